Background: an optimization exercise with open tools, aiming at small area, a short achievable clock period and few clock cycles per item. Do not read the settings as production practice. RTL that was checked went through simulation tests only; none was proved equivalent to the original. Order is by start time. A run may have started before the one above it ended, and the first run may already hold edits. The series may have gaps, and a smaller design here may also do less where the tests do not look. The RTL of runs 3, 4, 9, 11, 12, 15, 16, 18 and 21 was laid out without a check of its function. Power figures rest on the tool's default switching activity, not on a simulated workload.

## flow/design.v

```verilog
package ex_pkg;
  localparam logic [3:0] OP_AND = 4'b0000;
  localparam logic [3:0] OP_OR  = 4'b0001;
  localparam logic [3:0] OP_ADD = 4'b0010;
  localparam logic [3:0] OP_XOR = 4'b0011;
  localparam logic [3:0] OP_SLL = 4'b0100;
  localparam logic [3:0] OP_SRL = 4'b0101;
  localparam logic [3:0] OP_SUB = 4'b0110;
  localparam logic [3:0] OP_SLT = 4'b0111;
  localparam logic [3:0] OP_MUL = 4'b1000;
  localparam logic [3:0] OP_NOR = 4'b1100;
  typedef enum logic {
    ST_IDLE = 1'b0,
    ST_MUL  = 1'b1
  } ex_state_e;
  localparam int unsigned DEFAULT_WIDTH = 32;
  localparam int unsigned MUL_SLICES    = DEFAULT_WIDTH / 8;
  function automatic integer mul_slices(input integer width);
    mul_slices = width / 8;
  endfunction
endpackage
import ex_pkg::*;
module iter_mul
#(
  parameter int unsigned WIDTH = 32
) (
  input  logic             clk,
  input  logic             rst,
  input  logic             start_i,
  input  logic             advance_i,
  input  logic [WIDTH-1:0] a_i,
  input  logic [WIDTH-1:0] b_i,
  output logic             last_o,
  output logic [WIDTH-1:0] prod_o
);
  localparam int unsigned SLICES = WIDTH / 8;
  localparam int unsigned CW     = (SLICES > 1) ? $clog2(SLICES) : 1;
  localparam logic [CW-1:0] LAST = CW'(SLICES - 1);
  logic [WIDTH-1:0] a_q, a_d;
  logic [WIDTH-1:0] b_q, b_d;
  logic [WIDTH-1:0] acc_q, acc_d;
  logic [CW-1:0]    cnt_q, cnt_d;
  logic [7:0]       slice_s;
  logic [WIDTH-1:0] term_s;
  assign slice_s = b_q[{cnt_q, 3'b000} +: 8];
  assign term_s  = (a_q * {{(WIDTH-8){1'b0}}, slice_s}) << {cnt_q, 3'b000};
  assign prod_o  = acc_q + term_s;
  assign last_o  = (cnt_q == LAST);
  always_comb begin
    a_d   = a_q;
    b_d   = b_q;
    acc_d = acc_q;
    cnt_d = cnt_q;
    if (start_i) begin
      a_d   = a_i;
      b_d   = b_i;
      acc_d = a_i * {{(WIDTH-8){1'b0}}, b_i[7:0]};
      cnt_d = CW'(1);
    end else if (advance_i) begin
      acc_d = prod_o;
      cnt_d = cnt_q + CW'(1);
    end else begin
      acc_d = acc_q;
    end
  end
  always_ff @(posedge clk) begin
    if (!rst) begin
      a_q   <= {WIDTH{1'b0}};
      b_q   <= {WIDTH{1'b0}};
      acc_q <= {WIDTH{1'b0}};
      cnt_q <= {CW{1'b0}};
    end else begin
      a_q   <= a_d;
      b_q   <= b_d;
      acc_q <= acc_d;
      cnt_q <= cnt_d;
    end
  end
endmodule
import ex_pkg::*;
module ex_stage
#(
  parameter int unsigned WIDTH = 32
) (
  input  logic             clk,
  input  logic             rst,
  input  logic             in_valid,
  output logic             in_ready,
  input  logic [3:0]       operation,
  input  logic [WIDTH-1:0] op_a,
  input  logic [WIDTH-1:0] op_b,
  input  logic [4:0]       shamt,
  input  logic [4:0]       rd,
  input  logic             reg_write,
  input  logic             stall_in,
  input  logic             flush,
  output logic             out_valid,
  output logic [WIDTH-1:0] result,
  output logic             zero,
  output logic [4:0]       out_rd,
  output logic             out_reg_write,
  output logic             busy
);
  ex_pkg::ex_state_e state_q, state_d;
  logic             valid_q, valid_d;
  logic [WIDTH-1:0] result_q, result_d;
  logic             zero_q, zero_d;
  logic [4:0]       rd_q, rd_d;
  logic             rw_q, rw_d;
  logic [4:0]       mul_rd_q, mul_rd_d;
  logic             mul_rw_q, mul_rw_d;
  logic             accept_s;
  logic             mul_start_s;
  logic             mul_adv_s;
  logic             mul_last_s;
  logic [WIDTH-1:0] mul_prod_s;
  logic [WIDTH-1:0] alu_s;
  assign in_ready    = rst & (state_q == ST_IDLE) & ~stall_in;
  assign accept_s    = in_valid & in_ready & ~flush;
  assign mul_start_s = accept_s & (operation == OP_MUL);
  assign mul_adv_s   = (state_q == ST_MUL) & ~mul_last_s & ~flush;
  iter_mul #(.WIDTH(WIDTH)) u_iter_mul (
    .clk       (clk),
    .rst       (rst),
    .start_i   (mul_start_s),
    .advance_i (mul_adv_s),
    .a_i       (op_a),
    .b_i       (op_b),
    .last_o    (mul_last_s),
    .prod_o    (mul_prod_s)
  );
  always_comb begin
    alu_s = {WIDTH{1'b0}};
    case (operation)
      OP_AND:  alu_s = op_a & op_b;
      OP_OR:   alu_s = op_a | op_b;
      OP_ADD:  alu_s = op_a + op_b;
      OP_SUB:  alu_s = op_a - op_b;
      OP_SLT:  alu_s = {{(WIDTH-1){1'b0}}, ($signed(op_a) < $signed(op_b))};
      OP_NOR:  alu_s = ~(op_a | op_b);
      OP_XOR:  alu_s = op_a ^ op_b;
      OP_SLL:  alu_s = op_b << shamt;
      OP_SRL:  alu_s = op_b >> shamt;
      default: alu_s = {WIDTH{1'b0}};
    endcase
  end
  always_comb begin
    state_d  = state_q;
    valid_d  = valid_q;
    result_d = result_q;
    rd_d     = rd_q;
    rw_d     = rw_q;
    mul_rd_d = mul_rd_q;
    mul_rw_d = mul_rw_q;
    if (flush) begin
      valid_d = 1'b0;
      state_d = ST_IDLE;
    end else if (stall_in) begin
      valid_d = valid_q;
    end else begin
      case (state_q)
        ST_IDLE: begin
          valid_d = 1'b0;
          if (mul_start_s) begin
            mul_rd_d = rd;
            mul_rw_d = reg_write;
            state_d  = ST_MUL;
          end else if (accept_s) begin
            valid_d  = 1'b1;
            result_d = alu_s;
            rd_d     = rd;
            rw_d     = reg_write;
          end else begin
            valid_d = 1'b0;
          end
        end
        ST_MUL: begin
          valid_d = 1'b0;
          if (mul_last_s) begin
            valid_d  = 1'b1;
            result_d = mul_prod_s;
            rd_d     = mul_rd_q;
            rw_d     = mul_rw_q;
            state_d  = ST_IDLE;
          end else begin
            state_d = ST_MUL;
          end
        end
        default: begin
          valid_d = 1'b0;
          state_d = ST_IDLE;
        end
      endcase
    end
    zero_d = (result_d == {WIDTH{1'b0}});
  end
  always_ff @(posedge clk) begin
    if (!rst) begin
      state_q  <= ST_IDLE;
      valid_q  <= 1'b0;
      result_q <= {WIDTH{1'b0}};
      zero_q   <= 1'b1;
      rd_q     <= 5'd0;
      rw_q     <= 1'b0;
      mul_rd_q <= 5'd0;
      mul_rw_q <= 1'b0;
    end else begin
      state_q  <= state_d;
      valid_q  <= valid_d;
      result_q <= result_d;
      zero_q   <= zero_d;
      rd_q     <= rd_d;
      rw_q     <= rw_d;
      mul_rd_q <= mul_rd_d;
      mul_rw_q <= mul_rw_d;
    end
  end
  assign out_valid     = valid_q;
  assign result        = result_q;
  assign zero          = zero_q;
  assign out_rd        = rd_q;
  assign out_reg_write = rw_q;
  assign busy          = (state_q == ST_MUL);
endmodule
```

## flow/run.sh

```bash
#!/bin/bash
# synth_recipe.tcl (not shown) runs the flow's synth.tcl, then flattens the netlist and writes it again
# the make line also repeats each setting of config.mk as NAME=value (left out here)
make -C /OpenROAD-flow-scripts/flow DESIGN_CONFIG=/design/flow/config.mk WORK_HOME=/design/flow/orfs CLKGATE_MAP_FILE= SYNTH_SCRIPT=/design/flow/synth_recipe.tcl finish
```

## flow/config.mk

```make
export PLATFORM = sky130hd
export DESIGN_NAME = ex_stage
export DESIGN_NICKNAME = ex_stage
export VERILOG_FILES = /design/flow/design.v
export SDC_FILE = /design/flow/constraint.sdc
export NUM_CORES = 4
export LEC_CHECK = 0
export CAP_MARGIN = 20
export CORE_MARGIN = 2
export CORE_UTILIZATION = 40
export SLEW_MARGIN = 20
```

## flow/constraint.sdc

```tcl
create_clock -name core_clock -period 10.0 [get_ports {clk}]
set_input_delay 2.0000 -clock core_clock [delete_from_list [all_inputs] [get_ports {clk}]]
set_output_delay 2.0000 -clock core_clock [all_outputs]
set_load 0.01 [all_outputs]
```

==> summary.json, run 1 <==
{
  "run_status": {
    "status": "complete, no violations"
  },
  "placed_design": {
    "gpl.final_weighted_congestion": 1.071,
    "number_of_port_buffers": 125,
    "post-place-cells": 4919,
    "dp.final_hpwl_um": 110100
  },
  "detailed_routing": {
    "number_of_iterations_in_the_first_detailed_routing_pass": 6,
    "drc": 0,
    "detail-route-antenna-nets": 0,
    "wl_per_cell_um": 28.26,
    "post_drt_via_cell_ratio": 6.257,
    "drt_iter0_markers": 4221,
    "detailroute.via_count": 30990,
    "routed_wirelength_um": 140000
  },
  "setup_path": {
    "required_ps": 10360,
    "crit_path_frequent_cell": "sky130_fd_sc_hd__fa_1",
    "critical_path.slowest_cell": "sky130_fd_sc_hd__mux4_2",
    "critPathMaxFanout": 19,
    "cp.arrival_ps": 9740,
    "timing.critical_path.slowest_cell_delay_ps": 690,
    "critPathKind": "reg -> reg",
    "worst_setup_path_start_kind": "register",
    "setup.worst_path.end_class": "register"
  },
  "timing": {
    "setup_repair_after_global_routing_missed_its_margin": "no",
    "maxClockFrequency_mhz": 106.6,
    "setup_viol_count_final": 0,
    "final.setup_skew_ps": 13.80,
    "post-route-min-period_ps": 9379,
    "count_of_final_max_slew_check_failures": 0,
    "slew-limit-headroom": 0.2423,
    "final-hold-violation-count": 0,
    "worst-slew-pin-transition_ps": 1133,
    "final.period_utilization": 0.9379,
    "final.setup.tns_ps": 0
  },
  "cts": {
    "worst_setup_hold_path_clk_slew_ps": 70,
    "cts_hold_buffers": 0,
    "post_cts.repair.setup_buffers": 0,
    "tritoncts_clock_tree": "built",
    "tritoncts_num_sinks": 145,
    "cts_htree_levels": 4,
    "clk_lat_worst_skew_ps": 450,
    "post_cts.resized_instances": 0,
    "tritoncts.num_buffers": 17,
    "clock_tree.root_cell": "sky130_fd_sc_hd__clkbuf_16",
    "max_buffers_root_to_sink": 2
  },
  "floorplanning": {
    "top_level_ports": 126,
    "core_region_area_um2": 75950,
    "floorplan.die.height_um": 280.9,
    "floorplan.initialDensity": 0.4037,
    "die_width_um": 280.9,
    "num_rows": 101,
    "die_area_um2": 78880
  },
  "global_route": {
    "grt_max_degree": 69,
    "via_count_of_the_first_global_routing_pass": 29550,
    "first_pass_grt_wire_length_um": 203300,
    "antenna_found_initial": 7,
    "grt_overflow_total": 0,
    "groute.usage.overall": 0.3489
  },
  "cells_and_area": {
    "num-fill-cells": 7755,
    "mostFrequentLayoutCell": "sky130_fd_sc_hd__nand2_1",
    "flow.area_growth_from_synthesis_pct": 9.141,
    "final_layout_size_suffix_gt1_frac": 0.07216,
    "final-instance-count-excl-fill": 4953,
    "multi_input_comb_area_um2": 25350,
    "fin_nets": 4519,
    "regArea_um2": 2905,
    "layout.cells.most_common_list": "502 x sky130_fd_sc_hd__nand2_1, 378 x sky130_fd_sc_hd__nor2_1, 374 x sky130_fd_sc_hd__inv_1"
  },
  "pwr": {
    "cellPowerDensity_nw_per_um2": 108.6,
    "static-leakage-power_uw": 0.01383,
    "power.ir.vdd_worst_mv": 0.1258
  },
  "synthesis": {
    "synth-adder-area-share": 0.2918,
    "mappedNetlistNets": 4534,
    "synth-xor-area-share": 0.03301,
    "avgSynthCellArea_um2": 7.814,
    "compound_cell_area_share_of_the_yosys_netlist": 0.2019,
    "number_of_warning_messages_in_the_yosys_log": 2,
    "synth.yosys.seq_area_share": 0.09467,
    "async_flop_share": 0,
    "ys.flop_type": "sky130_fd_sc_hd__dfxtp_1",
    "synth_area_um2": 30660,
    "synth-seq-cells": 145,
    "synth_comb_area_leader": "adder cells",
    "synthSimpleGateAreaFrac": 0.2147,
    "yosysUniqueCellTypes": 96,
    "synth_edf_count": 0,
    "synth_cells": 3924,
    "synth.mux.area_fraction": 0.08121
  },
  "job": {
    "cap_violations": 0
  },
  "worst_hold_path": {
    "worst_hold_path_class": "reg -> reg"
  }
}
==> where the power goes <==
group          leakage [uW]  total [uW]  internal, uW  switching, uW
Clock              0.000269         625           332            293
Sequential          0.00117         592           583           8.51
Combinational        0.0124        2420           869           1550
Total                0.0138        3630          1780           1850
==> metrics by stage <==
step	instance area (um2)	utilization	power, uW	setup slack (ps)	hold slack [ps]
floorplan	30660	-	2139	1497	433.1
global placement	32860	0.4327	2929	714.0	441.8
detailed placement	32860	0.4327	2934	448.1	445.6
CTS	33420	0.4400	3567	410.1	454.7
global route	33460	0.4406	3834	11.97	473.2
finish	33460	0.4406	3634	620.5	456.2
==> final timing paths <==
| kind | from | endpoint | slack (ps) | cells after the start |
|---|---|---|---|---|
| min | mul_rd_q[4] | mul_rd_q[4] | 460 | 2 |
| min reg2reg | mul_rd_q[4] | mul_rd_q[4] | 460 | 2 |
| max | u_iter_mul.cnt_q[0] | zero_q | 620 | 33 |
| max reg2reg | u_iter_mul.cnt_q[0] | zero_q | 620 | 33 |
==> Yosys cell counts, types with 37 or more instances <==
master / n / area, um2
sky130_fd_sc_hd__nand2_1: 502 / 1884
sky130_fd_sc_hd__nor2_1: 378 / 1419
sky130_fd_sc_hd__inv_1: 374 / 1404
sky130_fd_sc_hd__fa_1: 315 / 6306
sky130_fd_sc_hd__a21oi_1: 277 / 1386
sky130_fd_sc_hd__ha_1: 211 / 2640
sky130_fd_sc_hd__clkbuf_1: 165 / 619.3
sky130_fd_sc_hd__dfxtp_1: 145 / 2903
sky130_fd_sc_hd__o21ai_0: 119 / 595.6
sky130_fd_sc_hd__and2_1: 117 / 732.0
sky130_fd_sc_hd__nor2b_1: 109 / 681.9
sky130_fd_sc_hd__mux2i_1: 91 / 910.9
sky130_fd_sc_hd__xnor2_1: 88 / 770.7
sky130_fd_sc_hd__nand3_1: 63 / 315.3
sky130_fd_sc_hd__nor3_1: 60 / 300.3
sky130_fd_sc_hd__mux4_2: 58 / 1306
sky130_fd_sc_hd__a21o_1: 52 / 390.4
sky130_fd_sc_hd__a211oi_1: 49 / 367.9
sky130_fd_sc_hd__a22oi_1: 41 / 307.8
sky130_fd_sc_hd__a221oi_1: 37 / 324.1
==> state kept, by name, indices dropped and copies added (netlist names) <==
signal / flops
zero_q: 1
rd_q: 5
u_iter_mul.cnt_q: 2
mul_rd_q: 5
rw_q: 1
result_q: 32
u_iter_mul.b_q: 32
mul_rw_q: 1
u_iter_mul.a_q: 32
u_iter_mul.acc_q: 32
state_q: 1
valid_q: 1
==> layout make-up <==
class,count,area share
multi-input combinational,3145,0.7575
sequential,145,0.08682
timing repair buffer,219,0.05758
inverter,381,0.04281
tap,1030,0.03851
clock buffer,18,0.01312
clock inverter,14,0.003589
antenna,1,0.00007478
==> per-layer routing <==
metal  share of wire  global-route usage
met1            0.42              0.4788
met2            0.43              0.5213
met3           0.095             0.06260
met4           0.064              0.1844
met5         0.00041                   0
==> worst max-delay path: cells and delay by family (launching register included) <==
family,cells,cell delay [ps]
adder cells (fa/ha/maj),6,2700
flip-flops,1,580
XOR/XNOR,1,150
multiplexers,1,690
AO/OA/AOI/OAI,11,2820
buffers and inverters,4,420
AND/OR/NAND/NOR,10,1920
==> cell families (layout without fill, tap and decap cells) <==
| family | Yosys count | count (layout) |
|---|---|---|
| buffers and inverters | 635 | 632 |
| and+or+nand+nor | 1408 | 1408 |
| adders and majority gates | 526 | 526 |
| xor gates and xnor gates | 114 | 114 |
| AOI/OAI and AO/OA | 923 | 923 |
| DFF | 145 | 145 |
| other | 0 | 1 |
| muxes | 173 | 174 |
Testbench counts, summed over its fixed seeds: cycles 20,778, items 12,000.
==> run 2, diff against run 1 <==
==> flow/design.v (replaced) <==
package ex_pkg;
  localparam logic [3:0] OP_AND = 4'b0000;
  localparam logic [3:0] OP_OR  = 4'b0001;
  localparam logic [3:0] OP_ADD = 4'b0010;
  localparam logic [3:0] OP_XOR = 4'b0011;
  localparam logic [3:0] OP_SLL = 4'b0100;
  localparam logic [3:0] OP_SRL = 4'b0101;
  localparam logic [3:0] OP_SUB = 4'b0110;
  localparam logic [3:0] OP_SLT = 4'b0111;
  localparam logic [3:0] OP_MUL = 4'b1000;
  localparam logic [3:0] OP_NOR = 4'b1100;
  typedef enum logic {
    ST_IDLE = 1'b0,
    ST_MUL  = 1'b1
  } ex_state_e;
  localparam int unsigned DEFAULT_WIDTH = 32;
  localparam int unsigned MUL_SLICES    = DEFAULT_WIDTH / 8;
  function automatic integer mul_slices(input integer width);
    mul_slices = width / 8;
  endfunction
endpackage
import ex_pkg::*;
module ex_stage
#(
  parameter int unsigned WIDTH = 32
) (
  input  logic             clk,
  input  logic             rst,
  input  logic             in_valid,
  output logic             in_ready,
  input  logic [3:0]       operation,
  input  logic [WIDTH-1:0] op_a,
  input  logic [WIDTH-1:0] op_b,
  input  logic [4:0]       shamt,
  input  logic [4:0]       rd,
  input  logic             reg_write,
  input  logic             stall_in,
  input  logic             flush,
  output logic             out_valid,
  output logic [WIDTH-1:0] result,
  output logic             zero,
  output logic [4:0]       out_rd,
  output logic             out_reg_write,
  output logic             busy
);
  logic v0_q, v1_q;
  logic hold1_s, ld1_s, ld0_s;
  assign hold1_s  = v1_q & stall_in;
  assign ld1_s    = ~hold1_s;
  assign ld0_s    = ~(v0_q & hold1_s);
  assign in_ready = ld0_s;
  always_ff @(posedge clk) begin
    if (!rst || flush) begin
      v0_q <= 1'b0;
      v1_q <= 1'b0;
    end else begin
      if (ld0_s) v0_q <= in_valid;
      if (ld1_s) v1_q <= v0_q;
    end
  end
  logic [31:0] a0_q, b0_q;
  logic [3:0]  op0_q;
  logic [4:0]  rd0_q;
  logic        rw0_q;
  logic        in_sll, in_srl;
  logic [31:0] a_in, b_in, b_rev, pow2;
  assign in_sll = (operation == OP_SLL);
  assign in_srl = (operation == OP_SRL);
  always_comb begin
    for (int i = 0; i < 32; i++) b_rev[i] = op_b[31 - i];
    pow2 = 32'd1 << shamt;
    a_in = in_sll ? op_b : (in_srl ? b_rev : op_a);
    b_in = (in_sll | in_srl) ? pow2 : op_b;
  end
  always_ff @(posedge clk) begin
    if (ld0_s) begin
      a0_q  <= a_in;
      b0_q  <= b_in;
      op0_q <= operation;
      rd0_q <= rd;
      rw0_q <= reg_write;
    end
  end
  logic is_mul, is_add, is_sub, is_slt, is_srl, is_logic;
  assign is_mul = (op0_q == OP_MUL) | (op0_q == OP_SLL) | (op0_q == OP_SRL);
  assign is_srl = (op0_q == OP_SRL);
  assign is_add = (op0_q == OP_ADD);
  assign is_sub = (op0_q == OP_SUB) | (op0_q == OP_SLT);
  assign is_slt = (op0_q == OP_SLT);
  logic [31:0] logic_s;
  always_comb begin
    case (op0_q)
      OP_AND:  logic_s = a0_q & b0_q;
      OP_OR:   logic_s = a0_q | b0_q;
      OP_XOR:  logic_s = a0_q ^ b0_q;
      OP_NOR:  logic_s = ~(a0_q | b0_q);
      default: logic_s = 32'd0;
    endcase
  end
  logic [15:0] bone, btwo, bneg;
  always_comb begin
    for (int i = 0; i < 16; i++) begin
      logic b2, b1, bm;
      b2 = b0_q[2*i+1];
      b1 = b0_q[2*i];
      bm = (i == 0) ? 1'b0 : b0_q[2*i-1];
      bone[i] = b1 ^ bm;
      btwo[i] = (b2 & ~b1 & ~bm) | (~b2 & b1 & bm);
      bneg[i] = b2;
    end
  end
  logic [31:0] a_sh;
  assign a_sh = {a0_q[30:0], 1'b0};
  logic [31:0] pp0;
  logic [29:0] pp1;
  logic [27:0] pp2;
  logic [25:0] pp3;
  logic [23:0] pp4;
  logic [21:0] pp5;
  logic [19:0] pp6;
  logic [17:0] pp7;
  logic [15:0] pp8;
  logic [13:0] pp9;
  logic [11:0] pp10;
  logic [9:0]  pp11;
  logic [7:0]  pp12;
  logic [5:0]  pp13;
  logic [3:0]  pp14;
  logic        pp15_0, pp15_1;
  assign pp0  = ({32{bone[0]}}  & a0_q[31:0]  | {32{btwo[0]}}  & a_sh[31:0])  ^ {32{bneg[0]}};
  assign pp1  = ({30{bone[1]}}  & a0_q[29:0]  | {30{btwo[1]}}  & a_sh[29:0])  ^ {30{bneg[1]}};
  assign pp2  = ({28{bone[2]}}  & a0_q[27:0]  | {28{btwo[2]}}  & a_sh[27:0])  ^ {28{bneg[2]}};
  assign pp3  = ({26{bone[3]}}  & a0_q[25:0]  | {26{btwo[3]}}  & a_sh[25:0])  ^ {26{bneg[3]}};
  assign pp4  = ({24{bone[4]}}  & a0_q[23:0]  | {24{btwo[4]}}  & a_sh[23:0])  ^ {24{bneg[4]}};
  assign pp5  = ({22{bone[5]}}  & a0_q[21:0]  | {22{btwo[5]}}  & a_sh[21:0])  ^ {22{bneg[5]}};
  assign pp6  = ({20{bone[6]}}  & a0_q[19:0]  | {20{btwo[6]}}  & a_sh[19:0])  ^ {20{bneg[6]}};
  assign pp7  = ({18{bone[7]}}  & a0_q[17:0]  | {18{btwo[7]}}  & a_sh[17:0])  ^ {18{bneg[7]}};
  assign pp8  = ({16{bone[8]}}  & a0_q[15:0]  | {16{btwo[8]}}  & a_sh[15:0])  ^ {16{bneg[8]}};
  assign pp9  = ({14{bone[9]}}  & a0_q[13:0]  | {14{btwo[9]}}  & a_sh[13:0])  ^ {14{bneg[9]}};
  assign pp10 = ({12{bone[10]}} & a0_q[11:0]  | {12{btwo[10]}} & a_sh[11:0])  ^ {12{bneg[10]}};
  assign pp11 = ({10{bone[11]}} & a0_q[9:0]   | {10{btwo[11]}} & a_sh[9:0])   ^ {10{bneg[11]}};
  assign pp12 = ({8{bone[12]}}  & a0_q[7:0]   | {8{btwo[12]}}  & a_sh[7:0])   ^ {8{bneg[12]}};
  assign pp13 = ({6{bone[13]}}  & a0_q[5:0]   | {6{btwo[13]}}  & a_sh[5:0])   ^ {6{bneg[13]}};
  assign pp14 = ({4{bone[14]}}  & a0_q[3:0]   | {4{btwo[14]}}  & a_sh[3:0])   ^ {4{bneg[14]}};
  assign pp15_0 = bone[15] & a0_q[0];
  assign pp15_1 = (bone[15] & (a0_q[1] ^ (bneg[15] & a0_q[0]))) | (btwo[15] & a0_q[0]);
  logic [31:0] tree_x, tree_y;
  wire hs0, hc0;
  assign hs0 = pp0[24] ^ pp1[22];
  assign hc0 = pp0[24] & pp1[22];
  wire hs1, hc1;
  assign hs1 = pp0[25] ^ pp1[23];
  assign hc1 = pp0[25] & pp1[23];
  wire fs0, fc0;
  assign fs0 = pp0[26] ^ pp1[24] ^ pp2[22];
  assign fc0 = (pp0[26] & pp1[24]) | (pp0[26] & pp2[22]) | (pp1[24] & pp2[22]);
  wire hs2, hc2;
  assign hs2 = pp3[20] ^ pp4[18];
  assign hc2 = pp3[20] & pp4[18];
  wire fs1, fc1;
  assign fs1 = pp0[27] ^ pp1[25] ^ pp2[23];
  assign fc1 = (pp0[27] & pp1[25]) | (pp0[27] & pp2[23]) | (pp1[25] & pp2[23]);
  wire hs3, hc3;
  assign hs3 = pp3[21] ^ pp4[19];
  assign hc3 = pp3[21] & pp4[19];
  wire fs2, fc2;
  assign fs2 = pp0[28] ^ pp1[26] ^ pp2[24];
  assign fc2 = (pp0[28] & pp1[26]) | (pp0[28] & pp2[24]) | (pp1[26] & pp2[24]);
  wire fs3, fc3;
  assign fs3 = pp3[22] ^ pp4[20] ^ pp5[18];
  assign fc3 = (pp3[22] & pp4[20]) | (pp3[22] & pp5[18]) | (pp4[20] & pp5[18]);
  wire hs4, hc4;
  assign hs4 = pp6[16] ^ pp7[14];
  assign hc4 = pp6[16] & pp7[14];
  wire fs4, fc4;
  assign fs4 = pp0[29] ^ pp1[27] ^ pp2[25];
  assign fc4 = (pp0[29] & pp1[27]) | (pp0[29] & pp2[25]) | (pp1[27] & pp2[25]);
  wire fs5, fc5;
  assign fs5 = pp3[23] ^ pp4[21] ^ pp5[19];
  assign fc5 = (pp3[23] & pp4[21]) | (pp3[23] & pp5[19]) | (pp4[21] & pp5[19]);
  wire hs5, hc5;
  assign hs5 = pp6[17] ^ pp7[15];
  assign hc5 = pp6[17] & pp7[15];
  wire fs6, fc6;
  assign fs6 = pp0[30] ^ pp1[28] ^ pp2[26];
  assign fc6 = (pp0[30] & pp1[28]) | (pp0[30] & pp2[26]) | (pp1[28] & pp2[26]);
  wire fs7, fc7;
  assign fs7 = pp3[24] ^ pp4[22] ^ pp5[20];
  assign fc7 = (pp3[24] & pp4[22]) | (pp3[24] & pp5[20]) | (pp4[22] & pp5[20]);
  wire fs8, fc8;
  assign fs8 = pp6[18] ^ pp7[16] ^ pp8[14];
  assign fc8 = (pp6[18] & pp7[16]) | (pp6[18] & pp8[14]) | (pp7[16] & pp8[14]);
  wire fs9, fc9;
  assign fs9 = pp0[31] ^ pp1[29] ^ pp2[27];
  assign fc9 = (pp0[31] & pp1[29]) | (pp0[31] & pp2[27]) | (pp1[29] & pp2[27]);
  wire fs10, fc10;
  assign fs10 = pp3[25] ^ pp4[23] ^ pp5[21];
  assign fc10 = (pp3[25] & pp4[23]) | (pp3[25] & pp5[21]) | (pp4[23] & pp5[21]);
  wire fs11, fc11;
  assign fs11 = pp6[19] ^ pp7[17] ^ pp8[15];
  assign fc11 = (pp6[19] & pp7[17]) | (pp6[19] & pp8[15]) | (pp7[17] & pp8[15]);
  wire hs6, hc6;
  assign hs6 = pp0[16] ^ pp1[14];
  assign hc6 = pp0[16] & pp1[14];
  wire hs7, hc7;
  assign hs7 = pp0[17] ^ pp1[15];
  assign hc7 = pp0[17] & pp1[15];
  wire fs12, fc12;
  assign fs12 = pp0[18] ^ pp1[16] ^ pp2[14];
  assign fc12 = (pp0[18] & pp1[16]) | (pp0[18] & pp2[14]) | (pp1[16] & pp2[14]);
  wire hs8, hc8;
  assign hs8 = pp3[12] ^ pp4[10];
  assign hc8 = pp3[12] & pp4[10];
  wire fs13, fc13;
  assign fs13 = pp0[19] ^ pp1[17] ^ pp2[15];
  assign fc13 = (pp0[19] & pp1[17]) | (pp0[19] & pp2[15]) | (pp1[17] & pp2[15]);
  wire hs9, hc9;
  assign hs9 = pp3[13] ^ pp4[11];
  assign hc9 = pp3[13] & pp4[11];
  wire fs14, fc14;
  assign fs14 = pp0[20] ^ pp1[18] ^ pp2[16];
  assign fc14 = (pp0[20] & pp1[18]) | (pp0[20] & pp2[16]) | (pp1[18] & pp2[16]);
  wire fs15, fc15;
  assign fs15 = pp3[14] ^ pp4[12] ^ pp5[10];
  assign fc15 = (pp3[14] & pp4[12]) | (pp3[14] & pp5[10]) | (pp4[12] & pp5[10]);
  wire hs10, hc10;
  assign hs10 = pp6[8] ^ pp7[6];
  assign hc10 = pp6[8] & pp7[6];
  wire fs16, fc16;
  assign fs16 = pp0[21] ^ pp1[19] ^ pp2[17];
  assign fc16 = (pp0[21] & pp1[19]) | (pp0[21] & pp2[17]) | (pp1[19] & pp2[17]);
  wire fs17, fc17;
  assign fs17 = pp3[15] ^ pp4[13] ^ pp5[11];
  assign fc17 = (pp3[15] & pp4[13]) | (pp3[15] & pp5[11]) | (pp4[13] & pp5[11]);
  wire hs11, hc11;
  assign hs11 = pp6[9] ^ pp7[7];
  assign hc11 = pp6[9] & pp7[7];
  wire fs18, fc18;
  assign fs18 = pp0[22] ^ pp1[20] ^ pp2[18];
  assign fc18 = (pp0[22] & pp1[20]) | (pp0[22] & pp2[18]) | (pp1[20] & pp2[18]);
  wire fs19, fc19;
  assign fs19 = pp3[16] ^ pp4[14] ^ pp5[12];
  assign fc19 = (pp3[16] & pp4[14]) | (pp3[16] & pp5[12]) | (pp4[14] & pp5[12]);
  wire fs20, fc20;
  assign fs20 = pp6[10] ^ pp7[8] ^ pp8[6];
  assign fc20 = (pp6[10] & pp7[8]) | (pp6[10] & pp8[6]) | (pp7[8] & pp8[6]);
  wire hs12, hc12;
  assign hs12 = pp9[4] ^ pp10[2];
  assign hc12 = pp9[4] & pp10[2];
  wire fs21, fc21;
  assign fs21 = pp0[23] ^ pp1[21] ^ pp2[19];
  assign fc21 = (pp0[23] & pp1[21]) | (pp0[23] & pp2[19]) | (pp1[21] & pp2[19]);
  wire fs22, fc22;
  assign fs22 = pp3[17] ^ pp4[15] ^ pp5[13];
  assign fc22 = (pp3[17] & pp4[15]) | (pp3[17] & pp5[13]) | (pp4[15] & pp5[13]);
  wire fs23, fc23;
  assign fs23 = pp6[11] ^ pp7[9] ^ pp8[7];
  assign fc23 = (pp6[11] & pp7[9]) | (pp6[11] & pp8[7]) | (pp7[9] & pp8[7]);
  wire hs13, hc13;
  assign hs13 = pp9[5] ^ pp10[3];
  assign hc13 = pp9[5] & pp10[3];
  wire fs24, fc24;
  assign fs24 = hs0 ^ pp2[20] ^ pp3[18];
  assign fc24 = (hs0 & pp2[20]) | (hs0 & pp3[18]) | (pp2[20] & pp3[18]);
  wire fs25, fc25;
  assign fs25 = pp4[16] ^ pp5[14] ^ pp6[12];
  assign fc25 = (pp4[16] & pp5[14]) | (pp4[16] & pp6[12]) | (pp5[14] & pp6[12]);
  wire fs26, fc26;
  assign fs26 = pp7[10] ^ pp8[8] ^ pp9[6];
  assign fc26 = (pp7[10] & pp8[8]) | (pp7[10] & pp9[6]) | (pp8[8] & pp9[6]);
  wire fs27, fc27;
  assign fs27 = pp10[4] ^ pp11[2] ^ pp12[0];
  assign fc27 = (pp10[4] & pp11[2]) | (pp10[4] & pp12[0]) | (pp11[2] & pp12[0]);
  wire fs28, fc28;
  assign fs28 = hc0 ^ hs1 ^ pp2[21];
  assign fc28 = (hc0 & hs1) | (hc0 & pp2[21]) | (hs1 & pp2[21]);
  wire fs29, fc29;
  assign fs29 = pp3[19] ^ pp4[17] ^ pp5[15];
  assign fc29 = (pp3[19] & pp4[17]) | (pp3[19] & pp5[15]) | (pp4[17] & pp5[15]);
  wire fs30, fc30;
  assign fs30 = pp6[13] ^ pp7[11] ^ pp8[9];
  assign fc30 = (pp6[13] & pp7[11]) | (pp6[13] & pp8[9]) | (pp7[11] & pp8[9]);
  wire fs31, fc31;
  assign fs31 = pp9[7] ^ pp10[5] ^ pp11[3];
  assign fc31 = (pp9[7] & pp10[5]) | (pp9[7] & pp11[3]) | (pp10[5] & pp11[3]);
  wire fs32, fc32;
  assign fs32 = hc1 ^ fs0 ^ hs2;
  assign fc32 = (hc1 & fs0) | (hc1 & hs2) | (fs0 & hs2);
  wire fs33, fc33;
  assign fs33 = pp5[16] ^ pp6[14] ^ pp7[12];
  assign fc33 = (pp5[16] & pp6[14]) | (pp5[16] & pp7[12]) | (pp6[14] & pp7[12]);
  wire fs34, fc34;
  assign fs34 = pp8[10] ^ pp9[8] ^ pp10[6];
  assign fc34 = (pp8[10] & pp9[8]) | (pp8[10] & pp10[6]) | (pp9[8] & pp10[6]);
  wire fs35, fc35;
  assign fs35 = pp11[4] ^ pp12[2] ^ pp13[0];
  assign fc35 = (pp11[4] & pp12[2]) | (pp11[4] & pp13[0]) | (pp12[2] & pp13[0]);
  wire fs36, fc36;
  assign fs36 = fc0 ^ hc2 ^ fs1;
  assign fc36 = (fc0 & hc2) | (fc0 & fs1) | (hc2 & fs1);
  wire fs37, fc37;
  assign fs37 = hs3 ^ pp5[17] ^ pp6[15];
  assign fc37 = (hs3 & pp5[17]) | (hs3 & pp6[15]) | (pp5[17] & pp6[15]);
  wire fs38, fc38;
  assign fs38 = pp7[13] ^ pp8[11] ^ pp9[9];
  assign fc38 = (pp7[13] & pp8[11]) | (pp7[13] & pp9[9]) | (pp8[11] & pp9[9]);
  wire fs39, fc39;
  assign fs39 = pp10[7] ^ pp11[5] ^ pp12[3];
  assign fc39 = (pp10[7] & pp11[5]) | (pp10[7] & pp12[3]) | (pp11[5] & pp12[3]);
  wire fs40, fc40;
  assign fs40 = fc1 ^ hc3 ^ fs2;
  assign fc40 = (fc1 & hc3) | (fc1 & fs2) | (hc3 & fs2);
  wire fs41, fc41;
  assign fs41 = fs3 ^ hs4 ^ pp8[12];
  assign fc41 = (fs3 & hs4) | (fs3 & pp8[12]) | (hs4 & pp8[12]);
  wire fs42, fc42;
  assign fs42 = pp9[10] ^ pp10[8] ^ pp11[6];
  assign fc42 = (pp9[10] & pp10[8]) | (pp9[10] & pp11[6]) | (pp10[8] & pp11[6]);
  wire fs43, fc43;
  assign fs43 = pp12[4] ^ pp13[2] ^ pp14[0];
  assign fc43 = (pp12[4] & pp13[2]) | (pp12[4] & pp14[0]) | (pp13[2] & pp14[0]);
  wire fs44, fc44;
  assign fs44 = fc2 ^ fc3 ^ hc4;
  assign fc44 = (fc2 & fc3) | (fc2 & hc4) | (fc3 & hc4);
  wire fs45, fc45;
  assign fs45 = fs4 ^ fs5 ^ hs5;
  assign fc45 = (fs4 & fs5) | (fs4 & hs5) | (fs5 & hs5);
  wire fs46, fc46;
  assign fs46 = pp8[13] ^ pp9[11] ^ pp10[9];
  assign fc46 = (pp8[13] & pp9[11]) | (pp8[13] & pp10[9]) | (pp9[11] & pp10[9]);
  wire fs47, fc47;
  assign fs47 = pp11[7] ^ pp12[5] ^ pp13[3];
  assign fc47 = (pp11[7] & pp12[5]) | (pp11[7] & pp13[3]) | (pp12[5] & pp13[3]);
  wire fs48, fc48;
  assign fs48 = fc4 ^ fc5 ^ hc5;
  assign fc48 = (fc4 & fc5) | (fc4 & hc5) | (fc5 & hc5);
  wire fs49, fc49;
  assign fs49 = fs6 ^ fs7 ^ fs8;
  assign fc49 = (fs6 & fs7) | (fs6 & fs8) | (fs7 & fs8);
  wire fs50, fc50;
  assign fs50 = pp9[12] ^ pp10[10] ^ pp11[8];
  assign fc50 = (pp9[12] & pp10[10]) | (pp9[12] & pp11[8]) | (pp10[10] & pp11[8]);
  wire fs51, fc51;
  assign fs51 = pp12[6] ^ pp13[4] ^ pp14[2];
  assign fc51 = (pp12[6] & pp13[4]) | (pp12[6] & pp14[2]) | (pp13[4] & pp14[2]);
  wire fs52, fc52;
  assign fs52 = fc6 ^ fc7 ^ fc8;
  assign fc52 = (fc6 & fc7) | (fc6 & fc8) | (fc7 & fc8);
  wire fs53, fc53;
  assign fs53 = fs9 ^ fs10 ^ fs11;
  assign fc53 = (fs9 & fs10) | (fs9 & fs11) | (fs10 & fs11);
  wire fs54, fc54;
  assign fs54 = pp9[13] ^ pp10[11] ^ pp11[9];
  assign fc54 = (pp9[13] & pp10[11]) | (pp9[13] & pp11[9]) | (pp10[11] & pp11[9]);
  wire fs55, fc55;
  assign fs55 = pp12[7] ^ pp13[5] ^ pp14[3];
  assign fc55 = (pp12[7] & pp13[5]) | (pp12[7] & pp14[3]) | (pp13[5] & pp14[3]);
  wire hs14, hc14;
  assign hs14 = pp0[10] ^ pp1[8];
  assign hc14 = pp0[10] & pp1[8];
  wire hs15, hc15;
  assign hs15 = pp0[11] ^ pp1[9];
  assign hc15 = pp0[11] & pp1[9];
  wire fs56, fc56;
  assign fs56 = pp0[12] ^ pp1[10] ^ pp2[8];
  assign fc56 = (pp0[12] & pp1[10]) | (pp0[12] & pp2[8]) | (pp1[10] & pp2[8]);
  wire hs16, hc16;
  assign hs16 = pp3[6] ^ pp4[4];
  assign hc16 = pp3[6] & pp4[4];
  wire fs57, fc57;
  assign fs57 = pp0[13] ^ pp1[11] ^ pp2[9];
  assign fc57 = (pp0[13] & pp1[11]) | (pp0[13] & pp2[9]) | (pp1[11] & pp2[9]);
  wire hs17, hc17;
  assign hs17 = pp3[7] ^ pp4[5];
  assign hc17 = pp3[7] & pp4[5];
  wire fs58, fc58;
  assign fs58 = pp0[14] ^ pp1[12] ^ pp2[10];
  assign fc58 = (pp0[14] & pp1[12]) | (pp0[14] & pp2[10]) | (pp1[12] & pp2[10]);
  wire fs59, fc59;
  assign fs59 = pp3[8] ^ pp4[6] ^ pp5[4];
  assign fc59 = (pp3[8] & pp4[6]) | (pp3[8] & pp5[4]) | (pp4[6] & pp5[4]);
  wire hs18, hc18;
  assign hs18 = pp6[2] ^ pp7[0];
  assign hc18 = pp6[2] & pp7[0];
  wire fs60, fc60;
  assign fs60 = pp0[15] ^ pp1[13] ^ pp2[11];
  assign fc60 = (pp0[15] & pp1[13]) | (pp0[15] & pp2[11]) | (pp1[13] & pp2[11]);
  wire fs61, fc61;
  assign fs61 = pp3[9] ^ pp4[7] ^ pp5[5];
  assign fc61 = (pp3[9] & pp4[7]) | (pp3[9] & pp5[5]) | (pp4[7] & pp5[5]);
  wire hs19, hc19;
  assign hs19 = pp6[3] ^ pp7[1];
  assign hc19 = pp6[3] & pp7[1];
  wire fs62, fc62;
  assign fs62 = hs6 ^ pp2[12] ^ pp3[10];
  assign fc62 = (hs6 & pp2[12]) | (hs6 & pp3[10]) | (pp2[12] & pp3[10]);
  wire fs63, fc63;
  assign fs63 = pp4[8] ^ pp5[6] ^ pp6[4];
  assign fc63 = (pp4[8] & pp5[6]) | (pp4[8] & pp6[4]) | (pp5[6] & pp6[4]);
  wire fs64, fc64;
  assign fs64 = pp7[2] ^ pp8[0] ^ bneg[8];
  assign fc64 = (pp7[2] & pp8[0]) | (pp7[2] & bneg[8]) | (pp8[0] & bneg[8]);
  wire fs65, fc65;
  assign fs65 = hc6 ^ hs7 ^ pp2[13];
  assign fc65 = (hc6 & hs7) | (hc6 & pp2[13]) | (hs7 & pp2[13]);
  wire fs66, fc66;
  assign fs66 = pp3[11] ^ pp4[9] ^ pp5[7];
  assign fc66 = (pp3[11] & pp4[9]) | (pp3[11] & pp5[7]) | (pp4[9] & pp5[7]);
  wire fs67, fc67;
  assign fs67 = pp6[5] ^ pp7[3] ^ pp8[1];
  assign fc67 = (pp6[5] & pp7[3]) | (pp6[5] & pp8[1]) | (pp7[3] & pp8[1]);
  wire fs68, fc68;
  assign fs68 = hc7 ^ fs12 ^ hs8;
  assign fc68 = (hc7 & fs12) | (hc7 & hs8) | (fs12 & hs8);
  wire fs69, fc69;
  assign fs69 = pp5[8] ^ pp6[6] ^ pp7[4];
  assign fc69 = (pp5[8] & pp6[6]) | (pp5[8] & pp7[4]) | (pp6[6] & pp7[4]);
  wire fs70, fc70;
  assign fs70 = pp8[2] ^ pp9[0] ^ bneg[9];
  assign fc70 = (pp8[2] & pp9[0]) | (pp8[2] & bneg[9]) | (pp9[0] & bneg[9]);
  wire fs71, fc71;
  assign fs71 = fc12 ^ hc8 ^ fs13;
  assign fc71 = (fc12 & hc8) | (fc12 & fs13) | (hc8 & fs13);
  wire fs72, fc72;
  assign fs72 = hs9 ^ pp5[9] ^ pp6[7];
  assign fc72 = (hs9 & pp5[9]) | (hs9 & pp6[7]) | (pp5[9] & pp6[7]);
  wire fs73, fc73;
  assign fs73 = pp7[5] ^ pp8[3] ^ pp9[1];
  assign fc73 = (pp7[5] & pp8[3]) | (pp7[5] & pp9[1]) | (pp8[3] & pp9[1]);
  wire fs74, fc74;
  assign fs74 = fc13 ^ hc9 ^ fs14;
  assign fc74 = (fc13 & hc9) | (fc13 & fs14) | (hc9 & fs14);
  wire fs75, fc75;
  assign fs75 = fs15 ^ hs10 ^ pp8[4];
  assign fc75 = (fs15 & hs10) | (fs15 & pp8[4]) | (hs10 & pp8[4]);
  wire fs76, fc76;
  assign fs76 = pp9[2] ^ pp10[0] ^ bneg[10];
  assign fc76 = (pp9[2] & pp10[0]) | (pp9[2] & bneg[10]) | (pp10[0] & bneg[10]);
  wire fs77, fc77;
  assign fs77 = fc14 ^ fc15 ^ hc10;
  assign fc77 = (fc14 & fc15) | (fc14 & hc10) | (fc15 & hc10);
  wire fs78, fc78;
  assign fs78 = fs16 ^ fs17 ^ hs11;
  assign fc78 = (fs16 & fs17) | (fs16 & hs11) | (fs17 & hs11);
  wire fs79, fc79;
  assign fs79 = pp8[5] ^ pp9[3] ^ pp10[1];
  assign fc79 = (pp8[5] & pp9[3]) | (pp8[5] & pp10[1]) | (pp9[3] & pp10[1]);
  wire fs80, fc80;
  assign fs80 = fc16 ^ fc17 ^ hc11;
  assign fc80 = (fc16 & fc17) | (fc16 & hc11) | (fc17 & hc11);
  wire fs81, fc81;
  assign fs81 = fs18 ^ fs19 ^ fs20;
  assign fc81 = (fs18 & fs19) | (fs18 & fs20) | (fs19 & fs20);
  wire fs82, fc82;
  assign fs82 = hs12 ^ pp11[0] ^ bneg[11];
  assign fc82 = (hs12 & pp11[0]) | (hs12 & bneg[11]) | (pp11[0] & bneg[11]);
  wire fs83, fc83;
  assign fs83 = fc18 ^ fc19 ^ fc20;
  assign fc83 = (fc18 & fc19) | (fc18 & fc20) | (fc19 & fc20);
  wire fs84, fc84;
  assign fs84 = hc12 ^ fs21 ^ fs22;
  assign fc84 = (hc12 & fs21) | (hc12 & fs22) | (fs21 & fs22);
  wire fs85, fc85;
  assign fs85 = fs23 ^ hs13 ^ pp11[1];
  assign fc85 = (fs23 & hs13) | (fs23 & pp11[1]) | (hs13 & pp11[1]);
  wire fs86, fc86;
  assign fs86 = fc21 ^ fc22 ^ fc23;
  assign fc86 = (fc21 & fc22) | (fc21 & fc23) | (fc22 & fc23);
  wire fs87, fc87;
  assign fs87 = hc13 ^ fs24 ^ fs25;
  assign fc87 = (hc13 & fs24) | (hc13 & fs25) | (fs24 & fs25);
  wire fs88, fc88;
  assign fs88 = fs26 ^ fs27 ^ bneg[12];
  assign fc88 = (fs26 & fs27) | (fs26 & bneg[12]) | (fs27 & bneg[12]);
  wire fs89, fc89;
  assign fs89 = fc24 ^ fc25 ^ fc26;
  assign fc89 = (fc24 & fc25) | (fc24 & fc26) | (fc25 & fc26);
  wire fs90, fc90;
  assign fs90 = fc27 ^ fs28 ^ fs29;
  assign fc90 = (fc27 & fs28) | (fc27 & fs29) | (fs28 & fs29);
  wire fs91, fc91;
  assign fs91 = fs30 ^ fs31 ^ pp12[1];
  assign fc91 = (fs30 & fs31) | (fs30 & pp12[1]) | (fs31 & pp12[1]);
  wire fs92, fc92;
  assign fs92 = fc28 ^ fc29 ^ fc30;
  assign fc92 = (fc28 & fc29) | (fc28 & fc30) | (fc29 & fc30);
  wire fs93, fc93;
  assign fs93 = fc31 ^ fs32 ^ fs33;
  assign fc93 = (fc31 & fs32) | (fc31 & fs33) | (fs32 & fs33);
  wire fs94, fc94;
  assign fs94 = fs34 ^ fs35 ^ bneg[13];
  assign fc94 = (fs34 & fs35) | (fs34 & bneg[13]) | (fs35 & bneg[13]);
  wire fs95, fc95;
  assign fs95 = fc32 ^ fc33 ^ fc34;
  assign fc95 = (fc32 & fc33) | (fc32 & fc34) | (fc33 & fc34);
  wire fs96, fc96;
  assign fs96 = fc35 ^ fs36 ^ fs37;
  assign fc96 = (fc35 & fs36) | (fc35 & fs37) | (fs36 & fs37);
  wire fs97, fc97;
  assign fs97 = fs38 ^ fs39 ^ pp13[1];
  assign fc97 = (fs38 & fs39) | (fs38 & pp13[1]) | (fs39 & pp13[1]);
  wire fs98, fc98;
  assign fs98 = fc36 ^ fc37 ^ fc38;
  assign fc98 = (fc36 & fc37) | (fc36 & fc38) | (fc37 & fc38);
  wire fs99, fc99;
  assign fs99 = fc39 ^ fs40 ^ fs41;
  assign fc99 = (fc39 & fs40) | (fc39 & fs41) | (fs40 & fs41);
  wire fs100, fc100;
  assign fs100 = fs42 ^ fs43 ^ bneg[14];
  assign fc100 = (fs42 & fs43) | (fs42 & bneg[14]) | (fs43 & bneg[14]);
  wire fs101, fc101;
  assign fs101 = fc40 ^ fc41 ^ fc42;
  assign fc101 = (fc40 & fc41) | (fc40 & fc42) | (fc41 & fc42);
  wire fs102, fc102;
  assign fs102 = fc43 ^ fs44 ^ fs45;
  assign fc102 = (fc43 & fs44) | (fc43 & fs45) | (fs44 & fs45);
  wire fs103, fc103;
  assign fs103 = fs46 ^ fs47 ^ pp14[1];
  assign fc103 = (fs46 & fs47) | (fs46 & pp14[1]) | (fs47 & pp14[1]);
  wire fs104, fc104;
  assign fs104 = fc44 ^ fc45 ^ fc46;
  assign fc104 = (fc44 & fc45) | (fc44 & fc46) | (fc45 & fc46);
  wire fs105, fc105;
  assign fs105 = fc47 ^ fs48 ^ fs49;
  assign fc105 = (fc47 & fs48) | (fc47 & fs49) | (fs48 & fs49);
  wire fs106, fc106;
  assign fs106 = fs50 ^ fs51 ^ pp15_0;
  assign fc106 = (fs50 & fs51) | (fs50 & pp15_0) | (fs51 & pp15_0);
  wire fs107, fc107;
  assign fs107 = fc48 ^ fc49 ^ fc50;
  assign fc107 = (fc48 & fc49) | (fc48 & fc50) | (fc49 & fc50);
  wire fs108, fc108;
  assign fs108 = fc51 ^ fs52 ^ fs53;
  assign fc108 = (fc51 & fs52) | (fc51 & fs53) | (fs52 & fs53);
  wire fs109, fc109;
  assign fs109 = fs54 ^ fs55 ^ pp15_1;
  assign fc109 = (fs54 & fs55) | (fs54 & pp15_1) | (fs55 & pp15_1);
  wire hs20, hc20;
  assign hs20 = pp0[6] ^ pp1[4];
  assign hc20 = pp0[6] & pp1[4];
  wire hs21, hc21;
  assign hs21 = pp0[7] ^ pp1[5];
  assign hc21 = pp0[7] & pp1[5];
  wire fs110, fc110;
  assign fs110 = pp0[8] ^ pp1[6] ^ pp2[4];
  assign fc110 = (pp0[8] & pp1[6]) | (pp0[8] & pp2[4]) | (pp1[6] & pp2[4]);
  wire hs22, hc22;
  assign hs22 = pp3[2] ^ pp4[0];
  assign hc22 = pp3[2] & pp4[0];
  wire fs111, fc111;
  assign fs111 = pp0[9] ^ pp1[7] ^ pp2[5];
  assign fc111 = (pp0[9] & pp1[7]) | (pp0[9] & pp2[5]) | (pp1[7] & pp2[5]);
  wire hs23, hc23;
  assign hs23 = pp3[3] ^ pp4[1];
  assign hc23 = pp3[3] & pp4[1];
  wire fs112, fc112;
  assign fs112 = hs14 ^ pp2[6] ^ pp3[4];
  assign fc112 = (hs14 & pp2[6]) | (hs14 & pp3[4]) | (pp2[6] & pp3[4]);
  wire fs113, fc113;
  assign fs113 = pp4[2] ^ pp5[0] ^ bneg[5];
  assign fc113 = (pp4[2] & pp5[0]) | (pp4[2] & bneg[5]) | (pp5[0] & bneg[5]);
  wire fs114, fc114;
  assign fs114 = hc14 ^ hs15 ^ pp2[7];
  assign fc114 = (hc14 & hs15) | (hc14 & pp2[7]) | (hs15 & pp2[7]);
  wire fs115, fc115;
  assign fs115 = pp3[5] ^ pp4[3] ^ pp5[1];
  assign fc115 = (pp3[5] & pp4[3]) | (pp3[5] & pp5[1]) | (pp4[3] & pp5[1]);
  wire fs116, fc116;
  assign fs116 = hc15 ^ fs56 ^ hs16;
  assign fc116 = (hc15 & fs56) | (hc15 & hs16) | (fs56 & hs16);
  wire fs117, fc117;
  assign fs117 = pp5[2] ^ pp6[0] ^ bneg[6];
  assign fc117 = (pp5[2] & pp6[0]) | (pp5[2] & bneg[6]) | (pp6[0] & bneg[6]);
  wire fs118, fc118;
  assign fs118 = fc56 ^ hc16 ^ fs57;
  assign fc118 = (fc56 & hc16) | (fc56 & fs57) | (hc16 & fs57);
  wire fs119, fc119;
  assign fs119 = hs17 ^ pp5[3] ^ pp6[1];
  assign fc119 = (hs17 & pp5[3]) | (hs17 & pp6[1]) | (pp5[3] & pp6[1]);
  wire fs120, fc120;
  assign fs120 = fc57 ^ hc17 ^ fs58;
  assign fc120 = (fc57 & hc17) | (fc57 & fs58) | (hc17 & fs58);
  wire fs121, fc121;
  assign fs121 = fs59 ^ hs18 ^ bneg[7];
  assign fc121 = (fs59 & hs18) | (fs59 & bneg[7]) | (hs18 & bneg[7]);
  wire fs122, fc122;
  assign fs122 = fc58 ^ fc59 ^ hc18;
  assign fc122 = (fc58 & fc59) | (fc58 & hc18) | (fc59 & hc18);
  wire fs123, fc123;
  assign fs123 = fs60 ^ fs61 ^ hs19;
  assign fc123 = (fs60 & fs61) | (fs60 & hs19) | (fs61 & hs19);
  wire fs124, fc124;
  assign fs124 = fc60 ^ fc61 ^ hc19;
  assign fc124 = (fc60 & fc61) | (fc60 & hc19) | (fc61 & hc19);
  wire fs125, fc125;
  assign fs125 = fs62 ^ fs63 ^ fs64;
  assign fc125 = (fs62 & fs63) | (fs62 & fs64) | (fs63 & fs64);
  wire fs126, fc126;
  assign fs126 = fc62 ^ fc63 ^ fc64;
  assign fc126 = (fc62 & fc63) | (fc62 & fc64) | (fc63 & fc64);
  wire fs127, fc127;
  assign fs127 = fs65 ^ fs66 ^ fs67;
  assign fc127 = (fs65 & fs66) | (fs65 & fs67) | (fs66 & fs67);
  wire fs128, fc128;
  assign fs128 = fc65 ^ fc66 ^ fc67;
  assign fc128 = (fc65 & fc66) | (fc65 & fc67) | (fc66 & fc67);
  wire fs129, fc129;
  assign fs129 = fs68 ^ fs69 ^ fs70;
  assign fc129 = (fs68 & fs69) | (fs68 & fs70) | (fs69 & fs70);
  wire fs130, fc130;
  assign fs130 = fc68 ^ fc69 ^ fc70;
  assign fc130 = (fc68 & fc69) | (fc68 & fc70) | (fc69 & fc70);
  wire fs131, fc131;
  assign fs131 = fs71 ^ fs72 ^ fs73;
  assign fc131 = (fs71 & fs72) | (fs71 & fs73) | (fs72 & fs73);
  wire fs132, fc132;
  assign fs132 = fc71 ^ fc72 ^ fc73;
  assign fc132 = (fc71 & fc72) | (fc71 & fc73) | (fc72 & fc73);
  wire fs133, fc133;
  assign fs133 = fs74 ^ fs75 ^ fs76;
  assign fc133 = (fs74 & fs75) | (fs74 & fs76) | (fs75 & fs76);
  wire fs134, fc134;
  assign fs134 = fc74 ^ fc75 ^ fc76;
  assign fc134 = (fc74 & fc75) | (fc74 & fc76) | (fc75 & fc76);
  wire fs135, fc135;
  assign fs135 = fs77 ^ fs78 ^ fs79;
  assign fc135 = (fs77 & fs78) | (fs77 & fs79) | (fs78 & fs79);
  wire fs136, fc136;
  assign fs136 = fc77 ^ fc78 ^ fc79;
  assign fc136 = (fc77 & fc78) | (fc77 & fc79) | (fc78 & fc79);
  wire fs137, fc137;
  assign fs137 = fs80 ^ fs81 ^ fs82;
  assign fc137 = (fs80 & fs81) | (fs80 & fs82) | (fs81 & fs82);
  wire fs138, fc138;
  assign fs138 = fc80 ^ fc81 ^ fc82;
  assign fc138 = (fc80 & fc81) | (fc80 & fc82) | (fc81 & fc82);
  wire fs139, fc139;
  assign fs139 = fs83 ^ fs84 ^ fs85;
  assign fc139 = (fs83 & fs84) | (fs83 & fs85) | (fs84 & fs85);
  wire fs140, fc140;
  assign fs140 = fc83 ^ fc84 ^ fc85;
  assign fc140 = (fc83 & fc84) | (fc83 & fc85) | (fc84 & fc85);
  wire fs141, fc141;
  assign fs141 = fs86 ^ fs87 ^ fs88;
  assign fc141 = (fs86 & fs87) | (fs86 & fs88) | (fs87 & fs88);
  wire fs142, fc142;
  assign fs142 = fc86 ^ fc87 ^ fc88;
  assign fc142 = (fc86 & fc87) | (fc86 & fc88) | (fc87 & fc88);
  wire fs143, fc143;
  assign fs143 = fs89 ^ fs90 ^ fs91;
  assign fc143 = (fs89 & fs90) | (fs89 & fs91) | (fs90 & fs91);
  wire fs144, fc144;
  assign fs144 = fc89 ^ fc90 ^ fc91;
  assign fc144 = (fc89 & fc90) | (fc89 & fc91) | (fc90 & fc91);
  wire fs145, fc145;
  assign fs145 = fs92 ^ fs93 ^ fs94;
  assign fc145 = (fs92 & fs93) | (fs92 & fs94) | (fs93 & fs94);
  wire fs146, fc146;
  assign fs146 = fc92 ^ fc93 ^ fc94;
  assign fc146 = (fc92 & fc93) | (fc92 & fc94) | (fc93 & fc94);
  wire fs147, fc147;
  assign fs147 = fs95 ^ fs96 ^ fs97;
  assign fc147 = (fs95 & fs96) | (fs95 & fs97) | (fs96 & fs97);
  wire fs148, fc148;
  assign fs148 = fc95 ^ fc96 ^ fc97;
  assign fc148 = (fc95 & fc96) | (fc95 & fc97) | (fc96 & fc97);
  wire fs149, fc149;
  assign fs149 = fs98 ^ fs99 ^ fs100;
  assign fc149 = (fs98 & fs99) | (fs98 & fs100) | (fs99 & fs100);
  wire fs150, fc150;
  assign fs150 = fc98 ^ fc99 ^ fc100;
  assign fc150 = (fc98 & fc99) | (fc98 & fc100) | (fc99 & fc100);
  wire fs151, fc151;
  assign fs151 = fs101 ^ fs102 ^ fs103;
  assign fc151 = (fs101 & fs102) | (fs101 & fs103) | (fs102 & fs103);
  wire fs152, fc152;
  assign fs152 = fc101 ^ fc102 ^ fc103;
  assign fc152 = (fc101 & fc102) | (fc101 & fc103) | (fc102 & fc103);
  wire fs153, fc153;
  assign fs153 = fs104 ^ fs105 ^ fs106;
  assign fc153 = (fs104 & fs105) | (fs104 & fs106) | (fs105 & fs106);
  wire fs154, fc154;
  assign fs154 = fc104 ^ fc105 ^ fc106;
  assign fc154 = (fc104 & fc105) | (fc104 & fc106) | (fc105 & fc106);
  wire fs155, fc155;
  assign fs155 = fs107 ^ fs108 ^ fs109;
  assign fc155 = (fs107 & fs108) | (fs107 & fs109) | (fs108 & fs109);
  wire hs24, hc24;
  assign hs24 = pp0[4] ^ pp1[2];
  assign hc24 = pp0[4] & pp1[2];
  wire hs25, hc25;
  assign hs25 = pp0[5] ^ pp1[3];
  assign hc25 = pp0[5] & pp1[3];
  wire fs156, fc156;
  assign fs156 = hs20 ^ pp2[2] ^ pp3[0];
  assign fc156 = (hs20 & pp2[2]) | (hs20 & pp3[0]) | (pp2[2] & pp3[0]);
  wire fs157, fc157;
  assign fs157 = hc20 ^ hs21 ^ pp2[3];
  assign fc157 = (hc20 & hs21) | (hc20 & pp2[3]) | (hs21 & pp2[3]);
  wire fs158, fc158;
  assign fs158 = hc21 ^ fs110 ^ hs22;
  assign fc158 = (hc21 & fs110) | (hc21 & hs22) | (fs110 & hs22);
  wire fs159, fc159;
  assign fs159 = fc110 ^ hc22 ^ fs111;
  assign fc159 = (fc110 & hc22) | (fc110 & fs111) | (hc22 & fs111);
  wire fs160, fc160;
  assign fs160 = fc111 ^ hc23 ^ fs112;
  assign fc160 = (fc111 & hc23) | (fc111 & fs112) | (hc23 & fs112);
  wire fs161, fc161;
  assign fs161 = fc112 ^ fc113 ^ fs114;
  assign fc161 = (fc112 & fc113) | (fc112 & fs114) | (fc113 & fs114);
  wire fs162, fc162;
  assign fs162 = fc114 ^ fc115 ^ fs116;
  assign fc162 = (fc114 & fc115) | (fc114 & fs116) | (fc115 & fs116);
  wire fs163, fc163;
  assign fs163 = fc116 ^ fc117 ^ fs118;
  assign fc163 = (fc116 & fc117) | (fc116 & fs118) | (fc117 & fs118);
  wire fs164, fc164;
  assign fs164 = fc118 ^ fc119 ^ fs120;
  assign fc164 = (fc118 & fc119) | (fc118 & fs120) | (fc119 & fs120);
  wire fs165, fc165;
  assign fs165 = fc120 ^ fc121 ^ fs122;
  assign fc165 = (fc120 & fc121) | (fc120 & fs122) | (fc121 & fs122);
  wire fs166, fc166;
  assign fs166 = fc122 ^ fc123 ^ fs124;
  assign fc166 = (fc122 & fc123) | (fc122 & fs124) | (fc123 & fs124);
  wire fs167, fc167;
  assign fs167 = fc124 ^ fc125 ^ fs126;
  assign fc167 = (fc124 & fc125) | (fc124 & fs126) | (fc125 & fs126);
  wire fs168, fc168;
  assign fs168 = fc126 ^ fc127 ^ fs128;
  assign fc168 = (fc126 & fc127) | (fc126 & fs128) | (fc127 & fs128);
  wire fs169, fc169;
  assign fs169 = fc128 ^ fc129 ^ fs130;
  assign fc169 = (fc128 & fc129) | (fc128 & fs130) | (fc129 & fs130);
  wire fs170, fc170;
  assign fs170 = fc130 ^ fc131 ^ fs132;
  assign fc170 = (fc130 & fc131) | (fc130 & fs132) | (fc131 & fs132);
  wire fs171, fc171;
  assign fs171 = fc132 ^ fc133 ^ fs134;
  assign fc171 = (fc132 & fc133) | (fc132 & fs134) | (fc133 & fs134);
  wire fs172, fc172;
  assign fs172 = fc134 ^ fc135 ^ fs136;
  assign fc172 = (fc134 & fc135) | (fc134 & fs136) | (fc135 & fs136);
  wire fs173, fc173;
  assign fs173 = fc136 ^ fc137 ^ fs138;
  assign fc173 = (fc136 & fc137) | (fc136 & fs138) | (fc137 & fs138);
  wire fs174, fc174;
  assign fs174 = fc138 ^ fc139 ^ fs140;
  assign fc174 = (fc138 & fc139) | (fc138 & fs140) | (fc139 & fs140);
  wire fs175, fc175;
  assign fs175 = fc140 ^ fc141 ^ fs142;
  assign fc175 = (fc140 & fc141) | (fc140 & fs142) | (fc141 & fs142);
  wire fs176, fc176;
  assign fs176 = fc142 ^ fc143 ^ fs144;
  assign fc176 = (fc142 & fc143) | (fc142 & fs144) | (fc143 & fs144);
  wire fs177, fc177;
  assign fs177 = fc144 ^ fc145 ^ fs146;
  assign fc177 = (fc144 & fc145) | (fc144 & fs146) | (fc145 & fs146);
  wire fs178, fc178;
  assign fs178 = fc146 ^ fc147 ^ fs148;
  assign fc178 = (fc146 & fc147) | (fc146 & fs148) | (fc147 & fs148);
  wire fs179, fc179;
  assign fs179 = fc148 ^ fc149 ^ fs150;
  assign fc179 = (fc148 & fc149) | (fc148 & fs150) | (fc149 & fs150);
  wire fs180, fc180;
  assign fs180 = fc150 ^ fc151 ^ fs152;
  assign fc180 = (fc150 & fc151) | (fc150 & fs152) | (fc151 & fs152);
  wire fs181, fc181;
  assign fs181 = fc152 ^ fc153 ^ fs154;
  assign fc181 = (fc152 & fc153) | (fc152 & fs154) | (fc153 & fs154);
  wire hs26, hc26;
  assign hs26 = pp0[2] ^ pp1[0];
  assign hc26 = pp0[2] & pp1[0];
  wire hs27, hc27;
  assign hs27 = pp0[3] ^ pp1[1];
  assign hc27 = pp0[3] & pp1[1];
  wire fs182, fc182;
  assign fs182 = hs24 ^ pp2[0] ^ bneg[2];
  assign fc182 = (hs24 & pp2[0]) | (hs24 & bneg[2]) | (pp2[0] & bneg[2]);
  wire fs183, fc183;
  assign fs183 = hc24 ^ hs25 ^ pp2[1];
  assign fc183 = (hc24 & hs25) | (hc24 & pp2[1]) | (hs25 & pp2[1]);
  wire fs184, fc184;
  assign fs184 = hc25 ^ fs156 ^ bneg[3];
  assign fc184 = (hc25 & fs156) | (hc25 & bneg[3]) | (fs156 & bneg[3]);
  wire fs185, fc185;
  assign fs185 = fc156 ^ fs157 ^ pp3[1];
  assign fc185 = (fc156 & fs157) | (fc156 & pp3[1]) | (fs157 & pp3[1]);
  wire fs186, fc186;
  assign fs186 = fc157 ^ fs158 ^ bneg[4];
  assign fc186 = (fc157 & fs158) | (fc157 & bneg[4]) | (fs158 & bneg[4]);
  wire fs187, fc187;
  assign fs187 = fc158 ^ fs159 ^ hs23;
  assign fc187 = (fc158 & fs159) | (fc158 & hs23) | (fs159 & hs23);
  wire fs188, fc188;
  assign fs188 = fc159 ^ fs160 ^ fs113;
  assign fc188 = (fc159 & fs160) | (fc159 & fs113) | (fs160 & fs113);
  wire fs189, fc189;
  assign fs189 = fc160 ^ fs161 ^ fs115;
  assign fc189 = (fc160 & fs161) | (fc160 & fs115) | (fs161 & fs115);
  wire fs190, fc190;
  assign fs190 = fc161 ^ fs162 ^ fs117;
  assign fc190 = (fc161 & fs162) | (fc161 & fs117) | (fs162 & fs117);
  wire fs191, fc191;
  assign fs191 = fc162 ^ fs163 ^ fs119;
  assign fc191 = (fc162 & fs163) | (fc162 & fs119) | (fs163 & fs119);
  wire fs192, fc192;
  assign fs192 = fc163 ^ fs164 ^ fs121;
  assign fc192 = (fc163 & fs164) | (fc163 & fs121) | (fs164 & fs121);
  wire fs193, fc193;
  assign fs193 = fc164 ^ fs165 ^ fs123;
  assign fc193 = (fc164 & fs165) | (fc164 & fs123) | (fs165 & fs123);
  wire fs194, fc194;
  assign fs194 = fc165 ^ fs166 ^ fs125;
  assign fc194 = (fc165 & fs166) | (fc165 & fs125) | (fs166 & fs125);
  wire fs195, fc195;
  assign fs195 = fc166 ^ fs167 ^ fs127;
  assign fc195 = (fc166 & fs167) | (fc166 & fs127) | (fs167 & fs127);
  wire fs196, fc196;
  assign fs196 = fc167 ^ fs168 ^ fs129;
  assign fc196 = (fc167 & fs168) | (fc167 & fs129) | (fs168 & fs129);
  wire fs197, fc197;
  assign fs197 = fc168 ^ fs169 ^ fs131;
  assign fc197 = (fc168 & fs169) | (fc168 & fs131) | (fs169 & fs131);
  wire fs198, fc198;
  assign fs198 = fc169 ^ fs170 ^ fs133;
  assign fc198 = (fc169 & fs170) | (fc169 & fs133) | (fs170 & fs133);
  wire fs199, fc199;
  assign fs199 = fc170 ^ fs171 ^ fs135;
  assign fc199 = (fc170 & fs171) | (fc170 & fs135) | (fs171 & fs135);
  wire fs200, fc200;
  assign fs200 = fc171 ^ fs172 ^ fs137;
  assign fc200 = (fc171 & fs172) | (fc171 & fs137) | (fs172 & fs137);
  wire fs201, fc201;
  assign fs201 = fc172 ^ fs173 ^ fs139;
  assign fc201 = (fc172 & fs173) | (fc172 & fs139) | (fs173 & fs139);
  wire fs202, fc202;
  assign fs202 = fc173 ^ fs174 ^ fs141;
  assign fc202 = (fc173 & fs174) | (fc173 & fs141) | (fs174 & fs141);
  wire fs203, fc203;
  assign fs203 = fc174 ^ fs175 ^ fs143;
  assign fc203 = (fc174 & fs175) | (fc174 & fs143) | (fs175 & fs143);
  wire fs204, fc204;
  assign fs204 = fc175 ^ fs176 ^ fs145;
  assign fc204 = (fc175 & fs176) | (fc175 & fs145) | (fs176 & fs145);
  wire fs205, fc205;
  assign fs205 = fc176 ^ fs177 ^ fs147;
  assign fc205 = (fc176 & fs177) | (fc176 & fs147) | (fs177 & fs147);
  wire fs206, fc206;
  assign fs206 = fc177 ^ fs178 ^ fs149;
  assign fc206 = (fc177 & fs178) | (fc177 & fs149) | (fs178 & fs149);
  wire fs207, fc207;
  assign fs207 = fc178 ^ fs179 ^ fs151;
  assign fc207 = (fc178 & fs179) | (fc178 & fs151) | (fs179 & fs151);
  wire fs208, fc208;
  assign fs208 = fc179 ^ fs180 ^ fs153;
  assign fc208 = (fc179 & fs180) | (fc179 & fs153) | (fs180 & fs153);
  wire fs209, fc209;
  assign fs209 = fc180 ^ fs181 ^ fs155;
  assign fc209 = (fc180 & fs181) | (fc180 & fs155) | (fs181 & fs155);
  assign tree_x = {fc208, fc207, fc206, fc205, fc204, fc203, fc202, fc201, fc200, fc199, fc198, fc197, fc196, fc195, fc194, fc193, fc192, fc191, fc190, fc189, fc188, fc187, fc186, fc185, fc184, fc183, fc182, hc27, hc26, hs26, pp0[1], pp0[0]};
  assign tree_y = {fs209, fs208, fs207, fs206, fs205, fs204, fs203, fs202, fs201, fs200, fs199, fs198, fs197, fs196, fs195, fs194, fs193, fs192, fs191, fs190, fs189, fs188, fs187, fs186, fs185, fs184, fs183, fs182, hs27, bneg[1], 1'b0, 1'b0};
  logic [31:0] x_d, y_d;
  logic        c_d;
  always_comb begin
    if (is_mul) begin
      x_d = tree_x;
      y_d = tree_y;
      c_d = bneg[0];
    end else if (is_add | is_sub) begin
      x_d = a0_q;
      y_d = is_sub ? ~b0_q : b0_q;
      c_d = is_sub;
    end else begin
      x_d = logic_s;
      y_d = 32'd0;
      c_d = 1'b0;
    end
  end
  logic [31:0] x1_q, y1_q;
  logic        c1_q, slt1_q, srl1_q;
  logic [4:0]  rd1_q;
  logic        rw1_q;
  always_ff @(posedge clk) begin
    if (ld1_s) begin
      x1_q   <= x_d;
      y1_q   <= y_d;
      c1_q   <= c_d;
      slt1_q <= is_slt;
      srl1_q <= is_srl;
      rd1_q  <= rd0_q;
      rw1_q  <= rw0_q;
    end
  end
  logic [32:0] sum_w;
  logic [31:0] s, s_rev;
  logic        lt, zsum;
  logic [31:0] zterm;
  assign sum_w = {x1_q, 1'b1} + {y1_q, c1_q};
  assign s     = sum_w[32:1];
  always_comb begin
    for (int i = 0; i < 32; i++) s_rev[i] = s[31 - i];
  end
  assign lt = (x1_q[31] == y1_q[31]) ? x1_q[31] : s[31];
  assign zterm = (x1_q ^ y1_q) ^ {x1_q[30:0] | y1_q[30:0], c1_q};
  assign zsum  = ~|zterm;
  assign result        = slt1_q ? {31'd0, lt} : (srl1_q ? s_rev : s);
  assign zero          = slt1_q ? ~lt : zsum;
  assign out_valid     = v1_q;
  assign out_rd        = rd1_q;
  assign out_reg_write = rw1_q;
  assign busy          = v0_q;
endmodule
==> run 2 against run 1 <==
Compared with the run above:
- worst hold slack lost 35 ps
- register-to-register slack better by 2500 ps
- via count fell by 12%
- sequential cell count up 4
- largest cell class unchanged
- largest power group unchanged
==> summary.json, run 2 <==
{
  "run_status": {
    "status": "complete, no violations"
  },
  "synthesis": {
    "synth-adder-area-share": 0.2146,
    "number_of_warning_messages_in_the_yosys_log": 1,
    "area_leader_netlist": "sky130_fd_sc_hd__edfxtp_1",
    "synth_area_um2": 26890,
    "ys.flop_type": "sky130_fd_sc_hd__edfxtp_1",
    "synth-xor-area-share": 0.05573,
    "synth_edf_count": 147,
    "async_flop_share": 0,
    "compound_cell_area_share_of_the_yosys_netlist": 0.3134,
    "synth.yosys.seq_area_share": 0.1656,
    "synth.top_cells.by_area": "sky130_fd_sc_hd__edfxtp_1 16%, sky130_fd_sc_hd__fa_1 14%, sky130_fd_sc_hd__a21oi_1 8.8%",
    "mappedNetlistNets": 4007,
    "synth-seq-cells": 149,
    "netlist.area_leader.share": 0.1641,
    "synth_cells": 3579,
    "synth.most_common_cell": "sky130_fd_sc_hd__a21oi_1",
    "avgSynthCellArea_um2": 7.515,
    "synth.mux.area_fraction": 0.02177,
    "synthSimpleGateAreaFrac": 0.1272,
    "synth_commonest_cells": "471 x sky130_fd_sc_hd__a21oi_1, 349 x sky130_fd_sc_hd__nand2_1, 321 x sky130_fd_sc_hd__clkbuf_1",
    "synth_comb_area_leader": "compound AO/OA/AOI/OAI gates",
    "yosysUniqueCellTypes": 75
  },
  "setup_path": {
    "cp_endpoint": "y1_q[31]",
    "worstSetupStartpoint": "b0_q[1]",
    "setup.worst_path.end_class": "register",
    "regToRegStartpoint": "b0_q[1]",
    "worst_setup_path_start_kind": "register",
    "critPathKind": "reg -> reg",
    "r2r_setup_slack_ps": 3130,
    "critPathMaxFanout": 68,
    "required_ps": 10230,
    "cp.arrival_ps": 7110,
    "r2r_cells": 22,
    "critical_register_to_register_path_endpoint": "y1_q[31]"
  },
  "cells_and_area": {
    "design_area_um2": 29090,
    "final_layout_size_suffix_gt1_frac": 0.05216,
    "flow.area_growth_from_synthesis_pct": 8.155,
    "layout.cells.most_common_list": "471 x sky130_fd_sc_hd__a21oi_1, 348 x sky130_fd_sc_hd__nand2_1, 292 x sky130_fd_sc_hd__inv_1",
    "fin_nets": 3847,
    "mostFrequentLayoutCell": "sky130_fd_sc_hd__a21oi_1",
    "num-fill-cells": 6848
  },
  "cts": {
    "clock_tree.root_cell": "sky130_fd_sc_hd__clkbuf_16",
    "tritoncts.num_buffers": 17,
    "max_buffers_root_to_sink": 2,
    "worst_setup_hold_path_clk_slew_ps": 70,
    "cts_hold_buffers": 0,
    "cts_htree_levels": 4,
    "tritoncts_clock_tree": "built",
    "post_cts.repair.setup_buffers": 0,
    "clk_lat_worst_skew_ps": 480,
    "post_cts.resized_instances": 0,
    "tritoncts_num_sinks": 149
  },
  "global_route": {
    "grt_max_degree": 99,
    "first_pass_grt_wire_length_um": 161500,
    "groute.usage.overall": 0.3082,
    "via_count_of_the_first_global_routing_pass": 24590,
    "antenna_found_initial": 4,
    "grt_overflow_total": 0
  },
  "floorplanning": {
    "die_width_um": 263.3,
    "num_rows": 95,
    "core_region_area_um2": 66920,
    "floorplan.die.height_um": 263.3,
    "die_area_um2": 69330,
    "floorplan.initialDensity": 0.4019,
    "top_level_ports": 126
  },
  "placed_design": {
    "number_of_port_buffers": 125,
    "placement.cell_area_um2": 28490,
    "gpl.final_weighted_congestion": 0.9893,
    "dp.final_hpwl_um": 78090,
    "placement.setup.worst_slack_ps": 3258
  },
  "timing": {
    "postLayoutSetupSlackWorst_ps": 3128,
    "count_of_final_max_slew_check_failures": 0,
    "post-route-min-period_ps": 6872,
    "final.setup_skew_ps": 13.92,
    "final-hold-violation-count": 0,
    "worst-slew-pin-transition_ps": 1157,
    "final.setup.tns_ps": 0,
    "final.period_utilization": 0.6872,
    "setup_repair_after_global_routing_missed_its_margin": "no",
    "slew-limit-headroom": 0.2273,
    "maxClockFrequency_mhz": 145.5,
    "setup_viol_count_final": 0
  },
  "pwr": {
    "power.ir.vdd_worst_mv": 0.3018,
    "share_clk_of_total_power": 0.096,
    "switching_share_of_power": 0.5074,
    "cell_internal_pwr_uw": 3439,
    "share_seq_of_total_power": 0.135,
    "combinationalPowerShare": 0.769,
    "static-leakage-power_uw": 0.01160,
    "cellPowerDensity_nw_per_um2": 240.0,
    "switching_power_uw": 3542
  },
  "detailed_routing": {
    "post_drt_via_cell_ratio": 6.360,
    "drc": 0,
    "drt_iter0_markers": 4355,
    "number_of_iterations_in_the_first_detailed_routing_pass": 8,
    "detailroute.via_count": 27390,
    "wl_per_cell_um": 25.43,
    "routed_wirelength_um": 109500,
    "detail-route-antenna-nets": 0
  },
  "job": {
    "cap_violations": 0
  },
  "worst_hold_path": {
    "worst_hold_path_class": "reg -> reg"
  }
}
==> run 2: changes by cell type after synthesis, sizes merged, moves of 125 or more <==
cell	previous run	this run
a21oi	277	471
clkbuf	165	321
fa	315	190
nand2	502	349
edfxtp	0	147
dfxtp	145	2
==> run 2: per-layer routing <==
layer / GRT usage / routed length, um / vias to the layer above
met4: 0.1974 / 7721 / 4
met3: 0.06042 / 11170 / 362
met2: 0.4651 / 47730 / 1676
li1: - / - / 12420
met1: 0.4038 / 42860 / 12920
met5: 0 / 26 / -
==> run 2: worst max-delay path, cell delays in order, from the launching register on <==
cell                       delay, ps
sky130_fd_sc_hd__edfxtp_1        730
sky130_fd_sc_hd__buf_4           720
sky130_fd_sc_hd__nand2_1         470
sky130_fd_sc_hd__nor2_1          220
sky130_fd_sc_hd__a211oi_1         70
sky130_fd_sc_hd__nor2_1          130
sky130_fd_sc_hd__a221oi_1         80
sky130_fd_sc_hd__fa_1            570
sky130_fd_sc_hd__inv_1            50
sky130_fd_sc_hd__fa_1            470
sky130_fd_sc_hd__inv_1            60
sky130_fd_sc_hd__fa_1            530
sky130_fd_sc_hd__inv_1            50
sky130_fd_sc_hd__fa_1            410
sky130_fd_sc_hd__fa_1            420
sky130_fd_sc_hd__xnor2_1         200
sky130_fd_sc_hd__xnor2_1         150
sky130_fd_sc_hd__xnor2_1         110
sky130_fd_sc_hd__xnor2_1         250
sky130_fd_sc_hd__xnor2_1         180
sky130_fd_sc_hd__xnor3_1         350
sky130_fd_sc_hd__xnor2_1         140
sky130_fd_sc_hd__a22o_1          240
==> run 2: layout make-up <==
class / instances / area, um2 / area share
inverters: 316 / 1186 / 0.04078
multi-input cells: 2710 / 19760 / 0.6794
clock inverters: 15 / 167.7 / 0.005764
repair buffers: 225 / 1997 / 0.06865
flip-flops and latches: 149 / 4454 / 0.1531
well taps: 873 / 1092 / 0.03755
clock buffers: 17 / 425.4 / 0.01462
diodes: 1 / 2.502 / 0.00008603
==> run 2: power by group through the flow <==
stage | clock (uW) | sequential, uW | combinational [uW]
6_report | 672 | 943 | 5370
5_1_grt | 704 | 954 | 5840
4_1_cts | 687 | 941 | 5270
3_5_place_dp | 0 | 954 | 5250
3_3_place_gp | 0 | 952 | 5210
2_1_floorplan | 0 | 896 | 3540
==> run 2: cells by family (layout without fill, tap and decap cells) <==
kind of cell               after synthesis  after routing
AOI/OAI and AO/OA                     1330           1330
muxes                                   57             57
DFF                                    149            149
and+or+nand+nor                        807            807
other                                    0              1
buffers and inverters                  720            573
adders and majority gates              348            348
xor gates and xnor gates               168            168
==> run 2: how the worst min path moves through the flow <==
stage	to	from	slack, ps	depth (start not counted)
2_1_floorplan	rd1_q[0]	rd0_q[0]	400	0
3_3_place_gp	rd1_q[0]	rd0_q[0]	400	0
3_5_place_dp	rd1_q[0]	rd0_q[0]	410	0
4_1_cts	rd1_q[3]	rd0_q[3]	420	0
5_1_grt	rd1_q[3]	rd0_q[3]	430	0
6_report	rd1_q[3]	rd0_q[3]	420	0
==> run 2: metrics by stage <==
step | power, uW | hold slack (ps) | cells | util
4_1_cts | 6900 | 420.9 | 4305 | 0.4346
3_5_place_dp | 6206 | 413.6 | 4273 | 0.4258
6_report | 6981 | 421.7 | 4306 | 0.4347
2_1_floorplan | 4434 | 400.3 | 3579 | -
3_3_place_gp | 6157 | 400.7 | 4273 | 0.4258
5_1_grt | 7497 | 429.7 | 4305 | 0.4346
Testbench counts for the RTL of run 2, summed over its fixed seeds: cycles 13,329, items 12,000.
==> run 3, diff against run 2 <==
==> flow/design.v (replaced) <==
package ex_pkg;
  localparam logic [3:0] OP_AND = 4'b0000;
  localparam logic [3:0] OP_OR  = 4'b0001;
  localparam logic [3:0] OP_ADD = 4'b0010;
  localparam logic [3:0] OP_XOR = 4'b0011;
  localparam logic [3:0] OP_SLL = 4'b0100;
  localparam logic [3:0] OP_SRL = 4'b0101;
  localparam logic [3:0] OP_SUB = 4'b0110;
  localparam logic [3:0] OP_SLT = 4'b0111;
  localparam logic [3:0] OP_MUL = 4'b1000;
  localparam logic [3:0] OP_NOR = 4'b1100;
  typedef enum logic {
    ST_IDLE = 1'b0,
    ST_MUL  = 1'b1
  } ex_state_e;
  localparam int unsigned DEFAULT_WIDTH = 32;
  localparam int unsigned MUL_SLICES    = DEFAULT_WIDTH / 8;
  function automatic integer mul_slices(input integer width);
    mul_slices = width / 8;
  endfunction
endpackage
import ex_pkg::*;
module ex_stage
#(
  parameter int unsigned WIDTH = 32
) (
  input  logic             clk,
  input  logic             rst,
  input  logic             in_valid,
  output logic             in_ready,
  input  logic [3:0]       operation,
  input  logic [WIDTH-1:0] op_a,
  input  logic [WIDTH-1:0] op_b,
  input  logic [4:0]       shamt,
  input  logic [4:0]       rd,
  input  logic             reg_write,
  input  logic             stall_in,
  input  logic             flush,
  output logic             out_valid,
  output logic [WIDTH-1:0] result,
  output logic             zero,
  output logic [4:0]       out_rd,
  output logic             out_reg_write,
  output logic             busy
);
  logic v0_q, v1_q;
  logic hold1_s, ld1_s, ld0_s;
  assign hold1_s  = v1_q & stall_in;
  assign ld1_s    = ~hold1_s;
  assign ld0_s    = ~(v0_q & hold1_s);
  assign in_ready = ld0_s;
  always_ff @(posedge clk) begin
    if (!rst || flush) begin
      v0_q <= 1'b0;
      v1_q <= 1'b0;
    end else begin
      if (ld0_s) v0_q <= in_valid;
      if (ld1_s) v1_q <= v0_q;
    end
  end
  logic [31:0] a0_q, b0_q;
  logic [3:0]  op0_q;
  logic [4:0]  rd0_q;
  logic        rw0_q;
  logic        in_sll, in_srl;
  logic [31:0] a_in, b_in, b_rev, pow2;
  assign in_sll = (operation == OP_SLL);
  assign in_srl = (operation == OP_SRL);
  always_comb begin
    for (int i = 0; i < 32; i++) b_rev[i] = op_b[31 - i];
    pow2 = 32'd1 << shamt;
    a_in = in_sll ? op_b : (in_srl ? b_rev : op_a);
    b_in = (in_sll | in_srl) ? pow2 : op_b;
  end
  always_ff @(posedge clk) begin
    if (ld0_s) begin
      a0_q  <= a_in;
      b0_q  <= b_in;
      op0_q <= operation;
      rd0_q <= rd;
      rw0_q <= reg_write;
    end
  end
  logic is_mul, is_add, is_sub, is_slt, is_srl, is_logic;
  assign is_mul = (op0_q == OP_MUL) | (op0_q == OP_SLL) | (op0_q == OP_SRL);
  assign is_srl = (op0_q == OP_SRL);
  assign is_add = (op0_q == OP_ADD);
  assign is_sub = (op0_q == OP_SUB) | (op0_q == OP_SLT);
  assign is_slt = (op0_q == OP_SLT);
  logic [31:0] logic_s;
  always_comb begin
    case (op0_q)
      OP_AND:  logic_s = a0_q & b0_q;
      OP_OR:   logic_s = a0_q | b0_q;
      OP_XOR:  logic_s = a0_q ^ b0_q;
      OP_NOR:  logic_s = ~(a0_q | b0_q);
      default: logic_s = 32'd0;
    endcase
  end
  logic [15:0] bone, btwo, bneg;
  always_comb begin
    for (int i = 0; i < 16; i++) begin
      logic b2, b1, bm;
      b2 = b0_q[2*i+1];
      b1 = b0_q[2*i];
      bm = (i == 0) ? 1'b0 : b0_q[2*i-1];
      bone[i] = b1 ^ bm;
      btwo[i] = (b2 & ~b1 & ~bm) | (~b2 & b1 & bm);
      bneg[i] = b2;
    end
  end
  logic [31:0] a_sh;
  assign a_sh = {a0_q[30:0], 1'b0};
  logic [31:0] pp0;
  logic [29:0] pp1;
  logic [27:0] pp2;
  logic [25:0] pp3;
  logic [23:0] pp4;
  logic [21:0] pp5;
  logic [19:0] pp6;
  logic [17:0] pp7;
  logic [15:0] pp8;
  logic [13:0] pp9;
  logic [11:0] pp10;
  logic [9:0]  pp11;
  logic [7:0]  pp12;
  logic [5:0]  pp13;
  logic [3:0]  pp14;
  logic        pp15_0, pp15_1;
  assign pp0  = ({32{bone[0]}}  & a0_q[31:0]  | {32{btwo[0]}}  & a_sh[31:0])  ^ {32{bneg[0]}};
  assign pp1  = ({30{bone[1]}}  & a0_q[29:0]  | {30{btwo[1]}}  & a_sh[29:0])  ^ {30{bneg[1]}};
  assign pp2  = ({28{bone[2]}}  & a0_q[27:0]  | {28{btwo[2]}}  & a_sh[27:0])  ^ {28{bneg[2]}};
  assign pp3  = ({26{bone[3]}}  & a0_q[25:0]  | {26{btwo[3]}}  & a_sh[25:0])  ^ {26{bneg[3]}};
  assign pp4  = ({24{bone[4]}}  & a0_q[23:0]  | {24{btwo[4]}}  & a_sh[23:0])  ^ {24{bneg[4]}};
  assign pp5  = ({22{bone[5]}}  & a0_q[21:0]  | {22{btwo[5]}}  & a_sh[21:0])  ^ {22{bneg[5]}};
  assign pp6  = ({20{bone[6]}}  & a0_q[19:0]  | {20{btwo[6]}}  & a_sh[19:0])  ^ {20{bneg[6]}};
  assign pp7  = ({18{bone[7]}}  & a0_q[17:0]  | {18{btwo[7]}}  & a_sh[17:0])  ^ {18{bneg[7]}};
  assign pp8  = ({16{bone[8]}}  & a0_q[15:0]  | {16{btwo[8]}}  & a_sh[15:0])  ^ {16{bneg[8]}};
  assign pp9  = ({14{bone[9]}}  & a0_q[13:0]  | {14{btwo[9]}}  & a_sh[13:0])  ^ {14{bneg[9]}};
  assign pp10 = ({12{bone[10]}} & a0_q[11:0]  | {12{btwo[10]}} & a_sh[11:0])  ^ {12{bneg[10]}};
  assign pp11 = ({10{bone[11]}} & a0_q[9:0]   | {10{btwo[11]}} & a_sh[9:0])   ^ {10{bneg[11]}};
  assign pp12 = ({8{bone[12]}}  & a0_q[7:0]   | {8{btwo[12]}}  & a_sh[7:0])   ^ {8{bneg[12]}};
  assign pp13 = ({6{bone[13]}}  & a0_q[5:0]   | {6{btwo[13]}}  & a_sh[5:0])   ^ {6{bneg[13]}};
  assign pp14 = ({4{bone[14]}}  & a0_q[3:0]   | {4{btwo[14]}}  & a_sh[3:0])   ^ {4{bneg[14]}};
  assign pp15_0 = bone[15] & a0_q[0];
  assign pp15_1 = (bone[15] & (a0_q[1] ^ (bneg[15] & a0_q[0]))) | (btwo[15] & a0_q[0]);
  logic [31:0] tree_x, tree_y;
  wire hs0, hc0;
  ex_ha u_ha0 (.a(pp0[24]), .b(pp1[22]), .s(hs0), .co(hc0));
  wire hs1, hc1;
  ex_ha u_ha1 (.a(pp0[25]), .b(pp1[23]), .s(hs1), .co(hc1));
  wire fs0, fc0;
  ex_fa u_fa0 (.a(pp0[26]), .b(pp1[24]), .c(pp2[22]), .s(fs0), .co(fc0));
  wire hs2, hc2;
  ex_ha u_ha2 (.a(pp3[20]), .b(pp4[18]), .s(hs2), .co(hc2));
  wire fs1, fc1;
  ex_fa u_fa1 (.a(pp0[27]), .b(pp1[25]), .c(pp2[23]), .s(fs1), .co(fc1));
  wire hs3, hc3;
  ex_ha u_ha3 (.a(pp3[21]), .b(pp4[19]), .s(hs3), .co(hc3));
  wire fs2, fc2;
  ex_fa u_fa2 (.a(pp0[28]), .b(pp1[26]), .c(pp2[24]), .s(fs2), .co(fc2));
  wire fs3, fc3;
  ex_fa u_fa3 (.a(pp3[22]), .b(pp4[20]), .c(pp5[18]), .s(fs3), .co(fc3));
  wire hs4, hc4;
  ex_ha u_ha4 (.a(pp6[16]), .b(pp7[14]), .s(hs4), .co(hc4));
  wire fs4, fc4;
  ex_fa u_fa4 (.a(pp0[29]), .b(pp1[27]), .c(pp2[25]), .s(fs4), .co(fc4));
  wire fs5, fc5;
  ex_fa u_fa5 (.a(pp3[23]), .b(pp4[21]), .c(pp5[19]), .s(fs5), .co(fc5));
  wire hs5, hc5;
  ex_ha u_ha5 (.a(pp6[17]), .b(pp7[15]), .s(hs5), .co(hc5));
  wire fs6, fc6;
  ex_fa u_fa6 (.a(pp0[30]), .b(pp1[28]), .c(pp2[26]), .s(fs6), .co(fc6));
  wire fs7, fc7;
  ex_fa u_fa7 (.a(pp3[24]), .b(pp4[22]), .c(pp5[20]), .s(fs7), .co(fc7));
  wire fs8, fc8;
  ex_fa u_fa8 (.a(pp6[18]), .b(pp7[16]), .c(pp8[14]), .s(fs8), .co(fc8));
  wire fs9, fc9;
  ex_fa u_fa9 (.a(pp0[31]), .b(pp1[29]), .c(pp2[27]), .s(fs9), .co(fc9));
  wire fs10, fc10;
  ex_fa u_fa10 (.a(pp3[25]), .b(pp4[23]), .c(pp5[21]), .s(fs10), .co(fc10));
  wire fs11, fc11;
  ex_fa u_fa11 (.a(pp6[19]), .b(pp7[17]), .c(pp8[15]), .s(fs11), .co(fc11));
  wire hs6, hc6;
  ex_ha u_ha6 (.a(pp0[16]), .b(pp1[14]), .s(hs6), .co(hc6));
  wire hs7, hc7;
  ex_ha u_ha7 (.a(pp0[17]), .b(pp1[15]), .s(hs7), .co(hc7));
  wire fs12, fc12;
  ex_fa u_fa12 (.a(pp0[18]), .b(pp1[16]), .c(pp2[14]), .s(fs12), .co(fc12));
  wire hs8, hc8;
  ex_ha u_ha8 (.a(pp3[12]), .b(pp4[10]), .s(hs8), .co(hc8));
  wire fs13, fc13;
  ex_fa u_fa13 (.a(pp0[19]), .b(pp1[17]), .c(pp2[15]), .s(fs13), .co(fc13));
  wire hs9, hc9;
  ex_ha u_ha9 (.a(pp3[13]), .b(pp4[11]), .s(hs9), .co(hc9));
  wire fs14, fc14;
  ex_fa u_fa14 (.a(pp0[20]), .b(pp1[18]), .c(pp2[16]), .s(fs14), .co(fc14));
  wire fs15, fc15;
  ex_fa u_fa15 (.a(pp3[14]), .b(pp4[12]), .c(pp5[10]), .s(fs15), .co(fc15));
  wire hs10, hc10;
  ex_ha u_ha10 (.a(pp6[8]), .b(pp7[6]), .s(hs10), .co(hc10));
  wire fs16, fc16;
  ex_fa u_fa16 (.a(pp0[21]), .b(pp1[19]), .c(pp2[17]), .s(fs16), .co(fc16));
  wire fs17, fc17;
  ex_fa u_fa17 (.a(pp3[15]), .b(pp4[13]), .c(pp5[11]), .s(fs17), .co(fc17));
  wire hs11, hc11;
  ex_ha u_ha11 (.a(pp6[9]), .b(pp7[7]), .s(hs11), .co(hc11));
  wire fs18, fc18;
  ex_fa u_fa18 (.a(pp0[22]), .b(pp1[20]), .c(pp2[18]), .s(fs18), .co(fc18));
  wire fs19, fc19;
  ex_fa u_fa19 (.a(pp3[16]), .b(pp4[14]), .c(pp5[12]), .s(fs19), .co(fc19));
  wire fs20, fc20;
  ex_fa u_fa20 (.a(pp6[10]), .b(pp7[8]), .c(pp8[6]), .s(fs20), .co(fc20));
  wire hs12, hc12;
  ex_ha u_ha12 (.a(pp9[4]), .b(pp10[2]), .s(hs12), .co(hc12));
  wire fs21, fc21;
  ex_fa u_fa21 (.a(pp0[23]), .b(pp1[21]), .c(pp2[19]), .s(fs21), .co(fc21));
  wire fs22, fc22;
  ex_fa u_fa22 (.a(pp3[17]), .b(pp4[15]), .c(pp5[13]), .s(fs22), .co(fc22));
  wire fs23, fc23;
  ex_fa u_fa23 (.a(pp6[11]), .b(pp7[9]), .c(pp8[7]), .s(fs23), .co(fc23));
  wire hs13, hc13;
  ex_ha u_ha13 (.a(pp9[5]), .b(pp10[3]), .s(hs13), .co(hc13));
  wire fs24, fc24;
  ex_fa u_fa24 (.a(hs0), .b(pp2[20]), .c(pp3[18]), .s(fs24), .co(fc24));
  wire fs25, fc25;
  ex_fa u_fa25 (.a(pp4[16]), .b(pp5[14]), .c(pp6[12]), .s(fs25), .co(fc25));
  wire fs26, fc26;
  ex_fa u_fa26 (.a(pp7[10]), .b(pp8[8]), .c(pp9[6]), .s(fs26), .co(fc26));
  wire fs27, fc27;
  ex_fa u_fa27 (.a(pp10[4]), .b(pp11[2]), .c(pp12[0]), .s(fs27), .co(fc27));
  wire fs28, fc28;
  ex_fa u_fa28 (.a(hc0), .b(hs1), .c(pp2[21]), .s(fs28), .co(fc28));
  wire fs29, fc29;
  ex_fa u_fa29 (.a(pp3[19]), .b(pp4[17]), .c(pp5[15]), .s(fs29), .co(fc29));
  wire fs30, fc30;
  ex_fa u_fa30 (.a(pp6[13]), .b(pp7[11]), .c(pp8[9]), .s(fs30), .co(fc30));
  wire fs31, fc31;
  ex_fa u_fa31 (.a(pp9[7]), .b(pp10[5]), .c(pp11[3]), .s(fs31), .co(fc31));
  wire fs32, fc32;
  ex_fa u_fa32 (.a(hc1), .b(fs0), .c(hs2), .s(fs32), .co(fc32));
  wire fs33, fc33;
  ex_fa u_fa33 (.a(pp5[16]), .b(pp6[14]), .c(pp7[12]), .s(fs33), .co(fc33));
  wire fs34, fc34;
  ex_fa u_fa34 (.a(pp8[10]), .b(pp9[8]), .c(pp10[6]), .s(fs34), .co(fc34));
  wire fs35, fc35;
  ex_fa u_fa35 (.a(pp11[4]), .b(pp12[2]), .c(pp13[0]), .s(fs35), .co(fc35));
  wire fs36, fc36;
  ex_fa u_fa36 (.a(fc0), .b(hc2), .c(fs1), .s(fs36), .co(fc36));
  wire fs37, fc37;
  ex_fa u_fa37 (.a(hs3), .b(pp5[17]), .c(pp6[15]), .s(fs37), .co(fc37));
  wire fs38, fc38;
  ex_fa u_fa38 (.a(pp7[13]), .b(pp8[11]), .c(pp9[9]), .s(fs38), .co(fc38));
  wire fs39, fc39;
  ex_fa u_fa39 (.a(pp10[7]), .b(pp11[5]), .c(pp12[3]), .s(fs39), .co(fc39));
  wire fs40, fc40;
  ex_fa u_fa40 (.a(fc1), .b(hc3), .c(fs2), .s(fs40), .co(fc40));
  wire fs41, fc41;
  ex_fa u_fa41 (.a(fs3), .b(hs4), .c(pp8[12]), .s(fs41), .co(fc41));
  wire fs42, fc42;
  ex_fa u_fa42 (.a(pp9[10]), .b(pp10[8]), .c(pp11[6]), .s(fs42), .co(fc42));
  wire fs43, fc43;
  ex_fa u_fa43 (.a(pp12[4]), .b(pp13[2]), .c(pp14[0]), .s(fs43), .co(fc43));
  wire fs44, fc44;
  ex_fa u_fa44 (.a(fc2), .b(fc3), .c(hc4), .s(fs44), .co(fc44));
  wire fs45, fc45;
  ex_fa u_fa45 (.a(fs4), .b(fs5), .c(hs5), .s(fs45), .co(fc45));
  wire fs46, fc46;
  ex_fa u_fa46 (.a(pp8[13]), .b(pp9[11]), .c(pp10[9]), .s(fs46), .co(fc46));
  wire fs47, fc47;
  ex_fa u_fa47 (.a(pp11[7]), .b(pp12[5]), .c(pp13[3]), .s(fs47), .co(fc47));
  wire fs48, fc48;
  ex_fa u_fa48 (.a(fc4), .b(fc5), .c(hc5), .s(fs48), .co(fc48));
  wire fs49, fc49;
  ex_fa u_fa49 (.a(fs6), .b(fs7), .c(fs8), .s(fs49), .co(fc49));
  wire fs50, fc50;
  ex_fa u_fa50 (.a(pp9[12]), .b(pp10[10]), .c(pp11[8]), .s(fs50), .co(fc50));
  wire fs51, fc51;
  ex_fa u_fa51 (.a(pp12[6]), .b(pp13[4]), .c(pp14[2]), .s(fs51), .co(fc51));
  wire fs52, fc52;
  ex_fa u_fa52 (.a(fc6), .b(fc7), .c(fc8), .s(fs52), .co(fc52));
  wire fs53, fc53;
  ex_fa u_fa53 (.a(fs9), .b(fs10), .c(fs11), .s(fs53), .co(fc53));
  wire fs54, fc54;
  ex_fa u_fa54 (.a(pp9[13]), .b(pp10[11]), .c(pp11[9]), .s(fs54), .co(fc54));
  wire fs55, fc55;
  ex_fa u_fa55 (.a(pp12[7]), .b(pp13[5]), .c(pp14[3]), .s(fs55), .co(fc55));
  wire hs14, hc14;
  ex_ha u_ha14 (.a(pp0[10]), .b(pp1[8]), .s(hs14), .co(hc14));
  wire hs15, hc15;
  ex_ha u_ha15 (.a(pp0[11]), .b(pp1[9]), .s(hs15), .co(hc15));
  wire fs56, fc56;
  ex_fa u_fa56 (.a(pp0[12]), .b(pp1[10]), .c(pp2[8]), .s(fs56), .co(fc56));
  wire hs16, hc16;
  ex_ha u_ha16 (.a(pp3[6]), .b(pp4[4]), .s(hs16), .co(hc16));
  wire fs57, fc57;
  ex_fa u_fa57 (.a(pp0[13]), .b(pp1[11]), .c(pp2[9]), .s(fs57), .co(fc57));
  wire hs17, hc17;
  ex_ha u_ha17 (.a(pp3[7]), .b(pp4[5]), .s(hs17), .co(hc17));
  wire fs58, fc58;
  ex_fa u_fa58 (.a(pp0[14]), .b(pp1[12]), .c(pp2[10]), .s(fs58), .co(fc58));
  wire fs59, fc59;
  ex_fa u_fa59 (.a(pp3[8]), .b(pp4[6]), .c(pp5[4]), .s(fs59), .co(fc59));
  wire hs18, hc18;
  ex_ha u_ha18 (.a(pp6[2]), .b(pp7[0]), .s(hs18), .co(hc18));
  wire fs60, fc60;
  ex_fa u_fa60 (.a(pp0[15]), .b(pp1[13]), .c(pp2[11]), .s(fs60), .co(fc60));
  wire fs61, fc61;
  ex_fa u_fa61 (.a(pp3[9]), .b(pp4[7]), .c(pp5[5]), .s(fs61), .co(fc61));
  wire hs19, hc19;
  ex_ha u_ha19 (.a(pp6[3]), .b(pp7[1]), .s(hs19), .co(hc19));
  wire fs62, fc62;
  ex_fa u_fa62 (.a(hs6), .b(pp2[12]), .c(pp3[10]), .s(fs62), .co(fc62));
  wire fs63, fc63;
  ex_fa u_fa63 (.a(pp4[8]), .b(pp5[6]), .c(pp6[4]), .s(fs63), .co(fc63));
  wire fs64, fc64;
  ex_fa u_fa64 (.a(pp7[2]), .b(pp8[0]), .c(bneg[8]), .s(fs64), .co(fc64));
  wire fs65, fc65;
  ex_fa u_fa65 (.a(hc6), .b(hs7), .c(pp2[13]), .s(fs65), .co(fc65));
  wire fs66, fc66;
  ex_fa u_fa66 (.a(pp3[11]), .b(pp4[9]), .c(pp5[7]), .s(fs66), .co(fc66));
  wire fs67, fc67;
  ex_fa u_fa67 (.a(pp6[5]), .b(pp7[3]), .c(pp8[1]), .s(fs67), .co(fc67));
  wire fs68, fc68;
  ex_fa u_fa68 (.a(hc7), .b(fs12), .c(hs8), .s(fs68), .co(fc68));
  wire fs69, fc69;
  ex_fa u_fa69 (.a(pp5[8]), .b(pp6[6]), .c(pp7[4]), .s(fs69), .co(fc69));
  wire fs70, fc70;
  ex_fa u_fa70 (.a(pp8[2]), .b(pp9[0]), .c(bneg[9]), .s(fs70), .co(fc70));
  wire fs71, fc71;
  ex_fa u_fa71 (.a(fc12), .b(hc8), .c(fs13), .s(fs71), .co(fc71));
  wire fs72, fc72;
  ex_fa u_fa72 (.a(hs9), .b(pp5[9]), .c(pp6[7]), .s(fs72), .co(fc72));
  wire fs73, fc73;
  ex_fa u_fa73 (.a(pp7[5]), .b(pp8[3]), .c(pp9[1]), .s(fs73), .co(fc73));
  wire fs74, fc74;
  ex_fa u_fa74 (.a(fc13), .b(hc9), .c(fs14), .s(fs74), .co(fc74));
  wire fs75, fc75;
  ex_fa u_fa75 (.a(fs15), .b(hs10), .c(pp8[4]), .s(fs75), .co(fc75));
  wire fs76, fc76;
  ex_fa u_fa76 (.a(pp9[2]), .b(pp10[0]), .c(bneg[10]), .s(fs76), .co(fc76));
  wire fs77, fc77;
  ex_fa u_fa77 (.a(fc14), .b(fc15), .c(hc10), .s(fs77), .co(fc77));
  wire fs78, fc78;
  ex_fa u_fa78 (.a(fs16), .b(fs17), .c(hs11), .s(fs78), .co(fc78));
  wire fs79, fc79;
  ex_fa u_fa79 (.a(pp8[5]), .b(pp9[3]), .c(pp10[1]), .s(fs79), .co(fc79));
  wire fs80, fc80;
  ex_fa u_fa80 (.a(fc16), .b(fc17), .c(hc11), .s(fs80), .co(fc80));
  wire fs81, fc81;
  ex_fa u_fa81 (.a(fs18), .b(fs19), .c(fs20), .s(fs81), .co(fc81));
  wire fs82, fc82;
  ex_fa u_fa82 (.a(hs12), .b(pp11[0]), .c(bneg[11]), .s(fs82), .co(fc82));
  wire fs83, fc83;
  ex_fa u_fa83 (.a(fc18), .b(fc19), .c(fc20), .s(fs83), .co(fc83));
  wire fs84, fc84;
  ex_fa u_fa84 (.a(hc12), .b(fs21), .c(fs22), .s(fs84), .co(fc84));
  wire fs85, fc85;
  ex_fa u_fa85 (.a(fs23), .b(hs13), .c(pp11[1]), .s(fs85), .co(fc85));
  wire fs86, fc86;
  ex_fa u_fa86 (.a(fc21), .b(fc22), .c(fc23), .s(fs86), .co(fc86));
  wire fs87, fc87;
  ex_fa u_fa87 (.a(hc13), .b(fs24), .c(fs25), .s(fs87), .co(fc87));
  wire fs88, fc88;
  ex_fa u_fa88 (.a(fs26), .b(fs27), .c(bneg[12]), .s(fs88), .co(fc88));
  wire fs89, fc89;
  ex_fa u_fa89 (.a(fc24), .b(fc25), .c(fc26), .s(fs89), .co(fc89));
  wire fs90, fc90;
  ex_fa u_fa90 (.a(fc27), .b(fs28), .c(fs29), .s(fs90), .co(fc90));
  wire fs91, fc91;
  ex_fa u_fa91 (.a(fs30), .b(fs31), .c(pp12[1]), .s(fs91), .co(fc91));
  wire fs92, fc92;
  ex_fa u_fa92 (.a(fc28), .b(fc29), .c(fc30), .s(fs92), .co(fc92));
  wire fs93, fc93;
  ex_fa u_fa93 (.a(fc31), .b(fs32), .c(fs33), .s(fs93), .co(fc93));
  wire fs94, fc94;
  ex_fa u_fa94 (.a(fs34), .b(fs35), .c(bneg[13]), .s(fs94), .co(fc94));
  wire fs95, fc95;
  ex_fa u_fa95 (.a(fc32), .b(fc33), .c(fc34), .s(fs95), .co(fc95));
  wire fs96, fc96;
  ex_fa u_fa96 (.a(fc35), .b(fs36), .c(fs37), .s(fs96), .co(fc96));
  wire fs97, fc97;
  ex_fa u_fa97 (.a(fs38), .b(fs39), .c(pp13[1]), .s(fs97), .co(fc97));
  wire fs98, fc98;
  ex_fa u_fa98 (.a(fc36), .b(fc37), .c(fc38), .s(fs98), .co(fc98));
  wire fs99, fc99;
  ex_fa u_fa99 (.a(fc39), .b(fs40), .c(fs41), .s(fs99), .co(fc99));
  wire fs100, fc100;
  ex_fa u_fa100 (.a(fs42), .b(fs43), .c(bneg[14]), .s(fs100), .co(fc100));
  wire fs101, fc101;
  ex_fa u_fa101 (.a(fc40), .b(fc41), .c(fc42), .s(fs101), .co(fc101));
  wire fs102, fc102;
  ex_fa u_fa102 (.a(fc43), .b(fs44), .c(fs45), .s(fs102), .co(fc102));
  wire fs103, fc103;
  ex_fa u_fa103 (.a(fs46), .b(fs47), .c(pp14[1]), .s(fs103), .co(fc103));
  wire fs104, fc104;
  ex_fa u_fa104 (.a(fc44), .b(fc45), .c(fc46), .s(fs104), .co(fc104));
  wire fs105, fc105;
  ex_fa u_fa105 (.a(fc47), .b(fs48), .c(fs49), .s(fs105), .co(fc105));
  wire fs106, fc106;
  ex_fa u_fa106 (.a(fs50), .b(fs51), .c(pp15_0), .s(fs106), .co(fc106));
  wire fs107, fc107;
  ex_fa u_fa107 (.a(fc48), .b(fc49), .c(fc50), .s(fs107), .co(fc107));
  wire fs108, fc108;
  ex_fa u_fa108 (.a(fc51), .b(fs52), .c(fs53), .s(fs108), .co(fc108));
  wire fs109, fc109;
  ex_fa u_fa109 (.a(fs54), .b(fs55), .c(pp15_1), .s(fs109), .co(fc109));
  wire hs20, hc20;
  ex_ha u_ha20 (.a(pp0[6]), .b(pp1[4]), .s(hs20), .co(hc20));
  wire hs21, hc21;
  ex_ha u_ha21 (.a(pp0[7]), .b(pp1[5]), .s(hs21), .co(hc21));
  wire fs110, fc110;
  ex_fa u_fa110 (.a(pp0[8]), .b(pp1[6]), .c(pp2[4]), .s(fs110), .co(fc110));
  wire hs22, hc22;
  ex_ha u_ha22 (.a(pp3[2]), .b(pp4[0]), .s(hs22), .co(hc22));
  wire fs111, fc111;
  ex_fa u_fa111 (.a(pp0[9]), .b(pp1[7]), .c(pp2[5]), .s(fs111), .co(fc111));
  wire hs23, hc23;
  ex_ha u_ha23 (.a(pp3[3]), .b(pp4[1]), .s(hs23), .co(hc23));
  wire fs112, fc112;
  ex_fa u_fa112 (.a(hs14), .b(pp2[6]), .c(pp3[4]), .s(fs112), .co(fc112));
  wire fs113, fc113;
  ex_fa u_fa113 (.a(pp4[2]), .b(pp5[0]), .c(bneg[5]), .s(fs113), .co(fc113));
  wire fs114, fc114;
  ex_fa u_fa114 (.a(hc14), .b(hs15), .c(pp2[7]), .s(fs114), .co(fc114));
  wire fs115, fc115;
  ex_fa u_fa115 (.a(pp3[5]), .b(pp4[3]), .c(pp5[1]), .s(fs115), .co(fc115));
  wire fs116, fc116;
  ex_fa u_fa116 (.a(hc15), .b(fs56), .c(hs16), .s(fs116), .co(fc116));
  wire fs117, fc117;
  ex_fa u_fa117 (.a(pp5[2]), .b(pp6[0]), .c(bneg[6]), .s(fs117), .co(fc117));
  wire fs118, fc118;
  ex_fa u_fa118 (.a(fc56), .b(hc16), .c(fs57), .s(fs118), .co(fc118));
  wire fs119, fc119;
  ex_fa u_fa119 (.a(hs17), .b(pp5[3]), .c(pp6[1]), .s(fs119), .co(fc119));
  wire fs120, fc120;
  ex_fa u_fa120 (.a(fc57), .b(hc17), .c(fs58), .s(fs120), .co(fc120));
  wire fs121, fc121;
  ex_fa u_fa121 (.a(fs59), .b(hs18), .c(bneg[7]), .s(fs121), .co(fc121));
  wire fs122, fc122;
  ex_fa u_fa122 (.a(fc58), .b(fc59), .c(hc18), .s(fs122), .co(fc122));
  wire fs123, fc123;
  ex_fa u_fa123 (.a(fs60), .b(fs61), .c(hs19), .s(fs123), .co(fc123));
  wire fs124, fc124;
  ex_fa u_fa124 (.a(fc60), .b(fc61), .c(hc19), .s(fs124), .co(fc124));
  wire fs125, fc125;
  ex_fa u_fa125 (.a(fs62), .b(fs63), .c(fs64), .s(fs125), .co(fc125));
  wire fs126, fc126;
  ex_fa u_fa126 (.a(fc62), .b(fc63), .c(fc64), .s(fs126), .co(fc126));
  wire fs127, fc127;
  ex_fa u_fa127 (.a(fs65), .b(fs66), .c(fs67), .s(fs127), .co(fc127));
  wire fs128, fc128;
  ex_fa u_fa128 (.a(fc65), .b(fc66), .c(fc67), .s(fs128), .co(fc128));
  wire fs129, fc129;
  ex_fa u_fa129 (.a(fs68), .b(fs69), .c(fs70), .s(fs129), .co(fc129));
  wire fs130, fc130;
  ex_fa u_fa130 (.a(fc68), .b(fc69), .c(fc70), .s(fs130), .co(fc130));
  wire fs131, fc131;
  ex_fa u_fa131 (.a(fs71), .b(fs72), .c(fs73), .s(fs131), .co(fc131));
  wire fs132, fc132;
  ex_fa u_fa132 (.a(fc71), .b(fc72), .c(fc73), .s(fs132), .co(fc132));
  wire fs133, fc133;
  ex_fa u_fa133 (.a(fs74), .b(fs75), .c(fs76), .s(fs133), .co(fc133));
  wire fs134, fc134;
  ex_fa u_fa134 (.a(fc74), .b(fc75), .c(fc76), .s(fs134), .co(fc134));
  wire fs135, fc135;
  ex_fa u_fa135 (.a(fs77), .b(fs78), .c(fs79), .s(fs135), .co(fc135));
  wire fs136, fc136;
  ex_fa u_fa136 (.a(fc77), .b(fc78), .c(fc79), .s(fs136), .co(fc136));
  wire fs137, fc137;
  ex_fa u_fa137 (.a(fs80), .b(fs81), .c(fs82), .s(fs137), .co(fc137));
  wire fs138, fc138;
  ex_fa u_fa138 (.a(fc80), .b(fc81), .c(fc82), .s(fs138), .co(fc138));
  wire fs139, fc139;
  ex_fa u_fa139 (.a(fs83), .b(fs84), .c(fs85), .s(fs139), .co(fc139));
  wire fs140, fc140;
  ex_fa u_fa140 (.a(fc83), .b(fc84), .c(fc85), .s(fs140), .co(fc140));
  wire fs141, fc141;
  ex_fa u_fa141 (.a(fs86), .b(fs87), .c(fs88), .s(fs141), .co(fc141));
  wire fs142, fc142;
  ex_fa u_fa142 (.a(fc86), .b(fc87), .c(fc88), .s(fs142), .co(fc142));
  wire fs143, fc143;
  ex_fa u_fa143 (.a(fs89), .b(fs90), .c(fs91), .s(fs143), .co(fc143));
  wire fs144, fc144;
  ex_fa u_fa144 (.a(fc89), .b(fc90), .c(fc91), .s(fs144), .co(fc144));
  wire fs145, fc145;
  ex_fa u_fa145 (.a(fs92), .b(fs93), .c(fs94), .s(fs145), .co(fc145));
  wire fs146, fc146;
  ex_fa u_fa146 (.a(fc92), .b(fc93), .c(fc94), .s(fs146), .co(fc146));
  wire fs147, fc147;
  ex_fa u_fa147 (.a(fs95), .b(fs96), .c(fs97), .s(fs147), .co(fc147));
  wire fs148, fc148;
  ex_fa u_fa148 (.a(fc95), .b(fc96), .c(fc97), .s(fs148), .co(fc148));
  wire fs149, fc149;
  ex_fa u_fa149 (.a(fs98), .b(fs99), .c(fs100), .s(fs149), .co(fc149));
  wire fs150, fc150;
  ex_fa u_fa150 (.a(fc98), .b(fc99), .c(fc100), .s(fs150), .co(fc150));
  wire fs151, fc151;
  ex_fa u_fa151 (.a(fs101), .b(fs102), .c(fs103), .s(fs151), .co(fc151));
  wire fs152, fc152;
  ex_fa u_fa152 (.a(fc101), .b(fc102), .c(fc103), .s(fs152), .co(fc152));
  wire fs153, fc153;
  ex_fa u_fa153 (.a(fs104), .b(fs105), .c(fs106), .s(fs153), .co(fc153));
  wire fs154, fc154;
  ex_fa u_fa154 (.a(fc104), .b(fc105), .c(fc106), .s(fs154), .co(fc154));
  wire fs155, fc155;
  ex_fa u_fa155 (.a(fs107), .b(fs108), .c(fs109), .s(fs155), .co(fc155));
  wire hs24, hc24;
  ex_ha u_ha24 (.a(pp0[4]), .b(pp1[2]), .s(hs24), .co(hc24));
  wire hs25, hc25;
  ex_ha u_ha25 (.a(pp0[5]), .b(pp1[3]), .s(hs25), .co(hc25));
  wire fs156, fc156;
  ex_fa u_fa156 (.a(hs20), .b(pp2[2]), .c(pp3[0]), .s(fs156), .co(fc156));
  wire fs157, fc157;
  ex_fa u_fa157 (.a(hc20), .b(hs21), .c(pp2[3]), .s(fs157), .co(fc157));
  wire fs158, fc158;
  ex_fa u_fa158 (.a(hc21), .b(fs110), .c(hs22), .s(fs158), .co(fc158));
  wire fs159, fc159;
  ex_fa u_fa159 (.a(fc110), .b(hc22), .c(fs111), .s(fs159), .co(fc159));
  wire fs160, fc160;
  ex_fa u_fa160 (.a(fc111), .b(hc23), .c(fs112), .s(fs160), .co(fc160));
  wire fs161, fc161;
  ex_fa u_fa161 (.a(fc112), .b(fc113), .c(fs114), .s(fs161), .co(fc161));
  wire fs162, fc162;
  ex_fa u_fa162 (.a(fc114), .b(fc115), .c(fs116), .s(fs162), .co(fc162));
  wire fs163, fc163;
  ex_fa u_fa163 (.a(fc116), .b(fc117), .c(fs118), .s(fs163), .co(fc163));
  wire fs164, fc164;
  ex_fa u_fa164 (.a(fc118), .b(fc119), .c(fs120), .s(fs164), .co(fc164));
  wire fs165, fc165;
  ex_fa u_fa165 (.a(fc120), .b(fc121), .c(fs122), .s(fs165), .co(fc165));
  wire fs166, fc166;
  ex_fa u_fa166 (.a(fc122), .b(fc123), .c(fs124), .s(fs166), .co(fc166));
  wire fs167, fc167;
  ex_fa u_fa167 (.a(fc124), .b(fc125), .c(fs126), .s(fs167), .co(fc167));
  wire fs168, fc168;
  ex_fa u_fa168 (.a(fc126), .b(fc127), .c(fs128), .s(fs168), .co(fc168));
  wire fs169, fc169;
  ex_fa u_fa169 (.a(fc128), .b(fc129), .c(fs130), .s(fs169), .co(fc169));
  wire fs170, fc170;
  ex_fa u_fa170 (.a(fc130), .b(fc131), .c(fs132), .s(fs170), .co(fc170));
  wire fs171, fc171;
  ex_fa u_fa171 (.a(fc132), .b(fc133), .c(fs134), .s(fs171), .co(fc171));
  wire fs172, fc172;
  ex_fa u_fa172 (.a(fc134), .b(fc135), .c(fs136), .s(fs172), .co(fc172));
  wire fs173, fc173;
  ex_fa u_fa173 (.a(fc136), .b(fc137), .c(fs138), .s(fs173), .co(fc173));
  wire fs174, fc174;
  ex_fa u_fa174 (.a(fc138), .b(fc139), .c(fs140), .s(fs174), .co(fc174));
  wire fs175, fc175;
  ex_fa u_fa175 (.a(fc140), .b(fc141), .c(fs142), .s(fs175), .co(fc175));
  wire fs176, fc176;
  ex_fa u_fa176 (.a(fc142), .b(fc143), .c(fs144), .s(fs176), .co(fc176));
  wire fs177, fc177;
  ex_fa u_fa177 (.a(fc144), .b(fc145), .c(fs146), .s(fs177), .co(fc177));
  wire fs178, fc178;
  ex_fa u_fa178 (.a(fc146), .b(fc147), .c(fs148), .s(fs178), .co(fc178));
  wire fs179, fc179;
  ex_fa u_fa179 (.a(fc148), .b(fc149), .c(fs150), .s(fs179), .co(fc179));
  wire fs180, fc180;
  ex_fa u_fa180 (.a(fc150), .b(fc151), .c(fs152), .s(fs180), .co(fc180));
  wire fs181, fc181;
  ex_fa u_fa181 (.a(fc152), .b(fc153), .c(fs154), .s(fs181), .co(fc181));
  wire hs26, hc26;
  ex_ha u_ha26 (.a(pp0[2]), .b(pp1[0]), .s(hs26), .co(hc26));
  wire hs27, hc27;
  ex_ha u_ha27 (.a(pp0[3]), .b(pp1[1]), .s(hs27), .co(hc27));
  wire fs182, fc182;
  ex_fa u_fa182 (.a(hs24), .b(pp2[0]), .c(bneg[2]), .s(fs182), .co(fc182));
  wire fs183, fc183;
  ex_fa u_fa183 (.a(hc24), .b(hs25), .c(pp2[1]), .s(fs183), .co(fc183));
  wire fs184, fc184;
  ex_fa u_fa184 (.a(hc25), .b(fs156), .c(bneg[3]), .s(fs184), .co(fc184));
  wire fs185, fc185;
  ex_fa u_fa185 (.a(fc156), .b(fs157), .c(pp3[1]), .s(fs185), .co(fc185));
  wire fs186, fc186;
  ex_fa u_fa186 (.a(fc157), .b(fs158), .c(bneg[4]), .s(fs186), .co(fc186));
  wire fs187, fc187;
  ex_fa u_fa187 (.a(fc158), .b(fs159), .c(hs23), .s(fs187), .co(fc187));
  wire fs188, fc188;
  ex_fa u_fa188 (.a(fc159), .b(fs160), .c(fs113), .s(fs188), .co(fc188));
  wire fs189, fc189;
  ex_fa u_fa189 (.a(fc160), .b(fs161), .c(fs115), .s(fs189), .co(fc189));
  wire fs190, fc190;
  ex_fa u_fa190 (.a(fc161), .b(fs162), .c(fs117), .s(fs190), .co(fc190));
  wire fs191, fc191;
  ex_fa u_fa191 (.a(fc162), .b(fs163), .c(fs119), .s(fs191), .co(fc191));
  wire fs192, fc192;
  ex_fa u_fa192 (.a(fc163), .b(fs164), .c(fs121), .s(fs192), .co(fc192));
  wire fs193, fc193;
  ex_fa u_fa193 (.a(fc164), .b(fs165), .c(fs123), .s(fs193), .co(fc193));
  wire fs194, fc194;
  ex_fa u_fa194 (.a(fc165), .b(fs166), .c(fs125), .s(fs194), .co(fc194));
  wire fs195, fc195;
  ex_fa u_fa195 (.a(fc166), .b(fs167), .c(fs127), .s(fs195), .co(fc195));
  wire fs196, fc196;
  ex_fa u_fa196 (.a(fc167), .b(fs168), .c(fs129), .s(fs196), .co(fc196));
  wire fs197, fc197;
  ex_fa u_fa197 (.a(fc168), .b(fs169), .c(fs131), .s(fs197), .co(fc197));
  wire fs198, fc198;
  ex_fa u_fa198 (.a(fc169), .b(fs170), .c(fs133), .s(fs198), .co(fc198));
  wire fs199, fc199;
  ex_fa u_fa199 (.a(fc170), .b(fs171), .c(fs135), .s(fs199), .co(fc199));
  wire fs200, fc200;
  ex_fa u_fa200 (.a(fc171), .b(fs172), .c(fs137), .s(fs200), .co(fc200));
  wire fs201, fc201;
  ex_fa u_fa201 (.a(fc172), .b(fs173), .c(fs139), .s(fs201), .co(fc201));
  wire fs202, fc202;
  ex_fa u_fa202 (.a(fc173), .b(fs174), .c(fs141), .s(fs202), .co(fc202));
  wire fs203, fc203;
  ex_fa u_fa203 (.a(fc174), .b(fs175), .c(fs143), .s(fs203), .co(fc203));
  wire fs204, fc204;
  ex_fa u_fa204 (.a(fc175), .b(fs176), .c(fs145), .s(fs204), .co(fc204));
  wire fs205, fc205;
  ex_fa u_fa205 (.a(fc176), .b(fs177), .c(fs147), .s(fs205), .co(fc205));
  wire fs206, fc206;
  ex_fa u_fa206 (.a(fc177), .b(fs178), .c(fs149), .s(fs206), .co(fc206));
  wire fs207, fc207;
  ex_fa u_fa207 (.a(fc178), .b(fs179), .c(fs151), .s(fs207), .co(fc207));
  wire fs208, fc208;
  ex_fa u_fa208 (.a(fc179), .b(fs180), .c(fs153), .s(fs208), .co(fc208));
  wire fs209, fc209;
  ex_fa u_fa209 (.a(fc180), .b(fs181), .c(fs155), .s(fs209), .co(fc209));
  assign tree_x = {fc208, fc207, fc206, fc205, fc204, fc203, fc202, fc201, fc200, fc199, fc198, fc197, fc196, fc195, fc194, fc193, fc192, fc191, fc190, fc189, fc188, fc187, fc186, fc185, fc184, fc183, fc182, hc27, hc26, hs26, pp0[1], pp0[0]};
  assign tree_y = {fs209, fs208, fs207, fs206, fs205, fs204, fs203, fs202, fs201, fs200, fs199, fs198, fs197, fs196, fs195, fs194, fs193, fs192, fs191, fs190, fs189, fs188, fs187, fs186, fs185, fs184, fs183, fs182, hs27, bneg[1], 1'b0, 1'b0};
  logic [31:0] x_d, y_d;
  logic        c_d;
  always_comb begin
    if (is_mul) begin
      x_d = tree_x;
      y_d = tree_y;
      c_d = bneg[0];
    end else if (is_add | is_sub) begin
      x_d = a0_q;
      y_d = is_sub ? ~b0_q : b0_q;
      c_d = is_sub;
    end else begin
      x_d = logic_s;
      y_d = 32'd0;
      c_d = 1'b0;
    end
  end
  logic [31:0] x1_q, y1_q;
  logic        c1_q, slt1_q, srl1_q;
  logic [4:0]  rd1_q;
  logic        rw1_q;
  always_ff @(posedge clk) begin
    if (ld1_s) begin
      x1_q   <= x_d;
      y1_q   <= y_d;
      c1_q   <= c_d;
      slt1_q <= is_slt;
      srl1_q <= is_srl;
      rd1_q  <= rd0_q;
      rw1_q  <= rw0_q;
    end
  end
  logic [32:0] sum_w;
  logic [31:0] s, s_rev;
  logic        lt, zsum;
  logic [31:0] zterm;
  assign sum_w = {x1_q, 1'b1} + {y1_q, c1_q};
  assign s     = sum_w[32:1];
  always_comb begin
    for (int i = 0; i < 32; i++) s_rev[i] = s[31 - i];
  end
  assign lt = (x1_q[31] == y1_q[31]) ? x1_q[31] : s[31];
  assign zterm = (x1_q ^ y1_q) ^ {x1_q[30:0] | y1_q[30:0], c1_q};
  assign zsum  = ~|zterm;
  assign result        = slt1_q ? {31'd0, lt} : (srl1_q ? s_rev : s);
  assign zero          = slt1_q ? ~lt : zsum;
  assign out_valid     = v1_q;
  assign out_rd        = rd1_q;
  assign out_reg_write = rw1_q;
  assign busy          = v0_q;
endmodule
module ex_fa (
  input  logic a,
  input  logic b,
  input  logic c,
  output logic s,
  output logic co
);
  assign s  = a ^ b ^ c;
  assign co = (a & b) | (a & c) | (b & c);
endmodule
module ex_ha (
  input  logic a,
  input  logic b,
  output logic s,
  output logic co
);
  assign s  = a ^ b;
  assign co = a & b;
endmodule
--- a/flow/config.mk
+++ b/flow/config.mk
@@ -7,2 +7,4 @@
 export LEC_CHECK = 0
+export ABC_AREA = 1
+export ABC_CLOCK_PERIOD_IN_PS = 4000
 export CAP_MARGIN = 20
@@ -10,2 +12,4 @@
 export CORE_UTILIZATION = 40
+export SETUP_SLACK_MARGIN = 5
 export SLEW_MARGIN = 20
+export SYNTH_HIERARCHICAL = 1
==> run 3 against run 2 <==
Compared with the run above:
- non-clock buffer count grew 47
- design area shrank 8.9%
- register-to-register slack gained 1800 ps
- still clean
- synthesized cell count shrank 27%
- worst hold slack is essentially flat
- utilization grew 5.5 points
==> summary.json, run 3 <==
{
  "cts": {
    "max_buffers_root_to_sink": 2,
    "worst_setup_hold_path_clk_slew_ps": 70,
    "clock_tree.root_cell": "sky130_fd_sc_hd__clkbuf_16",
    "cts_htree_levels": 4,
    "tritoncts_clock_tree": "built",
    "tritoncts_num_sinks": 149,
    "clk_lat_worst_skew_ps": 460,
    "tritoncts.num_buffers": 17
  },
  "detailed_routing": {
    "topRoutingLayerUsed": "met4",
    "wl_met2_um": 40880,
    "met3_length_um": 8783,
    "routed_wirelength_um": 88680,
    "detail-route-antenna-nets": 0,
    "post_drt_via_cell_ratio": 6.078,
    "detailroute.via_count": 20840,
    "drc": 0,
    "wirelength_met1_um": 32890,
    "number_of_iterations_in_the_first_detailed_routing_pass": 6,
    "drt_iter0_markers": 2311,
    "wl_per_cell_um": 25.87
  },
  "synthesis": {
    "synth.yosys.seq_area_share": 0.2023,
    "netlist.area_leader.share": 0.2005,
    "avgSynthCellArea_um2": 8.433,
    "yosysUniqueCellTypes": 46,
    "ys.flop_type": "sky130_fd_sc_hd__edfxtp_1",
    "area_leader_netlist": "sky130_fd_sc_hd__edfxtp_1",
    "synth_edf_count": 147,
    "synth.top_cells.by_area": "sky130_fd_sc_hd__edfxtp_1 20%, sky130_fd_sc_hd__fa_1 19%, sky130_fd_sc_hd__xor2_1 12%",
    "synth_area_um2": 22020,
    "async_flop_share": 0,
    "synth_commonest_cells": "422 x sky130_fd_sc_hd__nand2_1, 348 x sky130_fd_sc_hd__inv_1, 302 x sky130_fd_sc_hd__xor2_1",
    "number_of_warning_messages_in_the_yosys_log": 7,
    "synth-seq-cells": 149,
    "mappedNetlistNets": 3061,
    "synth_cells": 2611,
    "synth.most_common_cell": "sky130_fd_sc_hd__nand2_1"
  },
  "floorplanning": {
    "num_rows": 85,
    "die_width_um": 238.6,
    "floorplan.initialDensity": 0.4067,
    "core_region_area_um2": 54130,
    "die_area_um2": 56940,
    "floorplan.die.height_um": 238.6,
    "top_level_ports": 126
  },
  "worst_hold_path": {
    "hp-start": "rd0_q[1]",
    "worst_hold_path_class": "reg -> reg",
    "holdPathStages": 0,
    "min_delay_worst_endpoint": "rd1_q[1]"
  },
  "cells_and_area": {
    "flow.area_growth_from_synthesis_pct": 20.41,
    "design_area_um2": 26510,
    "fin_nets": 3168,
    "layout.cells.most_common_list": "373 x sky130_fd_sc_hd__nand2_1, 301 x sky130_fd_sc_hd__inv_1, 300 x sky130_fd_sc_hd__xor2_1",
    "mostFrequentLayoutCell": "sky130_fd_sc_hd__nand2_1",
    "final_layout_size_suffix_gt1_frac": 0.1461
  },
  "placed_design": {
    "gpl.final_weighted_congestion": 0.9945,
    "placement.cell_area_um2": 23730,
    "placement.setup.worst_slack_ps": 4208,
    "number_of_port_buffers": 125,
    "dp.final_hpwl_um": 60140
  },
  "timing": {
    "final-hold-violation-count": 0,
    "count_of_final_max_slew_check_failures": 0,
    "final.period_utilization": 0.5088,
    "setup_viol_count_final": 0,
    "postLayoutSetupSlackWorst_ps": 4912,
    "maxClockFrequency_mhz": 196.6,
    "final.setup_skew_ps": 14.62,
    "post-route-min-period_ps": 5088,
    "final.setup.tns_ps": 0,
    "slew-limit-headroom": 0.2558,
    "worst-slew-pin-transition_ps": 1115,
    "setup_repair_after_global_routing_missed_its_margin": "yes"
  },
  "setup_path": {
    "setup.worst_path.end_class": "register",
    "r2r_setup_slack_ps": 4910,
    "cp.arrival_ps": 5300,
    "critPathKind": "reg -> reg",
    "r2r_cells": 13,
    "required_ps": 10210,
    "worst_setup_path_start_kind": "register",
    "critical_register_to_register_path_endpoint": "y1_q[31]",
    "critPathMaxFanout": 26,
    "regToRegStartpoint": "b0_q[13]"
  },
  "run_status": {
    "status": "complete, no violations"
  },
  "global_route": {
    "groute.usage.overall": 0.3012,
    "grt_max_degree": 75,
    "via_count_of_the_first_global_routing_pass": 20840,
    "first_pass_grt_wire_length_um": 128500,
    "grt_overflow_total": 0,
    "antenna_found_initial": 1
  },
  "pwr": {
    "power.ir.vdd_worst_mv": 0.2646,
    "static-leakage-power_uw": 0.01191,
    "cellPowerDensity_nw_per_um2": 277.1
  },
  "job": {
    "cap_violations": 0
  }
}
run 3: cell count changes after synthesis, moves of 55 or more:
cell                       change
sky130_fd_sc_hd__a21oi_1     -432
sky130_fd_sc_hd__xor2_1      +258
sky130_fd_sc_hd__clkbuf_1    -217
sky130_fd_sc_hd__nor2_1      -198
sky130_fd_sc_hd__o22ai_1     +166
sky130_fd_sc_hd__o21ai_0     -127
sky130_fd_sc_hd__a22oi_1     -110
sky130_fd_sc_hd__xnor2_1     -108
sky130_fd_sc_hd__a211oi_1     -77
sky130_fd_sc_hd__nand2_1      +73
sky130_fd_sc_hd__nand3_1      +58
sky130_fd_sc_hd__inv_1        +56
sky130_fd_sc_hd__buf_1        -55
run 3: cells by family (layout without fill, tap and decap cells):
logic type	Yosys count	in the layout	share of synthesized area
and+or+nand+nor	678	679	0.1283
AOI/OAI and AO/OA	555	555	0.1637
buffers and inverters	547	666	0.09973
adders and majority gates	366	366	0.2803
xor gates and xnor gates	316	316	0.1257
DFF	149	149	0.2023
other	0	1	0
run 3: final cells by class:
| type | count | area, um2 |
|---|---|---|
| multi-input combinational | 1916 | 16340 |
| inverter | 362 | 1389 |
| sequential | 149 | 4454 |
| antenna | 1 | 2.502 |
| clock inverter | 14 | 163.9 |
| tap | 696 | 870.8 |
| fill | 5151 | 27620 |
| clock buffer | 18 | 429.2 |
| timing repair buffer | 272 | 2865 |
run 3: where the power goes:
group	internal [uW]	switching (uW)
Clock	374	297
Combinational	2540	3150
Sequential	865	118
run 3: metal layers:
| metal | global-route usage | vias up |
|---|---|---|
| met5 | 0 | - |
| met4 | 0.1731 | 0 |
| met3 | 0.06467 | 325 |
| met2 | 0.4919 | 1392 |
| met1 | 0.3679 | 10090 |
| li1 | - | 9025 |
run 3: what timing repair did:
action                                  CTS  global route
setup buffers                            38            44
pin swaps                                25            41
endpoints found under the setup margin   58            47
cloned                                    2            13
gates resized for setup                 180           155
hold buffers                              0             0
run 3: worst max-delay path by stage:
stage               startpoint    endpoint  slack (ps)  depth (start not counted)
floorplan              b0_q[3]    y1_q[31]        5320                         15
global placement       b0_q[1]    y1_q[31]        4100                         11
detailed placement     b0_q[7]    y1_q[31]        4210                         13
CTS                   y1_q[13]  result[31]        4940                         16
global route          b0_q[13]    y1_q[31]        4850                         13
finish                b0_q[13]    y1_q[31]        4910                         13
run 3: per-module statistics from Yosys (local to each module, per instance):
| module | flops+latches | cells inside | cell area, um2 |
|---|---|---|---|
| ex_ha | 0 | 1 | 12.51 |
| ex_stage | 149 | 2373 | 17460 |
| ex_fa | 0 | 1 | 20.02 |
run 3: metrics by stage:
stage            util  std cells  hold WS (ps)  power (uW)
3_5_place_dp   0.4384       3298         404.5        6126
4_1_cts        0.4681       3370         420.7        7130
6_report       0.4897       3428         422.0        7347
3_3_place_gp   0.4383       3298         402.8        6093
5_1_grt        0.4897       3427         429.9        7950
2_1_floorplan       -       2611         400.3        4450
run 3: critical path, cell delays in order (launching register included):
cell and delay [ps]:
sky130_fd_sc_hd__edfxtp_1 340, sky130_fd_sc_hd__buf_6 360, sky130_fd_sc_hd__inv_1 160, sky130_fd_sc_hd__o21ai_2 150
sky130_fd_sc_hd__buf_4 350, sky130_fd_sc_hd__o22ai_1 140, sky130_fd_sc_hd__xor2_1 190, sky130_fd_sc_hd__fa_1 570
sky130_fd_sc_hd__fa_1 440, sky130_fd_sc_hd__fa_1 480, sky130_fd_sc_hd__fa_1 430, sky130_fd_sc_hd__fa_1 550
sky130_fd_sc_hd__fa_1 430, sky130_fd_sc_hd__a22o_1 210
==> run 4, diff against run 3 <==
--- a/flow/config.mk
+++ b/flow/config.mk
@@ -7,3 +7,3 @@
 export LEC_CHECK = 0
-export ABC_AREA = 1
+export ABC_AREA = 0
 export ABC_CLOCK_PERIOD_IN_PS = 4000
==> run 4 against run 3 <==
Compared with the run above:
- non-clock buffer count up 104
- final cell count is 22% higher
- synthesized area increased by 17%
- synthesized cell count grew 28%
- clock skew is 1.7 ps higher
- sequential power shrank 4.7%
- worst hold slack got worse by 1.4 ps
- combinational power is 17% lower
- sequential cell count unchanged
- first-iteration DRC count rose by 54%
- setup slack worse by 420 ps
- highest routed layer unchanged
==> summary.json, run 4 <==
{
  "run_status": {
    "status": "complete, no violations"
  },
  "timing": {
    "final-hold-violation-count": 0,
    "slew-limit-headroom": 0.3023,
    "count_of_final_max_slew_check_failures": 0,
    "setup_repair_after_global_routing_missed_its_margin": "yes",
    "setup_viol_count_final": 0,
    "post-route-min-period_ps": 5505,
    "final.period_utilization": 0.5505,
    "maxClockFrequency_mhz": 181.7,
    "final.setup.tns_ps": 0,
    "worst-slew-pin-transition_ps": 1047,
    "final.setup_skew_ps": 16.31,
    "hold_slack_ps": 420.6
  },
  "floorplanning": {
    "top_level_ports": 126,
    "floorplan.die.height_um": 257.4,
    "num_rows": 92,
    "die_area_um2": 66260,
    "floorplan.initialDensity": 0.4057,
    "core_region_area_um2": 63310,
    "die_width_um": 257.4
  },
  "cts": {
    "tritoncts.num_buffers": 17,
    "clock_tree.root_cell": "sky130_fd_sc_hd__clkbuf_16",
    "cts_hold_buffers": 0,
    "worst_setup_hold_path_clk_slew_ps": 70,
    "tritoncts_clock_tree": "built",
    "clk_lat_worst_skew_ps": 500,
    "max_buffers_root_to_sink": 2,
    "tritoncts_num_sinks": 149,
    "cts_htree_levels": 4
  },
  "pwr": {
    "combinationalPowerShare": 0.748,
    "power.ir.vdd_worst_mv": 0.1349,
    "cellPowerDensity_nw_per_um2": 206.0,
    "static-leakage-power_uw": 0.01213,
    "share_clk_of_total_power": 0.103,
    "share_seq_of_total_power": 0.149,
    "cell_internal_pwr_uw": 3194,
    "switching_share_of_power": 0.4932,
    "switching_power_uw": 3108
  },
  "detailed_routing": {
    "post_drt_via_cell_ratio": 6.562,
    "routed_wirelength_um": 111900,
    "drc": 0,
    "topRoutingLayerUsed": "met4",
    "number_of_iterations_in_the_first_detailed_routing_pass": 9,
    "detailroute.via_count": 27500,
    "met3_length_um": 13090,
    "wl_met2_um": 49320,
    "drt_iter0_markers": 3553,
    "detail-route-antenna-nets": 0,
    "wirelength_met1_um": 41170,
    "wl_per_cell_um": 26.70
  },
  "synthesis": {
    "synth.mux.area_fraction": 0.02703,
    "synth-adder-area-share": 0.2407,
    "synth.top_cells.by_area": "sky130_fd_sc_hd__edfxtp_1 17%, sky130_fd_sc_hd__fa_1 17%, sky130_fd_sc_hd__ha_1 7.5%",
    "synthSimpleGateAreaFrac": 0.1542,
    "synth_commonest_cells": "370 x sky130_fd_sc_hd__a21oi_1, 368 x sky130_fd_sc_hd__nand2_1, 330 x sky130_fd_sc_hd__nor2_1",
    "async_flop_share": 0,
    "synth_edf_count": 147,
    "synth_cells": 3335,
    "number_of_warning_messages_in_the_yosys_log": 7,
    "avgSynthCellArea_um2": 7.702,
    "netlist.area_leader.share": 0.1719,
    "area_leader_netlist": "sky130_fd_sc_hd__edfxtp_1",
    "synth_comb_area_leader": "compound AO/OA/AOI/OAI gates",
    "synth.yosys.seq_area_share": 0.1734,
    "yosysUniqueCellTypes": 77,
    "synth.most_common_cell": "sky130_fd_sc_hd__a21oi_1",
    "synth_area_um2": 25690,
    "compound_cell_area_share_of_the_yosys_netlist": 0.2866,
    "synth-seq-cells": 149,
    "synth-xor-area-share": 0.03819,
    "mappedNetlistNets": 3785,
    "ys.flop_type": "sky130_fd_sc_hd__edfxtp_1"
  },
  "cells_and_area": {
    "regArea_um2": 4454,
    "num-fill-cells": 6090,
    "antenna_cells": 0,
    "fin_nets": 3782,
    "mostFrequentLayoutCell": "sky130_fd_sc_hd__nand2_1",
    "final-instance-count-excl-fill": 4191,
    "multi_input_comb_area_um2": 20270,
    "layout.cells.most_common_list": "357 x sky130_fd_sc_hd__nand2_1, 356 x sky130_fd_sc_hd__a21oi_1, 320 x sky130_fd_sc_hd__nor2_1",
    "final_layout_size_suffix_gt1_frac": 0.1522,
    "flow.area_growth_from_synthesis_pct": 19.09
  },
  "global_route": {
    "groute.usage.overall": 0.3163,
    "grt_max_degree": 98,
    "antenna_found_initial": 0,
    "grt_overflow_total": 0,
    "first_pass_grt_wire_length_um": 159400,
    "via_count_of_the_first_global_routing_pass": 25320
  },
  "setup_path": {
    "required_ps": 8000,
    "worst_setup_path_start_kind": "register",
    "critPathKind": "reg -> out",
    "setup.worst_path.end_class": "output pin",
    "timing.critical_path.slowest_cell_delay_ps": 370,
    "cp.arrival_ps": 3500,
    "critPathMaxFanout": 3,
    "critical_path.slowest_cell": "sky130_fd_sc_hd__edfxtp_1",
    "crit_path_cell_trace": "inv_2, fa_2, and2b_2, o2111ai_4, and4_4, o211ai_1, nand2_2, buf_4, buf_6, buf_6, a31o_4, buf_4, and4_1, a211o_1, buf_2"
  },
  "worst_hold_path": {
    "worst_hold_path_class": "reg -> reg"
  },
  "placed_design": {
    "dp.final_hpwl_um": 70810,
    "gpl.final_weighted_congestion": 0.9784,
    "number_of_port_buffers": 125,
    "post-place-cells": 3987
  },
  "job": {
    "cap_violations": 0
  }
}
-- run 4: changes by cell type in the layout (fill, tap and decap cells not counted), sizes merged, moves of 196 or more --
cell,previous run,this run
xor2,302,45
o21ai,96,293
a21oi,39,372
o22ai,291,95
inv,356,123
nor2,98,332
-- run 4: cell families (layout without fill, tap and decap cells) --
group,count (synthesis),after routing
AO/OA/AOI/OAI,1166,1166
AND/OR/NAND/NOR,933,934
buffers and inverters,539,548
adder cells (fa/ha/maj),367,367
flip-flops,149,149
XOR/XNOR,112,112
multiplexers,69,69
-- run 4: repair_timing --
action	in CTS	in global routing
pin swaps	49	48
hold endpoints to repair	0	0
gates resized for setup	270	147
cloned	6	12
setup buffers	67	87
setup endpoints to repair	67	56
-- run 4: per-stage QoR --
step	power, uW	util	area [um2]	setup WS, ps
6_report	6302	0.4832	30590	4495
2_1_floorplan	3845	-	25700	5094
4_1_cts	6057	0.4588	29050	4452
3_3_place_gp	5216	0.4288	27150	3846
5_1_grt	6761	0.4832	30590	4312
3_5_place_dp	5264	0.4288	27150	3762
-- run 4: final cells by class --
class	count	area share
Multi-Input combinational cell	2648	0.6626
Timing Repair Buffer	376	0.1189
Clock buffer	17	0.01391
Sequential cell	149	0.1456
Tap cell	846	0.03460
Timing Repair inverter	1	0.0002454
Inverter	139	0.01935
Clock inverter	15	0.004745
-- run 4: metal layers --
layer / global-route usage / up-vias
met5: 0 / -
met4: 0.2015 / 0
met3: 0.07644 / 458
met2: 0.4948 / 1904
met1: 0.3908 / 13160
li1: - / 11980
-- run 4: power by group through the flow --
| stage | clock network (uW) | logic, uW | registers [uW] |
|---|---|---|---|
| final | 650 | 4720 | 937 |
| after global routing | 677 | 5140 | 947 |
| after global placement | 0 | 4260 | 951 |
| after detailed placement | 0 | 4310 | 955 |
| after CTS | 659 | 4460 | 937 |
| after floorplan | 0 | 2950 | 892 |
-- run 4: final timing paths --
check,cells past startpoint,startpoint,end,slack (ps)
hold / removal,0,rd0_q[0],rd1_q[0],420
hold reg to reg,0,rd0_q[0],rd1_q[0],420
setup / recovery,15,y1_q[0],result[2],4500
setup reg to reg,15,b0_q[7],y1_q[22],5030
-- run 4: modules after synthesis (local to each module, per instance) --
module | copies in the design | cell area, um2
ex_ha | 28 | 12.51
ex_stage | 1 | 21130
ex_fa | 210 | 20.02
-- run 4: worst max-delay path, delay by kind of cell, from the launching register on --
family          cells  cell delay [ps]
buf+inv             6              710
fa+ha+maj           1              350
flops               1              370
simple gates        4              790
compound gates      4              780
==> run 5, diff against run 4 <==
--- a/flow/design.v
+++ b/flow/design.v
@@ -60,51 +60,75 @@
   end
-  logic [31:0] a0_q, b0_q;
-  logic [3:0]  op0_q;
-  logic [4:0]  rd0_q;
-  logic        rw0_q;
-  logic        in_sll, in_srl;
-  logic [31:0] a_in, b_in, b_rev, pow2;
-  assign in_sll = (operation == OP_SLL);
-  assign in_srl = (operation == OP_SRL);
+  logic op_mul, op_sll, op_srl, op_add, op_sub;
+  assign op_mul = (operation == OP_MUL);
+  assign op_sll = (operation == OP_SLL);
+  assign op_srl = (operation == OP_SRL);
+  assign op_add = (operation == OP_ADD);
+  assign op_sub = (operation == OP_SUB);
+  logic        lt_in;
+  logic [31:0] b_rev, a_in;
+  assign lt_in = $signed(op_a) < $signed(op_b);
   always_comb begin
     for (int i = 0; i < 32; i++) b_rev[i] = op_b[31 - i];
-    pow2 = 32'd1 << shamt;
-    a_in = in_sll ? op_b : (in_srl ? b_rev : op_a);
-    b_in = (in_sll | in_srl) ? pow2 : op_b;
+    case (operation)
+      OP_AND:  a_in = op_a & op_b;
+      OP_OR:   a_in = op_a | op_b;
+      OP_XOR:  a_in = op_a ^ op_b;
+      OP_NOR:  a_in = ~(op_a | op_b);
+      OP_SLT:  a_in = {31'd0, lt_in};
+      OP_SLL:  a_in = op_b;
+      OP_SRL:  a_in = b_rev;
+      OP_MUL:  a_in = op_a;
+      OP_ADD:  a_in = op_a;
+      OP_SUB:  a_in = op_a;
+      default: a_in = 32'd0;
+    endcase
   end
+  logic [15:0] one_in, two_in, neg_in;
+  logic [31:0] braw;
+  assign braw = op_sub ? ~op_b : op_b;
+  always_comb begin
+    for (int i = 0; i < 16; i++) begin
+      logic b2, b1, bm;
+      b2 = op_b[2*i+1];
+      b1 = op_b[2*i];
+      bm = (i == 0) ? 1'b0 : op_b[2*i-1];
+      if (op_mul) begin
+        one_in[i] = b1 ^ bm;
+        two_in[i] = (b2 & ~b1 & ~bm) | (~b2 & b1 & bm);
+        neg_in[i] = b2;
+      end else if (op_sll | op_srl) begin
+        one_in[i] = (shamt[4:1] == 4'(i)) & ~shamt[0];
+        two_in[i] = (shamt[4:1] == 4'(i)) & shamt[0];
+        neg_in[i] = 1'b0;
+      end else begin
+        one_in[i] = braw[2*i];
+        two_in[i] = 1'b0;
+        neg_in[i] = braw[2*i+1];
+      end
+    end
+  end
+  logic [31:0] a0_q;
+  logic [15:0] one0_q, two0_q, neg0_q;
+  logic        tree0_q, srl0_q, useb0_q, c0_q;
+  logic [4:0]  rd0_q;
+  logic        rw0_q;
   always_ff @(posedge clk) begin
     if (ld0_s) begin
-      a0_q  <= a_in;
-      b0_q  <= b_in;
-      op0_q <= operation;
-      rd0_q <= rd;
-      rw0_q <= reg_write;
+      a0_q    <= a_in;
+      one0_q  <= one_in;
+      two0_q  <= two_in;
+      neg0_q  <= neg_in;
+      tree0_q <= op_mul | op_sll;
+      srl0_q  <= op_srl;
+      useb0_q <= op_add | op_sub;
+      c0_q    <= op_mul ? op_b[1] : op_sub;
+      rd0_q   <= rd;
+      rw0_q   <= reg_write;
     end
   end
-  logic is_mul, is_add, is_sub, is_slt, is_srl, is_logic;
-  assign is_mul = (op0_q == OP_MUL) | (op0_q == OP_SLL) | (op0_q == OP_SRL);
-  assign is_srl = (op0_q == OP_SRL);
-  assign is_add = (op0_q == OP_ADD);
-  assign is_sub = (op0_q == OP_SUB) | (op0_q == OP_SLT);
-  assign is_slt = (op0_q == OP_SLT);
-  logic [31:0] logic_s;
-  always_comb begin
-    case (op0_q)
-      OP_AND:  logic_s = a0_q & b0_q;
-      OP_OR:   logic_s = a0_q | b0_q;
-      OP_XOR:  logic_s = a0_q ^ b0_q;
-      OP_NOR:  logic_s = ~(a0_q | b0_q);
-      default: logic_s = 32'd0;
-    endcase
-  end
-  logic [15:0] bone, btwo, bneg;
+  logic [31:0] b0_raw;
   always_comb begin
     for (int i = 0; i < 16; i++) begin
-      logic b2, b1, bm;
-      b2 = b0_q[2*i+1];
-      b1 = b0_q[2*i];
-      bm = (i == 0) ? 1'b0 : b0_q[2*i-1];
-      bone[i] = b1 ^ bm;
-      btwo[i] = (b2 & ~b1 & ~bm) | (~b2 & b1 & bm);
-      bneg[i] = b2;
+      b0_raw[2*i]   = one0_q[i];
+      b0_raw[2*i+1] = neg0_q[i];
     end
@@ -129,2 +153,6 @@
   logic        pp15_0, pp15_1;
+  logic [15:0] bone, btwo, bneg;
+  assign bone = one0_q;
+  assign btwo = two0_q;
+  assign bneg = neg0_q;
   assign pp0  = ({32{bone[0]}}  & a0_q[31:0]  | {32{btwo[0]}}  & a_sh[31:0])  ^ {32{bneg[0]}};
@@ -625,21 +653,22 @@
   assign tree_y = {fs209, fs208, fs207, fs206, fs205, fs204, fs203, fs202, fs201, fs200, fs199, fs198, fs197, fs196, fs195, fs194, fs193, fs192, fs191, fs190, fs189, fs188, fs187, fs186, fs185, fs184, fs183, fs182, hs27, bneg[1], 1'b0, 1'b0};
+  logic [31:0] t_or, t_rev;
+  assign t_or = tree_x | tree_y;
+  always_comb begin
+    for (int i = 0; i < 32; i++) t_rev[i] = t_or[31 - i];
+  end
   logic [31:0] x_d, y_d;
-  logic        c_d;
   always_comb begin
-    if (is_mul) begin
+    if (tree0_q) begin
       x_d = tree_x;
       y_d = tree_y;
-      c_d = bneg[0];
-    end else if (is_add | is_sub) begin
-      x_d = a0_q;
-      y_d = is_sub ? ~b0_q : b0_q;
-      c_d = is_sub;
-    end else begin
-      x_d = logic_s;
+    end else if (srl0_q) begin
+      x_d = t_rev;
       y_d = 32'd0;
-      c_d = 1'b0;
+    end else begin
+      x_d = a0_q;
+      y_d = useb0_q ? b0_raw : 32'd0;
     end
   end
-  logic [31:0] x1_q, y1_q;
-  logic        c1_q, slt1_q, srl1_q;
+  logic [31:0] p1_q, g1_q;
+  logic        c1_q;
   logic [4:0]  rd1_q;
@@ -648,25 +677,33 @@
     if (ld1_s) begin
-      x1_q   <= x_d;
-      y1_q   <= y_d;
-      c1_q   <= c_d;
-      slt1_q <= is_slt;
-      srl1_q <= is_srl;
-      rd1_q  <= rd0_q;
-      rw1_q  <= rw0_q;
+      p1_q  <= x_d ^ y_d;
+      g1_q  <= x_d & y_d;
+      c1_q  <= c0_q;
+      rd1_q <= rd0_q;
+      rw1_q <= rw0_q;
     end
   end
-  logic [32:0] sum_w;
-  logic [31:0] s, s_rev;
-  logic        lt, zsum;
-  logic [31:0] zterm;
-  assign sum_w = {x1_q, 1'b1} + {y1_q, c1_q};
-  assign s     = sum_w[32:1];
+  logic [31:0] gk [0:5];
+  logic [31:0] pk [0:5];
+  logic [31:0] cy;
   always_comb begin
-    for (int i = 0; i < 32; i++) s_rev[i] = s[31 - i];
+    gk[0] = g1_q;
+    pk[0] = p1_q;
+    gk[0][0] = g1_q[0] | (p1_q[0] & c1_q);
+    for (int l = 0; l < 5; l++) begin
+      for (int i = 0; i < 32; i++) begin
+        if (i >= (1 << l)) begin
+          gk[l+1][i] = gk[l][i] | (pk[l][i] & gk[l][i - (1 << l)]);
+          pk[l+1][i] = pk[l][i] & pk[l][i - (1 << l)];
+        end else begin
+          gk[l+1][i] = gk[l][i];
+          pk[l+1][i] = pk[l][i];
+        end
+      end
+    end
+    cy = {gk[5][30:0], c1_q};
   end
-  assign lt = (x1_q[31] == y1_q[31]) ? x1_q[31] : s[31];
-  assign zterm = (x1_q ^ y1_q) ^ {x1_q[30:0] | y1_q[30:0], c1_q};
-  assign zsum  = ~|zterm;
-  assign result        = slt1_q ? {31'd0, lt} : (srl1_q ? s_rev : s);
-  assign zero          = slt1_q ? ~lt : zsum;
+  logic [31:0] zterm;
+  assign zterm = p1_q ^ {p1_q[30:0] | g1_q[30:0], c1_q};
+  assign result        = p1_q ^ cy;
+  assign zero          = ~|zterm;
   assign out_valid     = v1_q;
--- a/flow/config.mk
+++ b/flow/config.mk
@@ -7,3 +7,3 @@
 export LEC_CHECK = 0
-export ABC_AREA = 0
+export ABC_AREA = 1
 export ABC_CLOCK_PERIOD_IN_PS = 4000
==> run 5 against run 4 <==
Compared with the run above:
- still clean on timing, DRC and antenna
- total power is 15% higher
- global-route usage is 1.3 points lower
- synthesized area is 14% lower
- setup slack better by 460 ps
- die area is 14% lower
- clock skew hardly changed
- worst hold slack better by 0.53 ps
- largest power group unchanged
==> summary.json, run 5 <==
{
  "run_status": {
    "status": "complete, no violations"
  },
  "synthesis": {
    "avgSynthCellArea_um2": 8.708,
    "synthSimpleGateAreaFrac": 0.1079,
    "area_leader_netlist": "sky130_fd_sc_hd__edfxtp_1",
    "synth.yosys.seq_area_share": 0.2195,
    "synth_comb_area_leader": "adder cells",
    "ys.flop_type": "sky130_fd_sc_hd__edfxtp_1",
    "synth.top_cells.by_area": "sky130_fd_sc_hd__edfxtp_1 22%, sky130_fd_sc_hd__fa_1 19%, sky130_fd_sc_hd__xor2_1 12%",
    "synth_edf_count": 160,
    "compound_cell_area_share_of_the_yosys_netlist": 0.1866,
    "mappedNetlistNets": 2986,
    "yosysUniqueCellTypes": 53,
    "synth_commonest_cells": "302 x sky130_fd_sc_hd__xor2_1, 297 x sky130_fd_sc_hd__nand2_1, 296 x sky130_fd_sc_hd__o22ai_1",
    "synth.most_common_cell": "sky130_fd_sc_hd__xor2_1",
    "synth.mux.area_fraction": 0.0004534,
    "synth-seq-cells": 162,
    "synth-xor-area-share": 0.1238,
    "number_of_warning_messages_in_the_yosys_log": 9,
    "async_flop_share": 0,
    "netlist.area_leader.share": 0.2177,
    "synth_cells": 2535,
    "synth_area_um2": 22070,
    "synth-adder-area-share": 0.2794
  },
  "pwr": {
    "share_seq_of_total_power": 0.156,
    "combinationalPowerShare": 0.751,
    "switching_share_of_power": 0.5017,
    "switching_power_uw": 3637,
    "cellPowerDensity_nw_per_um2": 286.1,
    "static-leakage-power_uw": 0.01084,
    "share_clk_of_total_power": 0.093,
    "power.ir.vdd_worst_mv": 0.3470,
    "cell_internal_pwr_uw": 3612
  },
  "timing": {
    "setup_repair_after_global_routing_missed_its_margin": "yes",
    "post-route-min-period_ps": 5043,
    "final.period_utilization": 0.5043,
    "slew-limit-headroom": 0.3564,
    "final-hold-violation-count": 0,
    "final.setup_skew_ps": 16.36,
    "postLayoutSetupSlackWorst_ps": 4957,
    "count_of_final_max_slew_check_failures": 0,
    "maxClockFrequency_mhz": 198.3,
    "final.setup.tns_ps": 0,
    "worst-slew-pin-transition_ps": 965.5,
    "setup_viol_count_final": 0
  },
  "cts": {
    "worst_setup_hold_path_clk_slew_ps": 70,
    "cts_htree_levels": 4,
    "tritoncts.num_buffers": 17,
    "clk_lat_worst_skew_ps": 450,
    "tritoncts_num_sinks": 162,
    "max_buffers_root_to_sink": 2,
    "tritoncts_clock_tree": "built",
    "cts_hold_buffers": 0,
    "clock_tree.root_cell": "sky130_fd_sc_hd__clkbuf_16"
  },
  "floorplanning": {
    "core_region_area_um2": 54880,
    "die_area_um2": 57080,
    "num_rows": 86,
    "top_level_ports": 126,
    "die_width_um": 238.9,
    "floorplan.die.height_um": 238.9,
    "floorplan.initialDensity": 0.4023
  },
  "setup_path": {
    "path_delay_family": "adder cells",
    "r2r_cells": 14,
    "required_ps": 10200,
    "timing.critical_path.slowest_cell_delay_ps": 560,
    "crit_path_cell_trace": "clkinvlp_4, o22ai_4, xor2_2, fa_1, fa_1, fa_2, fa_2, fa_1, fa_1, nor2_2, nand2_1, o21ai_0, mux2i_1, ha_1",
    "critPathMaxFanout": 7,
    "setup.worst_path.end_class": "register",
    "cp.arrival_ps": 5250,
    "worst_setup_path_start_kind": "register",
    "critPathKind": "reg -> reg",
    "path_buf_inv": 1,
    "crit_path_frequent_cell": "sky130_fd_sc_hd__fa_1",
    "critical_path.slowest_cell": "sky130_fd_sc_hd__fa_1",
    "timing.critical_path.depth": 14
  },
  "detailed_routing": {
    "drt_iter0_markers": 2624,
    "detailroute.via_count": 20220,
    "drc": 0,
    "post_drt_via_cell_ratio": 6.092,
    "number_of_iterations_in_the_first_detailed_routing_pass": 6,
    "routed_wirelength_um": 86680,
    "detail-route-antenna-nets": 0,
    "wl_per_cell_um": 26.11
  },
  "global_route": {
    "via_count_of_the_first_global_routing_pass": 20270,
    "grt_overflow_total": 0,
    "antenna_found_initial": 3,
    "grt_max_degree": 72,
    "first_pass_grt_wire_length_um": 128900,
    "groute.usage.overall": 0.3032
  },
  "cells_and_area": {
    "flow.area_growth_from_synthesis_pct": 14.78,
    "mostFrequentLayoutCell": "sky130_fd_sc_hd__xor2_1",
    "num-fill-cells": 5261,
    "antenna_cells": 0,
    "layout.cells.most_common_list": "299 x sky130_fd_sc_hd__xor2_1, 295 x sky130_fd_sc_hd__nand2_1, 284 x sky130_fd_sc_hd__o22ai_1",
    "largest_registers": "a0_q x32, p1_q x32, g1_q x31",
    "final_layout_size_suffix_gt1_frac": 0.09748,
    "final_core_util": 0.4617,
    "fin_nets": 3054
  },
  "job": {
    "cap_violations": 0
  },
  "placed_design": {
    "number_of_port_buffers": 125,
    "placement.setup.worst_slack_ps": 4197,
    "dp.final_hpwl_um": 62530,
    "gpl.final_weighted_congestion": 0.9773
  },
  "worst_hold_path": {
    "holdPathStages": 0,
    "worst_hold_path_class": "reg -> reg"
  }
}
run 5: cell count changes in the layout (fill, tap and decap cells not counted), sizes merged, moves of 39 or more:
cell,change
a21oi,-284
xor2,+257
o22ai,+201
nor2,-184
buf,-161
inv,+139
o21ai,-138
a221oi,-131
a211oi,-112
nand3,-89
nand2,-66
mux2i,-65
xnor2,-57
nor3,+39
run 5: routing by layer:
metal	global-route usage	wire length [um]	vias up
li1	-	-	8857
met1	0.3900	33610	9840
met2	0.4809	39580	1255
met3	0.05866	8137	270
met4	0.1653	5341	2
met5	0	11	-
run 5: worst paths after layout:
check	startpoint	endpoint	slack [ps]
setup reg to reg	a0_q[20]	p1_q[0]	4960
setup / recovery	a0_q[20]	p1_q[0]	4960
hold / removal	c0_q	c1_q	420
hold reg to reg	c0_q	c1_q	420
run 5: logic make-up after synthesis:
kind of cell	after synthesis
AO/OA/AOI/OAI	664
AND/OR/NAND/NOR	570
buffers and inverters	459
adder cells (fa/ha/maj)	367
XOR/XNOR	312
flip-flops	162
multiplexers	1
run 5: repair_timing:
| item | 4_1_cts | 5_1_grt |
|---|---|---|
| setup buffers | 31 | 23 |
| pin swaps | 10 | 31 |
| resized for setup | 68 | 69 |
| hold endpoints to repair | 0 | 0 |
| gates cloned | 6 | 2 |
| endpoints found under the setup margin | 41 | 41 |
run 5: per-module statistics from Yosys, one instance, submodules excluded:
module	copies in the design	area, um2	cells inside
ex_fa	210	20.02	1
ex_ha	28	12.51	1
ex_stage	1	17520	2297
run 5: stage by stage:
stage,area [um2],std cells,total power [uW],hold slack (ps)
floorplan,22090,2535,4208,400.3
detailed placement,23770,3226,6105,405.6
CTS,24880,3295,6918,422.4
finish,25340,3320,7250,421.1
global route,25340,3320,7742,426.2
global placement,23770,3226,6079,402.8
run 5: area by class of cell:
cell class | count | area (um2) | area share
repair inverters | 5 | 32.53 | 0.001284
clock inverters | 14 | 172.7 | 0.006814
inverters | 280 | 1141 | 0.04503
flip-flops and latches | 162 | 4845 | 0.1912
multi-input cells | 1915 | 15680 | 0.6189
clock buffers | 18 | 429.2 | 0.01694
well taps | 704 | 880.8 | 0.03476
repair buffers | 222 | 2155 | 0.08503
run 5: power groups by stage:
| stage | Clock (uW) | Combinational (uW) | Sequential [uW] |
|---|---|---|---|
| floorplan | 0 | 3220 | 985 |
| global placement | 0 | 4940 | 1130 |
| detailed placement | 0 | 4970 | 1140 |
| CTS | 688 | 5100 | 1130 |
| global route | 711 | 5890 | 1140 |
| finish | 678 | 5440 | 1130 |
Testbench counts for the RTL of run 5, summed over its fixed seeds: cycles 13,329, items 12,000.
==> run 6, diff against run 5 <==
==> flow/flow/run.sh (new file) <==
#!/bin/bash
set -euo pipefail
bash standard.sh SETUP_SLACK_MARGIN=6 finish > flow_make.log 2>&1
==> flow/standard.sh (new file) <==
#!/bin/bash
# synth_recipe.tcl (not shown) runs the flow's synth.tcl, then flattens the netlist and writes it again
# the make line also repeats each setting of config.mk as NAME=value (left out here)
make -C /OpenROAD-flow-scripts/flow DESIGN_CONFIG=/design/flow/config.mk WORK_HOME=/design/flow/orfs CLKGATE_MAP_FILE= SYNTH_SCRIPT=/design/flow/synth_recipe.tcl "${@:-finish}"
--- a/flow/config.mk
+++ b/flow/config.mk
@@ -12,3 +12,2 @@
 export CORE_UTILIZATION = 40
-export SETUP_SLACK_MARGIN = 5
 export SLEW_MARGIN = 20
removed: flow/run.sh
==> run 6 against run 5 <==
Compared with the run above:
- still clean on timing, DRC and antenna
- synthesized area unchanged
- routed wire length up 0.56%
- setup slack lost 3.0 ps
- clock skew is 4.9 ps lower
- synthesized cell count is the same
- critical path depth rose by 1
- combinational power rose by 9.4%
- total power increased by 6.4%
- register-to-register slack is essentially flat
- utilization rose by 3.1 points
- largest cell class unchanged
- highest routed layer unchanged
==> summary.json, run 6 <==
{
  "timing": {
    "final.setup.tns_ps": 0,
    "setup_repair_after_global_routing_missed_its_margin": "yes",
    "final.period_utilization": 0.5046,
    "final-hold-violation-count": 0,
    "worst-slew-pin-transition_ps": 957.8,
    "hold_slack_ps": 414.7,
    "count_of_final_max_slew_check_failures": 0,
    "setup_viol_count_final": 0,
    "maxClockFrequency_mhz": 198.2,
    "post-route-min-period_ps": 5046,
    "final.setup_skew_ps": 11.43,
    "slew-limit-headroom": 0.3614,
    "postLayoutSetupSlackWorst_ps": 4954
  },
  "floorplanning": {
    "num_rows": 86,
    "core_region_area_um2": 54880,
    "floorplan.initialDensity": 0.4023,
    "die_width_um": 238.9,
    "top_level_ports": 126,
    "die_area_um2": 57080,
    "floorplan.die.height_um": 238.9
  },
  "synthesis": {
    "synth_area_um2": 22070,
    "area_leader_netlist": "sky130_fd_sc_hd__edfxtp_1",
    "yosysUniqueCellTypes": 53,
    "synth_edf_count": 160,
    "async_flop_share": 0,
    "synth-seq-cells": 162,
    "netlist.area_leader.share": 0.2177,
    "compound_cell_area_share_of_the_yosys_netlist": 0.1866,
    "number_of_warning_messages_in_the_yosys_log": 9,
    "synth_commonest_cells": "302 x sky130_fd_sc_hd__xor2_1, 297 x sky130_fd_sc_hd__nand2_1, 296 x sky130_fd_sc_hd__o22ai_1",
    "synth_comb_area_leader": "adder cells",
    "synthSimpleGateAreaFrac": 0.1079,
    "synth_cells": 2535,
    "synth.most_common_cell": "sky130_fd_sc_hd__xor2_1",
    "mappedNetlistNets": 2986,
    "synth-adder-area-share": 0.2794,
    "synth-xor-area-share": 0.1238,
    "synth.top_cells.by_area": "sky130_fd_sc_hd__edfxtp_1 22%, sky130_fd_sc_hd__fa_1 19%, sky130_fd_sc_hd__xor2_1 12%",
    "avgSynthCellArea_um2": 8.708,
    "ys.flop_type": "sky130_fd_sc_hd__edfxtp_1",
    "synth.yosys.seq_area_share": 0.2195,
    "synth.mux.area_fraction": 0.0004534
  },
  "worst_hold_path": {
    "min_delay_worst_endpoint": "c1_q",
    "holdPathStages": 0,
    "worst_hold_path_class": "reg -> reg",
    "hp-start": "c0_q"
  },
  "detailed_routing": {
    "post_drt_via_cell_ratio": 6.141,
    "wl_per_cell_um": 25.61,
    "number_of_iterations_in_the_first_detailed_routing_pass": 10,
    "drt_iter0_markers": 2837,
    "routed_wirelength_um": 87160,
    "wirelength_met1_um": 33170,
    "met3_length_um": 9261,
    "topRoutingLayerUsed": "met5",
    "drc": 0,
    "detailroute.via_count": 20900,
    "detail-route-antenna-nets": 0,
    "wl_met2_um": 39720
  },
  "placed_design": {
    "dp.final_hpwl_um": 60290,
    "number_of_port_buffers": 125,
    "gpl.final_weighted_congestion": 0.9696,
    "placement.cell_area_um2": 23950,
    "placement.setup.worst_slack_ps": 4280,
    "post-place-cells": 3214
  },
  "cells_and_area": {
    "flow.area_growth_from_synthesis_pct": 22.55,
    "fin_nets": 3135,
    "regArea_um2": 4845,
    "num-fill-cells": 5079,
    "layout.cells.most_common_list": "293 x sky130_fd_sc_hd__xor2_1, 278 x sky130_fd_sc_hd__nand2_1, 252 x sky130_fd_sc_hd__o22ai_1",
    "final-instance-count-excl-fill": 3403,
    "largest_registers": "a0_q x32, p1_q x32, g1_q x31",
    "multi_input_comb_area_um2": 16600,
    "mostFrequentLayoutCell": "sky130_fd_sc_hd__xor2_1",
    "design_area_um2": 27050,
    "final_layout_size_suffix_gt1_frac": 0.2136
  },
  "pwr": {
    "share_clk_of_total_power": 0.084,
    "cellPowerDensity_nw_per_um2": 285.2,
    "static-leakage-power_uw": 0.01146,
    "power.ir.vdd_worst_mv": 0.3319,
    "switching_power_uw": 3866,
    "switching_share_of_power": 0.5011,
    "share_seq_of_total_power": 0.145,
    "cell_internal_pwr_uw": 3848,
    "combinationalPowerShare": 0.772
  },
  "setup_path": {
    "worst_setup_path_start_kind": "register",
    "critical_path.slowest_cell": "sky130_fd_sc_hd__fa_2",
    "regToRegStartpoint": "a0_q[21]",
    "crit_path_frequent_cell": "sky130_fd_sc_hd__fa_2",
    "critical_register_to_register_path_endpoint": "p1_q[6]",
    "cp.arrival_ps": 5230,
    "crit_path_cell_trace": "clkinvlp_4, buf_4, buf_6, buf_6, o22ai_2, xor2_1, ha_2, fa_2, fa_2, fa_2, fa_2, fa_1, nor3_2, o22ai_2, ha_2",
    "r2r_setup_slack_ps": 4950,
    "timing.critical_path.slowest_cell_delay_ps": 550,
    "critPathMaxFanout": 7,
    "critPathKind": "reg -> reg",
    "required_ps": 10180,
    "r2r_cells": 15,
    "setup.worst_path.end_class": "register"
  },
  "cts": {
    "max_buffers_root_to_sink": 2,
    "tritoncts_num_sinks": 162,
    "tritoncts.num_buffers": 17,
    "worst_setup_hold_path_clk_slew_ps": 70,
    "cts_htree_levels": 4,
    "tritoncts_clock_tree": "built",
    "clock_tree.root_cell": "sky130_fd_sc_hd__clkbuf_16",
    "clk_lat_worst_skew_ps": 430
  },
  "global_route": {
    "grt_overflow_total": 0,
    "first_pass_grt_wire_length_um": 129300,
    "groute.usage.overall": 0.3014,
    "antenna_found_initial": 3,
    "via_count_of_the_first_global_routing_pass": 20540,
    "grt_max_degree": 72
  },
  "job": {
    "cap_violations": 0
  },
  "run_status": {
    "status": "complete, no violations"
  }
}
[run 6: changes by cell type in the layout (fill, tap and decap cells not counted), moves of 26 or more]
cell                              before  now
sky130_fd_sc_hd__fa_1                184  127
sky130_fd_sc_hd__fa_2                 26   83
sky130_fd_sc_hd__buf_6                 7   58
sky130_fd_sc_hd__clkdlybuf4s50_1     115   72
sky130_fd_sc_hd__o22ai_1             284  252
sky130_fd_sc_hd__buf_4                79  109
sky130_fd_sc_hd__buf_2                 0   28
sky130_fd_sc_hd__ha_1                157  131
[run 6: worst max path at each step]
stage               startpoint       end  slack (ps)  cells after the start
global route          a0_q[24]   p1_q[0]        4930                     14
detailed placement    stall_in  in_ready        4280                      3
global placement      stall_in  in_ready        4270                      3
CTS                   a0_q[21]   p1_q[1]        5040                     14
floorplan             stall_in  in_ready        5310                      1
finish                a0_q[21]   p1_q[6]        4950                     15
[run 6: stage by stage]
stage	power, uW	util
floorplan	4343	-
global placement	5975	0.4365
detailed placement	6038	0.4365
CTS	7371	0.4761
global route	8190	0.4929
finish	7714	0.4930
[run 6: layout make-up]
| class | instances | area share |
|---|---|---|
| Clock buffer | 17 | 0.01573 |
| Tap cell | 704 | 0.03256 |
| Timing Repair Buffer | 299 | 0.1028 |
| Inverter | 280 | 0.04727 |
| Timing Repair inverter | 9 | 0.002451 |
| Sequential cell | 162 | 0.1791 |
| Clock inverter | 15 | 0.006151 |
| Antenna cell | 2 | 0.0001850 |
| Multi-Input combinational cell | 1915 | 0.6138 |
[run 6: Yosys stat by module (local to each module, per instance)]
module / cells / times used / flops+latches
ex_fa: 1 / 210 / 0
ex_ha: 1 / 28 / 0
ex_stage: 2297 / 1 / 162
[run 6: worst max-delay path, delay by kind of cell (launching register included)]
family,cells,cell delay (ps)
XOR/XNOR,1,170
buffers and inverters,4,730
AND/OR/NAND/NOR,1,240
adder cells (fa/ha/maj),7,2940
AO/OA/AOI/OAI,2,240
flip-flops,1,450
[run 6: cells by family (layout without fill, tap and decap cells)]
kind of cell / count (synthesis) / after routing
compound gates: 664 / 664
simple gates: 570 / 571
buf+inv: 459 / 620
fa+ha+maj: 367 / 367
xor+xnor: 312 / 312
flops: 162 / 162
mux: 1 / 1
other cells: 0 / 2
[run 6: power groups by stage]
stage	clock network (uW)	logic [uW]	registers, uW
2_1_floorplan	0	3360	987
3_3_place_gp	0	4840	1140
3_5_place_dp	0	4900	1140
4_1_cts	653	5610	1110
5_1_grt	680	6380	1130
6_report	645	5950	1120
[run 6: what timing repair did]
action / 4_1_cts / 5_1_grt
hold buffers: 0 / 0
cloned: 10 / 2
endpoints found under the setup margin: 115 / 111
setup buffers: 90 / 53
pin swaps: 94 / 60
resized for setup: 377 / 129
endpoints found under the hold margin: 0 / 0
[run 6: routing by layer]
metal  global-route usage  vias up
met5                    0        -
met4               0.1581        4
met3              0.06801      299
met2               0.4778     1468
met1               0.3843    10130
li1                     -     9000
==> run 7, diff against run 6 <==
==> flow/run.sh (new file) <==
#!/bin/bash
# synth_recipe.tcl (not shown) runs the flow's synth.tcl, then flattens the netlist and writes it again
# the make line also repeats each setting of config.mk as NAME=value (left out here)
make -C /OpenROAD-flow-scripts/flow DESIGN_CONFIG=/design/flow/config.mk WORK_HOME=/design/flow/orfs CLKGATE_MAP_FILE= SYNTH_SCRIPT=/design/flow/synth_recipe.tcl finish
--- a/flow/config.mk
+++ b/flow/config.mk
@@ -12,2 +12,3 @@
 export CORE_UTILIZATION = 40
+export SETUP_SLACK_MARGIN = 4
 export SLEW_MARGIN = 20
removed: flow/flow/run.sh
removed: flow/standard.sh
==> run 7 against run 6 <==
Compared with the run above:
- sequential power about the same
- critical path depth decreased by 12
- clock power rose by 3.1%
- largest cell class unchanged
==> summary.json, run 7 <==
{
  "floorplanning": {
    "floorplan.die.height_um": 238.9,
    "die_area_um2": 57080,
    "die_width_um": 238.9,
    "floorplan.initialDensity": 0.4023,
    "top_level_ports": 126,
    "core_region_area_um2": 54880,
    "num_rows": 86
  },
  "synthesis": {
    "synth.most_common_cell": "sky130_fd_sc_hd__xor2_1",
    "number_of_warning_messages_in_the_yosys_log": 9,
    "synth-seq-cells": 162,
    "ys.flop_type": "sky130_fd_sc_hd__edfxtp_1",
    "avgSynthCellArea_um2": 8.708,
    "synth.top_cells.by_area": "sky130_fd_sc_hd__edfxtp_1 22%, sky130_fd_sc_hd__fa_1 19%, sky130_fd_sc_hd__xor2_1 12%",
    "area_leader_netlist": "sky130_fd_sc_hd__edfxtp_1",
    "async_flop_share": 0,
    "netlist.area_leader.share": 0.2177,
    "synth.yosys.seq_area_share": 0.2195,
    "synth_area_um2": 22070,
    "synth_commonest_cells": "302 x sky130_fd_sc_hd__xor2_1, 297 x sky130_fd_sc_hd__nand2_1, 296 x sky130_fd_sc_hd__o22ai_1",
    "synth_cells": 2535,
    "synth_edf_count": 160,
    "mappedNetlistNets": 2986,
    "yosysUniqueCellTypes": 53
  },
  "cts": {
    "post_cts.repair.setup_buffers": 0,
    "post_cts.resized_instances": 0,
    "clock_tree.root_cell": "sky130_fd_sc_hd__clkbuf_16",
    "clk_lat_worst_skew_ps": 460,
    "tritoncts_num_sinks": 162,
    "cts_htree_levels": 4,
    "worst_setup_hold_path_clk_slew_ps": 60,
    "cts_hold_buffers": 0,
    "tritoncts_clock_tree": "built",
    "max_buffers_root_to_sink": 2,
    "tritoncts.num_buffers": 17
  },
  "detailed_routing": {
    "drt_iter0_markers": 2431,
    "drc": 0,
    "detail-route-antenna-nets": 0,
    "post_drt_via_cell_ratio": 6.121,
    "wl_per_cell_um": 26.02,
    "routed_wirelength_um": 84800,
    "detailroute.via_count": 19950,
    "number_of_iterations_in_the_first_detailed_routing_pass": 7
  },
  "setup_path": {
    "setup.worst_path.end_class": "output pin",
    "path_buf_inv": 2,
    "path_delay_family": "buffers and inverters",
    "cp.arrival_ps": 3800,
    "crit_path_cell_trace": "clkdlybuf4s50_1, nand3_4, clkdlybuf4s50_1",
    "timing.critical_path.slowest_cell_delay_ps": 700,
    "critPathKind": "in -> out",
    "required_ps": 8000,
    "r2r_cells": 14,
    "r2r_setup_slack_ps": 4300,
    "crit_path_frequent_cell": "sky130_fd_sc_hd__clkdlybuf4s50_1",
    "critPathMaxFanout": 38,
    "worst_setup_path_start_kind": "input port",
    "timing.critical_path.depth": 3,
    "critical_register_to_register_path_endpoint": "p1_q[0]",
    "regToRegStartpoint": "one0_q[7]",
    "critical_path.slowest_cell": "sky130_fd_sc_hd__clkdlybuf4s50_1"
  },
  "placed_design": {
    "placement.setup.worst_slack_ps": 4187,
    "dp.final_hpwl_um": 62420,
    "gpl.final_weighted_congestion": 0.9658,
    "post-place-cells": 3226,
    "number_of_port_buffers": 125
  },
  "cells_and_area": {
    "mostFrequentLayoutCell": "sky130_fd_sc_hd__xor2_1",
    "final_core_util": 0.4441,
    "final-instance-count-excl-fill": 3259,
    "layout.cells.most_common_list": "302 x sky130_fd_sc_hd__xor2_1, 296 x sky130_fd_sc_hd__o22ai_1, 296 x sky130_fd_sc_hd__nand2_1",
    "flow.area_growth_from_synthesis_pct": 10.40,
    "num-fill-cells": 5340,
    "final_layout_size_suffix_gt1_frac": 0.04581,
    "multi_input_comb_area_um2": 15430,
    "fin_nets": 2992,
    "largest_registers": "a0_q x32, p1_q x32, g1_q x31",
    "regArea_um2": 4845
  },
  "timing": {
    "final.period_utilization": 0.5797,
    "maxClockFrequency_mhz": 172.5,
    "post-route-min-period_ps": 5797,
    "final.setup.tns_ps": 0,
    "setup_viol_count_final": 0,
    "final.setup_skew_ps": 23.68,
    "postLayoutSetupSlackWorst_ps": 4203,
    "final-hold-violation-count": 0,
    "worst-slew-pin-transition_ps": 1078,
    "count_of_final_max_slew_check_failures": 0,
    "slew-limit-headroom": 0.2807,
    "setup_repair_after_global_routing_missed_its_margin": "no"
  },
  "pwr": {
    "cellPowerDensity_nw_per_um2": 279.6,
    "static-leakage-power_uw": 0.01045,
    "power.ir.vdd_worst_mv": 0.2982
  },
  "worst_hold_path": {
    "hp-start": "c0_q",
    "worst_hold_path_class": "reg -> reg",
    "min_delay_worst_endpoint": "c1_q",
    "holdPathStages": 0
  },
  "global_route": {
    "grt_overflow_total": 0,
    "via_count_of_the_first_global_routing_pass": 20190,
    "antenna_found_initial": 2,
    "first_pass_grt_wire_length_um": 127300,
    "groute.usage.overall": 0.2981,
    "grt_max_degree": 72
  },
  "job": {
    "cap_violations": 0
  },
  "run_status": {
    "status": "complete, no violations"
  }
}
-- run 7: cell counts after synthesis --
Identical to the previous run, type by type.
-- run 7: power by group --
part           leakage (uW)  internal [uW]  total (uW)  switching, uW
Sequential          0.00185            918        1120            205
Combinational       0.00831           2070        5030           2960
Clock              0.000289            355         665            310
-- run 7: cells by family (layout without fill, tap and decap cells) --
| family | after synthesis | after routing | share of synthesized area |
|---|---|---|---|
| simple gates | 570 | 570 | 0.1079 |
| compound gates | 664 | 664 | 0.1866 |
| mux | 1 | 1 | 0.0004535 |
| buf+inv | 459 | 478 | 0.08241 |
| other cells | 0 | 1 | 0 |
| flops | 162 | 162 | 0.2195 |
| fa+ha+maj | 367 | 367 | 0.2794 |
| xor+xnor | 312 | 312 | 0.1238 |
-- run 7: how the worst max path moves through the flow --
stage,startpoint,end,slack [ps]
floorplan,stall_in,in_ready,4760
detailed placement,stall_in,in_ready,4190
finish,stall_in,in_ready,4200
global placement,stall_in,in_ready,4190
CTS,stall_in,in_ready,4180
global route,stall_in,in_ready,4120
-- run 7: stage by stage --
stage / hold WS [ps] / instance area (um2) / total power [uW]
after detailed placement: 405.6 / 23780 / 6096
final: 419.2 / 24370 / 6814
after CTS: 420.7 / 24370 / 6795
after global placement: 400.7 / 23770 / 6071
after global routing: 429.2 / 24370 / 7327
after floorplan: 400.3 / 22080 / 4208
-- run 7: per-layer routing --
| metal | wire length [um] | track usage | part of all wire |
|---|---|---|---|
| met2 | 38840 | 0.4760 | 0.46 |
| met1 | 33620 | 0.3877 | 0.40 |
| met5 | 0 | 0 | 0 |
| met3 | 7419 | 0.05092 | 0.087 |
| met4 | 4922 | 0.1555 | 0.058 |
-- run 7: Yosys stat by module, one instance, submodules excluded --
module    times used  flip-flops and latches  cells  area (um2)
ex_fa            210                       0      1       20.02
ex_ha             28                       0      1       12.51
ex_stage           1                     162   2297       17520
-- run 7: final cells by class --
cell class / instances / area share
diodes: 1 / 0.0001027
clock buffers: 17 / 0.01746
clock inverters: 15 / 0.006674
inverters: 280 / 0.04333
multi-input cells: 1914 / 0.6332
flip-flops and latches: 162 / 0.1988
well taps: 704 / 0.03614
repair buffers: 166 / 0.06428
==> run 8, diff against run 7 <==
--- a/flow/config.mk
+++ b/flow/config.mk
@@ -11,4 +11,4 @@
 export CORE_MARGIN = 2
-export CORE_UTILIZATION = 40
-export SETUP_SLACK_MARGIN = 4
+export CORE_UTILIZATION = 60
+export SETUP_SLACK_MARGIN = 5
 export SLEW_MARGIN = 20
==> run 8 against run 7 <==
Compared with the run above:
- still clean on timing, DRC and antenna
- critical path depth is 8 higher
- synthesized cell count stayed put
- register-to-register slack better by 680 ps
- global-route usage is 12 points higher
- clock power hardly changed
- via count is 3.7% higher
- die area is 33% lower
- critical path type is now reg -> reg
- largest power group unchanged
- highest routed layer is now met5
==> summary.json, run 8 <==
{
  "cells_and_area": {
    "layout.cells.most_common_list": "301 x sky130_fd_sc_hd__xor2_1, 293 x sky130_fd_sc_hd__nand2_1, 288 x sky130_fd_sc_hd__o22ai_1",
    "final_layout_size_suffix_gt1_frac": 0.09317,
    "fin_nets": 3057,
    "antenna_cells": 0,
    "largest_registers": "a0_q x32, p1_q x32, g1_q x31",
    "regArea_um2": 4845,
    "flow.area_growth_from_synthesis_pct": 13.01,
    "mostFrequentLayoutCell": "sky130_fd_sc_hd__xor2_1",
    "multi_input_comb_area_um2": 15630,
    "num-fill-cells": 3012,
    "final_core_util": 0.6847
  },
  "global_route": {
    "antenna_found_initial": 1,
    "first_pass_grt_wire_length_um": 121100,
    "grt_max_degree": 62,
    "grt_overflow_total": 0,
    "groute.usage.overall": 0.4198,
    "via_count_of_the_first_global_routing_pass": 20090
  },
  "timing": {
    "final.setup_skew_ps": 20.64,
    "count_of_final_max_slew_check_failures": 0,
    "worst-slew-pin-transition_ps": 1020,
    "setup_repair_after_global_routing_missed_its_margin": "yes",
    "setup_viol_count_final": 0,
    "postLayoutSetupSlackWorst_ps": 4983,
    "post-route-min-period_ps": 5017,
    "maxClockFrequency_mhz": 199.3,
    "slew-limit-headroom": 0.3198,
    "final.period_utilization": 0.5017,
    "hold_slack_ps": 422.2,
    "final-hold-violation-count": 0,
    "final.setup.tns_ps": 0
  },
  "synthesis": {
    "synth_commonest_cells": "302 x sky130_fd_sc_hd__xor2_1, 297 x sky130_fd_sc_hd__nand2_1, 296 x sky130_fd_sc_hd__o22ai_1",
    "synth.yosys.seq_area_share": 0.2195,
    "synth-seq-cells": 162,
    "synth_cells": 2535,
    "async_flop_share": 0,
    "synth.most_common_cell": "sky130_fd_sc_hd__xor2_1",
    "synth.top_cells.by_area": "sky130_fd_sc_hd__edfxtp_1 22%, sky130_fd_sc_hd__fa_1 19%, sky130_fd_sc_hd__xor2_1 12%",
    "number_of_warning_messages_in_the_yosys_log": 9,
    "netlist.area_leader.share": 0.2177,
    "mappedNetlistNets": 2986,
    "area_leader_netlist": "sky130_fd_sc_hd__edfxtp_1",
    "ys.flop_type": "sky130_fd_sc_hd__edfxtp_1",
    "yosysUniqueCellTypes": 53,
    "avgSynthCellArea_um2": 8.708,
    "synth_edf_count": 160,
    "synth_area_um2": 22070
  },
  "setup_path": {
    "cp.arrival_ps": 5200,
    "worst_setup_path_start_kind": "register",
    "required_ps": 10190,
    "setup.worst_path.end_class": "register",
    "critPathMaxFanout": 10,
    "timing.critical_path.slowest_cell_delay_ps": 610,
    "critical_path.slowest_cell": "sky130_fd_sc_hd__fa_1",
    "crit_path_cell_trace": "clkinvlp_4, o22ai_1, xor2_1, fa_1, fa_1, fa_1, fa_1, fa_1, nor3_1, o22ai_1, ha_1",
    "crit_path_frequent_cell": "sky130_fd_sc_hd__fa_1",
    "r2r_setup_slack_ps": 4980,
    "critPathKind": "reg -> reg",
    "r2r_cells": 11
  },
  "floorplanning": {
    "floorplan.die.height_um": 195.8,
    "die_area_um2": 38340,
    "num_rows": 70,
    "top_level_ports": 126,
    "core_region_area_um2": 36430,
    "floorplan.initialDensity": 0.6059,
    "die_width_um": 195.8
  },
  "cts": {
    "max_buffers_root_to_sink": 2,
    "tritoncts.num_buffers": 17,
    "cts_htree_levels": 4,
    "tritoncts_clock_tree": "built",
    "tritoncts_num_sinks": 162,
    "worst_setup_hold_path_clk_slew_ps": 70,
    "clock_tree.root_cell": "sky130_fd_sc_hd__clkbuf_16",
    "clk_lat_worst_skew_ps": 440
  },
  "detailed_routing": {
    "wl_per_cell_um": 26.36,
    "detailroute.via_count": 20680,
    "drt_iter0_markers": 2554,
    "drc": 0,
    "routed_wirelength_um": 81370,
    "post_drt_via_cell_ratio": 6.698,
    "detail-route-antenna-nets": 0,
    "number_of_iterations_in_the_first_detailed_routing_pass": 7
  },
  "placed_design": {
    "dp.final_hpwl_um": 59490,
    "number_of_port_buffers": 125,
    "gpl.final_weighted_congestion": 0.9932,
    "placement.setup.worst_slack_ps": 4501
  },
  "pwr": {
    "power.ir.vdd_worst_mv": 0.2932,
    "static-leakage-power_uw": 0.01088,
    "cellPowerDensity_nw_per_um2": 273.2
  },
  "worst_hold_path": {
    "holdPathStages": 0,
    "worst_hold_path_class": "reg -> reg"
  },
  "run_status": {
    "status": "complete, no violations"
  },
  "job": {
    "cap_violations": 0
  }
}
run 8: what timing repair did:
action,in CTS,in global routing
endpoints found under the setup margin,39,39
cloned,1,6
hold buffers,0,0
setup buffers,12,47
resized for setup,38,79
pin swaps,2,16
run 8: Yosys stat by module, one instance, submodules excluded:
module    area (um2)  flip-flops and latches  cells  copies in the design
ex_ha          12.51                       0      1                    28
ex_stage       17520                     162   2297                     1
ex_fa          20.02                       0      1                   210
run 8: through the flow:
| stage | power (uW) | instance area, um2 | std cells |
|---|---|---|---|
| 2_1_floorplan | 4208 | 22090 | 2535 |
| 3_3_place_gp | 5759 | 23470 | 2989 |
| 3_5_place_dp | 5827 | 23470 | 2989 |
| 4_1_cts | 6528 | 24270 | 3034 |
| 5_1_grt | 7352 | 24950 | 3087 |
| 6_report | 6816 | 24950 | 3087 |
run 8: layout make-up:
cell class / instances / area share
multi-input combinational: 1914 / 0.6264
clock inverter: 15 / 0.007021
timing repair buffer: 225 / 0.08496
clock buffer: 17 / 0.01705
sequential: 162 / 0.1942
tap: 468 / 0.02347
timing repair inverter: 6 / 0.001304
inverter: 280 / 0.04564
run 8: kinds of logic after synthesis:
family / synth area share
AOI/OAI and AO/OA: 0.1866
xor gates and xnor gates: 0.1238
adders and majority gates: 0.2794
buffers and inverters: 0.08241
DFF: 0.2195
muxes: 0.0004535
and+or+nand+nor: 0.1079
run 8: per-layer routing:
| metal | global-route usage | share of wire |
|---|---|---|
| met2 | 0.6580 | 0.44 |
| met3 | 0.09335 | 0.12 |
| met4 | 0.2696 | 0.085 |
| met5 | 0 | 0.00042 |
| met1 | 0.5277 | 0.36 |
run 8: worst paths after layout:
path                                  to     start
worst max-delay path             p1_q[8]  a0_q[12]
worst min-delay path            rd1_q[1]  rd0_q[1]
worst max register to register   p1_q[8]  a0_q[12]
worst min register to register  rd1_q[1]  rd0_q[1]
run 8: worst max-delay path, delay by kind of cell (launching register included):
| family | cells | cell delay [ps] |
|---|---|---|
| XOR/XNOR | 1 | 250 |
| buffers and inverters | 1 | 380 |
| adder cells (fa/ha/maj) | 6 | 2890 |
| flip-flops | 1 | 560 |
| AO/OA/AOI/OAI | 2 | 590 |
| AND/OR/NAND/NOR | 1 | 80 |
run 8: power by group:
part | switching, uW | internal [uW] | leakage, uW
registers | 220 | 918 | 0.00185
logic | 2860 | 2150 | 0.00874
clock network | 332 | 336 | 0.000286
==> run 9, diff against run 8 <==
==> flow/design.v (replaced) <==
package ex_pkg;
  localparam logic [3:0] OP_AND = 4'b0000;
  localparam logic [3:0] OP_OR  = 4'b0001;
  localparam logic [3:0] OP_ADD = 4'b0010;
  localparam logic [3:0] OP_XOR = 4'b0011;
  localparam logic [3:0] OP_SLL = 4'b0100;
  localparam logic [3:0] OP_SRL = 4'b0101;
  localparam logic [3:0] OP_SUB = 4'b0110;
  localparam logic [3:0] OP_SLT = 4'b0111;
  localparam logic [3:0] OP_MUL = 4'b1000;
  localparam logic [3:0] OP_NOR = 4'b1100;
  typedef enum logic {
    ST_IDLE = 1'b0,
    ST_MUL  = 1'b1
  } ex_state_e;
  localparam int unsigned DEFAULT_WIDTH = 32;
  localparam int unsigned MUL_SLICES    = DEFAULT_WIDTH / 8;
  function automatic integer mul_slices(input integer width);
    mul_slices = width / 8;
  endfunction
endpackage
import ex_pkg::*;
module ex_stage
#(
  parameter int unsigned WIDTH = 32
) (
  input  logic             clk,
  input  logic             rst,
  input  logic             in_valid,
  output logic             in_ready,
  input  logic [3:0]       operation,
  input  logic [WIDTH-1:0] op_a,
  input  logic [WIDTH-1:0] op_b,
  input  logic [4:0]       shamt,
  input  logic [4:0]       rd,
  input  logic             reg_write,
  input  logic             stall_in,
  input  logic             flush,
  output logic             out_valid,
  output logic [WIDTH-1:0] result,
  output logic             zero,
  output logic [4:0]       out_rd,
  output logic             out_reg_write,
  output logic             busy
);
  logic v0_q, v1_q;
  logic hold1_s, ld1_s, ld0_s;
  assign hold1_s  = v1_q & stall_in;
  assign ld1_s    = ~hold1_s;
  assign ld0_s    = ~(v0_q & hold1_s);
  assign in_ready = ld0_s;
  always_ff @(posedge clk) begin
    if (!rst || flush) begin
      v0_q <= 1'b0;
      v1_q <= 1'b0;
    end else begin
      if (ld0_s) v0_q <= in_valid;
      if (ld1_s) v1_q <= v0_q;
    end
  end
  logic op_mul, op_sll, op_srl, op_add, op_sub;
  assign op_mul = (operation == OP_MUL);
  assign op_sll = (operation == OP_SLL);
  assign op_srl = (operation == OP_SRL);
  assign op_add = (operation == OP_ADD);
  assign op_sub = (operation == OP_SUB);
  logic        lt_in;
  logic [31:0] b_rev, a_in;
  assign lt_in = $signed(op_a) < $signed(op_b);
  always_comb begin
    for (int i = 0; i < 32; i++) b_rev[i] = op_b[31 - i];
    case (operation)
      OP_AND:  a_in = op_a & op_b;
      OP_OR:   a_in = op_a | op_b;
      OP_XOR:  a_in = op_a ^ op_b;
      OP_NOR:  a_in = ~(op_a | op_b);
      OP_SLT:  a_in = {31'd0, lt_in};
      OP_SLL:  a_in = op_b;
      OP_SRL:  a_in = b_rev;
      OP_MUL:  a_in = op_a;
      OP_ADD:  a_in = op_a;
      OP_SUB:  a_in = op_a;
      default: a_in = 32'd0;
    endcase
  end
  logic [15:0] one_in, two_in, neg_in;
  logic [31:0] braw;
  assign braw = op_sub ? ~op_b : op_b;
  always_comb begin
    for (int i = 0; i < 16; i++) begin
      logic b2, b1, bm;
      b2 = op_b[2*i+1];
      b1 = op_b[2*i];
      bm = (i == 0) ? 1'b0 : op_b[2*i-1];
      if (op_mul) begin
        one_in[i] = b1 ^ bm;
        two_in[i] = (b2 & ~b1 & ~bm) | (~b2 & b1 & bm);
        neg_in[i] = b2;
      end else if (op_sll | op_srl) begin
        one_in[i] = (shamt[4:1] == 4'(i)) & ~shamt[0];
        two_in[i] = (shamt[4:1] == 4'(i)) & shamt[0];
        neg_in[i] = 1'b0;
      end else begin
        one_in[i] = braw[2*i];
        two_in[i] = 1'b0;
        neg_in[i] = braw[2*i+1];
      end
    end
  end
  logic [31:0] am_in;
  logic [7:0]  w_in, wr12, wr13, wr14, wr15;
  assign am_in = op_sll ? op_b : (op_srl ? b_rev : op_a);
  always_comb begin
    for (int j = 0; j < 8; j++)
      wr12[j] = ((one_in[12] & am_in[j]) | (two_in[12] & ((j == 0) ? 1'b0 : am_in[j-1]))) ^ neg_in[12];
    for (int j = 0; j < 6; j++)
      wr13[j+2] = ((one_in[13] & am_in[j]) | (two_in[13] & ((j == 0) ? 1'b0 : am_in[j-1]))) ^ neg_in[13];
    wr13[1:0] = 2'b00;
    for (int j = 0; j < 4; j++)
      wr14[j+4] = ((one_in[14] & am_in[j]) | (two_in[14] & ((j == 0) ? 1'b0 : am_in[j-1]))) ^ neg_in[14];
    wr14[3:0] = 4'b0000;
    wr15[6]   = one_in[15] & am_in[0];
    wr15[7]   = (one_in[15] & (am_in[1] ^ (neg_in[15] & am_in[0]))) | (two_in[15] & am_in[0]);
    wr15[5:0] = 6'b000000;
    w_in = (op_mul | op_sll | op_srl)
         ? (wr12 + wr13 + wr14 + wr15 + {3'b000, neg_in[14], 1'b0, neg_in[13], 1'b0, neg_in[12]})
         : braw[31:24];
  end
  logic [31:0] a0_q;
  logic [11:0] one0_q, two0_q, neg0_q;
  logic [7:0]  w0_q;
  logic        tree0_q, srl0_q, useb0_q, c0_q;
  logic [4:0]  rd0_q;
  logic        rw0_q;
  always_ff @(posedge clk) begin
    if (ld0_s) begin
      a0_q    <= a_in;
      one0_q  <= one_in[11:0];
      two0_q  <= two_in[11:0];
      neg0_q  <= neg_in[11:0];
      w0_q    <= w_in;
      tree0_q <= op_mul | op_sll;
      srl0_q  <= op_srl;
      useb0_q <= op_add | op_sub;
      c0_q    <= op_mul ? op_b[1] : op_sub;
      rd0_q   <= rd;
      rw0_q   <= reg_write;
    end
  end
  logic [31:0] b0_raw;
  always_comb begin
    for (int i = 0; i < 12; i++) begin
      b0_raw[2*i]   = one0_q[i];
      b0_raw[2*i+1] = neg0_q[i];
    end
    b0_raw[31:24] = w0_q;
  end
  logic [31:0] a_sh;
  assign a_sh = {a0_q[30:0], 1'b0};
  logic [31:0] pp0;
  logic [29:0] pp1;
  logic [27:0] pp2;
  logic [25:0] pp3;
  logic [23:0] pp4;
  logic [21:0] pp5;
  logic [19:0] pp6;
  logic [17:0] pp7;
  logic [15:0] pp8;
  logic [13:0] pp9;
  logic [11:0] pp10;
  logic [9:0]  pp11;
  logic [11:0] bone, btwo, bneg;
  assign bone = one0_q;
  assign btwo = two0_q;
  assign bneg = neg0_q;
  assign pp0  = ({32{bone[0]}}  & a0_q[31:0]  | {32{btwo[0]}}  & a_sh[31:0])  ^ {32{bneg[0]}};
  assign pp1  = ({30{bone[1]}}  & a0_q[29:0]  | {30{btwo[1]}}  & a_sh[29:0])  ^ {30{bneg[1]}};
  assign pp2  = ({28{bone[2]}}  & a0_q[27:0]  | {28{btwo[2]}}  & a_sh[27:0])  ^ {28{bneg[2]}};
  assign pp3  = ({26{bone[3]}}  & a0_q[25:0]  | {26{btwo[3]}}  & a_sh[25:0])  ^ {26{bneg[3]}};
  assign pp4  = ({24{bone[4]}}  & a0_q[23:0]  | {24{btwo[4]}}  & a_sh[23:0])  ^ {24{bneg[4]}};
  assign pp5  = ({22{bone[5]}}  & a0_q[21:0]  | {22{btwo[5]}}  & a_sh[21:0])  ^ {22{bneg[5]}};
  assign pp6  = ({20{bone[6]}}  & a0_q[19:0]  | {20{btwo[6]}}  & a_sh[19:0])  ^ {20{bneg[6]}};
  assign pp7  = ({18{bone[7]}}  & a0_q[17:0]  | {18{btwo[7]}}  & a_sh[17:0])  ^ {18{bneg[7]}};
  assign pp8  = ({16{bone[8]}}  & a0_q[15:0]  | {16{btwo[8]}}  & a_sh[15:0])  ^ {16{bneg[8]}};
  assign pp9  = ({14{bone[9]}}  & a0_q[13:0]  | {14{btwo[9]}}  & a_sh[13:0])  ^ {14{bneg[9]}};
  assign pp10 = ({12{bone[10]}} & a0_q[11:0]  | {12{btwo[10]}} & a_sh[11:0])  ^ {12{bneg[10]}};
  assign pp11 = ({10{bone[11]}} & a0_q[9:0]   | {10{btwo[11]}} & a_sh[9:0])   ^ {10{bneg[11]}};
  logic [31:0] tree_x, tree_y;
  wire hs0, hc0;
  ex_ha u_ha0 (.a(pp0[16]), .b(pp1[14]), .s(hs0), .co(hc0));
  wire hs1, hc1;
  ex_ha u_ha1 (.a(pp0[17]), .b(pp1[15]), .s(hs1), .co(hc1));
  wire fs0, fc0;
  ex_fa u_fa0 (.a(pp0[18]), .b(pp1[16]), .c(pp2[14]), .s(fs0), .co(fc0));
  wire hs2, hc2;
  ex_ha u_ha2 (.a(pp3[12]), .b(pp4[10]), .s(hs2), .co(hc2));
  wire fs1, fc1;
  ex_fa u_fa1 (.a(pp0[19]), .b(pp1[17]), .c(pp2[15]), .s(fs1), .co(fc1));
  wire hs3, hc3;
  ex_ha u_ha3 (.a(pp3[13]), .b(pp4[11]), .s(hs3), .co(hc3));
  wire fs2, fc2;
  ex_fa u_fa2 (.a(pp0[20]), .b(pp1[18]), .c(pp2[16]), .s(fs2), .co(fc2));
  wire fs3, fc3;
  ex_fa u_fa3 (.a(pp3[14]), .b(pp4[12]), .c(pp5[10]), .s(fs3), .co(fc3));
  wire hs4, hc4;
  ex_ha u_ha4 (.a(pp6[8]), .b(pp7[6]), .s(hs4), .co(hc4));
  wire fs4, fc4;
  ex_fa u_fa4 (.a(pp0[21]), .b(pp1[19]), .c(pp2[17]), .s(fs4), .co(fc4));
  wire fs5, fc5;
  ex_fa u_fa5 (.a(pp3[15]), .b(pp4[13]), .c(pp5[11]), .s(fs5), .co(fc5));
  wire hs5, hc5;
  ex_ha u_ha5 (.a(pp6[9]), .b(pp7[7]), .s(hs5), .co(hc5));
  wire fs6, fc6;
  ex_fa u_fa6 (.a(pp0[22]), .b(pp1[20]), .c(pp2[18]), .s(fs6), .co(fc6));
  wire fs7, fc7;
  ex_fa u_fa7 (.a(pp3[16]), .b(pp4[14]), .c(pp5[12]), .s(fs7), .co(fc7));
  wire fs8, fc8;
  ex_fa u_fa8 (.a(pp6[10]), .b(pp7[8]), .c(pp8[6]), .s(fs8), .co(fc8));
  wire hs6, hc6;
  ex_ha u_ha6 (.a(pp9[4]), .b(pp10[2]), .s(hs6), .co(hc6));
  wire fs9, fc9;
  ex_fa u_fa9 (.a(pp0[23]), .b(pp1[21]), .c(pp2[19]), .s(fs9), .co(fc9));
  wire fs10, fc10;
  ex_fa u_fa10 (.a(pp3[17]), .b(pp4[15]), .c(pp5[13]), .s(fs10), .co(fc10));
  wire fs11, fc11;
  ex_fa u_fa11 (.a(pp6[11]), .b(pp7[9]), .c(pp8[7]), .s(fs11), .co(fc11));
  wire hs7, hc7;
  ex_ha u_ha7 (.a(pp9[5]), .b(pp10[3]), .s(hs7), .co(hc7));
  wire fs12, fc12;
  ex_fa u_fa12 (.a(pp0[24]), .b(pp1[22]), .c(pp2[20]), .s(fs12), .co(fc12));
  wire fs13, fc13;
  ex_fa u_fa13 (.a(pp3[18]), .b(pp4[16]), .c(pp5[14]), .s(fs13), .co(fc13));
  wire fs14, fc14;
  ex_fa u_fa14 (.a(pp6[12]), .b(pp7[10]), .c(pp8[8]), .s(fs14), .co(fc14));
  wire fs15, fc15;
  ex_fa u_fa15 (.a(pp9[6]), .b(pp10[4]), .c(pp11[2]), .s(fs15), .co(fc15));
  wire fs16, fc16;
  ex_fa u_fa16 (.a(pp0[25]), .b(pp1[23]), .c(pp2[21]), .s(fs16), .co(fc16));
  wire fs17, fc17;
  ex_fa u_fa17 (.a(pp3[19]), .b(pp4[17]), .c(pp5[15]), .s(fs17), .co(fc17));
  wire fs18, fc18;
  ex_fa u_fa18 (.a(pp6[13]), .b(pp7[11]), .c(pp8[9]), .s(fs18), .co(fc18));
  wire fs19, fc19;
  ex_fa u_fa19 (.a(pp9[7]), .b(pp10[5]), .c(pp11[3]), .s(fs19), .co(fc19));
  wire fs20, fc20;
  ex_fa u_fa20 (.a(pp0[26]), .b(pp1[24]), .c(pp2[22]), .s(fs20), .co(fc20));
  wire fs21, fc21;
  ex_fa u_fa21 (.a(pp3[20]), .b(pp4[18]), .c(pp5[16]), .s(fs21), .co(fc21));
  wire fs22, fc22;
  ex_fa u_fa22 (.a(pp6[14]), .b(pp7[12]), .c(pp8[10]), .s(fs22), .co(fc22));
  wire fs23, fc23;
  ex_fa u_fa23 (.a(pp9[8]), .b(pp10[6]), .c(pp11[4]), .s(fs23), .co(fc23));
  wire fs24, fc24;
  ex_fa u_fa24 (.a(pp0[27]), .b(pp1[25]), .c(pp2[23]), .s(fs24), .co(fc24));
  wire fs25, fc25;
  ex_fa u_fa25 (.a(pp3[21]), .b(pp4[19]), .c(pp5[17]), .s(fs25), .co(fc25));
  wire fs26, fc26;
  ex_fa u_fa26 (.a(pp6[15]), .b(pp7[13]), .c(pp8[11]), .s(fs26), .co(fc26));
  wire fs27, fc27;
  ex_fa u_fa27 (.a(pp9[9]), .b(pp10[7]), .c(pp11[5]), .s(fs27), .co(fc27));
  wire fs28, fc28;
  ex_fa u_fa28 (.a(pp0[28]), .b(pp1[26]), .c(pp2[24]), .s(fs28), .co(fc28));
  wire fs29, fc29;
  ex_fa u_fa29 (.a(pp3[22]), .b(pp4[20]), .c(pp5[18]), .s(fs29), .co(fc29));
  wire fs30, fc30;
  ex_fa u_fa30 (.a(pp6[16]), .b(pp7[14]), .c(pp8[12]), .s(fs30), .co(fc30));
  wire fs31, fc31;
  ex_fa u_fa31 (.a(pp9[10]), .b(pp10[8]), .c(pp11[6]), .s(fs31), .co(fc31));
  wire fs32, fc32;
  ex_fa u_fa32 (.a(pp0[29]), .b(pp1[27]), .c(pp2[25]), .s(fs32), .co(fc32));
  wire fs33, fc33;
  ex_fa u_fa33 (.a(pp3[23]), .b(pp4[21]), .c(pp5[19]), .s(fs33), .co(fc33));
  wire fs34, fc34;
  ex_fa u_fa34 (.a(pp6[17]), .b(pp7[15]), .c(pp8[13]), .s(fs34), .co(fc34));
  wire fs35, fc35;
  ex_fa u_fa35 (.a(pp9[11]), .b(pp10[9]), .c(pp11[7]), .s(fs35), .co(fc35));
  wire fs36, fc36;
  ex_fa u_fa36 (.a(pp0[30]), .b(pp1[28]), .c(pp2[26]), .s(fs36), .co(fc36));
  wire fs37, fc37;
  ex_fa u_fa37 (.a(pp3[24]), .b(pp4[22]), .c(pp5[20]), .s(fs37), .co(fc37));
  wire fs38, fc38;
  ex_fa u_fa38 (.a(pp6[18]), .b(pp7[16]), .c(pp8[14]), .s(fs38), .co(fc38));
  wire fs39, fc39;
  ex_fa u_fa39 (.a(pp9[12]), .b(pp10[10]), .c(pp11[8]), .s(fs39), .co(fc39));
  wire fs40, fc40;
  ex_fa u_fa40 (.a(pp0[31]), .b(pp1[29]), .c(pp2[27]), .s(fs40), .co(fc40));
  wire fs41, fc41;
  ex_fa u_fa41 (.a(pp3[25]), .b(pp4[23]), .c(pp5[21]), .s(fs41), .co(fc41));
  wire fs42, fc42;
  ex_fa u_fa42 (.a(pp6[19]), .b(pp7[17]), .c(pp8[15]), .s(fs42), .co(fc42));
  wire fs43, fc43;
  ex_fa u_fa43 (.a(pp9[13]), .b(pp10[11]), .c(pp11[9]), .s(fs43), .co(fc43));
  wire hs8, hc8;
  ex_ha u_ha8 (.a(pp0[10]), .b(pp1[8]), .s(hs8), .co(hc8));
  wire hs9, hc9;
  ex_ha u_ha9 (.a(pp0[11]), .b(pp1[9]), .s(hs9), .co(hc9));
  wire fs44, fc44;
  ex_fa u_fa44 (.a(pp0[12]), .b(pp1[10]), .c(pp2[8]), .s(fs44), .co(fc44));
  wire hs10, hc10;
  ex_ha u_ha10 (.a(pp3[6]), .b(pp4[4]), .s(hs10), .co(hc10));
  wire fs45, fc45;
  ex_fa u_fa45 (.a(pp0[13]), .b(pp1[11]), .c(pp2[9]), .s(fs45), .co(fc45));
  wire hs11, hc11;
  ex_ha u_ha11 (.a(pp3[7]), .b(pp4[5]), .s(hs11), .co(hc11));
  wire fs46, fc46;
  ex_fa u_fa46 (.a(pp0[14]), .b(pp1[12]), .c(pp2[10]), .s(fs46), .co(fc46));
  wire fs47, fc47;
  ex_fa u_fa47 (.a(pp3[8]), .b(pp4[6]), .c(pp5[4]), .s(fs47), .co(fc47));
  wire hs12, hc12;
  ex_ha u_ha12 (.a(pp6[2]), .b(pp7[0]), .s(hs12), .co(hc12));
  wire fs48, fc48;
  ex_fa u_fa48 (.a(pp0[15]), .b(pp1[13]), .c(pp2[11]), .s(fs48), .co(fc48));
  wire fs49, fc49;
  ex_fa u_fa49 (.a(pp3[9]), .b(pp4[7]), .c(pp5[5]), .s(fs49), .co(fc49));
  wire hs13, hc13;
  ex_ha u_ha13 (.a(pp6[3]), .b(pp7[1]), .s(hs13), .co(hc13));
  wire fs50, fc50;
  ex_fa u_fa50 (.a(hs0), .b(pp2[12]), .c(pp3[10]), .s(fs50), .co(fc50));
  wire fs51, fc51;
  ex_fa u_fa51 (.a(pp4[8]), .b(pp5[6]), .c(pp6[4]), .s(fs51), .co(fc51));
  wire fs52, fc52;
  ex_fa u_fa52 (.a(pp7[2]), .b(pp8[0]), .c(bneg[8]), .s(fs52), .co(fc52));
  wire fs53, fc53;
  ex_fa u_fa53 (.a(hc0), .b(hs1), .c(pp2[13]), .s(fs53), .co(fc53));
  wire fs54, fc54;
  ex_fa u_fa54 (.a(pp3[11]), .b(pp4[9]), .c(pp5[7]), .s(fs54), .co(fc54));
  wire fs55, fc55;
  ex_fa u_fa55 (.a(pp6[5]), .b(pp7[3]), .c(pp8[1]), .s(fs55), .co(fc55));
  wire fs56, fc56;
  ex_fa u_fa56 (.a(hc1), .b(fs0), .c(hs2), .s(fs56), .co(fc56));
  wire fs57, fc57;
  ex_fa u_fa57 (.a(pp5[8]), .b(pp6[6]), .c(pp7[4]), .s(fs57), .co(fc57));
  wire fs58, fc58;
  ex_fa u_fa58 (.a(pp8[2]), .b(pp9[0]), .c(bneg[9]), .s(fs58), .co(fc58));
  wire fs59, fc59;
  ex_fa u_fa59 (.a(fc0), .b(hc2), .c(fs1), .s(fs59), .co(fc59));
  wire fs60, fc60;
  ex_fa u_fa60 (.a(hs3), .b(pp5[9]), .c(pp6[7]), .s(fs60), .co(fc60));
  wire fs61, fc61;
  ex_fa u_fa61 (.a(pp7[5]), .b(pp8[3]), .c(pp9[1]), .s(fs61), .co(fc61));
  wire fs62, fc62;
  ex_fa u_fa62 (.a(fc1), .b(hc3), .c(fs2), .s(fs62), .co(fc62));
  wire fs63, fc63;
  ex_fa u_fa63 (.a(fs3), .b(hs4), .c(pp8[4]), .s(fs63), .co(fc63));
  wire fs64, fc64;
  ex_fa u_fa64 (.a(pp9[2]), .b(pp10[0]), .c(bneg[10]), .s(fs64), .co(fc64));
  wire fs65, fc65;
  ex_fa u_fa65 (.a(fc2), .b(fc3), .c(hc4), .s(fs65), .co(fc65));
  wire fs66, fc66;
  ex_fa u_fa66 (.a(fs4), .b(fs5), .c(hs5), .s(fs66), .co(fc66));
  wire fs67, fc67;
  ex_fa u_fa67 (.a(pp8[5]), .b(pp9[3]), .c(pp10[1]), .s(fs67), .co(fc67));
  wire fs68, fc68;
  ex_fa u_fa68 (.a(fc4), .b(fc5), .c(hc5), .s(fs68), .co(fc68));
  wire fs69, fc69;
  ex_fa u_fa69 (.a(fs6), .b(fs7), .c(fs8), .s(fs69), .co(fc69));
  wire fs70, fc70;
  ex_fa u_fa70 (.a(hs6), .b(pp11[0]), .c(bneg[11]), .s(fs70), .co(fc70));
  wire fs71, fc71;
  ex_fa u_fa71 (.a(fc6), .b(fc7), .c(fc8), .s(fs71), .co(fc71));
  wire fs72, fc72;
  ex_fa u_fa72 (.a(hc6), .b(fs9), .c(fs10), .s(fs72), .co(fc72));
  wire fs73, fc73;
  ex_fa u_fa73 (.a(fs11), .b(hs7), .c(pp11[1]), .s(fs73), .co(fc73));
  wire fs74, fc74;
  ex_fa u_fa74 (.a(fc9), .b(fc10), .c(fc11), .s(fs74), .co(fc74));
  wire fs75, fc75;
  ex_fa u_fa75 (.a(hc7), .b(fs12), .c(fs13), .s(fs75), .co(fc75));
  wire fs76, fc76;
  ex_fa u_fa76 (.a(fs14), .b(fs15), .c(w0_q[0]), .s(fs76), .co(fc76));
  wire fs77, fc77;
  ex_fa u_fa77 (.a(fc12), .b(fc13), .c(fc14), .s(fs77), .co(fc77));
  wire fs78, fc78;
  ex_fa u_fa78 (.a(fc15), .b(fs16), .c(fs17), .s(fs78), .co(fc78));
  wire fs79, fc79;
  ex_fa u_fa79 (.a(fs18), .b(fs19), .c(w0_q[1]), .s(fs79), .co(fc79));
  wire fs80, fc80;
  ex_fa u_fa80 (.a(fc16), .b(fc17), .c(fc18), .s(fs80), .co(fc80));
  wire fs81, fc81;
  ex_fa u_fa81 (.a(fc19), .b(fs20), .c(fs21), .s(fs81), .co(fc81));
  wire fs82, fc82;
  ex_fa u_fa82 (.a(fs22), .b(fs23), .c(w0_q[2]), .s(fs82), .co(fc82));
  wire fs83, fc83;
  ex_fa u_fa83 (.a(fc20), .b(fc21), .c(fc22), .s(fs83), .co(fc83));
  wire fs84, fc84;
  ex_fa u_fa84 (.a(fc23), .b(fs24), .c(fs25), .s(fs84), .co(fc84));
  wire fs85, fc85;
  ex_fa u_fa85 (.a(fs26), .b(fs27), .c(w0_q[3]), .s(fs85), .co(fc85));
  wire fs86, fc86;
  ex_fa u_fa86 (.a(fc24), .b(fc25), .c(fc26), .s(fs86), .co(fc86));
  wire fs87, fc87;
  ex_fa u_fa87 (.a(fc27), .b(fs28), .c(fs29), .s(fs87), .co(fc87));
  wire fs88, fc88;
  ex_fa u_fa88 (.a(fs30), .b(fs31), .c(w0_q[4]), .s(fs88), .co(fc88));
  wire fs89, fc89;
  ex_fa u_fa89 (.a(fc28), .b(fc29), .c(fc30), .s(fs89), .co(fc89));
  wire fs90, fc90;
  ex_fa u_fa90 (.a(fc31), .b(fs32), .c(fs33), .s(fs90), .co(fc90));
  wire fs91, fc91;
  ex_fa u_fa91 (.a(fs34), .b(fs35), .c(w0_q[5]), .s(fs91), .co(fc91));
  wire fs92, fc92;
  ex_fa u_fa92 (.a(fc32), .b(fc33), .c(fc34), .s(fs92), .co(fc92));
  wire fs93, fc93;
  ex_fa u_fa93 (.a(fc35), .b(fs36), .c(fs37), .s(fs93), .co(fc93));
  wire fs94, fc94;
  ex_fa u_fa94 (.a(fs38), .b(fs39), .c(w0_q[6]), .s(fs94), .co(fc94));
  wire fs95, fc95;
  ex_fa u_fa95 (.a(fc36), .b(fc37), .c(fc38), .s(fs95), .co(fc95));
  wire fs96, fc96;
  ex_fa u_fa96 (.a(fc39), .b(fs40), .c(fs41), .s(fs96), .co(fc96));
  wire fs97, fc97;
  ex_fa u_fa97 (.a(fs42), .b(fs43), .c(w0_q[7]), .s(fs97), .co(fc97));
  wire hs14, hc14;
  ex_ha u_ha14 (.a(pp0[6]), .b(pp1[4]), .s(hs14), .co(hc14));
  wire hs15, hc15;
  ex_ha u_ha15 (.a(pp0[7]), .b(pp1[5]), .s(hs15), .co(hc15));
  wire fs98, fc98;
  ex_fa u_fa98 (.a(pp0[8]), .b(pp1[6]), .c(pp2[4]), .s(fs98), .co(fc98));
  wire hs16, hc16;
  ex_ha u_ha16 (.a(pp3[2]), .b(pp4[0]), .s(hs16), .co(hc16));
  wire fs99, fc99;
  ex_fa u_fa99 (.a(pp0[9]), .b(pp1[7]), .c(pp2[5]), .s(fs99), .co(fc99));
  wire hs17, hc17;
  ex_ha u_ha17 (.a(pp3[3]), .b(pp4[1]), .s(hs17), .co(hc17));
  wire fs100, fc100;
  ex_fa u_fa100 (.a(hs8), .b(pp2[6]), .c(pp3[4]), .s(fs100), .co(fc100));
  wire fs101, fc101;
  ex_fa u_fa101 (.a(pp4[2]), .b(pp5[0]), .c(bneg[5]), .s(fs101), .co(fc101));
  wire fs102, fc102;
  ex_fa u_fa102 (.a(hc8), .b(hs9), .c(pp2[7]), .s(fs102), .co(fc102));
  wire fs103, fc103;
  ex_fa u_fa103 (.a(pp3[5]), .b(pp4[3]), .c(pp5[1]), .s(fs103), .co(fc103));
  wire fs104, fc104;
  ex_fa u_fa104 (.a(hc9), .b(fs44), .c(hs10), .s(fs104), .co(fc104));
  wire fs105, fc105;
  ex_fa u_fa105 (.a(pp5[2]), .b(pp6[0]), .c(bneg[6]), .s(fs105), .co(fc105));
  wire fs106, fc106;
  ex_fa u_fa106 (.a(fc44), .b(hc10), .c(fs45), .s(fs106), .co(fc106));
  wire fs107, fc107;
  ex_fa u_fa107 (.a(hs11), .b(pp5[3]), .c(pp6[1]), .s(fs107), .co(fc107));
  wire fs108, fc108;
  ex_fa u_fa108 (.a(fc45), .b(hc11), .c(fs46), .s(fs108), .co(fc108));
  wire fs109, fc109;
  ex_fa u_fa109 (.a(fs47), .b(hs12), .c(bneg[7]), .s(fs109), .co(fc109));
  wire fs110, fc110;
  ex_fa u_fa110 (.a(fc46), .b(fc47), .c(hc12), .s(fs110), .co(fc110));
  wire fs111, fc111;
  ex_fa u_fa111 (.a(fs48), .b(fs49), .c(hs13), .s(fs111), .co(fc111));
  wire fs112, fc112;
  ex_fa u_fa112 (.a(fc48), .b(fc49), .c(hc13), .s(fs112), .co(fc112));
  wire fs113, fc113;
  ex_fa u_fa113 (.a(fs50), .b(fs51), .c(fs52), .s(fs113), .co(fc113));
  wire fs114, fc114;
  ex_fa u_fa114 (.a(fc50), .b(fc51), .c(fc52), .s(fs114), .co(fc114));
  wire fs115, fc115;
  ex_fa u_fa115 (.a(fs53), .b(fs54), .c(fs55), .s(fs115), .co(fc115));
  wire fs116, fc116;
  ex_fa u_fa116 (.a(fc53), .b(fc54), .c(fc55), .s(fs116), .co(fc116));
  wire fs117, fc117;
  ex_fa u_fa117 (.a(fs56), .b(fs57), .c(fs58), .s(fs117), .co(fc117));
  wire fs118, fc118;
  ex_fa u_fa118 (.a(fc56), .b(fc57), .c(fc58), .s(fs118), .co(fc118));
  wire fs119, fc119;
  ex_fa u_fa119 (.a(fs59), .b(fs60), .c(fs61), .s(fs119), .co(fc119));
  wire fs120, fc120;
  ex_fa u_fa120 (.a(fc59), .b(fc60), .c(fc61), .s(fs120), .co(fc120));
  wire fs121, fc121;
  ex_fa u_fa121 (.a(fs62), .b(fs63), .c(fs64), .s(fs121), .co(fc121));
  wire fs122, fc122;
  ex_fa u_fa122 (.a(fc62), .b(fc63), .c(fc64), .s(fs122), .co(fc122));
  wire fs123, fc123;
  ex_fa u_fa123 (.a(fs65), .b(fs66), .c(fs67), .s(fs123), .co(fc123));
  wire fs124, fc124;
  ex_fa u_fa124 (.a(fc65), .b(fc66), .c(fc67), .s(fs124), .co(fc124));
  wire fs125, fc125;
  ex_fa u_fa125 (.a(fs68), .b(fs69), .c(fs70), .s(fs125), .co(fc125));
  wire fs126, fc126;
  ex_fa u_fa126 (.a(fc68), .b(fc69), .c(fc70), .s(fs126), .co(fc126));
  wire fs127, fc127;
  ex_fa u_fa127 (.a(fs71), .b(fs72), .c(fs73), .s(fs127), .co(fc127));
  wire fs128, fc128;
  ex_fa u_fa128 (.a(fc71), .b(fc72), .c(fc73), .s(fs128), .co(fc128));
  wire fs129, fc129;
  ex_fa u_fa129 (.a(fs74), .b(fs75), .c(fs76), .s(fs129), .co(fc129));
  wire fs130, fc130;
  ex_fa u_fa130 (.a(fc74), .b(fc75), .c(fc76), .s(fs130), .co(fc130));
  wire fs131, fc131;
  ex_fa u_fa131 (.a(fs77), .b(fs78), .c(fs79), .s(fs131), .co(fc131));
  wire fs132, fc132;
  ex_fa u_fa132 (.a(fc77), .b(fc78), .c(fc79), .s(fs132), .co(fc132));
  wire fs133, fc133;
  ex_fa u_fa133 (.a(fs80), .b(fs81), .c(fs82), .s(fs133), .co(fc133));
  wire fs134, fc134;
  ex_fa u_fa134 (.a(fc80), .b(fc81), .c(fc82), .s(fs134), .co(fc134));
  wire fs135, fc135;
  ex_fa u_fa135 (.a(fs83), .b(fs84), .c(fs85), .s(fs135), .co(fc135));
  wire fs136, fc136;
  ex_fa u_fa136 (.a(fc83), .b(fc84), .c(fc85), .s(fs136), .co(fc136));
  wire fs137, fc137;
  ex_fa u_fa137 (.a(fs86), .b(fs87), .c(fs88), .s(fs137), .co(fc137));
  wire fs138, fc138;
  ex_fa u_fa138 (.a(fc86), .b(fc87), .c(fc88), .s(fs138), .co(fc138));
  wire fs139, fc139;
  ex_fa u_fa139 (.a(fs89), .b(fs90), .c(fs91), .s(fs139), .co(fc139));
  wire fs140, fc140;
  ex_fa u_fa140 (.a(fc89), .b(fc90), .c(fc91), .s(fs140), .co(fc140));
  wire fs141, fc141;
  ex_fa u_fa141 (.a(fs92), .b(fs93), .c(fs94), .s(fs141), .co(fc141));
  wire fs142, fc142;
  ex_fa u_fa142 (.a(fc92), .b(fc93), .c(fc94), .s(fs142), .co(fc142));
  wire fs143, fc143;
  ex_fa u_fa143 (.a(fs95), .b(fs96), .c(fs97), .s(fs143), .co(fc143));
  wire hs18, hc18;
  ex_ha u_ha18 (.a(pp0[4]), .b(pp1[2]), .s(hs18), .co(hc18));
  wire hs19, hc19;
  ex_ha u_ha19 (.a(pp0[5]), .b(pp1[3]), .s(hs19), .co(hc19));
  wire fs144, fc144;
  ex_fa u_fa144 (.a(hs14), .b(pp2[2]), .c(pp3[0]), .s(fs144), .co(fc144));
  wire fs145, fc145;
  ex_fa u_fa145 (.a(hc14), .b(hs15), .c(pp2[3]), .s(fs145), .co(fc145));
  wire fs146, fc146;
  ex_fa u_fa146 (.a(hc15), .b(fs98), .c(hs16), .s(fs146), .co(fc146));
  wire fs147, fc147;
  ex_fa u_fa147 (.a(fc98), .b(hc16), .c(fs99), .s(fs147), .co(fc147));
  wire fs148, fc148;
  ex_fa u_fa148 (.a(fc99), .b(hc17), .c(fs100), .s(fs148), .co(fc148));
  wire fs149, fc149;
  ex_fa u_fa149 (.a(fc100), .b(fc101), .c(fs102), .s(fs149), .co(fc149));
  wire fs150, fc150;
  ex_fa u_fa150 (.a(fc102), .b(fc103), .c(fs104), .s(fs150), .co(fc150));
  wire fs151, fc151;
  ex_fa u_fa151 (.a(fc104), .b(fc105), .c(fs106), .s(fs151), .co(fc151));
  wire fs152, fc152;
  ex_fa u_fa152 (.a(fc106), .b(fc107), .c(fs108), .s(fs152), .co(fc152));
  wire fs153, fc153;
  ex_fa u_fa153 (.a(fc108), .b(fc109), .c(fs110), .s(fs153), .co(fc153));
  wire fs154, fc154;
  ex_fa u_fa154 (.a(fc110), .b(fc111), .c(fs112), .s(fs154), .co(fc154));
  wire fs155, fc155;
  ex_fa u_fa155 (.a(fc112), .b(fc113), .c(fs114), .s(fs155), .co(fc155));
  wire fs156, fc156;
  ex_fa u_fa156 (.a(fc114), .b(fc115), .c(fs116), .s(fs156), .co(fc156));
  wire fs157, fc157;
  ex_fa u_fa157 (.a(fc116), .b(fc117), .c(fs118), .s(fs157), .co(fc157));
  wire fs158, fc158;
  ex_fa u_fa158 (.a(fc118), .b(fc119), .c(fs120), .s(fs158), .co(fc158));
  wire fs159, fc159;
  ex_fa u_fa159 (.a(fc120), .b(fc121), .c(fs122), .s(fs159), .co(fc159));
  wire fs160, fc160;
  ex_fa u_fa160 (.a(fc122), .b(fc123), .c(fs124), .s(fs160), .co(fc160));
  wire fs161, fc161;
  ex_fa u_fa161 (.a(fc124), .b(fc125), .c(fs126), .s(fs161), .co(fc161));
  wire fs162, fc162;
  ex_fa u_fa162 (.a(fc126), .b(fc127), .c(fs128), .s(fs162), .co(fc162));
  wire fs163, fc163;
  ex_fa u_fa163 (.a(fc128), .b(fc129), .c(fs130), .s(fs163), .co(fc163));
  wire fs164, fc164;
  ex_fa u_fa164 (.a(fc130), .b(fc131), .c(fs132), .s(fs164), .co(fc164));
  wire fs165, fc165;
  ex_fa u_fa165 (.a(fc132), .b(fc133), .c(fs134), .s(fs165), .co(fc165));
  wire fs166, fc166;
  ex_fa u_fa166 (.a(fc134), .b(fc135), .c(fs136), .s(fs166), .co(fc166));
  wire fs167, fc167;
  ex_fa u_fa167 (.a(fc136), .b(fc137), .c(fs138), .s(fs167), .co(fc167));
  wire fs168, fc168;
  ex_fa u_fa168 (.a(fc138), .b(fc139), .c(fs140), .s(fs168), .co(fc168));
  wire fs169, fc169;
  ex_fa u_fa169 (.a(fc140), .b(fc141), .c(fs142), .s(fs169), .co(fc169));
  wire hs20, hc20;
  ex_ha u_ha20 (.a(pp0[2]), .b(pp1[0]), .s(hs20), .co(hc20));
  wire hs21, hc21;
  ex_ha u_ha21 (.a(pp0[3]), .b(pp1[1]), .s(hs21), .co(hc21));
  wire fs170, fc170;
  ex_fa u_fa170 (.a(hs18), .b(pp2[0]), .c(bneg[2]), .s(fs170), .co(fc170));
  wire fs171, fc171;
  ex_fa u_fa171 (.a(hc18), .b(hs19), .c(pp2[1]), .s(fs171), .co(fc171));
  wire fs172, fc172;
  ex_fa u_fa172 (.a(hc19), .b(fs144), .c(bneg[3]), .s(fs172), .co(fc172));
  wire fs173, fc173;
  ex_fa u_fa173 (.a(fc144), .b(fs145), .c(pp3[1]), .s(fs173), .co(fc173));
  wire fs174, fc174;
  ex_fa u_fa174 (.a(fc145), .b(fs146), .c(bneg[4]), .s(fs174), .co(fc174));
  wire fs175, fc175;
  ex_fa u_fa175 (.a(fc146), .b(fs147), .c(hs17), .s(fs175), .co(fc175));
  wire fs176, fc176;
  ex_fa u_fa176 (.a(fc147), .b(fs148), .c(fs101), .s(fs176), .co(fc176));
  wire fs177, fc177;
  ex_fa u_fa177 (.a(fc148), .b(fs149), .c(fs103), .s(fs177), .co(fc177));
  wire fs178, fc178;
  ex_fa u_fa178 (.a(fc149), .b(fs150), .c(fs105), .s(fs178), .co(fc178));
  wire fs179, fc179;
  ex_fa u_fa179 (.a(fc150), .b(fs151), .c(fs107), .s(fs179), .co(fc179));
  wire fs180, fc180;
  ex_fa u_fa180 (.a(fc151), .b(fs152), .c(fs109), .s(fs180), .co(fc180));
  wire fs181, fc181;
  ex_fa u_fa181 (.a(fc152), .b(fs153), .c(fs111), .s(fs181), .co(fc181));
  wire fs182, fc182;
  ex_fa u_fa182 (.a(fc153), .b(fs154), .c(fs113), .s(fs182), .co(fc182));
  wire fs183, fc183;
  ex_fa u_fa183 (.a(fc154), .b(fs155), .c(fs115), .s(fs183), .co(fc183));
  wire fs184, fc184;
  ex_fa u_fa184 (.a(fc155), .b(fs156), .c(fs117), .s(fs184), .co(fc184));
  wire fs185, fc185;
  ex_fa u_fa185 (.a(fc156), .b(fs157), .c(fs119), .s(fs185), .co(fc185));
  wire fs186, fc186;
  ex_fa u_fa186 (.a(fc157), .b(fs158), .c(fs121), .s(fs186), .co(fc186));
  wire fs187, fc187;
  ex_fa u_fa187 (.a(fc158), .b(fs159), .c(fs123), .s(fs187), .co(fc187));
  wire fs188, fc188;
  ex_fa u_fa188 (.a(fc159), .b(fs160), .c(fs125), .s(fs188), .co(fc188));
  wire fs189, fc189;
  ex_fa u_fa189 (.a(fc160), .b(fs161), .c(fs127), .s(fs189), .co(fc189));
  wire fs190, fc190;
  ex_fa u_fa190 (.a(fc161), .b(fs162), .c(fs129), .s(fs190), .co(fc190));
  wire fs191, fc191;
  ex_fa u_fa191 (.a(fc162), .b(fs163), .c(fs131), .s(fs191), .co(fc191));
  wire fs192, fc192;
  ex_fa u_fa192 (.a(fc163), .b(fs164), .c(fs133), .s(fs192), .co(fc192));
  wire fs193, fc193;
  ex_fa u_fa193 (.a(fc164), .b(fs165), .c(fs135), .s(fs193), .co(fc193));
  wire fs194, fc194;
  ex_fa u_fa194 (.a(fc165), .b(fs166), .c(fs137), .s(fs194), .co(fc194));
  wire fs195, fc195;
  ex_fa u_fa195 (.a(fc166), .b(fs167), .c(fs139), .s(fs195), .co(fc195));
  wire fs196, fc196;
  ex_fa u_fa196 (.a(fc167), .b(fs168), .c(fs141), .s(fs196), .co(fc196));
  wire fs197, fc197;
  ex_fa u_fa197 (.a(fc168), .b(fs169), .c(fs143), .s(fs197), .co(fc197));
  assign tree_x = {fc196, fc195, fc194, fc193, fc192, fc191, fc190, fc189, fc188, fc187, fc186, fc185, fc184, fc183, fc182, fc181, fc180, fc179, fc178, fc177, fc176, fc175, fc174, fc173, fc172, fc171, fc170, hc21, hc20, hs20, pp0[1], pp0[0]};
  assign tree_y = {fs197, fs196, fs195, fs194, fs193, fs192, fs191, fs190, fs189, fs188, fs187, fs186, fs185, fs184, fs183, fs182, fs181, fs180, fs179, fs178, fs177, fs176, fs175, fs174, fs173, fs172, fs171, fs170, hs21, bneg[1], 1'b0, 1'b0};
  logic [31:0] t_or, t_rev;
  assign t_or = tree_x | tree_y;
  always_comb begin
    for (int i = 0; i < 32; i++) t_rev[i] = t_or[31 - i];
  end
  logic [31:0] x_d, y_d;
  always_comb begin
    if (tree0_q) begin
      x_d = tree_x;
      y_d = tree_y;
    end else if (srl0_q) begin
      x_d = t_rev;
      y_d = 32'd0;
    end else begin
      x_d = a0_q;
      y_d = useb0_q ? b0_raw : 32'd0;
    end
  end
  logic [31:0] p1_q, g1_q;
  logic        c1_q;
  logic [4:0]  rd1_q;
  logic        rw1_q;
  always_ff @(posedge clk) begin
    if (ld1_s) begin
      p1_q  <= x_d ^ y_d;
      g1_q  <= x_d & y_d;
      c1_q  <= c0_q;
      rd1_q <= rd0_q;
      rw1_q <= rw0_q;
    end
  end
  logic [31:0] gk [0:5];
  logic [31:0] pk [0:5];
  logic [31:0] cy;
  always_comb begin
    gk[0] = g1_q;
    pk[0] = p1_q;
    gk[0][0] = g1_q[0] | (p1_q[0] & c1_q);
    for (int l = 0; l < 5; l++) begin
      for (int i = 0; i < 32; i++) begin
        if (i >= (1 << l)) begin
          gk[l+1][i] = gk[l][i] | (pk[l][i] & gk[l][i - (1 << l)]);
          pk[l+1][i] = pk[l][i] & pk[l][i - (1 << l)];
        end else begin
          gk[l+1][i] = gk[l][i];
          pk[l+1][i] = pk[l][i];
        end
      end
    end
    cy = {gk[5][30:0], c1_q};
  end
  logic [31:0] zterm;
  assign zterm = p1_q ^ {p1_q[30:0] | g1_q[30:0], c1_q};
  assign result        = p1_q ^ cy;
  assign zero          = ~|zterm;
  assign out_valid     = v1_q;
  assign out_rd        = rd1_q;
  assign out_reg_write = rw1_q;
  assign busy          = v0_q;
endmodule
module ex_fa (
  input  logic a,
  input  logic b,
  input  logic c,
  output logic s,
  output logic co
);
  assign s  = a ^ b ^ c;
  assign co = (a & b) | (a & c) | (b & c);
endmodule
module ex_ha (
  input  logic a,
  input  logic b,
  output logic s,
  output logic co
);
  assign s  = a ^ b;
  assign co = a & b;
endmodule
--- a/flow/config.mk
+++ b/flow/config.mk
@@ -11,3 +11,3 @@
 export CORE_MARGIN = 2
-export CORE_UTILIZATION = 60
+export CORE_UTILIZATION = 40
 export SETUP_SLACK_MARGIN = 5
==> run 9 against run 8 <==
Compared with the run above:
- utilization down 20 points
- clock skew down 5.3 ps
- fmax down 7.9%
- highest routed layer is now met4
==> summary.json, run 9 <==
{
  "global_route": {
    "groute.usage.overall": 0.3067,
    "grt_overflow_total": 0,
    "first_pass_grt_wire_length_um": 131200,
    "antenna_found_initial": 0,
    "via_count_of_the_first_global_routing_pass": 20960,
    "grt_max_degree": 72
  },
  "cts": {
    "worst_setup_hold_path_clk_slew_ps": 70,
    "tritoncts.num_buffers": 17,
    "tritoncts_num_sinks": 158,
    "clk_lat_worst_skew_ps": 440,
    "tritoncts_clock_tree": "built",
    "clock_tree.root_cell": "sky130_fd_sc_hd__clkbuf_16",
    "max_buffers_root_to_sink": 2,
    "cts_hold_buffers": 0,
    "cts_htree_levels": 4
  },
  "setup_path": {
    "r2r_cells": 12,
    "critPathMaxFanout": 8,
    "timing.critical_path.slowest_cell_delay_ps": 580,
    "critical_path.slowest_cell": "sky130_fd_sc_hd__fa_2",
    "cp.arrival_ps": 5630,
    "crit_path_frequent_cell": "sky130_fd_sc_hd__nand2_1",
    "required_ps": 10180,
    "setup.worst_path.end_class": "register",
    "worst_setup_path_start_kind": "input port",
    "critPathKind": "in -> reg"
  },
  "floorplanning": {
    "top_level_ports": 126,
    "core_region_area_um2": 54880,
    "die_area_um2": 57270,
    "floorplan.die.height_um": 239.3,
    "num_rows": 86,
    "floorplan.initialDensity": 0.4036,
    "die_width_um": 239.3
  },
  "worst_hold_path": {
    "holdPathStages": 0,
    "worst_hold_path_class": "reg -> reg"
  },
  "pwr": {
    "design_power_total_uw": 6831,
    "static-leakage-power_uw": 0.01158,
    "cellPowerDensity_nw_per_um2": 258.9,
    "power.ir.vdd_worst_mv": 0.2540
  },
  "synthesis": {
    "netlist.area_leader.share": 0.2115,
    "synth_commonest_cells": "327 x sky130_fd_sc_hd__nand2_1, 306 x sky130_fd_sc_hd__xor2_1, 300 x sky130_fd_sc_hd__o22ai_1",
    "mappedNetlistNets": 3020,
    "synth_edf_count": 156,
    "async_flop_share": 0,
    "synth.most_common_cell": "sky130_fd_sc_hd__nand2_1",
    "area_leader_netlist": "sky130_fd_sc_hd__edfxtp_1",
    "synth.yosys.seq_area_share": 0.2133,
    "synth_cells": 2572,
    "avgSynthCellArea_um2": 8.612,
    "yosysUniqueCellTypes": 60,
    "synth_area_um2": 22150,
    "synth-seq-cells": 158,
    "synth.top_cells.by_area": "sky130_fd_sc_hd__edfxtp_1 21%, sky130_fd_sc_hd__fa_1 18%, sky130_fd_sc_hd__xor2_1 12%",
    "ys.flop_type": "sky130_fd_sc_hd__edfxtp_1",
    "number_of_warning_messages_in_the_yosys_log": 9
  },
  "timing": {
    "postLayoutSetupSlackWorst_ps": 4551,
    "maxClockFrequency_mhz": 183.5,
    "worst-slew-pin-transition_ps": 899.3,
    "final-hold-violation-count": 0,
    "final.period_utilization": 0.5449,
    "post-route-min-period_ps": 5449,
    "count_of_final_max_slew_check_failures": 0,
    "setup_repair_after_global_routing_missed_its_margin": "yes",
    "final.setup.tns_ps": 0,
    "setup_viol_count_final": 0,
    "slew-limit-headroom": 0.3991,
    "final.setup_skew_ps": 15.29
  },
  "job": {
    "cap_violations": 0
  },
  "detailed_routing": {
    "drt_iter0_markers": 2417,
    "detailroute.via_count": 21010,
    "routed_wirelength_um": 88030,
    "number_of_iterations_in_the_first_detailed_routing_pass": 8,
    "drc": 0,
    "detail-route-antenna-nets": 0,
    "wl_per_cell_um": 25.64,
    "post_drt_via_cell_ratio": 6.120
  },
  "cells_and_area": {
    "largest_registers": "a0_q x32, p1_q x32, g1_q x31",
    "final_layout_size_suffix_gt1_frac": 0.1528,
    "design_area_um2": 26380,
    "mostFrequentLayoutCell": "sky130_fd_sc_hd__nand2_1",
    "layout.cells.most_common_list": "304 x sky130_fd_sc_hd__nand2_1, 300 x sky130_fd_sc_hd__xor2_1, 292 x sky130_fd_sc_hd__o22ai_1",
    "flow.area_growth_from_synthesis_pct": 19.10,
    "antenna_cells": 0,
    "fin_nets": 3164
  },
  "placed_design": {
    "number_of_port_buffers": 125,
    "placement.cell_area_um2": 23950,
    "placement.setup.worst_slack_ps": 2683,
    "dp.final_hpwl_um": 63700,
    "gpl.final_weighted_congestion": 0.9840
  },
  "run_status": {
    "status": "complete, no violations"
  }
}
[run 9: changes by cell type after synthesis, sizes merged, moves of 17 or more]
cell    change
nor2       -20
buf        -18
nand2      +43
clkbuf     +20
a21oi      -17
[run 9: repair_timing]
item,in CTS,in global routing
gates resized for setup,196,117
setup buffers,72,58
endpoints found under the setup margin,59,49
pin swaps,35,44
gates cloned,7,0
[run 9: worst max-delay path: cells and delay by family]
family,cells,cell delay (ps)
adder cells (fa/ha/maj),3,1220
AND/OR/NAND/NOR,15,1000
buffers and inverters,6,720
AO/OA/AOI/OAI,3,530
XOR/XNOR,1,140
[run 9: worst paths after layout]
kind / endpoint / startpoint / slack, ps
setup / recovery: w0_q[7] / op_b[31] / 4550
hold / removal: rd1_q[1] / rd0_q[1] / 420
setup reg to reg: p1_q[2] / a0_q[17] / 5040
hold reg to reg: rd1_q[1] / rd0_q[1] / 420
[run 9: layer usage]
metal | vias to the layer above | part of all wire | GRT usage
met5 | - | 0 | 0
met4 | 0 | 0.065 | 0.1712
met3 | 360 | 0.083 | 0.04333
met2 | 1358 | 0.47 | 0.5035
met1 | 10150 | 0.38 | 0.3888
li1 | 9139 | - | -
[run 9: per-module statistics from Yosys, one instance, submodules excluded]
module | times used | cells inside | flops+latches | area (um2)
ex_fa | 198 | 1 | 0 | 20.02
ex_ha | 22 | 1 | 0 | 12.51
ex_stage | 1 | 2352 | 158 | 17910
[run 9: final cells by class]
class	instances	area (um2)
tap	704	880.8
timing repair inverter	4	23.77
fill	5251	28500
inverter	285	1214
timing repair buffer	300	2665
multi-input combinational	1950	16280
clock inverter	13	153.9
clock buffer	19	442.9
sequential	158	4725
[run 9: where the power goes]
| part | internal (uW) | switching [uW] |
|---|---|---|
| Sequential | 900 | 177 |
| Clock | 380 | 275 |
| Combinational | 2150 | 2950 |
[run 9: cells by family after synthesis]
group	synth area share
adder cells (fa/ha/maj)	0.2744
AND/OR/NAND/NOR	0.1216
multiplexers	0.0004519
buffers and inverters	0.08174
AO/OA/AOI/OAI	0.1828
XOR/XNOR	0.1257
flip-flops	0.2133
[run 9: through the flow]
stage	utilization	hold WS [ps]	instances
global placement	0.4364	401.0	3264
global route	0.4807	435.5	3433
floorplan	-	400.3	2572
finish	0.4807	420.6	3433
detailed placement	0.4364	405.6	3264
CTS	0.4662	421.7	3375
==> run 10, diff against run 9 <==
==> flow/design.v: back to that of run 5 <==
==> flow/flow/run.sh (new file) <==
#!/bin/bash
# The standard layout; the port buffers use the smallest buffer cell
# (every input and output port still gets its own buffer).
set -euo pipefail
bash standard.sh "BUFFER_PORTS_ARGS=-buffer_cell sky130_fd_sc_hd__buf_1" finish > flow_make.log 2>&1
==> flow/standard.sh (new file) <==
#!/bin/bash
# synth_recipe.tcl (not shown) runs the flow's synth.tcl, then flattens the netlist and writes it again
# the make line also repeats each setting of config.mk as NAME=value (left out here)
make -C /OpenROAD-flow-scripts/flow DESIGN_CONFIG=/design/flow/config.mk WORK_HOME=/design/flow/orfs CLKGATE_MAP_FILE= SYNTH_SCRIPT=/design/flow/synth_recipe.tcl "${@:-finish}"
removed: flow/run.sh
==> run 10 against run 9 <==
Compared with the run above:
- clock skew is 0.71 ps higher
- clock-buffer cell count down 1
- routed wire length is 3.6% lower
- design area shrank 7.4%
- global-route usage decreased by 1.6 points
- sequential share of layout area increased by 1.9 points
- critical path depth down 15
- sequential cell count up 4
- first-iteration DRC count increased by 16%
- sequential power is 5% higher
- fmax up 8.9%
- critical path type is now reg -> reg
- largest power group unchanged
- highest routed layer is now met5
==> summary.json, run 10 <==
{
  "global_route": {
    "grt_max_degree": 68,
    "first_pass_grt_wire_length_um": 124800,
    "via_count_of_the_first_global_routing_pass": 19890,
    "antenna_found_initial": 4,
    "grt_overflow_total": 0,
    "groute.usage.overall": 0.2910
  },
  "cells_and_area": {
    "mostFrequentLayoutCell": "sky130_fd_sc_hd__xor2_1",
    "flow.area_growth_from_synthesis_pct": 10.66,
    "final_core_util": 0.4451,
    "regArea_um2": 4845,
    "largest_registers": "a0_q x32, p1_q x32, g1_q x31",
    "design_area_um2": 24430,
    "multi_input_comb_area_um2": 15640,
    "final_layout_size_suffix_gt1_frac": 0.08972,
    "num-fill-cells": 5434,
    "fin_nets": 3047,
    "layout.cells.most_common_list": "297 x sky130_fd_sc_hd__xor2_1, 296 x sky130_fd_sc_hd__nand2_1, 285 x sky130_fd_sc_hd__o22ai_1"
  },
  "pwr": {
    "switching_share_of_power": 0.5131,
    "design_power_total_uw": 6844,
    "switching_power_uw": 3512,
    "combinationalPowerShare": 0.741,
    "share_seq_of_total_power": 0.165,
    "power.ir.vdd_worst_mv": 0.2822,
    "static-leakage-power_uw": 0.01040,
    "cellPowerDensity_nw_per_um2": 280.2,
    "cell_internal_pwr_uw": 3332,
    "share_clk_of_total_power": 0.094
  },
  "floorplanning": {
    "floorplan.die.height_um": 238.9,
    "die_width_um": 238.9,
    "top_level_ports": 126,
    "num_rows": 86,
    "core_region_area_um2": 54880,
    "floorplan.initialDensity": 0.4023,
    "die_area_um2": 57080
  },
  "placed_design": {
    "dp.final_hpwl_um": 61270,
    "placement.cell_area_um2": 22980,
    "number_of_port_buffers": 125,
    "gpl.final_weighted_congestion": 0.9645
  },
  "synthesis": {
    "compound_cell_area_share_of_the_yosys_netlist": 0.1866,
    "synth.yosys.seq_area_share": 0.2195,
    "synthSimpleGateAreaFrac": 0.1079,
    "yosysUniqueCellTypes": 53,
    "mappedNetlistNets": 2986,
    "avgSynthCellArea_um2": 8.708,
    "synth-seq-cells": 162,
    "synth_commonest_cells": "302 x sky130_fd_sc_hd__xor2_1, 297 x sky130_fd_sc_hd__nand2_1, 296 x sky130_fd_sc_hd__o22ai_1",
    "netlist.area_leader.share": 0.2177,
    "synth-adder-area-share": 0.2794,
    "synth_area_um2": 22070,
    "ys.flop_type": "sky130_fd_sc_hd__edfxtp_1",
    "synth.top_cells.by_area": "sky130_fd_sc_hd__edfxtp_1 22%, sky130_fd_sc_hd__fa_1 19%, sky130_fd_sc_hd__xor2_1 12%",
    "area_leader_netlist": "sky130_fd_sc_hd__edfxtp_1",
    "synth.most_common_cell": "sky130_fd_sc_hd__xor2_1",
    "synth_cells": 2535,
    "synth_comb_area_leader": "adder cells",
    "synth_edf_count": 160,
    "synth-xor-area-share": 0.1238,
    "async_flop_share": 0,
    "number_of_warning_messages_in_the_yosys_log": 9,
    "synth.mux.area_fraction": 0.0004534
  },
  "setup_path": {
    "setup.worst_path.end_class": "register",
    "critical_register_to_register_path_endpoint": "p1_q[3]",
    "r2r_setup_slack_ps": 5000,
    "cp.arrival_ps": 5200,
    "critPathKind": "reg -> reg",
    "regToRegStartpoint": "a0_q[20]",
    "r2r_cells": 13,
    "required_ps": 10200,
    "critPathMaxFanout": 5,
    "worst_setup_path_start_kind": "register"
  },
  "timing": {
    "setup_repair_after_global_routing_missed_its_margin": "yes",
    "final-hold-violation-count": 0,
    "slew-limit-headroom": 0.1375,
    "worst-slew-pin-transition_ps": 1294,
    "setup_viol_count_final": 0,
    "count_of_final_max_slew_check_failures": 0,
    "final.setup.tns_ps": 0,
    "final.setup_skew_ps": 16.01,
    "maxClockFrequency_mhz": 199.9,
    "final.period_utilization": 0.5002,
    "post-route-min-period_ps": 5002
  },
  "job": {
    "cap_violations": 0
  },
  "detailed_routing": {
    "wl_per_cell_um": 25.59,
    "wl_met2_um": 38230,
    "wirelength_met1_um": 32750,
    "drt_iter0_markers": 2814,
    "number_of_iterations_in_the_first_detailed_routing_pass": 7,
    "post_drt_via_cell_ratio": 6.167,
    "detail-route-antenna-nets": 0,
    "met3_length_um": 9162,
    "drc": 0,
    "topRoutingLayerUsed": "met5",
    "detailroute.via_count": 20440,
    "routed_wirelength_um": 84820
  },
  "worst_hold_path": {
    "hp-start": "rw0_q",
    "holdPathStages": 0,
    "worst_hold_path_class": "reg -> reg",
    "min_delay_worst_endpoint": "rw1_q"
  },
  "run_status": {
    "status": "complete, no violations"
  },
  "cts": {
    "cts_htree_levels": 4,
    "tritoncts_clock_tree": "built",
    "clock_tree.root_cell": "sky130_fd_sc_hd__clkbuf_16",
    "tritoncts_num_sinks": 162,
    "cts_hold_buffers": 0,
    "max_buffers_root_to_sink": 2,
    "tritoncts.num_buffers": 17,
    "clk_lat_worst_skew_ps": 450,
    "worst_setup_hold_path_clk_slew_ps": 70
  }
}
==> run 10: cell types whose count changed after synthesis, moves of 14 or more <==
cell | before | now
sky130_fd_sc_hd__buf_1 | 40 | 20
sky130_fd_sc_hd__clkbuf_1 | 126 | 102
sky130_fd_sc_hd__nand2_1 | 327 | 297
sky130_fd_sc_hd__a21oi_1 | 71 | 85
sky130_fd_sc_hd__buf_2 | 7 | 46
sky130_fd_sc_hd__nor2_1 | 122 | 144
==> run 10: layer usage <==
metal | vias up | GRT usage
li1 | 8814 | -
met1 | 9908 | 0.3803
met2 | 1422 | 0.4586
met3 | 291 | 0.06328
met4 | 2 | 0.1379
met5 | - | 0
==> run 10: area by class of cell <==
class | count | area share
sequential | 162 | 0.1983
timing repair inverter | 5 | 0.001229
tap | 704 | 0.03606
clock inverter | 13 | 0.005327
clock buffer | 18 | 0.01757
inverter | 280 | 0.04615
multi-input combinational | 1915 | 0.6402
antenna | 2 | 0.0002049
timing repair buffer | 215 | 0.05491
==> run 10: kinds of logic after synthesis <==
group / Yosys count
adders and majority gates: 367
DFF: 162
xor gates and xnor gates: 312
buffers and inverters: 459
AOI/OAI and AO/OA: 664
and+or+nand+nor: 570
muxes: 1
==> run 10: what timing repair did <==
item | CTS | global route
endpoints found under the hold margin | 0 | 0
cloned | 7 | 1
resized for setup | 52 | 54
endpoints found under the setup margin | 17 | 26
pin swaps | 4 | 23
setup buffers | 22 | 27
==> run 10: modules after synthesis, one instance, submodules excluded <==
module / copies in the design / flip-flops and latches
ex_stage: 1 / 162
ex_fa: 210 / 0
ex_ha: 28 / 0
==> run 10: worst max-delay path by stage <==
stage | startpoint | end | slack (ps) | cells past startpoint
4_1_cts | a0_q[21] | p1_q[0] | 4970 | 14
5_1_grt | a0_q[17] | p1_q[0] | 4810 | 14
6_report | a0_q[20] | p1_q[3] | 5000 | 13
2_1_floorplan | two0_q[1] | p1_q[0] | 5030 | 16
3_5_place_dp | two0_q[4] | p1_q[0] | 4610 | 14
3_3_place_gp | two0_q[4] | p1_q[0] | 4630 | 14
==> run 10: critical path, stage by stage, from the launching register on <==
cell	delay [ps]
sky130_fd_sc_hd__edfxtp_1	450
sky130_fd_sc_hd__clkinvlp_4	270
sky130_fd_sc_hd__buf_4	250
sky130_fd_sc_hd__o22ai_1	180
sky130_fd_sc_hd__xor2_1	190
sky130_fd_sc_hd__ha_1	280
sky130_fd_sc_hd__fa_1	590
sky130_fd_sc_hd__fa_1	450
sky130_fd_sc_hd__fa_1	430
sky130_fd_sc_hd__fa_1	510
sky130_fd_sc_hd__fa_1	510
sky130_fd_sc_hd__nor3_1	220
sky130_fd_sc_hd__o21ai_1	140
sky130_fd_sc_hd__ha_1	290
==> run 10: power groups by stage <==
stage	registers, uW	logic [uW]	clock network (uW)
global route	1140	5540	670
global placement	1130	4670	0
floorplan	985	3220	0
finish	1130	5070	641
CTS	1130	4830	647
detailed placement	1140	4730	0
==> run 10: per-stage QoR <==
step / cells / setup slack, ps / hold WS (ps)
global placement: 3224 / 4633 / 400.9
finish: 3314 / 4998 / 422.3
CTS: 3284 / 4968 / 421.6
detailed placement: 3224 / 4612 / 406.2
floorplan: 2535 / 5028 / 400.3
global route: 3312 / 4813 / 424.5
Testbench counts for the RTL of run 10, summed over its fixed seeds: cycles 13,329, items 12,000.
## Run 11: large edit since run 10, in outline
flow/design.v: 732 -> 742 lines; modules unchanged: 2
  ex_stage: edited, 691 -> 701 lines, shown in part
==> module ex_stage, changes in run 11, first 43 of 844 lines <==
@@ -87,4 +87,55 @@
   end
+  logic [3:0] wone, wtwo, wneg;
+  always_comb begin
+    for (int k = 0; k < 4; k++) begin
+      logic b2, b1, bm;
+      b2 = op_b[2*(12+k)+1];
+      b1 = op_b[2*(12+k)];
+      bm = op_b[2*(12+k)-1];
+      wone[k] = b1 ^ bm;
+      wtwo[k] = (b2 & ~b1 & ~bm) | (~b2 & b1 & bm);
+      wneg[k] = b2;
+    end
+  end
+  logic [7:0] wpp12;
+  logic [5:0] wpp13;
+  logic [3:0] wpp14;
+  logic       wpp15_0, wpp15_1;
+  logic [7:0] a8_sh;
+  assign a8_sh   = {op_a[6:0], 1'b0};
+  assign wpp12   = ({8{wone[0]}} & op_a[7:0] | {8{wtwo[0]}} & a8_sh[7:0]) ^ {8{wneg[0]}};
+  assign wpp13   = ({6{wone[1]}} & op_a[5:0] | {6{wtwo[1]}} & a8_sh[5:0]) ^ {6{wneg[1]}};
+  assign wpp14   = ({4{wone[2]}} & op_a[3:0] | {4{wtwo[2]}} & a8_sh[3:0]) ^ {4{wneg[2]}};
+  assign wpp15_0 = wone[3] & op_a[0];
+  assign wpp15_1 = (wone[3] & (op_a[1] ^ (wneg[3] & op_a[0]))) | (wtwo[3] & op_a[0]);
+  logic [7:0] wt_x, wt_y;
+  wire whs22, whc22;
+  ex_ha u_wha22 (.a(wpp12[4]), .b(wpp13[2]), .s(whs22), .co(whc22));
+  wire whs23, whc23;
+  ex_ha u_wha23 (.a(wpp12[5]), .b(wpp13[3]), .s(whs23), .co(whc23));
+  wire wfs198, wfc198;
+  ex_fa u_wfa198 (.a(wpp12[6]), .b(wpp13[4]), .c(wpp14[2]), .s(wfs198), .co(wfc198));
+  wire wfs199, wfc199;
+  ex_fa u_wfa199 (.a(wpp12[7]), .b(wpp13[5]), .c(wpp14[3]), .s(wfs199), .co(wfc199));
+  wire whs24, whc24;
+  ex_ha u_wha24 (.a(wpp12[2]), .b(wpp13[0]), .s(whs24), .co(whc24));
+  wire whs25, whc25;
+  ex_ha u_wha25 (.a(wpp12[3]), .b(wpp13[1]), .s(whs25), .co(whc25));
+  wire wfs200, wfc200;
+  ex_fa u_wfa200 (.a(whs22), .b(wpp14[0]), .c(wneg[2]), .s(wfs200), .co(wfc200));
+  wire wfs201, wfc201;
+  ex_fa u_wfa201 (.a(whc22), .b(whs23), .c(wpp14[1]), .s(wfs201), .co(wfc201));
+  wire wfs202, wfc202;
==> run 11 against run 10 <==
Compared with the run above:
- total power grew 8.7%
- synthesized cell count grew 6.8%
- critical path depth shrank 10
- sequential cell count shrank 4
- synthesized area grew 3.0%
- sequential share of layout area shrank 0.75 points
- via count grew 3.7%
- largest power group unchanged
==> summary.json, run 11 <==
{
  "synthesis": {
    "synth-seq-cells": 158,
    "avgSynthCellArea_um2": 8.400,
    "synth.most_common_cell": "sky130_fd_sc_hd__nand2_1",
    "ys.flop_type": "sky130_fd_sc_hd__edfxtp_1",
    "synth.top_cells.by_area": "sky130_fd_sc_hd__edfxtp_1 21%, sky130_fd_sc_hd__fa_1 18%, sky130_fd_sc_hd__xor2_1 11%",
    "mappedNetlistNets": 3187,
    "netlist.area_leader.share": 0.2059,
    "area_leader_netlist": "sky130_fd_sc_hd__edfxtp_1",
    "yosysUniqueCellTypes": 46,
    "synth_commonest_cells": "421 x sky130_fd_sc_hd__nand2_1, 297 x sky130_fd_sc_hd__xor2_1, 266 x sky130_fd_sc_hd__o22ai_1",
    "synth_edf_count": 156,
    "synth_area_um2": 22750,
    "synth.yosys.seq_area_share": 0.2077,
    "number_of_warning_messages_in_the_yosys_log": 9,
    "synth_cells": 2708,
    "async_flop_share": 0
  },
  "pwr": {
    "cellPowerDensity_nw_per_um2": 300.4,
    "cell_internal_pwr_uw": 3325,
    "switching_power_uw": 4111,
    "switching_share_of_power": 0.5529,
    "share_seq_of_total_power": 0.147,
    "combinationalPowerShare": 0.764,
    "power.ir.vdd_worst_mv": 0.3363,
    "share_clk_of_total_power": 0.089,
    "static-leakage-power_uw": 0.01087
  },
  "floorplanning": {
    "die_width_um": 242.5,
    "num_rows": 87,
    "top_level_ports": 126,
    "floorplan.die.height_um": 242.5,
    "core_region_area_um2": 56280,
    "die_area_um2": 58790,
    "floorplan.initialDensity": 0.4042
  },
  "setup_path": {
    "crit_path_frequent_cell": "sky130_fd_sc_hd__buf_1",
    "timing.critical_path.slowest_cell_delay_ps": 440,
    "required_ps": 8000,
    "critical_register_to_register_path_endpoint": "p1_q[3]",
    "setup.worst_path.end_class": "output pin",
    "critPathMaxFanout": 21,
    "worst_setup_path_start_kind": "input port",
    "r2r_setup_slack_ps": 5080,
    "critPathKind": "in -> out",
    "crit_path_cell_trace": "buf_1, nand3_4, buf_1",
    "cp.arrival_ps": 2920,
    "critical_path.slowest_cell": "sky130_fd_sc_hd__nand3_4",
    "regToRegStartpoint": "a0_q[22]",
    "r2r_cells": 11
  },
  "cells_and_area": {
    "largest_registers": "a0_q x32, p1_q x32, g1_q x31",
    "fin_nets": 3213,
    "antenna_cells": 0,
    "final_layout_size_suffix_gt1_frac": 0.05825,
    "layout.cells.most_common_list": "420 x sky130_fd_sc_hd__nand2_1, 296 x sky130_fd_sc_hd__xor2_1, 266 x sky130_fd_sc_hd__o22ai_1",
    "mostFrequentLayoutCell": "sky130_fd_sc_hd__nand2_1",
    "num-fill-cells": 5616,
    "flow.area_growth_from_synthesis_pct": 8.817
  },
  "timing": {
    "final.period_utilization": 0.4920,
    "maxClockFrequency_mhz": 203.2,
    "setup_viol_count_final": 0,
    "final.setup_skew_ps": 14.21,
    "setup_repair_after_global_routing_missed_its_margin": "yes",
    "hold_slack_ps": 420.8,
    "worst-slew-pin-transition_ps": 1138,
    "post-route-min-period_ps": 4920,
    "final.setup.tns_ps": 0,
    "final-hold-violation-count": 0,
    "count_of_final_max_slew_check_failures": 0,
    "slew-limit-headroom": 0.2397
  },
  "global_route": {
    "groute.usage.overall": 0.2832,
    "first_pass_grt_wire_length_um": 127400,
    "grt_overflow_total": 0,
    "via_count_of_the_first_global_routing_pass": 20730,
    "antenna_found_initial": 1,
    "grt_max_degree": 90
  },
  "worst_hold_path": {
    "hp-start": "rd0_q[1]",
    "min_delay_worst_endpoint": "rd1_q[1]",
    "holdPathStages": 0,
    "worst_hold_path_class": "reg -> reg"
  },
  "cts": {
    "tritoncts_clock_tree": "built",
    "tritoncts_num_sinks": 158,
    "clk_lat_worst_skew_ps": 450,
    "worst_setup_hold_path_clk_slew_ps": 70,
    "clock_tree.root_cell": "sky130_fd_sc_hd__clkbuf_16",
    "cts_htree_levels": 4,
    "max_buffers_root_to_sink": 2,
    "cts_hold_buffers": 0,
    "tritoncts.num_buffers": 17
  },
  "detailed_routing": {
    "routed_wirelength_um": 85370,
    "post_drt_via_cell_ratio": 6.051,
    "number_of_iterations_in_the_first_detailed_routing_pass": 6,
    "drt_iter0_markers": 2526,
    "drc": 0,
    "wl_per_cell_um": 24.37,
    "detailroute.via_count": 21200,
    "detail-route-antenna-nets": 0
  },
  "placed_design": {
    "gpl.final_weighted_congestion": 1.033,
    "number_of_port_buffers": 125,
    "dp.final_hpwl_um": 62110
  },
  "job": {
    "cap_violations": 0
  },
  "run_status": {
    "status": "complete, no violations"
  }
}
-- run 11: modules after synthesis (local to each module, per instance) --
module / flops+latches / cells / times used / area (um2)
ex_ha: 0 / 1 / 26 / 12.51
ex_fa: 0 / 1 / 204 / 20.02
ex_stage: 158 / 2478 / 1 / 18340
-- run 11: logic make-up after synthesis --
kind of cell               count (synthesis)  share of synthesized area
and+or+nand+nor                          754                     0.1371
AOI/OAI and AO/OA                        617                     0.1696
buffers and inverters                    467                    0.07893
adders and majority gates                395                     0.2846
xor gates and xnor gates                 317                     0.1221
DFF                                      158                     0.2077
-- run 11: what timing repair did --
action,4_1_cts,5_1_grt
gates resized for setup,18,28
setup buffers,5,18
pin swaps,0,1
gates cloned,3,4
endpoints found under the setup margin,28,27
-- run 11: how the worst max path moves through the flow --
| stage | start | to | slack, ps | depth (start not counted) |
|---|---|---|---|---|
| after floorplan | op_b[27] | w0_q[7] | 5000 | 17 |
| after CTS | a0_q[12] | p1_q[0] | 4980 | 11 |
| final | stall_in | in_ready | 5080 | 3 |
| after global routing | op_b[23] | w0_q[7] | 4900 | 19 |
| after detailed placement | op_b[27] | w0_q[7] | 4110 | 17 |
| after global placement | op_b[25] | w0_q[7] | 4190 | 17 |
-- run 11: worst max-delay path, delay by kind of cell --
kind | cells | cell delay [ps]
buffers and inverters | 2 | 470
and+or+nand+nor | 1 | 440
-- run 11: layout make-up --
cell class	instances	area [um2]	area share
Timing Repair Buffer	186	1018	0.04115
Clock buffer	17	425.4	0.01719
Inverter	281	1127	0.04554
Clock inverter	15	178.9	0.007228
Timing Repair inverter	7	42.54	0.001719
Tap cell	756	945.9	0.03821
Multi-Input combinational cell	2083	16290	0.6581
Sequential cell	158	4725	0.1909
-- run 11: metal layers --
layer / GRT usage / vias to the layer above / share of wire
met4: 0.1487 / 2 / 0.061
li1: - / 9308 / -
met1: 0.3522 / 10210 / 0.38
met5: 0 / - / 0.00012
met3: 0.05284 / 323 / 0.090
met2: 0.4676 / 1350 / 0.47
-- run 11: power groups by stage --
stage	clock network (uW)	logic, uW	registers [uW]
3_5_place_dp	0	5410	1100
4_1_cts	676	5460	1090
6_report	665	5680	1090
3_3_place_gp	0	5320	1100
5_1_grt	700	6130	1110
2_1_floorplan	0	3370	980
-- run 11: metrics by stage --
step                cells  setup slack (ps)  power [uW]  instance area (um2)    util
CTS                  3481              4977        7225                24480  0.4350
finish               3503              5080        7436                24750  0.4398
detailed placement   3441              4111        6516                23750  0.4219
global route         3503              4900        7937                24750  0.4398
floorplan            2708              5003        4354                22760       -
global placement     3441              4192        6416                23750  0.4219
==> run 12, diff against run 11 <==
==> flow/flow/run.sh (replaced) <==
#!/bin/bash
# The standard layout; the port buffers use the smallest buffer cell
# (every input and output port still gets its own buffer).
set -euo pipefail
bash standard.sh SETUP_SLACK_MARGIN=5.6 "BUFFER_PORTS_ARGS=-buffer_cell sky130_fd_sc_hd__buf_1" finish > flow_make.log 2>&1
--- a/flow/config.mk
+++ b/flow/config.mk
@@ -12,3 +12,2 @@
 export CORE_UTILIZATION = 40
-export SETUP_SLACK_MARGIN = 5
 export SLEW_MARGIN = 20
==> run 12 against run 11 <==
Compared with the run above:
- still clean
- synthesized area is the same
- via count rose by 1.2%
- total power is 8.5% higher
- non-clock buffer count is 59 higher
- critical path type is now reg -> reg
- routed wire length rose by 2.5%
- synthesized cell count did not move
- combinational power is 12% higher
- register-to-register slack gained 260 ps
- fmax is 5.5% higher
- global-route usage grew 0.94 points
- clock-buffer cell count is the same
- sequential share of layout area decreased by 1.2 points
==> summary.json, run 12 <==
{
  "cells_and_area": {
    "antenna_cells": 0,
    "regArea_um2": 4725,
    "mostFrequentLayoutCell": "sky130_fd_sc_hd__nand2_1",
    "flow.area_growth_from_synthesis_pct": 16.08,
    "layout.cells.most_common_list": "405 x sky130_fd_sc_hd__nand2_1, 290 x sky130_fd_sc_hd__xor2_1, 224 x sky130_fd_sc_hd__inv_1",
    "num-fill-cells": 5436,
    "fin_nets": 3270,
    "final_layout_size_suffix_gt1_frac": 0.1516,
    "final_core_util": 0.4692,
    "multi_input_comb_area_um2": 17160,
    "largest_registers": "a0_q x32, p1_q x32, g1_q x31"
  },
  "detailed_routing": {
    "detailroute.via_count": 21450,
    "drt_iter0_markers": 2552,
    "drc": 0,
    "post_drt_via_cell_ratio": 6.026,
    "detail-route-antenna-nets": 0,
    "number_of_iterations_in_the_first_detailed_routing_pass": 6,
    "wl_per_cell_um": 24.57,
    "routed_wirelength_um": 87470
  },
  "global_route": {
    "grt.busiest_layer": "met2",
    "antenna_found_initial": 1,
    "gr-usage-met1": 0.3531,
    "grt_max_degree": 90,
    "via_count_of_the_first_global_routing_pass": 21360,
    "grt.met3_usage": 0.05351,
    "groute.usage.overall": 0.2927,
    "first_pass_grt_wire_length_um": 131400,
    "gr-usage-met2": 0.4917,
    "grt_overflow_total": 0
  },
  "timing": {
    "slew-limit-headroom": 0.2740,
    "final.setup.tns_ps": 0,
    "worst-slew-pin-transition_ps": 1086,
    "final.setup_skew_ps": 18.59,
    "postLayoutSetupSlackWorst_ps": 5336,
    "maxClockFrequency_mhz": 214.4,
    "setup_viol_count_final": 0,
    "hold_slack_ps": 421.0,
    "post-route-min-period_ps": 4664,
    "setup_repair_after_global_routing_missed_its_margin": "yes",
    "final.period_utilization": 0.4664,
    "final-hold-violation-count": 0,
    "count_of_final_max_slew_check_failures": 0
  },
  "synthesis": {
    "ys.flop_type": "sky130_fd_sc_hd__edfxtp_1",
    "number_of_warning_messages_in_the_yosys_log": 9,
    "synth_edf_count": 156,
    "yosysUniqueCellTypes": 46,
    "synth_commonest_cells": "421 x sky130_fd_sc_hd__nand2_1, 297 x sky130_fd_sc_hd__xor2_1, 266 x sky130_fd_sc_hd__o22ai_1",
    "area_leader_netlist": "sky130_fd_sc_hd__edfxtp_1",
    "netlist.area_leader.share": 0.2059,
    "mappedNetlistNets": 3187,
    "avgSynthCellArea_um2": 8.400,
    "synth.most_common_cell": "sky130_fd_sc_hd__nand2_1",
    "synth.top_cells.by_area": "sky130_fd_sc_hd__edfxtp_1 21%, sky130_fd_sc_hd__fa_1 18%, sky130_fd_sc_hd__xor2_1 11%",
    "synth.yosys.seq_area_share": 0.2077,
    "synth_cells": 2708,
    "synth_area_um2": 22750,
    "synth-seq-cells": 158,
    "async_flop_share": 0
  },
  "floorplanning": {
    "die_area_um2": 58790,
    "floorplan.initialDensity": 0.4042,
    "core_region_area_um2": 56280,
    "top_level_ports": 126,
    "floorplan.die.height_um": 242.5,
    "num_rows": 87,
    "die_width_um": 242.5
  },
  "setup_path": {
    "timing.critical_path.slowest_cell_delay_ps": 610,
    "r2r_cells": 12,
    "critPathMaxFanout": 14,
    "crit_path_cell_trace": "clkinvlp_4, buf_12, o22ai_2, xor2_1, fa_2, fa_2, fa_2, fa_1, fa_1, ha_1, inv_2, o211ai_1",
    "critPathKind": "reg -> reg",
    "path_buf_inv": 3,
    "worst_setup_path_start_kind": "register",
    "required_ps": 10210,
    "cp.arrival_ps": 4870,
    "crit_path_frequent_cell": "sky130_fd_sc_hd__fa_2",
    "setup.worst_path.end_class": "register",
    "timing.critical_path.depth": 12,
    "path_delay_family": "adder cells",
    "critical_path.slowest_cell": "sky130_fd_sc_hd__edfxtp_1"
  },
  "worst_hold_path": {
    "worst_hold_path_class": "reg -> reg",
    "holdPathStages": 0
  },
  "placed_design": {
    "dp.final_hpwl_um": 62600,
    "gpl.final_weighted_congestion": 0.9922,
    "number_of_port_buffers": 125,
    "placement.setup.worst_slack_ps": 4165
  },
  "pwr": {
    "power.ir.vdd_worst_mv": 0.3508,
    "static-leakage-power_uw": 0.01144,
    "cellPowerDensity_nw_per_um2": 305.6,
    "design_power_total_uw": 8070
  },
  "cts": {
    "tritoncts_clock_tree": "built",
    "cts_htree_levels": 4,
    "cts_hold_buffers": 0,
    "clk_lat_worst_skew_ps": 450,
    "tritoncts_num_sinks": 158,
    "clock_tree.root_cell": "sky130_fd_sc_hd__clkbuf_16",
    "max_buffers_root_to_sink": 2,
    "tritoncts.num_buffers": 17,
    "worst_setup_hold_path_clk_slew_ps": 70
  },
  "run_status": {
    "status": "complete, no violations"
  },
  "job": {
    "cap_violations": 0
  }
}
[run 12: power by group]
| group | total (uW) | leakage, uW | internal [uW] | switching, uW |
|---|---|---|---|---|
| Clock | 648 | 0.000286 | 335 | 313 |
| Sequential | 1090 | 0.00181 | 903 | 185 |
| Combinational | 6340 | 0.00935 | 2520 | 3810 |
| Total | 8070 | 0.0114 | 3760 | 4310 |
[run 12: path summary, 6_finish.rpt]
path | startpoint | endpoint | slack (ps)
worst min-delay path | c0_q | c1_q | 420
worst max register to register | a0_q[17] | p1_q[3] | 5340
worst min register to register | c0_q | c1_q | 420
worst max-delay path | a0_q[17] | p1_q[3] | 5340
[run 12: metal layers]
layer / vias to the layer above / part of all wire
met1: 10460 / 0.39
met4: 0 / 0.069
li1: 9439 / -
met3: 328 / 0.074
met2: 1225 / 0.47
met5: - / 0
[run 12: repair_timing]
action,4_1_cts,5_1_grt
setup buffers,65,11
pin swaps,102,30
gates cloned,7,0
resized for setup,272,55
endpoints found under the setup margin,71,68
[run 12: Yosys stat by module, one instance, submodules excluded]
| module | flops+latches | cells | times used |
|---|---|---|---|
| ex_stage | 158 | 2478 | 1 |
| ex_fa | 0 | 1 | 204 |
| ex_ha | 0 | 1 | 26 |
[run 12: stage by stage]
stage,area [um2],instances
4_1_cts,26120,3549
5_1_grt,26410,3560
3_3_place_gp,23890,3445
2_1_floorplan,22910,2708
6_report,26410,3560
3_5_place_dp,23890,3445
[run 12: worst register-to-register path, cell delays in order, from the launching register on]
cell                         delay [ps]
sky130_fd_sc_hd__edfxtp_1           610
sky130_fd_sc_hd__clkinvlp_4         200
sky130_fd_sc_hd__buf_12             190
sky130_fd_sc_hd__o22ai_2            180
sky130_fd_sc_hd__xor2_1             220
sky130_fd_sc_hd__fa_2               480
sky130_fd_sc_hd__fa_2               370
sky130_fd_sc_hd__fa_2               540
sky130_fd_sc_hd__fa_1               440
sky130_fd_sc_hd__fa_1               470
sky130_fd_sc_hd__ha_1               310
sky130_fd_sc_hd__inv_2               50
sky130_fd_sc_hd__o211ai_1           350
[run 12: area by class of cell]
cell class / count / area share
Timing Repair Buffer: 245 / 0.06710
Tap cell: 756 / 0.03582
Sequential cell: 158 / 0.1789
Clock buffer: 17 / 0.01611
Multi-Input combinational cell: 2084 / 0.6498
Inverter: 281 / 0.04506
Timing Repair inverter: 4 / 0.001042
Clock inverter: 15 / 0.006160
[run 12: cell families (layout without fill, tap and decap cells)]
group                      count (synthesis)  count (layout)  share of synthesized area
xor gates and xnor gates                 317             317                     0.1221
AOI/OAI and AO/OA                        617             617                     0.1696
DFF                                      158             158                     0.2077
adders and majority gates                395             395                     0.2846
buffers and inverters                    467             562                    0.07893
and+or+nand+nor                          754             755                     0.1371
==> run 13, diff against run 12 <==
--- a/flow/design.v
+++ b/flow/design.v
@@ -60,32 +60,27 @@
   end
-  logic op_mul, op_sll, op_srl, op_add, op_sub;
-  assign op_mul = (operation == OP_MUL);
-  assign op_sll = (operation == OP_SLL);
-  assign op_srl = (operation == OP_SRL);
-  assign op_add = (operation == OP_ADD);
-  assign op_sub = (operation == OP_SUB);
-  logic        lt_in;
-  logic [31:0] b_rev, a_in;
-  assign lt_in = $signed(op_a) < $signed(op_b);
+  logic op_mul, op_sll, op_srl, op_shift, op_sub, op_slt, op_useb;
+  assign op_mul   = (operation == OP_MUL);
+  assign op_sll   = (operation == OP_SLL);
+  assign op_srl   = (operation == OP_SRL);
+  assign op_shift = op_sll | op_srl;
+  assign op_sub   = (operation == OP_SUB);
+  assign op_slt   = (operation == OP_SLT);
+  assign op_useb  = (operation == OP_ADD) | op_sub | op_slt | (operation == OP_AND) |
+                    (operation == OP_OR) | (operation == OP_XOR) | (operation == OP_NOR);
+  logic [31:0] b_rev, b_sh, a_in;
   always_comb begin
     for (int i = 0; i < 32; i++) b_rev[i] = op_b[31 - i];
-    case (operation)
-      OP_AND:  a_in = op_a & op_b;
-      OP_OR:   a_in = op_a | op_b;
-      OP_XOR:  a_in = op_a ^ op_b;
-      OP_NOR:  a_in = ~(op_a | op_b);
-      OP_SLT:  a_in = {31'd0, lt_in};
-      OP_SLL:  a_in = op_b;
-      OP_SRL:  a_in = b_rev;
-      OP_MUL:  a_in = op_a;
-      OP_ADD:  a_in = op_a;
-      OP_SUB:  a_in = op_a;
-      default: a_in = 32'd0;
-    endcase
+    b_sh = op_sll ? op_b : b_rev;
+    if (op_shift)
+      a_in = shamt[4] ? {b_sh[15:0], 16'd0} : b_sh;
+    else if (op_mul | op_useb)
+      a_in = op_a;
+    else
+      a_in = 32'd0;
   end
-  logic [15:0] one_in, two_in, neg_in;
+  logic [11:0] one_in, two_in, neg_in;
   logic [31:0] braw;
-  assign braw = op_sub ? ~op_b : op_b;
+  assign braw = (op_sub | op_slt) ? ~op_b : op_b;
   always_comb begin
-    for (int i = 0; i < 16; i++) begin
+    for (int i = 0; i < 12; i++) begin
       logic b2, b1, bm;
@@ -98,5 +93,5 @@
         neg_in[i] = b2;
-      end else if (op_sll | op_srl) begin
-        one_in[i] = (shamt[4:1] == 4'(i)) & ~shamt[0];
-        two_in[i] = (shamt[4:1] == 4'(i)) & shamt[0];
+      end else if (op_shift) begin
+        one_in[i] = (i < 8) && (shamt[3:1] == 3'(i)) && !shamt[0];
+        two_in[i] = (i < 8) && (shamt[3:1] == 3'(i)) && shamt[0];
         neg_in[i] = 1'b0;
@@ -155,6 +150,4 @@
   assign wt_y = {wfs203, wfs202, wfs201, wfs200, whs25, wneg[1], 1'b0, wneg[0]};
-  logic [7:0] am8, w_sh, w_in;
-  assign am8  = op_sll ? op_b[7:0] : b_rev[7:0];
-  assign w_sh = (shamt[4:3] == 2'b11) ? (am8 << shamt[2:0]) : 8'd0;
-  assign w_in = op_mul ? (wt_x + wt_y) : ((op_sll | op_srl) ? w_sh : braw[31:24]);
+  logic [7:0] w_in;
+  assign w_in = op_mul ? (wt_x + wt_y) : (op_useb ? braw[31:24] : 8'd0);
   logic [31:0] a0_q;
@@ -162,3 +155,3 @@
   logic [7:0]  w0_q;
-  logic        tree0_q, srl0_q, useb0_q, c0_q;
+  logic [3:0]  op0_q;
   logic [4:0]  rd0_q;
@@ -167,13 +160,10 @@
     if (ld0_s) begin
-      a0_q    <= a_in;
-      one0_q  <= one_in[11:0];
-      two0_q  <= two_in[11:0];
-      neg0_q  <= neg_in[11:0];
-      w0_q    <= w_in;
-      tree0_q <= op_mul | op_sll;
-      srl0_q  <= op_srl;
-      useb0_q <= op_add | op_sub;
-      c0_q    <= op_mul ? op_b[1] : op_sub;
-      rd0_q   <= rd;
-      rw0_q   <= reg_write;
+      a0_q   <= a_in;
+      one0_q <= one_in;
+      two0_q <= two_in;
+      neg0_q <= neg_in;
+      w0_q   <= w_in;
+      op0_q  <= operation;
+      rd0_q  <= rd;
+      rw0_q  <= reg_write;
     end
@@ -661,3 +651,3 @@
   assign tree_y = {fs197, fs196, fs195, fs194, fs193, fs192, fs191, fs190, fs189, fs188, fs187, fs186, fs185, fs184, fs183, fs182, fs181, fs180, fs179, fs178, fs177, fs176, fs175, fs174, fs173, fs172, fs171, fs170, hs21, bneg[1], 1'b0, 1'b0};
-  logic [31:0] hp, hg, hp_rev, yb;
+  logic [31:0] hp, hg, hp_rev;
   assign hp = tree_x ^ tree_y;
@@ -667,15 +657,50 @@
   end
-  assign yb = useb0_q ? b0_raw : 32'd0;
-  logic [31:0] p_d, g_d;
+  logic [31:0] ap, ag;
+  assign ap = a0_q ^ b0_raw;
+  assign ag = a0_q & b0_raw;
+  logic [31:0] sg [0:5];
+  logic [31:0] sp [0:5];
+  logic        lt;
   always_comb begin
-    if (tree0_q) begin
-      p_d = hp;
-      g_d = hg;
-    end else if (srl0_q) begin
-      p_d = hp_rev;
-      g_d = 32'd0;
-    end else begin
-      p_d = a0_q ^ yb;
-      g_d = a0_q & yb;
+    sg[0] = {1'b0, ag[30:1], ag[0] | ap[0]};
+    sp[0] = {1'b1, ap[30:1], 1'b0};
+    for (int l = 0; l < 5; l++) begin
+      sg[l+1] = 32'd0;
+      sp[l+1] = 32'd0;
+      for (int j = 0; j < (16 >> l); j++) begin
+        sg[l+1][j] = sg[l][2*j+1] | (sp[l][2*j+1] & sg[l][2*j]);
+        sp[l+1][j] = sp[l][2*j+1] & sp[l][2*j];
+      end
     end
+    lt = ap[31] ? ~sg[5][0] : a0_q[31];
+  end
+  logic [31:0] p_d, g_d;
+  logic        c_d;
+  always_comb begin
+    p_d = 32'd0;
+    g_d = 32'd0;
+    c_d = 1'b0;
+    case (op0_q)
+      OP_MUL, OP_SLL: begin
+        p_d = hp;
+        g_d = hg;
+        c_d = (op0_q == OP_MUL) & bneg[0];
+      end
+      OP_SRL:  p_d = hp_rev;
+      OP_ADD: begin
+        p_d = ap;
+        g_d = ag;
+      end
+      OP_SUB: begin
+        p_d = ap;
+        g_d = ag;
+        c_d = 1'b1;
+      end
+      OP_SLT:  p_d = {31'd0, lt};
+      OP_AND:  p_d = ag;
+      OP_OR:   p_d = ap | ag;
+      OP_XOR:  p_d = ap;
+      OP_NOR:  p_d = ~(ap | ag);
+      default: ;
+    endcase
   end
@@ -689,3 +714,3 @@
       g1_q  <= g_d;
-      c1_q  <= c0_q;
+      c1_q  <= c_d;
       rd1_q <= rd0_q;
@@ -694,17 +719,21 @@
   end
-  logic [31:0] gk [0:5];
-  logic [31:0] pk [0:5];
-  logic [31:0] cy;
+  logic [31:0] hg0, hpp0, hgk [0:4], hpk [0:4];
+  logic [31:0] gall, cy;
   always_comb begin
-    gk[0] = g1_q;
-    pk[0] = p1_q;
-    gk[0][0] = g1_q[0] | (p1_q[0] & c1_q);
-    for (int l = 0; l < 5; l++) begin
-      for (int i = 0; i < 32; i++) begin
-        if (i >= (1 << l)) begin
-          gk[l+1][i] = gk[l][i] | (pk[l][i] & gk[l][i - (1 << l)]);
-          pk[l+1][i] = pk[l][i] & pk[l][i - (1 << l)];
-        end else begin
-          gk[l+1][i] = gk[l][i];
-          pk[l+1][i] = pk[l][i];
+    hg0  = g1_q;
+    hpp0 = p1_q;
+    hg0[0] = g1_q[0] | (p1_q[0] & c1_q);
+    hgk[0] = hg0;
+    hpk[0] = hpp0;
+    for (int i = 1; i < 32; i += 2) begin
+      hgk[0][i] = hg0[i] | (hpp0[i] & hg0[i-1]);
+      hpk[0][i] = hpp0[i] & hpp0[i-1];
+    end
+    for (int l = 1; l < 5; l++) begin
+      hgk[l] = hgk[l-1];
+      hpk[l] = hpk[l-1];
+      for (int i = 1; i < 32; i += 2) begin
+        if (i - (1 << l) >= 0) begin
+          hgk[l][i] = hgk[l-1][i] | (hpk[l-1][i] & hgk[l-1][i - (1 << l)]);
+          hpk[l][i] = hpk[l-1][i] & hpk[l-1][i - (1 << l)];
         end
@@ -712,3 +741,6 @@
     end
-    cy = {gk[5][30:0], c1_q};
+    gall = hgk[4];
+    for (int i = 2; i < 32; i += 2)
+      gall[i] = hg0[i] | (hpp0[i] & hgk[4][i-1]);
+    cy = {gall[30:0], c1_q};
   end
==> flow/flow/run.sh (replaced) <==
#!/bin/bash
# The standard layout; the port buffers use the smallest buffer cell
# (every input and output port still gets its own buffer).
set -euo pipefail
bash standard.sh "BUFFER_PORTS_ARGS=-buffer_cell sky130_fd_sc_hd__buf_1" finish > flow_make.log 2>&1
--- a/flow/config.mk
+++ b/flow/config.mk
@@ -12,2 +12,3 @@
 export CORE_UTILIZATION = 40
+export SETUP_SLACK_MARGIN = 5
 export SLEW_MARGIN = 20
==> run 13 against run 12 <==
Compared with the run above:
- utilization shrank 1.9 points
- synthesized area shrank 10%
- largest cell class unchanged
- sequential cell count is the same
- global-route usage shrank 0.47 points
- synthesized cell count shrank 17%
- total power shrank 14%
- register-to-register slack lost 320 ps
==> summary.json, run 13 <==
{
  "run_status": {
    "status": "complete, no violations"
  },
  "placed_design": {
    "number_of_port_buffers": 125,
    "dp.final_hpwl_um": 54510,
    "placement.setup.worst_slack_ps": 4412,
    "post-place-cells": 2918,
    "gpl.final_weighted_congestion": 0.9649
  },
  "timing": {
    "setup_repair_after_global_routing_missed_its_margin": "yes",
    "final.setup.tns_ps": 0,
    "final-hold-violation-count": 0,
    "final.setup_skew_ps": 16.25,
    "final.period_utilization": 0.4988,
    "postLayoutSetupSlackWorst_ps": 5012,
    "setup_viol_count_final": 0,
    "post-route-min-period_ps": 4988,
    "maxClockFrequency_mhz": 200.5,
    "hold_slack_ps": 416.9,
    "count_of_final_max_slew_check_failures": 0,
    "worst-slew-pin-transition_ps": 1195,
    "slew-limit-headroom": 0.2036
  },
  "setup_path": {
    "worstSetupStartpoint": "a0_q[0]",
    "cp_endpoint": "p1_q[5]",
    "crit_path_cell_trace": "inv_1, o22ai_1, xor2_1, fa_1, fa_1, fa_1, fa_1, ha_1, a22oi_1, o2111ai_1",
    "crit_path_frequent_cell": "sky130_fd_sc_hd__fa_1",
    "regToRegStartpoint": "a0_q[0]",
    "r2r_cells": 10,
    "critPathMaxFanout": 13,
    "setup.worst_path.end_class": "register",
    "cp.arrival_ps": 5170,
    "timing.critical_path.slowest_cell_delay_ps": 770,
    "r2r_setup_slack_ps": 5010,
    "critical_register_to_register_path_endpoint": "p1_q[5]",
    "critPathKind": "reg -> reg",
    "worst_setup_path_start_kind": "register",
    "required_ps": 10190,
    "critical_path.slowest_cell": "sky130_fd_sc_hd__inv_1"
  },
  "synthesis": {
    "async_flop_share": 0,
    "synth_edf_count": 156,
    "synth.most_common_cell": "sky130_fd_sc_hd__xor2_1",
    "number_of_warning_messages_in_the_yosys_log": 11,
    "netlist.area_leader.share": 0.2296,
    "synth_area_um2": 20400,
    "synth_cells": 2245,
    "synth.top_cells.by_area": "sky130_fd_sc_hd__edfxtp_1 23%, sky130_fd_sc_hd__fa_1 20%, sky130_fd_sc_hd__xor2_1 13%",
    "synth.yosys.seq_area_share": 0.2316,
    "yosysUniqueCellTypes": 44,
    "synth-seq-cells": 158,
    "synth_commonest_cells": "302 x sky130_fd_sc_hd__xor2_1, 269 x sky130_fd_sc_hd__nand2_1, 268 x sky130_fd_sc_hd__o22ai_1",
    "ys.flop_type": "sky130_fd_sc_hd__edfxtp_1",
    "area_leader_netlist": "sky130_fd_sc_hd__edfxtp_1",
    "avgSynthCellArea_um2": 9.088,
    "mappedNetlistNets": 2676
  },
  "cells_and_area": {
    "fin_nets": 2756,
    "flow.area_growth_from_synthesis_pct": 10.96,
    "antenna_cells": 0,
    "mostFrequentLayoutCell": "sky130_fd_sc_hd__xor2_1",
    "num-fill-cells": 4900,
    "final_layout_size_suffix_gt1_frac": 0.08982,
    "largest_registers": "a0_q x32, p1_q x32, g1_q x31",
    "layout.cells.most_common_list": "302 x sky130_fd_sc_hd__xor2_1, 268 x sky130_fd_sc_hd__o22ai_1, 264 x sky130_fd_sc_hd__nand2_1",
    "final-instance-count-excl-fill": 3010
  },
  "pwr": {
    "switching_share_of_power": 0.5194,
    "combinationalPowerShare": 0.761,
    "cell_internal_pwr_uw": 3317,
    "switching_power_uw": 3584,
    "share_seq_of_total_power": 0.149,
    "design_power_total_uw": 6901,
    "share_clk_of_total_power": 0.090,
    "static-leakage-power_uw": 0.009352,
    "power.ir.vdd_worst_mv": 0.4116,
    "cellPowerDensity_nw_per_um2": 304.8
  },
  "floorplanning": {
    "floorplan.die.height_um": 229.9,
    "floorplan.initialDensity": 0.4058,
    "core_region_area_um2": 50270,
    "die_width_um": 229.9,
    "top_level_ports": 126,
    "num_rows": 82,
    "die_area_um2": 52830
  },
  "cts": {
    "tritoncts_clock_tree": "built",
    "cts_htree_levels": 4,
    "tritoncts_num_sinks": 158,
    "clk_lat_worst_skew_ps": 460,
    "max_buffers_root_to_sink": 2,
    "tritoncts.num_buffers": 17,
    "cts_hold_buffers": 0,
    "clock_tree.root_cell": "sky130_fd_sc_hd__clkbuf_16",
    "worst_setup_hold_path_clk_slew_ps": 70
  },
  "detailed_routing": {
    "post_drt_via_cell_ratio": 6.145,
    "routed_wirelength_um": 78690,
    "drt_iter0_markers": 2190,
    "drc": 0,
    "detail-route-antenna-nets": 0,
    "number_of_iterations_in_the_first_detailed_routing_pass": 6,
    "wl_per_cell_um": 26.14,
    "detailroute.via_count": 18500
  },
  "global_route": {
    "grt_max_degree": 68,
    "grt_overflow_total": 0,
    "gr-usage-met2": 0.4339,
    "gr-usage-met1": 0.3905,
    "grt.met3_usage": 0.07813,
    "grt.busiest_layer": "met2",
    "first_pass_grt_wire_length_um": 114700,
    "antenna_found_initial": 0,
    "groute.usage.overall": 0.2880,
    "via_count_of_the_first_global_routing_pass": 18150
  },
  "worst_hold_path": {
    "worst_hold_path_class": "reg -> reg"
  },
  "job": {
    "cap_violations": 0
  }
}
run 13: changes by cell type after synthesis, sizes merged, moves of 32 or more:
cell,delta
nand2,-153
nand3,-93
inv,-76
clkbuf,-48
ha,-48
o211ai,-39
o21ai,+39
nor2,-32
run 13: stage by stage:
stage,utilization,cell area [um2]
after floorplan,-,20420
after CTS,0.4402,22130
after global routing,0.4503,22640
after global placement,0.4244,21330
after detailed placement,0.4244,21330
final,0.4503,22640
run 13: per-layer routing:
layer  share of wire  vias to the layer above  wire length (um)
li1                -                     7983                 -
met3            0.12                      241              9281
met4           0.046                        0              3619
met2            0.43                     1330             34130
met1            0.40                     8941             31660
met5               0                        -                 0
run 13: power by group through the flow:
stage / sequential (uW) / clock (uW) / combinational (uW)
6_report: 1030 / 621 / 5250
5_1_grt: 1050 / 659 / 5660
4_1_cts: 1030 / 633 / 5090
3_5_place_dp: 1030 / 0 / 5030
3_3_place_gp: 1030 / 0 / 4950
2_1_floorplan: 975 / 0 / 3140
run 13: worst max-delay path: cells and delay by family (launching register included):
family                     cells  cell delay [ps]
buffers and inverters          1              770
AOI/OAI and AO/OA              3              750
xor gates and xnor gates       1              260
DFF                            1              650
adders and majority gates      5             2270
run 13: final cells by class:
cell class,count,area [um2],area share
Timing Repair inverter,13,87.58,0.003869
Timing Repair Buffer,198,1131,0.04996
Multi-Input combinational cell,1736,14460,0.6386
Inverter,201,845.8,0.03736
Clock inverter,14,122.6,0.005416
Sequential cell,158,4725,0.2087
Clock buffer,18,429.2,0.01896
Tap cell,672,840.8,0.03714
run 13: worst min path at each step:
stage	depth (start not counted)	startpoint	to	slack, ps
6_report	0	rd0_q[2]	rd1_q[2]	420
5_1_grt	0	rd0_q[0]	rd1_q[0]	430
4_1_cts	0	rd0_q[2]	rd1_q[2]	430
3_5_place_dp	0	rd0_q[2]	rd1_q[2]	410
3_3_place_gp	0	rd0_q[3]	rd1_q[3]	400
2_1_floorplan	0	rd0_q[0]	rd1_q[0]	400
run 13: kinds of logic after synthesis:
kind of cell | Yosys count | share of synthesized area
xor+xnor | 313 | 0.1344
flops | 158 | 0.2316
buf+inv | 351 | 0.06752
simple gates | 478 | 0.09701
fa+ha+maj | 347 | 0.2879
compound gates | 598 | 0.1817
run 13: per-module statistics from Yosys, one instance, submodules excluded:
module	flops+latches	cells inside	cell area [um2]	copies in the design
ex_fa	0	1	20.02	204
ex_ha	0	1	12.51	26
ex_stage	158	2015	15990	1
run 13: timing repair:
action                     4_1_cts  5_1_grt
setup buffers                    9       38
setup endpoints to repair       61       33
gates resized for setup         48       37
cloned                           6        7
pin swaps                        8       14
Testbench counts for the RTL of run 13, summed over its fixed seeds: cycles 13,329, items 12,000.
==> run 14, diff against run 13 <==
--- a/flow/config.mk
+++ b/flow/config.mk
@@ -8,6 +8,5 @@
 export ABC_AREA = 1
-export ABC_CLOCK_PERIOD_IN_PS = 4000
 export CAP_MARGIN = 20
 export CORE_MARGIN = 2
-export CORE_UTILIZATION = 40
+export CORE_UTILIZATION = 60
 export SETUP_SLACK_MARGIN = 5
==> run 14 against run 13 <==
Compared with the run above:
- synthesized area is the same
- setup slack lost 15 ps
- total power grew 3.5%
- largest cell class unchanged
- first-iteration DRC count grew 16%
- clock power grew 16%
==> summary.json, run 14 <==
{
  "cts": {
    "cts_hold_buffers": 0,
    "tritoncts_clock_tree": "built",
    "worst_setup_hold_path_clk_slew_ps": 70,
    "max_buffers_root_to_sink": 2,
    "cts_htree_levels": 4,
    "clk_lat_worst_skew_ps": 450,
    "tritoncts_num_sinks": 158,
    "clock_tree.root_cell": "sky130_fd_sc_hd__clkbuf_16",
    "tritoncts.num_buffers": 17
  },
  "placed_design": {
    "gpl.final_weighted_congestion": 1.005,
    "number_of_port_buffers": 125,
    "dp.final_hpwl_um": 52230,
    "placement.setup.worst_slack_ps": 4398
  },
  "setup_path": {
    "required_ps": 10170,
    "setup.worst_path.end_class": "register",
    "critical_path.slowest_cell": "sky130_fd_sc_hd__fa_1",
    "worst_setup_path_start_kind": "register",
    "critPathMaxFanout": 10,
    "crit_path_frequent_cell": "sky130_fd_sc_hd__fa_1",
    "crit_path_cell_trace": "clkinv_1, o22ai_1, xor2_1, fa_1, fa_1, fa_1, fa_1, fa_1, ha_1, a22oi_1, o2111ai_1",
    "critPathKind": "reg -> reg",
    "cp.arrival_ps": 5170,
    "timing.critical_path.slowest_cell_delay_ps": 540
  },
  "timing": {
    "count_of_final_max_slew_check_failures": 0,
    "setup_viol_count_final": 0,
    "final.setup.tns_ps": 0,
    "final.setup_skew_ps": 13.42,
    "final.period_utilization": 0.5002,
    "setup_repair_after_global_routing_missed_its_margin": "yes",
    "maxClockFrequency_mhz": 199.9,
    "final-hold-violation-count": 0,
    "post-route-min-period_ps": 5002,
    "worst-slew-pin-transition_ps": 1176,
    "slew-limit-headroom": 0.2161,
    "postLayoutSetupSlackWorst_ps": 4998
  },
  "cells_and_area": {
    "flow.area_growth_from_synthesis_pct": 9.695,
    "fin_nets": 2742,
    "final_layout_size_suffix_gt1_frac": 0.08649,
    "largest_registers": "a0_q x32, p1_q x32, g1_q x31",
    "num-fill-cells": 2769,
    "layout.cells.most_common_list": "301 x sky130_fd_sc_hd__xor2_1, 268 x sky130_fd_sc_hd__o22ai_1, 263 x sky130_fd_sc_hd__nand2_1",
    "mostFrequentLayoutCell": "sky130_fd_sc_hd__xor2_1"
  },
  "synthesis": {
    "mappedNetlistNets": 2676,
    "synth_cells": 2245,
    "synth-seq-cells": 158,
    "ys.flop_type": "sky130_fd_sc_hd__edfxtp_1",
    "area_leader_netlist": "sky130_fd_sc_hd__edfxtp_1",
    "netlist.area_leader.share": 0.2296,
    "synth_area_um2": 20400,
    "async_flop_share": 0,
    "synth.yosys.seq_area_share": 0.2316,
    "synth.top_cells.by_area": "sky130_fd_sc_hd__edfxtp_1 23%, sky130_fd_sc_hd__fa_1 20%, sky130_fd_sc_hd__xor2_1 13%",
    "synth.most_common_cell": "sky130_fd_sc_hd__xor2_1",
    "yosysUniqueCellTypes": 44,
    "number_of_warning_messages_in_the_yosys_log": 11,
    "avgSynthCellArea_um2": 9.088,
    "synth_edf_count": 156,
    "synth_commonest_cells": "302 x sky130_fd_sc_hd__xor2_1, 269 x sky130_fd_sc_hd__nand2_1, 268 x sky130_fd_sc_hd__o22ai_1"
  },
  "worst_hold_path": {
    "worst_hold_path_class": "reg -> reg"
  },
  "floorplanning": {
    "floorplan.initialDensity": 0.6085,
    "top_level_ports": 126,
    "die_width_um": 188.4,
    "num_rows": 67,
    "floorplan.die.height_um": 188.4,
    "die_area_um2": 35500,
    "core_region_area_um2": 33530
  },
  "detailed_routing": {
    "wl_per_cell_um": 26.79,
    "post_drt_via_cell_ratio": 6.773,
    "routed_wirelength_um": 74300,
    "drc": 0,
    "detail-route-antenna-nets": 0,
    "drt_iter0_markers": 2548,
    "detailroute.via_count": 18780,
    "number_of_iterations_in_the_first_detailed_routing_pass": 10
  },
  "pwr": {
    "power.ir.vdd_worst_mv": 0.4265,
    "cellPowerDensity_nw_per_um2": 319.0,
    "static-leakage-power_uw": 0.009400
  },
  "global_route": {
    "via_count_of_the_first_global_routing_pass": 18610,
    "groute.usage.overall": 0.4192,
    "antenna_found_initial": 3,
    "grt_max_degree": 72,
    "first_pass_grt_wire_length_um": 111700,
    "grt_overflow_total": 0
  },
  "job": {
    "cap_violations": 0
  },
  "run_status": {
    "status": "complete, no violations"
  }
}
==> run 14: changes by cell type in the layout (fill, tap and decap cells not counted), moves of 4 or more <==
cell / delta
sky130_fd_sc_hd__clkinvlp_2: -4
sky130_fd_sc_hd__buf_4: -6
sky130_fd_sc_hd__ha_2: +5
sky130_fd_sc_hd__ha_1: -5
sky130_fd_sc_hd__bufinv_16: +4
sky130_fd_sc_hd__clkinvlp_4: -15
sky130_fd_sc_hd__inv_1: +11
==> run 14: path summary, 6_finish.rpt <==
path         startpoint  endpoint  slack, ps  cells after the start
max          one0_q[11]   p1_q[3]       5000                     11
min            rd0_q[3]  rd1_q[3]        420                      0
max reg2reg  one0_q[11]   p1_q[3]       5000                     11
min reg2reg    rd0_q[3]  rd1_q[3]        420                      0
==> run 14: cell type report <==
class / count / area (um2) / area share
multi-input combinational: 1737 / 14520 / 0.6489
sequential: 158 / 4725 / 0.2111
timing repair buffer: 194 / 1101 / 0.04920
inverter: 201 / 803.3 / 0.03589
tap: 448 / 560.5 / 0.02504
clock buffer: 17 / 425.4 / 0.01901
clock inverter: 15 / 225.2 / 0.01006
timing repair inverter: 2 / 15.01 / 0.0006708
antenna: 1 / 2.502 / 0.0001118
==> run 14: per-module statistics from Yosys (local to each module, per instance) <==
module / cells inside / cell area, um2 / flops+latches
ex_stage: 2015 / 15990 / 158
ex_ha: 1 / 12.51 / 0
ex_fa: 1 / 20.02 / 0
==> run 14: metrics by stage <==
| step | cell area, um2 | instances | hold slack (ps) | util | total power, uW |
|---|---|---|---|---|---|
| 6_report | 22380 | 2773 | 422.1 | 0.6675 | 7139 |
| 5_1_grt | 22380 | 2772 | 427.7 | 0.6674 | 7512 |
| 4_1_cts | 21970 | 2745 | 424.6 | 0.6553 | 6835 |
| 3_5_place_dp | 21150 | 2707 | 407.9 | 0.6308 | 6055 |
| 3_3_place_gp | 21150 | 2707 | 401.3 | 0.6308 | 5961 |
| 2_1_floorplan | 20420 | 2245 | 400.3 | - | 4118 |
==> run 14: layer usage <==
metal  wire [um]  vias up  track usage  share of wire
li1            -     7974            -              -
met1       27940     9036       0.5558           0.38
met2       32120     1436       0.6307           0.43
met3        9845      332       0.1253           0.13
met4        4373        4       0.2046          0.059
met5          26        -            0        0.00035
==> run 14: cell families (layout without fill, tap and decap cells) <==
family / Yosys count / in the layout / share of synthesized area
buffers and inverters: 351 / 429 / 0.06752
other: 0 / 1 / 0
DFF: 158 / 158 / 0.2316
xor gates and xnor gates: 313 / 313 / 0.1344
adders and majority gates: 347 / 347 / 0.2879
and+or+nand+nor: 478 / 479 / 0.09701
AOI/OAI and AO/OA: 598 / 598 / 0.1817
==> run 14: critical path, delay by kind of cell, from the launching register on <==
family | cells | cell delay [ps]
AO/OA/AOI/OAI | 3 | 870
XOR/XNOR | 1 | 250
adder cells (fa/ha/maj) | 6 | 2740
buffers and inverters | 1 | 420
flip-flops | 1 | 440
==> run 14: timing repair <==
action / 4_1_cts / 5_1_grt
pin swaps: 8 / 20
setup endpoints to repair: 45 / 31
gates resized for setup: 38 / 47
setup buffers: 5 / 25
gates cloned: 1 / 2
endpoints found under the hold margin: 0 / 0
==> run 14: power breakdown <==
group	leakage [uW]	switching [uW]	internal (uW)
clock	0.000308	294	426
sequential	0.00181	133	892
combinational	0.00728	3280	2110
total	0.00940	3710	3430
==> run 15, diff against run 14 <==
--- a/flow/design.v
+++ b/flow/design.v
@@ -651,7 +651,8 @@
   assign tree_y = {fs197, fs196, fs195, fs194, fs193, fs192, fs191, fs190, fs189, fs188, fs187, fs186, fs185, fs184, fs183, fs182, fs181, fs180, fs179, fs178, fs177, fs176, fs175, fs174, fs173, fs172, fs171, fs170, hs21, bneg[1], 1'b0, 1'b0};
-  logic [31:0] hp, hg, hp_rev;
-  assign hp = tree_x ^ tree_y;
-  assign hg = tree_x & tree_y;
+  logic [31:0] tx_rev, ty_rev;
   always_comb begin
-    for (int i = 0; i < 32; i++) hp_rev[i] = hp[31 - i];
+    for (int i = 0; i < 32; i++) begin
+      tx_rev[i] = tree_x[31 - i];
+      ty_rev[i] = tree_y[31 - i];
+    end
   end
@@ -676,7 +677,7 @@
   end
-  logic [31:0] p_d, g_d;
+  logic [31:0] x_d, y_d;
   logic        c_d;
   always_comb begin
-    p_d = 32'd0;
-    g_d = 32'd0;
+    x_d = 32'd0;
+    y_d = 32'd0;
     c_d = 1'b0;
@@ -684,21 +685,24 @@
       OP_MUL, OP_SLL: begin
-        p_d = hp;
-        g_d = hg;
+        x_d = tree_x;
+        y_d = tree_y;
         c_d = (op0_q == OP_MUL) & bneg[0];
       end
-      OP_SRL:  p_d = hp_rev;
+      OP_SRL: begin
+        x_d = tx_rev;
+        y_d = ty_rev;
+      end
       OP_ADD: begin
-        p_d = ap;
-        g_d = ag;
+        x_d = a0_q;
+        y_d = b0_raw;
       end
       OP_SUB: begin
-        p_d = ap;
-        g_d = ag;
+        x_d = a0_q;
+        y_d = b0_raw;
         c_d = 1'b1;
       end
-      OP_SLT:  p_d = {31'd0, lt};
-      OP_AND:  p_d = ag;
-      OP_OR:   p_d = ap | ag;
-      OP_XOR:  p_d = ap;
-      OP_NOR:  p_d = ~(ap | ag);
+      OP_SLT:  x_d = {31'd0, lt};
+      OP_AND:  x_d = ag;
+      OP_OR:   x_d = ap | ag;
+      OP_XOR:  x_d = ap;
+      OP_NOR:  x_d = ~(ap | ag);
       default: ;
@@ -706,3 +710,3 @@
   end
-  logic [31:0] p1_q, g1_q;
+  logic [31:0] x1_q, y1_q;
   logic        c1_q;
@@ -712,4 +716,4 @@
     if (ld1_s) begin
-      p1_q  <= p_d;
-      g1_q  <= g_d;
+      x1_q  <= x_d;
+      y1_q  <= y_d;
       c1_q  <= c_d;
@@ -719,2 +723,5 @@
   end
+  logic [31:0] p1_q, g1_q;
+  assign p1_q = x1_q ^ y1_q;
+  assign g1_q = x1_q & y1_q;
   logic [31:0] hg0, hpp0, hgk [0:4], hpk [0:4];
--- a/flow/config.mk
+++ b/flow/config.mk
@@ -10,3 +10,4 @@
 export CORE_MARGIN = 2
-export CORE_UTILIZATION = 60
+export CORE_UTILIZATION = 40
+export CTS_BUF_LIST = sky130_fd_sc_hd__clkbuf_8
 export SETUP_SLACK_MARGIN = 5
==> run 15 against run 14 <==
Compared with the run above:
- still clean on timing, DRC and antenna
- die area increased by 56%
- combinational power decreased by 7.8%
- sequential cell count increased by 1
- clock power decreased by 38%
- sequential share of layout area decreased by 0.80 points
- first-iteration DRC count increased by 3.2%
- register-to-register slack improved by 40 ps
- final cell count increased by 13%
- total power decreased by 9.8%
- global-route usage decreased by 12 points
- critical endpoint is now result[19]
- largest cell class unchanged
- largest power group unchanged
==> summary.json, run 15 <==
{
  "setup_path": {
    "crit_path_cell_trace": "fa_2, fa_2, nand2_1, nand2_1, o21ai_2, buf_4, o21ai_4, inv_2, o21ai_4, a21oi_2, buf_4, inv_2, fa_2, xor2_2, buf_2",
    "cp.arrival_ps": 3310,
    "timing.critical_path.slowest_cell_delay_ps": 450,
    "regToRegStartpoint": "one0_q[5]",
    "crit_path_frequent_cell": "sky130_fd_sc_hd__fa_2",
    "critPathKind": "reg -> out",
    "worstSetupStartpoint": "x1_q[0]",
    "critPathMaxFanout": 3,
    "worst_setup_path_start_kind": "register",
    "critical_path.slowest_cell": "sky130_fd_sc_hd__edfxtp_1",
    "setup.worst_path.end_class": "output pin",
    "required_ps": 8000
  },
  "global_route": {
    "first_pass_grt_wire_length_um": 125600,
    "grt_overflow_total": 0,
    "groute.usage.overall": 0.3002,
    "grt_max_degree": 78,
    "via_count_of_the_first_global_routing_pass": 19710,
    "antenna_found_initial": 0
  },
  "detailed_routing": {
    "wirelength_met1_um": 32550,
    "drt_iter0_markers": 2630,
    "routed_wirelength_um": 84840,
    "number_of_iterations_in_the_first_detailed_routing_pass": 8,
    "topRoutingLayerUsed": "met5",
    "wl_met2_um": 37260,
    "detailroute.via_count": 19730,
    "met3_length_um": 9536,
    "wl_per_cell_um": 27.12,
    "post_drt_via_cell_ratio": 6.307,
    "detail-route-antenna-nets": 0,
    "drc": 0
  },
  "synthesis": {
    "netlist.area_leader.share": 0.2196,
    "avgSynthCellArea_um2": 9.073,
    "ys.flop_type": "sky130_fd_sc_hd__edfxtp_1",
    "mappedNetlistNets": 2827,
    "yosysUniqueCellTypes": 51,
    "synth.top_cells.by_area": "sky130_fd_sc_hd__edfxtp_1 22%, sky130_fd_sc_hd__fa_1 21%, sky130_fd_sc_hd__xor2_1 12%",
    "synth_commonest_cells": "298 x sky130_fd_sc_hd__nand2_1, 285 x sky130_fd_sc_hd__xor2_1, 279 x sky130_fd_sc_hd__o22ai_1",
    "area_leader_netlist": "sky130_fd_sc_hd__edfxtp_1",
    "synth.most_common_cell": "sky130_fd_sc_hd__nand2_1",
    "number_of_warning_messages_in_the_yosys_log": 11,
    "synth_cells": 2366,
    "async_flop_share": 0,
    "synth-seq-cells": 159,
    "synth_area_um2": 21470,
    "synth_edf_count": 157,
    "synth.yosys.seq_area_share": 0.2215
  },
  "cells_and_area": {
    "largest_registers": "a0_q x32, x1_q x32, y1_q x32",
    "num-fill-cells": 5208,
    "layout.cells.most_common_list": "294 x sky130_fd_sc_hd__nand2_1, 281 x sky130_fd_sc_hd__xor2_1, 279 x sky130_fd_sc_hd__o22ai_1",
    "final_core_util": 0.4437,
    "antenna_cells": 0,
    "final_layout_size_suffix_gt1_frac": 0.09221,
    "mostFrequentLayoutCell": "sky130_fd_sc_hd__nand2_1",
    "fin_nets": 2888,
    "flow.area_growth_from_synthesis_pct": 9.046
  },
  "worst_hold_path": {
    "hp-start": "rd0_q[0]",
    "worst_hold_path_class": "reg -> reg"
  },
  "timing": {
    "count_of_final_max_slew_check_failures": 0,
    "worst-slew-pin-transition_ps": 920.7,
    "slew-limit-headroom": 0.3862,
    "post-route-min-period_ps": 5309,
    "final.setup_skew_ps": 18.39,
    "final-hold-violation-count": 0,
    "setup_viol_count_final": 0,
    "maxClockFrequency_mhz": 188.4,
    "final.setup.tns_ps": 0,
    "final.period_utilization": 0.5309,
    "setup_repair_after_global_routing_missed_its_margin": "yes"
  },
  "pwr": {
    "design_power_total_uw": 6440,
    "cellPowerDensity_nw_per_um2": 275.1,
    "power.ir.vdd_worst_mv": 0.3306,
    "static-leakage-power_uw": 0.009961
  },
  "cts": {
    "cts_hold_buffers": 0,
    "clk_lat_worst_skew_ps": 480,
    "cts_htree_levels": 4,
    "clock_tree.root_cell": "sky130_fd_sc_hd__clkbuf_8",
    "worst_setup_hold_path_clk_slew_ps": 100,
    "max_buffers_root_to_sink": 2,
    "tritoncts_num_sinks": 159,
    "tritoncts.num_buffers": 17,
    "tritoncts_clock_tree": "built"
  },
  "placed_design": {
    "number_of_port_buffers": 125,
    "gpl.final_weighted_congestion": 0.9966,
    "dp.final_hpwl_um": 62160
  },
  "floorplanning": {
    "floorplan.die.height_um": 235.7,
    "top_level_ports": 126,
    "floorplan.initialDensity": 0.4069,
    "die_area_um2": 55540,
    "core_region_area_um2": 52760,
    "die_width_um": 235.7,
    "num_rows": 84
  },
  "run_status": {
    "status": "complete, no violations"
  },
  "job": {
    "cap_violations": 0
  }
}
## run 15: cells by family after synthesis
family	count (synthesis)	synth area share
XOR/XNOR	298	0.1216
buffers and inverters	448	0.08236
AO/OA/AOI/OAI	633	0.1898
flip-flops	159	0.2215
AND/OR/NAND/NOR	451	0.08772
adder cells (fa/ha/maj)	377	0.2970
## run 15: power by group
part,internal (uW),switching [uW]
sequential,902,126
combinational,1930,3030
clock,186,260
total,3020,3420
## run 15: per-module statistics from Yosys, one instance, submodules excluded
module	cells inside	cell area (um2)	times used
ex_stage	2136	17060	1
ex_fa	1	20.02	204
ex_ha	1	12.51	26
## run 15: worst paths after layout
check                                   to  slack (ps)  cells past startpoint
worst min-delay path              rd1_q[0]         430                      0
worst max register to register    x1_q[21]        5040                     11
worst max-delay path            result[19]        4690                     15
worst min register to register    rd1_q[0]         430                      0
## run 15: cell type report
class                   count  area [um2]  area share
multi-input cells        1759       15130      0.6465
flip-flops and latches    159        4755      0.2031
inverters                 294        1176     0.05024
repair inverters            6       40.04    0.001710
repair buffers            190        1066     0.04554
clock buffers              18       247.7     0.01058
well taps                 688       860.8     0.03677
clock inverters            14       128.9    0.005505
## run 15: worst max-delay path, delay by kind of cell (launching register included)
| kind | cells | cell delay (ps) |
|---|---|---|
| and+or+nand+nor | 2 | 130 |
| adders and majority gates | 3 | 1120 |
| AOI/OAI and AO/OA | 4 | 390 |
| xor gates and xnor gates | 1 | 160 |
| DFF | 1 | 450 |
| buffers and inverters | 5 | 560 |
## run 15: per-stage QoR
stage / setup WS, ps / instance area (um2) / hold slack [ps] / instances
2_1_floorplan: 5063 / 21480 / 400.3 / 2366
3_3_place_gp: 4376 / 22450 / 402.4 / 3063
3_5_place_dp: 4337 / 22450 / 404.5 / 3063
4_1_cts: 4602 / 23110 / 428.0 / 3106
5_1_grt: 4489 / 23410 / 439.5 / 3128
6_report: 4691 / 23410 / 427.8 / 3128
## run 15: routing by layer
| layer | vias up | GRT usage |
|---|---|---|
| li1 | 8341 | - |
| met1 | 9628 | 0.3876 |
| met2 | 1423 | 0.4660 |
| met3 | 333 | 0.07294 |
| met4 | 2 | 0.1588 |
| met5 | - | 0 |
## run 15: what timing repair did
action	4_1_cts	5_1_grt
pin swaps	13	13
endpoints found under the hold margin	0	0
endpoints found under the setup margin	37	44
gates resized for setup	77	39
setup buffers	9	18
cloned	2	4
==> run 16, diff against run 15 <==
--- a/flow/design.v
+++ b/flow/design.v
@@ -651,8 +651,7 @@
   assign tree_y = {fs197, fs196, fs195, fs194, fs193, fs192, fs191, fs190, fs189, fs188, fs187, fs186, fs185, fs184, fs183, fs182, fs181, fs180, fs179, fs178, fs177, fs176, fs175, fs174, fs173, fs172, fs171, fs170, hs21, bneg[1], 1'b0, 1'b0};
-  logic [31:0] tx_rev, ty_rev;
+  logic [31:0] hp, hg, hp_rev;
+  assign hp = tree_x ^ tree_y;
+  assign hg = tree_x & tree_y;
   always_comb begin
-    for (int i = 0; i < 32; i++) begin
-      tx_rev[i] = tree_x[31 - i];
-      ty_rev[i] = tree_y[31 - i];
-    end
+    for (int i = 0; i < 32; i++) hp_rev[i] = hp[31 - i];
   end
@@ -677,7 +676,7 @@
   end
-  logic [31:0] x_d, y_d;
+  logic [31:0] p_d, g_d;
   logic        c_d;
   always_comb begin
-    x_d = 32'd0;
-    y_d = 32'd0;
+    p_d = 32'd0;
+    g_d = 32'd0;
     c_d = 1'b0;
@@ -685,24 +684,21 @@
       OP_MUL, OP_SLL: begin
-        x_d = tree_x;
-        y_d = tree_y;
+        p_d = hp;
+        g_d = hg;
         c_d = (op0_q == OP_MUL) & bneg[0];
       end
-      OP_SRL: begin
-        x_d = tx_rev;
-        y_d = ty_rev;
-      end
+      OP_SRL:  p_d = hp_rev;
       OP_ADD: begin
-        x_d = a0_q;
-        y_d = b0_raw;
+        p_d = ap;
+        g_d = ag;
       end
       OP_SUB: begin
-        x_d = a0_q;
-        y_d = b0_raw;
+        p_d = ap;
+        g_d = ag;
         c_d = 1'b1;
       end
-      OP_SLT:  x_d = {31'd0, lt};
-      OP_AND:  x_d = ag;
-      OP_OR:   x_d = ap | ag;
-      OP_XOR:  x_d = ap;
-      OP_NOR:  x_d = ~(ap | ag);
+      OP_SLT:  p_d = {31'd0, lt};
+      OP_AND:  p_d = ag;
+      OP_OR:   p_d = ap | ag;
+      OP_XOR:  p_d = ap;
+      OP_NOR:  p_d = ~(ap | ag);
       default: ;
@@ -710,3 +706,3 @@
   end
-  logic [31:0] x1_q, y1_q;
+  logic [31:0] p1_q, g1_q;
   logic        c1_q;
@@ -716,4 +712,4 @@
     if (ld1_s) begin
-      x1_q  <= x_d;
-      y1_q  <= y_d;
+      p1_q  <= p_d;
+      g1_q  <= g_d;
       c1_q  <= c_d;
@@ -723,5 +719,2 @@
   end
-  logic [31:0] p1_q, g1_q;
-  assign p1_q = x1_q ^ y1_q;
-  assign g1_q = x1_q & y1_q;
   logic [31:0] hg0, hpp0, hgk [0:4], hpk [0:4];
@@ -753,6 +746,4 @@
   end
-  logic [31:0] zterm;
-  assign zterm = p1_q ^ {p1_q[30:0] | g1_q[30:0], c1_q};
   assign result        = p1_q ^ cy;
-  assign zero          = ~|zterm;
+  assign zero          = ~|result;
   assign out_valid     = v1_q;
==> run 16 against run 15 <==
Compared with the run above:
- sequential cell count down 1
- synthesized cell count is 8.5% lower
- non-clock buffer count grew 33
- clock power rose by 15%
- still clean
- critical path type unchanged
==> summary.json, run 16 <==
{
  "cts": {
    "worst_setup_hold_path_clk_slew_ps": 100,
    "tritoncts_num_sinks": 158,
    "max_buffers_root_to_sink": 2,
    "tritoncts.num_buffers": 17,
    "tritoncts_clock_tree": "built",
    "clock_tree.root_cell": "sky130_fd_sc_hd__clkbuf_8",
    "cts_htree_levels": 4,
    "clk_lat_worst_skew_ps": 500,
    "cts_hold_buffers": 0
  },
  "run_status": {
    "status": "complete, no violations"
  },
  "timing": {
    "final-hold-violation-count": 0,
    "maxClockFrequency_mhz": 188.0,
    "setup_viol_count_final": 0,
    "setup_repair_after_global_routing_missed_its_margin": "yes",
    "count_of_final_max_slew_check_failures": 0,
    "final.setup_skew_ps": 21.53,
    "slew-limit-headroom": 0.3383,
    "worst-slew-pin-transition_ps": 991.5,
    "final.period_utilization": 0.5319,
    "post-route-min-period_ps": 5319,
    "final.setup.tns_ps": 0,
    "postLayoutSetupSlackWorst_ps": 4681
  },
  "placed_design": {
    "dp.final_hpwl_um": 53890,
    "number_of_port_buffers": 125,
    "placement.setup.worst_slack_ps": 4400,
    "gpl.final_weighted_congestion": 0.9790
  },
  "floorplanning": {
    "top_level_ports": 126,
    "num_rows": 81,
    "floorplan.initialDensity": 0.4074,
    "core_region_area_um2": 49150,
    "floorplan.die.height_um": 227.7,
    "die_width_um": 227.7,
    "die_area_um2": 51870
  },
  "synthesis": {
    "synth.mux.area_fraction": 0,
    "synth-xor-area-share": 0.1273,
    "synth-adder-area-share": 0.2933,
    "synth_comb_area_leader": "adder cells",
    "synth_commonest_cells": "280 x sky130_fd_sc_hd__xor2_1, 272 x sky130_fd_sc_hd__nand2_1, 269 x sky130_fd_sc_hd__o22ai_1",
    "synthSimpleGateAreaFrac": 0.08667,
    "ys.flop_type": "sky130_fd_sc_hd__edfxtp_1",
    "synth-seq-cells": 158,
    "compound_cell_area_share_of_the_yosys_netlist": 0.1866,
    "synth_cells": 2166,
    "area_leader_netlist": "sky130_fd_sc_hd__edfxtp_1",
    "async_flop_share": 0,
    "synth.yosys.seq_area_share": 0.2359,
    "synth_area_um2": 20020,
    "number_of_warning_messages_in_the_yosys_log": 11,
    "synth.most_common_cell": "sky130_fd_sc_hd__xor2_1",
    "yosysUniqueCellTypes": 44,
    "synth.top_cells.by_area": "sky130_fd_sc_hd__edfxtp_1 23%, sky130_fd_sc_hd__fa_1 20%, sky130_fd_sc_hd__xor2_1 12%",
    "synth_edf_count": 156,
    "avgSynthCellArea_um2": 9.245,
    "netlist.area_leader.share": 0.2339,
    "mappedNetlistNets": 2597
  },
  "worst_hold_path": {
    "hp-start": "rw0_q",
    "worst_hold_path_class": "reg -> reg",
    "holdPathStages": 0
  },
  "setup_path": {
    "r2r_cells": 13,
    "cp.arrival_ps": 3320,
    "crit_path_frequent_cell": "sky130_fd_sc_hd__nor2_1",
    "worst_setup_path_start_kind": "register",
    "path_buf_inv": 3,
    "regToRegStartpoint": "a0_q[24]",
    "timing.critical_path.depth": 15,
    "critical_register_to_register_path_endpoint": "p1_q[4]",
    "cp_endpoint": "zero",
    "critPathMaxFanout": 3,
    "setup.worst_path.end_class": "output pin",
    "critical_path.slowest_cell": "sky130_fd_sc_hd__nor4_1",
    "required_ps": 8000,
    "crit_path_cell_trace": "ha_2, or2_4, ha_4, nor2_4, o21ai_4, a21oi_4, inv_2, buf_4, ha_1, nor2_1, xnor2_1, nor4_1, nand4_1, nor2_1, buf_2",
    "critPathKind": "reg -> out",
    "timing.critical_path.slowest_cell_delay_ps": 460,
    "path_delay_family": "simple AND/OR/NAND/NOR gates",
    "r2r_setup_slack_ps": 5050,
    "worstSetupStartpoint": "c1_q"
  },
  "detailed_routing": {
    "drt_iter0_markers": 2335,
    "drc": 0,
    "wl_per_cell_um": 26.09,
    "detail-route-antenna-nets": 0,
    "detailroute.via_count": 18080,
    "post_drt_via_cell_ratio": 6.129,
    "number_of_iterations_in_the_first_detailed_routing_pass": 6,
    "routed_wirelength_um": 76980
  },
  "pwr": {
    "static-leakage-power_uw": 0.009355,
    "power.ir.vdd_worst_mv": 0.4744,
    "cellPowerDensity_nw_per_um2": 311.9
  },
  "cells_and_area": {
    "flow.area_growth_from_synthesis_pct": 12.27,
    "largest_registers": "a0_q x32, p1_q x32, g1_q x31",
    "fin_nets": 2701,
    "mostFrequentLayoutCell": "sky130_fd_sc_hd__xor2_1",
    "layout.cells.most_common_list": "278 x sky130_fd_sc_hd__xor2_1, 269 x sky130_fd_sc_hd__o22ai_1, 268 x sky130_fd_sc_hd__nand2_1",
    "final_layout_size_suffix_gt1_frac": 0.1121
  },
  "global_route": {
    "grt_max_degree": 69,
    "antenna_found_initial": 3,
    "via_count_of_the_first_global_routing_pass": 17680,
    "grt_overflow_total": 0,
    "first_pass_grt_wire_length_um": 114100,
    "groute.usage.overall": 0.2904
  },
  "job": {
    "cap_violations": 0
  }
}
run 16: worst min-delay path by stage:
stage          slack [ps]  endpoint
2_1_floorplan         400  rd1_q[0]
3_3_place_gp          400  rd1_q[1]
3_5_place_dp          410  rd1_q[0]
4_1_cts               420     rw1_q
5_1_grt               430  rd1_q[2]
6_report              420     rw1_q
run 16: area by class of cell:
type	count	area [um2]
fill	4768	26670
multi-input combinational	1652	14160
sequential	158	4725
timing repair buffer	223	1394
inverter	207	870.8
tap	664	830.8
clock buffer	18	247.7
clock inverter	14	168.9
timing repair inverter	11	75.07
antenna	3	7.507
run 16: worst reg2reg max path, cell delays in order, from the launching register on:
cell,delay (ps)
sky130_fd_sc_hd__edfxtp_1,520
sky130_fd_sc_hd__clkinvlp_4,290
sky130_fd_sc_hd__o22ai_1,320
sky130_fd_sc_hd__xor2_1,280
sky130_fd_sc_hd__fa_1,480
sky130_fd_sc_hd__fa_1,510
sky130_fd_sc_hd__fa_1,430
sky130_fd_sc_hd__fa_1,480
sky130_fd_sc_hd__fa_1,540
sky130_fd_sc_hd__ha_1,370
sky130_fd_sc_hd__inv_1,90
sky130_fd_sc_hd__o22ai_1,80
sky130_fd_sc_hd__a21oi_1,130
sky130_fd_sc_hd__o2111ai_1,160
run 16: timing repair:
item | in CTS | in global routing
resized for setup | 67 | 61
pin swaps | 19 | 22
setup endpoints to repair | 61 | 40
cloned | 10 | 1
setup buffers | 26 | 43
run 16: report_power, final:
part	leakage [uW]	internal, uW	switching [uW]
logic	0.00734	2160	3350
clock network	0.000203	253	258
registers	0.00181	888	98.8
run 16: modules after synthesis, one instance, submodules excluded:
module	cells	copies in the design	flip-flops and latches	area [um2]
ex_fa	1	204	0	20.02
ex_ha	1	26	0	12.51
ex_stage	1936	1	158	15610
run 16: per-layer routing:
| layer | up-vias | share of wire | global-route usage |
|---|---|---|---|
| met2 | 1263 | 0.44 | 0.4392 |
| met3 | 223 | 0.12 | 0.07530 |
| met1 | 8789 | 0.40 | 0.3922 |
| met4 | 0 | 0.049 | 0.1264 |
| met5 | - | 0 | 0 |
| li1 | 7807 | - | - |
run 16: kinds of logic after synthesis:
family          after synthesis
fa+ha+maj                   347
xor+xnor                    291
simple gates                420
compound gates              594
buf+inv                     356
flops                       158
run 16: through the flow:
stage | instances | hold slack, ps | utilization | power [uW] | cell area (um2)
CTS | 2902 | 424.6 | 0.4446 | 6733 | 21860
detailed placement | 2834 | 405.4 | 0.4261 | 6086 | 20940
global route | 2948 | 426.9 | 0.4573 | 7421 | 22480
global placement | 2834 | 400.6 | 0.4261 | 6034 | 20940
finish | 2950 | 420.4 | 0.4574 | 7011 | 22480
floorplan | 2166 | 400.3 | - | 4007 | 20040
==> run 17, diff against run 16 <==
--- a/flow/design.v
+++ b/flow/design.v
@@ -746,4 +746,6 @@
   end
+  logic [31:0] zterm;
+  assign zterm = p1_q ^ {p1_q[30:0] | g1_q[30:0], c1_q};
   assign result        = p1_q ^ cy;
-  assign zero          = ~|result;
+  assign zero          = ~|zterm;
   assign out_valid     = v1_q;
==> run 17 against run 16 <==
Compared with the run above:
- non-clock buffer count is 24 lower
- first-iteration DRC count is 8.4% lower
- register-to-register slack worse by 70 ps
- sequential cell count is the same
- critical path depth fell by 4
- global-route usage down 0.25 points
- via count grew 2.8%
- synthesized area is 1.9% higher
- utilization decreased by 0.91 points
- sequential power up 4%
- fmax up 6.0%
- critical path type is now reg -> reg
==> summary.json, run 17 <==
{
  "run_status": {
    "status": "complete, no violations"
  },
  "pwr": {
    "cell_internal_pwr_uw": 3193,
    "combinationalPowerShare": 0.781,
    "share_clk_of_total_power": 0.067,
    "design_power_total_uw": 6772,
    "static-leakage-power_uw": 0.009297,
    "power.ir.vdd_worst_mv": 0.4370,
    "cellPowerDensity_nw_per_um2": 300.5,
    "switching_power_uw": 3579,
    "switching_share_of_power": 0.5285,
    "share_seq_of_total_power": 0.153
  },
  "synthesis": {
    "synth-seq-cells": 158,
    "synth_cells": 2245,
    "synth_edf_count": 156,
    "synth.most_common_cell": "sky130_fd_sc_hd__xor2_1",
    "synth_commonest_cells": "302 x sky130_fd_sc_hd__xor2_1, 269 x sky130_fd_sc_hd__nand2_1, 268 x sky130_fd_sc_hd__o22ai_1",
    "mappedNetlistNets": 2676,
    "netlist.area_leader.share": 0.2296,
    "number_of_warning_messages_in_the_yosys_log": 11,
    "synth.yosys.seq_area_share": 0.2316,
    "area_leader_netlist": "sky130_fd_sc_hd__edfxtp_1",
    "async_flop_share": 0,
    "avgSynthCellArea_um2": 9.088,
    "synth_area_um2": 20400,
    "yosysUniqueCellTypes": 44,
    "synth.top_cells.by_area": "sky130_fd_sc_hd__edfxtp_1 23%, sky130_fd_sc_hd__fa_1 20%, sky130_fd_sc_hd__xor2_1 13%",
    "ys.flop_type": "sky130_fd_sc_hd__edfxtp_1"
  },
  "floorplanning": {
    "die_width_um": 229.9,
    "floorplan.initialDensity": 0.4058,
    "core_region_area_um2": 50270,
    "num_rows": 82,
    "top_level_ports": 126,
    "die_area_um2": 52830,
    "floorplan.die.height_um": 229.9
  },
  "setup_path": {
    "critPathKind": "reg -> reg",
    "cp.arrival_ps": 5260,
    "setup.worst_path.end_class": "register",
    "critPathMaxFanout": 4,
    "required_ps": 10240,
    "r2r_setup_slack_ps": 4980,
    "worst_setup_path_start_kind": "register"
  },
  "timing": {
    "final-hold-violation-count": 0,
    "maxClockFrequency_mhz": 199.3,
    "setup_viol_count_final": 0,
    "worst-slew-pin-transition_ps": 1161,
    "final.setup_skew_ps": 18.20,
    "final.setup.tns_ps": 0,
    "post-route-min-period_ps": 5018,
    "final.period_utilization": 0.5018,
    "count_of_final_max_slew_check_failures": 0,
    "setup_repair_after_global_routing_missed_its_margin": "yes",
    "slew-limit-headroom": 0.2263,
    "hold_slack_ps": 429.5,
    "postLayoutSetupSlackWorst_ps": 4982
  },
  "global_route": {
    "antenna_found_initial": 1,
    "groute.usage.overall": 0.2878,
    "via_count_of_the_first_global_routing_pass": 18170,
    "grt_overflow_total": 0,
    "first_pass_grt_wire_length_um": 114700,
    "grt_max_degree": 68
  },
  "worst_hold_path": {
    "worst_hold_path_class": "reg -> reg"
  },
  "cells_and_area": {
    "final_layout_size_suffix_gt1_frac": 0.09705,
    "fin_nets": 2757,
    "largest_registers": "a0_q x32, p1_q x32, g1_q x31",
    "layout.cells.most_common_list": "302 x sky130_fd_sc_hd__xor2_1, 268 x sky130_fd_sc_hd__o22ai_1, 265 x sky130_fd_sc_hd__nand2_1",
    "antenna_cells": 0,
    "mostFrequentLayoutCell": "sky130_fd_sc_hd__xor2_1",
    "flow.area_growth_from_synthesis_pct": 10.46,
    "num-fill-cells": 4905
  },
  "job": {
    "cap_violations": 0
  },
  "cts": {
    "cts_hold_buffers": 0,
    "worst_setup_hold_path_clk_slew_ps": 100,
    "clock_tree.root_cell": "sky130_fd_sc_hd__clkbuf_8",
    "clk_lat_worst_skew_ps": 510,
    "tritoncts.num_buffers": 17,
    "cts_htree_levels": 4,
    "tritoncts_clock_tree": "built",
    "max_buffers_root_to_sink": 2,
    "tritoncts_num_sinks": 158
  },
  "detailed_routing": {
    "drt_iter0_markers": 2139,
    "detail-route-antenna-nets": 0,
    "drc": 0,
    "post_drt_via_cell_ratio": 6.173,
    "wl_per_cell_um": 26.19,
    "routed_wirelength_um": 78850,
    "detailroute.via_count": 18590,
    "number_of_iterations_in_the_first_detailed_routing_pass": 6
  },
  "placed_design": {
    "dp.final_hpwl_um": 54510,
    "placement.setup.worst_slack_ps": 4412,
    "number_of_port_buffers": 125,
    "gpl.final_weighted_congestion": 0.9649
  }
}
[run 17: cell types whose count changed after synthesis, sizes merged, moves of 6 or more]
cell	previous run	this run
nor3	11	17
o221ai	7	15
o311ai	16	0
xor2	280	302
nand4	6	12
o21ai	120	137
nor2	76	126
inv	194	188
[run 17: critical path, cell delays in order (launching register included)]
cell and delay (ps):
sky130_fd_sc_hd__edfxtp_1 500, sky130_fd_sc_hd__ha_1 380, sky130_fd_sc_hd__a21oi_1 240, sky130_fd_sc_hd__xor2_1 370, sky130_fd_sc_hd__fa_1 510, sky130_fd_sc_hd__fa_1 480, sky130_fd_sc_hd__fa_1 540, sky130_fd_sc_hd__fa_1 440
sky130_fd_sc_hd__fa_1 490, sky130_fd_sc_hd__ha_1 370, sky130_fd_sc_hd__a22oi_1 270, sky130_fd_sc_hd__o2111ai_1 160
[run 17: worst paths after layout]
| path | from | endpoint | cells past startpoint |
|---|---|---|---|
| setup / recovery | a0_q[10] | p1_q[10] | 11 |
| hold / removal | rd0_q[2] | rd1_q[2] | 0 |
| setup reg to reg | a0_q[10] | p1_q[10] | 11 |
| hold reg to reg | rd0_q[2] | rd1_q[2] | 0 |
[run 17: layout make-up]
cell class                 instances  area [um2]  share of cell area
multi-input combinational       1736       14520              0.6441
inverter                         201       850.8             0.03775
sequential                       158        4725              0.2096
clock buffer                      17       234.0             0.01038
tap                              672       840.8             0.03731
timing repair inverter            13       87.58            0.003886
timing repair buffer             199        1157             0.05135
clock inverter                    15       126.4            0.005607
[run 17: per-layer routing]
metal | up-vias | routed length, um | track usage
li1 | 7991 | - | -
met1 | 8987 | 31590 | 0.3904
met2 | 1338 | 33620 | 0.4339
met3 | 272 | 9288 | 0.07502
met4 | 0 | 4349 | 0.1232
met5 | - | 0 | 0
[run 17: logic make-up after synthesis]
kind of cell,Yosys count,synth area share
compound gates,598,0.1817
simple gates,478,0.09701
buf+inv,351,0.06752
fa+ha+maj,347,0.2879
xor+xnor,313,0.1344
flops,158,0.2316
[run 17: timing repair]
action,4_1_cts,5_1_grt
endpoints found under the setup margin,62,38
gates resized for setup,64,43
gates cloned,6,7
pin swaps,19,14
setup buffers,11,37
[run 17: through the flow]
| step | utilization | area [um2] | instances |
|---|---|---|---|
| after global routing | 0.4483 | 22540 | 3011 |
| final | 0.4483 | 22540 | 3011 |
| after detailed placement | 0.4244 | 21330 | 2918 |
| after global placement | 0.4244 | 21330 | 2918 |
| after CTS | 0.4382 | 22030 | 2967 |
| after floorplan | - | 20420 | 2245 |
[run 17: Yosys stat by module, one instance, submodules excluded]
module | area (um2) | cells inside
ex_stage | 15990 | 2015
ex_fa | 20.02 | 1
ex_ha | 12.51 | 1
[run 17: power groups by stage]
stage | Clock, uW | Sequential [uW] | Combinational, uW
finish | 451 | 1030 | 5290
CTS | 465 | 1030 | 5110
global placement | 0 | 1030 | 4950
global route | 488 | 1050 | 5680
detailed placement | 0 | 1030 | 5030
floorplan | 0 | 975 | 3140
Testbench counts for the RTL of run 17, summed over its fixed seeds: cycles 13,329, items 12,000.
==> run 18, diff against run 17 <==
--- a/flow/design.v
+++ b/flow/design.v
@@ -650,3 +650,3 @@
   assign tree_x = {fc196, fc195, fc194, fc193, fc192, fc191, fc190, fc189, fc188, fc187, fc186, fc185, fc184, fc183, fc182, fc181, fc180, fc179, fc178, fc177, fc176, fc175, fc174, fc173, fc172, fc171, fc170, hc21, hc20, hs20, pp0[1], pp0[0]};
-  assign tree_y = {fs197, fs196, fs195, fs194, fs193, fs192, fs191, fs190, fs189, fs188, fs187, fs186, fs185, fs184, fs183, fs182, fs181, fs180, fs179, fs178, fs177, fs176, fs175, fs174, fs173, fs172, fs171, fs170, hs21, bneg[1], 1'b0, 1'b0};
+  assign tree_y = {fs197, fs196, fs195, fs194, fs193, fs192, fs191, fs190, fs189, fs188, fs187, fs186, fs185, fs184, fs183, fs182, fs181, fs180, fs179, fs178, fs177, fs176, fs175, fs174, fs173, fs172, fs171, fs170, hs21, bneg[1], 1'b0, bneg[0]};
   logic [31:0] hp, hg, hp_rev;
@@ -676,4 +676,6 @@
   end
+  logic [31:0] sp_d, sg_d;
+  assign sp_d = {ap[31:1], ~ap[0]};
+  assign sg_d = {ag[31:1], ap[0] | ag[0]};
   logic [31:0] p_d, g_d;
-  logic        c_d;
   always_comb begin
@@ -681,3 +683,2 @@
     g_d = 32'd0;
-    c_d = 1'b0;
     case (op0_q)
@@ -686,3 +687,2 @@
         g_d = hg;
-        c_d = (op0_q == OP_MUL) & bneg[0];
       end
@@ -694,5 +694,4 @@
       OP_SUB: begin
-        p_d = ap;
-        g_d = ag;
-        c_d = 1'b1;
+        p_d = sp_d;
+        g_d = sg_d;
       end
@@ -707,3 +706,2 @@
   logic [31:0] p1_q, g1_q;
-  logic        c1_q;
   logic [4:0]  rd1_q;
@@ -714,3 +712,2 @@
       g1_q  <= g_d;
-      c1_q  <= c_d;
       rd1_q <= rd0_q;
@@ -724,3 +721,2 @@
     hpp0 = p1_q;
-    hg0[0] = g1_q[0] | (p1_q[0] & c1_q);
     hgk[0] = hg0;
@@ -744,6 +740,6 @@
       gall[i] = hg0[i] | (hpp0[i] & hgk[4][i-1]);
-    cy = {gall[30:0], c1_q};
+    cy = {gall[30:0], 1'b0};
   end
   logic [31:0] zterm;
-  assign zterm = p1_q ^ {p1_q[30:0] | g1_q[30:0], c1_q};
+  assign zterm = p1_q ^ {p1_q[30:0] | g1_q[30:0], 1'b0};
   assign result        = p1_q ^ cy;
==> run 18 against run 17 <==
Compared with the run above:
- clock skew grew 3.4 ps
- synthesized area rose by 0.71%
- combinational power increased by 16%
- fmax about the same
- total power increased by 13%
- still clean
- via count grew 0.31%
- final cell count grew 0.83%
- register-to-register slack about the same
- critical endpoint is now p1_q[6]
- synthesized cell count down 0.31%
- clock-buffer cell count did not move
==> summary.json, run 18 <==
{
  "run_status": {
    "status": "complete, no violations"
  },
  "cts": {
    "max_buffers_root_to_sink": 2,
    "clock_tree.root_cell": "sky130_fd_sc_hd__clkbuf_8",
    "cts_htree_levels": 4,
    "tritoncts_clock_tree": "built",
    "cts_hold_buffers": 0,
    "clk_lat_worst_skew_ps": 480,
    "worst_setup_hold_path_clk_slew_ps": 100,
    "tritoncts.num_buffers": 17,
    "tritoncts_num_sinks": 157
  },
  "synthesis": {
    "area_leader_netlist": "sky130_fd_sc_hd__edfxtp_1",
    "mappedNetlistNets": 2669,
    "synth_cells": 2238,
    "synth-seq-cells": 157,
    "netlist.area_leader.share": 0.2265,
    "yosysUniqueCellTypes": 53,
    "number_of_warning_messages_in_the_yosys_log": 11,
    "synth.yosys.seq_area_share": 0.2285,
    "synth_edf_count": 155,
    "ys.flop_type": "sky130_fd_sc_hd__edfxtp_1",
    "synth.most_common_cell": "sky130_fd_sc_hd__xor2_1",
    "synth_area_um2": 20550,
    "synth_commonest_cells": "307 x sky130_fd_sc_hd__xor2_1, 289 x sky130_fd_sc_hd__nand2_1, 274 x sky130_fd_sc_hd__o22ai_1",
    "synth.top_cells.by_area": "sky130_fd_sc_hd__edfxtp_1 23%, sky130_fd_sc_hd__fa_1 20%, sky130_fd_sc_hd__xor2_1 13%",
    "avgSynthCellArea_um2": 9.181,
    "async_flop_share": 0
  },
  "setup_path": {
    "critPathMaxFanout": 17,
    "regToRegStartpoint": "a0_q[3]",
    "setup.worst_path.end_class": "register",
    "required_ps": 10210,
    "worst_setup_path_start_kind": "register",
    "cp.arrival_ps": 5230,
    "critPathKind": "reg -> reg",
    "worstSetupStartpoint": "a0_q[3]"
  },
  "detailed_routing": {
    "wirelength_met1_um": 31550,
    "wl_met2_um": 34760,
    "wl_per_cell_um": 26.15,
    "detailroute.via_count": 18650,
    "routed_wirelength_um": 79400,
    "detail-route-antenna-nets": 0,
    "post_drt_via_cell_ratio": 6.142,
    "drc": 0,
    "topRoutingLayerUsed": "met4",
    "met3_length_um": 9315,
    "drt_iter0_markers": 2387,
    "number_of_iterations_in_the_first_detailed_routing_pass": 7
  },
  "worst_hold_path": {
    "worst_hold_path_class": "reg -> reg",
    "hp-start": "rd0_q[0]"
  },
  "timing": {
    "worst-slew-pin-transition_ps": 1048,
    "maxClockFrequency_mhz": 199.3,
    "post-route-min-period_ps": 5017,
    "final.setup.tns_ps": 0,
    "count_of_final_max_slew_check_failures": 0,
    "setup_repair_after_global_routing_missed_its_margin": "yes",
    "setup_viol_count_final": 0,
    "final.period_utilization": 0.5017,
    "slew-limit-headroom": 0.3005,
    "final.setup_skew_ps": 21.62,
    "final-hold-violation-count": 0
  },
  "job": {
    "cap_violations": 0
  },
  "global_route": {
    "antenna_found_initial": 3,
    "first_pass_grt_wire_length_um": 116800,
    "grt_max_degree": 71,
    "groute.usage.overall": 0.2943,
    "grt_overflow_total": 0,
    "via_count_of_the_first_global_routing_pass": 18070
  },
  "floorplanning": {
    "top_level_ports": 126,
    "floorplan.initialDensity": 0.4021,
    "die_width_um": 230.6,
    "num_rows": 83,
    "core_region_area_um2": 51090,
    "floorplan.die.height_um": 230.6,
    "die_area_um2": 53200
  },
  "placed_design": {
    "post-place-cells": 2922,
    "number_of_port_buffers": 125,
    "dp.final_hpwl_um": 55590,
    "gpl.final_weighted_congestion": 0.9727
  },
  "pwr": {
    "design_power_total_uw": 7620,
    "static-leakage-power_uw": 0.009484,
    "cellPowerDensity_nw_per_um2": 334.9,
    "power.ir.vdd_worst_mv": 0.3570
  },
  "cells_and_area": {
    "largest_registers": "a0_q x32, p1_q x32, g1_q x31",
    "final_core_util": 0.4452,
    "mostFrequentLayoutCell": "sky130_fd_sc_hd__xor2_1",
    "layout.cells.most_common_list": "306 x sky130_fd_sc_hd__xor2_1, 286 x sky130_fd_sc_hd__nand2_1, 273 x sky130_fd_sc_hd__o22ai_1",
    "final_layout_size_suffix_gt1_frac": 0.1028,
    "flow.area_growth_from_synthesis_pct": 10.72,
    "final-instance-count-excl-fill": 3036,
    "fin_nets": 2772
  }
}
[run 18: changes by cell type after synthesis, sizes merged, moves of 12 or more]
cell,previous run,this run
o311ai,0,16
a32o,0,12
a221oi,0,22
a22oi,50,0
o21ai,137,121
o211ai,11,25
nand2,271,295
inv,188,201
nor2,126,109
[run 18: worst max-delay path, cell delays in order, from the launching register on]
cell                         delay [ps]
sky130_fd_sc_hd__edfxtp_1           560
sky130_fd_sc_hd__clkinvlp_4         260
sky130_fd_sc_hd__buf_6              230
sky130_fd_sc_hd__o22ai_1            190
sky130_fd_sc_hd__xor2_1             200
sky130_fd_sc_hd__fa_1               490
sky130_fd_sc_hd__fa_1               500
sky130_fd_sc_hd__fa_1               400
sky130_fd_sc_hd__fa_1               540
sky130_fd_sc_hd__fa_1               430
sky130_fd_sc_hd__ha_1               350
sky130_fd_sc_hd__inv_1              120
sky130_fd_sc_hd__o22ai_1             80
sky130_fd_sc_hd__a221oi_1           240
sky130_fd_sc_hd__o211ai_1           140
[run 18: layout make-up]
| class | count | area (um2) |
|---|---|---|
| Tap cell | 680 | 850.8 |
| Antenna cell | 2 | 5.005 |
| Sequential cell | 157 | 4695 |
| Clock buffer | 17 | 234.0 |
| Multi-Input combinational cell | 1720 | 14540 |
| Timing Repair Buffer | 222 | 1294 |
| Fill cell | 5004 | 28340 |
| Inverter | 214 | 915.9 |
| Timing Repair inverter | 9 | 65.06 |
| Clock inverter | 15 | 151.4 |
[run 18: kinds of logic (layout without fill, tap and decap cells)]
group | count (synthesis) | count (layout) | synth area share
compound gates | 581 | 581 | 0.1800
fa+ha+maj | 347 | 347 | 0.2858
simple gates | 470 | 470 | 0.09707
flops | 157 | 157 | 0.2285
xor+xnor | 322 | 322 | 0.1373
buf+inv | 361 | 477 | 0.07137
other cells | 0 | 2 | 0
[run 18: what timing repair did]
action | CTS | global route
resized for setup | 32 | 62
setup buffers | 29 | 42
setup endpoints to repair | 41 | 32
pin swaps | 0 | 13
gates cloned | 8 | 1
[run 18: final timing paths]
check	to	slack (ps)	cells after the start
setup / recovery	p1_q[6]	4980	14
hold / removal	rd1_q[0]	430	0
setup reg to reg	p1_q[6]	4980	14
hold reg to reg	rd1_q[0]	430	0
[run 18: power by group]
part | total (uW) | switching [uW] | internal (uW) | leakage, uW
Clock | 477 | 272 | 206 | 0.000199
Sequential | 1030 | 134 | 893 | 0.00179
Combinational | 6110 | 3540 | 2580 | 0.00749
Total | 7620 | 3940 | 3680 | 0.00948
[run 18: per-stage QoR]
stage	instance area, um2	hold WS [ps]	worst slack [ps]
2_1_floorplan	20560	400.3	5094
3_3_place_gp	21420	400.6	4429
3_5_place_dp	21420	407.9	4311
4_1_cts	22190	421.2	4971
5_1_grt	22740	433.2	4871
6_report	22750	425.8	4983
[run 18: per-layer routing]
metal  track usage  vias up
met2        0.4498     1354
met1        0.3963     9029
met4        0.1264        0
met3       0.07337      247
met5             0        -
li1              -     8016
[run 18: modules after synthesis (local to each module, per instance)]
module / times used / flip-flops and latches / area, um2
ex_stage: 1 / 157 / 16140
ex_ha: 26 / 0 / 12.51
ex_fa: 204 / 0 / 20.02
==> run 19, diff against run 18 <==
--- a/flow/design.v
+++ b/flow/design.v
@@ -650,3 +650,3 @@
   assign tree_x = {fc196, fc195, fc194, fc193, fc192, fc191, fc190, fc189, fc188, fc187, fc186, fc185, fc184, fc183, fc182, fc181, fc180, fc179, fc178, fc177, fc176, fc175, fc174, fc173, fc172, fc171, fc170, hc21, hc20, hs20, pp0[1], pp0[0]};
-  assign tree_y = {fs197, fs196, fs195, fs194, fs193, fs192, fs191, fs190, fs189, fs188, fs187, fs186, fs185, fs184, fs183, fs182, fs181, fs180, fs179, fs178, fs177, fs176, fs175, fs174, fs173, fs172, fs171, fs170, hs21, bneg[1], 1'b0, bneg[0]};
+  assign tree_y = {fs197, fs196, fs195, fs194, fs193, fs192, fs191, fs190, fs189, fs188, fs187, fs186, fs185, fs184, fs183, fs182, fs181, fs180, fs179, fs178, fs177, fs176, fs175, fs174, fs173, fs172, fs171, fs170, hs21, bneg[1], 1'b0, 1'b0};
   logic [31:0] hp, hg, hp_rev;
@@ -676,6 +676,4 @@
   end
-  logic [31:0] sp_d, sg_d;
-  assign sp_d = {ap[31:1], ~ap[0]};
-  assign sg_d = {ag[31:1], ap[0] | ag[0]};
   logic [31:0] p_d, g_d;
+  logic        c_d;
   always_comb begin
@@ -683,2 +681,3 @@
     g_d = 32'd0;
+    c_d = 1'b0;
     case (op0_q)
@@ -687,2 +686,3 @@
         g_d = hg;
+        c_d = (op0_q == OP_MUL) & bneg[0];
       end
@@ -694,4 +694,5 @@
       OP_SUB: begin
-        p_d = sp_d;
-        g_d = sg_d;
+        p_d = ap;
+        g_d = ag;
+        c_d = 1'b1;
       end
@@ -706,2 +707,3 @@
   logic [31:0] p1_q, g1_q;
+  logic        c1_q;
   logic [4:0]  rd1_q;
@@ -712,2 +714,3 @@
       g1_q  <= g_d;
+      c1_q  <= c_d;
       rd1_q <= rd0_q;
@@ -721,2 +724,3 @@
     hpp0 = p1_q;
+    hg0[0] = g1_q[0] | (p1_q[0] & c1_q);
     hgk[0] = hg0;
@@ -740,6 +744,6 @@
       gall[i] = hg0[i] | (hpp0[i] & hgk[4][i-1]);
-    cy = {gall[30:0], 1'b0};
+    cy = {gall[30:0], c1_q};
   end
   logic [31:0] zterm;
-  assign zterm = p1_q ^ {p1_q[30:0] | g1_q[30:0], 1'b0};
+  assign zterm = p1_q ^ {p1_q[30:0] | g1_q[30:0], c1_q};
   assign result        = p1_q ^ cy;
--- a/flow/config.mk
+++ b/flow/config.mk
@@ -8,3 +8,3 @@
 export ABC_AREA = 1
-export CAP_MARGIN = 20
+export CAP_MARGIN = 5
 export CORE_MARGIN = 2
@@ -13,3 +13,3 @@
 export SETUP_SLACK_MARGIN = 5
-export SLEW_MARGIN = 20
+export SLEW_MARGIN = 5
 export SYNTH_HIERARCHICAL = 1
==> run 19 against run 18 <==
Compared with the run above:
- combinational power is 13% lower
- via count is 0.31% lower
- worst hold slack better by 3.7 ps
- final cell count is 0.82% lower
- global-route usage is 0.65 points lower
- register-to-register slack hardly changed
- synthesized area is 0.70% lower
- clock skew is 3.4 ps lower
- synthesized cell count is 0.31% higher
- utilization is 0.31 points higher
- routed wire length is 0.70% lower
- clock-buffer cell count stayed put
- largest cell class unchanged
- largest power group unchanged
==> summary.json, run 19 <==
{
  "run_status": {
    "status": "complete, no violations"
  },
  "synthesis": {
    "synth.top_cells.by_area": "sky130_fd_sc_hd__edfxtp_1 23%, sky130_fd_sc_hd__fa_1 20%, sky130_fd_sc_hd__xor2_1 13%",
    "synth_commonest_cells": "302 x sky130_fd_sc_hd__xor2_1, 269 x sky130_fd_sc_hd__nand2_1, 268 x sky130_fd_sc_hd__o22ai_1",
    "synth.yosys.seq_area_share": 0.2316,
    "synthSimpleGateAreaFrac": 0.09701,
    "synth_edf_count": 156,
    "area_leader_netlist": "sky130_fd_sc_hd__edfxtp_1",
    "async_flop_share": 0,
    "avgSynthCellArea_um2": 9.088,
    "ys.flop_type": "sky130_fd_sc_hd__edfxtp_1",
    "synth-adder-area-share": 0.2879,
    "synth-seq-cells": 158,
    "synth_area_um2": 20400,
    "synth_cells": 2245,
    "synth-xor-area-share": 0.1344,
    "synth.most_common_cell": "sky130_fd_sc_hd__xor2_1",
    "yosysUniqueCellTypes": 44,
    "number_of_warning_messages_in_the_yosys_log": 11,
    "compound_cell_area_share_of_the_yosys_netlist": 0.1817,
    "mappedNetlistNets": 2676,
    "synth.mux.area_fraction": 0,
    "synth_comb_area_leader": "adder cells",
    "netlist.area_leader.share": 0.2296
  },
  "detailed_routing": {
    "wirelength_met1_um": 31590,
    "met3_length_um": 9288,
    "detail-route-antenna-nets": 0,
    "drt_iter0_markers": 2139,
    "topRoutingLayerUsed": "met4",
    "wl_per_cell_um": 26.19,
    "wl_met2_um": 33620,
    "drc": 0,
    "routed_wirelength_um": 78850,
    "number_of_iterations_in_the_first_detailed_routing_pass": 6,
    "post_drt_via_cell_ratio": 6.173,
    "detailroute.via_count": 18590
  },
  "setup_path": {
    "worst_setup_path_start_kind": "register",
    "setup.worst_path.end_class": "register",
    "critPathMaxFanout": 4,
    "required_ps": 10240,
    "r2r_setup_slack_ps": 4980,
    "critical_register_to_register_path_endpoint": "p1_q[10]",
    "regToRegStartpoint": "a0_q[10]",
    "cp.arrival_ps": 5260,
    "worstSetupStartpoint": "a0_q[10]",
    "r2r_cells": 11,
    "critPathKind": "reg -> reg"
  },
  "cells_and_area": {
    "antenna_cells": 0,
    "fin_nets": 2757,
    "num-fill-cells": 4905,
    "multi_input_comb_area_um2": 14520,
    "flow.area_growth_from_synthesis_pct": 10.46,
    "largest_registers": "a0_q x32, p1_q x32, g1_q x31",
    "final_core_util": 0.4483,
    "design_area_um2": 22540,
    "mostFrequentLayoutCell": "sky130_fd_sc_hd__xor2_1",
    "final_layout_size_suffix_gt1_frac": 0.09705,
    "layout.cells.most_common_list": "302 x sky130_fd_sc_hd__xor2_1, 268 x sky130_fd_sc_hd__o22ai_1, 265 x sky130_fd_sc_hd__nand2_1",
    "regArea_um2": 4725
  },
  "cts": {
    "tritoncts_clock_tree": "built",
    "clock_tree.root_cell": "sky130_fd_sc_hd__clkbuf_8",
    "tritoncts.num_buffers": 17,
    "clk_lat_worst_skew_ps": 510,
    "tritoncts_num_sinks": 158,
    "cts_hold_buffers": 0,
    "max_buffers_root_to_sink": 2,
    "worst_setup_hold_path_clk_slew_ps": 100,
    "cts_htree_levels": 4
  },
  "global_route": {
    "first_pass_grt_wire_length_um": 114700,
    "grt_max_degree": 68,
    "groute.usage.overall": 0.2878,
    "grt_overflow_total": 0,
    "antenna_found_initial": 1,
    "via_count_of_the_first_global_routing_pass": 18170
  },
  "timing": {
    "slew-limit-headroom": 0.2263,
    "worst-slew-pin-transition_ps": 1161,
    "setup_viol_count_final": 0,
    "final-hold-violation-count": 0,
    "maxClockFrequency_mhz": 199.3,
    "final.setup.tns_ps": 0,
    "post-route-min-period_ps": 5018,
    "final.setup_skew_ps": 18.20,
    "setup_repair_after_global_routing_missed_its_margin": "yes",
    "count_of_final_max_slew_check_failures": 0,
    "final.period_utilization": 0.5018
  },
  "floorplanning": {
    "core_region_area_um2": 50270,
    "floorplan.initialDensity": 0.4058,
    "num_rows": 82,
    "die_area_um2": 52830,
    "die_width_um": 229.9,
    "top_level_ports": 126,
    "floorplan.die.height_um": 229.9
  },
  "worst_hold_path": {
    "worst_hold_path_class": "reg -> reg",
    "holdPathStages": 0,
    "min_delay_worst_endpoint": "rd1_q[2]",
    "hp-start": "rd0_q[2]"
  },
  "placed_design": {
    "placement.cell_area_um2": 21330,
    "gpl.final_weighted_congestion": 0.9649,
    "number_of_port_buffers": 125,
    "dp.final_hpwl_um": 54510
  },
  "pwr": {
    "power.ir.vdd_worst_mv": 0.4370,
    "cellPowerDensity_nw_per_um2": 300.5,
    "static-leakage-power_uw": 0.009297
  },
  "job": {
    "cap_violations": 0
  }
}
[run 19: kinds of logic (layout without fill, tap and decap cells)]
kind of cell	Yosys count	in the layout
DFF	158	158
buffers and inverters	351	445
xor gates and xnor gates	313	313
and+or+nand+nor	478	478
adders and majority gates	347	347
AOI/OAI and AO/OA	598	598
[run 19: modules after synthesis (local to each module, per instance)]
module | copies in the design | flops+latches | cell area [um2] | cells
ex_stage | 1 | 158 | 15990 | 2015
ex_fa | 204 | 0 | 20.02 | 1
ex_ha | 26 | 0 | 12.51 | 1
[run 19: power breakdown]
group | total [uW] | internal [uW] | switching (uW) | leakage, uW
Clock | 451 | 179 | 272 | 0.000188
Sequential | 1030 | 891 | 142 | 0.00181
Combinational | 5290 | 2120 | 3160 | 0.00730
[run 19: metal layers]
metal / vias up / global-route usage
li1: 7991 / -
met1: 8987 / 0.3904
met2: 1338 / 0.4339
met3: 272 / 0.07502
met4: 0 / 0.1232
met5: - / 0
[run 19: timing repair]
item                                    CTS  global route
setup buffers                            11            37
endpoints found under the setup margin   62            38
pin swaps                                19            14
gates cloned                              6             7
resized for setup                        64            43
[run 19: worst max path at each step]
stage / to / slack, ps / depth (start not counted)
2_1_floorplan: w0_q[7] / 5070 / 15
3_3_place_gp: w0_q[7] / 4390 / 15
3_5_place_dp: w0_q[7] / 4410 / 16
4_1_cts: result[29] / 4920 / 14
5_1_grt: result[29] / 4910 / 14
6_report: p1_q[10] / 4980 / 11
[run 19: worst max-delay path, cell delays in order (launching register included)]
cell and delay [ps]:
sky130_fd_sc_hd__edfxtp_1 500, sky130_fd_sc_hd__ha_1 380, sky130_fd_sc_hd__a21oi_1 240, sky130_fd_sc_hd__xor2_1 370, sky130_fd_sc_hd__fa_1 510, sky130_fd_sc_hd__fa_1 480, sky130_fd_sc_hd__fa_1 540, sky130_fd_sc_hd__fa_1 440
sky130_fd_sc_hd__fa_1 490, sky130_fd_sc_hd__ha_1 370, sky130_fd_sc_hd__a22oi_1 270, sky130_fd_sc_hd__o2111ai_1 160
[run 19: cell type report]
class,count,share of cell area
Clock buffer,17,0.01038
Clock inverter,15,0.005607
Inverter,201,0.03775
Multi-Input combinational cell,1736,0.6441
Sequential cell,158,0.2096
Tap cell,672,0.03731
Timing Repair Buffer,199,0.05135
Timing Repair inverter,13,0.003886
[run 19: per-stage QoR]
step	std cells	total power (uW)	worst slack (ps)	hold WS (ps)
after CTS	2967	6607	4919	435.5
after floorplan	2245	4118	5068	400.3
after global placement	2918	5976	4388	402.6
after global routing	3011	7220	4913	440.2
after detailed placement	2918	6068	4412	408.4
final	3011	6772	4982	429.5
Testbench counts for the RTL of run 19, summed over its fixed seeds: cycles 13,329, items 12,000.
==> run 20, diff against run 19 <==
--- a/flow/config.mk
+++ b/flow/config.mk
@@ -8,3 +8,3 @@
 export ABC_AREA = 1
-export CAP_MARGIN = 5
+export CAP_MARGIN = 20
 export CORE_MARGIN = 2
@@ -12,4 +12,6 @@
 export CTS_BUF_LIST = sky130_fd_sc_hd__clkbuf_8
+export CTS_CLUSTER_DIAMETER = 80
+export CTS_CLUSTER_SIZE = 40
 export SETUP_SLACK_MARGIN = 5
-export SLEW_MARGIN = 5
+export SLEW_MARGIN = 20
 export SYNTH_HIERARCHICAL = 1
==> run 20 against run 19 <==
Compared with the run above:
- largest cell class unchanged
- global-route usage did not move
- synthesized area did not move
- die area unchanged
- highest routed layer unchanged
- still clean on timing, DRC and antenna
==> summary.json, run 20 <==
{
  "cells_and_area": {
    "mostFrequentLayoutCell": "sky130_fd_sc_hd__xor2_1",
    "final_core_util": 0.4483,
    "final_layout_size_suffix_gt1_frac": 0.09705,
    "fin_nets": 2757,
    "largest_registers": "a0_q x32, p1_q x32, g1_q x31",
    "antenna_cells": 0,
    "flow.area_growth_from_synthesis_pct": 10.46,
    "layout.cells.most_common_list": "302 x sky130_fd_sc_hd__xor2_1, 268 x sky130_fd_sc_hd__o22ai_1, 265 x sky130_fd_sc_hd__nand2_1"
  },
  "synthesis": {
    "netlist.area_leader.share": 0.2296,
    "number_of_warning_messages_in_the_yosys_log": 11,
    "synth_cells": 2245,
    "synth_edf_count": 156,
    "synth.top_cells.by_area": "sky130_fd_sc_hd__edfxtp_1 23%, sky130_fd_sc_hd__fa_1 20%, sky130_fd_sc_hd__xor2_1 13%",
    "synth_area_um2": 20400,
    "ys.flop_type": "sky130_fd_sc_hd__edfxtp_1",
    "async_flop_share": 0,
    "synth.yosys.seq_area_share": 0.2316,
    "synth-seq-cells": 158,
    "yosysUniqueCellTypes": 44,
    "mappedNetlistNets": 2676,
    "avgSynthCellArea_um2": 9.088,
    "area_leader_netlist": "sky130_fd_sc_hd__edfxtp_1",
    "synth_commonest_cells": "302 x sky130_fd_sc_hd__xor2_1, 269 x sky130_fd_sc_hd__nand2_1, 268 x sky130_fd_sc_hd__o22ai_1",
    "synth.most_common_cell": "sky130_fd_sc_hd__xor2_1"
  },
  "timing": {
    "post-route-min-period_ps": 5018,
    "maxClockFrequency_mhz": 199.3,
    "postLayoutSetupSlackWorst_ps": 4982,
    "final.setup.tns_ps": 0,
    "setup_repair_after_global_routing_missed_its_margin": "yes",
    "final.period_utilization": 0.5018,
    "setup_viol_count_final": 0,
    "count_of_final_max_slew_check_failures": 0,
    "final-hold-violation-count": 0,
    "slew-limit-headroom": 0.2263,
    "final.setup_skew_ps": 18.20,
    "worst-slew-pin-transition_ps": 1161
  },
  "cts": {
    "clock_tree.root_cell": "sky130_fd_sc_hd__clkbuf_8",
    "max_buffers_root_to_sink": 2,
    "tritoncts.num_buffers": 17,
    "cts_hold_buffers": 0,
    "tritoncts_clock_tree": "built",
    "cts_htree_levels": 4,
    "clk_lat_worst_skew_ps": 510,
    "worst_setup_hold_path_clk_slew_ps": 100,
    "tritoncts_num_sinks": 158
  },
  "detailed_routing": {
    "number_of_iterations_in_the_first_detailed_routing_pass": 6,
    "post_drt_via_cell_ratio": 6.173,
    "detail-route-antenna-nets": 0,
    "drc": 0,
    "routed_wirelength_um": 78850,
    "drt_iter0_markers": 2139,
    "detailroute.via_count": 18590,
    "wl_per_cell_um": 26.19
  },
  "global_route": {
    "via_count_of_the_first_global_routing_pass": 18170,
    "grt_overflow_total": 0,
    "grt_max_degree": 68,
    "first_pass_grt_wire_length_um": 114700,
    "antenna_found_initial": 1,
    "groute.usage.overall": 0.2878
  },
  "placed_design": {
    "gpl.final_weighted_congestion": 0.9649,
    "number_of_port_buffers": 125,
    "dp.final_hpwl_um": 54510,
    "placement.setup.worst_slack_ps": 4412
  },
  "pwr": {
    "cellPowerDensity_nw_per_um2": 300.5,
    "design_power_total_uw": 6772,
    "power.ir.vdd_worst_mv": 0.4370,
    "static-leakage-power_uw": 0.009297
  },
  "setup_path": {
    "cp.arrival_ps": 5260,
    "critPathMaxFanout": 4,
    "worst_setup_path_start_kind": "register",
    "setup.worst_path.end_class": "register",
    "r2r_setup_slack_ps": 4980,
    "critPathKind": "reg -> reg",
    "required_ps": 10240,
    "regToRegStartpoint": "a0_q[10]",
    "critical_register_to_register_path_endpoint": "p1_q[10]",
    "r2r_cells": 11
  },
  "floorplanning": {
    "floorplan.die.height_um": 229.9,
    "core_region_area_um2": 50270,
    "die_area_um2": 52830,
    "top_level_ports": 126,
    "num_rows": 82,
    "floorplan.initialDensity": 0.4058,
    "die_width_um": 229.9
  },
  "worst_hold_path": {
    "hp-start": "rd0_q[2]",
    "min_delay_worst_endpoint": "rd1_q[2]",
    "holdPathStages": 0,
    "worst_hold_path_class": "reg -> reg"
  },
  "job": {
    "cap_violations": 0
  },
  "run_status": {
    "status": "complete, no violations"
  }
}
run 20: timing repair:
action	CTS	global route
setup endpoints to repair	62	38
cloned	6	7
pin swaps	19	14
gates resized for setup	64	43
setup buffers	11	37
run 20: per-stage QoR:
stage | cell area [um2] | cells | hold slack, ps
after global routing | 22540 | 3011 | 440.2
after CTS | 22030 | 2967 | 435.5
after floorplan | 20420 | 2245 | 400.3
after global placement | 21330 | 2918 | 402.6
after detailed placement | 21330 | 2918 | 408.4
final | 22540 | 3011 | 429.5
run 20: cell type report:
type / count / area [um2]
multi-input cells: 1736 / 14520
repair inverters: 13 / 87.58
clock inverters: 15 / 126.4
fillers: 4905 / 27740
well taps: 672 / 840.8
clock buffers: 17 / 234.0
repair buffers: 199 / 1157
inverters: 201 / 850.8
flip-flops and latches: 158 / 4725
run 20: worst max-delay path by stage:
stage             start          to  slack (ps)  cells past startpoint
6_report       a0_q[10]    p1_q[10]        4980                     11
5_1_grt            c1_q  result[29]        4910                     14
4_1_cts         p1_q[0]  result[29]        4920                     14
3_5_place_dp   op_b[25]     w0_q[7]        4410                     16
3_3_place_gp   op_b[27]     w0_q[7]        4390                     15
2_1_floorplan  op_b[27]     w0_q[7]        5070                     15
run 20: metal layers:
layer / up-vias / wire (um) / GRT usage
met5: - / 0 / 0
met4: 0 / 4349 / 0.1232
met3: 272 / 9288 / 0.07502
met2: 1338 / 33620 / 0.4339
met1: 8987 / 31590 / 0.3904
li1: 7991 / - / -
run 20: logic make-up (layout without fill, tap and decap cells):
| group | Yosys count | after routing | share of synthesized area |
|---|---|---|---|
| AO/OA/AOI/OAI | 598 | 598 | 0.1817 |
| XOR/XNOR | 313 | 313 | 0.1344 |
| adder cells (fa/ha/maj) | 347 | 347 | 0.2879 |
| buffers and inverters | 351 | 445 | 0.06752 |
| flip-flops | 158 | 158 | 0.2316 |
| AND/OR/NAND/NOR | 478 | 478 | 0.09701 |
run 20: modules after synthesis (local to each module, per instance):
| module | flops+latches | copies in the design | cells inside |
|---|---|---|---|
| ex_stage | 158 | 1 | 2015 |
| ex_ha | 0 | 26 | 1 |
| ex_fa | 0 | 204 | 1 |
run 20: power breakdown:
| group | internal (uW) | switching [uW] | leakage, uW | total, uW |
|---|---|---|---|---|
| logic | 2120 | 3160 | 0.00730 | 5290 |
| registers | 891 | 142 | 0.00181 | 1030 |
| clock network | 179 | 272 | 0.000188 | 451 |
| total | 3190 | 3580 | 0.00930 | 6770 |
run 20: worst max-delay path: stages, from the launching register on:
cell	delay (ps)
sky130_fd_sc_hd__edfxtp_1	500
sky130_fd_sc_hd__ha_1	380
sky130_fd_sc_hd__a21oi_1	240
sky130_fd_sc_hd__xor2_1	370
sky130_fd_sc_hd__fa_1	510
sky130_fd_sc_hd__fa_1	480
sky130_fd_sc_hd__fa_1	540
sky130_fd_sc_hd__fa_1	440
sky130_fd_sc_hd__fa_1	490
sky130_fd_sc_hd__ha_1	370
sky130_fd_sc_hd__a22oi_1	270
sky130_fd_sc_hd__o2111ai_1	160
==> run 21, diff against run 20 <==
--- a/flow/design.v
+++ b/flow/design.v
@@ -676,33 +676,20 @@
   end
-  logic [31:0] p_d, g_d;
-  logic        c_d;
-  always_comb begin
-    p_d = 32'd0;
-    g_d = 32'd0;
-    c_d = 1'b0;
-    case (op0_q)
-      OP_MUL, OP_SLL: begin
-        p_d = hp;
-        g_d = hg;
-        c_d = (op0_q == OP_MUL) & bneg[0];
-      end
-      OP_SRL:  p_d = hp_rev;
-      OP_ADD: begin
-        p_d = ap;
-        g_d = ag;
-      end
-      OP_SUB: begin
-        p_d = ap;
-        g_d = ag;
-        c_d = 1'b1;
-      end
-      OP_SLT:  p_d = {31'd0, lt};
-      OP_AND:  p_d = ag;
-      OP_OR:   p_d = ap | ag;
-      OP_XOR:  p_d = ap;
-      OP_NOR:  p_d = ~(ap | ag);
-      default: ;
-    endcase
-  end
   logic [31:0] p1_q, g1_q;
+  logic s_tree, s_srl, s_ap, s_addsub, s_ag, s_or, s_nor, s_slt, s_hold;
+  assign s_hold   = ~ld1_s;
+  assign s_tree   = ld1_s & ((op0_q == OP_MUL) | (op0_q == OP_SLL));
+  assign s_srl    = ld1_s & (op0_q == OP_SRL);
+  assign s_addsub = ld1_s & ((op0_q == OP_ADD) | (op0_q == OP_SUB));
+  assign s_ap     = s_addsub | (ld1_s & (op0_q == OP_XOR));
+  assign s_ag     = ld1_s & (op0_q == OP_AND);
+  assign s_or     = ld1_s & (op0_q == OP_OR);
+  assign s_nor    = ld1_s & (op0_q == OP_NOR);
+  assign s_slt    = ld1_s & (op0_q == OP_SLT);
+  logic [31:0] p_nx, g_nx;
+  logic        c_d;
+  assign p_nx = ({32{s_tree}} & hp) | ({32{s_srl}} & hp_rev) | ({32{s_ap}} & ap) |
+                ({32{s_ag}} & ag) | ({32{s_or}} & (ap | ag)) | ({32{s_nor}} & ~(ap | ag)) |
+                {31'd0, s_slt & lt} | ({32{s_hold}} & p1_q);
+  assign g_nx = ({32{s_tree}} & hg) | ({32{s_addsub}} & ag) | ({32{s_hold}} & g1_q);
+  assign c_d  = ((op0_q == OP_MUL) & bneg[0]) | (op0_q == OP_SUB);
   logic        c1_q;
@@ -711,5 +698,7 @@
   always_ff @(posedge clk) begin
+    p1_q <= p_nx;
+    g1_q <= g_nx;
+  end
+  always_ff @(posedge clk) begin
     if (ld1_s) begin
-      p1_q  <= p_d;
-      g1_q  <= g_d;
       c1_q  <= c_d;
--- a/flow/config.mk
+++ b/flow/config.mk
@@ -12,4 +12,2 @@
 export CTS_BUF_LIST = sky130_fd_sc_hd__clkbuf_8
-export CTS_CLUSTER_DIAMETER = 80
-export CTS_CLUSTER_SIZE = 40
 export SETUP_SLACK_MARGIN = 5
==> run 21 against run 20 <==
Compared with the run above:
- worst hold slack got worse by 8.6 ps
- largest cell class unchanged
- critical path type unchanged
- die area about the same
- fmax increased by 0.48%
- non-clock buffer count decreased by 12
- clock power increased by 13%
- sequential share of layout area decreased by 2.7 points
- final cell count increased by 3.5%
- total power increased by 1.9%
- sequential power decreased by 5%
- utilization decreased by 0.34 points
- still clean on timing, DRC and antenna
- largest power group unchanged
- setup slack improved by 24 ps
- critical path depth increased by 2
==> summary.json, run 21 <==
{
  "setup_path": {
    "critical_register_to_register_path_endpoint": "p1_q[9]",
    "critPathMaxFanout": 20,
    "r2r_setup_slack_ps": 5010,
    "setup.worst_path.end_class": "register",
    "regToRegStartpoint": "two0_q[5]",
    "cp.arrival_ps": 5350,
    "r2r_cells": 13,
    "critPathKind": "reg -> reg",
    "required_ps": 10350,
    "worst_setup_path_start_kind": "register"
  },
  "placed_design": {
    "number_of_port_buffers": 125,
    "post-place-cells": 3047,
    "dp.final_hpwl_um": 57250,
    "gpl.final_weighted_congestion": 0.9910
  },
  "timing": {
    "final-hold-violation-count": 0,
    "setup_viol_count_final": 0,
    "final.setup_skew_ps": 20.49,
    "final.period_utilization": 0.4994,
    "worst-slew-pin-transition_ps": 1087,
    "slew-limit-headroom": 0.2708,
    "maxClockFrequency_mhz": 200.2,
    "post-route-min-period_ps": 4994,
    "count_of_final_max_slew_check_failures": 0,
    "setup_repair_after_global_routing_missed_its_margin": "yes",
    "final.setup.tns_ps": 0
  },
  "floorplanning": {
    "core_region_area_um2": 50270,
    "floorplan.initialDensity": 0.4057,
    "num_rows": 82,
    "die_width_um": 229.8,
    "die_area_um2": 52810,
    "floorplan.die.height_um": 229.8,
    "top_level_ports": 126
  },
  "cts": {
    "max_buffers_root_to_sink": 2,
    "cts_htree_levels": 4,
    "tritoncts_num_sinks": 158,
    "tritoncts_clock_tree": "built",
    "clock_tree.root_cell": "sky130_fd_sc_hd__clkbuf_8",
    "cts_hold_buffers": 0,
    "clk_lat_worst_skew_ps": 490,
    "worst_setup_hold_path_clk_slew_ps": 100,
    "tritoncts.num_buffers": 17
  },
  "synthesis": {
    "ys.flop_type": "sky130_fd_sc_hd__edfxtp_1",
    "synth_edf_count": 93,
    "synth_area_um2": 20400,
    "netlist.area_leader.share": 0.2002,
    "synth.most_common_cell": "sky130_fd_sc_hd__nand2_1",
    "mappedNetlistNets": 2801,
    "synth-seq-cells": 158,
    "synth_commonest_cells": "330 x sky130_fd_sc_hd__nand2_1, 298 x sky130_fd_sc_hd__xor2_1, 289 x sky130_fd_sc_hd__o22ai_1",
    "synth_cells": 2370,
    "synth.top_cells.by_area": "sky130_fd_sc_hd__fa_1 20%, sky130_fd_sc_hd__edfxtp_1 14%, sky130_fd_sc_hd__xor2_1 13%",
    "async_flop_share": 0,
    "number_of_warning_messages_in_the_yosys_log": 11,
    "avgSynthCellArea_um2": 8.606,
    "yosysUniqueCellTypes": 53,
    "area_leader_netlist": "sky130_fd_sc_hd__fa_1",
    "synth.yosys.seq_area_share": 0.2007
  },
  "cells_and_area": {
    "multi_input_comb_area_um2": 14940,
    "flow.area_growth_from_synthesis_pct": 9.674,
    "mostFrequentLayoutCell": "sky130_fd_sc_hd__nand2_1",
    "final_layout_size_suffix_gt1_frac": 0.08265,
    "regArea_um2": 4094,
    "antenna_cells": 0,
    "num-fill-cells": 4978,
    "largest_registers": "a0_q x32, p1_q x32, g1_q x31",
    "fin_nets": 2862,
    "layout.cells.most_common_list": "322 x sky130_fd_sc_hd__nand2_1, 298 x sky130_fd_sc_hd__xor2_1, 289 x sky130_fd_sc_hd__o22ai_1",
    "final-instance-count-excl-fill": 3116
  },
  "global_route": {
    "antenna_found_initial": 2,
    "via_count_of_the_first_global_routing_pass": 19120,
    "groute.usage.overall": 0.2946,
    "grt_overflow_total": 0,
    "grt_max_degree": 45,
    "first_pass_grt_wire_length_um": 118000
  },
  "detailed_routing": {
    "detailroute.via_count": 19090,
    "drt_iter0_markers": 2558,
    "post_drt_via_cell_ratio": 6.127,
    "number_of_iterations_in_the_first_detailed_routing_pass": 6,
    "detail-route-antenna-nets": 0,
    "wl_per_cell_um": 25.28,
    "drc": 0,
    "routed_wirelength_um": 78770
  },
  "pwr": {
    "cellPowerDensity_nw_per_um2": 308.5,
    "power.ir.vdd_worst_mv": 0.3001,
    "static-leakage-power_uw": 0.009415
  },
  "worst_hold_path": {
    "holdPathStages": 0,
    "worst_hold_path_class": "reg -> reg",
    "hp-start": "rd0_q[3]",
    "min_delay_worst_endpoint": "rd1_q[3]"
  },
  "run_status": {
    "status": "complete, no violations"
  },
  "job": {
    "cap_violations": 0
  }
}
## run 21: timing repair
| item | 4_1_cts | 5_1_grt |
|---|---|---|
| setup buffers | 2 | 25 |
| cloned | 5 | 5 |
| pin swaps | 12 | 16 |
| endpoints found under the setup margin | 30 | 27 |
| resized for setup | 44 | 46 |
## run 21: metal layers
layer,vias up,wire length [um],track usage
met2,1290,35020,0.4654
met5,-,87,0
met3,246,8127,0.06411
met4,6,4396,0.1530
met1,9224,31140,0.3792
li1,8327,-,-
## run 21: per-stage QoR
stage / instance area [um2] / setup WS (ps) / utilization / hold WS (ps) / total power, uW
2_1_floorplan: 20410 / 5037 / - / 400.3 / 4124
3_3_place_gp: 21350 / 4235 / 0.4246 / 403.2 / 6157
3_5_place_dp: 21350 / 4244 / 0.4246 / 410.5 / 6191
4_1_cts: 21950 / 4942 / 0.4367 / 413.9 / 6766
5_1_grt: 22370 / 4849 / 0.4449 / 419.2 / 7425
6_report: 22370 / 5006 / 0.4449 / 420.8 / 6901
## run 21: worst max-delay path by stage
stage              start  endpoint  slack, ps
2_1_floorplan   stall_in  in_ready       5040
3_3_place_gp    stall_in  in_ready       4240
3_5_place_dp    stall_in  in_ready       4240
4_1_cts         stall_in  in_ready       4940
5_1_grt        two0_q[5]   p1_q[9]       4850
6_report       two0_q[5]   p1_q[9]       5010
## run 21: cell type report
type | count | share of cell area
timing repair inverter | 5 | 0.001566
sequential | 158 | 0.1830
inverter | 251 | 0.04486
timing repair buffer | 187 | 0.04682
multi-input combinational | 1811 | 0.6677
clock inverter | 15 | 0.007999
clock buffer | 17 | 0.01046
tap | 672 | 0.03759
## run 21: modules after synthesis (local to each module, per instance)
module | copies in the design | cell area, um2
ex_stage | 1 | 15990
ex_ha | 26 | 12.51
ex_fa | 204 | 20.02
## run 21: kinds of logic (layout without fill, tap and decap cells)
logic type,count (synthesis),after routing,synth area share
xor+xnor,299,299,0.1284
fa+ha+maj,347,347,0.2880
flops,158,158,0.2007
buf+inv,404,475,0.07730
compound gates,620,620,0.1932
simple gates,542,545,0.1124
## run 21: report_power, final
part	switching, uW	internal [uW]	total [uW]
clock	279	231	510
combinational	3350	2060	5410
sequential	176	804	981
## run 21: worst max-delay path, stage by stage (launching register included)
cell	delay, ps
sky130_fd_sc_hd__edfxtp_1	530
sky130_fd_sc_hd__clkinvlp_4	510
sky130_fd_sc_hd__o22ai_1	340
sky130_fd_sc_hd__xor2_1	200
sky130_fd_sc_hd__fa_1	460
sky130_fd_sc_hd__fa_1	490
sky130_fd_sc_hd__fa_1	430
sky130_fd_sc_hd__fa_1	550
sky130_fd_sc_hd__fa_1	420
sky130_fd_sc_hd__ha_1	290
sky130_fd_sc_hd__inv_1	180
sky130_fd_sc_hd__o22ai_1	110
sky130_fd_sc_hd__a221oi_1	230
sky130_fd_sc_hd__nand4_1	120
==> run 22, diff against run 21 <==
--- a/flow/design.v
+++ b/flow/design.v
@@ -69,14 +69,18 @@
                     (operation == OP_OR) | (operation == OP_XOR) | (operation == OP_NOR);
-  logic [31:0] b_rev, b_sh, a_in;
+  logic [31:0] a0_q;
+  logic [11:0] one0_q, two0_q, neg0_q;
+  logic        l_shift, l_other, l_mul, l_raw, l_hold;
+  assign l_hold  = ~ld0_s;
+  assign l_shift = ld0_s & op_shift;
+  assign l_other = ld0_s & ~op_shift;
+  assign l_mul   = ld0_s & op_mul;
+  assign l_raw   = ld0_s & ~op_mul & ~op_shift;
+  logic [31:0] b_rev, b_sh, b_pre, a_nx;
   always_comb begin
     for (int i = 0; i < 32; i++) b_rev[i] = op_b[31 - i];
-    b_sh = op_sll ? op_b : b_rev;
-    if (op_shift)
-      a_in = shamt[4] ? {b_sh[15:0], 16'd0} : b_sh;
-    else if (op_mul | op_useb)
-      a_in = op_a;
-    else
-      a_in = 32'd0;
+    b_sh  = op_sll ? op_b : b_rev;
+    b_pre = shamt[4] ? {b_sh[15:0], 16'd0} : b_sh;
   end
-  logic [11:0] one_in, two_in, neg_in;
+  assign a_nx = ({32{l_shift}} & b_pre) | ({32{l_other}} & op_a) | ({32{l_hold}} & a0_q);
+  logic [11:0] one_nx, two_nx, neg_nx;
   logic [31:0] braw;
@@ -85,19 +89,12 @@
     for (int i = 0; i < 12; i++) begin
-      logic b2, b1, bm;
-      b2 = op_b[2*i+1];
-      b1 = op_b[2*i];
-      bm = (i == 0) ? 1'b0 : op_b[2*i-1];
-      if (op_mul) begin
-        one_in[i] = b1 ^ bm;
-        two_in[i] = (b2 & ~b1 & ~bm) | (~b2 & b1 & bm);
-        neg_in[i] = b2;
-      end else if (op_shift) begin
-        one_in[i] = (i < 8) && (shamt[3:1] == 3'(i)) && !shamt[0];
-        two_in[i] = (i < 8) && (shamt[3:1] == 3'(i)) && shamt[0];
-        neg_in[i] = 1'b0;
-      end else begin
-        one_in[i] = braw[2*i];
-        two_in[i] = 1'b0;
-        neg_in[i] = braw[2*i+1];
-      end
+      logic b2, b1, bm, sel;
+      b2  = op_b[2*i+1];
+      b1  = op_b[2*i];
+      bm  = (i == 0) ? 1'b0 : op_b[2*i-1];
+      sel = (i < 8) && (shamt[3:1] == 3'(i));
+      one_nx[i] = (l_mul & (b1 ^ bm)) | (l_shift & sel & ~shamt[0]) |
+                  (l_raw & braw[2*i]) | (l_hold & one0_q[i]);
+      two_nx[i] = (l_mul & ((b2 & ~b1 & ~bm) | (~b2 & b1 & bm))) |
+                  (l_shift & sel & shamt[0]) | (l_hold & two0_q[i]);
+      neg_nx[i] = (l_mul & b2) | (l_raw & braw[2*i+1]) | (l_hold & neg0_q[i]);
     end
@@ -152,4 +149,2 @@
   assign w_in = op_mul ? (wt_x + wt_y) : (op_useb ? braw[31:24] : 8'd0);
-  logic [31:0] a0_q;
-  logic [11:0] one0_q, two0_q, neg0_q;
   logic [7:0]  w0_q;
@@ -159,7 +154,9 @@
   always_ff @(posedge clk) begin
+    a0_q   <= a_nx;
+    one0_q <= one_nx;
+    two0_q <= two_nx;
+    neg0_q <= neg_nx;
+  end
+  always_ff @(posedge clk) begin
     if (ld0_s) begin
-      a0_q   <= a_in;
-      one0_q <= one_in;
-      two0_q <= two_in;
-      neg0_q <= neg_in;
       w0_q   <= w_in;
==> run 22 against run 21 <==
Compared with the run above:
- die area fell by 0.30%
- critical path depth decreased by 8
- global-route usage increased by 2.7 points
- register-to-register slack improved by 70 ps
- setup slack better by 41 ps
- non-clock buffer count fell by 5
- design area shrank 1.0%
- total power increased by 13%
- worst hold slack improved by 7.8 ps
- first-iteration DRC count grew 3.4%
- utilization is 0.35 points lower
- synthesized cell count rose by 5.1%
- critical endpoint is now in_ready
==> summary.json, run 22 <==
{
  "cells_and_area": {
    "num-fill-cells": 5093,
    "mostFrequentLayoutCell": "sky130_fd_sc_hd__nand2_1",
    "largest_registers": "a0_q x32, p1_q x32, g1_q x31",
    "flow.area_growth_from_synthesis_pct": 8.909,
    "fin_nets": 2964,
    "final_layout_size_suffix_gt1_frac": 0.08641,
    "layout.cells.most_common_list": "385 x sky130_fd_sc_hd__nand2_1, 298 x sky130_fd_sc_hd__xor2_1, 283 x sky130_fd_sc_hd__o22ai_1",
    "antenna_cells": 0
  },
  "timing": {
    "post-route-min-period_ps": 4953,
    "worst-slew-pin-transition_ps": 1060,
    "final.setup_skew_ps": 15.39,
    "count_of_final_max_slew_check_failures": 0,
    "final-hold-violation-count": 0,
    "hold_slack_ps": 428.7,
    "maxClockFrequency_mhz": 201.9,
    "setup_repair_after_global_routing_missed_its_margin": "yes",
    "final.period_utilization": 0.4953,
    "final.setup.tns_ps": 0,
    "slew-limit-headroom": 0.2928,
    "setup_viol_count_final": 0
  },
  "pwr": {
    "share_seq_of_total_power": 0.121,
    "switching_power_uw": 4450,
    "cell_internal_pwr_uw": 3374,
    "combinationalPowerShare": 0.818,
    "switching_share_of_power": 0.5688,
    "cellPowerDensity_nw_per_um2": 353.3,
    "design_power_total_uw": 7824,
    "static-leakage-power_uw": 0.009409,
    "share_clk_of_total_power": 0.060,
    "power.ir.vdd_worst_mv": 0.3781
  },
  "run_status": {
    "status": "complete, no violations"
  },
  "global_route": {
    "groute.usage.overall": 0.3216,
    "first_pass_grt_wire_length_um": 127100,
    "via_count_of_the_first_global_routing_pass": 19630,
    "grt_max_degree": 58,
    "antenna_found_initial": 0,
    "grt_overflow_total": 0
  },
  "floorplanning": {
    "floorplan.die.height_um": 229.5,
    "die_area_um2": 52660,
    "top_level_ports": 126,
    "floorplan.initialDensity": 0.4053,
    "core_region_area_um2": 50170,
    "num_rows": 82,
    "die_width_um": 229.5
  },
  "synthesis": {
    "async_flop_share": 0,
    "synth.most_common_cell": "sky130_fd_sc_hd__nand2_1",
    "avgSynthCellArea_um2": 8.166,
    "synth_area_um2": 20330,
    "number_of_warning_messages_in_the_yosys_log": 11,
    "synth.yosys.seq_area_share": 0.1679,
    "yosysUniqueCellTypes": 55,
    "synth_cells": 2490,
    "netlist.area_leader.share": 0.2008,
    "synth.top_cells.by_area": "sky130_fd_sc_hd__fa_1 20%, sky130_fd_sc_hd__dfxtp_1 13%, sky130_fd_sc_hd__xor2_1 13%",
    "area_leader_netlist": "sky130_fd_sc_hd__fa_1",
    "ys.flop_type": "sky130_fd_sc_hd__dfxtp_1",
    "mappedNetlistNets": 2921,
    "synth_commonest_cells": "392 x sky130_fd_sc_hd__nand2_1, 299 x sky130_fd_sc_hd__xor2_1, 283 x sky130_fd_sc_hd__o22ai_1",
    "synth-seq-cells": 158,
    "synth_edf_count": 25
  },
  "setup_path": {
    "worst_setup_path_start_kind": "input port",
    "critPathMaxFanout": 32,
    "required_ps": 8000,
    "setup.worst_path.end_class": "output pin",
    "critPathKind": "in -> out",
    "path_delay_family": "buffers and inverters",
    "path_buf_inv": 3,
    "cp.arrival_ps": 2950,
    "timing.critical_path.slowest_cell_delay_ps": 220,
    "crit_path_frequent_cell": "sky130_fd_sc_hd__nand2_8",
    "crit_path_cell_trace": "clkbuf_2, nand2_8, clkinv_16, nand2_8, buf_1",
    "critical_path.slowest_cell": "sky130_fd_sc_hd__nand2_8"
  },
  "cts": {
    "worst_setup_hold_path_clk_slew_ps": 90,
    "clk_lat_worst_skew_ps": 520,
    "tritoncts.num_buffers": 17,
    "max_buffers_root_to_sink": 2,
    "cts_htree_levels": 4,
    "clock_tree.root_cell": "sky130_fd_sc_hd__clkbuf_8",
    "tritoncts_clock_tree": "built",
    "cts_hold_buffers": 0,
    "tritoncts_num_sinks": 158
  },
  "worst_hold_path": {
    "worst_hold_path_class": "reg -> reg"
  },
  "detailed_routing": {
    "drt_iter0_markers": 2645,
    "routed_wirelength_um": 86580,
    "drc": 0,
    "number_of_iterations_in_the_first_detailed_routing_pass": 9,
    "wl_per_cell_um": 26.91,
    "detailroute.via_count": 19940,
    "post_drt_via_cell_ratio": 6.196,
    "detail-route-antenna-nets": 0
  },
  "placed_design": {
    "dp.final_hpwl_um": 60750,
    "gpl.final_weighted_congestion": 0.9699,
    "number_of_port_buffers": 125
  },
  "job": {
    "cap_violations": 0
  }
}
[run 22: cells by family after synthesis]
family / count (synthesis) / share of synthesized area
xor+xnor: 304 / 0.1309
buf+inv: 418 / 0.08270
simple gates: 648 / 0.1367
compound gates: 615 / 0.1930
fa+ha+maj: 347 / 0.2888
flops: 158 / 0.1679
[run 22: area by class of cell]
class	count	area [um2]	area share
Clock inverter	12	87.58	0.003955
Clock buffer	20	275.3	0.01243
Timing Repair inverter	7	46.29	0.002090
Tap cell	672	840.8	0.03797
Multi-Input combinational cell	1917	15470	0.6986
Sequential cell	158	3423	0.1546
Inverter	250	1033	0.04667
Timing Repair Buffer	182	968.4	0.04373
[run 22: per-stage QoR]
stage | utilization | worst slack (ps) | instance area [um2] | cells
2_1_floorplan | - | 5115 | 20340 | 2490
3_3_place_gp | 0.4212 | 4044 | 21130 | 3146
3_5_place_dp | 0.4212 | 4059 | 21130 | 3146
4_1_cts | 0.4332 | 4952 | 21730 | 3189
5_1_grt | 0.4414 | 4961 | 22150 | 3218
6_report | 0.4414 | 5047 | 22150 | 3218
[run 22: metal layers]
layer  vias to the layer above  GRT usage  routed length [um]
met5                         -   0.008272                  55
met2                      1452     0.4628               35860
met4                         2     0.1532                4220
met3                       251    0.09686               11130
met1                      9635     0.4375               35320
li1                       8598          -                   -
[run 22: path summary, 6_finish.rpt]
path	startpoint	endpoint	slack (ps)	cells after the start
setup / recovery	stall_in	in_ready	5050	5
hold reg to reg	rd0_q[3]	rd1_q[3]	430	0
setup reg to reg	a0_q[0]	p1_q[7]	5080	12
hold / removal	rd0_q[3]	rd1_q[3]	430	0
[run 22: power by group through the flow]
| stage | registers [uW] | clock network [uW] | logic (uW) |
|---|---|---|---|
| detailed placement | 948 | 0 | 6110 |
| floorplan | 867 | 0 | 3720 |
| finish | 950 | 472 | 6400 |
| global placement | 945 | 0 | 6060 |
| global route | 965 | 498 | 6980 |
| CTS | 936 | 473 | 6160 |
[run 22: Yosys stat by module (local to each module, per instance)]
module    area (um2)  cells inside
ex_fa          20.02             1
ex_ha          12.51             1
ex_stage       15930          2260
[run 22: what timing repair did]
| action | 4_1_cts | 5_1_grt |
|---|---|---|
| cloned | 4 | 6 |
| gates resized for setup | 49 | 47 |
| pin swaps | 16 | 17 |
| endpoints found under the setup margin | 32 | 32 |
| setup buffers | 7 | 23 |
Testbench counts for the RTL of run 22, summed over its fixed seeds: cycles 13,329, items 12,000.
==> run 23, diff against run 22 <==
--- a/flow/config.mk
+++ b/flow/config.mk
@@ -12,2 +12,3 @@
 export CTS_BUF_LIST = sky130_fd_sc_hd__clkbuf_8
+export GPL_TIMING_DRIVEN = 0
 export SETUP_SLACK_MARGIN = 5
==> run 23 against run 22 <==
Compared with the run above:
- still clean
- utilization up 0.96 points
- critical path depth is 9 higher
- routed wire length increased by 21%
- setup slack got worse by 36 ps
- first-iteration DRC count shrank 2.7%
- total power increased by 20%
- fmax shrank 0.73%
- via count is 2.9% higher
==> summary.json, run 23 <==
{
  "run_status": {
    "status": "complete, no violations"
  },
  "synthesis": {
    "number_of_warning_messages_in_the_yosys_log": 11,
    "async_flop_share": 0,
    "synth.top_cells.by_area": "sky130_fd_sc_hd__fa_1 20%, sky130_fd_sc_hd__dfxtp_1 13%, sky130_fd_sc_hd__xor2_1 13%",
    "mappedNetlistNets": 2921,
    "synth.most_common_cell": "sky130_fd_sc_hd__nand2_1",
    "ys.flop_type": "sky130_fd_sc_hd__dfxtp_1",
    "avgSynthCellArea_um2": 8.166,
    "synth_cells": 2490,
    "synth_commonest_cells": "392 x sky130_fd_sc_hd__nand2_1, 299 x sky130_fd_sc_hd__xor2_1, 283 x sky130_fd_sc_hd__o22ai_1",
    "synth_edf_count": 25,
    "synth-seq-cells": 158,
    "netlist.area_leader.share": 0.2008,
    "area_leader_netlist": "sky130_fd_sc_hd__fa_1",
    "synth.yosys.seq_area_share": 0.1679,
    "synth_area_um2": 20330,
    "yosysUniqueCellTypes": 55
  },
  "timing": {
    "final-hold-violation-count": 0,
    "worst-slew-pin-transition_ps": 955.1,
    "final.setup.tns_ps": 0,
    "slew-limit-headroom": 0.3633,
    "count_of_final_max_slew_check_failures": 0,
    "postLayoutSetupSlackWorst_ps": 5011,
    "maxClockFrequency_mhz": 200.4,
    "final.period_utilization": 0.4989,
    "setup_repair_after_global_routing_missed_its_margin": "yes",
    "post-route-min-period_ps": 4989,
    "final.setup_skew_ps": 21.34,
    "setup_viol_count_final": 0
  },
  "cts": {
    "tritoncts_clock_tree": "built",
    "cts_htree_levels": 4,
    "max_buffers_root_to_sink": 2,
    "clock_tree.root_cell": "sky130_fd_sc_hd__clkbuf_8",
    "worst_setup_hold_path_clk_slew_ps": 90,
    "clk_lat_worst_skew_ps": 510,
    "tritoncts_num_sinks": 158,
    "tritoncts.num_buffers": 17
  },
  "detailed_routing": {
    "post_drt_via_cell_ratio": 6.145,
    "drt_iter0_markers": 2573,
    "detailroute.via_count": 20520,
    "routed_wirelength_um": 104700,
    "wl_per_cell_um": 31.35,
    "detail-route-antenna-nets": 0,
    "number_of_iterations_in_the_first_detailed_routing_pass": 6,
    "drc": 0
  },
  "setup_path": {
    "worst_setup_path_start_kind": "register",
    "critPathKind": "reg -> reg",
    "cp.arrival_ps": 5360,
    "setup.worst_path.end_class": "register",
    "critPathMaxFanout": 10,
    "required_ps": 10370
  },
  "global_route": {
    "antenna_found_initial": 1,
    "grt_max_degree": 17,
    "first_pass_grt_wire_length_um": 148000,
    "grt_overflow_total": 0,
    "groute.usage.overall": 0.3928,
    "via_count_of_the_first_global_routing_pass": 20220
  },
  "cells_and_area": {
    "fin_nets": 3084,
    "layout.cells.most_common_list": "386 x sky130_fd_sc_hd__nand2_1, 297 x sky130_fd_sc_hd__xor2_1, 282 x sky130_fd_sc_hd__o22ai_1",
    "design_area_um2": 22630,
    "largest_registers": "a0_q x32, p1_q x32, g1_q x31",
    "flow.area_growth_from_synthesis_pct": 11.28,
    "mostFrequentLayoutCell": "sky130_fd_sc_hd__nand2_1",
    "final_layout_size_suffix_gt1_frac": 0.1137,
    "multi_input_comb_area_um2": 15390,
    "regArea_um2": 3427,
    "num-fill-cells": 5154
  },
  "floorplanning": {
    "die_area_um2": 52660,
    "floorplan.die.height_um": 229.5,
    "floorplan.initialDensity": 0.4053,
    "die_width_um": 229.5,
    "core_region_area_um2": 50170,
    "num_rows": 82,
    "top_level_ports": 126
  },
  "placed_design": {
    "placement.cell_area_um2": 21640,
    "gpl.final_weighted_congestion": 1.033,
    "placement.setup.worst_slack_ps": 4270,
    "number_of_port_buffers": 123,
    "dp.final_hpwl_um": 83710
  },
  "job": {
    "cap_violations": 0
  },
  "worst_hold_path": {
    "worst_hold_path_class": "reg -> reg"
  },
  "pwr": {
    "power.ir.vdd_worst_mv": 1.056,
    "static-leakage-power_uw": 0.009838,
    "cellPowerDensity_nw_per_um2": 414.0
  }
}
-- run 23: kinds of logic after synthesis --
kind of cell / after synthesis / share of synthesized area
buffers and inverters: 418 / 0.08270
XOR/XNOR: 304 / 0.1309
AND/OR/NAND/NOR: 648 / 0.1367
adder cells (fa/ha/maj): 347 / 0.2888
AO/OA/AOI/OAI: 615 / 0.1930
flip-flops: 158 / 0.1679
-- run 23: layout make-up --
type	instances	share of cell area
Tap cell	672	0.03716
Inverter	250	0.04357
Antenna cell	2	0.0002212
Sequential cell	158	0.1514
Buffer	168	0.04197
Clock buffer	19	0.01156
Multi-Input combinational cell	1914	0.6801
Timing Repair Buffer	144	0.02831
Clock inverter	13	0.005695
-- run 23: Yosys stat by module (local to each module, per instance) --
module    flip-flops and latches  cells
ex_fa                          0      1
ex_stage                     158   2260
ex_ha                          0      1
-- run 23: final timing paths --
kind              cells past startpoint  startpoint  slack (ps)       end
setup reg to reg                     14     a0_q[3]        5010   p1_q[4]
hold reg to reg                       0    rd0_q[0]         430  rd1_q[0]
hold / removal                        0    rd0_q[0]         430  rd1_q[0]
setup / recovery                     14     a0_q[3]        5010   p1_q[4]
-- run 23: report_power, final --
group          total (uW)  internal, uW  switching, uW
clock                 511           216            295
combinational        7920          2830           5090
sequential            943           766            177
-- run 23: metal layers --
| metal | vias to the layer above | GRT usage | wire length [um] |
|---|---|---|---|
| li1 | 8825 | - | - |
| met1 | 10150 | 0.5400 | 44060 |
| met2 | 1315 | 0.5790 | 44070 |
| met3 | 229 | 0.09001 | 10710 |
| met4 | 0 | 0.1912 | 5869 |
| met5 | - | 0 | 0 |
-- run 23: stage by stage --
step                total power (uW)  hold WS (ps)    util  instances
floorplan                       4586         400.3       -       2490
global placement                8186         402.2  0.4313       3285
detailed placement              8182         406.5  0.4313       3285
CTS                             9063         427.8  0.4465       3330
global route                    9855         433.1  0.4509       3338
finish                          9369         425.1  0.4510       3340
-- run 23: worst max-delay path: stages (launching register included) --
cell                       delay, ps
sky130_fd_sc_hd__dfxtp_1         450
sky130_fd_sc_hd__inv_2           150
sky130_fd_sc_hd__clkbuf_2        350
sky130_fd_sc_hd__o22ai_1         280
sky130_fd_sc_hd__xor2_1          220
sky130_fd_sc_hd__fa_1            490
sky130_fd_sc_hd__fa_1            490
sky130_fd_sc_hd__fa_1            400
sky130_fd_sc_hd__fa_1            510
sky130_fd_sc_hd__fa_2            660
sky130_fd_sc_hd__ha_1            260
sky130_fd_sc_hd__inv_1           130
sky130_fd_sc_hd__nor2_1           80
sky130_fd_sc_hd__a211oi_1        250
sky130_fd_sc_hd__nand4_1         130
-- run 23: what timing repair did --
action | CTS | global route
hold buffers | 0 | 0
endpoints found under the hold margin | 0 | 0
resized for setup | 132 | 123
setup endpoints to repair | 54 | 33
setup buffers | 12 | 8
cloned | 1 | 0
pin swaps | 10 | 13
==> run 24, diff against run 23 <==
==> flow/flow/run.sh (replaced) <==
#!/bin/bash
# The standard layout with two changes to how it is made:
#  - synthesis maps the logic with flow/abc_area.script (an area-oriented
#    ABC script) in place of ORFS's abc_area.script; everything else in the
#    synthesis, including the registers, is the standard one;
#  - the port buffers use the smallest buffer cell (every input and output
#    port still gets its own buffer).
set -euo pipefail
rm -rf myscripts
cp -r "$FLOW_HOME/scripts" myscripts
cp flow/abc_area.script myscripts/abc_area.script
bash standard.sh "SCRIPTS_DIR=$PWD/myscripts" synth > synth_make.log 2>&1
bash standard.sh "BUFFER_PORTS_ARGS=-buffer_cell sky130_fd_sc_hd__buf_1" finish > flow_make.log 2>&1
==> flow/flow/abc_area.script (new file) <==
strash
dch -f
map -a
topo
dnsize -c
--- a/flow/config.mk
+++ b/flow/config.mk
@@ -12,3 +12,2 @@
 export CTS_BUF_LIST = sky130_fd_sc_hd__clkbuf_8
-export GPL_TIMING_DRIVEN = 0
 export SETUP_SLACK_MARGIN = 5
==> run 24 against run 23 <==
Compared with the run above:
- critical path type is now reg -> out
- clock skew down 6.5 ps
- non-clock buffer count down 119
- combinational power down 12%
- worst hold slack worse by 4.3 ps
- still clean on timing, DRC and antenna
- sequential share of layout area up 0.37 points
==> summary.json, run 24 <==
{
  "run_status": {
    "status": "complete, no violations"
  },
  "setup_path": {
    "r2r_setup_slack_ps": 5040,
    "regToRegStartpoint": "a0_q[12]",
    "r2r_cells": 13,
    "required_ps": 8000,
    "critical_register_to_register_path_endpoint": "p1_q[3]",
    "setup.worst_path.end_class": "output pin",
    "worst_setup_path_start_kind": "register",
    "critPathKind": "reg -> out",
    "critPathMaxFanout": 2,
    "cp.arrival_ps": 3680
  },
  "cells_and_area": {
    "final_core_util": 0.4754,
    "multi_input_comb_area_um2": 15230,
    "largest_registers": "a0_q x32, p1_q x32, g1_q x31",
    "layout.cells.most_common_list": "268 x sky130_fd_sc_hd__xor2_1, 267 x sky130_fd_sc_hd__o22ai_1, 200 x sky130_fd_sc_hd__fa_1",
    "flow.area_growth_from_synthesis_pct": 17.03,
    "regArea_um2": 3448,
    "num-fill-cells": 4527,
    "final-instance-count-excl-fill": 2993,
    "fin_nets": 2803,
    "final_layout_size_suffix_gt1_frac": 0.1216,
    "mostFrequentLayoutCell": "sky130_fd_sc_hd__xor2_1"
  },
  "timing": {
    "final.period_utilization": 0.5679,
    "count_of_final_max_slew_check_failures": 0,
    "setup_repair_after_global_routing_missed_its_margin": "yes",
    "post-route-min-period_ps": 5679,
    "final.setup.tns_ps": 0,
    "maxClockFrequency_mhz": 176.1,
    "worst-slew-pin-transition_ps": 1044,
    "slew-limit-headroom": 0.2968,
    "final-hold-violation-count": 0,
    "final.setup_skew_ps": 14.80,
    "setup_viol_count_final": 0
  },
  "synthesis": {
    "synth_area_um2": 18990,
    "synth.yosys.seq_area_share": 0.1797,
    "synth.most_common_cell": "sky130_fd_sc_hd__o22ai_1",
    "async_flop_share": 0,
    "synth-seq-cells": 158,
    "number_of_warning_messages_in_the_yosys_log": 11,
    "area_leader_netlist": "sky130_fd_sc_hd__fa_1",
    "ys.flop_type": "sky130_fd_sc_hd__dfxtp_1",
    "yosysUniqueCellTypes": 33,
    "synth_edf_count": 25,
    "avgSynthCellArea_um2": 8.821,
    "synth.top_cells.by_area": "sky130_fd_sc_hd__fa_1 22%, sky130_fd_sc_hd__dfxtp_1 14%, sky130_fd_sc_hd__xor2_1 12%",
    "netlist.area_leader.share": 0.2150,
    "mappedNetlistNets": 2584,
    "synth_cells": 2153,
    "synth_commonest_cells": "270 x sky130_fd_sc_hd__o22ai_1, 269 x sky130_fd_sc_hd__xor2_1, 218 x sky130_fd_sc_hd__clkinv_1"
  },
  "global_route": {
    "via_count_of_the_first_global_routing_pass": 18990,
    "grt_max_degree": 65,
    "grt_overflow_total": 0,
    "antenna_found_initial": 3,
    "groute.usage.overall": 0.3254,
    "first_pass_grt_wire_length_um": 121400
  },
  "pwr": {
    "power.ir.vdd_worst_mv": 0.3851,
    "cell_internal_pwr_uw": 3855,
    "share_seq_of_total_power": 0.114,
    "cellPowerDensity_nw_per_um2": 383.1,
    "switching_power_uw": 4659,
    "combinationalPowerShare": 0.823,
    "share_clk_of_total_power": 0.063,
    "design_power_total_uw": 8514,
    "switching_share_of_power": 0.5472,
    "static-leakage-power_uw": 0.008795
  },
  "floorplanning": {
    "die_width_um": 221.9,
    "floorplan.initialDensity": 0.4062,
    "core_region_area_um2": 46750,
    "die_area_um2": 49240,
    "top_level_ports": 126,
    "num_rows": 79,
    "floorplan.die.height_um": 221.9
  },
  "detailed_routing": {
    "number_of_iterations_in_the_first_detailed_routing_pass": 6,
    "wl_per_cell_um": 27.41,
    "routed_wirelength_um": 82030,
    "drt_iter0_markers": 2657,
    "detailroute.via_count": 19470,
    "drc": 0,
    "detail-route-antenna-nets": 0,
    "post_drt_via_cell_ratio": 6.504
  },
  "placed_design": {
    "post-place-cells": 2921,
    "number_of_port_buffers": 125,
    "gpl.final_weighted_congestion": 0.9889,
    "dp.final_hpwl_um": 58490
  },
  "cts": {
    "tritoncts.num_buffers": 17,
    "worst_setup_hold_path_clk_slew_ps": 100,
    "clk_lat_worst_skew_ps": 510,
    "cts_htree_levels": 4,
    "clock_tree.root_cell": "sky130_fd_sc_hd__clkbuf_8",
    "max_buffers_root_to_sink": 2,
    "tritoncts_num_sinks": 158,
    "tritoncts_clock_tree": "built"
  },
  "job": {
    "cap_violations": 0
  },
  "worst_hold_path": {
    "hp-start": "rd0_q[3]",
    "min_delay_worst_endpoint": "rd1_q[3]",
    "worst_hold_path_class": "reg -> reg",
    "holdPathStages": 0
  }
}
-- run 24: cell count changes after synthesis, sizes merged, moves of 67 or more --
cell / previous run / this run
a22oi: 33 / 100
buf: 80 / 0
clkbuf: 88 / 0
clkinv: 12 / 218
inv: 238 / 0
nand2: 397 / 177
-- run 24: through the flow --
stage,setup slack [ps],area [um2],hold slack (ps)
after detailed placement,3463,20580,405.4
final,4321,22230,420.8
after global routing,4068,22230,434.3
after floorplan,4988,19040,400.3
after CTS,4114,21630,426.4
after global placement,3585,20550,400.8
-- run 24: layout make-up --
cell class	instances	share of cell area
clock buffer	17	0.01053
timing repair buffer	193	0.05641
antenna	1	0.0001126
tap	607	0.03417
timing repair inverter	6	0.001858
multi-input combinational	1778	0.6854
inverter	218	0.04774
sequential	158	0.1552
clock inverter	15	0.008613
-- run 24: what timing repair did --
| item | in CTS | in global routing |
|---|---|---|
| hold buffers | 0 | 0 |
| resized for setup | 141 | 136 |
| endpoints found under the setup margin | 70 | 49 |
| gates cloned | 5 | 4 |
| setup buffers | 15 | 15 |
| pin swaps | 31 | 24 |
-- run 24: logic make-up after synthesis --
kind of cell    synth area share
compound gates            0.2402
simple gates             0.08980
fa+ha+maj                 0.3093
xor+xnor                  0.1379
buf+inv                  0.04309
flops                     0.1797
-- run 24: power groups by stage --
stage          clock (uW)  sequential, uW  combinational (uW)
2_1_floorplan           0             911                3620
3_3_place_gp            0             954                6420
3_5_place_dp            0             956                6440
4_1_cts               549             953                6630
5_1_grt               572             983                7380
6_report              539             972                7000
-- run 24: worst max-delay path by stage --
| stage | startpoint | to | slack (ps) |
|---|---|---|---|
| after global routing | c1_q | result[29] | 4070 |
| after floorplan | stall_in | in_ready | 4990 |
| after detailed placement | stall_in | p1_q[31] | 3460 |
| after global placement | stall_in | p1_q[31] | 3580 |
| after CTS | c1_q | result[29] | 4110 |
| final | c1_q | result[29] | 4320 |
-- run 24: modules after synthesis (local to each module, per instance) --
| module | flops+latches | area (um2) | cells |
|---|---|---|---|
| ex_stage | 158 | 14580 | 1923 |
| ex_ha | 0 | 12.51 | 1 |
| ex_fa | 0 | 20.02 | 1 |
-- run 24: metal layers --
layer / up-vias / global-route usage / wire (um)
met3: 286 / 0.08548 / 9803
met4: 4 / 0.1582 / 4512
met5: - / 0 / 21
met2: 1445 / 0.4670 / 33720
li1: 8316 / - / -
met1: 9414 / 0.4525 / 33960
-- run 24: critical path: stages (launching register included) --
cell                       delay (ps)
sky130_fd_sc_hd__edfxtp_1         390
sky130_fd_sc_hd__ha_2             180
sky130_fd_sc_hd__or2_4            230
sky130_fd_sc_hd__ha_4             150
sky130_fd_sc_hd__or2_4            230
sky130_fd_sc_hd__nand3_2           50
sky130_fd_sc_hd__and2_4           150
sky130_fd_sc_hd__clkinv_4          50
sky130_fd_sc_hd__a31oi_4          150
sky130_fd_sc_hd__inv_2             70
sky130_fd_sc_hd__nand2_2           60
sky130_fd_sc_hd__o211ai_1         110
sky130_fd_sc_hd__nand2_1           90
sky130_fd_sc_hd__o211ai_1         120
sky130_fd_sc_hd__nand2_1          100
sky130_fd_sc_hd__o211ai_1         130
sky130_fd_sc_hd__nand2_1           90
sky130_fd_sc_hd__o211ai_1         100
sky130_fd_sc_hd__nand2_1           80
sky130_fd_sc_hd__o211ai_1          90
sky130_fd_sc_hd__ha_2             210
sky130_fd_sc_hd__nor2_4            80
sky130_fd_sc_hd__xnor2_1          100
sky130_fd_sc_hd__buf_2            140
==> run 25, diff against run 24 <==
==> flow/flow/abc_area.script (replaced) <==
strash
&get -n
&st
&dch -f
&nf -a -R 1000
&put
topo
==> run 25 against run 24 <==
Compared with the run above:
- total power down 4.8%
- sequential power up 5%
- synthesized cell count fell by 9.3%
- non-clock buffer count unchanged
- setup slack got worse by 0.69 ps
- sequential cell count stayed put
- clock-buffer cell count grew 1
- design area is 2.2% lower
- routed wire length is 4.3% lower
- critical endpoint is now result[23]
- largest cell class unchanged
==> summary.json, run 25 <==
{
  "pwr": {
    "combinationalPowerShare": 0.802,
    "switching_share_of_power": 0.5280,
    "share_clk_of_total_power": 0.072,
    "share_seq_of_total_power": 0.126,
    "switching_power_uw": 4281,
    "cell_internal_pwr_uw": 3827,
    "power.ir.vdd_worst_mv": 0.3896,
    "cellPowerDensity_nw_per_um2": 373.0,
    "static-leakage-power_uw": 0.007859
  },
  "detailed_routing": {
    "routed_wirelength_um": 78520,
    "drt_iter0_markers": 2805,
    "wl_per_cell_um": 28.19,
    "detail-route-antenna-nets": 0,
    "post_drt_via_cell_ratio": 6.684,
    "detailroute.via_count": 18620,
    "number_of_iterations_in_the_first_detailed_routing_pass": 11,
    "drc": 0
  },
  "synthesis": {
    "synth_commonest_cells": "309 x sky130_fd_sc_hd__xnor2_1, 295 x sky130_fd_sc_hd__a22oi_1, 204 x sky130_fd_sc_hd__fa_1",
    "synth_cells": 1953,
    "synth_area_um2": 18890,
    "area_leader_netlist": "sky130_fd_sc_hd__fa_1",
    "synth-adder-area-share": 0.3108,
    "compound_cell_area_share_of_the_yosys_netlist": 0.2540,
    "avgSynthCellArea_um2": 9.675,
    "synth.top_cells.by_area": "sky130_fd_sc_hd__fa_1 22%, sky130_fd_sc_hd__xnor2_1 14%, sky130_fd_sc_hd__dfxtp_1 14%",
    "netlist.area_leader.share": 0.2161,
    "number_of_warning_messages_in_the_yosys_log": 11,
    "synth_edf_count": 25,
    "ys.flop_type": "sky130_fd_sc_hd__dfxtp_1",
    "synth.yosys.seq_area_share": 0.1807,
    "synth.mux.area_fraction": 0.008476,
    "async_flop_share": 0,
    "synth-xor-area-share": 0.1534,
    "synth_comb_area_leader": "adder cells",
    "synth.most_common_cell": "sky130_fd_sc_hd__xnor2_1",
    "yosysUniqueCellTypes": 46,
    "synthSimpleGateAreaFrac": 0.07271,
    "synth-seq-cells": 158,
    "mappedNetlistNets": 2384
  },
  "timing": {
    "maxClockFrequency_mhz": 176.1,
    "post-route-min-period_ps": 5680,
    "final.setup_skew_ps": 16.08,
    "setup_repair_after_global_routing_missed_its_margin": "yes",
    "setup_viol_count_final": 0,
    "postLayoutSetupSlackWorst_ps": 4320,
    "slew-limit-headroom": 0.3735,
    "final-hold-violation-count": 0,
    "final.setup.tns_ps": 0,
    "count_of_final_max_slew_check_failures": 0,
    "worst-slew-pin-transition_ps": 938.5,
    "final.period_utilization": 0.5680
  },
  "setup_path": {
    "r2r_cells": 13,
    "critical_path.slowest_cell": "sky130_fd_sc_hd__edfxtp_1",
    "regToRegStartpoint": "one0_q[7]",
    "timing.critical_path.slowest_cell_delay_ps": 420,
    "required_ps": 8000,
    "crit_path_cell_trace": "ha_2, or2_1, ha_2, or2_1, nand3_1, and2_4, o21ai_2, nand2_1, o211ai_1, nand2_1, o211ai_1, a21o_1, a21oi_4, buf_4, buf_6, clkinv_2, ha_4, nor2_4, xnor2_2, buf_2",
    "worstSetupStartpoint": "c1_q",
    "cp.arrival_ps": 3680,
    "setup.worst_path.end_class": "output pin",
    "worst_setup_path_start_kind": "register",
    "critPathMaxFanout": 3,
    "critPathKind": "reg -> out",
    "r2r_setup_slack_ps": 5090,
    "critical_register_to_register_path_endpoint": "p1_q[30]"
  },
  "run_status": {
    "status": "complete, no violations"
  },
  "global_route": {
    "gr-usage-met1": 0.4309,
    "first_pass_grt_wire_length_um": 116200,
    "via_count_of_the_first_global_routing_pass": 18170,
    "gr-usage-met2": 0.4481,
    "antenna_found_initial": 1,
    "grt.met3_usage": 0.08100,
    "grt_max_degree": 71,
    "groute.usage.overall": 0.3108,
    "grt.busiest_layer": "met2",
    "grt_overflow_total": 0
  },
  "floorplanning": {
    "top_level_ports": 126,
    "floorplan.die.height_um": 221.3,
    "core_region_area_um2": 46560,
    "num_rows": 79,
    "die_width_um": 221.3,
    "die_area_um2": 48990,
    "floorplan.initialDensity": 0.4058
  },
  "cells_and_area": {
    "flow.area_growth_from_synthesis_pct": 15.03,
    "mostFrequentLayoutCell": "sky130_fd_sc_hd__xnor2_1",
    "largest_registers": "a0_q x32, p1_q x32, g1_q x31",
    "final_layout_size_suffix_gt1_frac": 0.09867,
    "num-fill-cells": 4467,
    "regArea_um2": 3462,
    "fin_nets": 2597,
    "layout.cells.most_common_list": "303 x sky130_fd_sc_hd__xnor2_1, 295 x sky130_fd_sc_hd__a22oi_1, 204 x sky130_fd_sc_hd__fa_1",
    "antenna_cells": 0,
    "multi_input_comb_area_um2": 15520
  },
  "cts": {
    "tritoncts_clock_tree": "built",
    "cts_hold_buffers": 0,
    "tritoncts_num_sinks": 158,
    "clk_lat_worst_skew_ps": 510,
    "max_buffers_root_to_sink": 2,
    "worst_setup_hold_path_clk_slew_ps": 100,
    "clock_tree.root_cell": "sky130_fd_sc_hd__clkbuf_8",
    "tritoncts.num_buffers": 17,
    "cts_htree_levels": 4
  },
  "placed_design": {
    "placement.setup.worst_slack_ps": 4175,
    "number_of_port_buffers": 125,
    "dp.final_hpwl_um": 54310,
    "gpl.final_weighted_congestion": 0.9645
  },
  "worst_hold_path": {
    "holdPathStages": 0,
    "min_delay_worst_endpoint": "rd1_q[1]",
    "hp-start": "rd0_q[1]",
    "worst_hold_path_class": "reg -> reg"
  },
  "job": {
    "cap_violations": 0
  }
}
[run 25: cell count changes after synthesis, sizes merged, moves of 85 or more]
cell	before	now
clkinv	218	100
nor2	175	90
o22ai	270	27
a22oi	100	295
xor2	269	22
xnor2	30	309
[run 25: final cells by class]
cell class              instances  area share
multi-input cells            1696      0.7140
flip-flops and latches        158      0.1593
clock inverters                14    0.009902
clock buffers                  18     0.01140
repair buffers                193     0.05256
inverters                     100     0.01790
well taps                     607     0.03495
[run 25: cell families after synthesis]
group | after synthesis
xor+xnor | 331
compound gates | 682
mux | 16
flops | 158
fa+ha+maj | 347
buf+inv | 100
simple gates | 319
[run 25: stage by stage]
stage	total power, uW	util	cell area [um2]	hold slack, ps	std cells
final	8107	0.4668	21730	411.8	2786
after global routing	8531	0.4668	21730	428.1	2786
after floorplan	4602	-	18950	400.3	1953
after global placement	7121	0.4418	20570	406.4	2732
after CTS	7941	0.4626	21540	412.2	2784
after detailed placement	7216	0.4419	20570	404.5	2732
[run 25: power groups by stage]
stage	clock, uW	combinational (uW)	sequential (uW)
2_1_floorplan	0	3640	962
3_3_place_gp	0	6110	1010
3_5_place_dp	0	6210	1010
4_1_cts	582	6350	1000
5_1_grt	606	6900	1030
6_report	581	6510	1020
[run 25: worst max-delay path, delay by kind of cell (launching register included)]
| family | cells | cell delay, ps |
|---|---|---|
| buf+inv | 4 | 460 |
| simple gates | 7 | 950 |
| fa+ha+maj | 3 | 500 |
| xor+xnor | 1 | 140 |
| compound gates | 5 | 720 |
| flops | 1 | 420 |
[run 25: repair_timing]
item / CTS / global route
gates resized for setup: 101 / 64
gates cloned: 1 / 0
endpoints found under the setup margin: 34 / 33
pin swaps: 40 / 20
setup buffers: 19 / 2
[run 25: worst max-delay path by stage]
stage	end	cells past startpoint
floorplan	p1_q[30]	10
global placement	w0_q[7]	13
detailed placement	w0_q[7]	13
CTS	result[29]	20
global route	result[27]	20
finish	result[23]	20
[run 25: modules after synthesis, one instance, submodules excluded]
module,cells,times used,flip-flops and latches
ex_stage,1723,1,158
ex_fa,1,204,0
ex_ha,1,26,0
[run 25: layer usage]
metal  part of all wire  routed length (um)
met5                  0                   0
met4              0.054                4209
met3               0.12                9348
met2               0.42               32970
met1               0.41               31990
==> run 26, diff against run 25 <==
==> flow/flow/abc_area.script (replaced) <==
strash
dch
map -a
topo
stime -c
buffer -c
upsize -c
dnsize -c
==> run 26 against run 25 <==
Compared with the run above:
- still clean on timing, DRC and antenna
- sequential cell count unchanged
- global-route usage is 1.4 points higher
- sequential share of layout area down 0.24 points
- synthesized area rose by 4.5%
- critical path type unchanged
==> summary.json, run 26 <==
{
  "setup_path": {
    "cp.arrival_ps": 3600,
    "worst_setup_path_start_kind": "register",
    "path_buf_inv": 3,
    "critPathMaxFanout": 2,
    "setup.worst_path.end_class": "output pin",
    "path_delay_family": "simple AND/OR/NAND/NOR gates",
    "critPathKind": "reg -> out",
    "crit_path_frequent_cell": "sky130_fd_sc_hd__nand2_2",
    "timing.critical_path.slowest_cell_delay_ps": 380,
    "r2r_setup_slack_ps": 5120,
    "critical_path.slowest_cell": "sky130_fd_sc_hd__edfxtp_1",
    "required_ps": 8000,
    "crit_path_cell_trace": "ha_2, or2_4, ha_4, or2_4, nand3_2, and2_4, inv_4, a31oi_4, inv_2, nand2_2, o211ai_4, nand2_2, o211ai_2, nand2_2, o211ai_2, nand2_2, o211ai_4, nand2_2, o211ai_2, ha_2, nor2_2, xnor2_1, buf_2"
  },
  "floorplanning": {
    "top_level_ports": 126,
    "floorplan.initialDensity": 0.4041,
    "die_width_um": 226.1,
    "num_rows": 81,
    "core_region_area_um2": 48850,
    "die_area_um2": 51140,
    "floorplan.die.height_um": 226.1
  },
  "pwr": {
    "power.ir.vdd_worst_mv": 0.3968,
    "static-leakage-power_uw": 0.008861,
    "cellPowerDensity_nw_per_um2": 351.3
  },
  "global_route": {
    "via_count_of_the_first_global_routing_pass": 18740,
    "groute.usage.overall": 0.3246,
    "grt_overflow_total": 0,
    "antenna_found_initial": 2,
    "first_pass_grt_wire_length_um": 122200,
    "grt_max_degree": 61
  },
  "placed_design": {
    "gpl.final_weighted_congestion": 0.9705,
    "dp.final_hpwl_um": 58670,
    "number_of_port_buffers": 125,
    "placement.setup.worst_slack_ps": 4130
  },
  "timing": {
    "count_of_final_max_slew_check_failures": 0,
    "worst-slew-pin-transition_ps": 1064,
    "final.period_utilization": 0.5597,
    "setup_viol_count_final": 0,
    "slew-limit-headroom": 0.2899,
    "setup_repair_after_global_routing_missed_its_margin": "yes",
    "final-hold-violation-count": 0,
    "post-route-min-period_ps": 5597,
    "maxClockFrequency_mhz": 178.7,
    "postLayoutSetupSlackWorst_ps": 4403,
    "hold_slack_ps": 426.7,
    "final.setup_skew_ps": 24.81,
    "final.setup.tns_ps": 0
  },
  "job": {
    "cap_violations": 0
  },
  "cts": {
    "clk_lat_worst_skew_ps": 540,
    "cts_htree_levels": 4,
    "clock_tree.root_cell": "sky130_fd_sc_hd__clkbuf_8",
    "tritoncts_clock_tree": "built",
    "tritoncts.num_buffers": 17,
    "cts_hold_buffers": 0,
    "worst_setup_hold_path_clk_slew_ps": 110,
    "tritoncts_num_sinks": 158,
    "max_buffers_root_to_sink": 2
  },
  "synthesis": {
    "netlist.area_leader.share": 0.2069,
    "yosysUniqueCellTypes": 58,
    "area_leader_netlist": "sky130_fd_sc_hd__fa_1",
    "synth_area_um2": 19740,
    "synth_commonest_cells": "285 x sky130_fd_sc_hd__o22ai_1, 266 x sky130_fd_sc_hd__xor2_1, 204 x sky130_fd_sc_hd__fa_1",
    "ys.flop_type": "sky130_fd_sc_hd__dfxtp_1",
    "synth.yosys.seq_area_share": 0.1729,
    "async_flop_share": 0,
    "synth_edf_count": 25,
    "avgSynthCellArea_um2": 8.489,
    "mappedNetlistNets": 2756,
    "synth.top_cells.by_area": "sky130_fd_sc_hd__fa_1 21%, sky130_fd_sc_hd__dfxtp_1 13%, sky130_fd_sc_hd__xor2_1 12%",
    "synth.most_common_cell": "sky130_fd_sc_hd__o22ai_1",
    "synth_cells": 2325,
    "number_of_warning_messages_in_the_yosys_log": 11,
    "synth-seq-cells": 158
  },
  "detailed_routing": {
    "detailroute.via_count": 19260,
    "post_drt_via_cell_ratio": 6.307,
    "drc": 0,
    "drt_iter0_markers": 2490,
    "detail-route-antenna-nets": 0,
    "wl_per_cell_um": 27.67,
    "routed_wirelength_um": 84490,
    "number_of_iterations_in_the_first_detailed_routing_pass": 6
  },
  "cells_and_area": {
    "final_layout_size_suffix_gt1_frac": 0.1025,
    "flow.area_growth_from_synthesis_pct": 10.73,
    "num-fill-cells": 4886,
    "antenna_cells": 0,
    "layout.cells.most_common_list": "285 x sky130_fd_sc_hd__o22ai_1, 266 x sky130_fd_sc_hd__xor2_1, 204 x sky130_fd_sc_hd__fa_1",
    "fin_nets": 2808,
    "mostFrequentLayoutCell": "sky130_fd_sc_hd__o22ai_1",
    "largest_registers": "a0_q x32, p1_q x32, g1_q x31"
  },
  "worst_hold_path": {
    "worst_hold_path_class": "reg -> reg"
  },
  "run_status": {
    "status": "complete, no violations"
  }
}
run 26: layout make-up:
class | count | area, um2 | area share
clock buffer | 17 | 234.0 | 0.01071
multi-input combinational | 1775 | 15000 | 0.6863
clock inverter | 15 | 158.9 | 0.007270
inverter | 217 | 889.6 | 0.04070
tap | 664 | 830.8 | 0.03801
timing repair buffer | 201 | 1265 | 0.05788
sequential | 158 | 3430 | 0.1569
timing repair inverter | 7 | 47.55 | 0.002175
run 26: metal layers:
layer | GRT usage | part of all wire | vias up
met5 | 0 | 0.00037 | -
met4 | 0.1369 | 0.047 | 4
met3 | 0.09133 | 0.12 | 245
met2 | 0.4757 | 0.42 | 1342
met1 | 0.4465 | 0.41 | 9418
li1 | - | - | 8254
run 26: final timing paths:
check | from | endpoint | depth (start not counted)
worst max-delay path | c1_q | result[29] | 23
worst min-delay path | rd0_q[0] | rd1_q[0] | 0
worst min register to register | rd0_q[0] | rd1_q[0] | 0
worst max register to register | a0_q[12] | p1_q[7] | 13
run 26: power breakdown:
group / leakage [uW] / switching [uW] / internal (uW)
clock network: 0.000207 / 291 / 226
logic: 0.00728 / 3650 / 2560
registers: 0.00138 / 184 / 766
total: 0.00886 / 4130 / 3550
run 26: modules after synthesis (local to each module, per instance):
module / copies in the design / area (um2) / cells inside / flops+latches
ex_stage: 1 / 15330 / 2095 / 158
ex_fa: 204 / 20.02 / 1 / 0
ex_ha: 26 / 12.51 / 1 / 0
run 26: cell families after synthesis:
logic type | share of synthesized area
flops | 0.1729
buf+inv | 0.07512
xor+xnor | 0.1322
simple gates | 0.08514
compound gates | 0.2371
fa+ha+maj | 0.2976
run 26: worst reg2reg max path, cell delays in order (launching register included):
cell and delay, ps:
sky130_fd_sc_hd__dfxtp_1 590, sky130_fd_sc_hd__clkinvlp_4 150, sky130_fd_sc_hd__buf_4 200, sky130_fd_sc_hd__buf_4 170, sky130_fd_sc_hd__o22ai_1 160, sky130_fd_sc_hd__xor2_1 220, sky130_fd_sc_hd__fa_1 490, sky130_fd_sc_hd__fa_1 470
sky130_fd_sc_hd__fa_1 430, sky130_fd_sc_hd__fa_1 530, sky130_fd_sc_hd__fa_1 570, sky130_fd_sc_hd__ha_1 390, sky130_fd_sc_hd__a22oi_1 200, sky130_fd_sc_hd__o2111ai_1 170
run 26: repair_timing:
action	CTS	global route
hold endpoints to repair	0	0
endpoints found under the setup margin	31	37
setup buffers	16	24
pin swaps	17	18
gates cloned	6	5
gates resized for setup	61	56
run 26: stage by stage:
| stage | power [uW] | instance area, um2 | utilization | cells |
|---|---|---|---|---|
| floorplan | 4427 | 19740 | - | 2325 |
| detailed placement | 6797 | 20620 | 0.4222 | 2970 |
| global placement | 6790 | 20620 | 0.4222 | 2970 |
| global route | 8118 | 21860 | 0.4474 | 3054 |
| CTS | 7410 | 21490 | 0.4399 | 3024 |
| finish | 7678 | 21860 | 0.4474 | 3054 |
==> run 27, diff against run 26 <==
--- a/flow/design.v
+++ b/flow/design.v
@@ -647,3 +647,3 @@
   assign tree_x = {fc196, fc195, fc194, fc193, fc192, fc191, fc190, fc189, fc188, fc187, fc186, fc185, fc184, fc183, fc182, fc181, fc180, fc179, fc178, fc177, fc176, fc175, fc174, fc173, fc172, fc171, fc170, hc21, hc20, hs20, pp0[1], pp0[0]};
-  assign tree_y = {fs197, fs196, fs195, fs194, fs193, fs192, fs191, fs190, fs189, fs188, fs187, fs186, fs185, fs184, fs183, fs182, fs181, fs180, fs179, fs178, fs177, fs176, fs175, fs174, fs173, fs172, fs171, fs170, hs21, bneg[1], 1'b0, 1'b0};
+  assign tree_y = {fs197, fs196, fs195, fs194, fs193, fs192, fs191, fs190, fs189, fs188, fs187, fs186, fs185, fs184, fs183, fs182, fs181, fs180, fs179, fs178, fs177, fs176, fs175, fs174, fs173, fs172, fs171, fs170, hs21, bneg[1], 1'b0, bneg[0]};
   logic [31:0] hp, hg, hp_rev;
@@ -684,10 +684,12 @@
   assign s_slt    = ld1_s & (op0_q == OP_SLT);
+  logic        is_sub;
+  logic [31:0] aps, ags;
+  assign is_sub = (op0_q == OP_SUB);
+  assign aps    = {ap[31:1], ap[0] ^ is_sub};
+  assign ags    = {ag[31:1], ag[0] | (is_sub & ap[0])};
   logic [31:0] p_nx, g_nx;
-  logic        c_d;
-  assign p_nx = ({32{s_tree}} & hp) | ({32{s_srl}} & hp_rev) | ({32{s_ap}} & ap) |
+  assign p_nx = ({32{s_tree}} & hp) | ({32{s_srl}} & hp_rev) | ({32{s_ap}} & aps) |
                 ({32{s_ag}} & ag) | ({32{s_or}} & (ap | ag)) | ({32{s_nor}} & ~(ap | ag)) |
                 {31'd0, s_slt & lt} | ({32{s_hold}} & p1_q);
-  assign g_nx = ({32{s_tree}} & hg) | ({32{s_addsub}} & ag) | ({32{s_hold}} & g1_q);
-  assign c_d  = ((op0_q == OP_MUL) & bneg[0]) | (op0_q == OP_SUB);
-  logic        c1_q;
+  assign g_nx = ({32{s_tree}} & hg) | ({32{s_addsub}} & ags) | ({32{s_hold}} & g1_q);
   logic [4:0]  rd1_q;
@@ -700,3 +702,2 @@
     if (ld1_s) begin
-      c1_q  <= c_d;
       rd1_q <= rd0_q;
@@ -710,3 +711,2 @@
     hpp0 = p1_q;
-    hg0[0] = g1_q[0] | (p1_q[0] & c1_q);
     hgk[0] = hg0;
@@ -730,6 +730,6 @@
       gall[i] = hg0[i] | (hpp0[i] & hgk[4][i-1]);
-    cy = {gall[30:0], c1_q};
+    cy = {gall[30:0], 1'b0};
   end
   logic [31:0] zterm;
-  assign zterm = p1_q ^ {p1_q[30:0] | g1_q[30:0], c1_q};
+  assign zterm = p1_q ^ {p1_q[30:0] | g1_q[30:0], 1'b0};
   assign result        = p1_q ^ cy;
==> flow/flow/run.sh (replaced) <==
#!/bin/bash
# The standard layout; the port buffers use the smallest buffer cell
# (every input and output port still gets its own buffer).
set -euo pipefail
bash standard.sh "BUFFER_PORTS_ARGS=-buffer_cell sky130_fd_sc_hd__buf_1" finish > flow_make.log 2>&1
removed: flow/flow/abc_area.script
==> run 27 against run 26 <==
Compared with the run above:
- clock skew is 1.3 ps lower
- clock-buffer cell count unchanged
- synthesized cell count is 3.6% higher
- via count up 0.99%
- sequential cell count decreased by 1
- non-clock buffer count shrank 19
- utilization fell by 1.3 points
- largest cell class unchanged
- largest power group unchanged
==> summary.json, run 27 <==
{
  "run_status": {
    "status": "complete, no violations"
  },
  "floorplanning": {
    "floorplan.initialDensity": 0.4029,
    "top_level_ports": 126,
    "num_rows": 82,
    "die_width_um": 228.1,
    "die_area_um2": 52030,
    "core_region_area_um2": 49860,
    "floorplan.die.height_um": 228.1
  },
  "cells_and_area": {
    "antenna_cells": 0,
    "final_layout_size_suffix_gt1_frac": 0.06240,
    "final-instance-count-excl-fill": 3124,
    "final_core_util": 0.4345,
    "largest_registers": "a0_q x32, p1_q x32, g1_q x31",
    "regArea_um2": 3388,
    "num-fill-cells": 5101,
    "layout.cells.most_common_list": "335 x sky130_fd_sc_hd__xor2_1, 304 x sky130_fd_sc_hd__nand2_1, 280 x sky130_fd_sc_hd__o22ai_1",
    "mostFrequentLayoutCell": "sky130_fd_sc_hd__xor2_1",
    "fin_nets": 2871,
    "multi_input_comb_area_um2": 15120,
    "flow.area_growth_from_synthesis_pct": 7.841
  },
  "cts": {
    "cts_hold_buffers": 0,
    "worst_setup_hold_path_clk_slew_ps": 90,
    "tritoncts_clock_tree": "built",
    "max_buffers_root_to_sink": 2,
    "cts_htree_levels": 4,
    "tritoncts_num_sinks": 157,
    "clk_lat_worst_skew_ps": 510,
    "clock_tree.root_cell": "sky130_fd_sc_hd__clkbuf_8",
    "tritoncts.num_buffers": 17
  },
  "pwr": {
    "share_clk_of_total_power": 0.056,
    "cell_internal_pwr_uw": 3754,
    "combinationalPowerShare": 0.835,
    "power.ir.vdd_worst_mv": 0.4534,
    "cellPowerDensity_nw_per_um2": 392.8,
    "share_seq_of_total_power": 0.110,
    "switching_power_uw": 4757,
    "switching_share_of_power": 0.5589,
    "static-leakage-power_uw": 0.009191
  },
  "setup_path": {
    "cp.arrival_ps": 5430,
    "required_ps": 10360,
    "critPathMaxFanout": 3,
    "worst_setup_path_start_kind": "register",
    "worstSetupStartpoint": "a0_q[10]",
    "setup.worst_path.end_class": "register",
    "regToRegStartpoint": "a0_q[10]",
    "critPathKind": "reg -> reg"
  },
  "detailed_routing": {
    "detailroute.via_count": 19450,
    "drc": 0,
    "routed_wirelength_um": 84620,
    "post_drt_via_cell_ratio": 6.227,
    "wl_per_cell_um": 27.09,
    "number_of_iterations_in_the_first_detailed_routing_pass": 7,
    "detail-route-antenna-nets": 0,
    "drt_iter0_markers": 2507
  },
  "synthesis": {
    "synth_area_um2": 20090,
    "async_flop_share": 0,
    "area_leader_netlist": "sky130_fd_sc_hd__fa_1",
    "mappedNetlistNets": 2841,
    "synth-seq-cells": 157,
    "synth_cells": 2409,
    "synth.most_common_cell": "sky130_fd_sc_hd__xor2_1",
    "synth.top_cells.by_area": "sky130_fd_sc_hd__fa_1 20%, sky130_fd_sc_hd__xor2_1 15%, sky130_fd_sc_hd__dfxtp_1 13%",
    "ys.flop_type": "sky130_fd_sc_hd__dfxtp_1",
    "number_of_warning_messages_in_the_yosys_log": 11,
    "yosysUniqueCellTypes": 46,
    "synth.yosys.seq_area_share": 0.1684,
    "synth_commonest_cells": "335 x sky130_fd_sc_hd__xor2_1, 305 x sky130_fd_sc_hd__nand2_1, 280 x sky130_fd_sc_hd__o22ai_1",
    "avgSynthCellArea_um2": 8.340,
    "synth_edf_count": 24,
    "netlist.area_leader.share": 0.2043
  },
  "global_route": {
    "grt_overflow_total": 0,
    "groute.usage.overall": 0.3144,
    "first_pass_grt_wire_length_um": 124300,
    "grt_max_degree": 58,
    "via_count_of_the_first_global_routing_pass": 18810,
    "antenna_found_initial": 1
  },
  "placed_design": {
    "gpl.final_weighted_congestion": 0.9830,
    "dp.final_hpwl_um": 60510,
    "number_of_port_buffers": 125,
    "post-place-cells": 3059
  },
  "timing": {
    "final-hold-violation-count": 0,
    "post-route-min-period_ps": 5069,
    "maxClockFrequency_mhz": 197.3,
    "final.setup_skew_ps": 23.53,
    "setup_repair_after_global_routing_missed_its_margin": "yes",
    "worst-slew-pin-transition_ps": 1058,
    "setup_viol_count_final": 0,
    "count_of_final_max_slew_check_failures": 0,
    "final.period_utilization": 0.5069,
    "final.setup.tns_ps": 0,
    "slew-limit-headroom": 0.2944
  },
  "worst_hold_path": {
    "hp-start": "rd0_q[3]",
    "worst_hold_path_class": "reg -> reg"
  },
  "job": {
    "cap_violations": 0
  }
}
-- run 27: layer usage --
layer / wire (um) / share of wire / up-vias / GRT usage
li1: - / - / 8314 / -
met1: 35180 / 0.42 / 9438 / 0.4403
met2: 35090 / 0.41 / 1448 / 0.4538
met3: 10890 / 0.13 / 252 / 0.09963
met4: 3445 / 0.041 / 2 / 0.1107
met5: 16 / 0.00019 / - / 0
-- run 27: through the flow --
stage	setup WS, ps	hold slack [ps]	power, uW	area (um2)
final	4931	430.8	8511	21670
after floorplan	5065	400.3	4959	20090
after CTS	4911	428.4	8243	21330
after detailed placement	4327	407.5	7734	20930
after global routing	4837	443.3	8989	21670
after global placement	4348	400.3	7733	20930
-- run 27: what timing repair did --
action                     4_1_cts  5_1_grt
setup buffers                    0       26
setup endpoints to repair        9       29
cloned                           3        4
resized for setup               13       30
-- run 27: worst max-delay path, stage by stage, from the launching register on --
cell and delay [ps]:
sky130_fd_sc_hd__dfxtp_1 650, sky130_fd_sc_hd__ha_1 480, sky130_fd_sc_hd__a21oi_1 110, sky130_fd_sc_hd__xor2_1 310, sky130_fd_sc_hd__fa_1 510, sky130_fd_sc_hd__fa_1 540, sky130_fd_sc_hd__fa_1 440, sky130_fd_sc_hd__fa_1 560
sky130_fd_sc_hd__fa_1 430, sky130_fd_sc_hd__ha_1 420, sky130_fd_sc_hd__nand2_1 120, sky130_fd_sc_hd__o221ai_1 130, sky130_fd_sc_hd__nor2_1 130, sky130_fd_sc_hd__o21ai_0 80
-- run 27: power groups by stage --
stage | clock network (uW) | logic [uW] | registers, uW
floorplan | 0 | 4100 | 856
global placement | 0 | 6800 | 933
detailed placement | 0 | 6800 | 938
CTS | 472 | 6840 | 926
global route | 497 | 7540 | 950
finish | 473 | 7100 | 935
-- run 27: Yosys stat by module (local to each module, per instance) --
module | cell area (um2) | cells
ex_stage | 15680 | 2179
ex_fa | 20.02 | 1
ex_ha | 12.51 | 1
-- run 27: layout make-up --
| type | count | share of cell area |
|---|---|---|
| multi-input cells | 1835 | 0.6978 |
| flip-flops and latches | 157 | 0.1564 |
| repair buffers | 182 | 0.04424 |
| inverters | 239 | 0.04389 |
| well taps | 672 | 0.03881 |
| clock buffers | 17 | 0.01080 |
| clock inverters | 15 | 0.005775 |
| repair inverters | 7 | 0.002310 |
-- run 27: cells by family (layout without fill, tap and decap cells) --
family,Yosys count,after routing,synth area share
compound gates,638,638,0.2017
fa+ha+maj,348,348,0.2933
xor+xnor,349,349,0.1521
buf+inv,417,460,0.08096
simple gates,500,500,0.1034
flops,157,157,0.1684
-- run 27: worst paths after layout --
check,end,slack [ps],cells after the start
worst min register to register,rd1_q[3],430,0
worst min-delay path,rd1_q[3],430,0
worst max-delay path,p1_q[10],4930,13
worst max register to register,p1_q[10],4930,13
Testbench counts for the RTL of run 27, summed over its fixed seeds: cycles 13,329, items 12,000.
==> run 28, diff against run 27 <==
--- a/flow/config.mk
+++ b/flow/config.mk
@@ -10,3 +10,3 @@
 export CORE_MARGIN = 2
-export CORE_UTILIZATION = 40
+export CORE_UTILIZATION = 55
 export CTS_BUF_LIST = sky130_fd_sc_hd__clkbuf_8
==> run 28 against run 27 <==
Compared with the run above:
- largest cell class unchanged
- combinational power increased by 2%
- global-route usage is 12 points higher
- synthesized cell count did not move
- critical path type unchanged
==> summary.json, run 28 <==
{
  "run_status": {
    "status": "complete, no violations"
  },
  "pwr": {
    "static-leakage-power_uw": 0.009299,
    "power.ir.vdd_worst_mv": 0.5029,
    "design_power_total_uw": 8699,
    "cellPowerDensity_nw_per_um2": 401.8
  },
  "placed_design": {
    "gpl.final_weighted_congestion": 0.9738,
    "placement.setup.worst_slack_ps": 4395,
    "dp.final_hpwl_um": 60530,
    "placement.cell_area_um2": 20710,
    "number_of_port_buffers": 125,
    "post-place-cells": 2862
  },
  "cells_and_area": {
    "flow.area_growth_from_synthesis_pct": 7.754,
    "antenna_cells": 0,
    "largest_registers": "a0_q x32, p1_q x32, g1_q x31",
    "num-fill-cells": 3430,
    "layout.cells.most_common_list": "335 x sky130_fd_sc_hd__xor2_1, 305 x sky130_fd_sc_hd__nand2_1, 280 x sky130_fd_sc_hd__o22ai_1",
    "final-instance-count-excl-fill": 2946,
    "final_layout_size_suffix_gt1_frac": 0.07627,
    "mostFrequentLayoutCell": "sky130_fd_sc_hd__xor2_1",
    "fin_nets": 2897,
    "design_area_um2": 21650
  },
  "detailed_routing": {
    "detailroute.via_count": 19830,
    "routed_wirelength_um": 85080,
    "drc": 0,
    "wl_per_cell_um": 28.88,
    "drt_iter0_markers": 2902,
    "detail-route-antenna-nets": 0,
    "number_of_iterations_in_the_first_detailed_routing_pass": 9,
    "post_drt_via_cell_ratio": 6.733
  },
  "synthesis": {
    "synth-seq-cells": 157,
    "synth_commonest_cells": "335 x sky130_fd_sc_hd__xor2_1, 305 x sky130_fd_sc_hd__nand2_1, 280 x sky130_fd_sc_hd__o22ai_1",
    "number_of_warning_messages_in_the_yosys_log": 11,
    "area_leader_netlist": "sky130_fd_sc_hd__fa_1",
    "yosysUniqueCellTypes": 46,
    "synth_edf_count": 24,
    "synth.most_common_cell": "sky130_fd_sc_hd__xor2_1",
    "ys.flop_type": "sky130_fd_sc_hd__dfxtp_1",
    "synth_cells": 2409,
    "mappedNetlistNets": 2841,
    "async_flop_share": 0,
    "avgSynthCellArea_um2": 8.340,
    "synth.top_cells.by_area": "sky130_fd_sc_hd__fa_1 20%, sky130_fd_sc_hd__xor2_1 15%, sky130_fd_sc_hd__dfxtp_1 13%",
    "synth.yosys.seq_area_share": 0.1684,
    "netlist.area_leader.share": 0.2043,
    "synth_area_um2": 20090
  },
  "cts": {
    "max_buffers_root_to_sink": 2,
    "clk_lat_worst_skew_ps": 510,
    "tritoncts.num_buffers": 17,
    "cts_htree_levels": 4,
    "tritoncts_num_sinks": 157,
    "worst_setup_hold_path_clk_slew_ps": 110,
    "clock_tree.root_cell": "sky130_fd_sc_hd__clkbuf_8",
    "tritoncts_clock_tree": "built"
  },
  "setup_path": {
    "critPathMaxFanout": 5,
    "setup.worst_path.end_class": "register",
    "cp.arrival_ps": 5370,
    "required_ps": 10370,
    "critPathKind": "reg -> reg",
    "worst_setup_path_start_kind": "register",
    "r2r_cells": 11
  },
  "worst_hold_path": {
    "holdPathStages": 0,
    "worst_hold_path_class": "reg -> reg"
  },
  "global_route": {
    "via_count_of_the_first_global_routing_pass": 19280,
    "first_pass_grt_wire_length_um": 123700,
    "grt_overflow_total": 0,
    "groute.usage.overall": 0.4376,
    "antenna_found_initial": 0,
    "grt_max_degree": 88
  },
  "timing": {
    "maxClockFrequency_mhz": 199.8,
    "slew-limit-headroom": 0.2835,
    "final-hold-violation-count": 0,
    "final.period_utilization": 0.5005,
    "count_of_final_max_slew_check_failures": 0,
    "worst-slew-pin-transition_ps": 1073,
    "final.setup_skew_ps": 32.24,
    "post-route-min-period_ps": 5005,
    "setup_viol_count_final": 0,
    "postLayoutSetupSlackWorst_ps": 4995,
    "final.setup.tns_ps": 0,
    "setup_repair_after_global_routing_missed_its_margin": "no"
  },
  "floorplanning": {
    "floorplan.die.height_um": 195.1,
    "core_region_area_um2": 36260,
    "die_width_um": 195.1,
    "floorplan.initialDensity": 0.5541,
    "num_rows": 70,
    "die_area_um2": 38070,
    "top_level_ports": 126
  },
  "job": {
    "cap_violations": 0
  }
}
-- run 28: cell counts after synthesis --
Identical to the previous run, type by type.
-- run 28: area by class of cell --
cell class,instances,area [um2],share of cell area
multi-input combinational,1835,15110,0.6981
sequential,157,3395,0.1568
timing repair buffer,208,1132,0.05231
inverter,239,969.7,0.04479
tap,468,585.6,0.02705
clock buffer,17,234.0,0.01081
clock inverter,15,172.7,0.007976
timing repair inverter,7,47.55,0.002196
-- run 28: timing repair --
item,4_1_cts,5_1_grt
resized for setup,10,37
setup endpoints to repair,2,19
hold buffers,0,0
gates cloned,0,7
setup buffers,0,45
-- run 28: cell families after synthesis --
family / count (synthesis) / share of synthesized area
AO/OA/AOI/OAI: 638 / 0.2017
buffers and inverters: 417 / 0.08096
XOR/XNOR: 349 / 0.1521
flip-flops: 157 / 0.1684
adder cells (fa/ha/maj): 348 / 0.2933
AND/OR/NAND/NOR: 500 / 0.1034
-- run 28: where the power goes --
part / switching [uW] / internal (uW) / leakage, uW
combinational: 4360 / 2850 / 0.00773
clock: 311 / 211 / 0.000207
sequential: 197 / 767 / 0.00137
total: 4870 / 3830 / 0.00930
-- run 28: final timing paths --
check | startpoint | to | slack [ps]
setup / recovery | a0_q[19] | p1_q[25] | 4990
hold / removal | rd0_q[4] | rd1_q[4] | 430
setup reg to reg | a0_q[19] | p1_q[25] | 4990
hold reg to reg | rd0_q[4] | rd1_q[4] | 430
-- run 28: metal layers --
layer	global-route usage	part of all wire
met5	0	0.0015
met2	0.6336	0.41
met1	0.5831	0.38
met4	0.2584	0.072
met3	0.1237	0.14
-- run 28: critical path, stage by stage (launching register included) --
cell,delay (ps)
sky130_fd_sc_hd__dfxtp_1,600
sky130_fd_sc_hd__clkinvlp_2,540
sky130_fd_sc_hd__o22ai_1,330
sky130_fd_sc_hd__xor2_1,210
sky130_fd_sc_hd__fa_1,480
sky130_fd_sc_hd__fa_1,450
sky130_fd_sc_hd__fa_1,480
sky130_fd_sc_hd__fa_1,630
sky130_fd_sc_hd__fa_1,510
sky130_fd_sc_hd__ha_1,360
sky130_fd_sc_hd__a21oi_1,150
sky130_fd_sc_hd__o211ai_1,140
-- run 28: per-module statistics from Yosys (local to each module, per instance) --
module	cells inside	flops+latches
ex_stage	2179	157
ex_ha	1	0
ex_fa	1	0
-- run 28: stage by stage --
stage               utilization  hold WS (ps)
floorplan                     -         400.3
global placement         0.5713         400.8
detailed placement       0.5713         405.6
CTS                      0.5831         432.5
global route             0.5970         448.4
finish                   0.5970         431.6
==> run 29, diff against run 28 <==
--- a/flow/config.mk
+++ b/flow/config.mk
@@ -10,4 +10,5 @@
 export CORE_MARGIN = 2
-export CORE_UTILIZATION = 55
+export CORE_UTILIZATION = 40
 export CTS_BUF_LIST = sky130_fd_sc_hd__clkbuf_8
+export PLACE_DENSITY = 0.72
 export SETUP_SLACK_MARGIN = 5
==> run 29 against run 28 <==
Compared with the run above:
- die area up 37%
- clock power down 4.8%
- sequential cell count unchanged
==> summary.json, run 29 <==
{
  "placed_design": {
    "placement.setup.worst_slack_ps": 4305,
    "placement.cell_area_um2": 20890,
    "number_of_port_buffers": 125,
    "dp.final_hpwl_um": 58730,
    "post-place-cells": 3056,
    "gpl.final_weighted_congestion": 0.9945
  },
  "synthesis": {
    "area_leader_netlist": "sky130_fd_sc_hd__fa_1",
    "synth_commonest_cells": "335 x sky130_fd_sc_hd__xor2_1, 305 x sky130_fd_sc_hd__nand2_1, 280 x sky130_fd_sc_hd__o22ai_1",
    "synth.most_common_cell": "sky130_fd_sc_hd__xor2_1",
    "synth.yosys.seq_area_share": 0.1684,
    "netlist.area_leader.share": 0.2043,
    "synth_edf_count": 24,
    "synth_area_um2": 20090,
    "number_of_warning_messages_in_the_yosys_log": 11,
    "avgSynthCellArea_um2": 8.340,
    "synth_cells": 2409,
    "ys.flop_type": "sky130_fd_sc_hd__dfxtp_1",
    "yosysUniqueCellTypes": 46,
    "synth-seq-cells": 157,
    "mappedNetlistNets": 2841,
    "async_flop_share": 0,
    "synth.top_cells.by_area": "sky130_fd_sc_hd__fa_1 20%, sky130_fd_sc_hd__xor2_1 15%, sky130_fd_sc_hd__dfxtp_1 13%"
  },
  "timing": {
    "maxClockFrequency_mhz": 203.3,
    "slew-limit-headroom": 0.2329,
    "worst-slew-pin-transition_ps": 1149,
    "setup_repair_after_global_routing_missed_its_margin": "yes",
    "final.period_utilization": 0.4920,
    "final.setup_skew_ps": 20.04,
    "postLayoutSetupSlackWorst_ps": 5080,
    "setup_viol_count_final": 0,
    "count_of_final_max_slew_check_failures": 0,
    "final-hold-violation-count": 0,
    "final.setup.tns_ps": 0,
    "post-route-min-period_ps": 4920
  },
  "detailed_routing": {
    "post_drt_via_cell_ratio": 6.252,
    "wirelength_met1_um": 34230,
    "drc": 0,
    "drt_iter0_markers": 3033,
    "detailroute.via_count": 19460,
    "met3_length_um": 11790,
    "wl_met2_um": 33130,
    "detail-route-antenna-nets": 0,
    "routed_wirelength_um": 82370,
    "topRoutingLayerUsed": "met5",
    "number_of_iterations_in_the_first_detailed_routing_pass": 8,
    "wl_per_cell_um": 26.46
  },
  "run_status": {
    "status": "complete, no violations"
  },
  "floorplanning": {
    "die_area_um2": 52030,
    "top_level_ports": 126,
    "num_rows": 82,
    "floorplan.die.height_um": 228.1,
    "core_region_area_um2": 49860,
    "die_width_um": 228.1,
    "floorplan.initialDensity": 0.4029
  },
  "worst_hold_path": {
    "worst_hold_path_class": "reg -> reg",
    "hp-start": "rd0_q[4]"
  },
  "cells_and_area": {
    "flow.area_growth_from_synthesis_pct": 7.480,
    "final-instance-count-excl-fill": 3113,
    "layout.cells.most_common_list": "335 x sky130_fd_sc_hd__xor2_1, 305 x sky130_fd_sc_hd__nand2_1, 280 x sky130_fd_sc_hd__o22ai_1",
    "design_area_um2": 21590,
    "num-fill-cells": 5022,
    "largest_registers": "a0_q x32, p1_q x32, g1_q x31",
    "regArea_um2": 3388,
    "final_layout_size_suffix_gt1_frac": 0.05656,
    "fin_nets": 2859,
    "multi_input_comb_area_um2": 15110,
    "mostFrequentLayoutCell": "sky130_fd_sc_hd__xor2_1"
  },
  "pwr": {
    "cell_internal_pwr_uw": 3709,
    "static-leakage-power_uw": 0.009159,
    "switching_power_uw": 4551,
    "design_power_total_uw": 8260,
    "cellPowerDensity_nw_per_um2": 382.5,
    "share_seq_of_total_power": 0.115,
    "combinationalPowerShare": 0.824,
    "power.ir.vdd_worst_mv": 0.5223,
    "switching_share_of_power": 0.5510,
    "share_clk_of_total_power": 0.060
  },
  "global_route": {
    "grt_overflow_total": 0,
    "first_pass_grt_wire_length_um": 121600,
    "grt_max_degree": 58,
    "via_count_of_the_first_global_routing_pass": 18890,
    "antenna_found_initial": 2,
    "groute.usage.overall": 0.3055
  },
  "cts": {
    "worst_setup_hold_path_clk_slew_ps": 90,
    "tritoncts_num_sinks": 157,
    "cts_htree_levels": 4,
    "tritoncts.num_buffers": 17,
    "clk_lat_worst_skew_ps": 500,
    "clock_tree.root_cell": "sky130_fd_sc_hd__clkbuf_8",
    "max_buffers_root_to_sink": 2,
    "tritoncts_clock_tree": "built"
  },
  "setup_path": {
    "critical_path.slowest_cell": "sky130_fd_sc_hd__bufinv_16",
    "timing.critical_path.slowest_cell_delay_ps": 250,
    "required_ps": 8000,
    "worst_setup_path_start_kind": "input port",
    "critPathMaxFanout": 25,
    "regToRegStartpoint": "a0_q[13]",
    "path_delay_family": "buffers and inverters",
    "crit_path_frequent_cell": "sky130_fd_sc_hd__buf_1",
    "crit_path_cell_trace": "buf_1, nand2_1, buf_12, nor2_4, bufinv_16, buf_1",
    "cp.arrival_ps": 2920,
    "setup.worst_path.end_class": "output pin",
    "worstSetupStartpoint": "stall_in",
    "critPathKind": "in -> out",
    "path_buf_inv": 4
  },
  "job": {
    "cap_violations": 0
  }
}
run 29: power by group through the flow:
stage	sequential (uW)	combinational, uW	clock, uW
after floorplan	856	4100	0
after global placement	946	6510	0
after detailed placement	953	6540	0
after CTS	938	6590	501
after global routing	963	7330	528
final	954	6810	498
run 29: layout make-up:
cell class / count / area share
multi-input combinational: 1835 / 0.6996
tap: 672 / 0.03894
clock buffer: 18 / 0.01147
antenna: 1 / 0.0001159
timing repair buffer: 170 / 0.03836
timing repair inverter: 7 / 0.002492
clock inverter: 14 / 0.006664
inverter: 239 / 0.04549
sequential: 157 / 0.1569
run 29: what timing repair did:
item                                    4_1_cts  5_1_grt
gates cloned                                  0        7
endpoints found under the setup margin       29       20
pin swaps                                     0        1
hold buffers                                  0        0
gates resized for setup                      13       30
setup buffers                                 3       14
run 29: kinds of logic (layout without fill, tap and decap cells):
kind of cell | after synthesis | in the layout | share of synthesized area
DFF | 157 | 157 | 0.1684
AOI/OAI and AO/OA | 638 | 638 | 0.2017
other | 0 | 1 | 0
and+or+nand+nor | 500 | 500 | 0.1034
xor gates and xnor gates | 349 | 349 | 0.1521
adders and majority gates | 348 | 348 | 0.2933
buffers and inverters | 417 | 448 | 0.08096
run 29: path summary, 6_finish.rpt:
check             cells past startpoint  slack [ps]  endpoint
setup reg to reg                     11        5090   p1_q[8]
hold reg to reg                       0         430  rd1_q[4]
hold / removal                        0         430  rd1_q[4]
setup / recovery                      6        5080  in_ready
run 29: metal layers:
metal  vias up  GRT usage
met3       243    0.09775
met4         2     0.1080
li1       8308          -
met1      9355     0.4366
met5         -          0
met2      1553     0.4295
run 29: worst reg2reg max path, cell delays in order, from the launching register on:
cell and delay (ps):
sky130_fd_sc_hd__dfxtp_1 610, sky130_fd_sc_hd__clkinvlp_4 450, sky130_fd_sc_hd__o22ai_1 300, sky130_fd_sc_hd__xor2_1 230
sky130_fd_sc_hd__fa_1 470, sky130_fd_sc_hd__fa_1 430, sky130_fd_sc_hd__fa_1 440, sky130_fd_sc_hd__fa_1 590
sky130_fd_sc_hd__fa_1 430, sky130_fd_sc_hd__ha_1 420, sky130_fd_sc_hd__a221oi_1 320, sky130_fd_sc_hd__nand4_1 120
run 29: modules after synthesis, one instance, submodules excluded:
module    cells inside  flops+latches
ex_fa                1              0
ex_ha                1              0
ex_stage          2179            157
run 29: stage by stage:
step | utilization | hold slack [ps]
finish | 0.4331 | 433.3
global route | 0.4331 | 433.6
CTS | 0.4282 | 430.3
global placement | 0.4190 | 403.8
detailed placement | 0.4190 | 406.3
floorplan | - | 400.3
==> run 30, diff against run 29 <==
--- a/flow/config.mk
+++ b/flow/config.mk
@@ -12,3 +12,3 @@
 export CTS_BUF_LIST = sky130_fd_sc_hd__clkbuf_8
-export PLACE_DENSITY = 0.72
+export PLACE_DENSITY = 0.82
 export SETUP_SLACK_MARGIN = 5
==> run 30 against run 29 <==
Compared with the run above:
- fmax shrank 2.1%
- register-to-register slack lost 120 ps
- via count grew 0.81%
- critical path type is now reg -> reg
- largest cell class unchanged
- clock power shrank 2%
- critical path depth grew 7
- final cell count shrank 0.39%
==> summary.json, run 30 <==
{
  "run_status": {
    "status": "complete, no violations"
  },
  "setup_path": {
    "critPathMaxFanout": 12,
    "required_ps": 10380,
    "r2r_setup_slack_ps": 4970,
    "cp.arrival_ps": 5410,
    "setup.worst_path.end_class": "register",
    "worst_setup_path_start_kind": "register",
    "critPathKind": "reg -> reg"
  },
  "synthesis": {
    "yosysUniqueCellTypes": 46,
    "synth_cells": 2409,
    "synth.top_cells.by_area": "sky130_fd_sc_hd__fa_1 20%, sky130_fd_sc_hd__xor2_1 15%, sky130_fd_sc_hd__dfxtp_1 13%",
    "number_of_warning_messages_in_the_yosys_log": 11,
    "ys.flop_type": "sky130_fd_sc_hd__dfxtp_1",
    "synth_edf_count": 24,
    "synth_area_um2": 20090,
    "area_leader_netlist": "sky130_fd_sc_hd__fa_1",
    "synth-seq-cells": 157,
    "async_flop_share": 0,
    "netlist.area_leader.share": 0.2043,
    "mappedNetlistNets": 2841,
    "synth.yosys.seq_area_share": 0.1684,
    "synth_commonest_cells": "335 x sky130_fd_sc_hd__xor2_1, 305 x sky130_fd_sc_hd__nand2_1, 280 x sky130_fd_sc_hd__o22ai_1",
    "synth.most_common_cell": "sky130_fd_sc_hd__xor2_1",
    "avgSynthCellArea_um2": 8.340
  },
  "cts": {
    "worst_setup_hold_path_clk_slew_ps": 100,
    "clk_lat_worst_skew_ps": 530,
    "tritoncts_clock_tree": "built",
    "tritoncts.num_buffers": 17,
    "cts_hold_buffers": 0,
    "max_buffers_root_to_sink": 2,
    "clock_tree.root_cell": "sky130_fd_sc_hd__clkbuf_8",
    "cts_htree_levels": 4,
    "tritoncts_num_sinks": 157
  },
  "pwr": {
    "power.ir.vdd_worst_mv": 0.4055,
    "static-leakage-power_uw": 0.009071,
    "cellPowerDensity_nw_per_um2": 390.0
  },
  "detailed_routing": {
    "post_drt_via_cell_ratio": 6.326,
    "detailroute.via_count": 19620,
    "drt_iter0_markers": 3205,
    "drc": 0,
    "number_of_iterations_in_the_first_detailed_routing_pass": 8,
    "routed_wirelength_um": 75010,
    "wl_per_cell_um": 24.19,
    "detail-route-antenna-nets": 0
  },
  "timing": {
    "final-hold-violation-count": 0,
    "setup_repair_after_global_routing_missed_its_margin": "yes",
    "final.setup.tns_ps": 0,
    "slew-limit-headroom": 0.2392,
    "maxClockFrequency_mhz": 199.0,
    "final.period_utilization": 0.5026,
    "worst-slew-pin-transition_ps": 1140,
    "setup_viol_count_final": 0,
    "final.setup_skew_ps": 21.13,
    "post-route-min-period_ps": 5026,
    "count_of_final_max_slew_check_failures": 0
  },
  "global_route": {
    "via_count_of_the_first_global_routing_pass": 18700,
    "grt.busiest_layer": "met2",
    "gr-usage-met1": 0.3784,
    "grt.met3_usage": 0.09713,
    "groute.usage.overall": 0.2771,
    "antenna_found_initial": 2,
    "grt_max_degree": 70,
    "first_pass_grt_wire_length_um": 111800,
    "grt_overflow_total": 0,
    "gr-usage-met2": 0.3849
  },
  "floorplanning": {
    "top_level_ports": 126,
    "core_region_area_um2": 49860,
    "floorplan.initialDensity": 0.4029,
    "die_width_um": 228.1,
    "num_rows": 82,
    "floorplan.die.height_um": 228.1,
    "die_area_um2": 52030
  },
  "cells_and_area": {
    "fin_nets": 2847,
    "layout.cells.most_common_list": "335 x sky130_fd_sc_hd__xor2_1, 305 x sky130_fd_sc_hd__nand2_1, 280 x sky130_fd_sc_hd__o22ai_1",
    "largest_registers": "a0_q x32, p1_q x32, g1_q x31",
    "final_layout_size_suffix_gt1_frac": 0.04984,
    "flow.area_growth_from_synthesis_pct": 6.701,
    "mostFrequentLayoutCell": "sky130_fd_sc_hd__xor2_1",
    "final_core_util": 0.4299
  },
  "job": {
    "cap_violations": 0
  },
  "placed_design": {
    "number_of_port_buffers": 125,
    "dp.final_hpwl_um": 53450,
    "gpl.final_weighted_congestion": 1.008
  },
  "worst_hold_path": {
    "worst_hold_path_class": "reg -> reg"
  }
}
[run 30: cell counts after synthesis]
Identical to the previous run, type by type.
[run 30: power breakdown]
group | switching [uW] | internal (uW) | leakage (uW)
Clock | 303 | 184 | 0.000193
Sequential | 171 | 766 | 0.00137
Combinational | 4200 | 2740 | 0.00751
[run 30: cell type report]
cell class,count,area (um2)
Fill cell,4892,28430
Multi-Input combinational cell,1835,15110
Sequential cell,157,3386
Inverter,239,938.4
Tap cell,672,840.8
Timing Repair Buffer,161,748.2
Clock buffer,17,234.0
Clock inverter,15,146.4
Timing Repair inverter,4,30.03
Antenna cell,1,2.502
[run 30: critical path, stage by stage (launching register included)]
cell                         delay, ps
sky130_fd_sc_hd__dfxtp_1           630
sky130_fd_sc_hd__clkinvlp_4        460
sky130_fd_sc_hd__o22ai_1           300
sky130_fd_sc_hd__xor2_1            220
sky130_fd_sc_hd__fa_1              490
sky130_fd_sc_hd__fa_1              430
sky130_fd_sc_hd__fa_1              560
sky130_fd_sc_hd__fa_1              460
sky130_fd_sc_hd__fa_1              520
sky130_fd_sc_hd__ha_1              360
sky130_fd_sc_hd__inv_1              70
sky130_fd_sc_hd__o22ai_1            70
sky130_fd_sc_hd__a211oi_1          190
sky130_fd_sc_hd__o2111ai_1         130
[run 30: kinds of logic after synthesis]
group           after synthesis  synth area share
compound gates              638            0.2017
xor+xnor                    349            0.1521
flops                       157            0.1684
buf+inv                     417           0.08096
fa+ha+maj                   348            0.2933
simple gates                500            0.1034
[run 30: routing by layer]
metal,up-vias,part of all wire
met5,-,0.00016
met3,409,0.16
met1,9038,0.38
met2,1883,0.39
met4,2,0.066
li1,8286,-
[run 30: final timing paths]
| check | from | end | cells after the start |
|---|---|---|---|
| max | a0_q[9] | p1_q[1] | 13 |
| min | rd0_q[0] | rd1_q[0] | 0 |
| min reg2reg | rd0_q[0] | rd1_q[0] | 0 |
| max reg2reg | a0_q[9] | p1_q[1] | 13 |
[run 30: modules after synthesis (local to each module, per instance)]
module / area (um2) / flip-flops and latches
ex_fa: 20.02 / 0
ex_ha: 12.51 / 0
ex_stage: 15680 / 157
[run 30: per-stage QoR]
stage | power [uW] | std cells | hold WS [ps] | worst slack, ps | area, um2
after CTS | 7966 | 3092 | 430.7 | 5006 | 21320
after floorplan | 4959 | 2409 | 400.3 | 5065 | 20090
final | 8361 | 3101 | 429.3 | 4974 | 21440
after detailed placement | 7458 | 3060 | 405.4 | 4341 | 20920
after global placement | 7306 | 3060 | 401.4 | 4358 | 20920
after global routing | 8825 | 3101 | 439.5 | 4898 | 21440
[run 30: timing repair]
action	in CTS	in global routing
setup buffers	0	4
pin swaps	0	0
gates cloned	0	4
setup endpoints to repair	5	24
resized for setup	5	22
==> run 31, diff against run 30 <==
==> flow/flow/run.sh (replaced) <==
#!/bin/bash
# The standard layout; the port buffers use the smallest buffer cell
# (every input and output port still gets its own buffer).
set -euo pipefail
bash standard.sh SETUP_SLACK_MARGIN=5.25 "BUFFER_PORTS_ARGS=-buffer_cell sky130_fd_sc_hd__buf_1" finish > flow_make.log 2>&1
--- a/flow/config.mk
+++ b/flow/config.mk
@@ -12,4 +12,3 @@
 export CTS_BUF_LIST = sky130_fd_sc_hd__clkbuf_8
-export PLACE_DENSITY = 0.82
-export SETUP_SLACK_MARGIN = 5
+export PLACE_DENSITY = 0.72
 export SLEW_MARGIN = 20
==> run 31 against run 30 <==
Compared with the run above:
- sequential cell count did not move
- die area did not move
- setup slack improved by 270 ps
- largest power group unchanged
- synthesized cell count did not move
- total power rose by 1.8%
- utilization rose by 1.6 points
- non-clock buffer count rose by 45
- fmax rose by 5.8%
- critical path type is now in -> out
- register-to-register slack improved by 310 ps
==> summary.json, run 31 <==
{
  "global_route": {
    "first_pass_grt_wire_length_um": 124000,
    "groute.usage.overall": 0.3128,
    "grt_max_degree": 58,
    "via_count_of_the_first_global_routing_pass": 19200,
    "grt_overflow_total": 0,
    "antenna_found_initial": 1
  },
  "floorplanning": {
    "floorplan.initialDensity": 0.4029,
    "die_width_um": 228.1,
    "num_rows": 82,
    "floorplan.die.height_um": 228.1,
    "top_level_ports": 126,
    "die_area_um2": 52030,
    "core_region_area_um2": 49860
  },
  "synthesis": {
    "yosysUniqueCellTypes": 46,
    "synth.top_cells.by_area": "sky130_fd_sc_hd__fa_1 20%, sky130_fd_sc_hd__xor2_1 15%, sky130_fd_sc_hd__dfxtp_1 13%",
    "avgSynthCellArea_um2": 8.340,
    "area_leader_netlist": "sky130_fd_sc_hd__fa_1",
    "synth.yosys.seq_area_share": 0.1684,
    "synth_edf_count": 24,
    "mappedNetlistNets": 2841,
    "synth.most_common_cell": "sky130_fd_sc_hd__xor2_1",
    "synth_area_um2": 20090,
    "synth_cells": 2409,
    "synth-seq-cells": 157,
    "synth-adder-area-share": 0.2933,
    "synth_commonest_cells": "335 x sky130_fd_sc_hd__xor2_1, 305 x sky130_fd_sc_hd__nand2_1, 280 x sky130_fd_sc_hd__o22ai_1",
    "netlist.area_leader.share": 0.2043,
    "async_flop_share": 0,
    "compound_cell_area_share_of_the_yosys_netlist": 0.2017,
    "synth.mux.area_fraction": 0,
    "number_of_warning_messages_in_the_yosys_log": 11,
    "ys.flop_type": "sky130_fd_sc_hd__dfxtp_1",
    "synthSimpleGateAreaFrac": 0.1034,
    "synth-xor-area-share": 0.1521,
    "synth_comb_area_leader": "adder cells"
  },
  "detailed_routing": {
    "number_of_iterations_in_the_first_detailed_routing_pass": 7,
    "drc": 0,
    "wl_per_cell_um": 26.74,
    "detail-route-antenna-nets": 0,
    "routed_wirelength_um": 84280,
    "post_drt_via_cell_ratio": 6.343,
    "detailroute.via_count": 19990,
    "drt_iter0_markers": 2906
  },
  "job": {
    "cap_violations": 0
  },
  "placed_design": {
    "placement.cell_area_um2": 20890,
    "number_of_port_buffers": 125,
    "placement.setup.worst_slack_ps": 4305,
    "dp.final_hpwl_um": 58730,
    "gpl.final_weighted_congestion": 0.9945
  },
  "timing": {
    "final.period_utilization": 0.4751,
    "maxClockFrequency_mhz": 210.5,
    "final.setup_skew_ps": 19.01,
    "post-route-min-period_ps": 4751,
    "setup_viol_count_final": 0,
    "slew-limit-headroom": 0.3082,
    "final.setup.tns_ps": 0,
    "worst-slew-pin-transition_ps": 1036,
    "setup_repair_after_global_routing_missed_its_margin": "no",
    "count_of_final_max_slew_check_failures": 0,
    "hold_slack_ps": 433.6,
    "postLayoutSetupSlackWorst_ps": 5249,
    "final-hold-violation-count": 0
  },
  "cells_and_area": {
    "multi_input_comb_area_um2": 15240,
    "num-fill-cells": 4938,
    "largest_registers": "a0_q x32, p1_q x32, g1_q x31",
    "flow.area_growth_from_synthesis_pct": 10.71,
    "design_area_um2": 22240,
    "mostFrequentLayoutCell": "sky130_fd_sc_hd__xor2_1",
    "regArea_um2": 3410,
    "fin_nets": 2899,
    "final_layout_size_suffix_gt1_frac": 0.09476,
    "layout.cells.most_common_list": "332 x sky130_fd_sc_hd__xor2_1, 298 x sky130_fd_sc_hd__nand2_1, 278 x sky130_fd_sc_hd__o22ai_1",
    "antenna_cells": 0
  },
  "pwr": {
    "power.ir.vdd_worst_mv": 0.5748,
    "cellPowerDensity_nw_per_um2": 382.6,
    "static-leakage-power_uw": 0.009444
  },
  "run_status": {
    "status": "complete, no violations"
  },
  "setup_path": {
    "cp.arrival_ps": 2750,
    "r2r_cells": 13,
    "required_ps": 8000,
    "regToRegStartpoint": "one0_q[5]",
    "setup.worst_path.end_class": "output pin",
    "critPathMaxFanout": 4,
    "worst_setup_path_start_kind": "input port",
    "r2r_setup_slack_ps": 5280,
    "critPathKind": "in -> out",
    "worstSetupStartpoint": "stall_in"
  },
  "cts": {
    "tritoncts.num_buffers": 17,
    "tritoncts_num_sinks": 157,
    "clk_lat_worst_skew_ps": 500,
    "cts_htree_levels": 4,
    "tritoncts_clock_tree": "built",
    "clock_tree.root_cell": "sky130_fd_sc_hd__clkbuf_8",
    "max_buffers_root_to_sink": 2,
    "worst_setup_hold_path_clk_slew_ps": 90,
    "cts_hold_buffers": 0
  },
  "worst_hold_path": {
    "holdPathStages": 0,
    "hp-start": "rw0_q",
    "worst_hold_path_class": "reg -> reg"
  }
}
run 31: where the power goes:
group	switching [uW]	internal (uW)	total [uW]
registers	192	767	959
logic	4190	2860	7050
clock network	269	229	498
run 31: per-module statistics from Yosys (local to each module, per instance):
| module | area [um2] | copies in the design | cells |
|---|---|---|---|
| ex_stage | 15680 | 1 | 2179 |
| ex_fa | 20.02 | 204 | 1 |
| ex_ha | 12.51 | 26 | 1 |
run 31: cell type report:
type                    instances  share of cell area
clock inverters                14            0.006469
flip-flops and latches        157              0.1533
clock buffers                  18             0.01114
multi-input cells            1835              0.6852
repair inverters               11            0.003825
inverters                     239             0.04703
well taps                     672             0.03780
repair buffers                206             0.05524
run 31: metal layers:
metal | routed length [um] | share of wire | GRT usage | vias up
li1 | - | - | - | 8398
met1 | 33970 | 0.40 | 0.4354 | 9627
met2 | 33960 | 0.40 | 0.4365 | 1674
met3 | 12340 | 0.15 | 0.1139 | 291
met4 | 3896 | 0.046 | 0.1219 | 4
met5 | 109 | 0.0013 | 0.01287 | -
run 31: kinds of logic after synthesis:
family          Yosys count
fa+ha+maj               348
compound gates          638
simple gates            500
buf+inv                 417
xor+xnor                349
flops                   157
run 31: repair_timing:
item                                    CTS  global route
setup buffers                            17            35
endpoints found under the setup margin   54            38
gates resized for setup                  45            99
gates cloned                              8             4
pin swaps                                 1            12
run 31: worst paths after layout:
| path | endpoint |
|---|---|
| hold / removal | rw1_q |
| hold reg to reg | rw1_q |
| setup reg to reg | p1_q[10] |
| setup / recovery | in_ready |
run 31: per-stage QoR:
step	total power (uW)	std cells	utilization
2_1_floorplan	4959	2409	-
3_3_place_gp	7454	3056	0.4190
3_5_place_dp	7496	3056	0.4190
4_1_cts	8052	3113	0.4330
5_1_grt	9034	3152	0.4461
6_report	8510	3152	0.4461
run 31: critical path: stages:
cell and delay (ps):
sky130_fd_sc_hd__clkbuf_2 110, sky130_fd_sc_hd__nand2_4 70, sky130_fd_sc_hd__buf_12 130, sky130_fd_sc_hd__nor2_4 110
sky130_fd_sc_hd__bufinv_16 200, sky130_fd_sc_hd__clkbuf_2 120
==> run 32, diff against run 31 <==
==> flow/flow/run.sh (replaced) <==
#!/bin/bash
# The standard layout; the port buffers use the smallest buffer cell
# (every input and output port still gets its own buffer).
set -euo pipefail
bash standard.sh SETUP_SLACK_MARGIN=5.5 "BUFFER_PORTS_ARGS=-buffer_cell sky130_fd_sc_hd__buf_1" finish > flow_make.log 2>&1
==> run 32 against run 31 <==
Compared with the run above:
- non-clock buffer count increased by 127
- combinational power grew 8.7%
- total power increased by 7.0%
- highest routed layer unchanged
- critical path depth rose by 8
==> summary.json, run 32 <==
{
  "cts": {
    "tritoncts_clock_tree": "built",
    "worst_setup_hold_path_clk_slew_ps": 110,
    "clk_lat_worst_skew_ps": 530,
    "tritoncts.num_buffers": 17,
    "cts_htree_levels": 4,
    "tritoncts_num_sinks": 157,
    "clock_tree.root_cell": "sky130_fd_sc_hd__clkbuf_8",
    "max_buffers_root_to_sink": 2
  },
  "floorplanning": {
    "die_width_um": 228.1,
    "num_rows": 82,
    "top_level_ports": 126,
    "die_area_um2": 52030,
    "floorplan.die.height_um": 228.1,
    "floorplan.initialDensity": 0.4029,
    "core_region_area_um2": 49860
  },
  "placed_design": {
    "gpl.final_weighted_congestion": 0.9601,
    "number_of_port_buffers": 125,
    "post-place-cells": 3060,
    "placement.setup.worst_slack_ps": 4358,
    "dp.final_hpwl_um": 59540
  },
  "timing": {
    "count_of_final_max_slew_check_failures": 0,
    "setup_repair_after_global_routing_missed_its_margin": "yes",
    "final-hold-violation-count": 0,
    "final.setup_skew_ps": 23.32,
    "maxClockFrequency_mhz": 222.2,
    "setup_viol_count_final": 0,
    "final.period_utilization": 0.4501,
    "worst-slew-pin-transition_ps": 1055,
    "slew-limit-headroom": 0.2968,
    "post-route-min-period_ps": 4501,
    "final.setup.tns_ps": 0,
    "postLayoutSetupSlackWorst_ps": 5499
  },
  "setup_path": {
    "required_ps": 10390,
    "path_delay_family": "adder cells",
    "critPathKind": "reg -> reg",
    "r2r_cells": 14,
    "critical_register_to_register_path_endpoint": "p1_q[1]",
    "timing.critical_path.slowest_cell_delay_ps": 540,
    "critPathMaxFanout": 11,
    "cp.arrival_ps": 4890,
    "worst_setup_path_start_kind": "register",
    "timing.critical_path.depth": 14,
    "crit_path_frequent_cell": "sky130_fd_sc_hd__fa_2",
    "crit_path_cell_trace": "clkinvlp_4, buf_4, o22ai_1, xor2_1, fa_2, fa_2, fa_2, fa_2, fa_1, ha_1, inv_1, o22ai_1, a211oi_1, o2111ai_1",
    "setup.worst_path.end_class": "register",
    "r2r_setup_slack_ps": 5500,
    "regToRegStartpoint": "a0_q[12]",
    "critical_path.slowest_cell": "sky130_fd_sc_hd__fa_2",
    "path_buf_inv": 3
  },
  "detailed_routing": {
    "post_drt_via_cell_ratio": 6.319,
    "drt_iter0_markers": 3005,
    "routed_wirelength_um": 89220,
    "drc": 0,
    "number_of_iterations_in_the_first_detailed_routing_pass": 8,
    "detailroute.via_count": 20740,
    "wl_per_cell_um": 27.18,
    "detail-route-antenna-nets": 0
  },
  "pwr": {
    "power.ir.vdd_worst_mv": 0.5543,
    "cellPowerDensity_nw_per_um2": 377.0,
    "static-leakage-power_uw": 0.01020
  },
  "synthesis": {
    "synth_commonest_cells": "335 x sky130_fd_sc_hd__xor2_1, 305 x sky130_fd_sc_hd__nand2_1, 280 x sky130_fd_sc_hd__o22ai_1",
    "mappedNetlistNets": 2841,
    "synth_edf_count": 24,
    "number_of_warning_messages_in_the_yosys_log": 11,
    "ys.flop_type": "sky130_fd_sc_hd__dfxtp_1",
    "synth_area_um2": 20090,
    "synth.top_cells.by_area": "sky130_fd_sc_hd__fa_1 20%, sky130_fd_sc_hd__xor2_1 15%, sky130_fd_sc_hd__dfxtp_1 13%",
    "synth.yosys.seq_area_share": 0.1684,
    "yosysUniqueCellTypes": 46,
    "synth.most_common_cell": "sky130_fd_sc_hd__xor2_1",
    "area_leader_netlist": "sky130_fd_sc_hd__fa_1",
    "async_flop_share": 0,
    "synth-seq-cells": 157,
    "netlist.area_leader.share": 0.2043,
    "avgSynthCellArea_um2": 8.340,
    "synth_cells": 2409
  },
  "worst_hold_path": {
    "holdPathStages": 0,
    "worst_hold_path_class": "reg -> reg",
    "min_delay_worst_endpoint": "rd1_q[0]",
    "hp-start": "rd0_q[0]"
  },
  "cells_and_area": {
    "flow.area_growth_from_synthesis_pct": 20.23,
    "final-instance-count-excl-fill": 3283,
    "largest_registers": "a0_q x32, p1_q x32, g1_q x31",
    "mostFrequentLayoutCell": "sky130_fd_sc_hd__xor2_1",
    "fin_nets": 3029,
    "layout.cells.most_common_list": "330 x sky130_fd_sc_hd__xor2_1, 288 x sky130_fd_sc_hd__nand2_1, 259 x sky130_fd_sc_hd__o22ai_1",
    "final_layout_size_suffix_gt1_frac": 0.1946
  },
  "global_route": {
    "antenna_found_initial": 2,
    "grt_max_degree": 88,
    "via_count_of_the_first_global_routing_pass": 19720,
    "grt_overflow_total": 0,
    "groute.usage.overall": 0.3230,
    "first_pass_grt_wire_length_um": 127300
  },
  "job": {
    "cap_violations": 0
  },
  "run_status": {
    "status": "complete, no violations"
  }
}
[run 32: where the power goes]
part / switching, uW / leakage [uW] / internal [uW]
registers: 186 / 0.00138 / 771
logic: 4440 / 0.00863 / 3220
clock network: 291 / 0.000198 / 202
[run 32: worst register-to-register path, stage by stage, from the launching register on]
cell and delay [ps]:
sky130_fd_sc_hd__dfxtp_4 380, sky130_fd_sc_hd__clkinvlp_4 80, sky130_fd_sc_hd__buf_4 200, sky130_fd_sc_hd__o22ai_1 230, sky130_fd_sc_hd__xor2_1 290, sky130_fd_sc_hd__fa_2 540
sky130_fd_sc_hd__fa_2 420, sky130_fd_sc_hd__fa_2 540, sky130_fd_sc_hd__fa_2 440, sky130_fd_sc_hd__fa_1 410, sky130_fd_sc_hd__ha_1 340, sky130_fd_sc_hd__inv_1 70
sky130_fd_sc_hd__o22ai_1 80, sky130_fd_sc_hd__a211oi_1 230, sky130_fd_sc_hd__o2111ai_1 120
[run 32: how the worst max path moves through the flow]
stage / slack, ps / to / startpoint
5_1_grt: 5370 / p1_q[1] / two0_q[8]
3_5_place_dp: 4360 / w0_q[7] / op_b[25]
4_1_cts: 5470 / result[25] / p1_q[1]
2_1_floorplan: 5160 / w0_q[7] / op_b[27]
6_report: 5500 / p1_q[1] / a0_q[12]
3_3_place_gp: 4350 / w0_q[7] / op_b[25]
[run 32: Yosys stat by module, one instance, submodules excluded]
module    area (um2)  flops+latches  times used
ex_fa          20.02              0         204
ex_stage       15680            157           1
ex_ha          12.51              0          26
[run 32: timing repair]
item | CTS | global route
hold buffers | 0 | 0
setup buffers | 77 | 94
endpoints found under the setup margin | 71 | 46
pin swaps | 23 | 70
cloned | 10 | 9
resized for setup | 158 | 224
[run 32: cells by family (layout without fill, tap and decap cells)]
group           after synthesis  count (layout)  synth area share
buf+inv                     417             617           0.08096
compound gates              638             638            0.2017
fa+ha+maj                   348             348            0.2933
xor+xnor                    349             349            0.1521
simple gates                500             501            0.1034
other cells                   0               1                 0
flops                       157             157            0.1684
[run 32: metal layers]
| metal | vias to the layer above | track usage | share of wire |
|---|---|---|---|
| li1 | 8651 | - | - |
| met1 | 9902 | 0.4298 | 0.38 |
| met2 | 1775 | 0.4505 | 0.40 |
| met3 | 410 | 0.1383 | 0.16 |
| met4 | 6 | 0.1475 | 0.058 |
| met5 | - | 0 | 0.0010 |
[run 32: cell type report]
class                           instances  area [um2]
Sequential cell                       157        3491
Timing Repair inverter                 13       85.08
Timing Repair Buffer                  333        2517
Multi-Input combinational cell       1836       15770
Inverter                              239        1081
Clock buffer                           17       234.0
Tap cell                              672       840.8
Antenna cell                            1       2.502
Fill cell                            4768       25710
Clock inverter                         15       138.9
[run 32: per-stage QoR]
stage / hold WS, ps / power (uW) / area [um2] / utilization
2_1_floorplan: 400.3 / 4973 / 20160 / -
3_3_place_gp: 402.6 / 7552 / 20960 / 0.4203
3_5_place_dp: 414.6 / 7650 / 20960 / 0.4203
4_1_cts: 437.1 / 8340 / 22480 / 0.4508
5_1_grt: 449.8 / 9647 / 24150 / 0.4844
6_report: 433.3 / 9106 / 24160 / 0.4844
==> run 33, diff against run 32 <==
==> flow/flow/run.sh (replaced) <==
#!/bin/bash
# The standard layout, with two changes to how it is made (the clock period
# and constraints are the design's):
#  - the port buffers use the smallest buffer cell (every input and output
#    port still gets its own buffer);
#  - the timing repair aims for a setup margin of 5.25 ns instead of 5.
set -euo pipefail
bash standard.sh SETUP_SLACK_MARGIN=5.25 "BUFFER_PORTS_ARGS=-buffer_cell sky130_fd_sc_hd__buf_1" finish > flow_make.log 2>&1
==> run 33 against run 32 <==
Compared with the run above:
- via count down 3.6%
- utilization fell by 3.8 points
- first-iteration DRC count down 3.3%
- critical path type is now in -> out
- critical endpoint is now in_ready
- largest power group unchanged
==> summary.json, run 33 <==
{
  "worst_hold_path": {
    "worst_hold_path_class": "reg -> reg"
  },
  "synthesis": {
    "avgSynthCellArea_um2": 8.340,
    "netlist.area_leader.share": 0.2043,
    "synth_area_um2": 20090,
    "synth.top_cells.by_area": "sky130_fd_sc_hd__fa_1 20%, sky130_fd_sc_hd__xor2_1 15%, sky130_fd_sc_hd__dfxtp_1 13%",
    "area_leader_netlist": "sky130_fd_sc_hd__fa_1",
    "synth_edf_count": 24,
    "number_of_warning_messages_in_the_yosys_log": 11,
    "async_flop_share": 0,
    "synth_commonest_cells": "335 x sky130_fd_sc_hd__xor2_1, 305 x sky130_fd_sc_hd__nand2_1, 280 x sky130_fd_sc_hd__o22ai_1",
    "mappedNetlistNets": 2841,
    "ys.flop_type": "sky130_fd_sc_hd__dfxtp_1",
    "yosysUniqueCellTypes": 46,
    "synth-seq-cells": 157,
    "synth.yosys.seq_area_share": 0.1684,
    "synth_cells": 2409,
    "synth.most_common_cell": "sky130_fd_sc_hd__xor2_1"
  },
  "cells_and_area": {
    "final-instance-count-excl-fill": 3152,
    "fin_nets": 2899,
    "regArea_um2": 3410,
    "largest_registers": "a0_q x32, p1_q x32, g1_q x31",
    "mostFrequentLayoutCell": "sky130_fd_sc_hd__xor2_1",
    "num-fill-cells": 4938,
    "final_layout_size_suffix_gt1_frac": 0.09476,
    "layout.cells.most_common_list": "332 x sky130_fd_sc_hd__xor2_1, 298 x sky130_fd_sc_hd__nand2_1, 278 x sky130_fd_sc_hd__o22ai_1",
    "antenna_cells": 0,
    "multi_input_comb_area_um2": 15240,
    "flow.area_growth_from_synthesis_pct": 10.71
  },
  "pwr": {
    "cellPowerDensity_nw_per_um2": 382.6,
    "static-leakage-power_uw": 0.009444,
    "switching_share_of_power": 0.5467,
    "cell_internal_pwr_uw": 3857,
    "switching_power_uw": 4653,
    "power.ir.vdd_worst_mv": 0.5748,
    "combinationalPowerShare": 0.829,
    "share_seq_of_total_power": 0.113,
    "share_clk_of_total_power": 0.058
  },
  "global_route": {
    "via_count_of_the_first_global_routing_pass": 19200,
    "grt_overflow_total": 0,
    "first_pass_grt_wire_length_um": 124000,
    "antenna_found_initial": 1,
    "groute.usage.overall": 0.3128,
    "grt_max_degree": 58
  },
  "setup_path": {
    "path_delay_family": "buffers and inverters",
    "crit_path_cell_trace": "clkbuf_2, nand2_4, buf_12, nor2_4, bufinv_16, clkbuf_2",
    "r2r_setup_slack_ps": 5280,
    "critPathKind": "in -> out",
    "path_buf_inv": 4,
    "timing.critical_path.slowest_cell_delay_ps": 200,
    "critPathMaxFanout": 4,
    "critical_path.slowest_cell": "sky130_fd_sc_hd__bufinv_16",
    "crit_path_frequent_cell": "sky130_fd_sc_hd__clkbuf_2",
    "setup.worst_path.end_class": "output pin",
    "required_ps": 8000,
    "cp.arrival_ps": 2750,
    "worst_setup_path_start_kind": "input port"
  },
  "detailed_routing": {
    "drt_iter0_markers": 2906,
    "topRoutingLayerUsed": "met5",
    "detailroute.via_count": 19990,
    "detail-route-antenna-nets": 0,
    "met3_length_um": 12340,
    "wirelength_met1_um": 33970,
    "post_drt_via_cell_ratio": 6.343,
    "drc": 0,
    "number_of_iterations_in_the_first_detailed_routing_pass": 7,
    "wl_per_cell_um": 26.74,
    "wl_met2_um": 33960,
    "routed_wirelength_um": 84280
  },
  "cts": {
    "clk_lat_worst_skew_ps": 500,
    "cts_hold_buffers": 0,
    "tritoncts.num_buffers": 17,
    "cts_htree_levels": 4,
    "clock_tree.root_cell": "sky130_fd_sc_hd__clkbuf_8",
    "max_buffers_root_to_sink": 2,
    "worst_setup_hold_path_clk_slew_ps": 90,
    "tritoncts_clock_tree": "built",
    "tritoncts_num_sinks": 157
  },
  "floorplanning": {
    "num_rows": 82,
    "floorplan.die.height_um": 228.1,
    "die_area_um2": 52030,
    "die_width_um": 228.1,
    "core_region_area_um2": 49860,
    "floorplan.initialDensity": 0.4029,
    "top_level_ports": 126
  },
  "timing": {
    "final-hold-violation-count": 0,
    "maxClockFrequency_mhz": 210.5,
    "count_of_final_max_slew_check_failures": 0,
    "final.period_utilization": 0.4751,
    "setup_viol_count_final": 0,
    "worst-slew-pin-transition_ps": 1036,
    "slew-limit-headroom": 0.3082,
    "post-route-min-period_ps": 4751,
    "final.setup_skew_ps": 19.01,
    "final.setup.tns_ps": 0,
    "setup_repair_after_global_routing_missed_its_margin": "no"
  },
  "job": {
    "cap_violations": 0
  },
  "placed_design": {
    "post-place-cells": 3056,
    "number_of_port_buffers": 125,
    "gpl.final_weighted_congestion": 0.9945,
    "dp.final_hpwl_um": 58730
  },
  "run_status": {
    "status": "complete, no violations"
  }
}
==> run 33: cell families (layout without fill, tap and decap cells) <==
kind of cell,after synthesis,in the layout,synth area share
AOI/OAI and AO/OA,638,638,0.2017
and+or+nand+nor,500,500,0.1034
buffers and inverters,417,488,0.08096
xor gates and xnor gates,349,349,0.1521
adders and majority gates,348,348,0.2933
DFF,157,157,0.1684
==> run 33: path summary, 6_finish.rpt <==
check	from	end	cells after the start
worst max-delay path	stall_in	in_ready	6
worst min register to register	rw0_q	rw1_q	0
worst min-delay path	rw0_q	rw1_q	0
worst max register to register	one0_q[5]	p1_q[10]	13
==> run 33: layout make-up <==
| type | count | share of cell area |
|---|---|---|
| timing repair buffer | 206 | 0.05524 |
| multi-input combinational | 1835 | 0.6852 |
| inverter | 239 | 0.04703 |
| clock buffer | 18 | 0.01114 |
| sequential | 157 | 0.1533 |
| tap | 672 | 0.03780 |
| clock inverter | 14 | 0.006469 |
| timing repair inverter | 11 | 0.003825 |
==> run 33: timing repair <==
| item | 4_1_cts | 5_1_grt |
|---|---|---|
| cloned | 8 | 4 |
| pin swaps | 1 | 12 |
| resized for setup | 45 | 99 |
| setup buffers | 17 | 35 |
| endpoints found under the setup margin | 54 | 38 |
==> run 33: stage by stage <==
stage	util	cell area, um2	power (uW)	hold slack (ps)	worst slack [ps]
finish	0.4461	22240	8510	433.6	5249
global route	0.4461	22240	9034	433.6	5225
CTS	0.4330	21590	8052	430.3	5132
detailed placement	0.4190	20890	7496	406.3	4305
global placement	0.4190	20890	7454	403.8	4282
floorplan	-	20090	4959	400.3	5065
==> run 33: layer usage <==
metal,GRT usage,vias to the layer above
li1,-,8398
met1,0.4354,9627
met2,0.4365,1674
met3,0.1139,291
met4,0.1219,4
met5,0.01287,-
==> run 33: modules after synthesis (local to each module, per instance) <==
module,times used,cells inside,flip-flops and latches
ex_fa,204,1,0
ex_ha,26,1,0
ex_stage,1,2179,157
==> run 33: power groups by stage <==
stage | Clock [uW] | Sequential, uW | Combinational [uW]
global placement | 0 | 946 | 6510
global route | 527 | 969 | 7540
detailed placement | 0 | 953 | 6540
finish | 498 | 959 | 7050
floorplan | 0 | 856 | 4100
CTS | 501 | 944 | 6610
==> run 34, diff against run 33 <==
--- a/flow/design.v
+++ b/flow/design.v
@@ -85,4 +85,5 @@
   logic [11:0] one_nx, two_nx, neg_nx;
-  logic [31:0] braw;
-  assign braw = (op_sub | op_slt) ? ~op_b : op_b;
+  logic        l_rawp, l_rawn;
+  assign l_rawn = ld0_s & (op_sub | op_slt);
+  assign l_rawp = l_raw & ~(op_sub | op_slt);
   always_comb begin
@@ -95,6 +96,6 @@
       one_nx[i] = (l_mul & (b1 ^ bm)) | (l_shift & sel & ~shamt[0]) |
-                  (l_raw & braw[2*i]) | (l_hold & one0_q[i]);
+                  (l_rawp & b1) | (l_rawn & ~b1) | (l_hold & one0_q[i]);
       two_nx[i] = (l_mul & ((b2 & ~b1 & ~bm) | (~b2 & b1 & bm))) |
                   (l_shift & sel & shamt[0]) | (l_hold & two0_q[i]);
-      neg_nx[i] = (l_mul & b2) | (l_raw & braw[2*i+1]) | (l_hold & neg0_q[i]);
+      neg_nx[i] = ((l_mul | l_rawp) & b2) | (l_rawn & ~b2) | (l_hold & neg0_q[i]);
     end
@@ -147,5 +148,5 @@
   assign wt_y = {wfs203, wfs202, wfs201, wfs200, whs25, wneg[1], 1'b0, wneg[0]};
-  logic [7:0] w_in;
-  assign w_in = op_mul ? (wt_x + wt_y) : (op_useb ? braw[31:24] : 8'd0);
-  logic [7:0]  w0_q;
+  logic [7:0] w0_q, w_nx;
+  assign w_nx = ({8{l_mul}} & (wt_x + wt_y)) | ({8{l_rawp}} & op_b[31:24]) |
+                ({8{l_rawn}} & ~op_b[31:24]) | ({8{l_hold}} & w0_q);
   logic [3:0]  op0_q;
@@ -158,2 +159,3 @@
     neg0_q <= neg_nx;
+    w0_q   <= w_nx;
   end
@@ -161,3 +163,2 @@
     if (ld0_s) begin
-      w0_q   <= w_in;
       op0_q  <= operation;
==> run 34 against run 33 <==
Compared with the run above:
- still clean on timing, DRC and antenna
- non-clock buffer count fell by 9
- utilization is essentially flat
- fmax grew 0.93%
- final cell count is 0.98% lower
- combinational power is 18% lower
- total power fell by 15%
- routed wire length decreased by 1.1%
- setup slack better by 44 ps
- die area fell by 1.9%
- via count fell by 0.11%
- sequential cell count unchanged
- first-iteration DRC count rose by 10%
- critical endpoint unchanged
- highest routed layer unchanged
==> summary.json, run 34 <==
{
  "run_status": {
    "status": "complete, no violations"
  },
  "setup_path": {
    "worst_setup_path_start_kind": "input port",
    "r2r_cells": 10,
    "r2r_setup_slack_ps": 5320,
    "critPathKind": "in -> out",
    "cp.arrival_ps": 2710,
    "regToRegStartpoint": "neg0_q[0]",
    "critical_register_to_register_path_endpoint": "p1_q[8]",
    "critPathMaxFanout": 14,
    "required_ps": 8000,
    "setup.worst_path.end_class": "output pin"
  },
  "floorplanning": {
    "floorplan.initialDensity": 0.4042,
    "die_width_um": 226.0,
    "num_rows": 81,
    "core_region_area_um2": 48750,
    "die_area_um2": 51050,
    "top_level_ports": 126,
    "floorplan.die.height_um": 226.0
  },
  "synthesis": {
    "synth_area_um2": 19710,
    "synth_edf_count": 16,
    "avgSynthCellArea_um2": 8.248,
    "synth_cells": 2389,
    "area_leader_netlist": "sky130_fd_sc_hd__fa_1",
    "yosysUniqueCellTypes": 45,
    "synth-seq-cells": 157,
    "ys.flop_type": "sky130_fd_sc_hd__dfxtp_1",
    "netlist.area_leader.share": 0.2083,
    "synth_commonest_cells": "349 x sky130_fd_sc_hd__nand2_1, 308 x sky130_fd_sc_hd__xor2_1, 282 x sky130_fd_sc_hd__o22ai_1",
    "async_flop_share": 0,
    "synth.yosys.seq_area_share": 0.1676,
    "synth.top_cells.by_area": "sky130_fd_sc_hd__fa_1 21%, sky130_fd_sc_hd__dfxtp_1 14%, sky130_fd_sc_hd__xor2_1 14%",
    "number_of_warning_messages_in_the_yosys_log": 11,
    "synth.most_common_cell": "sky130_fd_sc_hd__nand2_1",
    "mappedNetlistNets": 2821
  },
  "worst_hold_path": {
    "holdPathStages": 0,
    "hp-start": "rd0_q[3]",
    "min_delay_worst_endpoint": "rd1_q[3]",
    "worst_hold_path_class": "reg -> reg"
  },
  "cts": {
    "clk_lat_worst_skew_ps": 510,
    "tritoncts.num_buffers": 17,
    "tritoncts_clock_tree": "built",
    "tritoncts_num_sinks": 157,
    "worst_setup_hold_path_clk_slew_ps": 100,
    "clock_tree.root_cell": "sky130_fd_sc_hd__clkbuf_8",
    "cts_htree_levels": 4,
    "max_buffers_root_to_sink": 2
  },
  "global_route": {
    "first_pass_grt_wire_length_um": 122700,
    "antenna_found_initial": 3,
    "gr-usage-met2": 0.4653,
    "grt_max_degree": 87,
    "grt.busiest_layer": "met2",
    "grt_overflow_total": 0,
    "groute.usage.overall": 0.3215,
    "via_count_of_the_first_global_routing_pass": 19500,
    "gr-usage-met1": 0.4289,
    "grt.met3_usage": 0.1129
  },
  "detailed_routing": {
    "post_drt_via_cell_ratio": 6.400,
    "routed_wirelength_um": 83390,
    "drt_iter0_markers": 3210,
    "number_of_iterations_in_the_first_detailed_routing_pass": 7,
    "detailroute.via_count": 19970,
    "detail-route-antenna-nets": 0,
    "wl_per_cell_um": 26.72,
    "drc": 0
  },
  "timing": {
    "worst-slew-pin-transition_ps": 1065,
    "count_of_final_max_slew_check_failures": 0,
    "final-hold-violation-count": 0,
    "final.setup_skew_ps": 25.75,
    "maxClockFrequency_mhz": 212.4,
    "final.setup.tns_ps": 0,
    "final.period_utilization": 0.4708,
    "setup_repair_after_global_routing_missed_its_margin": "yes",
    "slew-limit-headroom": 0.2893,
    "setup_viol_count_final": 0,
    "hold_slack_ps": 442.6,
    "post-route-min-period_ps": 4708
  },
  "pwr": {
    "share_clk_of_total_power": 0.075,
    "switching_power_uw": 3920,
    "switching_share_of_power": 0.5432,
    "share_seq_of_total_power": 0.128,
    "static-leakage-power_uw": 0.009224,
    "cell_internal_pwr_uw": 3297,
    "power.ir.vdd_worst_mv": 0.4111,
    "cellPowerDensity_nw_per_um2": 332.1,
    "combinationalPowerShare": 0.797
  },
  "placed_design": {
    "post-place-cells": 3033,
    "gpl.final_weighted_congestion": 0.9891,
    "number_of_port_buffers": 125,
    "dp.final_hpwl_um": 58620
  },
  "cells_and_area": {
    "num-fill-cells": 4753,
    "final_layout_size_suffix_gt1_frac": 0.08221,
    "layout.cells.most_common_list": "348 x sky130_fd_sc_hd__nand2_1, 307 x sky130_fd_sc_hd__xor2_1, 281 x sky130_fd_sc_hd__o22ai_1",
    "largest_registers": "a0_q x32, p1_q x32, g1_q x31",
    "fin_nets": 2876,
    "flow.area_growth_from_synthesis_pct": 10.27,
    "mostFrequentLayoutCell": "sky130_fd_sc_hd__nand2_1",
    "final_core_util": 0.4458,
    "antenna_cells": 0,
    "final-instance-count-excl-fill": 3121
  },
  "job": {
    "cap_violations": 0
  }
}
run 34: cell count changes in the layout (fill, tap and decap cells not counted), sizes merged, moves of 9 or more:
| cell | previous run | this run |
|---|---|---|
| nand3 | 30 | 40 |
| a31oi | 1 | 10 |
| inv | 221 | 189 |
| nand2 | 307 | 352 |
| o21ai | 104 | 94 |
| xor2 | 335 | 308 |
| o2111ai | 21 | 7 |
| o221ai | 53 | 39 |
| a221oi | 5 | 14 |
| a22oi | 33 | 49 |
| nand4 | 20 | 33 |
run 34: logic make-up after synthesis:
kind of cell,count (synthesis),synth area share
AOI/OAI and AO/OA,624,0.2008
and+or+nand+nor,564,0.1182
buffers and inverters,381,0.07429
adders and majority gates,348,0.2991
xor gates and xnor gates,315,0.1400
DFF,157,0.1676
run 34: cell type report:
type | count | area, um2 | area share
inverter | 212 | 910.9 | 0.04192
clock inverter | 15 | 186.4 | 0.008579
multi-input combinational | 1852 | 15060 | 0.6929
clock buffer | 17 | 234.0 | 0.01077
timing repair inverter | 7 | 52.55 | 0.002418
sequential | 157 | 3331 | 0.1533
tap | 664 | 830.8 | 0.03823
timing repair buffer | 197 | 1129 | 0.05194
run 34: metrics by stage:
stage	power (uW)	cell area [um2]	setup WS, ps
after CTS	6866	21180	5198
final	7217	21730	5292
after floorplan	4100	19710	5217
after detailed placement	6288	20530	4501
after global routing	7540	21730	5236
after global placement	6194	20530	4480
run 34: Yosys stat by module, one instance, submodules excluded:
module | cells | cell area (um2) | times used
ex_stage | 2159 | 15300 | 1
ex_ha | 1 | 12.51 | 26
ex_fa | 1 | 20.02 | 204
run 34: timing repair:
item,in CTS,in global routing
gates resized for setup,35,85
hold buffers,0,0
gates cloned,6,2
setup buffers,14,34
pin swaps,2,6
endpoints found under the setup margin,63,49
run 34: worst max path at each step:
stage	startpoint	to	slack (ps)	cells past startpoint
6_report	stall_in	in_ready	5290	5
5_1_grt	a0_q[9]	p1_q[2]	5240	12
4_1_cts	one0_q[0]	p1_q[8]	5200	12
3_5_place_dp	op_b[25]	w0_q[7]	4500	16
3_3_place_gp	op_b[25]	w0_q[7]	4480	16
2_1_floorplan	stall_in	in_ready	5220	5
run 34: metal layers:
metal	part of all wire	up-vias
met5	0.00086	-
met4	0.054	8
met3	0.15	350
met2	0.41	1694
met1	0.39	9560
li1	-	8361
run 34: power groups by stage:
stage / clock network, uW / registers, uW / logic (uW)
after CTS: 539 / 906 / 5420
after floorplan: 0 / 848 / 3250
after detailed placement: 0 / 915 / 5370
final: 545 / 922 / 5750
after global routing: 561 / 932 / 6050
after global placement: 0 / 910 / 5280
run 34: worst max-delay path, cell delays in order:
cell,delay (ps)
sky130_fd_sc_hd__buf_2,200
sky130_fd_sc_hd__nand2_8,160
sky130_fd_sc_hd__nor2_4,160
sky130_fd_sc_hd__inv_2,50
sky130_fd_sc_hd__buf_1,140
Testbench counts for the RTL of run 34, summed over its fixed seeds: cycles 13,329, items 12,000.

-- afterwards: timing with drivers on the ports --
The flow's constraints put no driver on any port. The routed layouts listed below were extracted and timed again, unchanged, in two steps. Step 1, drivers: a clkbuf_16 drives clk and a buf_2 each remaining input, both assumed. Step 2, shift: input delay + t, output delay - t, t = (earliest + latest rising clock arrival at the registers) / 2. This alone moves slack from input paths to output paths. Three values: ideal, step 1, step 2; two values: the first two.
run | t (ns) | setup WS [ns] | worst hold slack (ns) | worst setup path after step 2 | worst register clock-pin slew, ns
run 1 | 0.496 | 0.621 / 0.621 / 0.621 | 0.456 / 0.456 / 0.456 | register to register | 0.07 / 0.07
run 2 | 0.540 | 3.128 / 3.128 / 3.128 | 0.422 / 0.422 / 0.422 | register to register | 0.08 / 0.08
run 3 | 0.505 | 4.912 / 4.912 / 4.912 | 0.422 / 0.422 / 0.422 | register to register | 0.07 / 0.07
run 4 | 0.552 | 4.495 / 4.430 / 4.982 | 0.421 / 0.421 / 0.421 | register to output | 0.08 / 0.08
run 5 | 0.504 | 4.957 / 4.957 / 4.957 | 0.421 / 0.421 / 0.421 | register to register | 0.08 / 0.08
run 6 | 0.487 | 4.954 / 4.954 / 4.954 | 0.415 / 0.415 / 0.415 | register to register | 0.07 / 0.07
run 7 | 0.507 | 4.203 / 4.181 / 4.181 | 0.419 / 0.419 / 0.419 | input to output | 0.08 / 0.08
run 8 | 0.481 | 4.983 / 4.983 / 4.983 | 0.422 / 0.422 / 0.422 | register to register | 0.08 / 0.08
run 9 | 0.485 | 4.551 / 4.565 / 4.080 | 0.421 / 0.421 / 0.421 | input to register | 0.07 / 0.07
run 10 | 0.499 | 4.998 / 4.998 / 4.998 | 0.422 / 0.422 / 0.422 | register to register | 0.08 / 0.08
run 11 | 0.493 | 5.080 / 5.056 / 4.637 | 0.421 / 0.421 / 0.421 | input to register | 0.07 / 0.07
run 12 | 0.496 | 5.336 / 5.336 / 4.970 | 0.421 / 0.421 / 0.421 | input to register | 0.08 / 0.08
run 13 | 0.510 | 5.012 / 5.012 / 4.671 | 0.417 / 0.417 / 0.417 | input to register | 0.07 / 0.07
run 14 | 0.494 | 4.998 / 4.998 / 4.820 | 0.422 / 0.422 / 0.422 | input to register | 0.07 / 0.07
run 15 | 0.530 | 4.691 / 4.637 / 4.737 | 0.428 / 0.428 / 0.428 | input to register | 0.10 / 0.10
run 16 | 0.540 | 4.681 / 4.629 / 4.791 | 0.420 / 0.420 / 0.420 | input to register | 0.10 / 0.10
run 17 | 0.554 | 4.982 / 4.982 / 4.710 | 0.429 / 0.429 / 0.429 | input to register | 0.10 / 0.10
run 18 | 0.526 | 4.983 / 4.983 / 4.736 | 0.426 / 0.426 / 0.426 | input to register | 0.10 / 0.10
run 19 | 0.554 | 4.982 / 4.982 / 4.710 | 0.429 / 0.429 / 0.429 | input to register | 0.10 / 0.10
run 20 | 0.554 | 4.982 / 4.982 / 4.710 | 0.429 / 0.429 / 0.429 | input to register | 0.10 / 0.10
run 21 | 0.530 | 5.006 / 5.006 / 4.733 | 0.421 / 0.421 / 0.421 | input to register | 0.11 / 0.11
run 22 | 0.556 | 5.047 / 5.024 / 4.778 | 0.429 / 0.429 / 0.429 | input to register | 0.10 / 0.10
run 23 | 0.553 | 5.011 / 5.011 / 4.646 | 0.425 / 0.425 / 0.425 | input to register | 0.11 / 0.11
run 24 | 0.555 | 4.321 / 4.269 / 4.579 | 0.421 / 0.421 / 0.421 | input to register | 0.10 / 0.10
run 25 | 0.543 | 4.320 / 4.277 / 4.685 | 0.412 / 0.412 / 0.412 | input to register | 0.10 / 0.10
run 26 | 0.577 | 4.403 / 4.352 / 4.621 | 0.427 / 0.427 / 0.427 | input to register | 0.11 / 0.11
run 27 | 0.553 | 4.931 / 4.931 / 4.680 | 0.431 / 0.431 / 0.431 | input to register | 0.11 / 0.11
run 28 | 0.545 | 4.995 / 4.995 / 4.769 | 0.432 / 0.432 / 0.432 | input to register | 0.13 / 0.13
run 29 | 0.541 | 5.080 / 5.055 / 4.743 | 0.433 / 0.433 / 0.433 | input to register | 0.10 / 0.10
run 30 | 0.568 | 4.974 / 4.974 / 4.747 | 0.429 / 0.429 / 0.429 | input to register | 0.11 / 0.11
run 31 | 0.544 | 5.249 / 5.222 / 4.911 | 0.434 / 0.434 / 0.434 | input to register | 0.10 / 0.10
run 32 | 0.574 | 5.499 / 5.450 / 5.038 | 0.433 / 0.433 / 0.433 | input to register | 0.11 / 0.11
run 33 | 0.544 | 5.249 / 5.222 / 4.911 | 0.434 / 0.434 / 0.434 | input to register | 0.10 / 0.10
run 34 | 0.546 | 5.292 / 5.266 / 4.958 | 0.443 / 0.443 / 0.443 | input to register | 0.11 / 0.11
After both steps setup and hold are still met in every run listed. The setup slack of run 9, which loses most, moves by +0.014 ns with the drivers and by -0.471 ns with both steps.
